From an optimization exercise on the open Yosys and OpenROAD flow, aimed at small area, a short achievable clock period and few clock cycles per item; shortcuts taken in it are not production practice.
The RTL was checked by simulation tests, not by an equivalence proof against the original design.
Order is by start time. A run may have started before the one above it ended, and the first run may already hold edits.
Not every run is shown, and edits may drop behaviour that the tests do not exercise.
Power is estimated from default activity; no workload was simulated.

File: flow/run.sh
#!/bin/bash
# synth_recipe.tcl (not shown) runs the flow's synth.tcl, then flattens the netlist and writes it again
# the make line also repeats each setting of config.mk as NAME=value (left out here)
make -C /OpenROAD-flow-scripts/flow DESIGN_CONFIG=/design/flow/config.mk WORK_HOME=/design/flow/orfs CLKGATE_MAP_FILE= SYNTH_SCRIPT=/design/flow/synth_recipe.tcl finish
File: flow/design.v
package lbsm_pkg;
   localparam int CELL_W   = 8;
   localparam int OFF_W    = 5;
   localparam int LOCAL_W  = 6;
   localparam int SIZE_W   = 9;
   localparam int LAYER_W  = 17;
   localparam int BASIS_W  = 7;
   localparam int PMASK_W  = 3;
   localparam int SITE_W   = 30;
   localparam int CSR_IDX_W = 3;
   localparam int CSR_DATA_W = 17;
   localparam int DIMS     = 3;
   localparam int SUM_W    = CELL_W + 2;
   localparam int SIZE_MAX = (1 << SIZE_W) - 1;
   localparam int MAX_EXTENT_DEF = 256;
   localparam int DIV_STEPS = SIZE_W;
   localparam int DIV_CNT_W = $clog2(DIV_STEPS);
   typedef enum logic [CSR_IDX_W-1:0] {
      CSR_SIZE_X      = 3'd0,
      CSR_SIZE_Y      = 3'd1,
      CSR_SIZE_Z      = 3'd2,
      CSR_LAYER_CELLS = 3'd3,
      CSR_PERIODIC    = 3'd4,
      CSR_BASIS       = 3'd5
   } csr_index_type;
   typedef enum logic [7:0] {
      ST_IDLE   = 8'b0000_0001,
      ST_OFFSET = 8'b0000_0010,
      ST_DIVIDE = 8'b0000_0100,
      ST_ROW    = 8'b0000_1000,
      ST_LAYER  = 8'b0001_0000,
      ST_SITE   = 8'b0010_0000,
      ST_STORE  = 8'b0100_0000,
      ST_FINISH = 8'b1000_0000
   } state_type;
   typedef struct packed {
      logic start;
   } div_ctrl_type;
   typedef struct packed {
      logic busy;
      logic done;
   } div_status_type;
endpackage
module lbsm_divider (
   input  logic                           clock,
   input  logic                           reset,
   input  lbsm_pkg::div_ctrl_type         ctrl,
   input  logic [lbsm_pkg::SIZE_W-1:0]    dividend,
   input  logic [lbsm_pkg::SIZE_W-1:0]    divisor,
   output lbsm_pkg::div_status_type       status,
   output logic [lbsm_pkg::SIZE_W-1:0]    quotient,
   output logic [lbsm_pkg::SIZE_W-1:0]    remainder
);
   logic                             busy_ff, busy_in;
   logic                             done_ff, done_in;
   logic [lbsm_pkg::DIV_CNT_W-1:0]   cnt_ff, cnt_in;
   logic [lbsm_pkg::SIZE_W-1:0]      dvd_ff, dvd_in;
   logic [lbsm_pkg::SIZE_W-1:0]      rem_ff, rem_in;
   logic [lbsm_pkg::SIZE_W-1:0]      dsr_ff, dsr_in;
   logic [lbsm_pkg::SIZE_W:0]        trial;
   logic                             fits;
   assign trial = {rem_ff, dvd_ff[lbsm_pkg::SIZE_W-1]};
   assign fits  = (trial >= {1'b0, dsr_ff});
   always_comb begin
      busy_in = busy_ff;
      done_in = 1'b0;
      cnt_in  = cnt_ff;
      dvd_in  = dvd_ff;
      rem_in  = rem_ff;
      dsr_in  = dsr_ff;
      if (ctrl.start) begin
         busy_in = 1'b1;
         cnt_in  = '0;
         dvd_in  = dividend;
         rem_in  = '0;
         dsr_in  = divisor;
      end else if (busy_ff) begin
         if (fits) begin
            rem_in = lbsm_pkg::SIZE_W'(trial - {1'b0, dsr_ff});
         end else begin
            rem_in = trial[lbsm_pkg::SIZE_W-1:0];
         end
         dvd_in = {dvd_ff[lbsm_pkg::SIZE_W-2:0], fits};
         if (cnt_ff == lbsm_pkg::DIV_CNT_W'(lbsm_pkg::DIV_STEPS - 1)) begin
            busy_in = 1'b0;
            done_in = 1'b1;
         end else begin
            cnt_in = cnt_ff + 1'b1;
         end
      end
   end
   always_ff @(posedge clock) begin
      if (reset) begin
         busy_ff <= 1'b0;
         done_ff <= 1'b0;
         cnt_ff  <= '0;
      end else begin
         busy_ff <= busy_in;
         done_ff <= done_in;
         cnt_ff  <= cnt_in;
      end
   end
   always_ff @(posedge clock) begin
      dvd_ff <= dvd_in;
      rem_ff <= rem_in;
      dsr_ff <= dsr_in;
   end
   assign status.busy = busy_ff;
   assign status.done = done_ff;
   assign quotient    = dvd_ff;
   assign remainder   = rem_ff;
endmodule
module lbsm_mac (
   input  logic                           clock,
   input  logic                           enable,
   input  logic [lbsm_pkg::SITE_W-1:0]    addend,
   input  logic [lbsm_pkg::SITE_W-1:0]    mult_a,
   input  logic [lbsm_pkg::LAYER_W-1:0]   mult_b,
   output logic [lbsm_pkg::SITE_W-1:0]    acc
);
   logic [lbsm_pkg::SITE_W+lbsm_pkg::LAYER_W-1:0] prod;
   logic [lbsm_pkg::SITE_W-1:0]                   acc_ff, acc_in;
   assign prod   = mult_a * mult_b;
   assign acc_in = addend + prod[lbsm_pkg::SITE_W-1:0];
   always_ff @(posedge clock) begin
      if (enable) begin
         acc_ff <= acc_in;
      end
   end
   assign acc = acc_ff;
endmodule
module lattice_bond_site_mapper #(
   parameter int MAX_EXTENT = lbsm_pkg::MAX_EXTENT_DEF
) (
   input  logic                               clock,
   input  logic                               reset,
   input  logic                               req_valid,
   output logic                               req_ready,
   input  logic [lbsm_pkg::CELL_W-1:0]        req_cell_x,
   input  logic [lbsm_pkg::CELL_W-1:0]        req_cell_y,
   input  logic [lbsm_pkg::CELL_W-1:0]        req_cell_z,
   input  logic signed [lbsm_pkg::OFF_W-1:0]  req_src_dx,
   input  logic signed [lbsm_pkg::OFF_W-1:0]  req_src_dy,
   input  logic signed [lbsm_pkg::OFF_W-1:0]  req_src_dz,
   input  logic [lbsm_pkg::LOCAL_W-1:0]       req_src_local,
   input  logic signed [lbsm_pkg::OFF_W-1:0]  req_tgt_dx,
   input  logic signed [lbsm_pkg::OFF_W-1:0]  req_tgt_dy,
   input  logic signed [lbsm_pkg::OFF_W-1:0]  req_tgt_dz,
   input  logic [lbsm_pkg::LOCAL_W-1:0]       req_tgt_local,
   output logic                               rsp_valid,
   input  logic                               rsp_ready,
   output logic                               rsp_connected,
   output logic [lbsm_pkg::SITE_W-1:0]        rsp_src_site,
   output logic [lbsm_pkg::SITE_W-1:0]        rsp_tgt_site,
   output logic                               rsp_flip_x,
   output logic                               rsp_flip_y,
   output logic                               rsp_flip_z,
   output logic [lbsm_pkg::DIMS-1:0]          rsp_src_outside,
   output logic [lbsm_pkg::DIMS-1:0]          rsp_tgt_outside,
   input  logic                               csr_write_en,
   input  logic [lbsm_pkg::CSR_IDX_W-1:0]     csr_index,
   input  logic [lbsm_pkg::CSR_DATA_W-1:0]    csr_wdata
);
   localparam logic [lbsm_pkg::SIZE_W-1:0] SIZE_CLAMP =
      lbsm_pkg::SIZE_W'((MAX_EXTENT > lbsm_pkg::SIZE_MAX) ? lbsm_pkg::SIZE_MAX : MAX_EXTENT);
   logic [lbsm_pkg::SIZE_W-1:0]    size_x_ff, size_y_ff, size_z_ff;
   logic [lbsm_pkg::LAYER_W-1:0]   layer_ff;
   logic [lbsm_pkg::PMASK_W-1:0]   periodic_ff;
   logic [lbsm_pkg::BASIS_W-1:0]   basis_ff;
   lbsm_pkg::state_type            state_ff, state_in;
   logic                           ep_ff, ep_in;
   logic [1:0]                     dim_ff, dim_in;
   logic [lbsm_pkg::DIMS-1:0][lbsm_pkg::CELL_W-1:0]       cell_ff, cell_in;
   logic [1:0][lbsm_pkg::DIMS-1:0][lbsm_pkg::OFF_W-1:0]   off_ff, off_in;
   logic [1:0][lbsm_pkg::LOCAL_W-1:0]                     local_ff, local_in;
   logic [lbsm_pkg::DIMS-1:0][lbsm_pkg::SIZE_W-1:0]       idx_ff, idx_in;
   logic [1:0][lbsm_pkg::DIMS-1:0]                        flip_ff, flip_in;
   logic [1:0][lbsm_pkg::DIMS-1:0]                        outside_ff, outside_in;
   logic [1:0][lbsm_pkg::SITE_W-1:0]                      site_ff, site_in;
   logic                                                  conn_ff, conn_in;
   logic                                                  neg_ff, neg_in;
   logic                                rsp_valid_ff, rsp_valid_in;
   logic                                rsp_conn_ff, rsp_conn_in;
   logic [lbsm_pkg::SITE_W-1:0]         rsp_src_site_ff, rsp_src_site_in;
   logic [lbsm_pkg::SITE_W-1:0]         rsp_tgt_site_ff, rsp_tgt_site_in;
   logic [lbsm_pkg::DIMS-1:0]           rsp_flip_ff, rsp_flip_in;
   logic [lbsm_pkg::DIMS-1:0]           rsp_src_out_ff, rsp_src_out_in;
   logic [lbsm_pkg::DIMS-1:0]           rsp_tgt_out_ff, rsp_tgt_out_in;
   logic [lbsm_pkg::DIMS-1:0][lbsm_pkg::SIZE_W-1:0] eff_size;
   logic [lbsm_pkg::SIZE_W-1:0]                     cur_size;
   logic [lbsm_pkg::OFF_W-1:0]                      cur_off;
   logic signed [lbsm_pkg::SUM_W-1:0]               sum;
   logic                                            sum_neg;
   logic [lbsm_pkg::SUM_W-1:0]                      sum_abs;
   logic [lbsm_pkg::SIZE_W-1:0]                     sum_mag;
   logic                                            in_range;
   lbsm_pkg::div_ctrl_type              div_ctrl;
   lbsm_pkg::div_status_type            div_status;
   logic [lbsm_pkg::SIZE_W-1:0]         div_quot, div_rem;
   logic                                mac_en;
   logic [lbsm_pkg::SITE_W-1:0]         mac_addend, mac_a, mac_acc;
   logic [lbsm_pkg::LAYER_W-1:0]        mac_b;
   logic                                load_rsp;
   always_comb begin
      eff_size[0] = size_x_ff;
      eff_size[1] = size_y_ff;
      eff_size[2] = size_z_ff;
      for (int d = 0; d < lbsm_pkg::DIMS; d++) begin
         if (eff_size[d] == '0) begin
            eff_size[d] = lbsm_pkg::SIZE_W'(1);
         end else if (eff_size[d] > SIZE_CLAMP) begin
            eff_size[d] = SIZE_CLAMP;
         end
      end
   end
   assign cur_size = eff_size[dim_ff];
   assign cur_off  = off_ff[ep_ff][dim_ff];
   assign sum      = $signed({2'b00, cell_ff[dim_ff]})
                   + $signed({{(lbsm_pkg::SUM_W-lbsm_pkg::OFF_W){cur_off[lbsm_pkg::OFF_W-1]}},
                              cur_off});
   assign sum_neg  = sum[lbsm_pkg::SUM_W-1];
   assign sum_abs  = sum_neg ? lbsm_pkg::SUM_W'(-sum) : lbsm_pkg::SUM_W'(sum);
   assign sum_mag  = sum_abs[lbsm_pkg::SIZE_W-1:0];
   assign in_range = !sum_neg && (sum_mag < cur_size);
   lbsm_divider u_divider (
      .clock     (clock),
      .reset     (reset),
      .ctrl      (div_ctrl),
      .dividend  (sum_mag),
      .divisor   (cur_size),
      .status    (div_status),
      .quotient  (div_quot),
      .remainder (div_rem)
   );
   lbsm_mac u_mac (
      .clock  (clock),
      .enable (mac_en),
      .addend (mac_addend),
      .mult_a (mac_a),
      .mult_b (mac_b),
      .acc    (mac_acc)
   );
   assign req_ready = (state_ff == lbsm_pkg::ST_IDLE);
   assign load_rsp  = (state_ff == lbsm_pkg::ST_FINISH) && (!rsp_valid_ff || rsp_ready);
   always_comb begin
      state_in      = state_ff;
      ep_in         = ep_ff;
      dim_in        = dim_ff;
      cell_in       = cell_ff;
      off_in        = off_ff;
      local_in      = local_ff;
      idx_in        = idx_ff;
      flip_in       = flip_ff;
      outside_in    = outside_ff;
      site_in       = site_ff;
      conn_in       = conn_ff;
      neg_in        = neg_ff;
      div_ctrl      = '0;
      mac_en        = 1'b0;
      mac_addend    = '0;
      mac_a         = '0;
      mac_b         = '0;
      unique case (state_ff)
         lbsm_pkg::ST_IDLE: begin
            if (req_valid) begin
               cell_in[0]  = req_cell_x;
               cell_in[1]  = req_cell_y;
               cell_in[2]  = req_cell_z;
               off_in[0][0] = req_src_dx;
               off_in[0][1] = req_src_dy;
               off_in[0][2] = req_src_dz;
               off_in[1][0] = req_tgt_dx;
               off_in[1][1] = req_tgt_dy;
               off_in[1][2] = req_tgt_dz;
               local_in[0] = req_src_local;
               local_in[1] = req_tgt_local;
               flip_in     = '0;
               outside_in  = '0;
               conn_in     = 1'b1;
               ep_in       = 1'b0;
               dim_in      = '0;
               state_in    = lbsm_pkg::ST_OFFSET;
            end
         end
         lbsm_pkg::ST_OFFSET: begin
            if (in_range) begin
               idx_in[dim_ff] = sum_mag;
               if (dim_ff == 2'(lbsm_pkg::DIMS - 1)) begin
                  dim_in   = '0;
                  state_in = lbsm_pkg::ST_ROW;
               end else begin
                  dim_in   = dim_ff + 1'b1;
               end
            end else if (!periodic_ff[dim_ff]) begin
               conn_in  = 1'b0;
               state_in = lbsm_pkg::ST_FINISH;
            end else begin
               outside_in[ep_ff][dim_ff] = 1'b1;
               neg_in         = sum_neg;
               div_ctrl.start = 1'b1;
               state_in       = lbsm_pkg::ST_DIVIDE;
            end
         end
         lbsm_pkg::ST_DIVIDE: begin
            if (div_status.done) begin
               if (!neg_ff) begin
                  idx_in[dim_ff] = div_rem;
                  flip_in[ep_ff][dim_ff] = div_quot[0];
               end else if (div_rem == '0) begin
                  idx_in[dim_ff] = '0;
                  flip_in[ep_ff][dim_ff] = div_quot[0];
               end else begin
                  idx_in[dim_ff] = cur_size - div_rem;
                  flip_in[ep_ff][dim_ff] = !div_quot[0];
               end
               if (dim_ff == 2'(lbsm_pkg::DIMS - 1)) begin
                  dim_in   = '0;
                  state_in = lbsm_pkg::ST_ROW;
               end else begin
                  dim_in   = dim_ff + 1'b1;
                  state_in = lbsm_pkg::ST_OFFSET;
               end
            end
         end
         lbsm_pkg::ST_ROW: begin
            mac_en     = 1'b1;
            mac_addend = lbsm_pkg::SITE_W'(idx_ff[0]);
            mac_a      = lbsm_pkg::SITE_W'(idx_ff[1]);
            mac_b      = lbsm_pkg::LAYER_W'(eff_size[0]);
            state_in   = lbsm_pkg::ST_LAYER;
         end
         lbsm_pkg::ST_LAYER: begin
            mac_en     = 1'b1;
            mac_addend = mac_acc;
            mac_a      = lbsm_pkg::SITE_W'(idx_ff[2]);
            mac_b      = layer_ff;
            state_in   = lbsm_pkg::ST_SITE;
         end
         lbsm_pkg::ST_SITE: begin
            mac_en     = 1'b1;
            mac_addend = lbsm_pkg::SITE_W'(local_ff[ep_ff]);
            mac_a      = mac_acc;
            mac_b      = lbsm_pkg::LAYER_W'(basis_ff);
            state_in   = lbsm_pkg::ST_STORE;
         end
         lbsm_pkg::ST_STORE: begin
            site_in[ep_ff] = mac_acc;
            if (!ep_ff) begin
               ep_in    = 1'b1;
               dim_in   = '0;
               state_in = lbsm_pkg::ST_OFFSET;
            end else begin
               state_in = lbsm_pkg::ST_FINISH;
            end
         end
         lbsm_pkg::ST_FINISH: begin
            if (load_rsp) begin
               state_in = lbsm_pkg::ST_IDLE;
            end
         end
         default: begin
            state_in = lbsm_pkg::ST_IDLE;
         end
      endcase
   end
   always_comb begin
      rsp_valid_in    = rsp_valid_ff;
      rsp_conn_in     = rsp_conn_ff;
      rsp_src_site_in = rsp_src_site_ff;
      rsp_tgt_site_in = rsp_tgt_site_ff;
      rsp_flip_in     = rsp_flip_ff;
      rsp_src_out_in  = rsp_src_out_ff;
      rsp_tgt_out_in  = rsp_tgt_out_ff;
      if (load_rsp) begin
         rsp_valid_in = 1'b1;
         rsp_conn_in  = conn_ff;
         if (conn_ff) begin
            rsp_src_site_in = site_ff[0];
            rsp_tgt_site_in = site_ff[1];
            rsp_flip_in     = flip_ff[0] ^ flip_ff[1];
            rsp_src_out_in  = outside_ff[0];
            rsp_tgt_out_in  = outside_ff[1];
         end else begin
            rsp_src_site_in = '0;
            rsp_tgt_site_in = '0;
            rsp_flip_in     = '0;
            rsp_src_out_in  = '0;
            rsp_tgt_out_in  = '0;
         end
      end else if (rsp_ready) begin
         rsp_valid_in = 1'b0;
      end
   end
   always_ff @(posedge clock) begin
      if (reset) begin
         state_ff     <= lbsm_pkg::ST_IDLE;
         ep_ff        <= 1'b0;
         dim_ff       <= '0;
         rsp_valid_ff <= 1'b0;
         size_x_ff    <= lbsm_pkg::SIZE_W'(1);
         size_y_ff    <= lbsm_pkg::SIZE_W'(1);
         size_z_ff    <= lbsm_pkg::SIZE_W'(1);
         layer_ff     <= lbsm_pkg::LAYER_W'(1);
         periodic_ff  <= '0;
         basis_ff     <= lbsm_pkg::BASIS_W'(1);
      end else begin
         state_ff     <= state_in;
         ep_ff        <= ep_in;
         dim_ff       <= dim_in;
         rsp_valid_ff <= rsp_valid_in;
         if (csr_write_en) begin
            unique case (csr_index)
               lbsm_pkg::CSR_SIZE_X:      size_x_ff   <= csr_wdata[lbsm_pkg::SIZE_W-1:0];
               lbsm_pkg::CSR_SIZE_Y:      size_y_ff   <= csr_wdata[lbsm_pkg::SIZE_W-1:0];
               lbsm_pkg::CSR_SIZE_Z:      size_z_ff   <= csr_wdata[lbsm_pkg::SIZE_W-1:0];
               lbsm_pkg::CSR_LAYER_CELLS: layer_ff    <= csr_wdata[lbsm_pkg::LAYER_W-1:0];
               lbsm_pkg::CSR_PERIODIC:    periodic_ff <= csr_wdata[lbsm_pkg::PMASK_W-1:0];
               lbsm_pkg::CSR_BASIS:       basis_ff    <= csr_wdata[lbsm_pkg::BASIS_W-1:0];
               default: begin
               end
            endcase
         end
      end
   end
   always_ff @(posedge clock) begin
      cell_ff         <= cell_in;
      off_ff          <= off_in;
      local_ff        <= local_in;
      idx_ff          <= idx_in;
      flip_ff         <= flip_in;
      outside_ff      <= outside_in;
      site_ff         <= site_in;
      conn_ff         <= conn_in;
      neg_ff          <= neg_in;
      rsp_conn_ff     <= rsp_conn_in;
      rsp_src_site_ff <= rsp_src_site_in;
      rsp_tgt_site_ff <= rsp_tgt_site_in;
      rsp_flip_ff     <= rsp_flip_in;
      rsp_src_out_ff  <= rsp_src_out_in;
      rsp_tgt_out_ff  <= rsp_tgt_out_in;
   end
   assign rsp_valid       = rsp_valid_ff;
   assign rsp_connected   = rsp_conn_ff;
   assign rsp_src_site    = rsp_src_site_ff;
   assign rsp_tgt_site    = rsp_tgt_site_ff;
   assign rsp_flip_x      = rsp_flip_ff[0];
   assign rsp_flip_y      = rsp_flip_ff[1];
   assign rsp_flip_z      = rsp_flip_ff[2];
   assign rsp_src_outside = rsp_src_out_ff;
   assign rsp_tgt_outside = rsp_tgt_out_ff;
endmodule
File: flow/config.mk
export PLATFORM = sky130hd
export DESIGN_NAME = lattice_bond_site_mapper
export DESIGN_NICKNAME = lattice_bond_site_mapper
export VERILOG_FILES = /design/flow/design.v
export SDC_FILE = /design/flow/constraint.sdc
export NUM_CORES = 4
export LEC_CHECK = 0
export CAP_MARGIN = 20
export CORE_MARGIN = 2
export CORE_UTILIZATION = 40
export SLEW_MARGIN = 20
File: flow/constraint.sdc
create_clock -name core_clock -period 10.0 [get_ports {clock}]
set_input_delay 2.0000 -clock core_clock [delete_from_list [all_inputs] [get_ports {clock}]]
set_output_delay 2.0000 -clock core_clock [all_outputs]
set_load 0.01 [all_outputs]
==> impl_metrics.toml, run 1 <==
[yosys]
synthAdderAreaFrac_pct = 27.6
yosysSeqAreaShare_pct = 35.9
synth_compound_area_share_pct = 8.48
syn_inst = 2754
synth_top_flop_cell = "edfxtp_1"
yosys.area_share.simple_pct = 14.3
synth_xor_area_share_pct = 2.06
synth_comb_area_leader = "adder cells"
synth.distinct_cells = 95
syn_area_per_cell_um2 = 10.3
yosysWarnings = 3
async_flop_share_pct = 0
netlist_area_um2 = 28400
synthMuxAreaShare_pct = 3.63
synth_edf_count = 285
synth_seq_cells = 366

[sta]
tightestPinTransition_ns = 1.18
hold_viol = 0
layout_setup_ws_ns = 0.660
max_freq_mhz = 107
post-route-min-period_ns = 9.34
period_share_pct = 93.4
grt_setup_unrepaired = "no"
whs_ns = 0.457
finClkSkew_ns = 0.0383
setup_tns_ns = 0
slew_viol_final = 0
slew_headroom_pct = 21.6
setup_viol = 0

[pwr]
clockPowerShare_pct = 25.3
switching_share_pct = 36.6
combinationalPowerShare_pct = 40.8
p_int_uw = 3650
leakagePower_uw = 0.0131
ir_drop_mv = 0.162
power.density_nw_per_um2 = 177
power_switching_uw = 2110
power_uw = 5760
seqPwrFrac_pct = 33.9

[cells_and_area]
drive_gt1_share_pct = 4.76
layout_commonest_cell = "inv_1"
layout.cells.non_filler = 3924
multi_input_area_um2 = 16300
num-fill-cells = 6693
regArea_um2 = 10200
final_net_count = 3478
final_cell_mix = "466 x inv_1, 321 x fa_1, 285 x edfxtp_1"
area_delta_synth_final_pct = 14.4

[grt]
grt_max_degree = 71
grt_pass1_wl_um = 118000
busiest_layer = "met2"
grt.overflow.total = 0
met3_usage_pct = 2.58
grt_use_met1_pct = 28.0
antenna_found_initial = 2
track_usage_pct = 20.4
gr-usage-met2_pct = 34.0
grt_pass1_vias = 21000

[clock_network]
cts_made_buffers = 43
cts_tree = "done"
clk_latency_ns = 0.58
cts.sinks = 366
cts-hold-fix-buffers = 0
htreeDepth = 2
cts-root-buf = "clkbuf_16"
cts_setup_buffers = 0
clk_pin_slew_ns = 0.06
cts_resized = 0
cts_buffer_depth = 3

[status]
status = "complete, no violations"

[hold_path]
hold_path_class = "reg -> reg"

[critical_path]
worstPathRequired_ns = 10.33
cp_slowest_cell = "and2_2"
worstPathArrival_ns = 9.67
critPathMaxFanout = 55
critical_path_class = "reg -> reg"
cp_cell_sequence = "nor4b_1 -> and2_2 -> buf_4 -> nand2_1 -> o21ai_0 -> nand2_1 -> fa_1 -> inv_1 -> fa_1 -> ha_1 -> fa_1 -> fa_1 -> inv_1 -> fa_1 -> inv_1 -> ha_1 -> nand3_1 -> a2111oi_1 -> o21ai_0 -> a31oi_1 -> a41o_1 -> a41oi_1 -> o21bai_1 -> xor2_1"
end_kind = "flop"
r2r_setup_slack_ns = 0.66
crit_top_cell = "fa_1"
max_stage_delay_ns = 0.95
crit_path_start_kind = "flop"

[route]
drc = 0
ant_nets = 0
firstDrtPassIters = 6
wl_um = 73600
num_vias = 20300
via_per_inst = 5.16
wl_per_cell_um = 18.8
drt_iter0_markers = 1395

[placed_design]
dpl.hpwl_um = 58200
place.gp.congestion = 0.898
place_ws_ns = 0.764
port_buffers = 162
dp_cells = 3847

[floorplan]
std_cell_rows = 97
die_height_um = 270
pin_count = 163
initial_core_util_pct = 40.5
core_um2 = 70100
die_w_um = 270
die_area_um2 = 73100

[flow_run]
max-cap-violations = 0
## power by group through the flow
stage	registers (uW)	clock network, uW	logic [uW]
detailed placement	1980	0	2310
CTS	1950	1500	2320
global route	1970	1560	2630
floorplan	1950	0	1690
finish	1950	1460	2350
global placement	1980	0	2260
## worst max-delay path, delay by kind of cell, from the launching register on
| kind | cells | cell delay (ns) |
|---|---|---|
| adder cells (fa/ha/maj) | 7 | 3.27 |
| AO/OA/AOI/OAI | 7 | 2.63 |
| AND/OR/NAND/NOR | 5 | 2.00 |
| buffers and inverters | 4 | 0.76 |
| flip-flops | 1 | 0.34 |
| XOR/XNOR | 1 | 0.09 |
## metrics by stage
step           instance area, um^2  utilization [%]
6_report                     32500             46.3
5_1_grt                      32500             46.3
4_1_cts                      32400             46.2
3_5_place_dp                 31200             44.4
3_3_place_gp                 31200             44.4
2_1_floorplan                28700                -
## routing by layer
| metal | wire [um] | part of all wire [%] |
|---|---|---|
| met5 | 0 | 0 |
| met4 | 1760 | 2.4 |
| met3 | 3810 | 5.2 |
| met2 | 34900 | 47 |
| met1 | 33100 | 45 |
## layout make-up
type	count	share of cell area (%)
antenna	1	0.00771
clock buffer	53	3.46
clock inverter	22	0.485
inverter	469	5.42
multi-input combinational	1889	50.1
sequential	366	31.3
tap	940	3.62
timing repair buffer	184	5.55
## path summary, 6_finish.rpt
path                       to  cells after the start   startpoint
max          u_mac.acc_ff[28]                     24  state_ff[5]
min               layer_ff[7]                      2  layer_ff[7]
max reg2reg  u_mac.acc_ff[28]                     24  state_ff[5]
min reg2reg       layer_ff[7]                      2  layer_ff[7]
## cell families after synthesis
| logic type | Yosys count |
|---|---|
| DFF | 366 |
| adders and majority gates | 434 |
| muxes | 84 |
| AOI/OAI and AO/OA | 352 |
| and+or+nand+nor | 872 |
| buffers and inverters | 582 |
| xor gates and xnor gates | 62 |
| other | 2 |
## cells in the mapped netlist (11+ instances only)
cell type	number	area, um^2
inv_1	467	1750
fa_1	321	6430
edfxtp_1	285	8560
nand2_1	258	968
nor2_1	254	953
nand3_1	135	676
ha_1	113	1410
a21oi_1	98	490
and2_1	88	551
dfxtp_1	81	1620
clkbuf_1	80	300
mux2i_1	65	651
o21ai_0	52	260
xnor2_1	37	324
a21o_1	24	180
a22oi_1	23	173
nor3_1	21	105
xor2_1	21	184
and3_1	19	119
nand2b_1	19	119
o2bb2ai_1	19	166
a31oi_1	16	100
or2_2	14	87.6
buf_1	13	48.8
mux4_2	13	293
a211oi_1	12	90.1
nor2b_1	12	75.1
buf_2	11	55.1
o22ai_1	11	68.8
Testbench counts, summed over its fixed seeds: cycles 344,044, bonds 19,200.
==> inputs of run 2 (changes only) <==
==> flow/design.v (replaced) <==
package lbsm_pkg;
   localparam int CELL_W   = 8;
   localparam int OFF_W    = 5;
   localparam int LOCAL_W  = 6;
   localparam int SIZE_W   = 9;
   localparam int LAYER_W  = 17;
   localparam int BASIS_W  = 7;
   localparam int PMASK_W  = 3;
   localparam int SITE_W   = 30;
   localparam int CSR_IDX_W = 3;
   localparam int CSR_DATA_W = 17;
   localparam int DIMS     = 3;
   localparam int COORD_W  = 10;
   localparam int ROWB_W   = SIZE_W + BASIS_W;
   localparam int LAYB_W   = LAYER_W + BASIS_W;
   typedef enum logic [CSR_IDX_W-1:0] {
      CSR_SIZE_X      = 3'd0,
      CSR_SIZE_Y      = 3'd1,
      CSR_SIZE_Z      = 3'd2,
      CSR_LAYER_CELLS = 3'd3,
      CSR_PERIODIC    = 3'd4,
      CSR_BASIS       = 3'd5
   } csr_index_type;
endpackage
module lbsm_divider (
   input  logic signed [lbsm_pkg::COORD_W-1:0] coord,
   input  logic [lbsm_pkg::SIZE_W-1:0]         extent,
   output logic signed [lbsm_pkg::COORD_W-1:0] next,
   output logic                                moved,
   output logic                                more
);
   logic signed [lbsm_pkg::COORD_W-1:0] down, up, down2;
   logic                                below, above;
   assign down  = coord - $signed({1'b0, extent});
   assign up    = coord + $signed({1'b0, extent});
   assign down2 = down - $signed({1'b0, extent});
   assign below = coord[lbsm_pkg::COORD_W-1];
   assign above = !down[lbsm_pkg::COORD_W-1];
   assign moved = below | above;
   assign next  = below ? up : (above ? down : coord);
   assign more  = (below & up[lbsm_pkg::COORD_W-1]) | (above & !down2[lbsm_pkg::COORD_W-1]);
endmodule
module lbsm_mac (
   input  logic [lbsm_pkg::CELL_W-1:0]    ix,
   input  logic [lbsm_pkg::CELL_W-1:0]    iy,
   input  logic [lbsm_pkg::CELL_W-1:0]    iz,
   input  logic [lbsm_pkg::LOCAL_W-1:0]   local_id,
   input  logic [lbsm_pkg::BASIS_W-1:0]   basis,
   input  logic [lbsm_pkg::ROWB_W-1:0]    row_b,
   input  logic [lbsm_pkg::LAYB_W-1:0]    layer_b,
   output logic [lbsm_pkg::SITE_W-1:0]    site
);
   assign site = lbsm_pkg::SITE_W'(local_id)
               + lbsm_pkg::SITE_W'(ix * basis)
               + lbsm_pkg::SITE_W'(iy * row_b)
               + lbsm_pkg::SITE_W'(iz * layer_b);
endmodule
module lattice_bond_site_mapper #(
   parameter int MAX_EXTENT = 256
) (
   input  logic                               clock,
   input  logic                               reset,
   input  logic                               req_valid,
   output logic                               req_ready,
   input  logic [lbsm_pkg::CELL_W-1:0]        req_cell_x,
   input  logic [lbsm_pkg::CELL_W-1:0]        req_cell_y,
   input  logic [lbsm_pkg::CELL_W-1:0]        req_cell_z,
   input  logic signed [lbsm_pkg::OFF_W-1:0]  req_src_dx,
   input  logic signed [lbsm_pkg::OFF_W-1:0]  req_src_dy,
   input  logic signed [lbsm_pkg::OFF_W-1:0]  req_src_dz,
   input  logic [lbsm_pkg::LOCAL_W-1:0]       req_src_local,
   input  logic signed [lbsm_pkg::OFF_W-1:0]  req_tgt_dx,
   input  logic signed [lbsm_pkg::OFF_W-1:0]  req_tgt_dy,
   input  logic signed [lbsm_pkg::OFF_W-1:0]  req_tgt_dz,
   input  logic [lbsm_pkg::LOCAL_W-1:0]       req_tgt_local,
   output logic                               rsp_valid,
   input  logic                               rsp_ready,
   output logic                               rsp_connected,
   output logic [lbsm_pkg::SITE_W-1:0]        rsp_src_site,
   output logic [lbsm_pkg::SITE_W-1:0]        rsp_tgt_site,
   output logic                               rsp_flip_x,
   output logic                               rsp_flip_y,
   output logic                               rsp_flip_z,
   output logic [lbsm_pkg::DIMS-1:0]          rsp_src_outside,
   output logic [lbsm_pkg::DIMS-1:0]          rsp_tgt_outside,
   input  logic                               csr_write_en,
   input  logic [lbsm_pkg::CSR_IDX_W-1:0]     csr_index,
   input  logic [lbsm_pkg::CSR_DATA_W-1:0]    csr_wdata
);
   localparam int CW = lbsm_pkg::COORD_W;
   logic [lbsm_pkg::DIMS-1:0][lbsm_pkg::SIZE_W-1:0] ext_ff;
   logic [lbsm_pkg::LAYER_W-1:0]   layer_ff;
   logic [lbsm_pkg::PMASK_W-1:0]   periodic_ff;
   logic [lbsm_pkg::BASIS_W-1:0]   basis_ff;
   logic [lbsm_pkg::ROWB_W-1:0]    rowb_ff;
   logic [lbsm_pkg::LAYB_W-1:0]    layb_ff;
   logic [lbsm_pkg::SIZE_W-1:0]    wr_ext;
   logic                                                  s0_valid;
   logic [lbsm_pkg::DIMS-1:0][lbsm_pkg::CELL_W-1:0]       s0_cell;
   logic [1:0][lbsm_pkg::DIMS-1:0][lbsm_pkg::OFF_W-1:0]   s0_off;
   logic [1:0][lbsm_pkg::LOCAL_W-1:0]                     s0_local;
   logic                                                  s1_valid;
   logic                                                  s1_step;    
   logic [1:0][lbsm_pkg::DIMS-1:0][CW-1:0]                s1_coord;
   logic [1:0][lbsm_pkg::DIMS-1:0]                        s1_par;
   logic [1:0][lbsm_pkg::DIMS-1:0]                        s1_out;
   logic [1:0][lbsm_pkg::LOCAL_W-1:0]                     s1_local;
   logic                                                  s1_conn;
   logic                                rsp_valid_ff;
   logic                                rsp_conn_ff;
   logic [lbsm_pkg::SITE_W-1:0]         rsp_src_site_ff, rsp_tgt_site_ff;
   logic [lbsm_pkg::DIMS-1:0]           rsp_flip_ff;
   logic [lbsm_pkg::DIMS-1:0]           rsp_src_out_ff, rsp_tgt_out_ff;
   logic [1:0][lbsm_pkg::DIMS-1:0][CW-1:0]  w_in, w_next;
   logic [1:0][lbsm_pkg::DIMS-1:0]          w_moved, w_more;
   logic                                    w_conn, w_more_any, w_moved_any;
   logic [1:0][lbsm_pkg::SITE_W-1:0]        site;
   logic adv2, s1_free, s1_load;
   assign adv2      = !rsp_valid_ff || rsp_ready;
   assign s1_free   = !s1_step && (!s1_valid || adv2);
   assign req_ready = !s0_valid || s1_free;
   assign s1_load   = s0_valid && s1_free;
   always_comb begin
      for (int e = 0; e < 2; e++) begin
         for (int d = 0; d < lbsm_pkg::DIMS; d++) begin
            if (s1_step) begin
               w_in[e][d] = s1_coord[e][d];
            end else begin
               w_in[e][d] = CW'($signed({2'b00, s0_cell[d]}) + $signed(s0_off[e][d]));
            end
         end
      end
   end
   for (genvar e = 0; e < 2; e++) begin : g_ep
      for (genvar d = 0; d < lbsm_pkg::DIMS; d++) begin : g_dim
         lbsm_divider u_wrap (
            .coord  (w_in[e][d]),
            .extent (ext_ff[d]),
            .next   (w_next[e][d]),
            .moved  (w_moved[e][d]),
            .more   (w_more[e][d])
         );
      end
   end
   always_comb begin
      w_conn = 1'b1;
      for (int e = 0; e < 2; e++) begin
         for (int d = 0; d < lbsm_pkg::DIMS; d++) begin
            if (w_moved[e][d] && !periodic_ff[d]) begin
               w_conn = 1'b0;
            end
         end
      end
   end
   assign w_more_any  = |w_more;
   assign w_moved_any = |w_moved;
   always_ff @(posedge clock) begin
      if (req_ready) begin
         s0_cell[0]   <= req_cell_x;
         s0_cell[1]   <= req_cell_y;
         s0_cell[2]   <= req_cell_z;
         s0_off[0][0] <= req_src_dx;
         s0_off[0][1] <= req_src_dy;
         s0_off[0][2] <= req_src_dz;
         s0_off[1][0] <= req_tgt_dx;
         s0_off[1][1] <= req_tgt_dy;
         s0_off[1][2] <= req_tgt_dz;
         s0_local[0]  <= req_src_local;
         s0_local[1]  <= req_tgt_local;
      end
   end
   always_ff @(posedge clock) begin
      if (s1_step) begin
         s1_coord <= w_next;
         s1_par   <= s1_par ^ w_moved;
         s1_out   <= s1_out | w_moved;
      end else if (s1_free) begin
         s1_coord <= w_next;
         s1_par   <= w_moved;
         s1_out   <= w_moved;
         s1_local <= s0_local;
         s1_conn  <= w_conn;
      end
   end
   for (genvar e = 0; e < 2; e++) begin : g_site
      lbsm_mac u_site (
         .ix       (s1_coord[e][0][lbsm_pkg::CELL_W-1:0]),
         .iy       (s1_coord[e][1][lbsm_pkg::CELL_W-1:0]),
         .iz       (s1_coord[e][2][lbsm_pkg::CELL_W-1:0]),
         .local_id (s1_local[e]),
         .basis    (basis_ff),
         .row_b    (rowb_ff),
         .layer_b  (layb_ff),
         .site     (site[e])
      );
   end
   always_ff @(posedge clock) begin
      if (adv2) begin
         rsp_conn_ff     <= s1_conn;
         rsp_src_site_ff <= s1_conn ? site[0] : '0;
         rsp_tgt_site_ff <= s1_conn ? site[1] : '0;
         rsp_flip_ff     <= s1_conn ? (s1_par[0] ^ s1_par[1]) : '0;
         rsp_src_out_ff  <= s1_conn ? s1_out[0] : '0;
         rsp_tgt_out_ff  <= s1_conn ? s1_out[1] : '0;
      end
   end
   always_ff @(posedge clock) begin
      if (reset) begin
         s0_valid     <= 1'b0;
         s1_valid     <= 1'b0;
         s1_step      <= 1'b0;
         rsp_valid_ff <= 1'b0;
      end else begin
         if (req_ready) begin
            s0_valid <= req_valid;
         end
         if (s1_step) begin
            if (!w_moved_any) begin
               s1_step  <= 1'b0;
               s1_valid <= 1'b1;
            end
         end else if (s1_free) begin
            s1_step  <= s0_valid && w_conn && w_more_any;
            s1_valid <= s0_valid && !(w_conn && w_more_any);
         end
         if (adv2) begin
            rsp_valid_ff <= s1_valid && !s1_step;
         end
      end
   end
   always_comb begin
      wr_ext = csr_wdata[lbsm_pkg::SIZE_W-1:0];
      if (wr_ext == '0) begin
         wr_ext = lbsm_pkg::SIZE_W'(1);
      end else if (wr_ext > lbsm_pkg::SIZE_W'(MAX_EXTENT)) begin
         wr_ext = lbsm_pkg::SIZE_W'(MAX_EXTENT);
      end
   end
   always_ff @(posedge clock) begin
      if (reset) begin
         ext_ff[0]   <= lbsm_pkg::SIZE_W'(1);
         ext_ff[1]   <= lbsm_pkg::SIZE_W'(1);
         ext_ff[2]   <= lbsm_pkg::SIZE_W'(1);
         layer_ff    <= lbsm_pkg::LAYER_W'(1);
         periodic_ff <= '0;
         basis_ff    <= lbsm_pkg::BASIS_W'(1);
      end else if (csr_write_en) begin
         unique case (csr_index)
            lbsm_pkg::CSR_SIZE_X:      ext_ff[0]   <= wr_ext;
            lbsm_pkg::CSR_SIZE_Y:      ext_ff[1]   <= wr_ext;
            lbsm_pkg::CSR_SIZE_Z:      ext_ff[2]   <= wr_ext;
            lbsm_pkg::CSR_LAYER_CELLS: layer_ff    <= csr_wdata[lbsm_pkg::LAYER_W-1:0];
            lbsm_pkg::CSR_PERIODIC:    periodic_ff <= csr_wdata[lbsm_pkg::PMASK_W-1:0];
            lbsm_pkg::CSR_BASIS:       basis_ff    <= csr_wdata[lbsm_pkg::BASIS_W-1:0];
            default: begin
            end
         endcase
      end
   end
   always_ff @(posedge clock) begin
      rowb_ff <= lbsm_pkg::ROWB_W'(ext_ff[0] * basis_ff);
      layb_ff <= lbsm_pkg::LAYB_W'(layer_ff * basis_ff);
   end
   assign rsp_valid       = rsp_valid_ff;
   assign rsp_connected   = rsp_conn_ff;
   assign rsp_src_site    = rsp_src_site_ff;
   assign rsp_tgt_site    = rsp_tgt_site_ff;
   assign rsp_flip_x      = rsp_flip_ff[0];
   assign rsp_flip_y      = rsp_flip_ff[1];
   assign rsp_flip_z      = rsp_flip_ff[2];
   assign rsp_src_outside = rsp_src_out_ff;
   assign rsp_tgt_outside = rsp_tgt_out_ff;
endmodule
==> impl_metrics.toml, run 2 <==
[status]
status = "complete, no violations"

[clock_network]
clk_pin_slew_ns = 0.06
clk_latency_ns = 0.64
cts_tree = "done"
htreeDepth = 2
cts_made_buffers = 42
cts.sinks = 319
cts-root-buf = "clkbuf_16"
cts_buffer_depth = 3

[yosys]
synth_top_area_share_pct = 27.8
synth_common_cells = "872 x inv_1, 700 x fa_1, 697 x nand2_1, 596 x ha_1, 506 x and2_1"
yosysWarnings = 1
syn_inst = 5529
netlist_area_um2 = 50500
synthTopCellsByArea = "fa_1 28%, ha_1 15%, edfxtp_1 13%"
synth_area_leader_cell = "fa_1"
synth.distinct_cells = 75
yosysSeqAreaShare_pct = 17.0
async_flop_share_pct = 0
synth_edf_count = 221
yosysMostFrequentCell = "inv_1"
synth_top_flop_cell = "edfxtp_1"
synth_seq_cells = 319
syn_area_per_cell_um2 = 9.13

[route]
drc = 0
ant_nets = 0
wl_um = 138000
drt_iter0_markers = 2567
via_per_inst = 5.19
firstDrtPassIters = 6
wl_per_cell_um = 19.0
num_vias = 37900

[sta]
hold_viol = 0
finClkSkew_ns = 0.0394
max_freq_mhz = 105
whs_ns = 0.430
period_share_pct = 95.0
setup_viol = 0
slew_viol_final = 0
post-route-min-period_ns = 9.50
tightestPinTransition_ns = 1.18
layout_setup_ws_ns = 0.502
slew_headroom_pct = 21.1

[cells_and_area]
post-route-util_pct = 44.2
final_cell_mix = "871 x inv_1, 700 x fa_1, 696 x nand2_1"
final_net_count = 6995
stdcell_area_um2 = 55400
antennaDiodeCount = 0
layout.cells.non_filler = 7292
area_delta_synth_final_pct = 9.84
largest_register = "s1_coord"
largest_register_ffs = 60
drive_gt1_share_pct = 3.40
layout_commonest_cell = "inv_1"

[grt]
track_usage_pct = 21.7
grt_max_degree = 73
grt_pass1_vias = 39100
antenna_found_initial = 9
grt.overflow.total = 0
grt_pass1_wl_um = 221000

[pwr]
power.density_nw_per_um2 = 174
ir_drop_mv = 0.322
leakagePower_uw = 0.0260

[critical_path]
cpLargestDelayFamily = "adder cells"
ff2ff_path_depth = 32
r2r_start = "s1_coord[5]"
r2r_setup_slack_ns = 0.50
cp_slowest_cell = "fa_1"
worstPathArrival_ns = 9.82
crit_top_cell = "fa_1"
worstSetupStartpoint = "s1_coord[5]"
worstPathRequired_ns = 10.32
r2r-end = "rsp_src_site_ff[29]"
critPathMaxFanout = 8
cp.buffers_inverters = 7
critical_path_class = "reg -> reg"
end_kind = "flop"
max_stage_delay_ns = 0.60
crit_path_start_kind = "flop"

[floorplan]
initial_core_util_pct = 40.2
die_height_um = 359
std_cell_rows = 130
core_um2 = 125000
die_area_um2 = 129000
pin_count = 163
die_w_um = 359

[hold_path]
hold_path_class = "reg -> reg"
min_from = "s0_local[3]"
hold_depth = 0
min_to = "s1_local[3]"

[placed_design]
place_area_um2 = 54000
dpl.hpwl_um = 113000
dp_cells = 7214
place_ws_ns = 0.104
port_buffers = 162
place.gp.congestion = 0.901

[flow_run]
max-cap-violations = 0
## run 2: cell count changes after synthesis, moves of 64 or more
cell / delta
ha_1: +483
nand2_1: +439
and2_1: +418
inv_1: +405
fa_1: +379
a21oi_1: +173
clkbuf_1: +104
o21ai_0: +104
xnor2_1: +98
nand3_1: -86
a21o_1: +67
xor2_1: +67
edfxtp_1: -64
## run 2: what timing repair did
| action | in CTS | in global routing |
|---|---|---|
| setup buffers | 0 | 0 |
| setup endpoints to repair | 0 | 9 |
| resized for setup | 0 | 12 |
| hold buffers | 0 | 0 |
## run 2: per-layer routing
| metal | global-route usage, % | vias to the layer above | wire length, um |
|---|---|---|---|
| li1 | - | 18000 | - |
| met1 | 30.6 | 18700 | 64600 |
| met4 | 6.17 | 0 | 4050 |
| met5 | 0 | - | 0 |
| met3 | 2.70 | 174 | 7800 |
| met2 | 34.8 | 1004 | 61800 |
## run 2: stage by stage
step | power [uW] | setup TNS [ns]
floorplan | 6100 | 0
detailed placement | 8020 | 0
global placement | 7980 | 0
finish | 9670 | 0
global route | 10500 | -0.0288
CTS | 9670 | 0
## run 2: worst max path at each step
stage | cells after the start | to
final | 32 | rsp_src_site_ff[29]
after global routing | 31 | rsp_tgt_site_ff[29]
after CTS | 35 | rsp_tgt_site_ff[25]
after detailed placement | 35 | rsp_tgt_site_ff[25]
after global placement | 35 | rsp_tgt_site_ff[25]
after floorplan | 33 | rsp_src_site_ff[29]
## run 2: logic make-up (layout without fill, tap and decap cells)
kind of cell	count (synthesis)	after routing	synth area share [%]
AND/OR/NAND/NOR	1710	1710	16.5
AO/OA/AOI/OAI	830	830	10.6
multiplexers	65	65	1.31
flip-flops	319	319	17.0
adder cells (fa/ha/maj)	1296	1296	42.5
buffers and inverters	1086	1199	8.09
XOR/XNOR	223	223	3.87
## run 2: power breakdown
group / internal [uW] / switching, uW
Combinational: 2500 / 3780
Clock: 913 / 659
Sequential: 1580 / 237
## run 2: final cells by class
cell class              count  area, um^2
well taps                1650        2060
flip-flops and latches    319        8610
multi-input cells        4124       37800
fillers                 12300       70000
repair buffers            240        2210
clock inverters            20         204
clock buffers              58        1220
inverters                 881        3310
Testbench counts for the RTL of run 2, summed over its fixed seeds: cycles 19,344, bonds 19,200.
==> inputs of run 3 (changes only) <==
--- a/flow/design.v
+++ b/flow/design.v
@@ -40,6 +40,25 @@
    assign next  = below ? up : (above ? down : coord);
    assign more  = (below & up[lbsm_pkg::COORD_W-1]) | (above & !down2[lbsm_pkg::COORD_W-1]);
 endmodule
+module lbsm_fa (
+   input  logic a,
+   input  logic b,
+   input  logic c,
+   output logic s,
+   output logic co
+);
+   assign s  = a ^ b ^ c;
+   assign co = (a & b) | (a & c) | (b & c);
+endmodule
+module lbsm_ha (
+   input  logic a,
+   input  logic b,
+   output logic s,
+   output logic co
+);
+   assign s  = a ^ b;
+   assign co = a & b;
+endmodule
 module lbsm_mac (
    input  logic [lbsm_pkg::CELL_W-1:0]    ix,
    input  logic [lbsm_pkg::CELL_W-1:0]    iy,
@@ -50,10 +69,338 @@
    input  logic [lbsm_pkg::LAYB_W-1:0]    layer_b,
    output logic [lbsm_pkg::SITE_W-1:0]    site
 );
-   assign site = lbsm_pkg::SITE_W'(local_id)
-               + lbsm_pkg::SITE_W'(ix * basis)
-               + lbsm_pkg::SITE_W'(iy * row_b)
-               + lbsm_pkg::SITE_W'(iz * layer_b);
+   logic t1, t2, t3, t4, t5, t6, t7, t8, t9, t10, t11, t12, t13, t14, t15, t16, t17, t18, t19, t20, t21, t22, t23, t24, t25, t26, t27, t28, t29, t30, t31, t32, t33, t34, t35, t36, t37, t38, t39, t40, t41, t42, t43, t44, t45, t46, t47, t48, t49, t50, t51, t52, t53, t54, t55, t56, t57, t58, t59, t60, t61, t62, t63, t64, t65, t66, t67, t68, t69, t70, t71, t72, t73, t74, t75, t76, t77, t78, t79, t80, t81, t82, t83, t84, t85, t86, t87, t88, t89, t90, t91, t92, t93, t94, t95, t96, t97, t98, t99, t100, t101, t102, t103, t104, t105, t106, t107, t108, t109, t110, t111, t112, t113, t114, t115, t116, t117, t118, t119, t120, t121, t122, t123, t124, t125, t126, t127, t128, t129, t130, t131, t132, t133, t134, t135, t136, t137, t138, t139, t140, t141, t142, t143, t144, t145, t146, t147, t148, t149, t150, t151, t152, t153, t154, t155, t156, t157, t158, t159, t160, t161, t162, t163, t164, t165, t166, t167, t168, t169, t170, t171, t172, t173, t174, t175, t176, t177, t178, t179, t180, t181, t182, t183, t184, t185, t186, t187, t188, t189, t190, t191, t192, t193, t194, t195, t196, t197, t198, t199, t200, t201, t202, t203, t204, t205, t206, t207, t208, t209, t210, t211, t212, t213, t214, t215, t216, t217, t218, t219, t220, t221, t222, t223, t224, t225, t226, t227, t228, t229, t230, t231, t232, t233, t234, t235, t236, t237, t238, t239, t240, t241, t242, t243, t244, t245, t246, t247, t248, t249, t250, t251, t252, t253, t254, t255, t256, t257, t258, t259, t260, t261, t262, t263, t264, t265, t266, t267, t268, t269, t270, t271, t272, t273, t274, t275, t276, t277, t278, t279, t280, t281, t282, t283, t284, t285, t286, t287, t288, t289, t290, t291, t292, t293, t294, t295, t296, t297, t298, t299, t300, t301, t302, t303, t304, t305, t306, t307, t308, t309, t310, t311, t312, t313, t314, t315, t316, t317, t318, t319, t320, t321, t322, t323, t324, t325, t326, t327, t328, t329, t330, t331, t332, t333, t334, t335, t336, t337, t338, t339, t340, t341, t342, t343, t344, t345, t346, t347, t348, t349, t350, t351, t352, t353, t354, t355, t356, t357, t358, t359, t360, t361, t362, t363, t364, t365, t366, t367, t368, t369, t370, t371, t372, t373, t374, t375, t376, t377, t378, t379, t380, t381, t382, t383, t384, t385, t386, t387, t388, t389, t390, t391, t392, t393, t394, t395, t396, t397, t398, t399, t400, t401, t402, t403, t404, t405, t406, t407, t408, t409, t410, t411, t412, t413, t414, t415, t416, t417, t418, t419, t420, t421, t422, t423, t424, t425, t426, t427, t428, t429, t430, t431, t432, t433, t434, t435, t436, t437, t438, t439, t440, t441, t442, t443, t444, t445, t446, t447, t448, t449, t450, t451, t452, t453, t454, t455, t456, t457, t458, t459, t460, t461, t462, t463, t464, t465, t466, t467, t468, t469, t470, t471, t472, t473, t474, t475, t476, t477, t478, t479, t480, t481, t482, t483, t484, t485, t486, t487, t488, t489, t490, t491, t492, t493, t494, t495, t496, t497, t498, t499, t500, t501, t502, t503, t504, t505, t506, t507, t508, t509, t510, t511, t512, t513, t514, t515, t516, t517, t518, t519, t520, t521, t522, t523, t524, t525, t526, t527, t528, t529, t530, t531, t532, t533, t534, t535, t536, t537, t538, t539, t540, t541, t542, t543, t544, t545, t546, t547, t548, t549, t550, t551, t552, t553, t554, t555, t556, t557, t558, t559, t560, t561, t562, t563, t564, t565, t566, t567, t568, t569, t570, t571, t572, t573, t574, t575, t576, t577, t578, t579, t580, t581, t582, t583, t584, t585, t586, t587, t588, t589, t590, t591, t592, t593, t594, t595, t596, t597, t598, t599, t600, t601, t602, t603, t604, t605, t606, t607, t608, t609, t610, t611, t612, t613, t614, t615, t616, t617, t618, t619, t620, t621, t622, t623, t624, t625, t626, t627, t628, t629, t630, t631, t632, t633, t634, t635, t636, t637, t638, t639, t640, t641, t642, t643, t644, t645, t646, t647, t648, t649, t650, t651, t652, t653, t654;
+   logic [lbsm_pkg::SITE_W-1:0] row0, row1;
+   lbsm_fa u_fa0 (.a(local_id[0]), .b((ix[0] & basis[0])), .c((iy[0] & row_b[0])), .s(t1), .co(t2));
+   lbsm_fa u_fa1 (.a(local_id[1]), .b((ix[0] & basis[1])), .c((ix[1] & basis[0])), .s(t3), .co(t4));
+   lbsm_fa u_fa2 (.a((iy[0] & row_b[1])), .b((iy[1] & row_b[0])), .c((iz[0] & layer_b[1])), .s(t5), .co(t6));
+   lbsm_fa u_fa3 (.a((iz[1] & layer_b[0])), .b(t2), .c(t3), .s(t7), .co(t8));
+   lbsm_fa u_fa4 (.a(local_id[2]), .b((ix[0] & basis[2])), .c((ix[1] & basis[1])), .s(t9), .co(t10));
+   lbsm_fa u_fa5 (.a((ix[2] & basis[0])), .b((iy[0] & row_b[2])), .c((iy[1] & row_b[1])), .s(t11), .co(t12));
+   lbsm_fa u_fa6 (.a((iy[2] & row_b[0])), .b((iz[0] & layer_b[2])), .c((iz[1] & layer_b[1])), .s(t13), .co(t14));
+   lbsm_fa u_fa7 (.a((iz[2] & layer_b[0])), .b(t4), .c(t6), .s(t15), .co(t16));
+   lbsm_fa u_fa8 (.a(t9), .b(t11), .c(t13), .s(t17), .co(t18));
+   lbsm_ha u_ha0 (.a(t8), .b(t15), .s(t19), .co(t20));
+   lbsm_fa u_fa9 (.a(local_id[3]), .b((ix[0] & basis[3])), .c((ix[1] & basis[2])), .s(t21), .co(t22));
+   lbsm_fa u_fa10 (.a((ix[2] & basis[1])), .b((ix[3] & basis[0])), .c((iy[0] & row_b[3])), .s(t23), .co(t24));
+   lbsm_fa u_fa11 (.a((iy[1] & row_b[2])), .b((iy[2] & row_b[1])), .c((iy[3] & row_b[0])), .s(t25), .co(t26));
+   lbsm_fa u_fa12 (.a((iz[0] & layer_b[3])), .b((iz[1] & layer_b[2])), .c((iz[2] & layer_b[1])), .s(t27), .co(t28));
+   lbsm_fa u_fa13 (.a((iz[3] & layer_b[0])), .b(t10), .c(t12), .s(t29), .co(t30));
+   lbsm_fa u_fa14 (.a(t14), .b(t21), .c(t23), .s(t31), .co(t32));
+   lbsm_fa u_fa15 (.a(t25), .b(t27), .c(t16), .s(t33), .co(t34));
+   lbsm_fa u_fa16 (.a(t18), .b(t29), .c(t31), .s(t35), .co(t36));
+   lbsm_ha u_ha1 (.a(t20), .b(t33), .s(t37), .co(t38));
+   lbsm_fa u_fa17 (.a(local_id[4]), .b((ix[0] & basis[4])), .c((ix[1] & basis[3])), .s(t39), .co(t40));
+   lbsm_fa u_fa18 (.a((ix[2] & basis[2])), .b((ix[3] & basis[1])), .c((ix[4] & basis[0])), .s(t41), .co(t42));
+   lbsm_fa u_fa19 (.a((iy[0] & row_b[4])), .b((iy[1] & row_b[3])), .c((iy[2] & row_b[2])), .s(t43), .co(t44));
+   lbsm_fa u_fa20 (.a((iy[3] & row_b[1])), .b((iy[4] & row_b[0])), .c((iz[0] & layer_b[4])), .s(t45), .co(t46));
+   lbsm_fa u_fa21 (.a((iz[1] & layer_b[3])), .b((iz[2] & layer_b[2])), .c((iz[3] & layer_b[1])), .s(t47), .co(t48));
+   lbsm_fa u_fa22 (.a((iz[4] & layer_b[0])), .b(t22), .c(t24), .s(t49), .co(t50));
+   lbsm_fa u_fa23 (.a(t26), .b(t28), .c(t39), .s(t51), .co(t52));
+   lbsm_fa u_fa24 (.a(t41), .b(t43), .c(t45), .s(t53), .co(t54));
+   lbsm_fa u_fa25 (.a(t47), .b(t30), .c(t32), .s(t55), .co(t56));
+   lbsm_fa u_fa26 (.a(t49), .b(t51), .c(t53), .s(t57), .co(t58));
+   lbsm_fa u_fa27 (.a(t34), .b(t36), .c(t55), .s(t59), .co(t60));
+   lbsm_ha u_ha2 (.a(t57), .b(t38), .s(t61), .co(t62));
+   lbsm_fa u_fa28 (.a(local_id[5]), .b((ix[0] & basis[5])), .c((ix[1] & basis[4])), .s(t63), .co(t64));
+   lbsm_fa u_fa29 (.a((ix[2] & basis[3])), .b((ix[3] & basis[2])), .c((ix[4] & basis[1])), .s(t65), .co(t66));
+   lbsm_fa u_fa30 (.a((ix[5] & basis[0])), .b((iy[0] & row_b[5])), .c((iy[1] & row_b[4])), .s(t67), .co(t68));
+   lbsm_fa u_fa31 (.a((iy[2] & row_b[3])), .b((iy[3] & row_b[2])), .c((iy[4] & row_b[1])), .s(t69), .co(t70));
+   lbsm_fa u_fa32 (.a((iy[5] & row_b[0])), .b((iz[0] & layer_b[5])), .c((iz[1] & layer_b[4])), .s(t71), .co(t72));
+   lbsm_fa u_fa33 (.a((iz[2] & layer_b[3])), .b((iz[3] & layer_b[2])), .c((iz[4] & layer_b[1])), .s(t73), .co(t74));
+   lbsm_fa u_fa34 (.a((iz[5] & layer_b[0])), .b(t40), .c(t42), .s(t75), .co(t76));
+   lbsm_fa u_fa35 (.a(t44), .b(t46), .c(t48), .s(t77), .co(t78));
+   lbsm_fa u_fa36 (.a(t63), .b(t65), .c(t67), .s(t79), .co(t80));
+   lbsm_fa u_fa37 (.a(t69), .b(t71), .c(t73), .s(t81), .co(t82));
+   lbsm_fa u_fa38 (.a(t50), .b(t52), .c(t54), .s(t83), .co(t84));
+   lbsm_fa u_fa39 (.a(t75), .b(t77), .c(t79), .s(t85), .co(t86));
+   lbsm_fa u_fa40 (.a(t81), .b(t56), .c(t58), .s(t87), .co(t88));
+   lbsm_fa u_fa41 (.a(t83), .b(t85), .c(t60), .s(t89), .co(t90));
+   lbsm_ha u_ha3 (.a(t87), .b(t62), .s(t91), .co(t92));
+   lbsm_fa u_fa42 (.a((ix[0] & basis[6])), .b((ix[1] & basis[5])), .c((ix[2] & basis[4])), .s(t93), .co(t94));
+   lbsm_fa u_fa43 (.a((ix[3] & basis[3])), .b((ix[4] & basis[2])), .c((ix[5] & basis[1])), .s(t95), .co(t96));
+   lbsm_fa u_fa44 (.a((ix[6] & basis[0])), .b((iy[0] & row_b[6])), .c((iy[1] & row_b[5])), .s(t97), .co(t98));
+   lbsm_fa u_fa45 (.a((iy[2] & row_b[4])), .b((iy[3] & row_b[3])), .c((iy[4] & row_b[2])), .s(t99), .co(t100));
+   lbsm_fa u_fa46 (.a((iy[5] & row_b[1])), .b((iy[6] & row_b[0])), .c((iz[0] & layer_b[6])), .s(t101), .co(t102));
+   lbsm_fa u_fa47 (.a((iz[1] & layer_b[5])), .b((iz[2] & layer_b[4])), .c((iz[3] & layer_b[3])), .s(t103), .co(t104));
+   lbsm_fa u_fa48 (.a((iz[4] & layer_b[2])), .b((iz[5] & layer_b[1])), .c((iz[6] & layer_b[0])), .s(t105), .co(t106));
+   lbsm_fa u_fa49 (.a(t64), .b(t66), .c(t68), .s(t107), .co(t108));
+   lbsm_fa u_fa50 (.a(t70), .b(t72), .c(t74), .s(t109), .co(t110));
+   lbsm_fa u_fa51 (.a(t93), .b(t95), .c(t97), .s(t111), .co(t112));
+   lbsm_fa u_fa52 (.a(t99), .b(t101), .c(t103), .s(t113), .co(t114));
+   lbsm_fa u_fa53 (.a(t105), .b(t76), .c(t78), .s(t115), .co(t116));
+   lbsm_fa u_fa54 (.a(t80), .b(t82), .c(t107), .s(t117), .co(t118));
+   lbsm_fa u_fa55 (.a(t109), .b(t111), .c(t113), .s(t119), .co(t120));
+   lbsm_fa u_fa56 (.a(t84), .b(t86), .c(t115), .s(t121), .co(t122));
+   lbsm_fa u_fa57 (.a(t117), .b(t119), .c(t88), .s(t123), .co(t124));
+   lbsm_fa u_fa58 (.a(t121), .b(t92), .c(t90), .s(t125), .co(t126));
+   lbsm_fa u_fa59 (.a((ix[1] & basis[6])), .b((ix[2] & basis[5])), .c((ix[3] & basis[4])), .s(t127), .co(t128));
+   lbsm_fa u_fa60 (.a((ix[4] & basis[3])), .b((ix[5] & basis[2])), .c((ix[6] & basis[1])), .s(t129), .co(t130));
+   lbsm_fa u_fa61 (.a((ix[7] & basis[0])), .b((iy[0] & row_b[7])), .c((iy[1] & row_b[6])), .s(t131), .co(t132));
+   lbsm_fa u_fa62 (.a((iy[2] & row_b[5])), .b((iy[3] & row_b[4])), .c((iy[4] & row_b[3])), .s(t133), .co(t134));
+   lbsm_fa u_fa63 (.a((iy[5] & row_b[2])), .b((iy[6] & row_b[1])), .c((iy[7] & row_b[0])), .s(t135), .co(t136));
+   lbsm_fa u_fa64 (.a((iz[0] & layer_b[7])), .b((iz[1] & layer_b[6])), .c((iz[2] & layer_b[5])), .s(t137), .co(t138));
+   lbsm_fa u_fa65 (.a((iz[3] & layer_b[4])), .b((iz[4] & layer_b[3])), .c((iz[5] & layer_b[2])), .s(t139), .co(t140));
+   lbsm_fa u_fa66 (.a((iz[6] & layer_b[1])), .b((iz[7] & layer_b[0])), .c(t94), .s(t141), .co(t142));
+   lbsm_fa u_fa67 (.a(t96), .b(t98), .c(t100), .s(t143), .co(t144));
+   lbsm_fa u_fa68 (.a(t102), .b(t104), .c(t106), .s(t145), .co(t146));
+   lbsm_fa u_fa69 (.a(t127), .b(t129), .c(t131), .s(t147), .co(t148));
+   lbsm_fa u_fa70 (.a(t133), .b(t135), .c(t137), .s(t149), .co(t150));
+   lbsm_fa u_fa71 (.a(t139), .b(t108), .c(t110), .s(t151), .co(t152));
+   lbsm_fa u_fa72 (.a(t112), .b(t114), .c(t141), .s(t153), .co(t154));
+   lbsm_fa u_fa73 (.a(t143), .b(t145), .c(t147), .s(t155), .co(t156));
+   lbsm_fa u_fa74 (.a(t149), .b(t116), .c(t118), .s(t157), .co(t158));
+   lbsm_fa u_fa75 (.a(t120), .b(t151), .c(t153), .s(t159), .co(t160));
+   lbsm_fa u_fa76 (.a(t155), .b(t122), .c(t157), .s(t161), .co(t162));
+   lbsm_fa u_fa77 (.a(t159), .b(t124), .c(t161), .s(t163), .co(t164));
+   lbsm_fa u_fa78 (.a((ix[2] & basis[6])), .b((ix[3] & basis[5])), .c((ix[4] & basis[4])), .s(t165), .co(t166));
+   lbsm_fa u_fa79 (.a((ix[5] & basis[3])), .b((ix[6] & basis[2])), .c((ix[7] & basis[1])), .s(t167), .co(t168));
+   lbsm_fa u_fa80 (.a((iy[0] & row_b[8])), .b((iy[1] & row_b[7])), .c((iy[2] & row_b[6])), .s(t169), .co(t170));
+   lbsm_fa u_fa81 (.a((iy[3] & row_b[5])), .b((iy[4] & row_b[4])), .c((iy[5] & row_b[3])), .s(t171), .co(t172));
+   lbsm_fa u_fa82 (.a((iy[6] & row_b[2])), .b((iy[7] & row_b[1])), .c((iz[0] & layer_b[8])), .s(t173), .co(t174));
+   lbsm_fa u_fa83 (.a((iz[1] & layer_b[7])), .b((iz[2] & layer_b[6])), .c((iz[3] & layer_b[5])), .s(t175), .co(t176));
+   lbsm_fa u_fa84 (.a((iz[4] & layer_b[4])), .b((iz[5] & layer_b[3])), .c((iz[6] & layer_b[2])), .s(t177), .co(t178));
+   lbsm_fa u_fa85 (.a((iz[7] & layer_b[1])), .b(t128), .c(t130), .s(t179), .co(t180));
+   lbsm_fa u_fa86 (.a(t132), .b(t134), .c(t136), .s(t181), .co(t182));
+   lbsm_fa u_fa87 (.a(t138), .b(t140), .c(t165), .s(t183), .co(t184));
+   lbsm_fa u_fa88 (.a(t167), .b(t169), .c(t171), .s(t185), .co(t186));
+   lbsm_fa u_fa89 (.a(t173), .b(t175), .c(t177), .s(t187), .co(t188));
+   lbsm_fa u_fa90 (.a(t142), .b(t144), .c(t146), .s(t189), .co(t190));
+   lbsm_fa u_fa91 (.a(t148), .b(t150), .c(t179), .s(t191), .co(t192));
+   lbsm_fa u_fa92 (.a(t181), .b(t183), .c(t185), .s(t193), .co(t194));
+   lbsm_fa u_fa93 (.a(t187), .b(t152), .c(t154), .s(t195), .co(t196));
+   lbsm_fa u_fa94 (.a(t156), .b(t189), .c(t191), .s(t197), .co(t198));
+   lbsm_fa u_fa95 (.a(t193), .b(t158), .c(t160), .s(t199), .co(t200));
+   lbsm_fa u_fa96 (.a(t195), .b(t197), .c(t162), .s(t201), .co(t202));
+   lbsm_ha u_ha4 (.a(t199), .b(t164), .s(t203), .co(t204));
+   lbsm_fa u_fa97 (.a((ix[3] & basis[6])), .b((ix[4] & basis[5])), .c((ix[5] & basis[4])), .s(t205), .co(t206));
+   lbsm_fa u_fa98 (.a((ix[6] & basis[3])), .b((ix[7] & basis[2])), .c((iy[0] & row_b[9])), .s(t207), .co(t208));
+   lbsm_fa u_fa99 (.a((iy[1] & row_b[8])), .b((iy[2] & row_b[7])), .c((iy[3] & row_b[6])), .s(t209), .co(t210));
+   lbsm_fa u_fa100 (.a((iy[4] & row_b[5])), .b((iy[5] & row_b[4])), .c((iy[6] & row_b[3])), .s(t211), .co(t212));
+   lbsm_fa u_fa101 (.a((iy[7] & row_b[2])), .b((iz[0] & layer_b[9])), .c((iz[1] & layer_b[8])), .s(t213), .co(t214));
+   lbsm_fa u_fa102 (.a((iz[2] & layer_b[7])), .b((iz[3] & layer_b[6])), .c((iz[4] & layer_b[5])), .s(t215), .co(t216));
+   lbsm_fa u_fa103 (.a((iz[5] & layer_b[4])), .b((iz[6] & layer_b[3])), .c((iz[7] & layer_b[2])), .s(t217), .co(t218));
+   lbsm_fa u_fa104 (.a(t166), .b(t168), .c(t170), .s(t219), .co(t220));
+   lbsm_fa u_fa105 (.a(t172), .b(t174), .c(t176), .s(t221), .co(t222));
+   lbsm_fa u_fa106 (.a(t178), .b(t205), .c(t207), .s(t223), .co(t224));
+   lbsm_fa u_fa107 (.a(t209), .b(t211), .c(t213), .s(t225), .co(t226));
+   lbsm_fa u_fa108 (.a(t215), .b(t217), .c(t180), .s(t227), .co(t228));
+   lbsm_fa u_fa109 (.a(t182), .b(t184), .c(t186), .s(t229), .co(t230));
+   lbsm_fa u_fa110 (.a(t188), .b(t219), .c(t221), .s(t231), .co(t232));
+   lbsm_fa u_fa111 (.a(t223), .b(t225), .c(t190), .s(t233), .co(t234));
+   lbsm_fa u_fa112 (.a(t192), .b(t194), .c(t227), .s(t235), .co(t236));
+   lbsm_fa u_fa113 (.a(t229), .b(t231), .c(t196), .s(t237), .co(t238));
+   lbsm_fa u_fa114 (.a(t198), .b(t233), .c(t235), .s(t239), .co(t240));
+   lbsm_fa u_fa115 (.a(t200), .b(t237), .c(t239), .s(t241), .co(t242));
+   lbsm_ha u_ha5 (.a(t202), .b(t241), .s(t243), .co(t244));
+   lbsm_fa u_fa116 (.a((ix[4] & basis[6])), .b((ix[5] & basis[5])), .c((ix[6] & basis[4])), .s(t245), .co(t246));
+   lbsm_fa u_fa117 (.a((ix[7] & basis[3])), .b((iy[0] & row_b[10])), .c((iy[1] & row_b[9])), .s(t247), .co(t248));
+   lbsm_fa u_fa118 (.a((iy[2] & row_b[8])), .b((iy[3] & row_b[7])), .c((iy[4] & row_b[6])), .s(t249), .co(t250));
+   lbsm_fa u_fa119 (.a((iy[5] & row_b[5])), .b((iy[6] & row_b[4])), .c((iy[7] & row_b[3])), .s(t251), .co(t252));
+   lbsm_fa u_fa120 (.a((iz[0] & layer_b[10])), .b((iz[1] & layer_b[9])), .c((iz[2] & layer_b[8])), .s(t253), .co(t254));
+   lbsm_fa u_fa121 (.a((iz[3] & layer_b[7])), .b((iz[4] & layer_b[6])), .c((iz[5] & layer_b[5])), .s(t255), .co(t256));
+   lbsm_fa u_fa122 (.a((iz[6] & layer_b[4])), .b((iz[7] & layer_b[3])), .c(t206), .s(t257), .co(t258));
+   lbsm_fa u_fa123 (.a(t208), .b(t210), .c(t212), .s(t259), .co(t260));
+   lbsm_fa u_fa124 (.a(t214), .b(t216), .c(t218), .s(t261), .co(t262));
+   lbsm_fa u_fa125 (.a(t245), .b(t247), .c(t249), .s(t263), .co(t264));
+   lbsm_fa u_fa126 (.a(t251), .b(t253), .c(t255), .s(t265), .co(t266));
+   lbsm_fa u_fa127 (.a(t220), .b(t222), .c(t224), .s(t267), .co(t268));
+   lbsm_fa u_fa128 (.a(t226), .b(t257), .c(t259), .s(t269), .co(t270));
+   lbsm_fa u_fa129 (.a(t261), .b(t263), .c(t265), .s(t271), .co(t272));
+   lbsm_fa u_fa130 (.a(t228), .b(t230), .c(t232), .s(t273), .co(t274));
+   lbsm_fa u_fa131 (.a(t267), .b(t269), .c(t271), .s(t275), .co(t276));
+   lbsm_fa u_fa132 (.a(t234), .b(t236), .c(t273), .s(t277), .co(t278));
+   lbsm_fa u_fa133 (.a(t275), .b(t238), .c(t240), .s(t279), .co(t280));
+   lbsm_fa u_fa134 (.a(t277), .b(t242), .c(t279), .s(t281), .co(t282));
+   lbsm_fa u_fa135 (.a((ix[5] & basis[6])), .b((ix[6] & basis[5])), .c((ix[7] & basis[4])), .s(t283), .co(t284));
+   lbsm_fa u_fa136 (.a((iy[0] & row_b[11])), .b((iy[1] & row_b[10])), .c((iy[2] & row_b[9])), .s(t285), .co(t286));
+   lbsm_fa u_fa137 (.a((iy[3] & row_b[8])), .b((iy[4] & row_b[7])), .c((iy[5] & row_b[6])), .s(t287), .co(t288));
+   lbsm_fa u_fa138 (.a((iy[6] & row_b[5])), .b((iy[7] & row_b[4])), .c((iz[0] & layer_b[11])), .s(t289), .co(t290));
+   lbsm_fa u_fa139 (.a((iz[1] & layer_b[10])), .b((iz[2] & layer_b[9])), .c((iz[3] & layer_b[8])), .s(t291), .co(t292));
+   lbsm_fa u_fa140 (.a((iz[4] & layer_b[7])), .b((iz[5] & layer_b[6])), .c((iz[6] & layer_b[5])), .s(t293), .co(t294));
+   lbsm_fa u_fa141 (.a((iz[7] & layer_b[4])), .b(t246), .c(t248), .s(t295), .co(t296));
+   lbsm_fa u_fa142 (.a(t250), .b(t252), .c(t254), .s(t297), .co(t298));
+   lbsm_fa u_fa143 (.a(t256), .b(t283), .c(t285), .s(t299), .co(t300));
+   lbsm_fa u_fa144 (.a(t287), .b(t289), .c(t291), .s(t301), .co(t302));
+   lbsm_fa u_fa145 (.a(t293), .b(t258), .c(t260), .s(t303), .co(t304));
+   lbsm_fa u_fa146 (.a(t262), .b(t264), .c(t266), .s(t305), .co(t306));
+   lbsm_fa u_fa147 (.a(t295), .b(t297), .c(t299), .s(t307), .co(t308));
+   lbsm_fa u_fa148 (.a(t301), .b(t268), .c(t270), .s(t309), .co(t310));
+   lbsm_fa u_fa149 (.a(t272), .b(t303), .c(t305), .s(t311), .co(t312));
+   lbsm_fa u_fa150 (.a(t307), .b(t274), .c(t276), .s(t313), .co(t314));
+   lbsm_fa u_fa151 (.a(t309), .b(t311), .c(t278), .s(t315), .co(t316));
+   lbsm_fa u_fa152 (.a(t313), .b(t280), .c(t315), .s(t317), .co(t318));
+   lbsm_fa u_fa153 (.a((ix[6] & basis[6])), .b((ix[7] & basis[5])), .c((iy[0] & row_b[12])), .s(t319), .co(t320));
+   lbsm_fa u_fa154 (.a((iy[1] & row_b[11])), .b((iy[2] & row_b[10])), .c((iy[3] & row_b[9])), .s(t321), .co(t322));
+   lbsm_fa u_fa155 (.a((iy[4] & row_b[8])), .b((iy[5] & row_b[7])), .c((iy[6] & row_b[6])), .s(t323), .co(t324));
+   lbsm_fa u_fa156 (.a((iy[7] & row_b[5])), .b((iz[0] & layer_b[12])), .c((iz[1] & layer_b[11])), .s(t325), .co(t326));
+   lbsm_fa u_fa157 (.a((iz[2] & layer_b[10])), .b((iz[3] & layer_b[9])), .c((iz[4] & layer_b[8])), .s(t327), .co(t328));
+   lbsm_fa u_fa158 (.a((iz[5] & layer_b[7])), .b((iz[6] & layer_b[6])), .c((iz[7] & layer_b[5])), .s(t329), .co(t330));
+   lbsm_fa u_fa159 (.a(t284), .b(t286), .c(t288), .s(t331), .co(t332));
+   lbsm_fa u_fa160 (.a(t290), .b(t292), .c(t294), .s(t333), .co(t334));
+   lbsm_fa u_fa161 (.a(t319), .b(t321), .c(t323), .s(t335), .co(t336));
+   lbsm_fa u_fa162 (.a(t325), .b(t327), .c(t329), .s(t337), .co(t338));
+   lbsm_fa u_fa163 (.a(t296), .b(t298), .c(t300), .s(t339), .co(t340));
+   lbsm_fa u_fa164 (.a(t302), .b(t331), .c(t333), .s(t341), .co(t342));
+   lbsm_fa u_fa165 (.a(t335), .b(t337), .c(t304), .s(t343), .co(t344));
+   lbsm_fa u_fa166 (.a(t306), .b(t308), .c(t339), .s(t345), .co(t346));
+   lbsm_fa u_fa167 (.a(t341), .b(t310), .c(t312), .s(t347), .co(t348));
+   lbsm_fa u_fa168 (.a(t343), .b(t345), .c(t314), .s(t349), .co(t350));
+   lbsm_fa u_fa169 (.a(t347), .b(t316), .c(t349), .s(t351), .co(t352));
+   lbsm_fa u_fa170 (.a((ix[7] & basis[6])), .b((iy[0] & row_b[13])), .c((iy[1] & row_b[12])), .s(t353), .co(t354));
+   lbsm_fa u_fa171 (.a((iy[2] & row_b[11])), .b((iy[3] & row_b[10])), .c((iy[4] & row_b[9])), .s(t355), .co(t356));
+   lbsm_fa u_fa172 (.a((iy[5] & row_b[8])), .b((iy[6] & row_b[7])), .c((iy[7] & row_b[6])), .s(t357), .co(t358));
+   lbsm_fa u_fa173 (.a((iz[0] & layer_b[13])), .b((iz[1] & layer_b[12])), .c((iz[2] & layer_b[11])), .s(t359), .co(t360));
+   lbsm_fa u_fa174 (.a((iz[3] & layer_b[10])), .b((iz[4] & layer_b[9])), .c((iz[5] & layer_b[8])), .s(t361), .co(t362));
+   lbsm_fa u_fa175 (.a((iz[6] & layer_b[7])), .b((iz[7] & layer_b[6])), .c(t320), .s(t363), .co(t364));
+   lbsm_fa u_fa176 (.a(t322), .b(t324), .c(t326), .s(t365), .co(t366));
+   lbsm_fa u_fa177 (.a(t328), .b(t330), .c(t353), .s(t367), .co(t368));
+   lbsm_fa u_fa178 (.a(t355), .b(t357), .c(t359), .s(t369), .co(t370));
+   lbsm_fa u_fa179 (.a(t361), .b(t332), .c(t334), .s(t371), .co(t372));
+   lbsm_fa u_fa180 (.a(t336), .b(t338), .c(t363), .s(t373), .co(t374));
+   lbsm_fa u_fa181 (.a(t365), .b(t367), .c(t369), .s(t375), .co(t376));
+   lbsm_fa u_fa182 (.a(t340), .b(t342), .c(t371), .s(t377), .co(t378));
+   lbsm_fa u_fa183 (.a(t373), .b(t375), .c(t344), .s(t379), .co(t380));
+   lbsm_fa u_fa184 (.a(t346), .b(t377), .c(t348), .s(t381), .co(t382));
+   lbsm_fa u_fa185 (.a(t379), .b(t350), .c(t381), .s(t383), .co(t384));
+   lbsm_fa u_fa186 (.a((iy[0] & row_b[14])), .b((iy[1] & row_b[13])), .c((iy[2] & row_b[12])), .s(t385), .co(t386));
+   lbsm_fa u_fa187 (.a((iy[3] & row_b[11])), .b((iy[4] & row_b[10])), .c((iy[5] & row_b[9])), .s(t387), .co(t388));
+   lbsm_fa u_fa188 (.a((iy[6] & row_b[8])), .b((iy[7] & row_b[7])), .c((iz[0] & layer_b[14])), .s(t389), .co(t390));
+   lbsm_fa u_fa189 (.a((iz[1] & layer_b[13])), .b((iz[2] & layer_b[12])), .c((iz[3] & layer_b[11])), .s(t391), .co(t392));
+   lbsm_fa u_fa190 (.a((iz[4] & layer_b[10])), .b((iz[5] & layer_b[9])), .c((iz[6] & layer_b[8])), .s(t393), .co(t394));
+   lbsm_fa u_fa191 (.a((iz[7] & layer_b[7])), .b(t354), .c(t356), .s(t395), .co(t396));
+   lbsm_fa u_fa192 (.a(t358), .b(t360), .c(t362), .s(t397), .co(t398));
+   lbsm_fa u_fa193 (.a(t385), .b(t387), .c(t389), .s(t399), .co(t400));
+   lbsm_fa u_fa194 (.a(t391), .b(t393), .c(t364), .s(t401), .co(t402));
+   lbsm_fa u_fa195 (.a(t366), .b(t368), .c(t370), .s(t403), .co(t404));
+   lbsm_fa u_fa196 (.a(t395), .b(t397), .c(t399), .s(t405), .co(t406));
+   lbsm_fa u_fa197 (.a(t372), .b(t374), .c(t376), .s(t407), .co(t408));
+   lbsm_fa u_fa198 (.a(t401), .b(t403), .c(t405), .s(t409), .co(t410));
+   lbsm_fa u_fa199 (.a(t378), .b(t407), .c(t409), .s(t411), .co(t412));
+   lbsm_fa u_fa200 (.a(t380), .b(t411), .c(t382), .s(t413), .co(t414));
+   lbsm_fa u_fa201 (.a((iy[0] & row_b[15])), .b((iy[1] & row_b[14])), .c((iy[2] & row_b[13])), .s(t415), .co(t416));
+   lbsm_fa u_fa202 (.a((iy[3] & row_b[12])), .b((iy[4] & row_b[11])), .c((iy[5] & row_b[10])), .s(t417), .co(t418));
+   lbsm_fa u_fa203 (.a((iy[6] & row_b[9])), .b((iy[7] & row_b[8])), .c((iz[0] & layer_b[15])), .s(t419), .co(t420));
+   lbsm_fa u_fa204 (.a((iz[1] & layer_b[14])), .b((iz[2] & layer_b[13])), .c((iz[3] & layer_b[12])), .s(t421), .co(t422));
+   lbsm_fa u_fa205 (.a((iz[4] & layer_b[11])), .b((iz[5] & layer_b[10])), .c((iz[6] & layer_b[9])), .s(t423), .co(t424));
+   lbsm_fa u_fa206 (.a((iz[7] & layer_b[8])), .b(t386), .c(t388), .s(t425), .co(t426));
+   lbsm_fa u_fa207 (.a(t390), .b(t392), .c(t394), .s(t427), .co(t428));
+   lbsm_fa u_fa208 (.a(t415), .b(t417), .c(t419), .s(t429), .co(t430));
+   lbsm_fa u_fa209 (.a(t421), .b(t423), .c(t396), .s(t431), .co(t432));
+   lbsm_fa u_fa210 (.a(t398), .b(t400), .c(t425), .s(t433), .co(t434));
+   lbsm_fa u_fa211 (.a(t427), .b(t429), .c(t402), .s(t435), .co(t436));
+   lbsm_fa u_fa212 (.a(t404), .b(t406), .c(t431), .s(t437), .co(t438));
+   lbsm_fa u_fa213 (.a(t433), .b(t408), .c(t410), .s(t439), .co(t440));
+   lbsm_fa u_fa214 (.a(t435), .b(t437), .c(t412), .s(t441), .co(t442));
+   lbsm_ha u_ha6 (.a(t439), .b(t441), .s(t443), .co(t444));
+   lbsm_fa u_fa215 (.a((iy[1] & row_b[15])), .b((iy[2] & row_b[14])), .c((iy[3] & row_b[13])), .s(t445), .co(t446));
+   lbsm_fa u_fa216 (.a((iy[4] & row_b[12])), .b((iy[5] & row_b[11])), .c((iy[6] & row_b[10])), .s(t447), .co(t448));
+   lbsm_fa u_fa217 (.a((iy[7] & row_b[9])), .b((iz[0] & layer_b[16])), .c((iz[1] & layer_b[15])), .s(t449), .co(t450));
+   lbsm_fa u_fa218 (.a((iz[2] & layer_b[14])), .b((iz[3] & layer_b[13])), .c((iz[4] & layer_b[12])), .s(t451), .co(t452));
+   lbsm_fa u_fa219 (.a((iz[5] & layer_b[11])), .b((iz[6] & layer_b[10])), .c((iz[7] & layer_b[9])), .s(t453), .co(t454));
+   lbsm_fa u_fa220 (.a(t416), .b(t418), .c(t420), .s(t455), .co(t456));
+   lbsm_fa u_fa221 (.a(t422), .b(t424), .c(t445), .s(t457), .co(t458));
+   lbsm_fa u_fa222 (.a(t447), .b(t449), .c(t451), .s(t459), .co(t460));
+   lbsm_fa u_fa223 (.a(t453), .b(t426), .c(t428), .s(t461), .co(t462));
+   lbsm_fa u_fa224 (.a(t430), .b(t455), .c(t457), .s(t463), .co(t464));
+   lbsm_fa u_fa225 (.a(t459), .b(t432), .c(t434), .s(t465), .co(t466));
+   lbsm_fa u_fa226 (.a(t461), .b(t463), .c(t436), .s(t467), .co(t468));
+   lbsm_fa u_fa227 (.a(t438), .b(t465), .c(t440), .s(t469), .co(t470));
+   lbsm_fa u_fa228 (.a(t467), .b(t442), .c(t469), .s(t471), .co(t472));
+   lbsm_fa u_fa229 (.a((iy[2] & row_b[15])), .b((iy[3] & row_b[14])), .c((iy[4] & row_b[13])), .s(t473), .co(t474));
+   lbsm_fa u_fa230 (.a((iy[5] & row_b[12])), .b((iy[6] & row_b[11])), .c((iy[7] & row_b[10])), .s(t475), .co(t476));
+   lbsm_fa u_fa231 (.a((iz[0] & layer_b[17])), .b((iz[1] & layer_b[16])), .c((iz[2] & layer_b[15])), .s(t477), .co(t478));
+   lbsm_fa u_fa232 (.a((iz[3] & layer_b[14])), .b((iz[4] & layer_b[13])), .c((iz[5] & layer_b[12])), .s(t479), .co(t480));
+   lbsm_fa u_fa233 (.a((iz[6] & layer_b[11])), .b((iz[7] & layer_b[10])), .c(t446), .s(t481), .co(t482));
+   lbsm_fa u_fa234 (.a(t448), .b(t450), .c(t452), .s(t483), .co(t484));
+   lbsm_fa u_fa235 (.a(t454), .b(t473), .c(t475), .s(t485), .co(t486));
+   lbsm_fa u_fa236 (.a(t477), .b(t479), .c(t456), .s(t487), .co(t488));
+   lbsm_fa u_fa237 (.a(t458), .b(t460), .c(t481), .s(t489), .co(t490));
+   lbsm_fa u_fa238 (.a(t483), .b(t485), .c(t462), .s(t491), .co(t492));
+   lbsm_fa u_fa239 (.a(t464), .b(t487), .c(t489), .s(t493), .co(t494));
+   lbsm_fa u_fa240 (.a(t466), .b(t491), .c(t493), .s(t495), .co(t496));
+   lbsm_fa u_fa241 (.a(t468), .b(t495), .c(t470), .s(t497), .co(t498));
+   lbsm_fa u_fa242 (.a((iy[3] & row_b[15])), .b((iy[4] & row_b[14])), .c((iy[5] & row_b[13])), .s(t499), .co(t500));
+   lbsm_fa u_fa243 (.a((iy[6] & row_b[12])), .b((iy[7] & row_b[11])), .c((iz[0] & layer_b[18])), .s(t501), .co(t502));
+   lbsm_fa u_fa244 (.a((iz[1] & layer_b[17])), .b((iz[2] & layer_b[16])), .c((iz[3] & layer_b[15])), .s(t503), .co(t504));
+   lbsm_fa u_fa245 (.a((iz[4] & layer_b[14])), .b((iz[5] & layer_b[13])), .c((iz[6] & layer_b[12])), .s(t505), .co(t506));
+   lbsm_fa u_fa246 (.a((iz[7] & layer_b[11])), .b(t474), .c(t476), .s(t507), .co(t508));
+   lbsm_fa u_fa247 (.a(t478), .b(t480), .c(t499), .s(t509), .co(t510));
+   lbsm_fa u_fa248 (.a(t501), .b(t503), .c(t505), .s(t511), .co(t512));
+   lbsm_fa u_fa249 (.a(t482), .b(t484), .c(t486), .s(t513), .co(t514));
+   lbsm_fa u_fa250 (.a(t507), .b(t509), .c(t511), .s(t515), .co(t516));
+   lbsm_fa u_fa251 (.a(t488), .b(t490), .c(t513), .s(t517), .co(t518));
+   lbsm_fa u_fa252 (.a(t515), .b(t492), .c(t494), .s(t519), .co(t520));
+   lbsm_fa u_fa253 (.a(t517), .b(t496), .c(t519), .s(t521), .co(t522));
+   lbsm_fa u_fa254 (.a((iy[4] & row_b[15])), .b((iy[5] & row_b[14])), .c((iy[6] & row_b[13])), .s(t523), .co(t524));
+   lbsm_fa u_fa255 (.a((iy[7] & row_b[12])), .b((iz[0] & layer_b[19])), .c((iz[1] & layer_b[18])), .s(t525), .co(t526));
+   lbsm_fa u_fa256 (.a((iz[2] & layer_b[17])), .b((iz[3] & layer_b[16])), .c((iz[4] & layer_b[15])), .s(t527), .co(t528));
+   lbsm_fa u_fa257 (.a((iz[5] & layer_b[14])), .b((iz[6] & layer_b[13])), .c((iz[7] & layer_b[12])), .s(t529), .co(t530));
+   lbsm_fa u_fa258 (.a(t500), .b(t502), .c(t504), .s(t531), .co(t532));
+   lbsm_fa u_fa259 (.a(t506), .b(t523), .c(t525), .s(t533), .co(t534));
+   lbsm_fa u_fa260 (.a(t527), .b(t529), .c(t508), .s(t535), .co(t536));
+   lbsm_fa u_fa261 (.a(t510), .b(t512), .c(t531), .s(t537), .co(t538));
+   lbsm_fa u_fa262 (.a(t533), .b(t514), .c(t516), .s(t539), .co(t540));
+   lbsm_fa u_fa263 (.a(t535), .b(t537), .c(t518), .s(t541), .co(t542));
+   lbsm_fa u_fa264 (.a(t539), .b(t520), .c(t541), .s(t543), .co(t544));
+   lbsm_fa u_fa265 (.a((iy[5] & row_b[15])), .b((iy[6] & row_b[14])), .c((iy[7] & row_b[13])), .s(t545), .co(t546));
+   lbsm_fa u_fa266 (.a((iz[0] & layer_b[20])), .b((iz[1] & layer_b[19])), .c((iz[2] & layer_b[18])), .s(t547), .co(t548));
+   lbsm_fa u_fa267 (.a((iz[3] & layer_b[17])), .b((iz[4] & layer_b[16])), .c((iz[5] & layer_b[15])), .s(t549), .co(t550));
+   lbsm_fa u_fa268 (.a((iz[6] & layer_b[14])), .b((iz[7] & layer_b[13])), .c(t524), .s(t551), .co(t552));
+   lbsm_fa u_fa269 (.a(t526), .b(t528), .c(t530), .s(t553), .co(t554));
+   lbsm_fa u_fa270 (.a(t545), .b(t547), .c(t549), .s(t555), .co(t556));
+   lbsm_fa u_fa271 (.a(t532), .b(t534), .c(t551), .s(t557), .co(t558));
+   lbsm_fa u_fa272 (.a(t553), .b(t555), .c(t536), .s(t559), .co(t560));
+   lbsm_fa u_fa273 (.a(t538), .b(t557), .c(t540), .s(t561), .co(t562));
+   lbsm_fa u_fa274 (.a(t559), .b(t542), .c(t561), .s(t563), .co(t564));
+   lbsm_fa u_fa275 (.a((iy[6] & row_b[15])), .b((iy[7] & row_b[14])), .c((iz[0] & layer_b[21])), .s(t565), .co(t566));
+   lbsm_fa u_fa276 (.a((iz[1] & layer_b[20])), .b((iz[2] & layer_b[19])), .c((iz[3] & layer_b[18])), .s(t567), .co(t568));
+   lbsm_fa u_fa277 (.a((iz[4] & layer_b[17])), .b((iz[5] & layer_b[16])), .c((iz[6] & layer_b[15])), .s(t569), .co(t570));
+   lbsm_fa u_fa278 (.a((iz[7] & layer_b[14])), .b(t546), .c(t548), .s(t571), .co(t572));
+   lbsm_fa u_fa279 (.a(t550), .b(t565), .c(t567), .s(t573), .co(t574));
+   lbsm_fa u_fa280 (.a(t569), .b(t552), .c(t554), .s(t575), .co(t576));
+   lbsm_fa u_fa281 (.a(t556), .b(t571), .c(t573), .s(t577), .co(t578));
+   lbsm_fa u_fa282 (.a(t558), .b(t575), .c(t577), .s(t579), .co(t580));
+   lbsm_fa u_fa283 (.a(t560), .b(t579), .c(t562), .s(t581), .co(t582));
+   lbsm_fa u_fa284 (.a((iy[7] & row_b[15])), .b((iz[0] & layer_b[22])), .c((iz[1] & layer_b[21])), .s(t583), .co(t584));
+   lbsm_fa u_fa285 (.a((iz[2] & layer_b[20])), .b((iz[3] & layer_b[19])), .c((iz[4] & layer_b[18])), .s(t585), .co(t586));
+   lbsm_fa u_fa286 (.a((iz[5] & layer_b[17])), .b((iz[6] & layer_b[16])), .c((iz[7] & layer_b[15])), .s(t587), .co(t588));
+   lbsm_fa u_fa287 (.a(t566), .b(t568), .c(t570), .s(t589), .co(t590));
+   lbsm_fa u_fa288 (.a(t583), .b(t585), .c(t587), .s(t591), .co(t592));
+   lbsm_fa u_fa289 (.a(t572), .b(t574), .c(t589), .s(t593), .co(t594));
+   lbsm_fa u_fa290 (.a(t591), .b(t576), .c(t578), .s(t595), .co(t596));
+   lbsm_fa u_fa291 (.a(t593), .b(t580), .c(t595), .s(t597), .co(t598));
+   lbsm_fa u_fa292 (.a((iz[0] & layer_b[23])), .b((iz[1] & layer_b[22])), .c((iz[2] & layer_b[21])), .s(t599), .co(t600));
+   lbsm_fa u_fa293 (.a((iz[3] & layer_b[20])), .b((iz[4] & layer_b[19])), .c((iz[5] & layer_b[18])), .s(t601), .co(t602));
+   lbsm_fa u_fa294 (.a((iz[6] & layer_b[17])), .b((iz[7] & layer_b[16])), .c(t584), .s(t603), .co(t604));
+   lbsm_fa u_fa295 (.a(t586), .b(t588), .c(t599), .s(t605), .co(t606));
+   lbsm_fa u_fa296 (.a(t601), .b(t590), .c(t592), .s(t607), .co(t608));
+   lbsm_fa u_fa297 (.a(t603), .b(t605), .c(t594), .s(t609), .co(t610));
+   lbsm_fa u_fa298 (.a(t607), .b(t596), .c(t609), .s(t611), .co(t612));
+   lbsm_fa u_fa299 (.a((iz[1] & layer_b[23])), .b((iz[2] & layer_b[22])), .c((iz[3] & layer_b[21])), .s(t613), .co(t614));
+   lbsm_fa u_fa300 (.a((iz[4] & layer_b[20])), .b((iz[5] & layer_b[19])), .c((iz[6] & layer_b[18])), .s(t615), .co(t616));
+   lbsm_fa u_fa301 (.a((iz[7] & layer_b[17])), .b(t600), .c(t602), .s(t617), .co(t618));
+   lbsm_fa u_fa302 (.a(t613), .b(t615), .c(t604), .s(t619), .co(t620));
+   lbsm_fa u_fa303 (.a(t606), .b(t617), .c(t608), .s(t621), .co(t622));
+   lbsm_fa u_fa304 (.a(t619), .b(t610), .c(t621), .s(t623), .co(t624));
+   lbsm_fa u_fa305 (.a((iz[2] & layer_b[23])), .b((iz[3] & layer_b[22])), .c((iz[4] & layer_b[21])), .s(t625), .co(t626));
+   lbsm_fa u_fa306 (.a((iz[5] & layer_b[20])), .b((iz[6] & layer_b[19])), .c((iz[7] & layer_b[18])), .s(t627), .co(t628));
+   lbsm_fa u_fa307 (.a(t614), .b(t616), .c(t625), .s(t629), .co(t630));
+   lbsm_fa u_fa308 (.a(t627), .b(t618), .c(t629), .s(t631), .co(t632));
+   lbsm_fa u_fa309 (.a(t620), .b(t631), .c(t622), .s(t633), .co(t634));
+   lbsm_fa u_fa310 (.a((iz[3] & layer_b[23])), .b((iz[4] & layer_b[22])), .c((iz[5] & layer_b[21])), .s(t635), .co(t636));
+   lbsm_fa u_fa311 (.a((iz[6] & layer_b[20])), .b((iz[7] & layer_b[19])), .c(t626), .s(t637), .co(t638));
+   lbsm_fa u_fa312 (.a(t628), .b(t635), .c(t630), .s(t639), .co(t640));
+   lbsm_fa u_fa313 (.a(t637), .b(t632), .c(t639), .s(t641), .co(t642));
+   lbsm_fa u_fa314 (.a((iz[4] & layer_b[23])), .b((iz[5] & layer_b[22])), .c((iz[6] & layer_b[21])), .s(t643), .co(t644));
+   lbsm_fa u_fa315 (.a((iz[7] & layer_b[20])), .b(t636), .c(t643), .s(t645), .co(t646));
+   lbsm_fa u_fa316 (.a(t638), .b(t645), .c(t640), .s(t647), .co(t648));
+   lbsm_fa u_fa317 (.a((iz[5] & layer_b[23])), .b((iz[6] & layer_b[22])), .c((iz[7] & layer_b[21])), .s(t649), .co(t650));
+   lbsm_fa u_fa318 (.a(t644), .b(t649), .c(t646), .s(t651), .co(t652));
+   lbsm_fa u_fa319 (.a((iz[6] & layer_b[23])), .b((iz[7] & layer_b[22])), .c(t650), .s(t653), .co(t654));
+   assign row0 = {t652, t648, t642, t634, t624, t612, t598, t582, t564, t544, t522, t498, t472, t444, t414, t384, t352, t318, t282, t244, t204, t201, t126, t123, t89, t59, t35, t17, t5, (iz[0] & layer_b[0])};
+   assign row1 = {t653, t651, t647, t641, t633, t623, t611, t597, t581, t563, t543, t521, t497, t471, t443, t413, t383, t351, t317, t281, t243, t203, t163, t125, t91, t61, t37, t19, t7, t1};
+   assign site = row0 + row1;
 endmodule
 module lattice_bond_site_mapper #(
    parameter int MAX_EXTENT = 256
@@ -95,6 +442,7 @@
    logic [lbsm_pkg::ROWB_W-1:0]    rowb_ff;
    logic [lbsm_pkg::LAYB_W-1:0]    layb_ff;
    logic [lbsm_pkg::SIZE_W-1:0]    wr_ext;
+   logic                           pc_load_ff, pc_cap_ff;
    logic                                                  s0_valid;
    logic [lbsm_pkg::DIMS-1:0][lbsm_pkg::CELL_W-1:0]       s0_cell;
    logic [1:0][lbsm_pkg::DIMS-1:0][lbsm_pkg::OFF_W-1:0]   s0_off;
@@ -170,7 +518,12 @@
       end
    end
    always_ff @(posedge clock) begin
-      if (s1_step) begin
+      if (pc_load_ff) begin
+         s1_coord <= '0;
+         s1_coord[0][2] <= CW'(basis_ff);
+         s1_coord[1][1] <= CW'(basis_ff);
+         s1_local <= '0;
+      end else if (s1_step) begin
          s1_coord <= w_next;
          s1_par   <= s1_par ^ w_moved;
          s1_out   <= s1_out | w_moved;
@@ -258,8 +611,22 @@
       end
    end
    always_ff @(posedge clock) begin
-      rowb_ff <= lbsm_pkg::ROWB_W'(ext_ff[0] * basis_ff);
-      layb_ff <= lbsm_pkg::LAYB_W'(layer_ff * basis_ff);
+      if (reset) begin
+         pc_load_ff <= 1'b0;
+         pc_cap_ff  <= 1'b0;
+         rowb_ff    <= lbsm_pkg::ROWB_W'(1);
+         layb_ff    <= lbsm_pkg::LAYB_W'(1);
+      end else begin
+         pc_load_ff <= csr_write_en;
+         pc_cap_ff  <= pc_load_ff;
+         if (pc_load_ff) begin
+            rowb_ff <= lbsm_pkg::ROWB_W'(ext_ff[0]);
+            layb_ff <= lbsm_pkg::LAYB_W'(layer_ff);
+         end else if (pc_cap_ff) begin
+            rowb_ff <= site[1][lbsm_pkg::ROWB_W-1:0];
+            layb_ff <= site[0][lbsm_pkg::LAYB_W-1:0];
+         end
+      end
    end
    assign rsp_valid       = rsp_valid_ff;
    assign rsp_connected   = rsp_conn_ff;
--- a/flow/config.mk
+++ b/flow/config.mk
@@ -9,3 +9,5 @@
 export CORE_MARGIN = 2
 export CORE_UTILIZATION = 40
 export SLEW_MARGIN = 20
+export SYNTH_HIERARCHICAL = 1
+export SYNTH_MINIMUM_KEEP_SIZE = 0
==> impl_metrics.toml, run 3 <==
[sta]
period_share_pct = 68.8
tightestPinTransition_ns = 1.19
finClkSkew_ns = 0.0236
hold_viol = 0
setup_tns_ns = 0
slew_headroom_pct = 20.3
max_freq_mhz = 145
slew_viol_final = 0
layout_setup_ws_ns = 3.12
setup_viol = 0
post-route-min-period_ns = 6.88
grt_setup_unrepaired = "no"

[critical_path]
worstPathArrival_ns = 7.24
critPathMaxFanout = 26
max_stage_delay_ns = 1.11
r2r_setup_slack_ns = 3.12
cp_cell_sequence = "and2_1 -> fa_1 -> fa_1 -> fa_1 -> fa_1 -> fa_1 -> fa_1 -> fa_1 -> ha_1 -> a21oi_1 -> o21ai_0 -> nor2_1 -> a21boi_2 -> a311oi_2 -> o21bai_1 -> xor2_1 -> and2_1"
crit_top_cell = "fa_1"
cp_slowest_cell = "dfxtp_1"
cp.buffers_inverters = 0
crit_path_start_kind = "flop"
worstPathRequired_ns = 10.36
critical_path_class = "reg -> reg"
cpLargestDelayFamily = "adder cells"
end_kind = "flop"

[yosys]
synth.distinct_cells = 90
synth_area_leader_cell = "fa_1"
yosysMostFrequentCell = "and2_1"
synth_seq_cells = 321
synth_edf_count = 163
yosysSeqAreaShare_pct = 18.7
yosysWarnings = 7
synthTopCellsByArea = "fa_1 31%, and2_1 12%, edfxtp_1 11%"
syn_area_per_cell_um2 = 10.0
synth_common_cells = "819 x and2_1, 660 x fa_1, 415 x nand2_1, 290 x a21oi_1, 288 x ha_1"
synth_top_area_share_pct = 30.7
syn_inst = 4282
netlist_area_um2 = 43000
synth_top_flop_cell = "edfxtp_1"
async_flop_share_pct = 0

[grt]
track_usage_pct = 25.1
grt.overflow.total = 0
grt_max_degree = 69
grt_pass1_vias = 33700
antenna_found_initial = 7
grt_pass1_wl_um = 212000

[clock_network]
cts_setup_buffers = 0
cts-root-buf = "clkbuf_16"
cts.sinks = 321
htreeDepth = 2
cts_buffer_depth = 3
clk_latency_ns = 0.63
cts-hold-fix-buffers = 0
cts_tree = "done"
clk_pin_slew_ns = 0.06
cts_made_buffers = 40
cts_resized = 0

[cells_and_area]
largest_register_ffs = 60
layout_commonest_cell = "and2_1"
largest_register = "s1_coord"
area_delta_synth_final_pct = 9.26
final_net_count = 5357
drive_gt1_share_pct = 5.43
num-fill-cells = 10300
final_cell_mix = "819 x and2_1, 660 x fa_1, 414 x nand2_1"
stdcell_area_um2 = 47000

[route]
wl_um = 137000
drc = 0
via_per_inst = 5.68
firstDrtPassIters = 8
drt_iter0_markers = 2738
num_vias = 32700
wl_per_cell_um = 23.8
ant_nets = 0

[floorplan]
die_area_um2 = 110000
core_um2 = 107000
die_height_um = 332
pin_count = 163
std_cell_rows = 120
die_w_um = 332
initial_core_util_pct = 40.3

[hold_path]
hold_path_class = "reg -> reg"

[placed_design]
place_area_um2 = 45600
place_ws_ns = 3.23
place.gp.congestion = 0.942
dpl.hpwl_um = 105000
port_buffers = 162

[flow_run]
max-cap-violations = 0

[pwr]
ir_drop_mv = 0.381
power.density_nw_per_um2 = 232
leakagePower_uw = 0.0212
power_uw = 10900

[status]
status = "complete, no violations"
-- run 3: cell count changes after synthesis, sizes merged, moves of 36 or more --
cell	before	now
inv	872	141
nand2	697	415
dfxtp	98	158
xor2	88	45
nor3	71	23
ha	596	288
and2	506	819
fa	700	660
nand2b	49	13
buf	20	89
xnor2	135	84
edfxtp	221	163
clkbuf	185	103
-- run 3: area by class of cell --
cell class / instances / area [um^2] / area share, %
Multi-Input combinational cell: 3622 / 33400 / 71.1
Clock buffer: 47 / 1080 / 2.30
Timing Repair Buffer: 186 / 1800 / 3.84
Tap cell: 1403 / 1760 / 3.74
Antenna cell: 1 / 2.50 / 0.00533
Clock inverter: 26 / 303 / 0.645
Inverter: 147 / 553 / 1.18
Sequential cell: 321 / 8070 / 17.2
-- run 3: report_power, final --
| group | leakage (uW) | internal (uW) | switching [uW] | total [uW] |
|---|---|---|---|---|
| Clock | 0.000671 | 891 | 671 | 1560 |
| Sequential | 0.00310 | 1620 | 564 | 2180 |
| Combinational | 0.0175 | 2880 | 4290 | 7170 |
-- run 3: cell families (layout without fill, tap and decap cells) --
family / Yosys count / in the layout / share of synthesized area [%]
multiplexers: 63 / 63 / 1.51
buffers and inverters: 339 / 406 / 3.59
other: 0 / 1 / 0
adder cells (fa/ha/maj): 948 / 948 / 39.1
AO/OA/AOI/OAI: 822 / 822 / 13.7
flip-flops: 321 / 321 / 18.7
XOR/XNOR: 129 / 129 / 2.63
AND/OR/NAND/NOR: 1660 / 1660 / 20.7
-- run 3: worst reg2reg max path: stages, from the launching register on --
cell      delay [ns]
dfxtp_1         1.11
and2_1          0.30
fa_1            0.45
fa_1            0.54
fa_1            0.45
fa_1            0.43
fa_1            0.40
fa_1            0.51
fa_1            0.42
ha_1            0.40
a21oi_1         0.23
o21ai_0         0.12
nor2_1          0.18
a21boi_2        0.13
a311oi_2        0.50
o21bai_1        0.16
xor2_1          0.15
and2_1          0.16
-- run 3: final timing paths --
kind                    endpoint  depth (start not counted)          from
min                  s1_coord[8]                          2   s1_coord[8]
min reg2reg          s1_coord[8]                          2   s1_coord[8]
max reg2reg  rsp_tgt_site_ff[25]                         17  s1_coord[51]
max          rsp_tgt_site_ff[25]                         17  s1_coord[51]
-- run 3: per-layer routing --
layer / GRT usage, % / up-vias / share of wire, %
li1: - / 14600 / -
met1: 34.0 / 16600 / 43
met2: 41.0 / 1214 / 47
met3: 3.33 / 256 / 6.5
met4: 9.02 / 2 / 3.9
met5: 0 / - / 0.013
-- run 3: through the flow --
step	utilization, %	std cells	hold WS, ns
4_1_cts	44.0	5751	0.454
6_report	44.0	5753	0.455
3_5_place_dp	42.7	5678	0.445
3_3_place_gp	42.7	5678	0.440
2_1_floorplan	-	4282	0.431
5_1_grt	44.0	5752	0.470
-- run 3: modules after synthesis, one instance, submodules excluded --
module                    cells  copies in the design  flops+latches
lbsm_divider                155                     6              0
lattice_bond_site_mapper   1440                     1            321
lbsm_mac                    629                     2              0
lbsm_ha                       1                    14              0
lbsm_fa                       1                   640              0
Testbench counts for the RTL of run 3, summed over its fixed seeds: cycles 19,344, bonds 19,200.
==> inputs of run 4 (changes only) <==
--- a/flow/design.v
+++ b/flow/design.v
@@ -443,10 +443,9 @@
    logic [lbsm_pkg::LAYB_W-1:0]    layb_ff;
    logic [lbsm_pkg::SIZE_W-1:0]    wr_ext;
    logic                           pc_load_ff, pc_cap_ff;
-   logic                                                  s0_valid;
-   logic [lbsm_pkg::DIMS-1:0][lbsm_pkg::CELL_W-1:0]       s0_cell;
-   logic [1:0][lbsm_pkg::DIMS-1:0][lbsm_pkg::OFF_W-1:0]   s0_off;
-   logic [1:0][lbsm_pkg::LOCAL_W-1:0]                     s0_local;
+   logic [lbsm_pkg::DIMS-1:0][lbsm_pkg::CELL_W-1:0]       rq_cell;
+   logic [1:0][lbsm_pkg::DIMS-1:0][lbsm_pkg::OFF_W-1:0]   rq_off;
+   logic [1:0][lbsm_pkg::LOCAL_W-1:0]                     rq_local;
    logic                                                  s1_valid;
    logic                                                  s1_step;    
    logic [1:0][lbsm_pkg::DIMS-1:0][CW-1:0]                s1_coord;
@@ -463,18 +462,28 @@
    logic [1:0][lbsm_pkg::DIMS-1:0]          w_moved, w_more;
    logic                                    w_conn, w_more_any, w_moved_any;
    logic [1:0][lbsm_pkg::SITE_W-1:0]        site;
-   logic adv2, s1_free, s1_load;
+   logic adv2, s1_free;
+   assign rq_cell[0]   = req_cell_x;
+   assign rq_cell[1]   = req_cell_y;
+   assign rq_cell[2]   = req_cell_z;
+   assign rq_off[0][0] = req_src_dx;
+   assign rq_off[0][1] = req_src_dy;
+   assign rq_off[0][2] = req_src_dz;
+   assign rq_off[1][0] = req_tgt_dx;
+   assign rq_off[1][1] = req_tgt_dy;
+   assign rq_off[1][2] = req_tgt_dz;
+   assign rq_local[0]  = req_src_local;
+   assign rq_local[1]  = req_tgt_local;
    assign adv2      = !rsp_valid_ff || rsp_ready;
-   assign s1_free   = !s1_step && (!s1_valid || adv2);
-   assign req_ready = !s0_valid || s1_free;
-   assign s1_load   = s0_valid && s1_free;
+   assign s1_free   = !s1_step && !pc_load_ff && (!s1_valid || adv2);
+   assign req_ready = s1_free;
    always_comb begin
       for (int e = 0; e < 2; e++) begin
          for (int d = 0; d < lbsm_pkg::DIMS; d++) begin
             if (s1_step) begin
                w_in[e][d] = s1_coord[e][d];
             end else begin
-               w_in[e][d] = CW'($signed({2'b00, s0_cell[d]}) + $signed(s0_off[e][d]));
+               w_in[e][d] = CW'($signed({2'b00, rq_cell[d]}) + $signed(rq_off[e][d]));
             end
          end
       end
@@ -503,21 +512,6 @@
    assign w_more_any  = |w_more;
    assign w_moved_any = |w_moved;
    always_ff @(posedge clock) begin
-      if (req_ready) begin
-         s0_cell[0]   <= req_cell_x;
-         s0_cell[1]   <= req_cell_y;
-         s0_cell[2]   <= req_cell_z;
-         s0_off[0][0] <= req_src_dx;
-         s0_off[0][1] <= req_src_dy;
-         s0_off[0][2] <= req_src_dz;
-         s0_off[1][0] <= req_tgt_dx;
-         s0_off[1][1] <= req_tgt_dy;
-         s0_off[1][2] <= req_tgt_dz;
-         s0_local[0]  <= req_src_local;
-         s0_local[1]  <= req_tgt_local;
-      end
-   end
-   always_ff @(posedge clock) begin
       if (pc_load_ff) begin
          s1_coord <= '0;
          s1_coord[0][2] <= CW'(basis_ff);
@@ -531,7 +525,7 @@
          s1_coord <= w_next;
          s1_par   <= w_moved;
          s1_out   <= w_moved;
-         s1_local <= s0_local;
+         s1_local <= rq_local;
          s1_conn  <= w_conn;
       end
    end
@@ -559,22 +553,18 @@
    end
    always_ff @(posedge clock) begin
       if (reset) begin
-         s0_valid     <= 1'b0;
          s1_valid     <= 1'b0;
          s1_step      <= 1'b0;
          rsp_valid_ff <= 1'b0;
       end else begin
-         if (req_ready) begin
-            s0_valid <= req_valid;
-         end
          if (s1_step) begin
             if (!w_moved_any) begin
                s1_step  <= 1'b0;
                s1_valid <= 1'b1;
             end
          end else if (s1_free) begin
-            s1_step  <= s0_valid && w_conn && w_more_any;
-            s1_valid <= s0_valid && !(w_conn && w_more_any);
+            s1_step  <= req_valid && w_conn && w_more_any;
+            s1_valid <= req_valid && !(w_conn && w_more_any);
          end
          if (adv2) begin
             rsp_valid_ff <= s1_valid && !s1_step;
--- a/flow/config.mk
+++ b/flow/config.mk
@@ -8,6 +8,7 @@
 export CAP_MARGIN = 20
 export CORE_MARGIN = 2
 export CORE_UTILIZATION = 40
+export SETUP_SLACK_MARGIN = 4.5
 export SLEW_MARGIN = 20
 export SYNTH_HIERARCHICAL = 1
 export SYNTH_MINIMUM_KEEP_SIZE = 0
==> impl_metrics.toml, run 4 <==
[status]
status = "complete, no violations"

[flow_run]
max-cap-violations = 0

[cells_and_area]
final_cell_mix = "805 x and2_1, 577 x fa_1, 302 x nand2_1"
post-route-util_pct = 50.3
reg_top3 = "s1_coord (60), rsp_src_site_ff (30), rsp_tgt_site_ff (30)"
final_net_count = 5550
largest_register = "s1_coord"
drive_gt1_share_pct = 23.3
area_delta_synth_final_pct = 24.2
layout_commonest_cell = "and2_1"
largest_register_ffs = 60
layout.cells.non_filler = 5910

[clock_network]
cts_buffer_depth = 3
clk_latency_ns = 0.60
cts-hold-fix-buffers = 0
cts-root-buf = "clkbuf_16"
clk_pin_slew_ns = 0.07
cts_tree = "done"
cts.sinks = 254
cts_made_buffers = 34
htreeDepth = 2

[yosys]
synth_seq_cells = 254
synth_common_cells = "819 x and2_1, 660 x fa_1, 312 x nand2_1, 288 x ha_1, 237 x a21oi_1"
synth_top_flop_cell = "dfxtp_1"
syn_inst = 4166
syn_area_per_cell_um2 = 9.91
synth_area_leader_cell = "fa_1"
synthTopCellsByArea = "fa_1 32%, and2_1 12%, ha_1 8.7%"
synth.distinct_cells = 89
yosysMostFrequentCell = "and2_1"
synth_edf_count = 97
yosysSeqAreaShare_pct = 14.7
yosysWarnings = 7
netlist_area_um2 = 41300
async_flop_share_pct = 0
synth_top_area_share_pct = 32.0

[pwr]
leakagePower_uw = 0.0228
switching_share_pct = 49.0
seqPwrFrac_pct = 14.1
p_int_uw = 5880
power.density_nw_per_um2 = 225
clockPowerShare_pct = 11.8
power_uw = 11500
ir_drop_mv = 0.482
combinationalPowerShare_pct = 74.1
power_switching_uw = 5660

[route]
drt_iter0_markers = 2644
via_per_inst = 5.67
firstDrtPassIters = 5
drc = 0
wl_per_cell_um = 24.6
num_vias = 33500
wl_um = 145000
ant_nets = 0

[grt]
track_usage_pct = 27.0
antenna_found_initial = 9
grt_pass1_vias = 35000
grt_max_degree = 71
grt.overflow.total = 0
grt_pass1_wl_um = 219000

[sta]
period_share_pct = 60.9
hold_viol = 0
layout_setup_ws_ns = 3.91
slew_headroom_pct = 33.8
setup_viol = 0
finClkSkew_ns = 0.0190
setup_tns_ns = 0
slew_viol_final = 0
max_freq_mhz = 164
tightestPinTransition_ns = 0.993
grt_setup_unrepaired = "yes"
post-route-min-period_ns = 6.09

[placed_design]
place.gp.congestion = 0.920
place_ws_ns = 3.06
port_buffers = 162
dpl.hpwl_um = 103000
dp_cells = 5542

[floorplan]
core_um2 = 102000
die_w_um = 325
die_height_um = 325
pin_count = 163
std_cell_rows = 117
die_area_um2 = 106000
initial_core_util_pct = 40.5

[critical_path]
end_kind = "flop"
worstPathRequired_ns = 10.35
worstPathArrival_ns = 6.44
critPathMaxFanout = 7
r2r_setup_slack_ns = 3.91
crit_path_start_kind = "flop"
critical_path_class = "reg -> reg"

[hold_path]
hold_path_class = "reg -> reg"
-- run 4: area by class of cell --
class / count / area (um^2)
sequential: 254 / 6230
multi-input combinational: 3575 / 36700
fill: 9260 / 50800
clock inverter: 19 / 216
tap: 1368 / 1710
timing repair buffer: 500 / 4890
inverter: 146 / 554
clock buffer: 43 / 990
antenna: 5 / 12.5
-- run 4: what timing repair did --
| item | in CTS | in global routing |
|---|---|---|
| gates cloned | 8 | 1 |
| setup buffers | 224 | 68 |
| pin swaps | 168 | 145 |
| endpoints found under the setup margin | 121 | 108 |
| gates resized for setup | 549 | 223 |
| hold endpoints to repair | 0 | 0 |
-- run 4: logic make-up after synthesis --
logic type	synth area share, %
AO/OA/AOI/OAI	15.1
XOR/XNOR	2.74
adder cells (fa/ha/maj)	40.7
buffers and inverters	3.74
flip-flops	14.7
multiplexers	1.57
AND/OR/NAND/NOR	21.4
-- run 4: worst paths after layout --
| kind | depth (start not counted) | to | start |
|---|---|---|---|
| min | 2 | layer_ff[14] | layer_ff[14] |
| max reg2reg | 20 | rsp_src_site_ff[26] | s1_coord[20] |
| max | 20 | rsp_src_site_ff[26] | s1_coord[20] |
| min reg2reg | 2 | layer_ff[14] | layer_ff[14] |
-- run 4: worst max-delay path: stages, from the launching register on --
cell,delay [ns]
edfxtp_1,0.45
buf_12,0.18
buf_6,0.12
and2_4,0.13
fa_1,0.47
fa_1,0.58
fa_2,0.46
fa_2,0.35
fa_2,0.35
fa_1,0.51
fa_1,0.46
ha_4,0.30
buf_6,0.14
nand3_1,0.07
o211a_1,0.16
o31a_1,0.31
buf_4,0.17
nor3_2,0.04
o32ai_2,0.27
xnor2_1,0.14
and2_1,0.18
-- run 4: power groups by stage --
stage / clock, uW / combinational (uW) / sequential [uW]
floorplan: 0 / 4710 / 1480
global placement: 0 / 6400 / 1730
detailed placement: 0 / 6380 / 1730
CTS: 1390 / 7710 / 1610
global route: 1420 / 9230 / 1640
finish: 1360 / 8560 / 1630
-- run 4: per-module statistics from Yosys (local to each module, per instance) --
module / flops+latches / cells
lattice_bond_site_mapper: 254 / 1324
lbsm_mac: 0 / 629
lbsm_divider: 0 / 155
lbsm_fa: 0 / 1
lbsm_ha: 0 / 1
-- run 4: through the flow --
| stage | hold WS, ns | area, um^2 |
|---|---|---|
| final | 0.453 | 51300 |
| after CTS | 0.455 | 49700 |
| after floorplan | 0.437 | 41900 |
| after detailed placement | 0.447 | 44400 |
| after global placement | 0.445 | 44400 |
| after global routing | 0.473 | 51300 |
-- run 4: layer usage --
layer	vias to the layer above	GRT usage (%)	share of wire, %
li1	14800	-	-
met1	17200	35.7	42
met2	1268	44.6	47
met3	297	4.54	6.9
met4	4	9.50	3.9
met5	-	0	0.019
Testbench counts for the RTL of run 4, summed over its fixed seeds: cycles 19,296, bonds 19,200.
## Run 5: large edit since run 4, in outline
flow/design.v: 630 -> 856 lines; modules unchanged: 1
  lbsm_divider: edited, 18 -> 49 lines
  lbsm_pp123: new, 11 lines
  lbsm_pp13: new, 9 lines
  lbsm_pp23: new, 9 lines
  lbsm_pp3: new, 7 lines
  lbsm_mac: edited, 343 -> 429 lines, shown in part
  lattice_bond_site_mapper: edited, 226 -> 308 lines
  removed: lbsm_ha
==> module lbsm_divider as of run 5 <==
module lbsm_divider (
   input  logic signed [lbsm_pkg::COORD_W-1:0] coord,
   input  logic [lbsm_pkg::SIZE_W-1:0]         extent,
   output logic signed [lbsm_pkg::COORD_W-1:0] next,
   output logic                                moved
);
   localparam int CW = lbsm_pkg::COORD_W;
   logic [CW-1:0] ne;                   
   logic [CW-1:0] down;                 
   logic [4:0]    dc;                   
   logic [3:0]    mc0, mc1, hc0, hc1;   
   logic [2:0]    ms0, ms1, hs0, hs1;
   logic          mcy;                  
   logic [5:0]    uc;                   
   logic [4:0]    us;
   logic [3:0]    uh;                   
   logic [CW-1:0] up;                   
   logic          below, above;
   assign ne = ~{1'b0, extent};
   assign dc[0]  = 1'b1;
   assign mc0[0] = 1'b0;
   assign mc1[0] = 1'b1;
   assign hc0[0] = 1'b0;
   assign hc1[0] = 1'b1;
   for (genvar i = 0; i < 4; i++) begin : g_down_lo
      lbsm_fa u_fa (.a(coord[i]), .b(ne[i]), .c(dc[i]), .s(down[i]), .co(dc[i+1]));
   end
   for (genvar i = 0; i < 3; i++) begin : g_down_mid
      lbsm_fa u_fa0 (.a(coord[i+4]), .b(ne[i+4]), .c(mc0[i]), .s(ms0[i]), .co(mc0[i+1]));
      lbsm_fa u_fa1 (.a(coord[i+4]), .b(ne[i+4]), .c(mc1[i]), .s(ms1[i]), .co(mc1[i+1]));
   end
   for (genvar i = 0; i < 3; i++) begin : g_down_hi
      lbsm_fa u_fa0 (.a(coord[i+7]), .b(ne[i+7]), .c(hc0[i]), .s(hs0[i]), .co(hc0[i+1]));
      lbsm_fa u_fa1 (.a(coord[i+7]), .b(ne[i+7]), .c(hc1[i]), .s(hs1[i]), .co(hc1[i+1]));
   end
   assign down[6:4]    = dc[4] ? ms1 : ms0;
   assign mcy          = dc[4] ? mc1[3] : mc0[3];
   assign down[CW-1:7] = mcy ? hs1 : hs0;
   assign uc[0] = 1'b0;
   for (genvar i = 0; i < 5; i++) begin : g_up
      lbsm_fa u_fa (.a(extent[i]), .b(coord[i]), .c(uc[i]), .s(us[i]), .co(uc[i+1]));
   end
   assign uh = extent[8:5] - 4'd1;
   assign up = {uc[5] ? {1'b0, extent[8:5]} : {(extent[8:5] == 4'd0), uh}, us};
   assign below = coord[CW-1];
   assign above = !down[CW-1];
   assign moved = below | above;
   assign next  = below ? up : (above ? down : coord);
endmodule
==> module lbsm_pp123 as of run 5 <==
module lbsm_pp123 (
   input  logic s1,
   input  logic s2,
   input  logic s3,
   input  logic x1,
   input  logic x2,
   input  logic x3,
   output logic pn
);
   assign pn = !((s1 & x1) | (s2 & x2) | (s3 & x3));
endmodule
==> module lbsm_pp13 as of run 5 <==
module lbsm_pp13 (
   input  logic s1,
   input  logic s3,
   input  logic x1,
   input  logic x3,
   output logic pn
);
   assign pn = !((s1 & x1) | (s3 & x3));
endmodule
==> module lbsm_pp23 as of run 5 <==
module lbsm_pp23 (
   input  logic s2,
   input  logic s3,
   input  logic x2,
   input  logic x3,
   output logic pn
);
   assign pn = !((s2 & x2) | (s3 & x3));
endmodule
==> module lbsm_pp3 as of run 5 <==
module lbsm_pp3 (
   input  logic s3,
   input  logic x3,
   output logic pn
);
   assign pn = !((s3 & x3));
endmodule
==> module lbsm_mac, changes in run 5, first 14 of 760 lines <==
@@ -4,340 +4,426 @@
    input  logic [lbsm_pkg::CELL_W-1:0]    iz,
    input  logic [lbsm_pkg::LOCAL_W-1:0]   local_id,
    input  logic [lbsm_pkg::BASIS_W-1:0]   basis,
+   input  logic [lbsm_pkg::BASIS_W+1:0]   basis3,
    input  logic [lbsm_pkg::ROWB_W-1:0]    row_b,
+   input  logic [lbsm_pkg::ROWB_W:0]      row_b3,
    input  logic [lbsm_pkg::LAYB_W-1:0]    layer_b,
-   output logic [lbsm_pkg::SITE_W-1:0]    site
+   input  logic [lbsm_pkg::LAYB_W+1:0]    layer_b3,
+   output logic [lbsm_pkg::SITE_W-1:0]    row0_n,
+   output logic [lbsm_pkg::SITE_W-1:0]    row1_n,
+   output logic [lbsm_pkg::SITE_W-1:0]    row2_n
 );
==> module lattice_bond_site_mapper as of run 5 <==
module lattice_bond_site_mapper #(
   parameter int MAX_EXTENT = 256
) (
   input  logic                               clock,
   input  logic                               reset,
   input  logic                               req_valid,
   output logic                               req_ready,
   input  logic [lbsm_pkg::CELL_W-1:0]        req_cell_x,
   input  logic [lbsm_pkg::CELL_W-1:0]        req_cell_y,
   input  logic [lbsm_pkg::CELL_W-1:0]        req_cell_z,
   input  logic signed [lbsm_pkg::OFF_W-1:0]  req_src_dx,
   input  logic signed [lbsm_pkg::OFF_W-1:0]  req_src_dy,
   input  logic signed [lbsm_pkg::OFF_W-1:0]  req_src_dz,
   input  logic [lbsm_pkg::LOCAL_W-1:0]       req_src_local,
   input  logic signed [lbsm_pkg::OFF_W-1:0]  req_tgt_dx,
   input  logic signed [lbsm_pkg::OFF_W-1:0]  req_tgt_dy,
   input  logic signed [lbsm_pkg::OFF_W-1:0]  req_tgt_dz,
   input  logic [lbsm_pkg::LOCAL_W-1:0]       req_tgt_local,
   output logic                               rsp_valid,
   input  logic                               rsp_ready,
   output logic                               rsp_connected,
   output logic [lbsm_pkg::SITE_W-1:0]        rsp_src_site,
   output logic [lbsm_pkg::SITE_W-1:0]        rsp_tgt_site,
   output logic                               rsp_flip_x,
   output logic                               rsp_flip_y,
   output logic                               rsp_flip_z,
   output logic [lbsm_pkg::DIMS-1:0]          rsp_src_outside,
   output logic [lbsm_pkg::DIMS-1:0]          rsp_tgt_outside,
   input  logic                               csr_write_en,
   input  logic [lbsm_pkg::CSR_IDX_W-1:0]     csr_index,
   input  logic [lbsm_pkg::CSR_DATA_W-1:0]    csr_wdata
);
   localparam int CW = lbsm_pkg::COORD_W;
   localparam int SW = lbsm_pkg::SITE_W;
   localparam int D  = lbsm_pkg::DIMS;
   logic [D-1:0][lbsm_pkg::SIZE_W-1:0] ext_ff;
   logic [lbsm_pkg::LAYER_W-1:0]   layer_ff;
   logic [lbsm_pkg::PMASK_W-1:0]   periodic_ff;
   logic [lbsm_pkg::BASIS_W-1:0]   basis_ff;
   logic [lbsm_pkg::SIZE_W-1:0]    wr_ext;
   logic [lbsm_pkg::ROWB_W-1:0]    rowb_ff;
   logic [lbsm_pkg::LAYB_W-1:0]    layb_ff;
   logic [lbsm_pkg::BASIS_W+1:0]   basis3, basis3_ff;
   logic [lbsm_pkg::ROWB_W:0]      rowb3_ff;
   logic [lbsm_pkg::LAYB_W+1:0]    layb3_ff;
   logic                           pc_load_ff, pc_tree_ff, pc_cap_ff;
   logic [D-1:0][lbsm_pkg::CELL_W-1:0]       rq_cell;
   logic [1:0][D-1:0][lbsm_pkg::OFF_W-1:0]   rq_off;
   logic [1:0][D-1:0][CW-1:0]                rq_sum;
   logic [1:0][lbsm_pkg::LOCAL_W-1:0]        rq_local;
   logic                                     rq_far;
   logic                                     sk_valid;
   logic [1:0][D-1:0][CW-1:0]                sk_sum;
   logic [1:0][lbsm_pkg::LOCAL_W-1:0]        sk_local;
   logic                                     sk_far;
   logic                                     s0_valid;
   logic [1:0][D-1:0][CW-1:0]                s0_sum;
   logic [1:0][lbsm_pkg::LOCAL_W-1:0]        s0_local;
   logic                                     s0_far;
   logic [1:0][D-1:0]                        s0_out;
   logic [D-1:0]                             s0_flip;
   logic                                     s0_moved;   
   logic                                     s1_valid;
   logic [1:0][D-1:0][CW-1:0]                s1_coord;
   logic [D-1:0]                             s1_flip;
   logic [1:0][D-1:0]                        s1_out;
   logic [1:0][lbsm_pkg::LOCAL_W-1:0]        s1_local;
   logic                                     s2_valid;
   logic [1:0][SW-1:0]                       s2_row0_n, s2_row1_n, s2_row2_n;
   logic [D-1:0]                             s2_flip;
   logic [1:0][D-1:0]                        s2_out;
   logic                                     s2_conn;
   logic                                rsp_valid_ff;
   logic                                rsp_conn_ff;
   logic [SW-1:0]                       rsp_src_site_ff, rsp_tgt_site_ff;
   logic [D-1:0]                        rsp_flip_ff;
   logic [D-1:0]                        rsp_src_out_ff, rsp_tgt_out_ff;
   logic [1:0][D-1:0][CW-1:0]           w_next;
   logic [1:0][D-1:0]                   w_moved, w_out;
   logic [D-1:0]                        w_flip;
   logic                                w_moved_any;
   logic [1:0][SW-1:0]                  row0_n, row1_n, row2_n, site;
   logic [1:0][SW-1:0]                  sum_n, cy_n;
   logic adv, s1_free, s1_take, s0_load, s0_step, accept;
   assign rq_cell[0]   = req_cell_x;
   assign rq_cell[1]   = req_cell_y;
   assign rq_cell[2]   = req_cell_z;
   assign rq_off[0][0] = req_src_dx;
   assign rq_off[0][1] = req_src_dy;
   assign rq_off[0][2] = req_src_dz;
   assign rq_off[1][0] = req_tgt_dx;
   assign rq_off[1][1] = req_tgt_dy;
   assign rq_off[1][2] = req_tgt_dz;
   assign rq_local[0]  = req_src_local;
   assign rq_local[1]  = req_tgt_local;
   always_comb begin
      rq_far = 1'b0;
      for (int d = 0; d < D; d++) begin
         if ({1'b0, rq_cell[d]} >= ext_ff[d]) begin
            rq_far = 1'b1;
         end
         for (int e = 0; e < 2; e++) begin
            rq_sum[e][d] = CW'($signed({2'b00, rq_cell[d]}) + $signed(rq_off[e][d]));
            if (ext_ff[d][lbsm_pkg::SIZE_W-1:4] == '0 &&
                {rq_off[e][d][3:0] ^ {4{rq_off[e][d][4]}}, rq_off[e][d][4]} >
                {ext_ff[d][3:0], 1'b0}) begin
               rq_far = 1'b1;
            end
         end
      end
   end
   assign adv       = !rsp_valid_ff || rsp_ready;
   assign s1_free   = !pc_load_ff && !pc_tree_ff && !pc_cap_ff && (!s1_valid || adv);
   assign s1_take   = s0_valid && !s0_far && s1_free;
   assign s0_step   = s0_valid && s0_far;
   assign s0_load   = !s0_valid || s1_take;
   assign req_ready = !sk_valid;
   assign accept    = req_valid && !sk_valid;
   for (genvar e = 0; e < 2; e++) begin : g_ep
      for (genvar d = 0; d < D; d++) begin : g_dim
         lbsm_divider u_wrap (
            .coord  (s0_sum[e][d]),
            .extent (ext_ff[d]),
            .next   (w_next[e][d]),
            .moved  (w_moved[e][d])
         );
      end
   end
   assign w_out       = s0_out | w_moved;
   assign w_flip      = s0_flip ^ w_moved[0] ^ w_moved[1];
   assign w_moved_any = |w_moved;
   always_ff @(posedge clock) begin
      if (!sk_valid) begin
         sk_sum   <= rq_sum;
         sk_local <= rq_local;
         sk_far   <= rq_far;
      end
      if (s0_step) begin
         s0_sum   <= w_next;
         s0_out   <= w_out;
         s0_flip  <= w_flip;
      end else if (s0_load) begin
         s0_sum   <= sk_valid ? sk_sum : rq_sum;
         s0_local <= sk_valid ? sk_local : rq_local;
         s0_out   <= '0;
         s0_flip  <= '0;
      end
   end
   always_ff @(posedge clock) begin
      if (pc_load_ff) begin
         s1_coord       <= '0;
         s1_coord[0][0] <= CW'(layer_ff[7:0]);
         s1_coord[0][1] <= CW'(layer_ff[15:8]);
         s1_coord[0][2] <= CW'(layer_ff[16]);
         s1_coord[1][0] <= CW'(ext_ff[0][7:0]);
         s1_coord[1][1] <= CW'(ext_ff[0][8]);
         s1_local       <= '0;
      end else if (s1_free) begin
         s1_coord <= w_next;
         s1_flip  <= w_flip;
         s1_out   <= w_out;
         s1_local <= s0_local;
      end
   end
   for (genvar e = 0; e < 2; e++) begin : g_site
      lbsm_mac u_site (
         .ix       (s1_coord[e][0][lbsm_pkg::CELL_W-1:0]),
         .iy       (s1_coord[e][1][lbsm_pkg::CELL_W-1:0]),
         .iz       (s1_coord[e][2][lbsm_pkg::CELL_W-1:0]),
         .local_id (s1_local[e]),
         .basis    (basis_ff),
         .basis3   (basis3_ff),
         .row_b    (rowb_ff),
         .row_b3   (rowb3_ff),
         .layer_b  (layb_ff),
         .layer_b3 (layb3_ff),
         .row0_n   (row0_n[e]),
         .row1_n   (row1_n[e]),
         .row2_n   (row2_n[e])
      );
   end
   always_ff @(posedge clock) begin
      if (adv) begin
         s2_row0_n <= row0_n;
         s2_row1_n <= row1_n;
         s2_row2_n <= row2_n;
         s2_flip   <= s1_flip;
         s2_out    <= s1_out;
         s2_conn   <= !(|(s1_out[0] & ~periodic_ff) || |(s1_out[1] & ~periodic_ff));
      end
   end
   for (genvar e = 0; e < 2; e++) begin : g_add
      for (genvar i = 0; i < SW; i++) begin : g_col
         lbsm_fa u_fa (.a(s2_row0_n[e][i]), .b(s2_row1_n[e][i]), .c(s2_row2_n[e][i]),
                       .s(sum_n[e][i]), .co(cy_n[e][i]));
      end
      assign site[e] = ~sum_n[e] + {~cy_n[e][SW-2:0], 1'b0};
   end
   always_ff @(posedge clock) begin
      if (adv) begin
         rsp_conn_ff     <= s2_conn;
         rsp_src_site_ff <= s2_conn ? site[0] : '0;
         rsp_tgt_site_ff <= s2_conn ? site[1] : '0;
         rsp_flip_ff     <= s2_conn ? s2_flip : '0;
         rsp_src_out_ff  <= s2_conn ? s2_out[0] : '0;
         rsp_tgt_out_ff  <= s2_conn ? s2_out[1] : '0;
      end
   end
   always_ff @(posedge clock) begin
      if (reset) begin
         sk_valid     <= 1'b0;
         s0_valid     <= 1'b0;
         s0_far       <= 1'b0;
         s1_valid     <= 1'b0;
         s2_valid     <= 1'b0;
         rsp_valid_ff <= 1'b0;
      end else begin
         if (sk_valid) begin
            sk_valid <= !s0_load;
         end else begin
            sk_valid <= accept && !s0_load;
         end
         if (s0_step) begin
            s0_far   <= s0_moved;
            s0_moved <= w_moved_any;
         end else if (s0_load) begin
            s0_moved <= 1'b1;
            s0_valid <= sk_valid || accept;
            s0_far   <= sk_valid ? sk_far : rq_far;
         end
         if (s1_free) begin
            s1_valid <= s1_take;
         end
         if (adv) begin
            s2_valid     <= s1_valid;
            rsp_valid_ff <= s2_valid;
         end
      end
   end
   always_comb begin
      wr_ext = csr_wdata[lbsm_pkg::SIZE_W-1:0];
      if (wr_ext == '0) begin
         wr_ext = lbsm_pkg::SIZE_W'(1);
      end else if (wr_ext > lbsm_pkg::SIZE_W'(MAX_EXTENT)) begin
         wr_ext = lbsm_pkg::SIZE_W'(MAX_EXTENT);
      end
   end
   always_ff @(posedge clock) begin
      if (reset) begin
         ext_ff[0]   <= lbsm_pkg::SIZE_W'(1);
         ext_ff[1]   <= lbsm_pkg::SIZE_W'(1);
         ext_ff[2]   <= lbsm_pkg::SIZE_W'(1);
         layer_ff    <= lbsm_pkg::LAYER_W'(1);
         periodic_ff <= '0;
         basis_ff    <= lbsm_pkg::BASIS_W'(1);
      end else if (csr_write_en) begin
         unique case (csr_index)
            lbsm_pkg::CSR_SIZE_X:      ext_ff[0]   <= wr_ext;
            lbsm_pkg::CSR_SIZE_Y:      ext_ff[1]   <= wr_ext;
            lbsm_pkg::CSR_SIZE_Z:      ext_ff[2]   <= wr_ext;
            lbsm_pkg::CSR_LAYER_CELLS: layer_ff    <= csr_wdata[lbsm_pkg::LAYER_W-1:0];
            lbsm_pkg::CSR_PERIODIC:    periodic_ff <= csr_wdata[lbsm_pkg::PMASK_W-1:0];
            lbsm_pkg::CSR_BASIS:       basis_ff    <= csr_wdata[lbsm_pkg::BASIS_W-1:0];
            default: begin
            end
         endcase
      end
   end
   assign basis3 = (lbsm_pkg::BASIS_W+2)'(basis_ff) + {basis_ff, 1'b0};
   always_ff @(posedge clock) begin
      if (reset) begin
         pc_load_ff <= 1'b0;
         pc_tree_ff <= 1'b0;
         pc_cap_ff  <= 1'b0;
         rowb_ff    <= lbsm_pkg::ROWB_W'(1);
         layb_ff    <= lbsm_pkg::LAYB_W'(1);
      end else begin
         pc_load_ff <= csr_write_en;
         pc_tree_ff <= pc_load_ff;
         pc_cap_ff  <= pc_tree_ff;
         if (pc_load_ff) begin
            rowb_ff <= lbsm_pkg::ROWB_W'({basis_ff, 8'd0});
            layb_ff <= lbsm_pkg::LAYB_W'({basis_ff, 16'd0});
         end else if (pc_cap_ff) begin
            rowb_ff <= site[1][lbsm_pkg::ROWB_W-1:0];
            layb_ff <= site[0][lbsm_pkg::LAYB_W-1:0];
         end
      end
   end
   always_ff @(posedge clock) begin
      basis3_ff <= basis3;
      layb3_ff  <= (lbsm_pkg::LAYB_W+2)'(layb_ff) + {layb_ff, 1'b0};
      if (pc_load_ff) begin
         rowb3_ff <= (lbsm_pkg::ROWB_W+1)'({basis3, 8'd0});
      end else begin
         rowb3_ff <= (lbsm_pkg::ROWB_W+1)'(rowb_ff) + {rowb_ff, 1'b0};
      end
   end
   assign rsp_valid       = rsp_valid_ff;
   assign rsp_connected   = rsp_conn_ff;
   assign rsp_src_site    = rsp_src_site_ff;
   assign rsp_tgt_site    = rsp_tgt_site_ff;
   assign rsp_flip_x      = rsp_flip_ff[0];
   assign rsp_flip_y      = rsp_flip_ff[1];
   assign rsp_flip_z      = rsp_flip_ff[2];
   assign rsp_src_outside = rsp_src_out_ff;
   assign rsp_tgt_outside = rsp_tgt_out_ff;
endmodule
--- a/flow/config.mk
+++ b/flow/config.mk
@@ -6,9 +6,12 @@
 export NUM_CORES = 4
 export LEC_CHECK = 0
 export CAP_MARGIN = 20
+export CELL_PAD_IN_SITES_DETAIL_PLACEMENT = 1
+export CELL_PAD_IN_SITES_GLOBAL_PLACEMENT = 1
 export CORE_MARGIN = 2
 export CORE_UTILIZATION = 40
-export SETUP_SLACK_MARGIN = 4.5
+export CTS_BUF_LIST = sky130_fd_sc_hd__clkbuf_4 sky130_fd_sc_hd__clkbuf_8
+export PLACE_DENSITY = 0.55
 export SLEW_MARGIN = 20
 export SYNTH_HIERARCHICAL = 1
 export SYNTH_MINIMUM_KEEP_SIZE = 0
==> impl_metrics.toml, run 5 <==
[floorplan]
initial_core_util_pct = 40.1
die_w_um = 350
std_cell_rows = 127
core_um2 = 119000
die_area_um2 = 123000
die_height_um = 350
pin_count = 163

[placed_design]
place_ws_ns = 4.62
place.gp.congestion = 0.880
dpl.hpwl_um = 117000
port_buffers = 162

[sta]
whs_ns = 0.416
post-route-min-period_ns = 4.48
slew_viol_final = 0
period_share_pct = 44.8
tightestPinTransition_ns = 1.15
max_freq_mhz = 223
setup_viol = 0
grt_setup_unrepaired = "no"
layout_setup_ws_ns = 5.52
finClkSkew_ns = 0.0441
setup_tns_ns = 0
slew_headroom_pct = 23.3
hold_viol = 0

[route]
num_vias = 35500
firstDrtPassIters = 13
via_per_inst = 5.76
drc = 0
ant_nets = 0
drt_iter0_markers = 3889
wl_um = 160000
wl_per_cell_um = 26.0

[critical_path]
crit_top_cell = "fa_1"
critical_path_class = "reg -> reg"
cpLargestDelayFamily = "adder cells"
end_kind = "flop"
worstSetupStartpoint = "ext_ff[9]"
cp.buffers_inverters = 2
max_stage_delay_ns = 0.71
cp_cell_sequence = "inv_1 -> fa_1 -> fa_1 -> fa_1 -> fa_1 -> mux2i_1 -> mux2i_1 -> buf_4 -> or2_1 -> nor4_1 -> nand3_1"
r2r_start = "ext_ff[9]"
crit_path_start_kind = "flop"
r2r_setup_slack_ns = 5.52
critPathMaxFanout = 10
worstPathRequired_ns = 10.53
worstPathArrival_ns = 5.01
cp_slowest_cell = "dfxtp_1"

[cells_and_area]
final_net_count = 5229
final_cell_mix = "443 x fa_1, 412 x inv_1, 377 x edfxtp_1"
num-fill-cells = 13000
post-route-util_pct = 44.5
layout_commonest_cell = "fa_1"
area_delta_synth_final_pct = 10.7
drive_gt1_share_pct = 12.0

[status]
status = "complete, no violations"

[pwr]
ir_drop_mv = 0.116
power.density_nw_per_um2 = 211
leakagePower_uw = 0.0194
power_uw = 11200

[grt]
track_usage_pct = 26.3
antenna_found_initial = 5
grt_max_degree = 114
grt_pass1_vias = 38600
grt.overflow.total = 0
grt_pass1_wl_um = 243000

[clock_network]
cts_resized = 0
htreeDepth = 4
clk_latency_ns = 0.87
cts_setup_buffers = 0
clk_pin_slew_ns = 0.06
cts_buffer_depth = 3
cts.sinks = 639
cts-hold-fix-buffers = 0
cts_tree = "done"
cts_made_buffers = 131
cts-root-buf = "clkbuf_8"

[yosys]
netlist_area_um2 = 48000
synth_common_cells = "443 x fa_1, 413 x inv_1, 377 x edfxtp_1, 367 x nand2_1, 352 x a222oi_1"
yosysSeqAreaShare_pct = 34.5
synth_top_flop_cell = "edfxtp_1"
synth.distinct_cells = 80
synth_top_area_share_pct = 23.6
syn_area_per_cell_um2 = 11.0
synthTopCellsByArea = "edfxtp_1 24%, fa_1 18%, dfxtp_1 11%"
yosysWarnings = 8
async_flop_share_pct = 0
synth_edf_count = 377
synth_area_leader_cell = "edfxtp_1"
syn_inst = 4350
yosysMostFrequentCell = "fa_1"
synth_seq_cells = 639

[flow_run]
max-cap-violations = 0

[hold_path]
min_from = "s1_flip[2]"
hold_path_class = "reg -> reg"
-- run 5: cell families (layout without fill, tap and decap cells) --
logic type      after synthesis  count (layout)  synth area share (%)
buf+inv                     700             866                  6.98
xor+xnor                    144             144                  2.63
other cells                  14              54                 0.110
flops                       639             639                  34.5
simple gates                932             932                  9.46
compound gates             1021            1021                  16.7
mux                         205             205                  4.56
fa+ha+maj                   695             695                  25.1
-- run 5: worst reg2reg max path, cell delays in order, from the launching register on --
cell and delay, ns:
dfxtp_1 0.71, inv_1 0.14, fa_1 0.42, fa_1 0.40, fa_1 0.41, fa_1 0.48
mux2i_1 0.36, mux2i_1 0.13, buf_4 0.21, or2_1 0.39, nor4_1 0.33, nand3_1 0.19
-- run 5: routing by layer --
metal  track usage, %  vias up  part of all wire (%)
met5                0        -                 0.017
met4             8.67        4                   2.6
met3             4.70      313                   6.8
met2             43.5     1385                    47
met1             34.7    17800                    43
li1                 -    16000                     -
-- run 5: per-module statistics from Yosys, one instance, submodules excluded --
| module | cells inside | times used | flip-flops and latches | area, um^2 |
|---|---|---|---|---|
| lattice_bond_site_mapper | 2722 | 1 | 639 | 29900 |
| lbsm_mac | 212 | 2 | 0 | 1450 |
| lbsm_divider | 60 | 6 | 0 | 394 |
| lbsm_fa | 1 | 432 | 0 | 20.0 |
| lbsm_pp13 | 1 | 24 | 0 | 12.5 |
| lbsm_pp23 | 1 | 22 | 0 | 12.5 |
| lbsm_pp123 | 1 | 352 | 0 | 10.0 |
| lbsm_pp3 | 1 | 14 | 0 | 3.75 |
-- run 5: layout make-up --
type	instances	area (um^2)	share of cell area, %
Antenna cell	4	10.0	0.0188
Sequential cell	639	16600	31.2
Multi-Input combinational cell	3047	28200	53.1
Clock buffer	185	2290	4.31
Clock inverter	57	463	0.871
Tap cell	1612	2020	3.80
Inverter	414	1560	2.94
Timing Repair Buffer	210	2000	3.77
-- run 5: path summary, 6_finish.rpt --
| check | to | cells past startpoint |
|---|---|---|
| min reg2reg | s2_flip[2] | 0 |
| min | s2_flip[2] | 0 |
| max reg2reg | s0_moved | 11 |
| max | s0_moved | 11 |
-- run 5: where the power goes --
group          internal [uW]  leakage, uW  total, uW  switching [uW]
Clock                   1630      0.00145       2930            1310
Sequential              3370      0.00591       3870             500
Combinational           1700       0.0120       4420            2720
-- run 5: stage by stage --
stage,instances,cell area [um^2]
after floorplan,4386,48100
after global placement,5921,50300
after detailed placement,5921,50300
after CTS,6163,53100
after global routing,6166,53100
final,6168,53100
Testbench counts for the RTL of run 5, summed over its fixed seeds: cycles 19,440, bonds 19,200.
==> inputs of run 6 (changes only) <==
--- a/flow/design.v
+++ b/flow/design.v
@@ -129,12 +129,11 @@
    input  logic [lbsm_pkg::LAYB_W-1:0]    layer_b,
    input  logic [lbsm_pkg::LAYB_W+1:0]    layer_b3,
    output logic [lbsm_pkg::SITE_W-1:0]    row0_n,
-   output logic [lbsm_pkg::SITE_W-1:0]    row1_n,
-   output logic [lbsm_pkg::SITE_W-1:0]    row2_n
+   output logic [lbsm_pkg::SITE_W-1:0]    row1_n
 );
    logic [3:0] ix_s1, ix_s2, ix_s3, iy_s1, iy_s2, iy_s3, iz_s1, iz_s2, iz_s3;
    logic [lbsm_pkg::LOCAL_W-1:0] nl;
-   logic t1, t2, t3, t4, t5, t6, t7, t8, t9, t10, t11, t12, t13, t14, t15, t16, t17, t18, t19, t20, t21, t22, t23, t24, t25, t26, t27, t28, t29, t30, t31, t32, t33, t34, t35, t36, t37, t38, t39, t40, t41, t42, t43, t44, t45, t46, t47, t48, t49, t50, t51, t52, t53, t54, t55, t56, t57, t58, t59, t60, t61, t62, t63, t64, t65, t66, t67, t68, t69, t70, t71, t72, t73, t74, t75, t76, t77, t78, t79, t80, t81, t82, t83, t84, t85, t86, t87, t88, t89, t90, t91, t92, t93, t94, t95, t96, t97, t98, t99, t100, t101, t102, t103, t104, t105, t106, t107, t108, t109, t110, t111, t112, t113, t114, t115, t116, t117, t118, t119, t120, t121, t122, t123, t124, t125, t126, t127, t128, t129, t130, t131, t132, t133, t134, t135, t136, t137, t138, t139, t140, t141, t142, t143, t144, t145, t146, t147, t148, t149, t150, t151, t152, t153, t154, t155, t156, t157, t158, t159, t160, t161, t162, t163, t164, t165, t166, t167, t168, t169, t170, t171, t172, t173, t174, t175, t176, t177, t178, t179, t180, t181, t182, t183, t184, t185, t186, t187, t188, t189, t190, t191, t192, t193, t194, t195, t196, t197, t198, t199, t200, t201, t202, t203, t204, t205, t206, t207, t208, t209, t210, t211, t212, t213, t214, t215, t216, t217, t218, t219, t220, t221, t222, t223, t224, t225, t226, t227, t228, t229, t230, t231, t232, t233, t234, t235, t236, t237, t238, t239, t240, t241, t242, t243, t244, t245, t246, t247, t248, t249, t250, t251, t252, t253, t254, t255, t256, t257, t258, t259, t260, t261, t262, t263, t264, t265, t266, t267, t268, t269, t270, t271, t272, t273, t274, t275, t276, t277, t278, t279, t280;
+   logic t1, t2, t3, t4, t5, t6, t7, t8, t9, t10, t11, t12, t13, t14, t15, t16, t17, t18, t19, t20, t21, t22, t23, t24, t25, t26, t27, t28, t29, t30, t31, t32, t33, t34, t35, t36, t37, t38, t39, t40, t41, t42, t43, t44, t45, t46, t47, t48, t49, t50, t51, t52, t53, t54, t55, t56, t57, t58, t59, t60, t61, t62, t63, t64, t65, t66, t67, t68, t69, t70, t71, t72, t73, t74, t75, t76, t77, t78, t79, t80, t81, t82, t83, t84, t85, t86, t87, t88, t89, t90, t91, t92, t93, t94, t95, t96, t97, t98, t99, t100, t101, t102, t103, t104, t105, t106, t107, t108, t109, t110, t111, t112, t113, t114, t115, t116, t117, t118, t119, t120, t121, t122, t123, t124, t125, t126, t127, t128, t129, t130, t131, t132, t133, t134, t135, t136, t137, t138, t139, t140, t141, t142, t143, t144, t145, t146, t147, t148, t149, t150, t151, t152, t153, t154, t155, t156, t157, t158, t159, t160, t161, t162, t163, t164, t165, t166, t167, t168, t169, t170, t171, t172, t173, t174, t175, t176, t177, t178, t179, t180, t181, t182, t183, t184, t185, t186, t187, t188, t189, t190, t191, t192, t193, t194, t195, t196, t197, t198, t199, t200, t201, t202, t203, t204, t205, t206, t207, t208, t209, t210, t211, t212, t213, t214, t215, t216, t217, t218, t219, t220, t221, t222, t223, t224, t225, t226, t227, t228, t229, t230, t231, t232, t233, t234, t235, t236, t237, t238, t239, t240, t241, t242, t243, t244, t245, t246, t247, t248, t249, t250, t251, t252, t253, t254, t255, t256, t257, t258, t259, t260, t261, t262, t263, t264, t265, t266, t267, t268, t269, t270, t271, t272, t273, t274, t275, t276, t277, t278, t279, t280, t281, t282, t283, t284, t285, t286, t287, t288, t289, t290, t291, t292, t293, t294, t295, t296, t297, t298, t299, t300, t301, t302, t303, t304, t305, t306, t307, t308, t309, t310, t311, t312, t313, t314, t315, t316, t317, t318, t319, t320, t321, t322, t323, t324, t325, t326, t327, t328, t329, t330, t331, t332, t333, t334, t335, t336, t337, t338;
    logic pix_0_0, pix_0_1, pix_0_2, pix_0_3, pix_0_4, pix_0_5, pix_0_6, pix_0_7;
    logic pix_0_8, pix_1_0, pix_1_1, pix_1_2, pix_1_3, pix_1_4, pix_1_5, pix_1_6;
    logic pix_1_7, pix_1_8, pix_2_0, pix_2_1, pix_2_2, pix_2_3, pix_2_4, pix_2_5;
@@ -161,7 +160,7 @@
    logic piz_3_2, piz_3_3, piz_3_4, piz_3_5, piz_3_6, piz_3_7, piz_3_8, piz_3_9;
    logic piz_3_10, piz_3_11, piz_3_12, piz_3_13, piz_3_14, piz_3_15, piz_3_16, piz_3_17;
    logic piz_3_18, piz_3_19, piz_3_20, piz_3_21, piz_3_22, piz_3_23;
-   logic [lbsm_pkg::SITE_W-1:0] row0, row1, row2;
+   logic [lbsm_pkg::SITE_W-1:0] row0, row1;
    always_comb begin
       for (int k = 0; k < 4; k++) begin
          ix_s1[k] = !ix[2*k+1] &  ix[2*k];
@@ -382,169 +381,197 @@
    lbsm_pp123 u_piz_3_21 (.s1(iz_s1[3]), .x1(layer_b[21]), .s2(iz_s2[3]), .x2(layer_b[20]), .s3(iz_s3[3]), .x3(layer_b3[21]), .pn(piz_3_21));
    lbsm_pp123 u_piz_3_22 (.s1(iz_s1[3]), .x1(layer_b[22]), .s2(iz_s2[3]), .x2(layer_b[21]), .s3(iz_s3[3]), .x3(layer_b3[22]), .pn(piz_3_22));
    lbsm_pp123 u_piz_3_23 (.s1(iz_s1[3]), .x1(layer_b[23]), .s2(iz_s2[3]), .x2(layer_b[22]), .s3(iz_s3[3]), .x3(layer_b3[23]), .pn(piz_3_23));
-   assign t1 = ~(nl[0] ^ pix_0_0);
-   assign t2 = nl[0] | pix_0_0;
-   lbsm_fa u_fa0 (.a(nl[1]), .b(pix_0_1), .c(piy_0_1), .s(t3), .co(t4));
-   lbsm_fa u_fa1 (.a(nl[2]), .b(pix_0_2), .c(pix_1_0), .s(t5), .co(t6));
-   lbsm_fa u_fa2 (.a(piy_0_2), .b(piy_1_0), .c(piz_0_2), .s(t7), .co(t8));
-   assign t9 = ~(piz_1_0 ^ t4);
-   assign t10 = piz_1_0 | t4;
-   lbsm_fa u_fa3 (.a(nl[3]), .b(pix_0_3), .c(pix_1_1), .s(t11), .co(t12));
-   lbsm_fa u_fa4 (.a(piy_0_3), .b(piy_1_1), .c(piz_0_3), .s(t13), .co(t14));
-   lbsm_fa u_fa5 (.a(piz_1_1), .b(t6), .c(t8), .s(t15), .co(t16));
-   assign t17 = ~(t11 ^ t13);
-   assign t18 = t11 | t13;
-   lbsm_fa u_fa6 (.a(nl[4]), .b(pix_0_4), .c(pix_1_2), .s(t19), .co(t20));
-   lbsm_fa u_fa7 (.a(pix_2_0), .b(piy_0_4), .c(piy_1_2), .s(t21), .co(t22));
-   lbsm_fa u_fa8 (.a(piy_2_0), .b(piz_0_4), .c(piz_1_2), .s(t23), .co(t24));
-   lbsm_fa u_fa9 (.a(piz_2_0), .b(t12), .c(t14), .s(t25), .co(t26));
-   lbsm_fa u_fa10 (.a(t19), .b(t21), .c(t23), .s(t27), .co(t28));
-   assign t29 = ~(t18 ^ t16);
-   assign t30 = t18 | t16;
-   lbsm_fa u_fa11 (.a(nl[5]), .b(pix_0_5), .c(pix_1_3), .s(t31), .co(t32));
-   lbsm_fa u_fa12 (.a(pix_2_1), .b(piy_0_5), .c(piy_1_3), .s(t33), .co(t34));
-   lbsm_fa u_fa13 (.a(piy_2_1), .b(piz_0_5), .c(piz_1_3), .s(t35), .co(t36));
-   lbsm_fa u_fa14 (.a(piz_2_1), .b(t20), .c(t22), .s(t37), .co(t38));
-   lbsm_fa u_fa15 (.a(t24), .b(t31), .c(t33), .s(t39), .co(t40));
-   lbsm_fa u_fa16 (.a(t35), .b(t26), .c(t28), .s(t41), .co(t42));
-   assign t43 = ~(t37 ^ t39);
-   assign t44 = t37 | t39;
-   lbsm_fa u_fa17 (.a(pix_0_6), .b(pix_1_4), .c(pix_2_2), .s(t45), .co(t46));
-   lbsm_fa u_fa18 (.a(pix_3_0), .b(piy_0_6), .c(piy_1_4), .s(t47), .co(t48));
-   lbsm_fa u_fa19 (.a(piy_2_2), .b(piy_3_0), .c(piz_0_6), .s(t49), .co(t50));
-   lbsm_fa u_fa20 (.a(piz_1_4), .b(piz_2_2), .c(piz_3_0), .s(t51), .co(t52));
-   lbsm_fa u_fa21 (.a(t32), .b(t34), .c(t36), .s(t53), .co(t54));
-   lbsm_fa u_fa22 (.a(t45), .b(t47), .c(t49), .s(t55), .co(t56));
-   lbsm_fa u_fa23 (.a(t51), .b(t38), .c(t40), .s(t57), .co(t58));
-   lbsm_fa u_fa24 (.a(t53), .b(t55), .c(t44), .s(t59), .co(t60));
-   lbsm_fa u_fa25 (.a(pix_0_7), .b(pix_1_5), .c(pix_2_3), .s(t61), .co(t62));
-   lbsm_fa u_fa26 (.a(pix_3_1), .b(piy_0_7), .c(piy_1_5), .s(t63), .co(t64));
-   lbsm_fa u_fa27 (.a(piy_2_3), .b(piy_3_1), .c(piz_0_7), .s(t65), .co(t66));
-   lbsm_fa u_fa28 (.a(piz_1_5), .b(piz_2_3), .c(piz_3_1), .s(t67), .co(t68));
-   lbsm_fa u_fa29 (.a(t46), .b(t48), .c(t50), .s(t69), .co(t70));
-   lbsm_fa u_fa30 (.a(t52), .b(t61), .c(t63), .s(t71), .co(t72));
-   lbsm_fa u_fa31 (.a(t65), .b(t67), .c(t54), .s(t73), .co(t74));
-   lbsm_fa u_fa32 (.a(t56), .b(t69), .c(t71), .s(t75), .co(t76));
-   assign t77 = ~(t58 ^ t73);
-   assign t78 = t58 | t73;
-   lbsm_fa u_fa33 (.a(pix_0_8), .b(pix_1_6), .c(pix_2_4), .s(t79), .co(t80));
-   lbsm_fa u_fa34 (.a(pix_3_2), .b(piy_0_8), .c(piy_1_6), .s(t81), .co(t82));
-   lbsm_fa u_fa35 (.a(piy_2_4), .b(piy_3_2), .c(piz_0_8), .s(t83), .co(t84));
-   lbsm_fa u_fa36 (.a(piz_1_6), .b(piz_2_4), .c(piz_3_2), .s(t85), .co(t86));
-   lbsm_fa u_fa37 (.a(t62), .b(t64), .c(t66), .s(t87), .co(t88));
-   lbsm_fa u_fa38 (.a(t68), .b(t79), .c(t81), .s(t89), .co(t90));
-   lbsm_fa u_fa39 (.a(t83), .b(t85), .c(t70), .s(t91), .co(t92));
-   lbsm_fa u_fa40 (.a(t72), .b(t87), .c(t89), .s(t93), .co(t94));
-   lbsm_fa u_fa41 (.a(t74), .b(t76), .c(t91), .s(t95), .co(t96));
-   lbsm_fa u_fa42 (.a(pix_1_7), .b(pix_2_5), .c(pix_3_3), .s(t97), .co(t98));
-   lbsm_fa u_fa43 (.a(piy_0_9), .b(piy_1_7), .c(piy_2_5), .s(t99), .co(t100));
-   lbsm_fa u_fa44 (.a(piy_3_3), .b(piz_0_9), .c(piz_1_7), .s(t101), .co(t102));
-   lbsm_fa u_fa45 (.a(piz_2_5), .b(piz_3_3), .c(t80), .s(t103), .co(t104));
-   lbsm_fa u_fa46 (.a(t82), .b(t84), .c(t86), .s(t105), .co(t106));
-   lbsm_fa u_fa47 (.a(t97), .b(t99), .c(t101), .s(t107), .co(t108));
-   lbsm_fa u_fa48 (.a(t88), .b(t90), .c(t103), .s(t109), .co(t110));
-   lbsm_fa u_fa49 (.a(t105), .b(t107), .c(t92), .s(t111), .co(t112));
-   assign t113 = ~(t94 ^ t109);
-   assign t114 = t94 | t109;
-   lbsm_fa u_fa50 (.a(pix_1_8), .b(pix_2_6), .c(pix_3_4), .s(t115), .co(t116));
-   lbsm_fa u_fa51 (.a(piy_0_10), .b(piy_1_8), .c(piy_2_6), .s(t117), .co(t118));
-   lbsm_fa u_fa52 (.a(piy_3_4), .b(piz_0_10), .c(piz_1_8), .s(t119), .co(t120));
-   lbsm_fa u_fa53 (.a(piz_2_6), .b(piz_3_4), .c(t98), .s(t121), .co(t122));
-   lbsm_fa u_fa54 (.a(t100), .b(t102), .c(t115), .s(t123), .co(t124));
-   lbsm_fa u_fa55 (.a(t117), .b(t119), .c(t104), .s(t125), .co(t126));
-   lbsm_fa u_fa56 (.a(t106), .b(t108), .c(t121), .s(t127), .co(t128));
-   lbsm_fa u_fa57 (.a(t123), .b(t110), .c(t125), .s(t129), .co(t130));
-   assign t131 = ~(t127 ^ t114);
-   assign t132 = t127 | t114;
-   lbsm_fa u_fa58 (.a(pix_2_7), .b(pix_3_5), .c(piy_0_11), .s(t133), .co(t134));
-   lbsm_fa u_fa59 (.a(piy_1_9), .b(piy_2_7), .c(piy_3_5), .s(t135), .co(t136));
-   lbsm_fa u_fa60 (.a(piz_0_11), .b(piz_1_9), .c(piz_2_7), .s(t137), .co(t138));
-   lbsm_fa u_fa61 (.a(piz_3_5), .b(t116), .c(t118), .s(t139), .co(t140));
-   lbsm_fa u_fa62 (.a(t120), .b(t133), .c(t135), .s(t141), .co(t142));
-   lbsm_fa u_fa63 (.a(t137), .b(t122), .c(t124), .s(t143), .co(t144));
-   lbsm_fa u_fa64 (.a(t139), .b(t141), .c(t126), .s(t145), .co(t146));
-   lbsm_fa u_fa65 (.a(t128), .b(t143), .c(t130), .s(t147), .co(t148));
-   lbsm_fa u_fa66 (.a(pix_2_8), .b(pix_3_6), .c(piy_0_12), .s(t149), .co(t150));
-   lbsm_fa u_fa67 (.a(piy_1_10), .b(piy_2_8), .c(piy_3_6), .s(t151), .co(t152));
-   lbsm_fa u_fa68 (.a(piz_0_12), .b(piz_1_10), .c(piz_2_8), .s(t153), .co(t154));
-   lbsm_fa u_fa69 (.a(piz_3_6), .b(t134), .c(t136), .s(t155), .co(t156));
-   lbsm_fa u_fa70 (.a(t138), .b(t149), .c(t151), .s(t157), .co(t158));
-   lbsm_fa u_fa71 (.a(t153), .b(t140), .c(t142), .s(t159), .co(t160));
-   lbsm_fa u_fa72 (.a(t155), .b(t157), .c(t144), .s(t161), .co(t162));
-   assign t163 = ~(t159 ^ t146);
-   assign t164 = t159 | t146;
-   lbsm_fa u_fa73 (.a(pix_3_7), .b(piy_0_13), .c(piy_1_11), .s(t165), .co(t166));
-   lbsm_fa u_fa74 (.a(piy_2_9), .b(piy_3_7), .c(piz_0_13), .s(t167), .co(t168));
-   lbsm_fa u_fa75 (.a(piz_1_11), .b(piz_2_9), .c(piz_3_7), .s(t169), .co(t170));
-   lbsm_fa u_fa76 (.a(t150), .b(t152), .c(t154), .s(t171), .co(t172));
-   lbsm_fa u_fa77 (.a(t165), .b(t167), .c(t169), .s(t173), .co(t174));
-   lbsm_fa u_fa78 (.a(t156), .b(t158), .c(t171), .s(t175), .co(t176));
-   lbsm_fa u_fa79 (.a(t173), .b(t160), .c(t175), .s(t177), .co(t178));
-   lbsm_fa u_fa80 (.a(pix_3_8), .b(piy_0_14), .c(piy_1_12), .s(t179), .co(t180));
-   lbsm_fa u_fa81 (.a(piy_2_10), .b(piy_3_8), .c(piz_0_14), .s(t181), .co(t182));
-   lbsm_fa u_fa82 (.a(piz_1_12), .b(piz_2_10), .c(piz_3_8), .s(t183), .co(t184));
-   lbsm_fa u_fa83 (.a(t166), .b(t168), .c(t170), .s(t185), .co(t186));
-   lbsm_fa u_fa84 (.a(t179), .b(t181), .c(t183), .s(t187), .co(t188));
-   lbsm_fa u_fa85 (.a(t172), .b(t174), .c(t185), .s(t189), .co(t190));
-   assign t191 = ~(t187 ^ t176);
-   assign t192 = t187 | t176;
-   lbsm_fa u_fa86 (.a(piy_0_15), .b(piy_1_13), .c(piy_2_11), .s(t193), .co(t194));
-   lbsm_fa u_fa87 (.a(piy_3_9), .b(piz_0_15), .c(piz_1_13), .s(t195), .co(t196));
-   lbsm_fa u_fa88 (.a(piz_2_11), .b(piz_3_9), .c(t180), .s(t197), .co(t198));
-   lbsm_fa u_fa89 (.a(t182), .b(t184), .c(t193), .s(t199), .co(t200));
-   lbsm_fa u_fa90 (.a(t195), .b(t186), .c(t188), .s(t201), .co(t202));
-   lbsm_fa u_fa91 (.a(t197), .b(t199), .c(t190), .s(t203), .co(t204));
-   lbsm_fa u_fa92 (.a(piy_0_16), .b(piy_1_14), .c(piy_2_12), .s(t205), .co(t206));
-   lbsm_fa u_fa93 (.a(piy_3_10), .b(piz_0_16), .c(piz_1_14), .s(t207), .co(t208));
-   lbsm_fa u_fa94 (.a(piz_2_12), .b(piz_3_10), .c(t194), .s(t209), .co(t210));
-   lbsm_fa u_fa95 (.a(t196), .b(t205), .c(t207), .s(t211), .co(t212));
-   lbsm_fa u_fa96 (.a(t198), .b(t200), .c(t209), .s(t213), .co(t214));
-   assign t215 = ~(t211 ^ t202);
-   assign t216 = t211 | t202;
-   lbsm_fa u_fa97 (.a(piy_1_15), .b(piy_2_13), .c(piy_3_11), .s(t217), .co(t218));
-   lbsm_fa u_fa98 (.a(piz_0_17), .b(piz_1_15), .c(piz_2_13), .s(t219), .co(t220));
-   lbsm_fa u_fa99 (.a(piz_3_11), .b(t206), .c(t208), .s(t221), .co(t222));
-   lbsm_fa u_fa100 (.a(t217), .b(t219), .c(t210), .s(t223), .co(t224));
-   lbsm_fa u_fa101 (.a(t212), .b(t221), .c(t214), .s(t225), .co(t226));
-   lbsm_fa u_fa102 (.a(piy_1_16), .b(piy_2_14), .c(piy_3_12), .s(t227), .co(t228));
-   lbsm_fa u_fa103 (.a(piz_0_18), .b(piz_1_16), .c(piz_2_14), .s(t229), .co(t230));
-   lbsm_fa u_fa104 (.a(piz_3_12), .b(t218), .c(t220), .s(t231), .co(t232));
-   lbsm_fa u_fa105 (.a(t227), .b(t229), .c(t222), .s(t233), .co(t234));
-   assign t235 = ~(t231 ^ t224);
-   assign t236 = t231 | t224;
-   lbsm_fa u_fa106 (.a(piy_2_15), .b(piy_3_13), .c(piz_0_19), .s(t237), .co(t238));
-   lbsm_fa u_fa107 (.a(piz_1_17), .b(piz_2_15), .c(piz_3_13), .s(t239), .co(t240));
-   lbsm_fa u_fa108 (.a(t228), .b(t230), .c(t237), .s(t241), .co(t242));
-   lbsm_fa u_fa109 (.a(t239), .b(t232), .c(t241), .s(t243), .co(t244));
-   lbsm_fa u_fa110 (.a(piy_2_16), .b(piy_3_14), .c(piz_0_20), .s(t245), .co(t246));
-   lbsm_fa u_fa111 (.a(piz_1_18), .b(piz_2_16), .c(piz_3_14), .s(t247), .co(t248));
-   lbsm_fa u_fa112 (.a(t238), .b(t240), .c(t245), .s(t249), .co(t250));
-   assign t251 = ~(t247 ^ t242);
-   assign t252 = t247 | t242;
-   lbsm_fa u_fa113 (.a(piy_3_15), .b(piz_0_21), .c(piz_1_19), .s(t253), .co(t254));
-   lbsm_fa u_fa114 (.a(piz_2_17), .b(piz_3_15), .c(t246), .s(t255), .co(t256));
-   lbsm_fa u_fa115 (.a(t248), .b(t253), .c(t250), .s(t257), .co(t258));
-   lbsm_fa u_fa116 (.a(piy_3_16), .b(piz_0_22), .c(piz_1_20), .s(t259), .co(t260));
-   lbsm_fa u_fa117 (.a(piz_2_18), .b(piz_3_16), .c(t254), .s(t261), .co(t262));
-   assign t263 = ~(t259 ^ t256);
-   assign t264 = t259 | t256;
-   lbsm_fa u_fa118 (.a(piz_0_23), .b(piz_1_21), .c(piz_2_19), .s(t265), .co(t266));
-   lbsm_fa u_fa119 (.a(piz_3_17), .b(t260), .c(t265), .s(t267), .co(t268));
-   lbsm_fa u_fa120 (.a(piz_0_24), .b(piz_1_22), .c(piz_2_20), .s(t269), .co(t270));
-   assign t271 = ~(piz_3_18 ^ t266);
-   assign t272 = piz_3_18 | t266;
-   lbsm_fa u_fa121 (.a(piz_0_25), .b(piz_1_23), .c(piz_2_21), .s(t273), .co(t274));
-   assign t275 = ~(piz_3_19 ^ t270);
-   assign t276 = piz_3_19 | t270;
-   lbsm_fa u_fa122 (.a(piz_1_24), .b(piz_2_22), .c(piz_3_20), .s(t277), .co(t278));
-   assign t279 = ~(piz_1_25 ^ piz_2_23);
-   assign t280 = piz_1_25 | piz_2_23;
-   assign row0 = {piz_2_25, piz_2_24, piz_3_21, t274, t273, t269, t262, t261, t255, t249, t234, t233, t223, t213, t201, t189, t162, t161, t145, t112, t96, t93, t75, t42, t30, t25, t10, t5, piz_0_1, piy_0_0};
-   assign row1 = {piz_3_23, piz_3_22, t278, t276, t272, t268, t264, t258, t252, t244, t236, t226, t216, t204, t192, t178, t164, t148, t132, t129, t111, t78, t60, t57, t41, t27, t15, t7, t2, piz_0_0};
-   assign row2 = {1'b1, t280, t279, t277, t275, t271, t267, t263, t257, t251, t243, t235, t225, t215, t203, t191, t177, t163, t147, t131, t113, t95, t77, t59, t43, t29, t17, t9, t3, t1};
+   lbsm_fa u_fa0 (.a(nl[0]), .b(pix_0_0), .c(piy_0_0), .s(t1), .co(t2));
+   lbsm_fa u_fa1 (.a(nl[1]), .b(pix_0_1), .c(piy_0_1), .s(t3), .co(t4));
+   assign t5 = ~(piz_0_1 ^ t2);
+   assign t6 = piz_0_1 | t2;
+   lbsm_fa u_fa2 (.a(nl[2]), .b(pix_0_2), .c(pix_1_0), .s(t7), .co(t8));
+   lbsm_fa u_fa3 (.a(piy_0_2), .b(piy_1_0), .c(piz_0_2), .s(t9), .co(t10));
+   lbsm_fa u_fa4 (.a(piz_1_0), .b(t4), .c(t7), .s(t11), .co(t12));
+   assign t13 = ~(t9 ^ t6);
+   assign t14 = t9 | t6;
+   lbsm_fa u_fa5 (.a(nl[3]), .b(pix_0_3), .c(pix_1_1), .s(t15), .co(t16));
+   lbsm_fa u_fa6 (.a(piy_0_3), .b(piy_1_1), .c(piz_0_3), .s(t17), .co(t18));
+   lbsm_fa u_fa7 (.a(piz_1_1), .b(t8), .c(t10), .s(t19), .co(t20));
+   lbsm_fa u_fa8 (.a(t15), .b(t17), .c(t12), .s(t21), .co(t22));
+   assign t23 = ~(t19 ^ t14);
+   assign t24 = t19 | t14;
+   lbsm_fa u_fa9 (.a(nl[4]), .b(pix_0_4), .c(pix_1_2), .s(t25), .co(t26));
+   lbsm_fa u_fa10 (.a(pix_2_0), .b(piy_0_4), .c(piy_1_2), .s(t27), .co(t28));
+   lbsm_fa u_fa11 (.a(piy_2_0), .b(piz_0_4), .c(piz_1_2), .s(t29), .co(t30));
+   lbsm_fa u_fa12 (.a(piz_2_0), .b(t16), .c(t18), .s(t31), .co(t32));
+   lbsm_fa u_fa13 (.a(t25), .b(t27), .c(t29), .s(t33), .co(t34));
+   lbsm_fa u_fa14 (.a(t20), .b(t31), .c(t33), .s(t35), .co(t36));
+   assign t37 = ~(t24 ^ t22);
+   assign t38 = t24 | t22;
+   lbsm_fa u_fa15 (.a(nl[5]), .b(pix_0_5), .c(pix_1_3), .s(t39), .co(t40));
+   lbsm_fa u_fa16 (.a(pix_2_1), .b(piy_0_5), .c(piy_1_3), .s(t41), .co(t42));
+   lbsm_fa u_fa17 (.a(piy_2_1), .b(piz_0_5), .c(piz_1_3), .s(t43), .co(t44));
+   lbsm_fa u_fa18 (.a(piz_2_1), .b(t26), .c(t28), .s(t45), .co(t46));
+   lbsm_fa u_fa19 (.a(t30), .b(t39), .c(t41), .s(t47), .co(t48));
+   lbsm_fa u_fa20 (.a(t43), .b(t32), .c(t34), .s(t49), .co(t50));
+   lbsm_fa u_fa21 (.a(t45), .b(t47), .c(t36), .s(t51), .co(t52));
+   assign t53 = ~(t49 ^ t38);
+   assign t54 = t49 | t38;
+   lbsm_fa u_fa22 (.a(pix_0_6), .b(pix_1_4), .c(pix_2_2), .s(t55), .co(t56));
+   lbsm_fa u_fa23 (.a(pix_3_0), .b(piy_0_6), .c(piy_1_4), .s(t57), .co(t58));
+   lbsm_fa u_fa24 (.a(piy_2_2), .b(piy_3_0), .c(piz_0_6), .s(t59), .co(t60));
+   lbsm_fa u_fa25 (.a(piz_1_4), .b(piz_2_2), .c(piz_3_0), .s(t61), .co(t62));
+   lbsm_fa u_fa26 (.a(t40), .b(t42), .c(t44), .s(t63), .co(t64));
+   lbsm_fa u_fa27 (.a(t55), .b(t57), .c(t59), .s(t65), .co(t66));
+   lbsm_fa u_fa28 (.a(t61), .b(t46), .c(t48), .s(t67), .co(t68));
+   lbsm_fa u_fa29 (.a(t63), .b(t65), .c(t50), .s(t69), .co(t70));
+   lbsm_fa u_fa30 (.a(t67), .b(t52), .c(t69), .s(t71), .co(t72));
+   lbsm_fa u_fa31 (.a(pix_0_7), .b(pix_1_5), .c(pix_2_3), .s(t73), .co(t74));
+   lbsm_fa u_fa32 (.a(pix_3_1), .b(piy_0_7), .c(piy_1_5), .s(t75), .co(t76));
+   lbsm_fa u_fa33 (.a(piy_2_3), .b(piy_3_1), .c(piz_0_7), .s(t77), .co(t78));
+   lbsm_fa u_fa34 (.a(piz_1_5), .b(piz_2_3), .c(piz_3_1), .s(t79), .co(t80));
+   lbsm_fa u_fa35 (.a(t56), .b(t58), .c(t60), .s(t81), .co(t82));
+   lbsm_fa u_fa36 (.a(t62), .b(t73), .c(t75), .s(t83), .co(t84));
+   lbsm_fa u_fa37 (.a(t77), .b(t79), .c(t64), .s(t85), .co(t86));
+   lbsm_fa u_fa38 (.a(t66), .b(t81), .c(t83), .s(t87), .co(t88));
+   lbsm_fa u_fa39 (.a(t68), .b(t85), .c(t87), .s(t89), .co(t90));
+   assign t91 = ~(t70 ^ t89);
+   assign t92 = t70 | t89;
+   lbsm_fa u_fa40 (.a(pix_0_8), .b(pix_1_6), .c(pix_2_4), .s(t93), .co(t94));
+   lbsm_fa u_fa41 (.a(pix_3_2), .b(piy_0_8), .c(piy_1_6), .s(t95), .co(t96));
+   lbsm_fa u_fa42 (.a(piy_2_4), .b(piy_3_2), .c(piz_0_8), .s(t97), .co(t98));
+   lbsm_fa u_fa43 (.a(piz_1_6), .b(piz_2_4), .c(piz_3_2), .s(t99), .co(t100));
+   lbsm_fa u_fa44 (.a(t74), .b(t76), .c(t78), .s(t101), .co(t102));
+   lbsm_fa u_fa45 (.a(t80), .b(t93), .c(t95), .s(t103), .co(t104));
+   lbsm_fa u_fa46 (.a(t97), .b(t99), .c(t82), .s(t105), .co(t106));
+   lbsm_fa u_fa47 (.a(t84), .b(t101), .c(t103), .s(t107), .co(t108));
+   lbsm_fa u_fa48 (.a(t86), .b(t88), .c(t105), .s(t109), .co(t110));
+   lbsm_fa u_fa49 (.a(t107), .b(t90), .c(t109), .s(t111), .co(t112));
+   lbsm_fa u_fa50 (.a(pix_1_7), .b(pix_2_5), .c(pix_3_3), .s(t113), .co(t114));
+   lbsm_fa u_fa51 (.a(piy_0_9), .b(piy_1_7), .c(piy_2_5), .s(t115), .co(t116));
+   lbsm_fa u_fa52 (.a(piy_3_3), .b(piz_0_9), .c(piz_1_7), .s(t117), .co(t118));
+   lbsm_fa u_fa53 (.a(piz_2_5), .b(piz_3_3), .c(t94), .s(t119), .co(t120));
+   lbsm_fa u_fa54 (.a(t96), .b(t98), .c(t100), .s(t121), .co(t122));
+   lbsm_fa u_fa55 (.a(t113), .b(t115), .c(t117), .s(t123), .co(t124));
+   lbsm_fa u_fa56 (.a(t102), .b(t104), .c(t119), .s(t125), .co(t126));
+   lbsm_fa u_fa57 (.a(t121), .b(t123), .c(t106), .s(t127), .co(t128));
+   lbsm_fa u_fa58 (.a(t108), .b(t125), .c(t110), .s(t129), .co(t130));
+   assign t131 = ~(t127 ^ t112);
+   assign t132 = t127 | t112;
+   lbsm_fa u_fa59 (.a(pix_1_8), .b(pix_2_6), .c(pix_3_4), .s(t133), .co(t134));
+   lbsm_fa u_fa60 (.a(piy_0_10), .b(piy_1_8), .c(piy_2_6), .s(t135), .co(t136));
+   lbsm_fa u_fa61 (.a(piy_3_4), .b(piz_0_10), .c(piz_1_8), .s(t137), .co(t138));
+   lbsm_fa u_fa62 (.a(piz_2_6), .b(piz_3_4), .c(t114), .s(t139), .co(t140));
+   lbsm_fa u_fa63 (.a(t116), .b(t118), .c(t133), .s(t141), .co(t142));
+   lbsm_fa u_fa64 (.a(t135), .b(t137), .c(t120), .s(t143), .co(t144));
+   lbsm_fa u_fa65 (.a(t122), .b(t124), .c(t139), .s(t145), .co(t146));
+   lbsm_fa u_fa66 (.a(t141), .b(t126), .c(t143), .s(t147), .co(t148));
+   lbsm_fa u_fa67 (.a(t145), .b(t128), .c(t147), .s(t149), .co(t150));
+   assign t151 = ~(t130 ^ t149);
+   assign t152 = t130 | t149;
+   lbsm_fa u_fa68 (.a(pix_2_7), .b(pix_3_5), .c(piy_0_11), .s(t153), .co(t154));
+   lbsm_fa u_fa69 (.a(piy_1_9), .b(piy_2_7), .c(piy_3_5), .s(t155), .co(t156));
+   lbsm_fa u_fa70 (.a(piz_0_11), .b(piz_1_9), .c(piz_2_7), .s(t157), .co(t158));
+   lbsm_fa u_fa71 (.a(piz_3_5), .b(t134), .c(t136), .s(t159), .co(t160));
+   lbsm_fa u_fa72 (.a(t138), .b(t153), .c(t155), .s(t161), .co(t162));
+   lbsm_fa u_fa73 (.a(t157), .b(t140), .c(t142), .s(t163), .co(t164));
+   lbsm_fa u_fa74 (.a(t159), .b(t161), .c(t144), .s(t165), .co(t166));
+   lbsm_fa u_fa75 (.a(t146), .b(t163), .c(t148), .s(t167), .co(t168));
+   lbsm_fa u_fa76 (.a(t165), .b(t150), .c(t167), .s(t169), .co(t170));
+   lbsm_fa u_fa77 (.a(pix_2_8), .b(pix_3_6), .c(piy_0_12), .s(t171), .co(t172));
+   lbsm_fa u_fa78 (.a(piy_1_10), .b(piy_2_8), .c(piy_3_6), .s(t173), .co(t174));
+   lbsm_fa u_fa79 (.a(piz_0_12), .b(piz_1_10), .c(piz_2_8), .s(t175), .co(t176));
+   lbsm_fa u_fa80 (.a(piz_3_6), .b(t154), .c(t156), .s(t177), .co(t178));
+   lbsm_fa u_fa81 (.a(t158), .b(t171), .c(t173), .s(t179), .co(t180));
+   lbsm_fa u_fa82 (.a(t175), .b(t160), .c(t162), .s(t181), .co(t182));
+   lbsm_fa u_fa83 (.a(t177), .b(t179), .c(t164), .s(t183), .co(t184));
+   lbsm_fa u_fa84 (.a(t181), .b(t166), .c(t183), .s(t185), .co(t186));
+   assign t187 = ~(t168 ^ t185);
+   assign t188 = t168 | t185;
+   lbsm_fa u_fa85 (.a(pix_3_7), .b(piy_0_13), .c(piy_1_11), .s(t189), .co(t190));
+   lbsm_fa u_fa86 (.a(piy_2_9), .b(piy_3_7), .c(piz_0_13), .s(t191), .co(t192));
+   lbsm_fa u_fa87 (.a(piz_1_11), .b(piz_2_9), .c(piz_3_7), .s(t193), .co(t194));
+   lbsm_fa u_fa88 (.a(t172), .b(t174), .c(t176), .s(t195), .co(t196));
+   lbsm_fa u_fa89 (.a(t189), .b(t191), .c(t193), .s(t197), .co(t198));
+   lbsm_fa u_fa90 (.a(t178), .b(t180), .c(t195), .s(t199), .co(t200));
+   lbsm_fa u_fa91 (.a(t197), .b(t182), .c(t199), .s(t201), .co(t202));
+   lbsm_fa u_fa92 (.a(t184), .b(t201), .c(t186), .s(t203), .co(t204));
+   lbsm_fa u_fa93 (.a(pix_3_8), .b(piy_0_14), .c(piy_1_12), .s(t205), .co(t206));
+   lbsm_fa u_fa94 (.a(piy_2_10), .b(piy_3_8), .c(piz_0_14), .s(t207), .co(t208));
+   lbsm_fa u_fa95 (.a(piz_1_12), .b(piz_2_10), .c(piz_3_8), .s(t209), .co(t210));
+   lbsm_fa u_fa96 (.a(t190), .b(t192), .c(t194), .s(t211), .co(t212));
+   lbsm_fa u_fa97 (.a(t205), .b(t207), .c(t209), .s(t213), .co(t214));
+   lbsm_fa u_fa98 (.a(t196), .b(t198), .c(t211), .s(t215), .co(t216));
+   lbsm_fa u_fa99 (.a(t213), .b(t200), .c(t215), .s(t217), .co(t218));
+   assign t219 = ~(t202 ^ t217);
+   assign t220 = t202 | t217;
+   lbsm_fa u_fa100 (.a(piy_0_15), .b(piy_1_13), .c(piy_2_11), .s(t221), .co(t222));
+   lbsm_fa u_fa101 (.a(piy_3_9), .b(piz_0_15), .c(piz_1_13), .s(t223), .co(t224));
+   lbsm_fa u_fa102 (.a(piz_2_11), .b(piz_3_9), .c(t206), .s(t225), .co(t226));
+   lbsm_fa u_fa103 (.a(t208), .b(t210), .c(t221), .s(t227), .co(t228));
+   lbsm_fa u_fa104 (.a(t223), .b(t212), .c(t214), .s(t229), .co(t230));
+   lbsm_fa u_fa105 (.a(t225), .b(t227), .c(t216), .s(t231), .co(t232));
+   lbsm_fa u_fa106 (.a(t229), .b(t218), .c(t231), .s(t233), .co(t234));
+   lbsm_fa u_fa107 (.a(piy_0_16), .b(piy_1_14), .c(piy_2_12), .s(t235), .co(t236));
+   lbsm_fa u_fa108 (.a(piy_3_10), .b(piz_0_16), .c(piz_1_14), .s(t237), .co(t238));
+   lbsm_fa u_fa109 (.a(piz_2_12), .b(piz_3_10), .c(t222), .s(t239), .co(t240));
+   lbsm_fa u_fa110 (.a(t224), .b(t235), .c(t237), .s(t241), .co(t242));
+   lbsm_fa u_fa111 (.a(t226), .b(t228), .c(t239), .s(t243), .co(t244));
+   lbsm_fa u_fa112 (.a(t241), .b(t230), .c(t243), .s(t245), .co(t246));
+   assign t247 = ~(t232 ^ t245);
+   assign t248 = t232 | t245;
+   lbsm_fa u_fa113 (.a(piy_1_15), .b(piy_2_13), .c(piy_3_11), .s(t249), .co(t250));
+   lbsm_fa u_fa114 (.a(piz_0_17), .b(piz_1_15), .c(piz_2_13), .s(t251), .co(t252));
+   lbsm_fa u_fa115 (.a(piz_3_11), .b(t236), .c(t238), .s(t253), .co(t254));
+   lbsm_fa u_fa116 (.a(t249), .b(t251), .c(t240), .s(t255), .co(t256));
+   lbsm_fa u_fa117 (.a(t242), .b(t253), .c(t244), .s(t257), .co(t258));
+   lbsm_fa u_fa118 (.a(t255), .b(t246), .c(t257), .s(t259), .co(t260));
+   lbsm_fa u_fa119 (.a(piy_1_16), .b(piy_2_14), .c(piy_3_12), .s(t261), .co(t262));
+   lbsm_fa u_fa120 (.a(piz_0_18), .b(piz_1_16), .c(piz_2_14), .s(t263), .co(t264));
+   lbsm_fa u_fa121 (.a(piz_3_12), .b(t250), .c(t252), .s(t265), .co(t266));
+   lbsm_fa u_fa122 (.a(t261), .b(t263), .c(t254), .s(t267), .co(t268));
+   lbsm_fa u_fa123 (.a(t265), .b(t256), .c(t267), .s(t269), .co(t270));
+   assign t271 = ~(t258 ^ t269);
+   assign t272 = t258 | t269;
+   lbsm_fa u_fa124 (.a(piy_2_15), .b(piy_3_13), .c(piz_0_19), .s(t273), .co(t274));
+   lbsm_fa u_fa125 (.a(piz_1_17), .b(piz_2_15), .c(piz_3_13), .s(t275), .co(t276));
+   lbsm_fa u_fa126 (.a(t262), .b(t264), .c(t273), .s(t277), .co(t278));
+   lbsm_fa u_fa127 (.a(t275), .b(t266), .c(t277), .s(t279), .co(t280));
+   lbsm_fa u_fa128 (.a(t268), .b(t279), .c(t270), .s(t281), .co(t282));
+   lbsm_fa u_fa129 (.a(piy_2_16), .b(piy_3_14), .c(piz_0_20), .s(t283), .co(t284));
+   lbsm_fa u_fa130 (.a(piz_1_18), .b(piz_2_16), .c(piz_3_14), .s(t285), .co(t286));
+   lbsm_fa u_fa131 (.a(t274), .b(t276), .c(t283), .s(t287), .co(t288));
+   lbsm_fa u_fa132 (.a(t285), .b(t278), .c(t287), .s(t289), .co(t290));
+   assign t291 = ~(t280 ^ t289);
+   assign t292 = t280 | t289;
+   lbsm_fa u_fa133 (.a(piy_3_15), .b(piz_0_21), .c(piz_1_19), .s(t293), .co(t294));
+   lbsm_fa u_fa134 (.a(piz_2_17), .b(piz_3_15), .c(t284), .s(t295), .co(t296));
+   lbsm_fa u_fa135 (.a(t286), .b(t293), .c(t288), .s(t297), .co(t298));
+   lbsm_fa u_fa136 (.a(t295), .b(t290), .c(t297), .s(t299), .co(t300));
+   lbsm_fa u_fa137 (.a(piy_3_16), .b(piz_0_22), .c(piz_1_20), .s(t301), .co(t302));
+   lbsm_fa u_fa138 (.a(piz_2_18), .b(piz_3_16), .c(t294), .s(t303), .co(t304));
+   lbsm_fa u_fa139 (.a(t301), .b(t296), .c(t303), .s(t305), .co(t306));
+   assign t307 = ~(t298 ^ t305);
+   assign t308 = t298 | t305;
+   lbsm_fa u_fa140 (.a(piz_0_23), .b(piz_1_21), .c(piz_2_19), .s(t309), .co(t310));
+   lbsm_fa u_fa141 (.a(piz_3_17), .b(t302), .c(t309), .s(t311), .co(t312));
+   lbsm_fa u_fa142 (.a(t304), .b(t311), .c(t306), .s(t313), .co(t314));
+   lbsm_fa u_fa143 (.a(piz_0_24), .b(piz_1_22), .c(piz_2_20), .s(t315), .co(t316));
+   lbsm_fa u_fa144 (.a(piz_3_18), .b(t310), .c(t315), .s(t317), .co(t318));
+   assign t319 = ~(t312 ^ t317);
+   assign t320 = t312 | t317;
+   lbsm_fa u_fa145 (.a(piz_0_25), .b(piz_1_23), .c(piz_2_21), .s(t321), .co(t322));
+   lbsm_fa u_fa146 (.a(piz_3_19), .b(t316), .c(t321), .s(t323), .co(t324));
+   assign t325 = ~(t318 ^ t323);
+   assign t326 = t318 | t323;
+   lbsm_fa u_fa147 (.a(piz_1_24), .b(piz_2_22), .c(piz_3_20), .s(t327), .co(t328));
+   lbsm_fa u_fa148 (.a(t322), .b(t327), .c(t324), .s(t329), .co(t330));
+   lbsm_fa u_fa149 (.a(piz_1_25), .b(piz_2_23), .c(piz_3_21), .s(t331), .co(t332));
+   assign t333 = ~(t328 ^ t331);
+   assign t334 = t328 | t331;
+   lbsm_fa u_fa150 (.a(piz_2_24), .b(piz_3_22), .c(t332), .s(t335), .co(t336));
+   assign t337 = ~(piz_2_25 ^ piz_3_23);
+   assign t338 = piz_2_25 | piz_3_23;
+   assign row0 = {t336, t334, t330, t326, t320, t314, t308, t300, t292, t282, t272, t260, t248, t234, t220, t204, t188, t170, t152, t132, t129, t92, t72, t54, t51, t35, t21, t11, t3, piz_0_0};
+   assign row1 = {t337, t335, t333, t329, t325, t319, t313, t307, t299, t291, t281, t271, t259, t247, t233, t219, t203, t187, t169, t151, t131, t111, t91, t71, t53, t37, t23, t13, t5, t1};
    assign row0_n = row0;
    assign row1_n = row1;
-   assign row2_n = row2;
 endmodule
 module lattice_bond_site_mapper #(
    parameter int MAX_EXTENT = 256
@@ -614,7 +641,7 @@
    logic [1:0][D-1:0]                        s1_out;
    logic [1:0][lbsm_pkg::LOCAL_W-1:0]        s1_local;
    logic                                     s2_valid;
-   logic [1:0][SW-1:0]                       s2_row0_n, s2_row1_n, s2_row2_n;
+   logic [1:0][SW-1:0]                       s2_row0_n, s2_row1_n;
    logic [D-1:0]                             s2_flip;
    logic [1:0][D-1:0]                        s2_out;
    logic                                     s2_conn;
@@ -627,8 +654,7 @@
    logic [1:0][D-1:0]                   w_moved, w_out;
    logic [D-1:0]                        w_flip;
    logic                                w_moved_any;
-   logic [1:0][SW-1:0]                  row0_n, row1_n, row2_n, site;
-   logic [1:0][SW-1:0]                  sum_n, cy_n;
+   logic [1:0][SW-1:0]                  row0_n, row1_n, site;
    logic adv, s1_free, s1_take, s0_load, s0_step, accept;
    assign rq_cell[0]   = req_cell_x;
    assign rq_cell[1]   = req_cell_y;
@@ -723,27 +749,20 @@
          .layer_b  (layb_ff),
          .layer_b3 (layb3_ff),
          .row0_n   (row0_n[e]),
-         .row1_n   (row1_n[e]),
-         .row2_n   (row2_n[e])
+         .row1_n   (row1_n[e])
       );
    end
    always_ff @(posedge clock) begin
       if (adv) begin
          s2_row0_n <= row0_n;
          s2_row1_n <= row1_n;
-         s2_row2_n <= row2_n;
          s2_flip   <= s1_flip;
          s2_out    <= s1_out;
          s2_conn   <= !(|(s1_out[0] & ~periodic_ff) || |(s1_out[1] & ~periodic_ff));
       end
    end
-   for (genvar e = 0; e < 2; e++) begin : g_add
-      for (genvar i = 0; i < SW; i++) begin : g_col
-         lbsm_fa u_fa (.a(s2_row0_n[e][i]), .b(s2_row1_n[e][i]), .c(s2_row2_n[e][i]),
-                       .s(sum_n[e][i]), .co(cy_n[e][i]));
-      end
-      assign site[e] = ~sum_n[e] + {~cy_n[e][SW-2:0], 1'b0};
-   end
+   assign site[0] = ~s2_row0_n[0] + ~s2_row1_n[0];
+   assign site[1] = ~s2_row0_n[1] + ~s2_row1_n[1];
    always_ff @(posedge clock) begin
       if (adv) begin
          rsp_conn_ff     <= s2_conn;
--- a/flow/config.mk
+++ b/flow/config.mk
@@ -9,9 +9,9 @@
 export CELL_PAD_IN_SITES_DETAIL_PLACEMENT = 1
 export CELL_PAD_IN_SITES_GLOBAL_PLACEMENT = 1
 export CORE_MARGIN = 2
-export CORE_UTILIZATION = 40
+export CORE_UTILIZATION = 30
 export CTS_BUF_LIST = sky130_fd_sc_hd__clkbuf_4 sky130_fd_sc_hd__clkbuf_8
-export PLACE_DENSITY = 0.55
+export PLACE_DENSITY = 0.45
 export SLEW_MARGIN = 20
 export SYNTH_HIERARCHICAL = 1
 export SYNTH_MINIMUM_KEEP_SIZE = 0
==> impl_metrics.toml, run 6 <==
[grt]
grt.overflow.total = 0
met3_usage_pct = 3.73
grt_max_degree = 76
busiest_layer = "met2"
track_usage_pct = 21.2
grt_use_met1_pct = 28.7
gr-usage-met2_pct = 35.1
grt_pass1_vias = 37000
grt_pass1_wl_um = 250000
antenna_found_initial = 7

[yosys]
yosysSeqAreaShare_pct = 32.3
synth_seq_cells = 579
syn_area_per_cell_um2 = 10.8
netlist_area_um2 = 45700
synth.distinct_cells = 83
synth_area_leader_cell = "edfxtp_1"
syn_inst = 4223
yosysMostFrequentCell = "fa_1"
yosysWarnings = 8
synth_common_cells = "439 x fa_1, 411 x inv_1, 356 x nand2_1, 352 x a222oi_1, 317 x edfxtp_1"
synth_top_area_share_pct = 20.8
synthTopCellsByArea = "edfxtp_1 21%, fa_1 19%, dfxtp_1 11%"
synth_top_flop_cell = "edfxtp_1"
async_flop_share_pct = 0
synth_edf_count = 317

[flow_run]
max-cap-violations = 0

[clock_network]
cts_tree = "done"
cts-hold-fix-buffers = 0
clk_pin_slew_ns = 0.06
cts_resized = 0
cts_buffer_depth = 3
cts_made_buffers = 116
cts-root-buf = "clkbuf_8"
cts.sinks = 579
clk_latency_ns = 0.87
cts_setup_buffers = 0
htreeDepth = 3

[route]
wl_um = 168000
firstDrtPassIters = 12
ant_nets = 0
wl_per_cell_um = 25.8
drc = 0
drt_iter0_markers = 4138
via_per_inst = 5.32
num_vias = 34700

[critical_path]
critical_path_class = "reg -> reg"
end_kind = "flop"
crit_path_start_kind = "flop"
critPathMaxFanout = 26
worstPathArrival_ns = 5.18
worstPathRequired_ns = 10.56

[floorplan]
die_height_um = 394
initial_core_util_pct = 30.2
die_area_um2 = 156000
die_w_um = 394
core_um2 = 152000
pin_count = 163
std_cell_rows = 143

[cells_and_area]
multi_input_area_um2 = 28200
drive_gt1_share_pct = 12.6
final_net_count = 5163
num-fill-cells = 16900
final_cell_mix = "439 x fa_1, 410 x inv_1, 354 x nand2_1"
area_delta_synth_final_pct = 13.4
layout_commonest_cell = "fa_1"
regArea_um2 = 14800

[pwr]
ir_drop_mv = 0.101
leakagePower_uw = 0.0190
power_uw = 10900
power.density_nw_per_um2 = 211

[sta]
slew_viol_final = 0
setup_viol = 0
finClkSkew_ns = 0.0490
whs_ns = 0.430
setup_tns_ns = 0
grt_setup_unrepaired = "no"
tightestPinTransition_ns = 1.08
hold_viol = 0
slew_headroom_pct = 27.7
max_freq_mhz = 217
post-route-min-period_ns = 4.62
period_share_pct = 46.2

[placed_design]
dpl.hpwl_um = 126000
port_buffers = 162
place.gp.congestion = 0.847

[status]
status = "complete, no violations"

[hold_path]
hold_path_class = "reg -> reg"
==> run 6: changes by cell type after synthesis, sizes merged, moves of 22 or more <==
cell / before / now
a21oi: 185 / 207
buf: 201 / 143
edfxtp: 377 / 317
nor3: 53 / 27
o21a: 62 / 36
xnor2: 83 / 120
==> run 6: cell families (layout without fill, tap and decap cells) <==
family | after synthesis | in the layout | synth area share [%]
AOI/OAI and AO/OA | 1024 | 1024 | 17.4
xor gates and xnor gates | 169 | 169 | 3.24
adders and majority gates | 693 | 693 | 26.2
buffers and inverters | 644 | 867 | 6.44
DFF | 579 | 579 | 32.3
muxes | 203 | 203 | 4.75
other | 12 | 51 | 0.0985
and+or+nand+nor | 899 | 899 | 9.58
==> run 6: through the flow <==
stage | utilization [%] | instances | setup WS, ns | instance area (um^2)
final | 34.2 | 6515 | 5.38 | 51800
after global routing | 34.2 | 6514 | 5.11 | 51800
after CTS | 34.2 | 6512 | 5.30 | 51800
after detailed placement | 32.5 | 6291 | 4.61 | 49200
after global placement | 32.5 | 6291 | 4.60 | 49200
after floorplan | - | 4259 | 3.50 | 45900
==> run 6: report_power, final <==
group          internal (uW)  leakage [uW]  switching, uW
Combinational           1760        0.0121           2920
Sequential              3090       0.00542            389
Clock                   1590       0.00142           1190
Total                   6430        0.0190           4510
==> run 6: routing by layer <==
metal / share of wire (%) / up-vias
met5: 0.020 / -
met4: 2.0 / 4
met3: 6.0 / 225
met2: 47 / 1139
met1: 45 / 17600
li1: - / 15700
==> run 6: final cells by class <==
type	instances	area share, %
Clock inverter	28	0.536
Antenna cell	3	0.0145
Multi-Input combinational cell	3036	54.3
Clock buffer	193	4.59
Sequential cell	579	28.5
Tap cell	2030	4.90
Inverter	413	3.00
Timing Repair Buffer	233	4.15
==> run 6: worst paths after layout <==
path | cells past startpoint | start | slack (ns) | to
setup / recovery | 8 | s1_coord[23] | 5.38 | s2_row1_n[11]
hold / removal | 0 | s1_flip[0] | 0.43 | s2_flip[0]
setup reg to reg | 8 | s1_coord[23] | 5.38 | s2_row1_n[11]
hold reg to reg | 0 | s1_flip[0] | 0.43 | s2_flip[0]
==> run 6: worst max-delay path: stages, from the launching register on <==
cell	delay, ns
dfxtp_1	0.42
and2_2	0.68
a222oi_1	0.24
fa_1	0.50
fa_1	0.48
fa_1	0.48
fa_1	0.51
fa_1	0.43
fa_1	0.57
==> run 6: Yosys stat by module, one instance, submodules excluded <==
module / copies in the design / cells inside / flops+latches / area, um^2
lattice_bond_site_mapper: 1 / 2663 / 579 / 28200
lbsm_mac: 2 / 180 / 0 / 1220
lbsm_pp23: 22 / 1 / 0 / 12.5
lbsm_pp13: 24 / 1 / 0 / 12.5
lbsm_pp123: 352 / 1 / 0 / 10.0
lbsm_pp3: 14 / 1 / 0 / 3.75
lbsm_fa: 428 / 1 / 0 / 20.0
lbsm_divider: 6 / 60 / 0 / 394
Testbench counts for the RTL of run 6, summed over its fixed seeds: cycles 19,440, bonds 19,200.
==> inputs of run 7 (changes only) <==
--- a/flow/design.v
+++ b/flow/design.v
@@ -29,37 +29,13 @@
    output logic                                moved
 );
    localparam int CW = lbsm_pkg::COORD_W;
-   logic [CW-1:0] ne;                   
    logic [CW-1:0] down;                 
-   logic [4:0]    dc;                   
-   logic [3:0]    mc0, mc1, hc0, hc1;   
-   logic [2:0]    ms0, ms1, hs0, hs1;
-   logic          mcy;                  
    logic [5:0]    uc;                   
    logic [4:0]    us;
    logic [3:0]    uh;                   
    logic [CW-1:0] up;                   
    logic          below, above;
-   assign ne = ~{1'b0, extent};
-   assign dc[0]  = 1'b1;
-   assign mc0[0] = 1'b0;
-   assign mc1[0] = 1'b1;
-   assign hc0[0] = 1'b0;
-   assign hc1[0] = 1'b1;
-   for (genvar i = 0; i < 4; i++) begin : g_down_lo
-      lbsm_fa u_fa (.a(coord[i]), .b(ne[i]), .c(dc[i]), .s(down[i]), .co(dc[i+1]));
-   end
-   for (genvar i = 0; i < 3; i++) begin : g_down_mid
-      lbsm_fa u_fa0 (.a(coord[i+4]), .b(ne[i+4]), .c(mc0[i]), .s(ms0[i]), .co(mc0[i+1]));
-      lbsm_fa u_fa1 (.a(coord[i+4]), .b(ne[i+4]), .c(mc1[i]), .s(ms1[i]), .co(mc1[i+1]));
-   end
-   for (genvar i = 0; i < 3; i++) begin : g_down_hi
-      lbsm_fa u_fa0 (.a(coord[i+7]), .b(ne[i+7]), .c(hc0[i]), .s(hs0[i]), .co(hc0[i+1]));
-      lbsm_fa u_fa1 (.a(coord[i+7]), .b(ne[i+7]), .c(hc1[i]), .s(hs1[i]), .co(hc1[i+1]));
-   end
-   assign down[6:4]    = dc[4] ? ms1 : ms0;
-   assign mcy          = dc[4] ? mc1[3] : mc0[3];
-   assign down[CW-1:7] = mcy ? hs1 : hs0;
+   assign down = coord - $signed({1'b0, extent});
    assign uc[0] = 1'b0;
    for (genvar i = 0; i < 5; i++) begin : g_up
       lbsm_fa u_fa (.a(extent[i]), .b(coord[i]), .c(uc[i]), .s(us[i]), .co(uc[i+1]));
@@ -129,11 +105,12 @@
    input  logic [lbsm_pkg::LAYB_W-1:0]    layer_b,
    input  logic [lbsm_pkg::LAYB_W+1:0]    layer_b3,
    output logic [lbsm_pkg::SITE_W-1:0]    row0_n,
-   output logic [lbsm_pkg::SITE_W-1:0]    row1_n
+   output logic [lbsm_pkg::SITE_W-1:0]    row1_n,
+   output logic [lbsm_pkg::SITE_W-1:0]    row2_n
 );
    logic [3:0] ix_s1, ix_s2, ix_s3, iy_s1, iy_s2, iy_s3, iz_s1, iz_s2, iz_s3;
    logic [lbsm_pkg::LOCAL_W-1:0] nl;
-   logic t1, t2, t3, t4, t5, t6, t7, t8, t9, t10, t11, t12, t13, t14, t15, t16, t17, t18, t19, t20, t21, t22, t23, t24, t25, t26, t27, t28, t29, t30, t31, t32, t33, t34, t35, t36, t37, t38, t39, t40, t41, t42, t43, t44, t45, t46, t47, t48, t49, t50, t51, t52, t53, t54, t55, t56, t57, t58, t59, t60, t61, t62, t63, t64, t65, t66, t67, t68, t69, t70, t71, t72, t73, t74, t75, t76, t77, t78, t79, t80, t81, t82, t83, t84, t85, t86, t87, t88, t89, t90, t91, t92, t93, t94, t95, t96, t97, t98, t99, t100, t101, t102, t103, t104, t105, t106, t107, t108, t109, t110, t111, t112, t113, t114, t115, t116, t117, t118, t119, t120, t121, t122, t123, t124, t125, t126, t127, t128, t129, t130, t131, t132, t133, t134, t135, t136, t137, t138, t139, t140, t141, t142, t143, t144, t145, t146, t147, t148, t149, t150, t151, t152, t153, t154, t155, t156, t157, t158, t159, t160, t161, t162, t163, t164, t165, t166, t167, t168, t169, t170, t171, t172, t173, t174, t175, t176, t177, t178, t179, t180, t181, t182, t183, t184, t185, t186, t187, t188, t189, t190, t191, t192, t193, t194, t195, t196, t197, t198, t199, t200, t201, t202, t203, t204, t205, t206, t207, t208, t209, t210, t211, t212, t213, t214, t215, t216, t217, t218, t219, t220, t221, t222, t223, t224, t225, t226, t227, t228, t229, t230, t231, t232, t233, t234, t235, t236, t237, t238, t239, t240, t241, t242, t243, t244, t245, t246, t247, t248, t249, t250, t251, t252, t253, t254, t255, t256, t257, t258, t259, t260, t261, t262, t263, t264, t265, t266, t267, t268, t269, t270, t271, t272, t273, t274, t275, t276, t277, t278, t279, t280, t281, t282, t283, t284, t285, t286, t287, t288, t289, t290, t291, t292, t293, t294, t295, t296, t297, t298, t299, t300, t301, t302, t303, t304, t305, t306, t307, t308, t309, t310, t311, t312, t313, t314, t315, t316, t317, t318, t319, t320, t321, t322, t323, t324, t325, t326, t327, t328, t329, t330, t331, t332, t333, t334, t335, t336, t337, t338;
+   logic t1, t2, t3, t4, t5, t6, t7, t8, t9, t10, t11, t12, t13, t14, t15, t16, t17, t18, t19, t20, t21, t22, t23, t24, t25, t26, t27, t28, t29, t30, t31, t32, t33, t34, t35, t36, t37, t38, t39, t40, t41, t42, t43, t44, t45, t46, t47, t48, t49, t50, t51, t52, t53, t54, t55, t56, t57, t58, t59, t60, t61, t62, t63, t64, t65, t66, t67, t68, t69, t70, t71, t72, t73, t74, t75, t76, t77, t78, t79, t80, t81, t82, t83, t84, t85, t86, t87, t88, t89, t90, t91, t92, t93, t94, t95, t96, t97, t98, t99, t100, t101, t102, t103, t104, t105, t106, t107, t108, t109, t110, t111, t112, t113, t114, t115, t116, t117, t118, t119, t120, t121, t122, t123, t124, t125, t126, t127, t128, t129, t130, t131, t132, t133, t134, t135, t136, t137, t138, t139, t140, t141, t142, t143, t144, t145, t146, t147, t148, t149, t150, t151, t152, t153, t154, t155, t156, t157, t158, t159, t160, t161, t162, t163, t164, t165, t166, t167, t168, t169, t170, t171, t172, t173, t174, t175, t176, t177, t178, t179, t180, t181, t182, t183, t184, t185, t186, t187, t188, t189, t190, t191, t192, t193, t194, t195, t196, t197, t198, t199, t200, t201, t202, t203, t204, t205, t206, t207, t208, t209, t210, t211, t212, t213, t214, t215, t216, t217, t218, t219, t220, t221, t222, t223, t224, t225, t226, t227, t228, t229, t230, t231, t232, t233, t234, t235, t236, t237, t238, t239, t240, t241, t242, t243, t244, t245, t246, t247, t248, t249, t250, t251, t252, t253, t254, t255, t256, t257, t258, t259, t260, t261, t262, t263, t264, t265, t266, t267, t268, t269, t270, t271, t272, t273, t274, t275, t276, t277, t278, t279, t280;
    logic pix_0_0, pix_0_1, pix_0_2, pix_0_3, pix_0_4, pix_0_5, pix_0_6, pix_0_7;
    logic pix_0_8, pix_1_0, pix_1_1, pix_1_2, pix_1_3, pix_1_4, pix_1_5, pix_1_6;
    logic pix_1_7, pix_1_8, pix_2_0, pix_2_1, pix_2_2, pix_2_3, pix_2_4, pix_2_5;
@@ -160,7 +137,7 @@
    logic piz_3_2, piz_3_3, piz_3_4, piz_3_5, piz_3_6, piz_3_7, piz_3_8, piz_3_9;
    logic piz_3_10, piz_3_11, piz_3_12, piz_3_13, piz_3_14, piz_3_15, piz_3_16, piz_3_17;
    logic piz_3_18, piz_3_19, piz_3_20, piz_3_21, piz_3_22, piz_3_23;
-   logic [lbsm_pkg::SITE_W-1:0] row0, row1;
+   logic [lbsm_pkg::SITE_W-1:0] row0, row1, row2;
    always_comb begin
       for (int k = 0; k < 4; k++) begin
          ix_s1[k] = !ix[2*k+1] &  ix[2*k];
@@ -381,197 +358,169 @@
    lbsm_pp123 u_piz_3_21 (.s1(iz_s1[3]), .x1(layer_b[21]), .s2(iz_s2[3]), .x2(layer_b[20]), .s3(iz_s3[3]), .x3(layer_b3[21]), .pn(piz_3_21));
    lbsm_pp123 u_piz_3_22 (.s1(iz_s1[3]), .x1(layer_b[22]), .s2(iz_s2[3]), .x2(layer_b[21]), .s3(iz_s3[3]), .x3(layer_b3[22]), .pn(piz_3_22));
    lbsm_pp123 u_piz_3_23 (.s1(iz_s1[3]), .x1(layer_b[23]), .s2(iz_s2[3]), .x2(layer_b[22]), .s3(iz_s3[3]), .x3(layer_b3[23]), .pn(piz_3_23));
-   lbsm_fa u_fa0 (.a(nl[0]), .b(pix_0_0), .c(piy_0_0), .s(t1), .co(t2));
-   lbsm_fa u_fa1 (.a(nl[1]), .b(pix_0_1), .c(piy_0_1), .s(t3), .co(t4));
-   assign t5 = ~(piz_0_1 ^ t2);
-   assign t6 = piz_0_1 | t2;
-   lbsm_fa u_fa2 (.a(nl[2]), .b(pix_0_2), .c(pix_1_0), .s(t7), .co(t8));
-   lbsm_fa u_fa3 (.a(piy_0_2), .b(piy_1_0), .c(piz_0_2), .s(t9), .co(t10));
-   lbsm_fa u_fa4 (.a(piz_1_0), .b(t4), .c(t7), .s(t11), .co(t12));
-   assign t13 = ~(t9 ^ t6);
-   assign t14 = t9 | t6;
-   lbsm_fa u_fa5 (.a(nl[3]), .b(pix_0_3), .c(pix_1_1), .s(t15), .co(t16));
-   lbsm_fa u_fa6 (.a(piy_0_3), .b(piy_1_1), .c(piz_0_3), .s(t17), .co(t18));
-   lbsm_fa u_fa7 (.a(piz_1_1), .b(t8), .c(t10), .s(t19), .co(t20));
-   lbsm_fa u_fa8 (.a(t15), .b(t17), .c(t12), .s(t21), .co(t22));
-   assign t23 = ~(t19 ^ t14);
-   assign t24 = t19 | t14;
-   lbsm_fa u_fa9 (.a(nl[4]), .b(pix_0_4), .c(pix_1_2), .s(t25), .co(t26));
-   lbsm_fa u_fa10 (.a(pix_2_0), .b(piy_0_4), .c(piy_1_2), .s(t27), .co(t28));
-   lbsm_fa u_fa11 (.a(piy_2_0), .b(piz_0_4), .c(piz_1_2), .s(t29), .co(t30));
-   lbsm_fa u_fa12 (.a(piz_2_0), .b(t16), .c(t18), .s(t31), .co(t32));
-   lbsm_fa u_fa13 (.a(t25), .b(t27), .c(t29), .s(t33), .co(t34));
-   lbsm_fa u_fa14 (.a(t20), .b(t31), .c(t33), .s(t35), .co(t36));
-   assign t37 = ~(t24 ^ t22);
-   assign t38 = t24 | t22;
-   lbsm_fa u_fa15 (.a(nl[5]), .b(pix_0_5), .c(pix_1_3), .s(t39), .co(t40));
-   lbsm_fa u_fa16 (.a(pix_2_1), .b(piy_0_5), .c(piy_1_3), .s(t41), .co(t42));
-   lbsm_fa u_fa17 (.a(piy_2_1), .b(piz_0_5), .c(piz_1_3), .s(t43), .co(t44));
-   lbsm_fa u_fa18 (.a(piz_2_1), .b(t26), .c(t28), .s(t45), .co(t46));
-   lbsm_fa u_fa19 (.a(t30), .b(t39), .c(t41), .s(t47), .co(t48));
-   lbsm_fa u_fa20 (.a(t43), .b(t32), .c(t34), .s(t49), .co(t50));
-   lbsm_fa u_fa21 (.a(t45), .b(t47), .c(t36), .s(t51), .co(t52));
-   assign t53 = ~(t49 ^ t38);
-   assign t54 = t49 | t38;
-   lbsm_fa u_fa22 (.a(pix_0_6), .b(pix_1_4), .c(pix_2_2), .s(t55), .co(t56));
-   lbsm_fa u_fa23 (.a(pix_3_0), .b(piy_0_6), .c(piy_1_4), .s(t57), .co(t58));
-   lbsm_fa u_fa24 (.a(piy_2_2), .b(piy_3_0), .c(piz_0_6), .s(t59), .co(t60));
-   lbsm_fa u_fa25 (.a(piz_1_4), .b(piz_2_2), .c(piz_3_0), .s(t61), .co(t62));
-   lbsm_fa u_fa26 (.a(t40), .b(t42), .c(t44), .s(t63), .co(t64));
-   lbsm_fa u_fa27 (.a(t55), .b(t57), .c(t59), .s(t65), .co(t66));
-   lbsm_fa u_fa28 (.a(t61), .b(t46), .c(t48), .s(t67), .co(t68));
-   lbsm_fa u_fa29 (.a(t63), .b(t65), .c(t50), .s(t69), .co(t70));
-   lbsm_fa u_fa30 (.a(t67), .b(t52), .c(t69), .s(t71), .co(t72));
-   lbsm_fa u_fa31 (.a(pix_0_7), .b(pix_1_5), .c(pix_2_3), .s(t73), .co(t74));
-   lbsm_fa u_fa32 (.a(pix_3_1), .b(piy_0_7), .c(piy_1_5), .s(t75), .co(t76));
-   lbsm_fa u_fa33 (.a(piy_2_3), .b(piy_3_1), .c(piz_0_7), .s(t77), .co(t78));
-   lbsm_fa u_fa34 (.a(piz_1_5), .b(piz_2_3), .c(piz_3_1), .s(t79), .co(t80));
-   lbsm_fa u_fa35 (.a(t56), .b(t58), .c(t60), .s(t81), .co(t82));
-   lbsm_fa u_fa36 (.a(t62), .b(t73), .c(t75), .s(t83), .co(t84));
-   lbsm_fa u_fa37 (.a(t77), .b(t79), .c(t64), .s(t85), .co(t86));
-   lbsm_fa u_fa38 (.a(t66), .b(t81), .c(t83), .s(t87), .co(t88));
-   lbsm_fa u_fa39 (.a(t68), .b(t85), .c(t87), .s(t89), .co(t90));
-   assign t91 = ~(t70 ^ t89);
-   assign t92 = t70 | t89;
-   lbsm_fa u_fa40 (.a(pix_0_8), .b(pix_1_6), .c(pix_2_4), .s(t93), .co(t94));
-   lbsm_fa u_fa41 (.a(pix_3_2), .b(piy_0_8), .c(piy_1_6), .s(t95), .co(t96));
-   lbsm_fa u_fa42 (.a(piy_2_4), .b(piy_3_2), .c(piz_0_8), .s(t97), .co(t98));
-   lbsm_fa u_fa43 (.a(piz_1_6), .b(piz_2_4), .c(piz_3_2), .s(t99), .co(t100));
-   lbsm_fa u_fa44 (.a(t74), .b(t76), .c(t78), .s(t101), .co(t102));
-   lbsm_fa u_fa45 (.a(t80), .b(t93), .c(t95), .s(t103), .co(t104));
-   lbsm_fa u_fa46 (.a(t97), .b(t99), .c(t82), .s(t105), .co(t106));
-   lbsm_fa u_fa47 (.a(t84), .b(t101), .c(t103), .s(t107), .co(t108));
-   lbsm_fa u_fa48 (.a(t86), .b(t88), .c(t105), .s(t109), .co(t110));
-   lbsm_fa u_fa49 (.a(t107), .b(t90), .c(t109), .s(t111), .co(t112));
-   lbsm_fa u_fa50 (.a(pix_1_7), .b(pix_2_5), .c(pix_3_3), .s(t113), .co(t114));
-   lbsm_fa u_fa51 (.a(piy_0_9), .b(piy_1_7), .c(piy_2_5), .s(t115), .co(t116));
-   lbsm_fa u_fa52 (.a(piy_3_3), .b(piz_0_9), .c(piz_1_7), .s(t117), .co(t118));
-   lbsm_fa u_fa53 (.a(piz_2_5), .b(piz_3_3), .c(t94), .s(t119), .co(t120));
-   lbsm_fa u_fa54 (.a(t96), .b(t98), .c(t100), .s(t121), .co(t122));
-   lbsm_fa u_fa55 (.a(t113), .b(t115), .c(t117), .s(t123), .co(t124));
-   lbsm_fa u_fa56 (.a(t102), .b(t104), .c(t119), .s(t125), .co(t126));
-   lbsm_fa u_fa57 (.a(t121), .b(t123), .c(t106), .s(t127), .co(t128));
-   lbsm_fa u_fa58 (.a(t108), .b(t125), .c(t110), .s(t129), .co(t130));
-   assign t131 = ~(t127 ^ t112);
-   assign t132 = t127 | t112;
-   lbsm_fa u_fa59 (.a(pix_1_8), .b(pix_2_6), .c(pix_3_4), .s(t133), .co(t134));
-   lbsm_fa u_fa60 (.a(piy_0_10), .b(piy_1_8), .c(piy_2_6), .s(t135), .co(t136));
-   lbsm_fa u_fa61 (.a(piy_3_4), .b(piz_0_10), .c(piz_1_8), .s(t137), .co(t138));
-   lbsm_fa u_fa62 (.a(piz_2_6), .b(piz_3_4), .c(t114), .s(t139), .co(t140));
-   lbsm_fa u_fa63 (.a(t116), .b(t118), .c(t133), .s(t141), .co(t142));
-   lbsm_fa u_fa64 (.a(t135), .b(t137), .c(t120), .s(t143), .co(t144));
-   lbsm_fa u_fa65 (.a(t122), .b(t124), .c(t139), .s(t145), .co(t146));
-   lbsm_fa u_fa66 (.a(t141), .b(t126), .c(t143), .s(t147), .co(t148));
-   lbsm_fa u_fa67 (.a(t145), .b(t128), .c(t147), .s(t149), .co(t150));
-   assign t151 = ~(t130 ^ t149);
-   assign t152 = t130 | t149;
-   lbsm_fa u_fa68 (.a(pix_2_7), .b(pix_3_5), .c(piy_0_11), .s(t153), .co(t154));
-   lbsm_fa u_fa69 (.a(piy_1_9), .b(piy_2_7), .c(piy_3_5), .s(t155), .co(t156));
-   lbsm_fa u_fa70 (.a(piz_0_11), .b(piz_1_9), .c(piz_2_7), .s(t157), .co(t158));
-   lbsm_fa u_fa71 (.a(piz_3_5), .b(t134), .c(t136), .s(t159), .co(t160));
-   lbsm_fa u_fa72 (.a(t138), .b(t153), .c(t155), .s(t161), .co(t162));
-   lbsm_fa u_fa73 (.a(t157), .b(t140), .c(t142), .s(t163), .co(t164));
-   lbsm_fa u_fa74 (.a(t159), .b(t161), .c(t144), .s(t165), .co(t166));
-   lbsm_fa u_fa75 (.a(t146), .b(t163), .c(t148), .s(t167), .co(t168));
-   lbsm_fa u_fa76 (.a(t165), .b(t150), .c(t167), .s(t169), .co(t170));
-   lbsm_fa u_fa77 (.a(pix_2_8), .b(pix_3_6), .c(piy_0_12), .s(t171), .co(t172));
-   lbsm_fa u_fa78 (.a(piy_1_10), .b(piy_2_8), .c(piy_3_6), .s(t173), .co(t174));
-   lbsm_fa u_fa79 (.a(piz_0_12), .b(piz_1_10), .c(piz_2_8), .s(t175), .co(t176));
-   lbsm_fa u_fa80 (.a(piz_3_6), .b(t154), .c(t156), .s(t177), .co(t178));
-   lbsm_fa u_fa81 (.a(t158), .b(t171), .c(t173), .s(t179), .co(t180));
-   lbsm_fa u_fa82 (.a(t175), .b(t160), .c(t162), .s(t181), .co(t182));
-   lbsm_fa u_fa83 (.a(t177), .b(t179), .c(t164), .s(t183), .co(t184));
-   lbsm_fa u_fa84 (.a(t181), .b(t166), .c(t183), .s(t185), .co(t186));
-   assign t187 = ~(t168 ^ t185);
-   assign t188 = t168 | t185;
-   lbsm_fa u_fa85 (.a(pix_3_7), .b(piy_0_13), .c(piy_1_11), .s(t189), .co(t190));
-   lbsm_fa u_fa86 (.a(piy_2_9), .b(piy_3_7), .c(piz_0_13), .s(t191), .co(t192));
-   lbsm_fa u_fa87 (.a(piz_1_11), .b(piz_2_9), .c(piz_3_7), .s(t193), .co(t194));
-   lbsm_fa u_fa88 (.a(t172), .b(t174), .c(t176), .s(t195), .co(t196));
-   lbsm_fa u_fa89 (.a(t189), .b(t191), .c(t193), .s(t197), .co(t198));
-   lbsm_fa u_fa90 (.a(t178), .b(t180), .c(t195), .s(t199), .co(t200));
-   lbsm_fa u_fa91 (.a(t197), .b(t182), .c(t199), .s(t201), .co(t202));
-   lbsm_fa u_fa92 (.a(t184), .b(t201), .c(t186), .s(t203), .co(t204));
-   lbsm_fa u_fa93 (.a(pix_3_8), .b(piy_0_14), .c(piy_1_12), .s(t205), .co(t206));
-   lbsm_fa u_fa94 (.a(piy_2_10), .b(piy_3_8), .c(piz_0_14), .s(t207), .co(t208));
-   lbsm_fa u_fa95 (.a(piz_1_12), .b(piz_2_10), .c(piz_3_8), .s(t209), .co(t210));
-   lbsm_fa u_fa96 (.a(t190), .b(t192), .c(t194), .s(t211), .co(t212));
-   lbsm_fa u_fa97 (.a(t205), .b(t207), .c(t209), .s(t213), .co(t214));
-   lbsm_fa u_fa98 (.a(t196), .b(t198), .c(t211), .s(t215), .co(t216));
-   lbsm_fa u_fa99 (.a(t213), .b(t200), .c(t215), .s(t217), .co(t218));
-   assign t219 = ~(t202 ^ t217);
-   assign t220 = t202 | t217;
-   lbsm_fa u_fa100 (.a(piy_0_15), .b(piy_1_13), .c(piy_2_11), .s(t221), .co(t222));
-   lbsm_fa u_fa101 (.a(piy_3_9), .b(piz_0_15), .c(piz_1_13), .s(t223), .co(t224));
-   lbsm_fa u_fa102 (.a(piz_2_11), .b(piz_3_9), .c(t206), .s(t225), .co(t226));
-   lbsm_fa u_fa103 (.a(t208), .b(t210), .c(t221), .s(t227), .co(t228));
-   lbsm_fa u_fa104 (.a(t223), .b(t212), .c(t214), .s(t229), .co(t230));
-   lbsm_fa u_fa105 (.a(t225), .b(t227), .c(t216), .s(t231), .co(t232));
-   lbsm_fa u_fa106 (.a(t229), .b(t218), .c(t231), .s(t233), .co(t234));
-   lbsm_fa u_fa107 (.a(piy_0_16), .b(piy_1_14), .c(piy_2_12), .s(t235), .co(t236));
-   lbsm_fa u_fa108 (.a(piy_3_10), .b(piz_0_16), .c(piz_1_14), .s(t237), .co(t238));
-   lbsm_fa u_fa109 (.a(piz_2_12), .b(piz_3_10), .c(t222), .s(t239), .co(t240));
-   lbsm_fa u_fa110 (.a(t224), .b(t235), .c(t237), .s(t241), .co(t242));
-   lbsm_fa u_fa111 (.a(t226), .b(t228), .c(t239), .s(t243), .co(t244));
-   lbsm_fa u_fa112 (.a(t241), .b(t230), .c(t243), .s(t245), .co(t246));
-   assign t247 = ~(t232 ^ t245);
-   assign t248 = t232 | t245;
-   lbsm_fa u_fa113 (.a(piy_1_15), .b(piy_2_13), .c(piy_3_11), .s(t249), .co(t250));
-   lbsm_fa u_fa114 (.a(piz_0_17), .b(piz_1_15), .c(piz_2_13), .s(t251), .co(t252));
-   lbsm_fa u_fa115 (.a(piz_3_11), .b(t236), .c(t238), .s(t253), .co(t254));
-   lbsm_fa u_fa116 (.a(t249), .b(t251), .c(t240), .s(t255), .co(t256));
-   lbsm_fa u_fa117 (.a(t242), .b(t253), .c(t244), .s(t257), .co(t258));
-   lbsm_fa u_fa118 (.a(t255), .b(t246), .c(t257), .s(t259), .co(t260));
-   lbsm_fa u_fa119 (.a(piy_1_16), .b(piy_2_14), .c(piy_3_12), .s(t261), .co(t262));
-   lbsm_fa u_fa120 (.a(piz_0_18), .b(piz_1_16), .c(piz_2_14), .s(t263), .co(t264));
-   lbsm_fa u_fa121 (.a(piz_3_12), .b(t250), .c(t252), .s(t265), .co(t266));
-   lbsm_fa u_fa122 (.a(t261), .b(t263), .c(t254), .s(t267), .co(t268));
-   lbsm_fa u_fa123 (.a(t265), .b(t256), .c(t267), .s(t269), .co(t270));
-   assign t271 = ~(t258 ^ t269);
-   assign t272 = t258 | t269;
-   lbsm_fa u_fa124 (.a(piy_2_15), .b(piy_3_13), .c(piz_0_19), .s(t273), .co(t274));
-   lbsm_fa u_fa125 (.a(piz_1_17), .b(piz_2_15), .c(piz_3_13), .s(t275), .co(t276));
-   lbsm_fa u_fa126 (.a(t262), .b(t264), .c(t273), .s(t277), .co(t278));
-   lbsm_fa u_fa127 (.a(t275), .b(t266), .c(t277), .s(t279), .co(t280));
-   lbsm_fa u_fa128 (.a(t268), .b(t279), .c(t270), .s(t281), .co(t282));
-   lbsm_fa u_fa129 (.a(piy_2_16), .b(piy_3_14), .c(piz_0_20), .s(t283), .co(t284));
-   lbsm_fa u_fa130 (.a(piz_1_18), .b(piz_2_16), .c(piz_3_14), .s(t285), .co(t286));
-   lbsm_fa u_fa131 (.a(t274), .b(t276), .c(t283), .s(t287), .co(t288));
-   lbsm_fa u_fa132 (.a(t285), .b(t278), .c(t287), .s(t289), .co(t290));
-   assign t291 = ~(t280 ^ t289);
-   assign t292 = t280 | t289;
-   lbsm_fa u_fa133 (.a(piy_3_15), .b(piz_0_21), .c(piz_1_19), .s(t293), .co(t294));
-   lbsm_fa u_fa134 (.a(piz_2_17), .b(piz_3_15), .c(t284), .s(t295), .co(t296));
-   lbsm_fa u_fa135 (.a(t286), .b(t293), .c(t288), .s(t297), .co(t298));
-   lbsm_fa u_fa136 (.a(t295), .b(t290), .c(t297), .s(t299), .co(t300));
-   lbsm_fa u_fa137 (.a(piy_3_16), .b(piz_0_22), .c(piz_1_20), .s(t301), .co(t302));
-   lbsm_fa u_fa138 (.a(piz_2_18), .b(piz_3_16), .c(t294), .s(t303), .co(t304));
-   lbsm_fa u_fa139 (.a(t301), .b(t296), .c(t303), .s(t305), .co(t306));
-   assign t307 = ~(t298 ^ t305);
-   assign t308 = t298 | t305;
-   lbsm_fa u_fa140 (.a(piz_0_23), .b(piz_1_21), .c(piz_2_19), .s(t309), .co(t310));
-   lbsm_fa u_fa141 (.a(piz_3_17), .b(t302), .c(t309), .s(t311), .co(t312));
-   lbsm_fa u_fa142 (.a(t304), .b(t311), .c(t306), .s(t313), .co(t314));
-   lbsm_fa u_fa143 (.a(piz_0_24), .b(piz_1_22), .c(piz_2_20), .s(t315), .co(t316));
-   lbsm_fa u_fa144 (.a(piz_3_18), .b(t310), .c(t315), .s(t317), .co(t318));
-   assign t319 = ~(t312 ^ t317);
-   assign t320 = t312 | t317;
-   lbsm_fa u_fa145 (.a(piz_0_25), .b(piz_1_23), .c(piz_2_21), .s(t321), .co(t322));
-   lbsm_fa u_fa146 (.a(piz_3_19), .b(t316), .c(t321), .s(t323), .co(t324));
-   assign t325 = ~(t318 ^ t323);
-   assign t326 = t318 | t323;
-   lbsm_fa u_fa147 (.a(piz_1_24), .b(piz_2_22), .c(piz_3_20), .s(t327), .co(t328));
-   lbsm_fa u_fa148 (.a(t322), .b(t327), .c(t324), .s(t329), .co(t330));
-   lbsm_fa u_fa149 (.a(piz_1_25), .b(piz_2_23), .c(piz_3_21), .s(t331), .co(t332));
-   assign t333 = ~(t328 ^ t331);
-   assign t334 = t328 | t331;
-   lbsm_fa u_fa150 (.a(piz_2_24), .b(piz_3_22), .c(t332), .s(t335), .co(t336));
-   assign t337 = ~(piz_2_25 ^ piz_3_23);
-   assign t338 = piz_2_25 | piz_3_23;
-   assign row0 = {t336, t334, t330, t326, t320, t314, t308, t300, t292, t282, t272, t260, t248, t234, t220, t204, t188, t170, t152, t132, t129, t92, t72, t54, t51, t35, t21, t11, t3, piz_0_0};
-   assign row1 = {t337, t335, t333, t329, t325, t319, t313, t307, t299, t291, t281, t271, t259, t247, t233, t219, t203, t187, t169, t151, t131, t111, t91, t71, t53, t37, t23, t13, t5, t1};
+   assign t1 = ~(nl[0] ^ pix_0_0);
+   assign t2 = nl[0] | pix_0_0;
+   lbsm_fa u_fa0 (.a(nl[1]), .b(pix_0_1), .c(piy_0_1), .s(t3), .co(t4));
+   lbsm_fa u_fa1 (.a(nl[2]), .b(pix_0_2), .c(pix_1_0), .s(t5), .co(t6));
+   lbsm_fa u_fa2 (.a(piy_0_2), .b(piy_1_0), .c(piz_0_2), .s(t7), .co(t8));
+   assign t9 = ~(piz_1_0 ^ t4);
+   assign t10 = piz_1_0 | t4;
+   lbsm_fa u_fa3 (.a(nl[3]), .b(pix_0_3), .c(pix_1_1), .s(t11), .co(t12));
+   lbsm_fa u_fa4 (.a(piy_0_3), .b(piy_1_1), .c(piz_0_3), .s(t13), .co(t14));
+   lbsm_fa u_fa5 (.a(piz_1_1), .b(t6), .c(t8), .s(t15), .co(t16));
+   assign t17 = ~(t11 ^ t13);
+   assign t18 = t11 | t13;
+   lbsm_fa u_fa6 (.a(nl[4]), .b(pix_0_4), .c(pix_1_2), .s(t19), .co(t20));
+   lbsm_fa u_fa7 (.a(pix_2_0), .b(piy_0_4), .c(piy_1_2), .s(t21), .co(t22));
+   lbsm_fa u_fa8 (.a(piy_2_0), .b(piz_0_4), .c(piz_1_2), .s(t23), .co(t24));
+   lbsm_fa u_fa9 (.a(piz_2_0), .b(t12), .c(t14), .s(t25), .co(t26));
+   lbsm_fa u_fa10 (.a(t19), .b(t21), .c(t23), .s(t27), .co(t28));
+   assign t29 = ~(t18 ^ t16);
+   assign t30 = t18 | t16;
+   lbsm_fa u_fa11 (.a(nl[5]), .b(pix_0_5), .c(pix_1_3), .s(t31), .co(t32));
+   lbsm_fa u_fa12 (.a(pix_2_1), .b(piy_0_5), .c(piy_1_3), .s(t33), .co(t34));
+   lbsm_fa u_fa13 (.a(piy_2_1), .b(piz_0_5), .c(piz_1_3), .s(t35), .co(t36));
+   lbsm_fa u_fa14 (.a(piz_2_1), .b(t20), .c(t22), .s(t37), .co(t38));
+   lbsm_fa u_fa15 (.a(t24), .b(t31), .c(t33), .s(t39), .co(t40));
+   lbsm_fa u_fa16 (.a(t35), .b(t26), .c(t28), .s(t41), .co(t42));
+   assign t43 = ~(t37 ^ t39);
+   assign t44 = t37 | t39;
+   lbsm_fa u_fa17 (.a(pix_0_6), .b(pix_1_4), .c(pix_2_2), .s(t45), .co(t46));
+   lbsm_fa u_fa18 (.a(pix_3_0), .b(piy_0_6), .c(piy_1_4), .s(t47), .co(t48));
+   lbsm_fa u_fa19 (.a(piy_2_2), .b(piy_3_0), .c(piz_0_6), .s(t49), .co(t50));
+   lbsm_fa u_fa20 (.a(piz_1_4), .b(piz_2_2), .c(piz_3_0), .s(t51), .co(t52));
+   lbsm_fa u_fa21 (.a(t32), .b(t34), .c(t36), .s(t53), .co(t54));
+   lbsm_fa u_fa22 (.a(t45), .b(t47), .c(t49), .s(t55), .co(t56));
+   lbsm_fa u_fa23 (.a(t51), .b(t38), .c(t40), .s(t57), .co(t58));
+   lbsm_fa u_fa24 (.a(t53), .b(t55), .c(t44), .s(t59), .co(t60));
+   lbsm_fa u_fa25 (.a(pix_0_7), .b(pix_1_5), .c(pix_2_3), .s(t61), .co(t62));
+   lbsm_fa u_fa26 (.a(pix_3_1), .b(piy_0_7), .c(piy_1_5), .s(t63), .co(t64));
+   lbsm_fa u_fa27 (.a(piy_2_3), .b(piy_3_1), .c(piz_0_7), .s(t65), .co(t66));
+   lbsm_fa u_fa28 (.a(piz_1_5), .b(piz_2_3), .c(piz_3_1), .s(t67), .co(t68));
+   lbsm_fa u_fa29 (.a(t46), .b(t48), .c(t50), .s(t69), .co(t70));
+   lbsm_fa u_fa30 (.a(t52), .b(t61), .c(t63), .s(t71), .co(t72));
+   lbsm_fa u_fa31 (.a(t65), .b(t67), .c(t54), .s(t73), .co(t74));
+   lbsm_fa u_fa32 (.a(t56), .b(t69), .c(t71), .s(t75), .co(t76));
+   assign t77 = ~(t58 ^ t73);
+   assign t78 = t58 | t73;
+   lbsm_fa u_fa33 (.a(pix_0_8), .b(pix_1_6), .c(pix_2_4), .s(t79), .co(t80));
+   lbsm_fa u_fa34 (.a(pix_3_2), .b(piy_0_8), .c(piy_1_6), .s(t81), .co(t82));
+   lbsm_fa u_fa35 (.a(piy_2_4), .b(piy_3_2), .c(piz_0_8), .s(t83), .co(t84));
+   lbsm_fa u_fa36 (.a(piz_1_6), .b(piz_2_4), .c(piz_3_2), .s(t85), .co(t86));
+   lbsm_fa u_fa37 (.a(t62), .b(t64), .c(t66), .s(t87), .co(t88));
+   lbsm_fa u_fa38 (.a(t68), .b(t79), .c(t81), .s(t89), .co(t90));
+   lbsm_fa u_fa39 (.a(t83), .b(t85), .c(t70), .s(t91), .co(t92));
+   lbsm_fa u_fa40 (.a(t72), .b(t87), .c(t89), .s(t93), .co(t94));
+   lbsm_fa u_fa41 (.a(t74), .b(t76), .c(t91), .s(t95), .co(t96));
+   lbsm_fa u_fa42 (.a(pix_1_7), .b(pix_2_5), .c(pix_3_3), .s(t97), .co(t98));
+   lbsm_fa u_fa43 (.a(piy_0_9), .b(piy_1_7), .c(piy_2_5), .s(t99), .co(t100));
+   lbsm_fa u_fa44 (.a(piy_3_3), .b(piz_0_9), .c(piz_1_7), .s(t101), .co(t102));
+   lbsm_fa u_fa45 (.a(piz_2_5), .b(piz_3_3), .c(t80), .s(t103), .co(t104));
+   lbsm_fa u_fa46 (.a(t82), .b(t84), .c(t86), .s(t105), .co(t106));
+   lbsm_fa u_fa47 (.a(t97), .b(t99), .c(t101), .s(t107), .co(t108));
+   lbsm_fa u_fa48 (.a(t88), .b(t90), .c(t103), .s(t109), .co(t110));
+   lbsm_fa u_fa49 (.a(t105), .b(t107), .c(t92), .s(t111), .co(t112));
+   assign t113 = ~(t94 ^ t109);
+   assign t114 = t94 | t109;
+   lbsm_fa u_fa50 (.a(pix_1_8), .b(pix_2_6), .c(pix_3_4), .s(t115), .co(t116));
+   lbsm_fa u_fa51 (.a(piy_0_10), .b(piy_1_8), .c(piy_2_6), .s(t117), .co(t118));
+   lbsm_fa u_fa52 (.a(piy_3_4), .b(piz_0_10), .c(piz_1_8), .s(t119), .co(t120));
+   lbsm_fa u_fa53 (.a(piz_2_6), .b(piz_3_4), .c(t98), .s(t121), .co(t122));
+   lbsm_fa u_fa54 (.a(t100), .b(t102), .c(t115), .s(t123), .co(t124));
+   lbsm_fa u_fa55 (.a(t117), .b(t119), .c(t104), .s(t125), .co(t126));
+   lbsm_fa u_fa56 (.a(t106), .b(t108), .c(t121), .s(t127), .co(t128));
+   lbsm_fa u_fa57 (.a(t123), .b(t110), .c(t125), .s(t129), .co(t130));
+   assign t131 = ~(t127 ^ t114);
+   assign t132 = t127 | t114;
+   lbsm_fa u_fa58 (.a(pix_2_7), .b(pix_3_5), .c(piy_0_11), .s(t133), .co(t134));
+   lbsm_fa u_fa59 (.a(piy_1_9), .b(piy_2_7), .c(piy_3_5), .s(t135), .co(t136));
+   lbsm_fa u_fa60 (.a(piz_0_11), .b(piz_1_9), .c(piz_2_7), .s(t137), .co(t138));
+   lbsm_fa u_fa61 (.a(piz_3_5), .b(t116), .c(t118), .s(t139), .co(t140));
+   lbsm_fa u_fa62 (.a(t120), .b(t133), .c(t135), .s(t141), .co(t142));
+   lbsm_fa u_fa63 (.a(t137), .b(t122), .c(t124), .s(t143), .co(t144));
+   lbsm_fa u_fa64 (.a(t139), .b(t141), .c(t126), .s(t145), .co(t146));
+   lbsm_fa u_fa65 (.a(t128), .b(t143), .c(t130), .s(t147), .co(t148));
+   lbsm_fa u_fa66 (.a(pix_2_8), .b(pix_3_6), .c(piy_0_12), .s(t149), .co(t150));
+   lbsm_fa u_fa67 (.a(piy_1_10), .b(piy_2_8), .c(piy_3_6), .s(t151), .co(t152));
+   lbsm_fa u_fa68 (.a(piz_0_12), .b(piz_1_10), .c(piz_2_8), .s(t153), .co(t154));
+   lbsm_fa u_fa69 (.a(piz_3_6), .b(t134), .c(t136), .s(t155), .co(t156));
+   lbsm_fa u_fa70 (.a(t138), .b(t149), .c(t151), .s(t157), .co(t158));
+   lbsm_fa u_fa71 (.a(t153), .b(t140), .c(t142), .s(t159), .co(t160));
+   lbsm_fa u_fa72 (.a(t155), .b(t157), .c(t144), .s(t161), .co(t162));
+   assign t163 = ~(t159 ^ t146);
+   assign t164 = t159 | t146;
+   lbsm_fa u_fa73 (.a(pix_3_7), .b(piy_0_13), .c(piy_1_11), .s(t165), .co(t166));
+   lbsm_fa u_fa74 (.a(piy_2_9), .b(piy_3_7), .c(piz_0_13), .s(t167), .co(t168));
+   lbsm_fa u_fa75 (.a(piz_1_11), .b(piz_2_9), .c(piz_3_7), .s(t169), .co(t170));
+   lbsm_fa u_fa76 (.a(t150), .b(t152), .c(t154), .s(t171), .co(t172));
+   lbsm_fa u_fa77 (.a(t165), .b(t167), .c(t169), .s(t173), .co(t174));
+   lbsm_fa u_fa78 (.a(t156), .b(t158), .c(t171), .s(t175), .co(t176));
+   lbsm_fa u_fa79 (.a(t173), .b(t160), .c(t175), .s(t177), .co(t178));
+   lbsm_fa u_fa80 (.a(pix_3_8), .b(piy_0_14), .c(piy_1_12), .s(t179), .co(t180));
+   lbsm_fa u_fa81 (.a(piy_2_10), .b(piy_3_8), .c(piz_0_14), .s(t181), .co(t182));
+   lbsm_fa u_fa82 (.a(piz_1_12), .b(piz_2_10), .c(piz_3_8), .s(t183), .co(t184));
+   lbsm_fa u_fa83 (.a(t166), .b(t168), .c(t170), .s(t185), .co(t186));
+   lbsm_fa u_fa84 (.a(t179), .b(t181), .c(t183), .s(t187), .co(t188));
+   lbsm_fa u_fa85 (.a(t172), .b(t174), .c(t185), .s(t189), .co(t190));
+   assign t191 = ~(t187 ^ t176);
+   assign t192 = t187 | t176;
+   lbsm_fa u_fa86 (.a(piy_0_15), .b(piy_1_13), .c(piy_2_11), .s(t193), .co(t194));
+   lbsm_fa u_fa87 (.a(piy_3_9), .b(piz_0_15), .c(piz_1_13), .s(t195), .co(t196));
+   lbsm_fa u_fa88 (.a(piz_2_11), .b(piz_3_9), .c(t180), .s(t197), .co(t198));
+   lbsm_fa u_fa89 (.a(t182), .b(t184), .c(t193), .s(t199), .co(t200));
+   lbsm_fa u_fa90 (.a(t195), .b(t186), .c(t188), .s(t201), .co(t202));
+   lbsm_fa u_fa91 (.a(t197), .b(t199), .c(t190), .s(t203), .co(t204));
+   lbsm_fa u_fa92 (.a(piy_0_16), .b(piy_1_14), .c(piy_2_12), .s(t205), .co(t206));
+   lbsm_fa u_fa93 (.a(piy_3_10), .b(piz_0_16), .c(piz_1_14), .s(t207), .co(t208));
+   lbsm_fa u_fa94 (.a(piz_2_12), .b(piz_3_10), .c(t194), .s(t209), .co(t210));
+   lbsm_fa u_fa95 (.a(t196), .b(t205), .c(t207), .s(t211), .co(t212));
+   lbsm_fa u_fa96 (.a(t198), .b(t200), .c(t209), .s(t213), .co(t214));
+   assign t215 = ~(t211 ^ t202);
+   assign t216 = t211 | t202;
+   lbsm_fa u_fa97 (.a(piy_1_15), .b(piy_2_13), .c(piy_3_11), .s(t217), .co(t218));
+   lbsm_fa u_fa98 (.a(piz_0_17), .b(piz_1_15), .c(piz_2_13), .s(t219), .co(t220));
+   lbsm_fa u_fa99 (.a(piz_3_11), .b(t206), .c(t208), .s(t221), .co(t222));
+   lbsm_fa u_fa100 (.a(t217), .b(t219), .c(t210), .s(t223), .co(t224));
+   lbsm_fa u_fa101 (.a(t212), .b(t221), .c(t214), .s(t225), .co(t226));
+   lbsm_fa u_fa102 (.a(piy_1_16), .b(piy_2_14), .c(piy_3_12), .s(t227), .co(t228));
+   lbsm_fa u_fa103 (.a(piz_0_18), .b(piz_1_16), .c(piz_2_14), .s(t229), .co(t230));
+   lbsm_fa u_fa104 (.a(piz_3_12), .b(t218), .c(t220), .s(t231), .co(t232));
+   lbsm_fa u_fa105 (.a(t227), .b(t229), .c(t222), .s(t233), .co(t234));
+   assign t235 = ~(t231 ^ t224);
+   assign t236 = t231 | t224;
+   lbsm_fa u_fa106 (.a(piy_2_15), .b(piy_3_13), .c(piz_0_19), .s(t237), .co(t238));
+   lbsm_fa u_fa107 (.a(piz_1_17), .b(piz_2_15), .c(piz_3_13), .s(t239), .co(t240));
+   lbsm_fa u_fa108 (.a(t228), .b(t230), .c(t237), .s(t241), .co(t242));
+   lbsm_fa u_fa109 (.a(t239), .b(t232), .c(t241), .s(t243), .co(t244));
+   lbsm_fa u_fa110 (.a(piy_2_16), .b(piy_3_14), .c(piz_0_20), .s(t245), .co(t246));
+   lbsm_fa u_fa111 (.a(piz_1_18), .b(piz_2_16), .c(piz_3_14), .s(t247), .co(t248));
+   lbsm_fa u_fa112 (.a(t238), .b(t240), .c(t245), .s(t249), .co(t250));
+   assign t251 = ~(t247 ^ t242);
+   assign t252 = t247 | t242;
+   lbsm_fa u_fa113 (.a(piy_3_15), .b(piz_0_21), .c(piz_1_19), .s(t253), .co(t254));
+   lbsm_fa u_fa114 (.a(piz_2_17), .b(piz_3_15), .c(t246), .s(t255), .co(t256));
+   lbsm_fa u_fa115 (.a(t248), .b(t253), .c(t250), .s(t257), .co(t258));
+   lbsm_fa u_fa116 (.a(piy_3_16), .b(piz_0_22), .c(piz_1_20), .s(t259), .co(t260));
+   lbsm_fa u_fa117 (.a(piz_2_18), .b(piz_3_16), .c(t254), .s(t261), .co(t262));
+   assign t263 = ~(t259 ^ t256);
+   assign t264 = t259 | t256;
+   lbsm_fa u_fa118 (.a(piz_0_23), .b(piz_1_21), .c(piz_2_19), .s(t265), .co(t266));
+   lbsm_fa u_fa119 (.a(piz_3_17), .b(t260), .c(t265), .s(t267), .co(t268));
+   lbsm_fa u_fa120 (.a(piz_0_24), .b(piz_1_22), .c(piz_2_20), .s(t269), .co(t270));
+   assign t271 = ~(piz_3_18 ^ t266);
+   assign t272 = piz_3_18 | t266;
+   lbsm_fa u_fa121 (.a(piz_0_25), .b(piz_1_23), .c(piz_2_21), .s(t273), .co(t274));
+   assign t275 = ~(piz_3_19 ^ t270);
+   assign t276 = piz_3_19 | t270;
+   lbsm_fa u_fa122 (.a(piz_1_24), .b(piz_2_22), .c(piz_3_20), .s(t277), .co(t278));
+   assign t279 = ~(piz_1_25 ^ piz_2_23);
+   assign t280 = piz_1_25 | piz_2_23;
+   assign row0 = {piz_2_25, piz_2_24, piz_3_21, t274, t273, t269, t262, t261, t255, t249, t234, t233, t223, t213, t201, t189, t162, t161, t145, t112, t96, t93, t75, t42, t30, t25, t10, t5, piz_0_1, piy_0_0};
+   assign row1 = {piz_3_23, piz_3_22, t278, t276, t272, t268, t264, t258, t252, t244, t236, t226, t216, t204, t192, t178, t164, t148, t132, t129, t111, t78, t60, t57, t41, t27, t15, t7, t2, piz_0_0};
+   assign row2 = {1'b1, t280, t279, t277, t275, t271, t267, t263, t257, t251, t243, t235, t225, t215, t203, t191, t177, t163, t147, t131, t113, t95, t77, t59, t43, t29, t17, t9, t3, t1};
    assign row0_n = row0;
    assign row1_n = row1;
+   assign row2_n = row2;
 endmodule
 module lattice_bond_site_mapper #(
    parameter int MAX_EXTENT = 256
@@ -641,7 +590,7 @@
    logic [1:0][D-1:0]                        s1_out;
    logic [1:0][lbsm_pkg::LOCAL_W-1:0]        s1_local;
    logic                                     s2_valid;
-   logic [1:0][SW-1:0]                       s2_row0_n, s2_row1_n;
+   logic [1:0][SW-1:0]                       s2_row0_n, s2_row1_n, s2_row2_n;
    logic [D-1:0]                             s2_flip;
    logic [1:0][D-1:0]                        s2_out;
    logic                                     s2_conn;
@@ -654,7 +603,8 @@
    logic [1:0][D-1:0]                   w_moved, w_out;
    logic [D-1:0]                        w_flip;
    logic                                w_moved_any;
-   logic [1:0][SW-1:0]                  row0_n, row1_n, site;
+   logic [1:0][SW-1:0]                  row0_n, row1_n, row2_n, site;
+   logic [1:0][SW-1:0]                  sum_n, cy_n;
    logic adv, s1_free, s1_take, s0_load, s0_step, accept;
    assign rq_cell[0]   = req_cell_x;
    assign rq_cell[1]   = req_cell_y;
@@ -749,20 +699,27 @@
          .layer_b  (layb_ff),
          .layer_b3 (layb3_ff),
          .row0_n   (row0_n[e]),
-         .row1_n   (row1_n[e])
+         .row1_n   (row1_n[e]),
+         .row2_n   (row2_n[e])
       );
    end
    always_ff @(posedge clock) begin
       if (adv) begin
          s2_row0_n <= row0_n;
          s2_row1_n <= row1_n;
+         s2_row2_n <= row2_n;
          s2_flip   <= s1_flip;
          s2_out    <= s1_out;
          s2_conn   <= !(|(s1_out[0] & ~periodic_ff) || |(s1_out[1] & ~periodic_ff));
       end
    end
-   assign site[0] = ~s2_row0_n[0] + ~s2_row1_n[0];
-   assign site[1] = ~s2_row0_n[1] + ~s2_row1_n[1];
+   for (genvar e = 0; e < 2; e++) begin : g_add
+      for (genvar i = 0; i < SW; i++) begin : g_col
+         lbsm_fa u_fa (.a(s2_row0_n[e][i]), .b(s2_row1_n[e][i]), .c(s2_row2_n[e][i]),
+                       .s(sum_n[e][i]), .co(cy_n[e][i]));
+      end
+      assign site[e] = ~sum_n[e] + {~cy_n[e][SW-2:0], 1'b0};
+   end
    always_ff @(posedge clock) begin
       if (adv) begin
          rsp_conn_ff     <= s2_conn;
--- a/flow/config.mk
+++ b/flow/config.mk
@@ -9,9 +9,9 @@
 export CELL_PAD_IN_SITES_DETAIL_PLACEMENT = 1
 export CELL_PAD_IN_SITES_GLOBAL_PLACEMENT = 1
 export CORE_MARGIN = 2
-export CORE_UTILIZATION = 30
+export CORE_UTILIZATION = 40
 export CTS_BUF_LIST = sky130_fd_sc_hd__clkbuf_4 sky130_fd_sc_hd__clkbuf_8
-export PLACE_DENSITY = 0.45
+export PLACE_DENSITY = 0.55
 export SLEW_MARGIN = 20
 export SYNTH_HIERARCHICAL = 1
 export SYNTH_MINIMUM_KEEP_SIZE = 0
==> impl_metrics.toml, run 7 <==
[sta]
slew_viol_final = 0
slew_headroom_pct = 24.7
hold_viol = 0
period_share_pct = 44.2
finClkSkew_ns = 0.0468
setup_viol = 0
setup_tns_ns = 0
whs_ns = 0.427
post-route-min-period_ns = 4.42
tightestPinTransition_ns = 1.13
max_freq_mhz = 226
grt_setup_unrepaired = "no"

[yosys]
syn_inst = 4474
synth_edf_count = 377
yosysSeqAreaShare_pct = 34.7
synth_common_cells = "436 x inv_1, 377 x edfxtp_1, 353 x fa_1, 352 x a222oi_1, 345 x nand2_1"
synthTopCellsByArea = "edfxtp_1 24%, fa_1 15%, dfxtp_1 11%"
syn_area_per_cell_um2 = 10.7
netlist_area_um2 = 47800
synth_area_leader_cell = "edfxtp_1"
synth.distinct_cells = 83
yosysMostFrequentCell = "inv_1"
synth_seq_cells = 639
synth_top_flop_cell = "edfxtp_1"
synth_top_area_share_pct = 23.7
yosysWarnings = 8
async_flop_share_pct = 0

[grt]
grt_max_degree = 73
grt_pass1_vias = 38600
track_usage_pct = 26.5
met3_usage_pct = 4.34
antenna_found_initial = 7
busiest_layer = "met2"
grt_pass1_wl_um = 245000
grt.overflow.total = 0
gr-usage-met2_pct = 43.9
grt_use_met1_pct = 35.4

[placed_design]
place.gp.congestion = 0.891
port_buffers = 162
dpl.hpwl_um = 120000

[cells_and_area]
final_net_count = 5288
area_delta_synth_final_pct = 10.3
drive_gt1_share_pct = 12.0
final_cell_mix = "435 x inv_1, 377 x edfxtp_1, 353 x fa_1"
layout_commonest_cell = "inv_1"

[critical_path]
crit_top_cell = "a211oi_1"
critPathMaxFanout = 4
max_stage_delay_ns = 0.64
critical_path_class = "reg -> reg"
cp_slowest_cell = "fa_1"
end_kind = "flop"
cp.buffers_inverters = 1
worstPathArrival_ns = 4.99
crit_path_start_kind = "flop"
worstPathRequired_ns = 10.57
cp_cell_sequence = "fa_1 -> inv_1 -> ha_1 -> a211oi_1 -> o21a_1 -> o31ai_2 -> a32o_1 -> a211oi_2 -> a211oi_1 -> o31ai_1 -> a21o_1 -> a21oi_1"
cpLargestDelayFamily = "compound AO/OA/AOI/OAI gates"

[clock_network]
cts-root-buf = "clkbuf_8"
clk_pin_slew_ns = 0.06
htreeDepth = 4
cts_buffer_depth = 3
cts_resized = 0
cts-hold-fix-buffers = 0
clk_latency_ns = 0.89
cts.sinks = 639
cts_setup_buffers = 0
cts_tree = "done"
cts_made_buffers = 130

[pwr]
leakagePower_uw = 0.0192
ir_drop_mv = 0.124
power.density_nw_per_um2 = 220

[floorplan]
initial_core_util_pct = 40.4
pin_count = 163
std_cell_rows = 126
core_um2 = 118000
die_area_um2 = 122000
die_height_um = 350
die_w_um = 350

[route]
via_per_inst = 5.91
drc = 0
ant_nets = 0
wl_per_cell_um = 26.2
num_vias = 36600
wl_um = 162000
firstDrtPassIters = 11
drt_iter0_markers = 4102

[flow_run]
max-cap-violations = 0

[hold_path]
hold_path_class = "reg -> reg"

[status]
status = "complete, no violations"
==> run 7: final cells by class <==
cell class              count  area [um^2]
flip-flops and latches    639        16600
well taps                1536         1920
clock buffers             193         2320
diodes                      6         15.0
inverters                 451         1700
repair buffers            205         1940
clock inverters            49          419
multi-input cells        3105        27800
fillers                 12900        65600
==> run 7: kinds of logic (layout without fill, tap and decap cells) <==
family / Yosys count / after routing / share of synthesized area [%]
AO/OA/AOI/OAI: 1107 / 1107 / 18.2
XOR/XNOR: 172 / 172 / 3.15
adder cells (fa/ha/maj): 665 / 665 / 23.0
buffers and inverters: 730 / 898 / 7.17
flip-flops: 639 / 639 / 34.7
multiplexers: 151 / 151 / 3.41
other: 8 / 14 / 0.0629
AND/OR/NAND/NOR: 1002 / 1002 / 10.3
==> run 7: path summary, 6_finish.rpt <==
path | start | end | slack, ns | cells past startpoint
max | s2_row0_n[2] | rsp_src_site_ff[28] | 5.58 | 12
min | s1_flip[0] | s2_flip[0] | 0.43 | 0
max reg2reg | s2_row0_n[2] | rsp_src_site_ff[28] | 5.58 | 12
min reg2reg | s1_flip[0] | s2_flip[0] | 0.43 | 0
==> run 7: power by group <==
group	internal, uW	switching [uW]
Sequential	3370	475
Combinational	1780	3030
Clock	1640	1280
==> run 7: worst reg2reg max path: stages, from the launching register on <==
cell,delay [ns]
edfxtp_1,0.44
fa_1,0.64
inv_1,0.06
ha_1,0.31
a211oi_1,0.35
o21a_1,0.25
o31ai_2,0.19
a32o_1,0.39
a211oi_2,0.50
a211oi_1,0.20
o31ai_1,0.57
a21o_1,0.20
a21oi_1,0.06
==> run 7: layer usage <==
metal  part of all wire (%)  wire, um  up-vias
li1                       -         -    16500
met3                    6.2     10100      256
met1                     44     71200    18400
met2                     47     76900     1347
met5                  0.014        23        -
met4                    2.3      3750        4
==> run 7: Yosys stat by module (local to each module, per instance) <==
module / cells inside / flops+latches
lbsm_mac: 212 / 0
lattice_bond_site_mapper: 2708 / 639
lbsm_fa: 1 / 0
lbsm_pp123: 1 / 0
lbsm_pp23: 1 / 0
lbsm_pp3: 1 / 0
lbsm_pp13: 1 / 0
lbsm_divider: 99 / 0
==> run 7: through the flow <==
step	setup WS, ns	utilization [%]	area, um^2	std cells	power (uW)
finish	5.58	44.6	52700	6184	11600
detailed placement	4.75	42.2	49900	5936	8670
global placement	4.81	42.2	49900	5936	8610
CTS	5.49	44.5	52700	6178	11700
floorplan	2.29	-	47800	4474	7290
global route	5.38	44.6	52700	6183	12300
Testbench counts for the RTL of run 7, summed over its fixed seeds: cycles 19,440, bonds 19,200.
==> inputs of run 8 (changes only) <==
--- a/flow/config.mk
+++ b/flow/config.mk
@@ -10,7 +10,9 @@
 export CELL_PAD_IN_SITES_GLOBAL_PLACEMENT = 1
 export CORE_MARGIN = 2
 export CORE_UTILIZATION = 40
-export CTS_BUF_LIST = sky130_fd_sc_hd__clkbuf_4 sky130_fd_sc_hd__clkbuf_8
+export CTS_BUF_LIST = sky130_fd_sc_hd__clkbuf_16
+export CTS_CLUSTER_DIAMETER = 80
+export CTS_CLUSTER_SIZE = 24
 export PLACE_DENSITY = 0.55
 export SLEW_MARGIN = 20
 export SYNTH_HIERARCHICAL = 1
==> impl_metrics.toml, run 8 <==
[route]
wl_per_cell_um = 26.5
ant_nets = 0
drt_iter0_markers = 4156
wl_um = 160000
via_per_inst = 5.97
firstDrtPassIters = 13
drc = 0
num_vias = 36000

[sta]
tightestPinTransition_ns = 1.17
period_share_pct = 44.8
hold_viol = 0
max_freq_mhz = 223
slew_headroom_pct = 22.1
slew_viol_final = 0
setup_tns_ns = 0
finClkSkew_ns = 0.0334
grt_setup_unrepaired = "no"
whs_ns = 0.430
post-route-min-period_ns = 4.48
setup_viol = 0

[status]
status = "complete, no violations"

[clock_network]
cts-hold-fix-buffers = 0
cts_buffer_depth = 3
htreeDepth = 2
clk_pin_slew_ns = 0.09
cts_resized = 0
cts.sinks = 639
cts_tree = "done"
cts_setup_buffers = 0
cts_made_buffers = 49
cts-root-buf = "clkbuf_16"
clk_latency_ns = 0.69

[critical_path]
end_kind = "flop"
crit_path_start_kind = "input pin"
critical_path_class = "in -> reg"
critPathMaxFanout = 15
worstPathRequired_ns = 10.56
worstPathArrival_ns = 5.05

[cells_and_area]
layout.cells.non_filler = 6030
multi_input_area_um2 = 27800
regArea_um2 = 16600
num-fill-cells = 12800
post-route-util_pct = 43.8
final_cell_mix = "436 x inv_1, 377 x edfxtp_1, 353 x fa_1"
drive_gt1_share_pct = 9.42
final_net_count = 5207
area_delta_synth_final_pct = 8.41
layout_commonest_cell = "inv_1"
stdcell_area_um2 = 51800

[yosys]
async_flop_share_pct = 0
netlist_area_um2 = 47800
synth_top_flop_cell = "edfxtp_1"
synth.distinct_cells = 83
syn_inst = 4474
syn_area_per_cell_um2 = 10.7
yosysMostFrequentCell = "inv_1"
synth_seq_cells = 639
synth_common_cells = "436 x inv_1, 377 x edfxtp_1, 353 x fa_1, 352 x a222oi_1, 345 x nand2_1"
yosysSeqAreaShare_pct = 34.7
synth_area_leader_cell = "edfxtp_1"
synth_edf_count = 377
synthTopCellsByArea = "edfxtp_1 24%, fa_1 15%, dfxtp_1 11%"
yosysWarnings = 8
synth_top_area_share_pct = 23.7

[floorplan]
initial_core_util_pct = 40.4
std_cell_rows = 126
core_um2 = 118000
die_height_um = 350
pin_count = 163
die_w_um = 350
die_area_um2 = 122000

[pwr]
leakagePower_uw = 0.0187
ir_drop_mv = 0.137
power.density_nw_per_um2 = 211

[grt]
grt_pass1_vias = 37700
grt_max_degree = 73
antenna_found_initial = 5
track_usage_pct = 26.0
grt.overflow.total = 0
grt_pass1_wl_um = 242000

[placed_design]
place.gp.congestion = 0.891
place_area_um2 = 49900
dpl.hpwl_um = 120000
port_buffers = 162
dp_cells = 5936

[flow_run]
max-cap-violations = 0

[hold_path]
hold_path_class = "reg -> reg"
run 8: cell types whose count changed in the layout (fill, tap and decap cells not counted), moves of 4 or more:
cell	delta
diode_2	-4
inv_12	+7
bufinv_16	-4
clkbuf_8	-140
clkbuf_16	+52
clkbuf_4	-53
clkinv_1	-15
clkinv_2	-11
clkinv_8	+7
run 8: final cells by class:
type                            count  area share [%]
Multi-Input combinational cell   3105            53.7
Sequential cell                   639            32.0
Timing Repair Buffer              205            3.75
Tap cell                         1536            3.71
Inverter                          451            3.28
Clock buffer                       52            2.51
Clock inverter                     40            1.04
Antenna cell                        2         0.00967
run 8: path summary, 6_finish.rpt:
kind              cells past startpoint     startpoint     endpoint  slack, ns
setup / recovery                     12  req_src_dy[4]       s0_far       5.52
hold / removal                        0     s1_flip[0]   s2_flip[0]       0.43
setup reg to reg                     12  s2_row0_n[32]  rowb_ff[12]       5.54
hold reg to reg                       0     s1_flip[0]   s2_flip[0]       0.43
run 8: Yosys stat by module, one instance, submodules excluded:
| module | cells | area [um^2] | times used | flip-flops and latches |
|---|---|---|---|---|
| lbsm_pp3 | 1 | 3.75 | 14 | 0 |
| lattice_bond_site_mapper | 2708 | 29800 | 1 | 639 |
| lbsm_divider | 99 | 688 | 6 | 0 |
| lbsm_pp23 | 1 | 12.5 | 22 | 0 |
| lbsm_fa | 1 | 20.0 | 336 | 0 |
| lbsm_mac | 212 | 1450 | 2 | 0 |
| lbsm_pp123 | 1 | 10.0 | 352 | 0 |
| lbsm_pp13 | 1 | 12.5 | 24 | 0 |
run 8: logic make-up (layout without fill, tap and decap cells):
| group | Yosys count | after routing | synth area share, % |
|---|---|---|---|
| flip-flops | 639 | 639 | 34.7 |
| adder cells (fa/ha/maj) | 665 | 665 | 23.0 |
| AND/OR/NAND/NOR | 1002 | 1002 | 10.3 |
| buffers and inverters | 730 | 748 | 7.17 |
| multiplexers | 151 | 151 | 3.41 |
| other | 8 | 10 | 0.0629 |
| AO/OA/AOI/OAI | 1107 | 1107 | 18.2 |
| XOR/XNOR | 172 | 172 | 3.15 |
run 8: per-layer routing:
layer | global-route usage, % | routed length [um] | share of wire, %
met5 | 0 | 11 | 0.0069
met4 | 6.93 | 3590 | 2.2
met3 | 2.99 | 9610 | 6.0
met2 | 43.9 | 76400 | 48
met1 | 35.5 | 70200 | 44
run 8: where the power goes:
group | switching (uW) | internal (uW) | leakage (uW)
registers | 474 | 3360 | 0.00590
clock network | 1230 | 1070 | 0.000895
logic | 3020 | 1780 | 0.0119
run 8: through the flow:
stage          setup slack [ns]  power (uW)
6_report                   5.52       10900
5_1_grt                    5.34       11700
4_1_cts                    5.50       11000
3_5_place_dp               4.75        8670
3_3_place_gp               4.81        8610
2_1_floorplan              2.29        7290
run 8: critical path, cell delays in order:
cell	delay [ns]
clkdlybuf4s50_1	0.74
xor2_1	0.28
ha_1	0.32
nor2b_1	0.14
o21a_1	0.17
o21a_1	0.16
o221ai_1	0.33
o221ai_1	0.32
nor3_1	0.21
a41oi_1	0.16
nand2_1	0.12
a21boi_0	0.09
==> inputs of run 9 (changes only) <==
--- a/flow/design.v
+++ b/flow/design.v
@@ -105,12 +105,11 @@
    input  logic [lbsm_pkg::LAYB_W-1:0]    layer_b,
    input  logic [lbsm_pkg::LAYB_W+1:0]    layer_b3,
    output logic [lbsm_pkg::SITE_W-1:0]    row0_n,
-   output logic [lbsm_pkg::SITE_W-1:0]    row1_n,
-   output logic [lbsm_pkg::SITE_W-1:0]    row2_n
+   output logic [lbsm_pkg::SITE_W-1:0]    row1_n
 );
    logic [3:0] ix_s1, ix_s2, ix_s3, iy_s1, iy_s2, iy_s3, iz_s1, iz_s2, iz_s3;
    logic [lbsm_pkg::LOCAL_W-1:0] nl;
-   logic t1, t2, t3, t4, t5, t6, t7, t8, t9, t10, t11, t12, t13, t14, t15, t16, t17, t18, t19, t20, t21, t22, t23, t24, t25, t26, t27, t28, t29, t30, t31, t32, t33, t34, t35, t36, t37, t38, t39, t40, t41, t42, t43, t44, t45, t46, t47, t48, t49, t50, t51, t52, t53, t54, t55, t56, t57, t58, t59, t60, t61, t62, t63, t64, t65, t66, t67, t68, t69, t70, t71, t72, t73, t74, t75, t76, t77, t78, t79, t80, t81, t82, t83, t84, t85, t86, t87, t88, t89, t90, t91, t92, t93, t94, t95, t96, t97, t98, t99, t100, t101, t102, t103, t104, t105, t106, t107, t108, t109, t110, t111, t112, t113, t114, t115, t116, t117, t118, t119, t120, t121, t122, t123, t124, t125, t126, t127, t128, t129, t130, t131, t132, t133, t134, t135, t136, t137, t138, t139, t140, t141, t142, t143, t144, t145, t146, t147, t148, t149, t150, t151, t152, t153, t154, t155, t156, t157, t158, t159, t160, t161, t162, t163, t164, t165, t166, t167, t168, t169, t170, t171, t172, t173, t174, t175, t176, t177, t178, t179, t180, t181, t182, t183, t184, t185, t186, t187, t188, t189, t190, t191, t192, t193, t194, t195, t196, t197, t198, t199, t200, t201, t202, t203, t204, t205, t206, t207, t208, t209, t210, t211, t212, t213, t214, t215, t216, t217, t218, t219, t220, t221, t222, t223, t224, t225, t226, t227, t228, t229, t230, t231, t232, t233, t234, t235, t236, t237, t238, t239, t240, t241, t242, t243, t244, t245, t246, t247, t248, t249, t250, t251, t252, t253, t254, t255, t256, t257, t258, t259, t260, t261, t262, t263, t264, t265, t266, t267, t268, t269, t270, t271, t272, t273, t274, t275, t276, t277, t278, t279, t280;
+   logic t1, t2, t3, t4, t5, t6, t7, t8, t9, t10, t11, t12, t13, t14, t15, t16, t17, t18, t19, t20, t21, t22, t23, t24, t25, t26, t27, t28, t29, t30, t31, t32, t33, t34, t35, t36, t37, t38, t39, t40, t41, t42, t43, t44, t45, t46, t47, t48, t49, t50, t51, t52, t53, t54, t55, t56, t57, t58, t59, t60, t61, t62, t63, t64, t65, t66, t67, t68, t69, t70, t71, t72, t73, t74, t75, t76, t77, t78, t79, t80, t81, t82, t83, t84, t85, t86, t87, t88, t89, t90, t91, t92, t93, t94, t95, t96, t97, t98, t99, t100, t101, t102, t103, t104, t105, t106, t107, t108, t109, t110, t111, t112, t113, t114, t115, t116, t117, t118, t119, t120, t121, t122, t123, t124, t125, t126, t127, t128, t129, t130, t131, t132, t133, t134, t135, t136, t137, t138, t139, t140, t141, t142, t143, t144, t145, t146, t147, t148, t149, t150, t151, t152, t153, t154, t155, t156, t157, t158, t159, t160, t161, t162, t163, t164, t165, t166, t167, t168, t169, t170, t171, t172, t173, t174, t175, t176, t177, t178, t179, t180, t181, t182, t183, t184, t185, t186, t187, t188, t189, t190, t191, t192, t193, t194, t195, t196, t197, t198, t199, t200, t201, t202, t203, t204, t205, t206, t207, t208, t209, t210, t211, t212, t213, t214, t215, t216, t217, t218, t219, t220, t221, t222, t223, t224, t225, t226, t227, t228, t229, t230, t231, t232, t233, t234, t235, t236, t237, t238, t239, t240, t241, t242, t243, t244, t245, t246, t247, t248, t249, t250, t251, t252, t253, t254, t255, t256, t257, t258, t259, t260, t261, t262, t263, t264, t265, t266, t267, t268, t269, t270, t271, t272, t273, t274, t275, t276, t277, t278, t279, t280, t281, t282, t283, t284, t285, t286, t287, t288, t289, t290, t291, t292, t293, t294, t295, t296, t297, t298, t299, t300, t301, t302, t303, t304, t305, t306, t307, t308, t309, t310, t311, t312, t313, t314, t315, t316, t317, t318, t319, t320, t321, t322, t323, t324, t325, t326, t327, t328, t329, t330, t331, t332, t333, t334, t335, t336, t337, t338;
    logic pix_0_0, pix_0_1, pix_0_2, pix_0_3, pix_0_4, pix_0_5, pix_0_6, pix_0_7;
    logic pix_0_8, pix_1_0, pix_1_1, pix_1_2, pix_1_3, pix_1_4, pix_1_5, pix_1_6;
    logic pix_1_7, pix_1_8, pix_2_0, pix_2_1, pix_2_2, pix_2_3, pix_2_4, pix_2_5;
@@ -137,7 +136,7 @@
    logic piz_3_2, piz_3_3, piz_3_4, piz_3_5, piz_3_6, piz_3_7, piz_3_8, piz_3_9;
    logic piz_3_10, piz_3_11, piz_3_12, piz_3_13, piz_3_14, piz_3_15, piz_3_16, piz_3_17;
    logic piz_3_18, piz_3_19, piz_3_20, piz_3_21, piz_3_22, piz_3_23;
-   logic [lbsm_pkg::SITE_W-1:0] row0, row1, row2;
+   logic [lbsm_pkg::SITE_W-1:0] row0, row1;
    always_comb begin
       for (int k = 0; k < 4; k++) begin
          ix_s1[k] = !ix[2*k+1] &  ix[2*k];
@@ -358,169 +357,197 @@
    lbsm_pp123 u_piz_3_21 (.s1(iz_s1[3]), .x1(layer_b[21]), .s2(iz_s2[3]), .x2(layer_b[20]), .s3(iz_s3[3]), .x3(layer_b3[21]), .pn(piz_3_21));
    lbsm_pp123 u_piz_3_22 (.s1(iz_s1[3]), .x1(layer_b[22]), .s2(iz_s2[3]), .x2(layer_b[21]), .s3(iz_s3[3]), .x3(layer_b3[22]), .pn(piz_3_22));
    lbsm_pp123 u_piz_3_23 (.s1(iz_s1[3]), .x1(layer_b[23]), .s2(iz_s2[3]), .x2(layer_b[22]), .s3(iz_s3[3]), .x3(layer_b3[23]), .pn(piz_3_23));
-   assign t1 = ~(nl[0] ^ pix_0_0);
-   assign t2 = nl[0] | pix_0_0;
-   lbsm_fa u_fa0 (.a(nl[1]), .b(pix_0_1), .c(piy_0_1), .s(t3), .co(t4));
-   lbsm_fa u_fa1 (.a(nl[2]), .b(pix_0_2), .c(pix_1_0), .s(t5), .co(t6));
-   lbsm_fa u_fa2 (.a(piy_0_2), .b(piy_1_0), .c(piz_0_2), .s(t7), .co(t8));
-   assign t9 = ~(piz_1_0 ^ t4);
-   assign t10 = piz_1_0 | t4;
-   lbsm_fa u_fa3 (.a(nl[3]), .b(pix_0_3), .c(pix_1_1), .s(t11), .co(t12));
-   lbsm_fa u_fa4 (.a(piy_0_3), .b(piy_1_1), .c(piz_0_3), .s(t13), .co(t14));
-   lbsm_fa u_fa5 (.a(piz_1_1), .b(t6), .c(t8), .s(t15), .co(t16));
-   assign t17 = ~(t11 ^ t13);
-   assign t18 = t11 | t13;
-   lbsm_fa u_fa6 (.a(nl[4]), .b(pix_0_4), .c(pix_1_2), .s(t19), .co(t20));
-   lbsm_fa u_fa7 (.a(pix_2_0), .b(piy_0_4), .c(piy_1_2), .s(t21), .co(t22));
-   lbsm_fa u_fa8 (.a(piy_2_0), .b(piz_0_4), .c(piz_1_2), .s(t23), .co(t24));
-   lbsm_fa u_fa9 (.a(piz_2_0), .b(t12), .c(t14), .s(t25), .co(t26));
-   lbsm_fa u_fa10 (.a(t19), .b(t21), .c(t23), .s(t27), .co(t28));
-   assign t29 = ~(t18 ^ t16);
-   assign t30 = t18 | t16;
-   lbsm_fa u_fa11 (.a(nl[5]), .b(pix_0_5), .c(pix_1_3), .s(t31), .co(t32));
-   lbsm_fa u_fa12 (.a(pix_2_1), .b(piy_0_5), .c(piy_1_3), .s(t33), .co(t34));
-   lbsm_fa u_fa13 (.a(piy_2_1), .b(piz_0_5), .c(piz_1_3), .s(t35), .co(t36));
-   lbsm_fa u_fa14 (.a(piz_2_1), .b(t20), .c(t22), .s(t37), .co(t38));
-   lbsm_fa u_fa15 (.a(t24), .b(t31), .c(t33), .s(t39), .co(t40));
-   lbsm_fa u_fa16 (.a(t35), .b(t26), .c(t28), .s(t41), .co(t42));
-   assign t43 = ~(t37 ^ t39);
-   assign t44 = t37 | t39;
-   lbsm_fa u_fa17 (.a(pix_0_6), .b(pix_1_4), .c(pix_2_2), .s(t45), .co(t46));
-   lbsm_fa u_fa18 (.a(pix_3_0), .b(piy_0_6), .c(piy_1_4), .s(t47), .co(t48));
-   lbsm_fa u_fa19 (.a(piy_2_2), .b(piy_3_0), .c(piz_0_6), .s(t49), .co(t50));
-   lbsm_fa u_fa20 (.a(piz_1_4), .b(piz_2_2), .c(piz_3_0), .s(t51), .co(t52));
-   lbsm_fa u_fa21 (.a(t32), .b(t34), .c(t36), .s(t53), .co(t54));
-   lbsm_fa u_fa22 (.a(t45), .b(t47), .c(t49), .s(t55), .co(t56));
-   lbsm_fa u_fa23 (.a(t51), .b(t38), .c(t40), .s(t57), .co(t58));
-   lbsm_fa u_fa24 (.a(t53), .b(t55), .c(t44), .s(t59), .co(t60));
-   lbsm_fa u_fa25 (.a(pix_0_7), .b(pix_1_5), .c(pix_2_3), .s(t61), .co(t62));
-   lbsm_fa u_fa26 (.a(pix_3_1), .b(piy_0_7), .c(piy_1_5), .s(t63), .co(t64));
-   lbsm_fa u_fa27 (.a(piy_2_3), .b(piy_3_1), .c(piz_0_7), .s(t65), .co(t66));
-   lbsm_fa u_fa28 (.a(piz_1_5), .b(piz_2_3), .c(piz_3_1), .s(t67), .co(t68));
-   lbsm_fa u_fa29 (.a(t46), .b(t48), .c(t50), .s(t69), .co(t70));
-   lbsm_fa u_fa30 (.a(t52), .b(t61), .c(t63), .s(t71), .co(t72));
-   lbsm_fa u_fa31 (.a(t65), .b(t67), .c(t54), .s(t73), .co(t74));
-   lbsm_fa u_fa32 (.a(t56), .b(t69), .c(t71), .s(t75), .co(t76));
-   assign t77 = ~(t58 ^ t73);
-   assign t78 = t58 | t73;
-   lbsm_fa u_fa33 (.a(pix_0_8), .b(pix_1_6), .c(pix_2_4), .s(t79), .co(t80));
-   lbsm_fa u_fa34 (.a(pix_3_2), .b(piy_0_8), .c(piy_1_6), .s(t81), .co(t82));
-   lbsm_fa u_fa35 (.a(piy_2_4), .b(piy_3_2), .c(piz_0_8), .s(t83), .co(t84));
-   lbsm_fa u_fa36 (.a(piz_1_6), .b(piz_2_4), .c(piz_3_2), .s(t85), .co(t86));
-   lbsm_fa u_fa37 (.a(t62), .b(t64), .c(t66), .s(t87), .co(t88));
-   lbsm_fa u_fa38 (.a(t68), .b(t79), .c(t81), .s(t89), .co(t90));
-   lbsm_fa u_fa39 (.a(t83), .b(t85), .c(t70), .s(t91), .co(t92));
-   lbsm_fa u_fa40 (.a(t72), .b(t87), .c(t89), .s(t93), .co(t94));
-   lbsm_fa u_fa41 (.a(t74), .b(t76), .c(t91), .s(t95), .co(t96));
-   lbsm_fa u_fa42 (.a(pix_1_7), .b(pix_2_5), .c(pix_3_3), .s(t97), .co(t98));
-   lbsm_fa u_fa43 (.a(piy_0_9), .b(piy_1_7), .c(piy_2_5), .s(t99), .co(t100));
-   lbsm_fa u_fa44 (.a(piy_3_3), .b(piz_0_9), .c(piz_1_7), .s(t101), .co(t102));
-   lbsm_fa u_fa45 (.a(piz_2_5), .b(piz_3_3), .c(t80), .s(t103), .co(t104));
-   lbsm_fa u_fa46 (.a(t82), .b(t84), .c(t86), .s(t105), .co(t106));
-   lbsm_fa u_fa47 (.a(t97), .b(t99), .c(t101), .s(t107), .co(t108));
-   lbsm_fa u_fa48 (.a(t88), .b(t90), .c(t103), .s(t109), .co(t110));
-   lbsm_fa u_fa49 (.a(t105), .b(t107), .c(t92), .s(t111), .co(t112));
-   assign t113 = ~(t94 ^ t109);
-   assign t114 = t94 | t109;
-   lbsm_fa u_fa50 (.a(pix_1_8), .b(pix_2_6), .c(pix_3_4), .s(t115), .co(t116));
-   lbsm_fa u_fa51 (.a(piy_0_10), .b(piy_1_8), .c(piy_2_6), .s(t117), .co(t118));
-   lbsm_fa u_fa52 (.a(piy_3_4), .b(piz_0_10), .c(piz_1_8), .s(t119), .co(t120));
-   lbsm_fa u_fa53 (.a(piz_2_6), .b(piz_3_4), .c(t98), .s(t121), .co(t122));
-   lbsm_fa u_fa54 (.a(t100), .b(t102), .c(t115), .s(t123), .co(t124));
-   lbsm_fa u_fa55 (.a(t117), .b(t119), .c(t104), .s(t125), .co(t126));
-   lbsm_fa u_fa56 (.a(t106), .b(t108), .c(t121), .s(t127), .co(t128));
-   lbsm_fa u_fa57 (.a(t123), .b(t110), .c(t125), .s(t129), .co(t130));
-   assign t131 = ~(t127 ^ t114);
-   assign t132 = t127 | t114;
-   lbsm_fa u_fa58 (.a(pix_2_7), .b(pix_3_5), .c(piy_0_11), .s(t133), .co(t134));
-   lbsm_fa u_fa59 (.a(piy_1_9), .b(piy_2_7), .c(piy_3_5), .s(t135), .co(t136));
-   lbsm_fa u_fa60 (.a(piz_0_11), .b(piz_1_9), .c(piz_2_7), .s(t137), .co(t138));
-   lbsm_fa u_fa61 (.a(piz_3_5), .b(t116), .c(t118), .s(t139), .co(t140));
-   lbsm_fa u_fa62 (.a(t120), .b(t133), .c(t135), .s(t141), .co(t142));
-   lbsm_fa u_fa63 (.a(t137), .b(t122), .c(t124), .s(t143), .co(t144));
-   lbsm_fa u_fa64 (.a(t139), .b(t141), .c(t126), .s(t145), .co(t146));
-   lbsm_fa u_fa65 (.a(t128), .b(t143), .c(t130), .s(t147), .co(t148));
-   lbsm_fa u_fa66 (.a(pix_2_8), .b(pix_3_6), .c(piy_0_12), .s(t149), .co(t150));
-   lbsm_fa u_fa67 (.a(piy_1_10), .b(piy_2_8), .c(piy_3_6), .s(t151), .co(t152));
-   lbsm_fa u_fa68 (.a(piz_0_12), .b(piz_1_10), .c(piz_2_8), .s(t153), .co(t154));
-   lbsm_fa u_fa69 (.a(piz_3_6), .b(t134), .c(t136), .s(t155), .co(t156));
-   lbsm_fa u_fa70 (.a(t138), .b(t149), .c(t151), .s(t157), .co(t158));
-   lbsm_fa u_fa71 (.a(t153), .b(t140), .c(t142), .s(t159), .co(t160));
-   lbsm_fa u_fa72 (.a(t155), .b(t157), .c(t144), .s(t161), .co(t162));
-   assign t163 = ~(t159 ^ t146);
-   assign t164 = t159 | t146;
-   lbsm_fa u_fa73 (.a(pix_3_7), .b(piy_0_13), .c(piy_1_11), .s(t165), .co(t166));
-   lbsm_fa u_fa74 (.a(piy_2_9), .b(piy_3_7), .c(piz_0_13), .s(t167), .co(t168));
-   lbsm_fa u_fa75 (.a(piz_1_11), .b(piz_2_9), .c(piz_3_7), .s(t169), .co(t170));
-   lbsm_fa u_fa76 (.a(t150), .b(t152), .c(t154), .s(t171), .co(t172));
-   lbsm_fa u_fa77 (.a(t165), .b(t167), .c(t169), .s(t173), .co(t174));
-   lbsm_fa u_fa78 (.a(t156), .b(t158), .c(t171), .s(t175), .co(t176));
-   lbsm_fa u_fa79 (.a(t173), .b(t160), .c(t175), .s(t177), .co(t178));
-   lbsm_fa u_fa80 (.a(pix_3_8), .b(piy_0_14), .c(piy_1_12), .s(t179), .co(t180));
-   lbsm_fa u_fa81 (.a(piy_2_10), .b(piy_3_8), .c(piz_0_14), .s(t181), .co(t182));
-   lbsm_fa u_fa82 (.a(piz_1_12), .b(piz_2_10), .c(piz_3_8), .s(t183), .co(t184));
-   lbsm_fa u_fa83 (.a(t166), .b(t168), .c(t170), .s(t185), .co(t186));
-   lbsm_fa u_fa84 (.a(t179), .b(t181), .c(t183), .s(t187), .co(t188));
-   lbsm_fa u_fa85 (.a(t172), .b(t174), .c(t185), .s(t189), .co(t190));
-   assign t191 = ~(t187 ^ t176);
-   assign t192 = t187 | t176;
-   lbsm_fa u_fa86 (.a(piy_0_15), .b(piy_1_13), .c(piy_2_11), .s(t193), .co(t194));
-   lbsm_fa u_fa87 (.a(piy_3_9), .b(piz_0_15), .c(piz_1_13), .s(t195), .co(t196));
-   lbsm_fa u_fa88 (.a(piz_2_11), .b(piz_3_9), .c(t180), .s(t197), .co(t198));
-   lbsm_fa u_fa89 (.a(t182), .b(t184), .c(t193), .s(t199), .co(t200));
-   lbsm_fa u_fa90 (.a(t195), .b(t186), .c(t188), .s(t201), .co(t202));
-   lbsm_fa u_fa91 (.a(t197), .b(t199), .c(t190), .s(t203), .co(t204));
-   lbsm_fa u_fa92 (.a(piy_0_16), .b(piy_1_14), .c(piy_2_12), .s(t205), .co(t206));
-   lbsm_fa u_fa93 (.a(piy_3_10), .b(piz_0_16), .c(piz_1_14), .s(t207), .co(t208));
-   lbsm_fa u_fa94 (.a(piz_2_12), .b(piz_3_10), .c(t194), .s(t209), .co(t210));
-   lbsm_fa u_fa95 (.a(t196), .b(t205), .c(t207), .s(t211), .co(t212));
-   lbsm_fa u_fa96 (.a(t198), .b(t200), .c(t209), .s(t213), .co(t214));
-   assign t215 = ~(t211 ^ t202);
-   assign t216 = t211 | t202;
-   lbsm_fa u_fa97 (.a(piy_1_15), .b(piy_2_13), .c(piy_3_11), .s(t217), .co(t218));
-   lbsm_fa u_fa98 (.a(piz_0_17), .b(piz_1_15), .c(piz_2_13), .s(t219), .co(t220));
-   lbsm_fa u_fa99 (.a(piz_3_11), .b(t206), .c(t208), .s(t221), .co(t222));
-   lbsm_fa u_fa100 (.a(t217), .b(t219), .c(t210), .s(t223), .co(t224));
-   lbsm_fa u_fa101 (.a(t212), .b(t221), .c(t214), .s(t225), .co(t226));
-   lbsm_fa u_fa102 (.a(piy_1_16), .b(piy_2_14), .c(piy_3_12), .s(t227), .co(t228));
-   lbsm_fa u_fa103 (.a(piz_0_18), .b(piz_1_16), .c(piz_2_14), .s(t229), .co(t230));
-   lbsm_fa u_fa104 (.a(piz_3_12), .b(t218), .c(t220), .s(t231), .co(t232));
-   lbsm_fa u_fa105 (.a(t227), .b(t229), .c(t222), .s(t233), .co(t234));
-   assign t235 = ~(t231 ^ t224);
-   assign t236 = t231 | t224;
-   lbsm_fa u_fa106 (.a(piy_2_15), .b(piy_3_13), .c(piz_0_19), .s(t237), .co(t238));
-   lbsm_fa u_fa107 (.a(piz_1_17), .b(piz_2_15), .c(piz_3_13), .s(t239), .co(t240));
-   lbsm_fa u_fa108 (.a(t228), .b(t230), .c(t237), .s(t241), .co(t242));
-   lbsm_fa u_fa109 (.a(t239), .b(t232), .c(t241), .s(t243), .co(t244));
-   lbsm_fa u_fa110 (.a(piy_2_16), .b(piy_3_14), .c(piz_0_20), .s(t245), .co(t246));
-   lbsm_fa u_fa111 (.a(piz_1_18), .b(piz_2_16), .c(piz_3_14), .s(t247), .co(t248));
-   lbsm_fa u_fa112 (.a(t238), .b(t240), .c(t245), .s(t249), .co(t250));
-   assign t251 = ~(t247 ^ t242);
-   assign t252 = t247 | t242;
-   lbsm_fa u_fa113 (.a(piy_3_15), .b(piz_0_21), .c(piz_1_19), .s(t253), .co(t254));
-   lbsm_fa u_fa114 (.a(piz_2_17), .b(piz_3_15), .c(t246), .s(t255), .co(t256));
-   lbsm_fa u_fa115 (.a(t248), .b(t253), .c(t250), .s(t257), .co(t258));
-   lbsm_fa u_fa116 (.a(piy_3_16), .b(piz_0_22), .c(piz_1_20), .s(t259), .co(t260));
-   lbsm_fa u_fa117 (.a(piz_2_18), .b(piz_3_16), .c(t254), .s(t261), .co(t262));
-   assign t263 = ~(t259 ^ t256);
-   assign t264 = t259 | t256;
-   lbsm_fa u_fa118 (.a(piz_0_23), .b(piz_1_21), .c(piz_2_19), .s(t265), .co(t266));
-   lbsm_fa u_fa119 (.a(piz_3_17), .b(t260), .c(t265), .s(t267), .co(t268));
-   lbsm_fa u_fa120 (.a(piz_0_24), .b(piz_1_22), .c(piz_2_20), .s(t269), .co(t270));
-   assign t271 = ~(piz_3_18 ^ t266);
-   assign t272 = piz_3_18 | t266;
-   lbsm_fa u_fa121 (.a(piz_0_25), .b(piz_1_23), .c(piz_2_21), .s(t273), .co(t274));
-   assign t275 = ~(piz_3_19 ^ t270);
-   assign t276 = piz_3_19 | t270;
-   lbsm_fa u_fa122 (.a(piz_1_24), .b(piz_2_22), .c(piz_3_20), .s(t277), .co(t278));
-   assign t279 = ~(piz_1_25 ^ piz_2_23);
-   assign t280 = piz_1_25 | piz_2_23;
-   assign row0 = {piz_2_25, piz_2_24, piz_3_21, t274, t273, t269, t262, t261, t255, t249, t234, t233, t223, t213, t201, t189, t162, t161, t145, t112, t96, t93, t75, t42, t30, t25, t10, t5, piz_0_1, piy_0_0};
-   assign row1 = {piz_3_23, piz_3_22, t278, t276, t272, t268, t264, t258, t252, t244, t236, t226, t216, t204, t192, t178, t164, t148, t132, t129, t111, t78, t60, t57, t41, t27, t15, t7, t2, piz_0_0};
-   assign row2 = {1'b1, t280, t279, t277, t275, t271, t267, t263, t257, t251, t243, t235, t225, t215, t203, t191, t177, t163, t147, t131, t113, t95, t77, t59, t43, t29, t17, t9, t3, t1};
+   lbsm_fa u_fa0 (.a(nl[0]), .b(pix_0_0), .c(piy_0_0), .s(t1), .co(t2));
+   lbsm_fa u_fa1 (.a(nl[1]), .b(pix_0_1), .c(piy_0_1), .s(t3), .co(t4));
+   assign t5 = ~(piz_0_1 ^ t2);
+   assign t6 = piz_0_1 | t2;
+   lbsm_fa u_fa2 (.a(nl[2]), .b(pix_0_2), .c(pix_1_0), .s(t7), .co(t8));
+   lbsm_fa u_fa3 (.a(piy_0_2), .b(piy_1_0), .c(piz_0_2), .s(t9), .co(t10));
+   lbsm_fa u_fa4 (.a(piz_1_0), .b(t4), .c(t7), .s(t11), .co(t12));
+   assign t13 = ~(t9 ^ t6);
+   assign t14 = t9 | t6;
+   lbsm_fa u_fa5 (.a(nl[3]), .b(pix_0_3), .c(pix_1_1), .s(t15), .co(t16));
+   lbsm_fa u_fa6 (.a(piy_0_3), .b(piy_1_1), .c(piz_0_3), .s(t17), .co(t18));
+   lbsm_fa u_fa7 (.a(piz_1_1), .b(t8), .c(t10), .s(t19), .co(t20));
+   lbsm_fa u_fa8 (.a(t15), .b(t17), .c(t12), .s(t21), .co(t22));
+   assign t23 = ~(t19 ^ t14);
+   assign t24 = t19 | t14;
+   lbsm_fa u_fa9 (.a(nl[4]), .b(pix_0_4), .c(pix_1_2), .s(t25), .co(t26));
+   lbsm_fa u_fa10 (.a(pix_2_0), .b(piy_0_4), .c(piy_1_2), .s(t27), .co(t28));
+   lbsm_fa u_fa11 (.a(piy_2_0), .b(piz_0_4), .c(piz_1_2), .s(t29), .co(t30));
+   lbsm_fa u_fa12 (.a(piz_2_0), .b(t16), .c(t18), .s(t31), .co(t32));
+   lbsm_fa u_fa13 (.a(t25), .b(t27), .c(t29), .s(t33), .co(t34));
+   lbsm_fa u_fa14 (.a(t20), .b(t31), .c(t33), .s(t35), .co(t36));
+   assign t37 = ~(t24 ^ t22);
+   assign t38 = t24 | t22;
+   lbsm_fa u_fa15 (.a(nl[5]), .b(pix_0_5), .c(pix_1_3), .s(t39), .co(t40));
+   lbsm_fa u_fa16 (.a(pix_2_1), .b(piy_0_5), .c(piy_1_3), .s(t41), .co(t42));
+   lbsm_fa u_fa17 (.a(piy_2_1), .b(piz_0_5), .c(piz_1_3), .s(t43), .co(t44));
+   lbsm_fa u_fa18 (.a(piz_2_1), .b(t26), .c(t28), .s(t45), .co(t46));
+   lbsm_fa u_fa19 (.a(t30), .b(t39), .c(t41), .s(t47), .co(t48));
+   lbsm_fa u_fa20 (.a(t43), .b(t32), .c(t34), .s(t49), .co(t50));
+   lbsm_fa u_fa21 (.a(t45), .b(t47), .c(t36), .s(t51), .co(t52));
+   assign t53 = ~(t49 ^ t38);
+   assign t54 = t49 | t38;
+   lbsm_fa u_fa22 (.a(pix_0_6), .b(pix_1_4), .c(pix_2_2), .s(t55), .co(t56));
+   lbsm_fa u_fa23 (.a(pix_3_0), .b(piy_0_6), .c(piy_1_4), .s(t57), .co(t58));
+   lbsm_fa u_fa24 (.a(piy_2_2), .b(piy_3_0), .c(piz_0_6), .s(t59), .co(t60));
+   lbsm_fa u_fa25 (.a(piz_1_4), .b(piz_2_2), .c(piz_3_0), .s(t61), .co(t62));
+   lbsm_fa u_fa26 (.a(t40), .b(t42), .c(t44), .s(t63), .co(t64));
+   lbsm_fa u_fa27 (.a(t55), .b(t57), .c(t59), .s(t65), .co(t66));
+   lbsm_fa u_fa28 (.a(t61), .b(t46), .c(t48), .s(t67), .co(t68));
+   lbsm_fa u_fa29 (.a(t63), .b(t65), .c(t50), .s(t69), .co(t70));
+   lbsm_fa u_fa30 (.a(t67), .b(t52), .c(t69), .s(t71), .co(t72));
+   lbsm_fa u_fa31 (.a(pix_0_7), .b(pix_1_5), .c(pix_2_3), .s(t73), .co(t74));
+   lbsm_fa u_fa32 (.a(pix_3_1), .b(piy_0_7), .c(piy_1_5), .s(t75), .co(t76));
+   lbsm_fa u_fa33 (.a(piy_2_3), .b(piy_3_1), .c(piz_0_7), .s(t77), .co(t78));
+   lbsm_fa u_fa34 (.a(piz_1_5), .b(piz_2_3), .c(piz_3_1), .s(t79), .co(t80));
+   lbsm_fa u_fa35 (.a(t56), .b(t58), .c(t60), .s(t81), .co(t82));
+   lbsm_fa u_fa36 (.a(t62), .b(t73), .c(t75), .s(t83), .co(t84));
+   lbsm_fa u_fa37 (.a(t77), .b(t79), .c(t64), .s(t85), .co(t86));
+   lbsm_fa u_fa38 (.a(t66), .b(t81), .c(t83), .s(t87), .co(t88));
+   lbsm_fa u_fa39 (.a(t68), .b(t85), .c(t87), .s(t89), .co(t90));
+   assign t91 = ~(t70 ^ t89);
+   assign t92 = t70 | t89;
+   lbsm_fa u_fa40 (.a(pix_0_8), .b(pix_1_6), .c(pix_2_4), .s(t93), .co(t94));
+   lbsm_fa u_fa41 (.a(pix_3_2), .b(piy_0_8), .c(piy_1_6), .s(t95), .co(t96));
+   lbsm_fa u_fa42 (.a(piy_2_4), .b(piy_3_2), .c(piz_0_8), .s(t97), .co(t98));
+   lbsm_fa u_fa43 (.a(piz_1_6), .b(piz_2_4), .c(piz_3_2), .s(t99), .co(t100));
+   lbsm_fa u_fa44 (.a(t74), .b(t76), .c(t78), .s(t101), .co(t102));
+   lbsm_fa u_fa45 (.a(t80), .b(t93), .c(t95), .s(t103), .co(t104));
+   lbsm_fa u_fa46 (.a(t97), .b(t99), .c(t82), .s(t105), .co(t106));
+   lbsm_fa u_fa47 (.a(t84), .b(t101), .c(t103), .s(t107), .co(t108));
+   lbsm_fa u_fa48 (.a(t86), .b(t88), .c(t105), .s(t109), .co(t110));
+   lbsm_fa u_fa49 (.a(t107), .b(t90), .c(t109), .s(t111), .co(t112));
+   lbsm_fa u_fa50 (.a(pix_1_7), .b(pix_2_5), .c(pix_3_3), .s(t113), .co(t114));
+   lbsm_fa u_fa51 (.a(piy_0_9), .b(piy_1_7), .c(piy_2_5), .s(t115), .co(t116));
+   lbsm_fa u_fa52 (.a(piy_3_3), .b(piz_0_9), .c(piz_1_7), .s(t117), .co(t118));
+   lbsm_fa u_fa53 (.a(piz_2_5), .b(piz_3_3), .c(t94), .s(t119), .co(t120));
+   lbsm_fa u_fa54 (.a(t96), .b(t98), .c(t100), .s(t121), .co(t122));
+   lbsm_fa u_fa55 (.a(t113), .b(t115), .c(t117), .s(t123), .co(t124));
+   lbsm_fa u_fa56 (.a(t102), .b(t104), .c(t119), .s(t125), .co(t126));
+   lbsm_fa u_fa57 (.a(t121), .b(t123), .c(t106), .s(t127), .co(t128));
+   lbsm_fa u_fa58 (.a(t108), .b(t125), .c(t110), .s(t129), .co(t130));
+   assign t131 = ~(t127 ^ t112);
+   assign t132 = t127 | t112;
+   lbsm_fa u_fa59 (.a(pix_1_8), .b(pix_2_6), .c(pix_3_4), .s(t133), .co(t134));
+   lbsm_fa u_fa60 (.a(piy_0_10), .b(piy_1_8), .c(piy_2_6), .s(t135), .co(t136));
+   lbsm_fa u_fa61 (.a(piy_3_4), .b(piz_0_10), .c(piz_1_8), .s(t137), .co(t138));
+   lbsm_fa u_fa62 (.a(piz_2_6), .b(piz_3_4), .c(t114), .s(t139), .co(t140));
+   lbsm_fa u_fa63 (.a(t116), .b(t118), .c(t133), .s(t141), .co(t142));
+   lbsm_fa u_fa64 (.a(t135), .b(t137), .c(t120), .s(t143), .co(t144));
+   lbsm_fa u_fa65 (.a(t122), .b(t124), .c(t139), .s(t145), .co(t146));
+   lbsm_fa u_fa66 (.a(t141), .b(t126), .c(t143), .s(t147), .co(t148));
+   lbsm_fa u_fa67 (.a(t145), .b(t128), .c(t147), .s(t149), .co(t150));
+   assign t151 = ~(t130 ^ t149);
+   assign t152 = t130 | t149;
+   lbsm_fa u_fa68 (.a(pix_2_7), .b(pix_3_5), .c(piy_0_11), .s(t153), .co(t154));
+   lbsm_fa u_fa69 (.a(piy_1_9), .b(piy_2_7), .c(piy_3_5), .s(t155), .co(t156));
+   lbsm_fa u_fa70 (.a(piz_0_11), .b(piz_1_9), .c(piz_2_7), .s(t157), .co(t158));
+   lbsm_fa u_fa71 (.a(piz_3_5), .b(t134), .c(t136), .s(t159), .co(t160));
+   lbsm_fa u_fa72 (.a(t138), .b(t153), .c(t155), .s(t161), .co(t162));
+   lbsm_fa u_fa73 (.a(t157), .b(t140), .c(t142), .s(t163), .co(t164));
+   lbsm_fa u_fa74 (.a(t159), .b(t161), .c(t144), .s(t165), .co(t166));
+   lbsm_fa u_fa75 (.a(t146), .b(t163), .c(t148), .s(t167), .co(t168));
+   lbsm_fa u_fa76 (.a(t165), .b(t150), .c(t167), .s(t169), .co(t170));
+   lbsm_fa u_fa77 (.a(pix_2_8), .b(pix_3_6), .c(piy_0_12), .s(t171), .co(t172));
+   lbsm_fa u_fa78 (.a(piy_1_10), .b(piy_2_8), .c(piy_3_6), .s(t173), .co(t174));
+   lbsm_fa u_fa79 (.a(piz_0_12), .b(piz_1_10), .c(piz_2_8), .s(t175), .co(t176));
+   lbsm_fa u_fa80 (.a(piz_3_6), .b(t154), .c(t156), .s(t177), .co(t178));
+   lbsm_fa u_fa81 (.a(t158), .b(t171), .c(t173), .s(t179), .co(t180));
+   lbsm_fa u_fa82 (.a(t175), .b(t160), .c(t162), .s(t181), .co(t182));
+   lbsm_fa u_fa83 (.a(t177), .b(t179), .c(t164), .s(t183), .co(t184));
+   lbsm_fa u_fa84 (.a(t181), .b(t166), .c(t183), .s(t185), .co(t186));
+   assign t187 = ~(t168 ^ t185);
+   assign t188 = t168 | t185;
+   lbsm_fa u_fa85 (.a(pix_3_7), .b(piy_0_13), .c(piy_1_11), .s(t189), .co(t190));
+   lbsm_fa u_fa86 (.a(piy_2_9), .b(piy_3_7), .c(piz_0_13), .s(t191), .co(t192));
+   lbsm_fa u_fa87 (.a(piz_1_11), .b(piz_2_9), .c(piz_3_7), .s(t193), .co(t194));
+   lbsm_fa u_fa88 (.a(t172), .b(t174), .c(t176), .s(t195), .co(t196));
+   lbsm_fa u_fa89 (.a(t189), .b(t191), .c(t193), .s(t197), .co(t198));
+   lbsm_fa u_fa90 (.a(t178), .b(t180), .c(t195), .s(t199), .co(t200));
+   lbsm_fa u_fa91 (.a(t197), .b(t182), .c(t199), .s(t201), .co(t202));
+   lbsm_fa u_fa92 (.a(t184), .b(t201), .c(t186), .s(t203), .co(t204));
+   lbsm_fa u_fa93 (.a(pix_3_8), .b(piy_0_14), .c(piy_1_12), .s(t205), .co(t206));
+   lbsm_fa u_fa94 (.a(piy_2_10), .b(piy_3_8), .c(piz_0_14), .s(t207), .co(t208));
+   lbsm_fa u_fa95 (.a(piz_1_12), .b(piz_2_10), .c(piz_3_8), .s(t209), .co(t210));
+   lbsm_fa u_fa96 (.a(t190), .b(t192), .c(t194), .s(t211), .co(t212));
+   lbsm_fa u_fa97 (.a(t205), .b(t207), .c(t209), .s(t213), .co(t214));
+   lbsm_fa u_fa98 (.a(t196), .b(t198), .c(t211), .s(t215), .co(t216));
+   lbsm_fa u_fa99 (.a(t213), .b(t200), .c(t215), .s(t217), .co(t218));
+   assign t219 = ~(t202 ^ t217);
+   assign t220 = t202 | t217;
+   lbsm_fa u_fa100 (.a(piy_0_15), .b(piy_1_13), .c(piy_2_11), .s(t221), .co(t222));
+   lbsm_fa u_fa101 (.a(piy_3_9), .b(piz_0_15), .c(piz_1_13), .s(t223), .co(t224));
+   lbsm_fa u_fa102 (.a(piz_2_11), .b(piz_3_9), .c(t206), .s(t225), .co(t226));
+   lbsm_fa u_fa103 (.a(t208), .b(t210), .c(t221), .s(t227), .co(t228));
+   lbsm_fa u_fa104 (.a(t223), .b(t212), .c(t214), .s(t229), .co(t230));
+   lbsm_fa u_fa105 (.a(t225), .b(t227), .c(t216), .s(t231), .co(t232));
+   lbsm_fa u_fa106 (.a(t229), .b(t218), .c(t231), .s(t233), .co(t234));
+   lbsm_fa u_fa107 (.a(piy_0_16), .b(piy_1_14), .c(piy_2_12), .s(t235), .co(t236));
+   lbsm_fa u_fa108 (.a(piy_3_10), .b(piz_0_16), .c(piz_1_14), .s(t237), .co(t238));
+   lbsm_fa u_fa109 (.a(piz_2_12), .b(piz_3_10), .c(t222), .s(t239), .co(t240));
+   lbsm_fa u_fa110 (.a(t224), .b(t235), .c(t237), .s(t241), .co(t242));
+   lbsm_fa u_fa111 (.a(t226), .b(t228), .c(t239), .s(t243), .co(t244));
+   lbsm_fa u_fa112 (.a(t241), .b(t230), .c(t243), .s(t245), .co(t246));
+   assign t247 = ~(t232 ^ t245);
+   assign t248 = t232 | t245;
+   lbsm_fa u_fa113 (.a(piy_1_15), .b(piy_2_13), .c(piy_3_11), .s(t249), .co(t250));
+   lbsm_fa u_fa114 (.a(piz_0_17), .b(piz_1_15), .c(piz_2_13), .s(t251), .co(t252));
+   lbsm_fa u_fa115 (.a(piz_3_11), .b(t236), .c(t238), .s(t253), .co(t254));
+   lbsm_fa u_fa116 (.a(t249), .b(t251), .c(t240), .s(t255), .co(t256));
+   lbsm_fa u_fa117 (.a(t242), .b(t253), .c(t244), .s(t257), .co(t258));
+   lbsm_fa u_fa118 (.a(t255), .b(t246), .c(t257), .s(t259), .co(t260));
+   lbsm_fa u_fa119 (.a(piy_1_16), .b(piy_2_14), .c(piy_3_12), .s(t261), .co(t262));
+   lbsm_fa u_fa120 (.a(piz_0_18), .b(piz_1_16), .c(piz_2_14), .s(t263), .co(t264));
+   lbsm_fa u_fa121 (.a(piz_3_12), .b(t250), .c(t252), .s(t265), .co(t266));
+   lbsm_fa u_fa122 (.a(t261), .b(t263), .c(t254), .s(t267), .co(t268));
+   lbsm_fa u_fa123 (.a(t265), .b(t256), .c(t267), .s(t269), .co(t270));
+   assign t271 = ~(t258 ^ t269);
+   assign t272 = t258 | t269;
+   lbsm_fa u_fa124 (.a(piy_2_15), .b(piy_3_13), .c(piz_0_19), .s(t273), .co(t274));
+   lbsm_fa u_fa125 (.a(piz_1_17), .b(piz_2_15), .c(piz_3_13), .s(t275), .co(t276));
+   lbsm_fa u_fa126 (.a(t262), .b(t264), .c(t273), .s(t277), .co(t278));
+   lbsm_fa u_fa127 (.a(t275), .b(t266), .c(t277), .s(t279), .co(t280));
+   lbsm_fa u_fa128 (.a(t268), .b(t279), .c(t270), .s(t281), .co(t282));
+   lbsm_fa u_fa129 (.a(piy_2_16), .b(piy_3_14), .c(piz_0_20), .s(t283), .co(t284));
+   lbsm_fa u_fa130 (.a(piz_1_18), .b(piz_2_16), .c(piz_3_14), .s(t285), .co(t286));
+   lbsm_fa u_fa131 (.a(t274), .b(t276), .c(t283), .s(t287), .co(t288));
+   lbsm_fa u_fa132 (.a(t285), .b(t278), .c(t287), .s(t289), .co(t290));
+   assign t291 = ~(t280 ^ t289);
+   assign t292 = t280 | t289;
+   lbsm_fa u_fa133 (.a(piy_3_15), .b(piz_0_21), .c(piz_1_19), .s(t293), .co(t294));
+   lbsm_fa u_fa134 (.a(piz_2_17), .b(piz_3_15), .c(t284), .s(t295), .co(t296));
+   lbsm_fa u_fa135 (.a(t286), .b(t293), .c(t288), .s(t297), .co(t298));
+   lbsm_fa u_fa136 (.a(t295), .b(t290), .c(t297), .s(t299), .co(t300));
+   lbsm_fa u_fa137 (.a(piy_3_16), .b(piz_0_22), .c(piz_1_20), .s(t301), .co(t302));
+   lbsm_fa u_fa138 (.a(piz_2_18), .b(piz_3_16), .c(t294), .s(t303), .co(t304));
+   lbsm_fa u_fa139 (.a(t301), .b(t296), .c(t303), .s(t305), .co(t306));
+   assign t307 = ~(t298 ^ t305);
+   assign t308 = t298 | t305;
+   lbsm_fa u_fa140 (.a(piz_0_23), .b(piz_1_21), .c(piz_2_19), .s(t309), .co(t310));
+   lbsm_fa u_fa141 (.a(piz_3_17), .b(t302), .c(t309), .s(t311), .co(t312));
+   lbsm_fa u_fa142 (.a(t304), .b(t311), .c(t306), .s(t313), .co(t314));
+   lbsm_fa u_fa143 (.a(piz_0_24), .b(piz_1_22), .c(piz_2_20), .s(t315), .co(t316));
+   lbsm_fa u_fa144 (.a(piz_3_18), .b(t310), .c(t315), .s(t317), .co(t318));
+   assign t319 = ~(t312 ^ t317);
+   assign t320 = t312 | t317;
+   lbsm_fa u_fa145 (.a(piz_0_25), .b(piz_1_23), .c(piz_2_21), .s(t321), .co(t322));
+   lbsm_fa u_fa146 (.a(piz_3_19), .b(t316), .c(t321), .s(t323), .co(t324));
+   assign t325 = ~(t318 ^ t323);
+   assign t326 = t318 | t323;
+   lbsm_fa u_fa147 (.a(piz_1_24), .b(piz_2_22), .c(piz_3_20), .s(t327), .co(t328));
+   lbsm_fa u_fa148 (.a(t322), .b(t327), .c(t324), .s(t329), .co(t330));
+   lbsm_fa u_fa149 (.a(piz_1_25), .b(piz_2_23), .c(piz_3_21), .s(t331), .co(t332));
+   assign t333 = ~(t328 ^ t331);
+   assign t334 = t328 | t331;
+   lbsm_fa u_fa150 (.a(piz_2_24), .b(piz_3_22), .c(t332), .s(t335), .co(t336));
+   assign t337 = ~(piz_2_25 ^ piz_3_23);
+   assign t338 = piz_2_25 | piz_3_23;
+   assign row0 = {t336, t334, t330, t326, t320, t314, t308, t300, t292, t282, t272, t260, t248, t234, t220, t204, t188, t170, t152, t132, t129, t92, t72, t54, t51, t35, t21, t11, t3, piz_0_0};
+   assign row1 = {t337, t335, t333, t329, t325, t319, t313, t307, t299, t291, t281, t271, t259, t247, t233, t219, t203, t187, t169, t151, t131, t111, t91, t71, t53, t37, t23, t13, t5, t1};
    assign row0_n = row0;
    assign row1_n = row1;
-   assign row2_n = row2;
 endmodule
 module lattice_bond_site_mapper #(
    parameter int MAX_EXTENT = 256
@@ -590,7 +617,7 @@
    logic [1:0][D-1:0]                        s1_out;
    logic [1:0][lbsm_pkg::LOCAL_W-1:0]        s1_local;
    logic                                     s2_valid;
-   logic [1:0][SW-1:0]                       s2_row0_n, s2_row1_n, s2_row2_n;
+   logic [1:0][SW-1:0]                       s2_row0_n, s2_row1_n;
    logic [D-1:0]                             s2_flip;
    logic [1:0][D-1:0]                        s2_out;
    logic                                     s2_conn;
@@ -603,8 +630,7 @@
    logic [1:0][D-1:0]                   w_moved, w_out;
    logic [D-1:0]                        w_flip;
    logic                                w_moved_any;
-   logic [1:0][SW-1:0]                  row0_n, row1_n, row2_n, site;
-   logic [1:0][SW-1:0]                  sum_n, cy_n;
+   logic [1:0][SW-1:0]                  row0_n, row1_n, site;
    logic adv, s1_free, s1_take, s0_load, s0_step, accept;
    assign rq_cell[0]   = req_cell_x;
    assign rq_cell[1]   = req_cell_y;
@@ -699,27 +725,20 @@
          .layer_b  (layb_ff),
          .layer_b3 (layb3_ff),
          .row0_n   (row0_n[e]),
-         .row1_n   (row1_n[e]),
-         .row2_n   (row2_n[e])
+         .row1_n   (row1_n[e])
       );
    end
    always_ff @(posedge clock) begin
       if (adv) begin
          s2_row0_n <= row0_n;
          s2_row1_n <= row1_n;
-         s2_row2_n <= row2_n;
          s2_flip   <= s1_flip;
          s2_out    <= s1_out;
          s2_conn   <= !(|(s1_out[0] & ~periodic_ff) || |(s1_out[1] & ~periodic_ff));
       end
    end
-   for (genvar e = 0; e < 2; e++) begin : g_add
-      for (genvar i = 0; i < SW; i++) begin : g_col
-         lbsm_fa u_fa (.a(s2_row0_n[e][i]), .b(s2_row1_n[e][i]), .c(s2_row2_n[e][i]),
-                       .s(sum_n[e][i]), .co(cy_n[e][i]));
-      end
-      assign site[e] = ~sum_n[e] + {~cy_n[e][SW-2:0], 1'b0};
-   end
+   assign site[0] = ~s2_row0_n[0] + ~s2_row1_n[0];
+   assign site[1] = ~s2_row0_n[1] + ~s2_row1_n[1];
    always_ff @(posedge clock) begin
       if (adv) begin
          rsp_conn_ff     <= s2_conn;
==> impl_metrics.toml, run 9 <==
[status]
status = "complete, no violations"

[flow_run]
max-cap-violations = 0

[clock_network]
cts-hold-fix-buffers = 0
cts_resized = 0
cts_buffer_depth = 3
cts-root-buf = "clkbuf_16"
cts.sinks = 579
cts_setup_buffers = 0
cts_tree = "done"
clk_pin_slew_ns = 0.10
clk_latency_ns = 0.69
htreeDepth = 2
cts_made_buffers = 48

[floorplan]
pin_count = 163
initial_core_util_pct = 40.4
core_um2 = 113000
die_area_um2 = 117000
die_height_um = 341
std_cell_rows = 123
die_w_um = 341

[critical_path]
max_stage_delay_ns = 1.07
cp_slowest_cell = "dfxtp_1"
r2r_setup_slack_ns = 5.37
cp.buffers_inverters = 0
critical_path_class = "reg -> reg"
crit_path_start_kind = "flop"
ff2ff_path_depth = 7
r2r-end = "s2_row1_n[11]"
worstPathRequired_ns = 10.41
cpLargestDelayFamily = "adder cells"
end_kind = "flop"
r2r_start = "rowb_ff[7]"
crit_top_cell = "fa_1"
cp_cell_sequence = "a222oi_1 -> fa_1 -> fa_1 -> fa_1 -> fa_1 -> fa_1 -> fa_1"
worstPathArrival_ns = 5.04
critPathMaxFanout = 19

[yosys]
synth_top_area_share_pct = 20.9
synth_top_flop_cell = "edfxtp_1"
synth_area_leader_cell = "edfxtp_1"
async_flop_share_pct = 0
yosysMostFrequentCell = "inv_1"
synth.distinct_cells = 80
yosysSeqAreaShare_pct = 32.4
synth_seq_cells = 579
netlist_area_um2 = 45500
synth_common_cells = "432 x inv_1, 352 x a222oi_1, 349 x fa_1, 323 x nand2_1, 317 x edfxtp_1"
synthTopCellsByArea = "edfxtp_1 21%, fa_1 15%, dfxtp_1 12%"
syn_area_per_cell_um2 = 10.5
synth_edf_count = 317
yosysWarnings = 8
syn_inst = 4343

[sta]
period_share_pct = 46.3
finClkSkew_ns = 0.0334
tightestPinTransition_ns = 1.21
setup_viol = 0
post-route-min-period_ns = 4.63
max_freq_mhz = 216
setup_tns_ns = 0
slew_headroom_pct = 19.1
whs_ns = 0.432
grt_setup_unrepaired = "no"
slew_viol_final = 0
hold_viol = 0

[route]
num_vias = 35500
drc = 0
wl_per_cell_um = 26.9
drt_iter0_markers = 4418
via_per_inst = 5.99
ant_nets = 0
firstDrtPassIters = 13
wl_um = 159000

[grt]
track_usage_pct = 26.9
antenna_found_initial = 2
grt_pass1_vias = 37100
grt_max_degree = 82
grt_pass1_wl_um = 239000
grt.overflow.total = 0

[cells_and_area]
final_net_count = 5131
post-route-util_pct = 44.3
multi_input_area_um2 = 27800
drive_gt1_share_pct = 9.58
num-fill-cells = 12300
final_cell_mix = "433 x inv_1, 352 x a222oi_1, 349 x fa_1"
area_delta_synth_final_pct = 9.56
layout_commonest_cell = "inv_1"
regArea_um2 = 14800

[hold_path]
min_from = "s1_flip[2]"
hold_path_class = "reg -> reg"
hold_depth = 0
min_to = "s2_flip[2]"

[placed_design]
port_buffers = 162
place.gp.congestion = 0.908
dpl.hpwl_um = 119000

[pwr]
leakagePower_uw = 0.0184
power_switching_uw = 4970
ir_drop_mv = 0.117
switching_share_pct = 44.8
clockPowerShare_pct = 19.6
seqPwrFrac_pct = 32.0
p_int_uw = 6120
power.density_nw_per_um2 = 222
combinationalPowerShare_pct = 48.4
## run 9: cell count changes after synthesis, moves of 12 or more
cell	delta
nor3_1	-16
edfxtp_1	-60
xnor2_1	+25
nand2b_1	+16
nor2_1	-12
o21a_1	-22
a21oi_1	+18
nand2_1	-22
buf_4	-60
## run 9: logic make-up (layout without fill, tap and decap cells)
group | Yosys count | after routing | synth area share (%)
other | 6 | 8 | 0.0495
buffers and inverters | 670 | 743 | 6.53
adder cells (fa/ha/maj) | 663 | 663 | 24.0
AND/OR/NAND/NOR | 969 | 969 | 10.6
AO/OA/AOI/OAI | 1109 | 1109 | 19.0
multiplexers | 159 | 159 | 3.75
flip-flops | 579 | 579 | 32.4
XOR/XNOR | 188 | 188 | 3.62
## run 9: final cells by class
type | count | share of cell area [%]
multi-input combinational | 3094 | 55.7
sequential | 579 | 29.6
timing repair buffer | 207 | 3.96
tap | 1500 | 3.76
inverter | 447 | 3.38
clock buffer | 48 | 2.41
clock inverter | 41 | 1.12
antenna | 2 | 0.0100
## run 9: modules after synthesis, one instance, submodules excluded, a selection
module | cells inside | copies in the design | flops+latches | cell area (um^2)
lbsm_mac | 180 | 2 | 0 | 1220
lbsm_pp13 | 1 | 24 | 0 | 12.5
lbsm_pp123 | 1 | 352 | 0 | 10.0
lbsm_pp23 | 1 | 22 | 0 | 12.5
lbsm_fa | 1 | 332 | 0 | 20.0
lbsm_pp3 | 1 | 14 | 0 | 3.75
lattice_bond_site_mapper | 2645 | 1 | 579 | 28200
## run 9: per-stage QoR
| step | total power (uW) | area [um^2] | instances | setup slack [ns] |
|---|---|---|---|---|
| global route | 11800 | 49900 | 5916 | 5.35 |
| global placement | 8860 | 48100 | 5826 | 4.97 |
| CTS | 11100 | 49900 | 5915 | 5.49 |
| floorplan | 7490 | 45500 | 4343 | 3.50 |
| finish | 11100 | 49900 | 5918 | 5.37 |
| detailed placement | 8910 | 48100 | 5826 | 4.91 |
## run 9: worst max path at each step
stage / from / to / slack, ns / depth (start not counted)
final: rowb_ff[7] / s2_row1_n[11] / 5.37 / 7
after floorplan: rsp_ready / rsp_conn_ff / 3.50 / 2
after detailed placement: req_src_dx[4] / s0_far / 4.91 / 11
after CTS: rowb_ff[7] / s2_row1_n[11] / 5.49 / 7
after global routing: s1_coord[23] / s2_row1_n[11] / 5.35 / 8
after global placement: req_src_dx[4] / s0_far / 4.97 / 11
## run 9: metal layers
layer  global-route usage (%)  share of wire [%]
met4                     7.11                2.0
met5                        0                  0
met2                     45.0                 48
met3                     4.34                7.0
met1                     36.2                 43
## run 9: power groups by stage
stage / clock network (uW) / logic [uW] / registers (uW)
3_5_place_dp: 0 / 5310 / 3600
5_1_grt: 2320 / 5880 / 3600
4_1_cts: 2240 / 5340 / 3540
2_1_floorplan: 0 / 4100 / 3400
6_report: 2170 / 5370 / 3550
3_3_place_gp: 0 / 5280 / 3590
Testbench counts for the RTL of run 9, summed over its fixed seeds: cycles 19,440, bonds 19,200.

-- afterwards: timing with drivers on the ports --
How much do the figures lean on ideal ports? The routed layouts below were timed once more, with nothing changed but the port constraints.
Step 1 sets driving cells, clkbuf_16 on the clock port and buf_2 on the other inputs (assumed; they add their load-dependent delay and slew).
Step 2 adds t to the input delays and takes it off the output delays; t is the mean of the earliest and latest rising clock arrival at the registers after step 1. Input paths then give back, and output paths get back, about the clock's delay inside the block.
Slacks: ideal ports / drivers / drivers and shift; pairs: ideal ports / drivers.
run | t (ns) | setup WS [ns] | worst setup path after step 2 | worst register clock-pin slew, ns | cell pins on the clock port's net
run 1 | 0.623 | 0.660 / 0.660 / 0.660 | register to register | 0.06 / 0.06 | 1
run 2 | 0.690 | 0.502 / 0.502 / 0.502 | register to register | 0.07 / 0.07 | 1
run 3 | 0.685 | 3.119 / 3.119 / 3.119 | register to register | 0.07 / 0.07 | 1
run 4 | 0.661 | 3.906 / 3.906 / 3.878 | input to register | 0.07 / 0.07 | 1
run 5 | 0.921 | 5.518 / 5.518 / 4.677 | input to register | 0.07 / 0.07 | 1
run 6 | 0.925 | 5.383 / 5.383 / 4.699 | input to register | 0.07 / 0.07 | 1
run 7 | 0.934 | 5.579 / 5.579 / 4.844 | input to register | 0.07 / 0.07 | 1
run 8 | 0.746 | 5.518 / 5.540 / 4.826 | input to register | 0.10 / 0.10 | 1
run 9 | 0.744 | 5.368 / 5.368 / 4.933 | input to register | 0.10 / 0.10 | 1
After both steps setup and hold are still met in every run listed. For run 5, which loses most, drivers alone change the setup slack by 0.000 ns; drivers and shift together by -0.841 ns.
